Source: an optimization exercise on an open RTL-to-GDS flow (aim: small area, a short achievable clock period and few clock cycles per item). Production flows keep margins and buffers that such runs may drop. Function was checked by simulation only, so behaviour that the tests miss may differ from the original. The runs stand in the order in which they began. Some may have run side by side, so a run need not build on the results above it, and the first need not be the original design. Some runs may be left out. An edit can pass the tests and still lose a function that they never use.

==> flow/design.v <==
`timescale 1ns / 1ps
package rga_pkg;
  localparam int OPERAND_WIDTH_DEF = 16;
  localparam int RESULT_NUM_W = 32;
  localparam int RESULT_DEN_W = 31;
  typedef logic [1:0] cmd_t;
  localparam cmd_t CMD_ADD = 2'd0;
  localparam cmd_t CMD_SUB = 2'd1;
  localparam cmd_t CMD_MUL = 2'd2;
  localparam cmd_t CMD_DIV = 2'd3;
  localparam logic STATUS_OK       = 1'b0;
  localparam logic STATUS_DIV_ZERO = 1'b1;
endpackage
`timescale 1ns / 1ps
module rational_arith_gcd_reduce_top #(
  parameter int OPERAND_WIDTH = rga_pkg::OPERAND_WIDTH_DEF
) (
  input  logic                                    clk,
  input  logic                                    rst,
  input  logic                                    operands_valid,
  output logic                                    operands_ready,
  input  logic [1:0]                              operands_command,
  input  logic signed [OPERAND_WIDTH-1:0]         operands_left_num,
  input  logic        [OPERAND_WIDTH-2:0]         operands_left_den,
  input  logic signed [OPERAND_WIDTH-1:0]         operands_right_num,
  input  logic        [OPERAND_WIDTH-2:0]         operands_right_den,
  output logic                                    result_valid,
  input  logic                                    result_ready,
  output logic signed [rga_pkg::RESULT_NUM_W-1:0] result_result_num,
  output logic        [rga_pkg::RESULT_DEN_W-1:0] result_result_den,
  output logic                                    result_status
);
  localparam int W  = OPERAND_WIDTH;
  localparam int PW = 2 * W;
  localparam int SW = $clog2(PW + 1);
  localparam int CW = $clog2(PW);
  localparam int XW = (PW > rga_pkg::RESULT_NUM_W) ? PW : rga_pkg::RESULT_NUM_W;
  typedef enum logic [3:0] {
    S_IDLE, S_MUL0, S_MUL1, S_MUL2, S_COMB,
    S_GSHIFT, S_GAEVEN, S_GLOOP, S_DIVN, S_DIVD, S_OUT
  } state_t;
  state_t state;
  rga_pkg::cmd_t         cmd;
  logic [W-1:0] ln;
  logic [W-1:0] rn;
  logic [W-2:0] ld;
  logic [W-2:0] rd;
  logic         ln_neg;
  logic         rn_neg;
  logic [PW-1:0] t1;
  logic [PW-1:0] t2;
  logic [PW-1:0] num_mag;
  logic [PW-1:0] den_mag;
  logic          neg;
  logic [PW-1:0] ga;
  logic [PW-1:0] gb;
  logic [SW-1:0] shift;
  logic [PW-1:0] g;
  logic [PW-1:0] dq;
  logic [PW-1:0] dr;
  logic [CW-1:0] cnt;
  logic signed [rga_pkg::RESULT_NUM_W-1:0] res_num;
  logic        [rga_pkg::RESULT_DEN_W-1:0] res_den;
  logic                           res_status;
  logic         ln_in_neg;
  logic         rn_in_neg;
  logic [W-1:0] ln_in_mag;
  logic [W-1:0] rn_in_mag;
  assign ln_in_neg = operands_left_num[W-1];
  assign rn_in_neg = operands_right_num[W-1];
  assign ln_in_mag = ln_in_neg ? W'(~operands_left_num + 1'b1) : W'(operands_left_num);
  assign rn_in_mag = rn_in_neg ? W'(~operands_right_num + 1'b1) : W'(operands_right_num);
  logic [W-1:0]  ma;
  logic [W-1:0]  mb;
  logic [PW-1:0] prod;
  always_comb begin
    case (state)
      S_MUL0: begin
        ma = ln;
        mb = (cmd == rga_pkg::CMD_MUL) ? rn : {1'b0, rd};
      end
      S_MUL1: begin
        ma = rn;
        mb = {1'b0, ld};
      end
      default: begin
        ma = {1'b0, ld};
        mb = (cmd == rga_pkg::CMD_DIV) ? rn : {1'b0, rd};
      end
    endcase
  end
  assign prod = PW'(ma) * PW'(mb);
  logic [PW-1:0] comb_num;
  logic          comb_neg;
  logic          s2;
  always_comb begin
    s2 = (cmd == rga_pkg::CMD_SUB) ? !rn_neg : rn_neg;
    if (cmd == rga_pkg::CMD_ADD || cmd == rga_pkg::CMD_SUB) begin
      if (ln_neg == s2) begin
        comb_num = t1 + t2;
        comb_neg = ln_neg;
      end else if (t1 >= t2) begin
        comb_num = t1 - t2;
        comb_neg = ln_neg;
      end else begin
        comb_num = t2 - t1;
        comb_neg = s2;
      end
    end else begin
      comb_num = t1;
      comb_neg = ln_neg ^ rn_neg;
    end
  end
  logic          a_gt_b;
  logic [PW-1:0] gdiff;
  assign a_gt_b = ga > gb;
  assign gdiff  = a_gt_b ? (ga - gb) : (gb - ga);
  logic [PW:0]   trial;
  logic          div_bit;
  logic [PW-1:0] dr_next;
  logic [PW-1:0] dq_next;
  assign trial   = {dr, dq[PW-1]};
  assign div_bit = trial >= {1'b0, g};
  assign dr_next = div_bit ? PW'(trial - {1'b0, g}) : trial[PW-1:0];
  assign dq_next = {dq[PW-2:0], div_bit};
  logic [XW-1:0] q_ext;
  logic [XW-1:0] q_signed;
  logic [XW-1:0] d_ext;
  assign q_ext    = XW'(num_mag);
  assign q_signed = neg ? (~q_ext + 1'b1) : q_ext;
  assign d_ext    = XW'(dq_next);
  always_ff @(posedge clk) begin
    if (rst) begin
      state <= S_IDLE;
    end else begin
      unique case (state)
        S_IDLE: begin
          if (operands_valid) begin
            cmd    <= operands_command;
            ln     <= ln_in_mag;
            rn     <= rn_in_mag;
            ln_neg <= ln_in_neg;
            rn_neg <= rn_in_neg;
            ld     <= operands_left_den;
            rd     <= operands_right_den;
            state  <= S_MUL0;
          end
        end
        S_MUL0: begin
          t1    <= prod;
          state <= S_MUL1;
        end
        S_MUL1: begin
          t2    <= prod;
          state <= S_MUL2;
        end
        S_MUL2: begin
          den_mag <= prod;
          state   <= S_COMB;
        end
        S_COMB: begin
          num_mag <= comb_num;
          neg     <= comb_neg;
          ga      <= comb_num;
          gb      <= den_mag;
          shift   <= '0;
          if (den_mag == '0) begin
            res_num    <= '0;
            res_den    <= rga_pkg::RESULT_DEN_W'(1);
            res_status <= rga_pkg::STATUS_DIV_ZERO;
            state      <= S_OUT;
          end else if (comb_num == '0) begin
            res_num    <= '0;
            res_den    <= rga_pkg::RESULT_DEN_W'(1);
            res_status <= rga_pkg::STATUS_OK;
            state      <= S_OUT;
          end else begin
            state <= S_GSHIFT;
          end
        end
        S_GSHIFT: begin
          if (!ga[0] && !gb[0]) begin
            ga    <= ga >> 1;
            gb    <= gb >> 1;
            shift <= shift + 1'b1;
          end else begin
            state <= S_GAEVEN;
          end
        end
        S_GAEVEN: begin
          if (!ga[0]) begin
            ga <= ga >> 1;
          end else begin
            state <= S_GLOOP;
          end
        end
        S_GLOOP: begin
          if (gb == '0) begin
            g     <= ga << shift;
            dq    <= num_mag;
            dr    <= '0;
            cnt   <= '0;
            state <= S_DIVN;
          end else if (!gb[0]) begin
            gb <= gb >> 1;
          end else begin
            if (a_gt_b) begin
              ga <= gb;
            end
            gb <= gdiff;
          end
        end
        S_DIVN: begin
          if (cnt == CW'(PW - 1)) begin
            num_mag <= dq_next;
            dq      <= den_mag;
            dr      <= '0;
            cnt     <= '0;
            state   <= S_DIVD;
          end else begin
            cnt <= cnt + 1'b1;
            dq  <= dq_next;
            dr  <= dr_next;
          end
        end
        S_DIVD: begin
          cnt <= cnt + 1'b1;
          dq  <= dq_next;
          dr  <= dr_next;
          if (cnt == CW'(PW - 1)) begin
            res_num    <= q_signed[rga_pkg::RESULT_NUM_W-1:0];
            res_den    <= d_ext[rga_pkg::RESULT_DEN_W-1:0];
            res_status <= rga_pkg::STATUS_OK;
            state      <= S_OUT;
          end
        end
        S_OUT: begin
          if (result_ready) begin
            state <= S_IDLE;
          end
        end
        default: begin
          state <= S_IDLE;
        end
      endcase
    end
  end
  assign operands_ready    = (state == S_IDLE);
  assign result_valid      = (state == S_OUT);
  assign result_result_num = res_num;
  assign result_result_den = res_den;
  assign result_status     = res_status;
endmodule
==> flow/run.sh <==
#!/bin/bash
# synth_recipe.tcl (not shown) runs the flow's synth.tcl, then flattens the netlist and writes it again
# the make line also repeats each setting of config.mk as NAME=value (left out here)
make -C /OpenROAD-flow-scripts/flow DESIGN_CONFIG=/design/flow/config.mk WORK_HOME=/design/flow/orfs CLKGATE_MAP_FILE= SYNTH_SCRIPT=/design/flow/synth_recipe.tcl finish
==> flow/config.mk <==
export PLATFORM = sky130hd
export DESIGN_NAME = rational_arith_gcd_reduce_top
export DESIGN_NICKNAME = rational_arith_gcd_reduce_top
export VERILOG_FILES = /design/flow/design.v
export SDC_FILE = /design/flow/constraint.sdc
export NUM_CORES = 4
export LEC_CHECK = 0
export CAP_MARGIN = 20
export CORE_MARGIN = 2
export CORE_UTILIZATION = 40
export PLACE_DENSITY = 0.6
export SLEW_MARGIN = 20
==> flow/constraint.sdc <==
create_clock -name core_clock -period 9.0 [get_ports {clk}]
set_input_delay 1.8000 -clock core_clock [delete_from_list [all_inputs] [get_ports {clk}]]
set_output_delay 1.8000 -clock core_clock [all_outputs]
set_load 0.01 [all_outputs]
==> results of run 1 <==
[state kept, by name, summed over array words and instances (netlist names), 15 cells and up]
signal   flops
res_num     32
ld          15
rn          16
t1          32
num_mag     32
gb          32
ga          32
res_den     31
g           32
dq          32
ln          16
dr          32
rd          15
den_mag     32
t2          32
[synth_stat cells, types with 32 or more instances]
cell / instances
edfxtp_1: 430
mux2i_1: 91
nor2_1: 386
a21o_1: 92
a22oi_1: 47
nand4_1: 32
xnor2_1: 115
inv_1: 503
nor3_1: 58
and2_1: 75
o21bai_1: 49
or3_1: 32
xor2_1: 59
clkbuf_1: 163
nor2b_1: 34
a211oi_1: 42
fa_1: 200
o211ai_1: 32
ha_1: 300
o21ai_0: 187
a21oi_1: 300
nand2_1: 405
nand3_1: 58
[worst min path at each step]
stage | cells after the start | slack [ns] | endpoint
2_1_floorplan | 2 | 0.53 | num_mag[1]
3_3_place_gp | 2 | 0.57 | num_mag[31]
3_5_place_dp | 2 | 0.59 | num_mag[31]
4_1_cts | 2 | 0.60 | num_mag[2]
5_1_grt | 1 | 0.61 | cnt[0]
6_report | 2 | 0.60 | num_mag[2]
[worst reg2reg max path, delay by kind of cell, from the launching register on]
kind | cells | cell delay (ns)
adders and majority gates | 7 | 3.38
AOI/OAI and AO/OA | 8 | 2.41
and+or+nand+nor | 6 | 1.16
DFF | 1 | 0.49
buffers and inverters | 4 | 0.46
xor gates and xnor gates | 1 | 0.27
[through the flow]
stage / util, % / cells / hold WS [ns]
after floorplan: - / 4217 / 0.525
after global placement: 43.4 / 5505 / 0.575
after detailed placement: 43.4 / 5505 / 0.585
after CTS: 45.2 / 5599 / 0.596
after global routing: 45.2 / 5600 / 0.615
final: 45.2 / 5602 / 0.597
[layout make-up]
cell class | count | area, sq um
repair buffers | 215 | 1970
multi-input cells | 3077 | 23700
inverters | 504 | 1890
diodes | 2 | 5.00
flip-flops and latches | 434 | 13000
clock buffers | 62 | 1350
fillers | 9369 | 53100
clock inverters | 32 | 410
well taps | 1276 | 1600
[metal layers]
metal  up-vias  routed length (um)
met5         -                  13
met4         2                4100
met3       216                9630
met2      1360               57400
met1     15600               55000
li1      15000                   -
[cells in the final DEF, fill, tap and decap left out, types with 75 or more instances in the layout]
cell	n
inv_1	503
edfxtp_1	430
nand2_1	405
nor2_1	380
ha_1	300
a21oi_1	298
fa_1	200
o21ai_0	187
clkdlybuf4s50_1	133
xnor2_1	114
a21o_1	92
mux2i_1	91
buf_4	80
and2_1	75
[cell families after synthesis]
kind of cell | count (synthesis) | synth area share (%)
compound gates | 1046 | 17.8
fa+ha+maj | 500 | 19.8
xor+xnor | 174 | 3.89
mux | 133 | 4.16
simple gates | 1224 | 14.3
buf+inv | 706 | 6.91
flops | 434 | 33.1
[repair_timing]
| action | in CTS | in global routing |
|---|---|---|
| setup buffers | 0 | 0 |
| setup endpoints to repair | 0 | 15 |
| resized for setup | 0 | 6 |
==> qor.yml, run 1 <==
synth-seq-cells: 434
clock-sinks: 434
antenna_found_initial: 3
ys_warn_count: 1
drt_iter0_markers: 3347
busiest_layer: "met2"
tns_ns: 0
cts_buffers: 51
cp_slowest_stage_delay_ns: 0.81
slew_viol_final: 0
portBuffers: 133
cts_hold_buf: 0
slowest_stage: "o221ai_1"
cts_max_path_buffers: 3
tightest_slew_ns: 1.19
syn-num-nets: 4785
finalCriticalPeriod_ns: 8.40
fin_area_sq_mm: 0.0439
met2_usage_pct: 40.5
cp-start-kind: "flop"
finalNetCount: 4851
synth.avg_cell_area_sq_um: 9.30
maxSlewHeadroom_pct: 21.0
rows: 114
post_drt_wl_per_cell_um: 22.5
synth_seq_area_share_pct: 33.1
antenna_left: 0
layout_setup_ws_ns: 0.603
grt_max_degree: 70
finalCritPeriodShare_pct: 93.3
firstDrtPassIters: 6
num_vias: 32200
overflow: 0
grt_util_met1_pct: 34.4
drive_above_1_share_pct: 6.41
netlist_instances: 4217
synth_edf_count: 430
gp_congestion: 0.967
synth.distinct_cells: 93
cp_data_required_time_ns: 9.40
hp-start: "dq[1]"
insertion_delay_ns: 0.67
die_w_um: 317
synth_top_area_share_pct: 32.9
synth_ff_type: "edfxtp_1"
hp-class: "flop to flop"
synth.top_cells.by_area: "edfxtp_1 (33%), fa_1 (10%), ha_1 (9.6%)"
drt-total-wl_mm: 126
drv_cap: 0
grt_pass1_vias: 31400
dieArea_sq_mm: 0.101
grt_pass1_wl_mm: 194
ff2ff_setup_slack_ns: 0.60
die-height_um: 317
routed_via_density: 5.75
cp_top_family: "adder cells"
timing.rr.start: "state[2]"
crit_path_end_kind: "flop"
hold_viol_final: 0
outcome: "no timing/DRC/antenna violations"
post-dp-hpwl_mm: 98.9
start_util_pct: 40.4
cts_tree: "built"
gr-usage-met3_pct: 4.26
cpMostUsedCell: "fa_1"
netlist_area_sq_mm: 0.0392
synthToLayoutAreaGrowth_pct: 11.9
grt_use_total_pct: 25.1
worst-path-stages: 26
r2r_cells: 26
dp_slack_ns: 0.528
critPathLaunch: "state[2]"
timing.critical_path.buf_inv: 4
pin_count: 134
drc: 0
clkTransAtPathRegs_ns: 0.06
max_freq_mhz: 119
skew_ns: 0.0696
critical_path_class: "flop to flop"
cp_data_arrival_time_ns: 8.80
cp-endpoint: "t2[31]"
critical_path.max_fanout: 18
synth_top_cell_by_area: "edfxtp_1"
cts-root-buf: "clkbuf_16"
dpl_cell_area_sq_mm: 0.0421
htree_num_levels: 2
r2r_end: "t2[31]"
core_area_sq_mm: 0.0970
finalSetupViolations: 0
async_reset_ff_share_pct: 0
Testbench counts, summed over its fixed seeds: cycles 225,234, items 2,400.
Power of run 1 is left out: the tool's default activity adds up to more than one toggle a clock period on the data nets, which glitch-free logic cannot reach.
==> inputs of run 2 (changes only) <==
==> flow/design.v (replaced) <==
`timescale 1ns / 1ps
package rga_pkg;
  localparam int OPERAND_WIDTH_DEF = 16;
  localparam int RESULT_NUM_W = 32;
  localparam int RESULT_DEN_W = 31;
  typedef logic [1:0] cmd_t;
  localparam cmd_t CMD_ADD = 2'd0;
  localparam cmd_t CMD_SUB = 2'd1;
  localparam cmd_t CMD_MUL = 2'd2;
  localparam cmd_t CMD_DIV = 2'd3;
  localparam logic STATUS_OK       = 1'b0;
  localparam logic STATUS_DIV_ZERO = 1'b1;
endpackage
`timescale 1ns / 1ps
module rational_arith_gcd_reduce_top (
  input  logic               clk,
  input  logic               rst,
  input  logic               operands_valid,
  output logic               operands_ready,
  input  logic [1:0]         operands_command,
  input  logic signed [15:0] operands_left_num,
  input  logic        [14:0] operands_left_den,
  input  logic signed [15:0] operands_right_num,
  input  logic        [14:0] operands_right_den,
  output logic               result_valid,
  input  logic               result_ready,
  output logic signed [31:0] result_result_num,
  output logic        [30:0] result_result_den,
  output logic               result_status
);
  localparam int K = 4;
  typedef enum logic [2:0] {
    S_IDLE, S_MUL0, S_MUL1, S_MUL2, S_GCD, S_OUT
  } state_t;
  state_t state;
  logic   pending;   
  logic [1:0]  cmd;
  logic [15:0] am;
  logic [15:0] cm;
  logic [14:0] bd;
  logic [14:0] dd;
  logic        an;
  logic        cn;
  logic [30:0]        u;
  logic [30:0]        v;
  logic signed [31:0] a0;
  logic [29:0]        a1;
  logic signed [31:0] b0;
  logic [29:0]        b1;
  logic               status;
  logic take;
  assign operands_ready = !pending && (state == S_IDLE || state == S_GCD || state == S_OUT);
  assign take = operands_valid && operands_ready;
  logic        is_mul;
  logic        is_div;
  logic        is_sub;
  logic [15:0] ma;
  logic [15:0] mb;
  logic [30:0] prod;
  assign is_mul = (cmd == 2'd2);
  assign is_div = (cmd == 2'd3);
  assign is_sub = (cmd == 2'd1);
  always_comb begin
    if (state == S_MUL1 && !cmd[1]) begin
      ma = {1'b0, bd};
      mb = cm;
    end else if (state == S_MUL1 || state == S_MUL2) begin
      ma = {1'b0, bd};
      mb = is_div ? cm : {1'b0, dd};
    end else begin
      ma = am;
      mb = is_mul ? cm : {1'b0, dd};
    end
  end
  assign prod = 31'(32'(ma) * 32'(mb));
  logic [31:0] s1;   
  logic [31:0] s2;   
  logic        gt;   
  logic        u_zero;
  logic        v_zero;
  logic        uv_eq;
  assign s1     = {1'b0, u} - {1'b0, v};
  assign s2     = {1'b0, v} - {1'b0, u};
  assign gt     = s2[31];
  assign u_zero = (u == '0);
  assign v_zero = (v == '0);
  assign uv_eq  = (u == v);
  function automatic logic [2:0] tz(input logic [K-1:0] x);
    tz = 3'(K);
    for (int i = K - 1; i >= 0; i--) begin
      if (x[i]) tz = 3'(i);
    end
  endfunction
  logic [2:0] tu;   
  logic [2:0] tv;
  logic [2:0] ts;   
  logic [2:0] tc;
  assign tu = tz(u[K-1:0]);
  assign tv = tz(v[K-1:0]);
  assign ts = tz(s1[K-1:0]);
  assign tc = (tu < tv) ? tu : tv;
  logic        s2sgn;
  logic        same;
  logic [30:0] nmag;
  logic        nneg;
  assign s2sgn = cn ^ is_sub;
  assign same  = (an == s2sgn);
  always_comb begin
    if (same) begin
      nmag = 31'(a0 + b0);
      nneg = an;
    end else if (gt) begin
      nmag = s1[30:0];
      nneg = an;
    end else begin
      nmag = s2[30:0];
      nneg = s2sgn;
    end
  end
  always_ff @(posedge clk) begin
    if (rst) begin
      state   <= S_IDLE;
      pending <= 1'b0;
    end else begin
      if (take) begin
        cmd <= operands_command;
        am  <= operands_left_num[15] ? 16'(-operands_left_num) : 16'(operands_left_num);
        cm  <= operands_right_num[15] ? 16'(-operands_right_num) : 16'(operands_right_num);
        an  <= operands_left_num[15];
        cn  <= operands_right_num[15];
        bd  <= operands_left_den;
        dd  <= operands_right_den;
      end
      unique case (state)
        S_IDLE: begin
          if (take) state <= S_MUL0;
        end
        S_MUL0: begin
          u     <= prod;
          b0    <= 32'(prod);
          state <= S_MUL1;
        end
        S_MUL1: begin
          if (!cmd[1]) begin
            v     <= prod;
            a0    <= 32'(prod);
            state <= S_MUL2;
          end else begin
            v     <= prod;
            a0    <= (an ^ cn) ? -32'sd1 : 32'sd1;
            a1    <= '0;
            b0    <= '0;
            b1    <= 30'd1;
            state <= S_GCD;
          end
        end
        S_MUL2: begin
          u     <= nmag;
          v     <= prod;
          a0    <= nneg ? -32'sd1 : 32'sd1;
          a1    <= '0;
          b0    <= '0;
          b1    <= 30'd1;
          state <= S_GCD;
        end
        S_GCD: begin
          if (u_zero || v_zero) begin
            a0     <= '0;
            a1     <= 30'd1;
            status <= v_zero;
            state  <= S_OUT;
          end else if (uv_eq) begin
            a0     <= a0 + b0;
            a1     <= a1 + b1;
            status <= 1'b0;
            state  <= S_OUT;
          end else if (!u[0] && !v[0]) begin
            u <= u >> tc;
            v <= v >> tc;
          end else if (!u[0] || !v[0]) begin
            u  <= u >> tu;
            v  <= v >> tv;
            a0 <= a0 <<< tu;
            a1 <= a1 << tu;
            b0 <= b0 <<< tv;
            b1 <= b1 << tv;
          end else begin
            a0 <= a0 + b0;
            a1 <= a1 + b1;
            if (gt) begin
              u  <= v;
              v  <= 31'(s1 >> ts);
              b0 <= a0 <<< ts;
              b1 <= a1 << ts;
            end else begin
              v  <= 31'(s2 >> ts);
              b0 <= b0 <<< ts;
              b1 <= b1 << ts;
            end
          end
        end
        S_OUT: begin
          u  <= prod;
          b0 <= 32'(prod);
          if (take) pending <= 1'b1;
          if (result_ready) begin
            if (pending) begin
              pending <= 1'b0;
              state   <= S_MUL1;
            end else if (take) begin
              pending <= 1'b0;
              state   <= S_MUL0;
            end else begin
              state <= S_IDLE;
            end
          end
        end
        default: begin
          state <= S_IDLE;
        end
      endcase
      if (state == S_GCD && take) pending <= 1'b1;
    end
  end
  assign result_valid      = (state == S_OUT);
  assign result_result_num = a0;
  assign result_result_den = {1'b0, a1};
  assign result_status     = status;
endmodule
==> run 2 against run 1 <==
  * Die area grew 0.90%
  * Non-clock buffer count increased by 29
  * Area after synthesis increased by 0.91%
  * Critical path type unchanged
  * Cell area shrank 1.6%
  * Clock-buffer cell count shrank 20
  * Final cell count increased by 14%
  * Flip-flop and latch count shrank 177
  * First-iteration DRC count up 72%
  * Critical path depth up 4
  * Register-to-register slack lost 0.04 ns
  * Still clean
  * Clock skew down 0.022 ns
  * Critical endpoint is now u[22]
  * Via count increased by 27%
==> qor.yml, run 2 <==
max_freq_mhz: 119  # -0.42%
routed_via_density: 6.42  # +12%
finalSetupViolations: 0  # unchanged
final_common_cell: "nand2_1"
drv_cap: 0  # unchanged
async_reset_ff_share_pct: 0  # unchanged
drt-total-wl_mm: 180  # +43%
synth_top_cell_by_area: "edfxtp_1"
syn-num-nets: 5628  # +18%
ys_warn_count: 1  # unchanged
cp-start-kind: "flop"
skew_ns: 0.0477  # -0.0219 ns
crit_path_end_kind: "flop"
synth_seq_area_share_pct: 19.4  # -14 points
cts-root-buf: "clkbuf_16"
cts_max_path_buffers: 3  # unchanged
synth_ff_type: "edfxtp_1"
netlist_area_sq_mm: 0.0396  # +0.91%
dpl_cell_area_sq_mm: 0.0421  # +0.15%
maxSlewHeadroom_pct: 4.99  # -16 points
overflow: 0  # unchanged
gp_congestion: 1.00  # +3.7%
cp_data_required_time_ns: 9.40  # about the same
yosys.cell_count.top_type: "nand2_1"
clkTransAtPathRegs_ns: 0.06  # about the same
finalNetCount: 5567  # +15%
drc: 0  # unchanged
cp_slowest_stage_delay_ns: 0.70  # -0.11 ns
worst-path-stages: 30  # +15%
antenna_found_initial: 9  # +6
die-height_um: 319  # +0.45%
tns_ns: 0  # unchanged
drive_above_1_share_pct: 5.69  # -0.72 points
tightest_slew_ns: 1.42  # +0.235 ns
dieArea_sq_mm: 0.101  # +0.90%
postCtsSetupBuffers: 0  # unchanged
synth_edf_count: 253  # -41%
cpMostUsedCell: "fa_1"
start_util_pct: 40.3  # -0.16 points
grt_max_degree: 148  # +110%
synth.avg_cell_area_sq_um: 7.71  # -17%
cts_buffers: 34  # -33%
cp_data_arrival_time_ns: 8.83  # +0.03 ns
synth.distinct_cells: 105  # +13%
post-dp-hpwl_mm: 136  # +37%
grt_pass1_wl_mm: 262  # +35%
rsz0062_at_grt: "no"
clock-sinks: 257  # -41%
antenna_left: 0  # unchanged
hold_depth: 2  # unchanged
grt_pass1_vias: 38300  # +22%
core_area_sq_mm: 0.0983  # +1.3%
synth-seq-cells: 257  # -41%
finalCritPeriodShare_pct: 93.7  # +0.40 points
mostFrequentLayoutCells: "nand2_1 (947), nor2_1 (433), mux2i_1 (423)"
portBuffers: 132  # -0.75%
cts.repair.resized: 0  # unchanged
rows: 115  # +0.88%
netlist_instances: 5134  # +22%
whs_endpoint: "pending"
drt_iter0_markers: 5760  # +72%
finalCriticalPeriod_ns: 8.43  # +0.0357 ns
fin_area_sq_mm: 0.0432  # -1.6%
ff2ff_setup_slack_ns: 0.57  # -0.04 ns
synth_top_area_share_pct: 19.2  # -14 points
hp-start: "pending"
cp_top_family: "adder cells"
cts_tree: "built"
timing.rr.start: "state[2]"
htree_num_levels: 2  # unchanged
synth_common_cells: "nand2_1 (953), nor2_1 (442), mux2i_1 (423)"
critical_path.max_fanout: 28  # +10
timing.critical_path.buf_inv: 8  # +4
post_drt_wl_per_cell_um: 28.3  # +25%
num_vias: 41000  # +27%
top_regs: "a0: 32 flops, b0: 32 flops"
synthToLayoutAreaGrowth_pct: 9.16
cts_hold_buf: 0  # unchanged
hp-class: "flop to flop"
r2r_cells: 30  # +15%
firstDrtPassIters: 8  # +2
grt_use_total_pct: 34.3  # +9.2 points
critical_path_class: "flop to flop"
slowest_stage: "xnor2_1"
insertion_delay_ns: 0.60  # -0.07 ns
hold_viol_final: 0  # unchanged
die_w_um: 319  # +0.45%
synth.top_cells.by_area: "edfxtp_1 (19%), mux2i_1 (11%), fa_1 (10%)"
r2r_end: "u[22]"
outcome: "no timing/DRC/antenna violations"
slew_viol_final: 0  # unchanged
pin_count: 134  # unchanged
run 2: logic make-up (layout without fill, tap and decap cells):
group | count (synthesis) | count (layout) | share of synthesized area, %
muxes | 470 | 470 | 12.1
buffers and inverters | 690 | 653 | 7.19
adders and majority gates | 426 | 426 | 17.2
DFF | 257 | 257 | 19.4
other | 1 | 3 | 0.00948
xor gates and xnor gates | 147 | 147 | 3.27
AOI/OAI and AO/OA | 1260 | 1260 | 20.6
and+or+nand+nor | 1883 | 1883 | 20.3
run 2: area by class of cell:
class                   count  area, sq um
diodes                      2         5.00
clock buffers              42          902
clock inverters            18          133
fillers                  9990        55100
inverters                 349         1310
multi-input cells        4187        29300
flip-flops and latches    257         7680
well taps                1287         1610
repair buffers            244         2230
run 2: per-stage QoR:
| step | setup WS (ns) | std cells | hold WS (ns) | util [%] |
|---|---|---|---|---|
| 2_1_floorplan | 0.689 | 5134 | 0.449 | - |
| 3_3_place_gp | 0.694 | 6323 | 0.475 | 42.9 |
| 3_5_place_dp | 0.639 | 6323 | 0.477 | 42.9 |
| 4_1_cts | 0.638 | 6383 | 0.485 | 43.9 |
| 5_1_grt | 0.105 | 6384 | 0.519 | 44.0 |
| 6_report | 0.567 | 6386 | 0.482 | 44.0 |
run 2: tightest hold or removal path, stage by stage (launching register included):
cell     delay [ns]
dfxtp_1        0.32
nand2_1        0.06
a21oi_1        0.05
run 2: metal layers:
layer,up-vias,GRT usage (%),part of all wire [%]
li1,18100,-,-
met1,19700,49.1,42
met2,2832,48.1,40
met3,432,9.64,14
met4,10,13.8,4.7
met5,-,0.142,0.036
run 2: worst max-delay path by stage:
stage / from / to / slack, ns
final: state[2] / u[22] / 0.57
after global placement: state[2] / a0[30] / 0.69
after global routing: state[2] / v[28] / 0.10
after floorplan: state[2] / a0[28] / 0.69
after detailed placement: state[2] / v[28] / 0.64
after CTS: state[2] / v[28] / 0.64
Testbench counts for the RTL of run 2, summed over its fixed seeds: cycles 37,425, items 2,400.
Power of run 2 is left out for the same reason.
==> inputs of run 3 (changes only) <==
==> flow/design.v (replaced) <==
`timescale 1ns / 1ps
package rga_pkg;
  localparam int OPERAND_WIDTH_DEF = 16;
  localparam int RESULT_NUM_W = 32;
  localparam int RESULT_DEN_W = 31;
  typedef logic [1:0] cmd_t;
  localparam cmd_t CMD_ADD = 2'd0;
  localparam cmd_t CMD_SUB = 2'd1;
  localparam cmd_t CMD_MUL = 2'd2;
  localparam cmd_t CMD_DIV = 2'd3;
  localparam logic STATUS_OK       = 1'b0;
  localparam logic STATUS_DIV_ZERO = 1'b1;
endpackage
`timescale 1ns / 1ps
module rga_csa_mul (
  input  logic [15:0] ma,
  input  logic [15:0] mb,
  output logic [30:0] csa_s,
  output logic [30:0] csa_c
);
  logic cs_1;
  logic cs_2;
  logic cs_3;
  logic cs_4;
  logic cs_5;
  logic cs_6;
  logic cs_7;
  logic cs_8;
  logic cs_9;
  logic cs_10;
  logic cs_11;
  logic cs_12;
  logic cs_13;
  logic cs_14;
  logic cs_15;
  logic cs_16;
  logic cs_17;
  logic cs_18;
  logic cs_19;
  logic cs_20;
  logic cs_21;
  logic cs_22;
  logic cs_23;
  logic cs_24;
  logic cs_25;
  logic cs_26;
  logic cs_27;
  logic cs_28;
  logic cs_29;
  logic cs_30;
  logic cs_31;
  logic cs_32;
  logic cs_33;
  logic cs_34;
  logic cs_35;
  logic cs_36;
  logic cs_37;
  logic cs_38;
  logic cs_39;
  logic cs_40;
  logic cs_41;
  logic cs_42;
  logic cs_43;
  logic cs_44;
  logic cs_45;
  logic cs_46;
  logic cs_47;
  logic cs_48;
  logic cs_49;
  logic cs_50;
  logic cs_51;
  logic cs_52;
  logic cs_53;
  logic cs_54;
  logic cs_55;
  logic cs_56;
  logic cs_57;
  logic cs_58;
  logic cs_59;
  logic cs_60;
  logic cs_61;
  logic cs_62;
  logic cs_63;
  logic cs_64;
  logic cs_65;
  logic cs_66;
  logic cs_67;
  logic cs_68;
  logic cs_69;
  logic cs_70;
  logic cs_71;
  logic cs_72;
  logic cs_73;
  logic cs_74;
  logic cs_75;
  logic cs_76;
  logic cs_77;
  logic cs_78;
  logic cs_79;
  logic cs_80;
  logic cs_81;
  logic cs_82;
  logic cs_83;
  logic cs_84;
  logic cs_85;
  logic cs_86;
  logic cs_87;
  logic cs_88;
  logic cs_89;
  logic cs_90;
  logic cs_91;
  logic cs_92;
  logic cs_93;
  logic cs_94;
  logic cs_95;
  logic cs_96;
  logic cs_97;
  logic cs_98;
  logic cs_99;
  logic cs_100;
  logic cs_101;
  logic cs_102;
  logic cs_103;
  logic cs_104;
  logic cs_105;
  logic cs_106;
  logic cs_107;
  logic cs_108;
  logic cs_109;
  logic cs_110;
  logic cs_111;
  logic cs_112;
  logic cs_113;
  logic cs_114;
  logic cs_115;
  logic cs_116;
  logic cs_117;
  logic cs_118;
  logic cs_119;
  logic cs_120;
  logic cs_121;
  logic cs_122;
  logic cs_123;
  logic cs_124;
  logic cs_125;
  logic cs_126;
  logic cs_127;
  logic cs_128;
  logic cs_129;
  logic cs_130;
  logic cs_131;
  logic cs_132;
  logic cs_133;
  logic cs_134;
  logic cs_135;
  logic cs_136;
  logic cs_137;
  logic cs_138;
  logic cs_139;
  logic cs_140;
  logic cs_141;
  logic cs_142;
  logic cs_143;
  logic cs_144;
  logic cs_145;
  logic cs_146;
  logic cs_147;
  logic cs_148;
  logic cs_149;
  logic cs_150;
  logic cs_151;
  logic cs_152;
  logic cs_153;
  logic cs_154;
  logic cs_155;
  logic cs_156;
  logic cs_157;
  logic cs_158;
  logic cs_159;
  logic cs_160;
  logic cs_161;
  logic cs_162;
  logic cs_163;
  logic cs_164;
  logic cs_165;
  logic cs_166;
  logic cs_167;
  logic cs_168;
  logic cs_169;
  logic cs_170;
  logic cs_171;
  logic cs_172;
  logic cs_173;
  logic cs_174;
  logic cs_175;
  logic cs_176;
  logic cs_177;
  logic cs_178;
  logic cs_179;
  logic cs_180;
  logic cs_181;
  logic cs_182;
  logic cs_183;
  logic cs_184;
  logic cs_185;
  logic cs_186;
  logic cs_187;
  logic cs_188;
  logic cs_189;
  logic cs_190;
  logic cs_191;
  logic cs_192;
  logic cs_193;
  logic cs_194;
  logic cs_195;
  logic cs_196;
  logic cs_197;
  logic cs_198;
  logic cs_199;
  logic cs_200;
  logic cs_201;
  logic cs_202;
  logic cs_203;
  logic cs_204;
  logic cs_205;
  logic cs_206;
  logic cs_207;
  logic cs_208;
  logic cs_209;
  logic cs_210;
  logic cs_211;
  logic cs_212;
  logic cs_213;
  logic cs_214;
  logic cs_215;
  logic cs_216;
  logic cs_217;
  logic cs_218;
  logic cs_219;
  logic cs_220;
  logic cs_221;
  logic cs_222;
  logic cs_223;
  logic cs_224;
  logic cs_225;
  logic cs_226;
  logic cs_227;
  logic cs_228;
  logic cs_229;
  logic cs_230;
  logic cs_231;
  logic cs_232;
  logic cs_233;
  logic cs_234;
  logic cs_235;
  logic cs_236;
  logic cs_237;
  logic cs_238;
  logic cs_239;
  logic cs_240;
  logic cs_241;
  logic cs_242;
  logic cs_243;
  logic cs_244;
  logic cs_245;
  logic cs_246;
  logic cs_247;
  logic cs_248;
  logic cs_249;
  logic cs_250;
  logic cs_251;
  logic cs_252;
  logic cs_253;
  logic cs_254;
  logic cs_255;
  logic cs_256;
  logic cs_257;
  logic cs_258;
  logic cs_259;
  logic cs_260;
  logic cs_261;
  logic cs_262;
  logic cs_263;
  logic cs_264;
  logic cs_265;
  logic cs_266;
  logic cs_267;
  logic cs_268;
  logic cs_269;
  logic cs_270;
  logic cs_271;
  logic cs_272;
  logic cs_273;
  logic cs_274;
  logic cs_275;
  logic cs_276;
  logic cs_277;
  logic cs_278;
  logic cs_279;
  logic cs_280;
  logic cs_281;
  logic cs_282;
  logic cs_283;
  logic cs_284;
  logic cs_285;
  logic cs_286;
  logic cs_287;
  logic cs_288;
  logic cs_289;
  logic cs_290;
  logic cs_291;
  logic cs_292;
  logic cs_293;
  logic cs_294;
  logic cs_295;
  logic cs_296;
  logic cs_297;
  logic cs_298;
  logic cs_299;
  logic cs_300;
  logic cs_301;
  logic cs_302;
  logic cs_303;
  logic cs_304;
  logic cs_305;
  logic cs_306;
  logic cs_307;
  logic cs_308;
  logic cs_309;
  logic cs_310;
  logic cs_311;
  logic cs_312;
  logic cs_313;
  logic cs_314;
  logic cs_315;
  logic cs_316;
  logic cs_317;
  logic cs_318;
  logic cs_319;
  logic cs_320;
  logic cs_321;
  logic cs_322;
  logic cs_323;
  logic cs_324;
  logic cs_325;
  logic cs_326;
  logic cs_327;
  logic cs_328;
  logic cs_329;
  logic cs_330;
  logic cs_331;
  logic cs_332;
  logic cs_333;
  logic cs_334;
  logic cs_335;
  logic cs_336;
  logic cs_337;
  logic cs_338;
  logic cs_339;
  logic cs_340;
  logic cs_341;
  logic cs_342;
  logic cs_343;
  logic cs_344;
  logic cs_345;
  logic cs_346;
  logic cs_347;
  logic cs_348;
  logic cs_349;
  logic cs_350;
  logic cs_351;
  logic cs_352;
  logic cs_353;
  logic cs_354;
  logic cs_355;
  logic cs_356;
  logic cs_357;
  logic cs_358;
  logic cs_359;
  logic cs_360;
  logic cs_361;
  logic cs_362;
  logic cs_363;
  logic cs_364;
  logic cs_365;
  logic cs_366;
  logic cs_367;
  logic cs_368;
  logic cs_369;
  logic cs_370;
  logic cs_371;
  logic cs_372;
  logic cs_373;
  logic cs_374;
  logic cs_375;
  logic cs_376;
  logic cs_377;
  logic cs_378;
  logic cs_379;
  logic cs_380;
  logic cs_381;
  logic cs_382;
  logic cs_383;
  logic cs_384;
  logic cs_385;
  logic cs_386;
  logic cs_387;
  logic cs_388;
  logic cs_389;
  logic cs_390;
  logic cs_391;
  logic cs_392;
  logic cs_393;
  logic cs_394;
  logic cs_395;
  logic cs_396;
  logic cs_397;
  logic cs_398;
  logic cs_399;
  logic cs_400;
  logic cs_401;
  logic cs_402;
  logic cs_403;
  logic cs_404;
  logic cs_405;
  logic cs_406;
  logic cs_407;
  logic cs_408;
  logic cs_409;
  logic cs_410;
  logic cs_411;
  logic cs_412;
  logic cs_413;
  logic cs_414;
  logic cs_415;
  logic cs_416;
  logic cs_417;
  logic cs_418;
  logic cs_419;
  logic cs_420;
  assign cs_1 = (ma[0] & mb[13]) ^ (ma[1] & mb[12]);
  assign cs_2 = (ma[0] & mb[13]) & (ma[1] & mb[12]);
  assign cs_3 = (ma[0] & mb[14]) ^ (ma[1] & mb[13]) ^ (ma[2] & mb[12]);
  assign cs_4 = ((ma[0] & mb[14]) & (ma[1] & mb[13])) | ((ma[0] & mb[14]) & (ma[2] & mb[12])) | ((ma[1] & mb[13]) & (ma[2] & mb[12]));
  assign cs_5 = (ma[3] & mb[11]) ^ (ma[4] & mb[10]);
  assign cs_6 = (ma[3] & mb[11]) & (ma[4] & mb[10]);
  assign cs_7 = (ma[0] & mb[15]) ^ (ma[1] & mb[14]) ^ (ma[2] & mb[13]);
  assign cs_8 = ((ma[0] & mb[15]) & (ma[1] & mb[14])) | ((ma[0] & mb[15]) & (ma[2] & mb[13])) | ((ma[1] & mb[14]) & (ma[2] & mb[13]));
  assign cs_9 = (ma[3] & mb[12]) ^ (ma[4] & mb[11]) ^ (ma[5] & mb[10]);
  assign cs_10 = ((ma[3] & mb[12]) & (ma[4] & mb[11])) | ((ma[3] & mb[12]) & (ma[5] & mb[10])) | ((ma[4] & mb[11]) & (ma[5] & mb[10]));
  assign cs_11 = (ma[6] & mb[9]) ^ (ma[7] & mb[8]);
  assign cs_12 = (ma[6] & mb[9]) & (ma[7] & mb[8]);
  assign cs_13 = (ma[1] & mb[15]) ^ (ma[2] & mb[14]) ^ (ma[3] & mb[13]);
  assign cs_14 = ((ma[1] & mb[15]) & (ma[2] & mb[14])) | ((ma[1] & mb[15]) & (ma[3] & mb[13])) | ((ma[2] & mb[14]) & (ma[3] & mb[13]));
  assign cs_15 = (ma[4] & mb[12]) ^ (ma[5] & mb[11]) ^ (ma[6] & mb[10]);
  assign cs_16 = ((ma[4] & mb[12]) & (ma[5] & mb[11])) | ((ma[4] & mb[12]) & (ma[6] & mb[10])) | ((ma[5] & mb[11]) & (ma[6] & mb[10]));
  assign cs_17 = (ma[7] & mb[9]) ^ (ma[8] & mb[8]);
  assign cs_18 = (ma[7] & mb[9]) & (ma[8] & mb[8]);
  assign cs_19 = (ma[2] & mb[15]) ^ (ma[3] & mb[14]) ^ (ma[4] & mb[13]);
  assign cs_20 = ((ma[2] & mb[15]) & (ma[3] & mb[14])) | ((ma[2] & mb[15]) & (ma[4] & mb[13])) | ((ma[3] & mb[14]) & (ma[4] & mb[13]));
  assign cs_21 = (ma[5] & mb[12]) ^ (ma[6] & mb[11]) ^ (ma[7] & mb[10]);
  assign cs_22 = ((ma[5] & mb[12]) & (ma[6] & mb[11])) | ((ma[5] & mb[12]) & (ma[7] & mb[10])) | ((ma[6] & mb[11]) & (ma[7] & mb[10]));
  assign cs_23 = (ma[3] & mb[15]) ^ (ma[4] & mb[14]) ^ (ma[5] & mb[13]);
  assign cs_24 = ((ma[3] & mb[15]) & (ma[4] & mb[14])) | ((ma[3] & mb[15]) & (ma[5] & mb[13])) | ((ma[4] & mb[14]) & (ma[5] & mb[13]));
  assign cs_25 = (ma[0] & mb[9]) ^ (ma[1] & mb[8]);
  assign cs_26 = (ma[0] & mb[9]) & (ma[1] & mb[8]);
  assign cs_27 = (ma[0] & mb[10]) ^ (ma[1] & mb[9]) ^ (ma[2] & mb[8]);
  assign cs_28 = ((ma[0] & mb[10]) & (ma[1] & mb[9])) | ((ma[0] & mb[10]) & (ma[2] & mb[8])) | ((ma[1] & mb[9]) & (ma[2] & mb[8]));
  assign cs_29 = (ma[3] & mb[7]) ^ (ma[4] & mb[6]);
  assign cs_30 = (ma[3] & mb[7]) & (ma[4] & mb[6]);
  assign cs_31 = (ma[0] & mb[11]) ^ (ma[1] & mb[10]) ^ (ma[2] & mb[9]);
  assign cs_32 = ((ma[0] & mb[11]) & (ma[1] & mb[10])) | ((ma[0] & mb[11]) & (ma[2] & mb[9])) | ((ma[1] & mb[10]) & (ma[2] & mb[9]));
  assign cs_33 = (ma[3] & mb[8]) ^ (ma[4] & mb[7]) ^ (ma[5] & mb[6]);
  assign cs_34 = ((ma[3] & mb[8]) & (ma[4] & mb[7])) | ((ma[3] & mb[8]) & (ma[5] & mb[6])) | ((ma[4] & mb[7]) & (ma[5] & mb[6]));
  assign cs_35 = (ma[6] & mb[5]) ^ (ma[7] & mb[4]);
  assign cs_36 = (ma[6] & mb[5]) & (ma[7] & mb[4]);
  assign cs_37 = (ma[0] & mb[12]) ^ (ma[1] & mb[11]) ^ (ma[2] & mb[10]);
  assign cs_38 = ((ma[0] & mb[12]) & (ma[1] & mb[11])) | ((ma[0] & mb[12]) & (ma[2] & mb[10])) | ((ma[1] & mb[11]) & (ma[2] & mb[10]));
  assign cs_39 = (ma[3] & mb[9]) ^ (ma[4] & mb[8]) ^ (ma[5] & mb[7]);
  assign cs_40 = ((ma[3] & mb[9]) & (ma[4] & mb[8])) | ((ma[3] & mb[9]) & (ma[5] & mb[7])) | ((ma[4] & mb[8]) & (ma[5] & mb[7]));
  assign cs_41 = (ma[6] & mb[6]) ^ (ma[7] & mb[5]) ^ (ma[8] & mb[4]);
  assign cs_42 = ((ma[6] & mb[6]) & (ma[7] & mb[5])) | ((ma[6] & mb[6]) & (ma[8] & mb[4])) | ((ma[7] & mb[5]) & (ma[8] & mb[4]));
  assign cs_43 = (ma[9] & mb[3]) ^ (ma[10] & mb[2]);
  assign cs_44 = (ma[9] & mb[3]) & (ma[10] & mb[2]);
  assign cs_45 = (ma[2] & mb[11]) ^ (ma[3] & mb[10]) ^ (ma[4] & mb[9]);
  assign cs_46 = ((ma[2] & mb[11]) & (ma[3] & mb[10])) | ((ma[2] & mb[11]) & (ma[4] & mb[9])) | ((ma[3] & mb[10]) & (ma[4] & mb[9]));
  assign cs_47 = (ma[5] & mb[8]) ^ (ma[6] & mb[7]) ^ (ma[7] & mb[6]);
  assign cs_48 = ((ma[5] & mb[8]) & (ma[6] & mb[7])) | ((ma[5] & mb[8]) & (ma[7] & mb[6])) | ((ma[6] & mb[7]) & (ma[7] & mb[6]));
  assign cs_49 = (ma[8] & mb[5]) ^ (ma[9] & mb[4]) ^ (ma[10] & mb[3]);
  assign cs_50 = ((ma[8] & mb[5]) & (ma[9] & mb[4])) | ((ma[8] & mb[5]) & (ma[10] & mb[3])) | ((ma[9] & mb[4]) & (ma[10] & mb[3]));
  assign cs_51 = (ma[11] & mb[2]) ^ (ma[12] & mb[1]) ^ (ma[13] & mb[0]);
  assign cs_52 = ((ma[11] & mb[2]) & (ma[12] & mb[1])) | ((ma[11] & mb[2]) & (ma[13] & mb[0])) | ((ma[12] & mb[1]) & (ma[13] & mb[0]));
  assign cs_53 = (ma[5] & mb[9]) ^ (ma[6] & mb[8]) ^ (ma[7] & mb[7]);
  assign cs_54 = ((ma[5] & mb[9]) & (ma[6] & mb[8])) | ((ma[5] & mb[9]) & (ma[7] & mb[7])) | ((ma[6] & mb[8]) & (ma[7] & mb[7]));
  assign cs_55 = (ma[8] & mb[6]) ^ (ma[9] & mb[5]) ^ (ma[10] & mb[4]);
  assign cs_56 = ((ma[8] & mb[6]) & (ma[9] & mb[5])) | ((ma[8] & mb[6]) & (ma[10] & mb[4])) | ((ma[9] & mb[5]) & (ma[10] & mb[4]));
  assign cs_57 = (ma[11] & mb[3]) ^ (ma[12] & mb[2]) ^ (ma[13] & mb[1]);
  assign cs_58 = ((ma[11] & mb[3]) & (ma[12] & mb[2])) | ((ma[11] & mb[3]) & (ma[13] & mb[1])) | ((ma[12] & mb[2]) & (ma[13] & mb[1]));
  assign cs_59 = (ma[14] & mb[0]) ^ cs_3 ^ cs_5;
  assign cs_60 = ((ma[14] & mb[0]) & cs_3) | ((ma[14] & mb[0]) & cs_5) | (cs_3 & cs_5);
  assign cs_61 = (ma[8] & mb[7]) ^ (ma[9] & mb[6]) ^ (ma[10] & mb[5]);
  assign cs_62 = ((ma[8] & mb[7]) & (ma[9] & mb[6])) | ((ma[8] & mb[7]) & (ma[10] & mb[5])) | ((ma[9] & mb[6]) & (ma[10] & mb[5]));
  assign cs_63 = (ma[11] & mb[4]) ^ (ma[12] & mb[3]) ^ (ma[13] & mb[2]);
  assign cs_64 = ((ma[11] & mb[4]) & (ma[12] & mb[3])) | ((ma[11] & mb[4]) & (ma[13] & mb[2])) | ((ma[12] & mb[3]) & (ma[13] & mb[2]));
  assign cs_65 = (ma[14] & mb[1]) ^ (ma[15] & mb[0]) ^ cs_7;
  assign cs_66 = ((ma[14] & mb[1]) & (ma[15] & mb[0])) | ((ma[14] & mb[1]) & cs_7) | ((ma[15] & mb[0]) & cs_7);
  assign cs_67 = cs_9 ^ cs_11 ^ cs_4;
  assign cs_68 = (cs_9 & cs_11) | (cs_9 & cs_4) | (cs_11 & cs_4);
  assign cs_69 = (ma[9] & mb[7]) ^ (ma[10] & mb[6]) ^ (ma[11] & mb[5]);
  assign cs_70 = ((ma[9] & mb[7]) & (ma[10] & mb[6])) | ((ma[9] & mb[7]) & (ma[11] & mb[5])) | ((ma[10] & mb[6]) & (ma[11] & mb[5]));
  assign cs_71 = (ma[12] & mb[4]) ^ (ma[13] & mb[3]) ^ (ma[14] & mb[2]);
  assign cs_72 = ((ma[12] & mb[4]) & (ma[13] & mb[3])) | ((ma[12] & mb[4]) & (ma[14] & mb[2])) | ((ma[13] & mb[3]) & (ma[14] & mb[2]));
  assign cs_73 = (ma[15] & mb[1]) ^ cs_13 ^ cs_15;
  assign cs_74 = ((ma[15] & mb[1]) & cs_13) | ((ma[15] & mb[1]) & cs_15) | (cs_13 & cs_15);
  assign cs_75 = cs_17 ^ cs_8 ^ cs_10;
  assign cs_76 = (cs_17 & cs_8) | (cs_17 & cs_10) | (cs_8 & cs_10);
  assign cs_77 = (ma[8] & mb[9]) ^ (ma[9] & mb[8]) ^ (ma[10] & mb[7]);
  assign cs_78 = ((ma[8] & mb[9]) & (ma[9] & mb[8])) | ((ma[8] & mb[9]) & (ma[10] & mb[7])) | ((ma[9] & mb[8]) & (ma[10] & mb[7]));
  assign cs_79 = (ma[11] & mb[6]) ^ (ma[12] & mb[5]) ^ (ma[13] & mb[4]);
  assign cs_80 = ((ma[11] & mb[6]) & (ma[12] & mb[5])) | ((ma[11] & mb[6]) & (ma[13] & mb[4])) | ((ma[12] & mb[5]) & (ma[13] & mb[4]));
  assign cs_81 = (ma[14] & mb[3]) ^ (ma[15] & mb[2]) ^ cs_19;
  assign cs_82 = ((ma[14] & mb[3]) & (ma[15] & mb[2])) | ((ma[14] & mb[3]) & cs_19) | ((ma[15] & mb[2]) & cs_19);
  assign cs_83 = cs_21 ^ cs_14 ^ cs_16;
  assign cs_84 = (cs_21 & cs_14) | (cs_21 & cs_16) | (cs_14 & cs_16);
  assign cs_85 = (ma[6] & mb[12]) ^ (ma[7] & mb[11]) ^ (ma[8] & mb[10]);
  assign cs_86 = ((ma[6] & mb[12]) & (ma[7] & mb[11])) | ((ma[6] & mb[12]) & (ma[8] & mb[10])) | ((ma[7] & mb[11]) & (ma[8] & mb[10]));
  assign cs_87 = (ma[9] & mb[9]) ^ (ma[10] & mb[8]) ^ (ma[11] & mb[7]);
  assign cs_88 = ((ma[9] & mb[9]) & (ma[10] & mb[8])) | ((ma[9] & mb[9]) & (ma[11] & mb[7])) | ((ma[10] & mb[8]) & (ma[11] & mb[7]));
  assign cs_89 = (ma[12] & mb[6]) ^ (ma[13] & mb[5]) ^ (ma[14] & mb[4]);
  assign cs_90 = ((ma[12] & mb[6]) & (ma[13] & mb[5])) | ((ma[12] & mb[6]) & (ma[14] & mb[4])) | ((ma[13] & mb[5]) & (ma[14] & mb[4]));
  assign cs_91 = (ma[15] & mb[3]) ^ cs_23 ^ cs_20;
  assign cs_92 = ((ma[15] & mb[3]) & cs_23) | ((ma[15] & mb[3]) & cs_20) | (cs_23 & cs_20);
  assign cs_93 = (ma[4] & mb[15]) ^ (ma[5] & mb[14]) ^ (ma[6] & mb[13]);
  assign cs_94 = ((ma[4] & mb[15]) & (ma[5] & mb[14])) | ((ma[4] & mb[15]) & (ma[6] & mb[13])) | ((ma[5] & mb[14]) & (ma[6] & mb[13]));
  assign cs_95 = (ma[7] & mb[12]) ^ (ma[8] & mb[11]) ^ (ma[9] & mb[10]);
  assign cs_96 = ((ma[7] & mb[12]) & (ma[8] & mb[11])) | ((ma[7] & mb[12]) & (ma[9] & mb[10])) | ((ma[8] & mb[11]) & (ma[9] & mb[10]));
  assign cs_97 = (ma[10] & mb[9]) ^ (ma[11] & mb[8]) ^ (ma[12] & mb[7]);
  assign cs_98 = ((ma[10] & mb[9]) & (ma[11] & mb[8])) | ((ma[10] & mb[9]) & (ma[12] & mb[7])) | ((ma[11] & mb[8]) & (ma[12] & mb[7]));
  assign cs_99 = (ma[13] & mb[6]) ^ (ma[14] & mb[5]) ^ (ma[15] & mb[4]);
  assign cs_100 = ((ma[13] & mb[6]) & (ma[14] & mb[5])) | ((ma[13] & mb[6]) & (ma[15] & mb[4])) | ((ma[14] & mb[5]) & (ma[15] & mb[4]));
  assign cs_101 = (ma[5] & mb[15]) ^ (ma[6] & mb[14]) ^ (ma[7] & mb[13]);
  assign cs_102 = ((ma[5] & mb[15]) & (ma[6] & mb[14])) | ((ma[5] & mb[15]) & (ma[7] & mb[13])) | ((ma[6] & mb[14]) & (ma[7] & mb[13]));
  assign cs_103 = (ma[8] & mb[12]) ^ (ma[9] & mb[11]) ^ (ma[10] & mb[10]);
  assign cs_104 = ((ma[8] & mb[12]) & (ma[9] & mb[11])) | ((ma[8] & mb[12]) & (ma[10] & mb[10])) | ((ma[9] & mb[11]) & (ma[10] & mb[10]));
  assign cs_105 = (ma[11] & mb[9]) ^ (ma[12] & mb[8]) ^ (ma[13] & mb[7]);
  assign cs_106 = ((ma[11] & mb[9]) & (ma[12] & mb[8])) | ((ma[11] & mb[9]) & (ma[13] & mb[7])) | ((ma[12] & mb[8]) & (ma[13] & mb[7]));
  assign cs_107 = (ma[6] & mb[15]) ^ (ma[7] & mb[14]) ^ (ma[8] & mb[13]);
  assign cs_108 = ((ma[6] & mb[15]) & (ma[7] & mb[14])) | ((ma[6] & mb[15]) & (ma[8] & mb[13])) | ((ma[7] & mb[14]) & (ma[8] & mb[13]));
  assign cs_109 = (ma[9] & mb[12]) ^ (ma[10] & mb[11]) ^ (ma[11] & mb[10]);
  assign cs_110 = ((ma[9] & mb[12]) & (ma[10] & mb[11])) | ((ma[9] & mb[12]) & (ma[11] & mb[10])) | ((ma[10] & mb[11]) & (ma[11] & mb[10]));
  assign cs_111 = (ma[7] & mb[15]) ^ (ma[8] & mb[14]) ^ (ma[9] & mb[13]);
  assign cs_112 = ((ma[7] & mb[15]) & (ma[8] & mb[14])) | ((ma[7] & mb[15]) & (ma[9] & mb[13])) | ((ma[8] & mb[14]) & (ma[9] & mb[13]));
  assign cs_113 = (ma[0] & mb[6]) ^ (ma[1] & mb[5]);
  assign cs_114 = (ma[0] & mb[6]) & (ma[1] & mb[5]);
  assign cs_115 = (ma[0] & mb[7]) ^ (ma[1] & mb[6]) ^ (ma[2] & mb[5]);
  assign cs_116 = ((ma[0] & mb[7]) & (ma[1] & mb[6])) | ((ma[0] & mb[7]) & (ma[2] & mb[5])) | ((ma[1] & mb[6]) & (ma[2] & mb[5]));
  assign cs_117 = (ma[3] & mb[4]) ^ (ma[4] & mb[3]);
  assign cs_118 = (ma[3] & mb[4]) & (ma[4] & mb[3]);
  assign cs_119 = (ma[0] & mb[8]) ^ (ma[1] & mb[7]) ^ (ma[2] & mb[6]);
  assign cs_120 = ((ma[0] & mb[8]) & (ma[1] & mb[7])) | ((ma[0] & mb[8]) & (ma[2] & mb[6])) | ((ma[1] & mb[7]) & (ma[2] & mb[6]));
  assign cs_121 = (ma[3] & mb[5]) ^ (ma[4] & mb[4]) ^ (ma[5] & mb[3]);
  assign cs_122 = ((ma[3] & mb[5]) & (ma[4] & mb[4])) | ((ma[3] & mb[5]) & (ma[5] & mb[3])) | ((ma[4] & mb[4]) & (ma[5] & mb[3]));
  assign cs_123 = (ma[6] & mb[2]) ^ (ma[7] & mb[1]);
  assign cs_124 = (ma[6] & mb[2]) & (ma[7] & mb[1]);
  assign cs_125 = (ma[2] & mb[7]) ^ (ma[3] & mb[6]) ^ (ma[4] & mb[5]);
  assign cs_126 = ((ma[2] & mb[7]) & (ma[3] & mb[6])) | ((ma[2] & mb[7]) & (ma[4] & mb[5])) | ((ma[3] & mb[6]) & (ma[4] & mb[5]));
  assign cs_127 = (ma[5] & mb[4]) ^ (ma[6] & mb[3]) ^ (ma[7] & mb[2]);
  assign cs_128 = ((ma[5] & mb[4]) & (ma[6] & mb[3])) | ((ma[5] & mb[4]) & (ma[7] & mb[2])) | ((ma[6] & mb[3]) & (ma[7] & mb[2]));
  assign cs_129 = (ma[8] & mb[1]) ^ (ma[9] & mb[0]) ^ cs_25;
  assign cs_130 = ((ma[8] & mb[1]) & (ma[9] & mb[0])) | ((ma[8] & mb[1]) & cs_25) | ((ma[9] & mb[0]) & cs_25);
  assign cs_131 = (ma[5] & mb[5]) ^ (ma[6] & mb[4]) ^ (ma[7] & mb[3]);
  assign cs_132 = ((ma[5] & mb[5]) & (ma[6] & mb[4])) | ((ma[5] & mb[5]) & (ma[7] & mb[3])) | ((ma[6] & mb[4]) & (ma[7] & mb[3]));
  assign cs_133 = (ma[8] & mb[2]) ^ (ma[9] & mb[1]) ^ (ma[10] & mb[0]);
  assign cs_134 = ((ma[8] & mb[2]) & (ma[9] & mb[1])) | ((ma[8] & mb[2]) & (ma[10] & mb[0])) | ((ma[9] & mb[1]) & (ma[10] & mb[0]));
  assign cs_135 = cs_27 ^ cs_29 ^ cs_26;
  assign cs_136 = (cs_27 & cs_29) | (cs_27 & cs_26) | (cs_29 & cs_26);
  assign cs_137 = (ma[8] & mb[3]) ^ (ma[9] & mb[2]) ^ (ma[10] & mb[1]);
  assign cs_138 = ((ma[8] & mb[3]) & (ma[9] & mb[2])) | ((ma[8] & mb[3]) & (ma[10] & mb[1])) | ((ma[9] & mb[2]) & (ma[10] & mb[1]));
  assign cs_139 = (ma[11] & mb[0]) ^ cs_31 ^ cs_33;
  assign cs_140 = ((ma[11] & mb[0]) & cs_31) | ((ma[11] & mb[0]) & cs_33) | (cs_31 & cs_33);
  assign cs_141 = cs_35 ^ cs_28 ^ cs_30;
  assign cs_142 = (cs_35 & cs_28) | (cs_35 & cs_30) | (cs_28 & cs_30);
  assign cs_143 = (ma[11] & mb[1]) ^ (ma[12] & mb[0]) ^ cs_37;
  assign cs_144 = ((ma[11] & mb[1]) & (ma[12] & mb[0])) | ((ma[11] & mb[1]) & cs_37) | ((ma[12] & mb[0]) & cs_37);
  assign cs_145 = cs_39 ^ cs_41 ^ cs_43;
  assign cs_146 = (cs_39 & cs_41) | (cs_39 & cs_43) | (cs_41 & cs_43);
  assign cs_147 = cs_32 ^ cs_34 ^ cs_36;
  assign cs_148 = (cs_32 & cs_34) | (cs_32 & cs_36) | (cs_34 & cs_36);
  assign cs_149 = cs_1 ^ cs_45 ^ cs_47;
  assign cs_150 = (cs_1 & cs_45) | (cs_1 & cs_47) | (cs_45 & cs_47);
  assign cs_151 = cs_49 ^ cs_51 ^ cs_38;
  assign cs_152 = (cs_49 & cs_51) | (cs_49 & cs_38) | (cs_51 & cs_38);
  assign cs_153 = cs_40 ^ cs_42 ^ cs_44;
  assign cs_154 = (cs_40 & cs_42) | (cs_40 & cs_44) | (cs_42 & cs_44);
  assign cs_155 = cs_2 ^ cs_53 ^ cs_55;
  assign cs_156 = (cs_2 & cs_53) | (cs_2 & cs_55) | (cs_53 & cs_55);
  assign cs_157 = cs_57 ^ cs_59 ^ cs_46;
  assign cs_158 = (cs_57 & cs_59) | (cs_57 & cs_46) | (cs_59 & cs_46);
  assign cs_159 = cs_48 ^ cs_50 ^ cs_52;
  assign cs_160 = (cs_48 & cs_50) | (cs_48 & cs_52) | (cs_50 & cs_52);
  assign cs_161 = cs_6 ^ cs_61 ^ cs_63;
  assign cs_162 = (cs_6 & cs_61) | (cs_6 & cs_63) | (cs_61 & cs_63);
  assign cs_163 = cs_65 ^ cs_67 ^ cs_54;
  assign cs_164 = (cs_65 & cs_67) | (cs_65 & cs_54) | (cs_67 & cs_54);
  assign cs_165 = cs_56 ^ cs_58 ^ cs_60;
  assign cs_166 = (cs_56 & cs_58) | (cs_56 & cs_60) | (cs_58 & cs_60);
  assign cs_167 = cs_12 ^ cs_69 ^ cs_71;
  assign cs_168 = (cs_12 & cs_69) | (cs_12 & cs_71) | (cs_69 & cs_71);
  assign cs_169 = cs_73 ^ cs_75 ^ cs_62;
  assign cs_170 = (cs_73 & cs_75) | (cs_73 & cs_62) | (cs_75 & cs_62);
  assign cs_171 = cs_64 ^ cs_66 ^ cs_68;
  assign cs_172 = (cs_64 & cs_66) | (cs_64 & cs_68) | (cs_66 & cs_68);
  assign cs_173 = cs_18 ^ cs_77 ^ cs_79;
  assign cs_174 = (cs_18 & cs_77) | (cs_18 & cs_79) | (cs_77 & cs_79);
  assign cs_175 = cs_81 ^ cs_83 ^ cs_70;
  assign cs_176 = (cs_81 & cs_83) | (cs_81 & cs_70) | (cs_83 & cs_70);
  assign cs_177 = cs_72 ^ cs_74 ^ cs_76;
  assign cs_178 = (cs_72 & cs_74) | (cs_72 & cs_76) | (cs_74 & cs_76);
  assign cs_179 = cs_22 ^ cs_85 ^ cs_87;
  assign cs_180 = (cs_22 & cs_85) | (cs_22 & cs_87) | (cs_85 & cs_87);
  assign cs_181 = cs_89 ^ cs_91 ^ cs_78;
  assign cs_182 = (cs_89 & cs_91) | (cs_89 & cs_78) | (cs_91 & cs_78);
  assign cs_183 = cs_80 ^ cs_82 ^ cs_84;
  assign cs_184 = (cs_80 & cs_82) | (cs_80 & cs_84) | (cs_82 & cs_84);
  assign cs_185 = cs_24 ^ cs_93 ^ cs_95;
  assign cs_186 = (cs_24 & cs_93) | (cs_24 & cs_95) | (cs_93 & cs_95);
  assign cs_187 = cs_97 ^ cs_99 ^ cs_86;
  assign cs_188 = (cs_97 & cs_99) | (cs_97 & cs_86) | (cs_99 & cs_86);
  assign cs_189 = cs_88 ^ cs_90 ^ cs_92;
  assign cs_190 = (cs_88 & cs_90) | (cs_88 & cs_92) | (cs_90 & cs_92);
  assign cs_191 = (ma[14] & mb[6]) ^ (ma[15] & mb[5]) ^ cs_101;
  assign cs_192 = ((ma[14] & mb[6]) & (ma[15] & mb[5])) | ((ma[14] & mb[6]) & cs_101) | ((ma[15] & mb[5]) & cs_101);
  assign cs_193 = cs_103 ^ cs_105 ^ cs_94;
  assign cs_194 = (cs_103 & cs_105) | (cs_103 & cs_94) | (cs_105 & cs_94);
  assign cs_195 = cs_96 ^ cs_98 ^ cs_100;
  assign cs_196 = (cs_96 & cs_98) | (cs_96 & cs_100) | (cs_98 & cs_100);
  assign cs_197 = (ma[12] & mb[9]) ^ (ma[13] & mb[8]) ^ (ma[14] & mb[7]);
  assign cs_198 = ((ma[12] & mb[9]) & (ma[13] & mb[8])) | ((ma[12] & mb[9]) & (ma[14] & mb[7])) | ((ma[13] & mb[8]) & (ma[14] & mb[7]));
  assign cs_199 = (ma[15] & mb[6]) ^ cs_107 ^ cs_109;
  assign cs_200 = ((ma[15] & mb[6]) & cs_107) | ((ma[15] & mb[6]) & cs_109) | (cs_107 & cs_109);
  assign cs_201 = cs_102 ^ cs_104 ^ cs_106;
  assign cs_202 = (cs_102 & cs_104) | (cs_102 & cs_106) | (cs_104 & cs_106);
  assign cs_203 = (ma[10] & mb[12]) ^ (ma[11] & mb[11]) ^ (ma[12] & mb[10]);
  assign cs_204 = ((ma[10] & mb[12]) & (ma[11] & mb[11])) | ((ma[10] & mb[12]) & (ma[12] & mb[10])) | ((ma[11] & mb[11]) & (ma[12] & mb[10]));
  assign cs_205 = (ma[13] & mb[9]) ^ (ma[14] & mb[8]) ^ (ma[15] & mb[7]);
  assign cs_206 = ((ma[13] & mb[9]) & (ma[14] & mb[8])) | ((ma[13] & mb[9]) & (ma[15] & mb[7])) | ((ma[14] & mb[8]) & (ma[15] & mb[7]));
  assign cs_207 = cs_111 ^ cs_108 ^ cs_110;
  assign cs_208 = (cs_111 & cs_108) | (cs_111 & cs_110) | (cs_108 & cs_110);
  assign cs_209 = (ma[8] & mb[15]) ^ (ma[9] & mb[14]) ^ (ma[10] & mb[13]);
  assign cs_210 = ((ma[8] & mb[15]) & (ma[9] & mb[14])) | ((ma[8] & mb[15]) & (ma[10] & mb[13])) | ((ma[9] & mb[14]) & (ma[10] & mb[13]));
  assign cs_211 = (ma[11] & mb[12]) ^ (ma[12] & mb[11]) ^ (ma[13] & mb[10]);
  assign cs_212 = ((ma[11] & mb[12]) & (ma[12] & mb[11])) | ((ma[11] & mb[12]) & (ma[13] & mb[10])) | ((ma[12] & mb[11]) & (ma[13] & mb[10]));
  assign cs_213 = (ma[14] & mb[9]) ^ (ma[15] & mb[8]) ^ cs_112;
  assign cs_214 = ((ma[14] & mb[9]) & (ma[15] & mb[8])) | ((ma[14] & mb[9]) & cs_112) | ((ma[15] & mb[8]) & cs_112);
  assign cs_215 = (ma[9] & mb[15]) ^ (ma[10] & mb[14]) ^ (ma[11] & mb[13]);
  assign cs_216 = ((ma[9] & mb[15]) & (ma[10] & mb[14])) | ((ma[9] & mb[15]) & (ma[11] & mb[13])) | ((ma[10] & mb[14]) & (ma[11] & mb[13]));
  assign cs_217 = (ma[12] & mb[12]) ^ (ma[13] & mb[11]) ^ (ma[14] & mb[10]);
  assign cs_218 = ((ma[12] & mb[12]) & (ma[13] & mb[11])) | ((ma[12] & mb[12]) & (ma[14] & mb[10])) | ((ma[13] & mb[11]) & (ma[14] & mb[10]));
  assign cs_219 = (ma[10] & mb[15]) ^ (ma[11] & mb[14]) ^ (ma[12] & mb[13]);
  assign cs_220 = ((ma[10] & mb[15]) & (ma[11] & mb[14])) | ((ma[10] & mb[15]) & (ma[12] & mb[13])) | ((ma[11] & mb[14]) & (ma[12] & mb[13]));
  assign cs_221 = (ma[0] & mb[4]) ^ (ma[1] & mb[3]);
  assign cs_222 = (ma[0] & mb[4]) & (ma[1] & mb[3]);
  assign cs_223 = (ma[0] & mb[5]) ^ (ma[1] & mb[4]) ^ (ma[2] & mb[3]);
  assign cs_224 = ((ma[0] & mb[5]) & (ma[1] & mb[4])) | ((ma[0] & mb[5]) & (ma[2] & mb[3])) | ((ma[1] & mb[4]) & (ma[2] & mb[3]));
  assign cs_225 = (ma[3] & mb[2]) ^ (ma[4] & mb[1]);
  assign cs_226 = (ma[3] & mb[2]) & (ma[4] & mb[1]);
  assign cs_227 = (ma[2] & mb[4]) ^ (ma[3] & mb[3]) ^ (ma[4] & mb[2]);
  assign cs_228 = ((ma[2] & mb[4]) & (ma[3] & mb[3])) | ((ma[2] & mb[4]) & (ma[4] & mb[2])) | ((ma[3] & mb[3]) & (ma[4] & mb[2]));
  assign cs_229 = (ma[5] & mb[1]) ^ (ma[6] & mb[0]) ^ cs_113;
  assign cs_230 = ((ma[5] & mb[1]) & (ma[6] & mb[0])) | ((ma[5] & mb[1]) & cs_113) | ((ma[6] & mb[0]) & cs_113);
  assign cs_231 = (ma[5] & mb[2]) ^ (ma[6] & mb[1]) ^ (ma[7] & mb[0]);
  assign cs_232 = ((ma[5] & mb[2]) & (ma[6] & mb[1])) | ((ma[5] & mb[2]) & (ma[7] & mb[0])) | ((ma[6] & mb[1]) & (ma[7] & mb[0]));
  assign cs_233 = cs_115 ^ cs_117 ^ cs_114;
  assign cs_234 = (cs_115 & cs_117) | (cs_115 & cs_114) | (cs_117 & cs_114);
  assign cs_235 = (ma[8] & mb[0]) ^ cs_119 ^ cs_121;
  assign cs_236 = ((ma[8] & mb[0]) & cs_119) | ((ma[8] & mb[0]) & cs_121) | (cs_119 & cs_121);
  assign cs_237 = cs_123 ^ cs_116 ^ cs_118;
  assign cs_238 = (cs_123 & cs_116) | (cs_123 & cs_118) | (cs_116 & cs_118);
  assign cs_239 = cs_125 ^ cs_127 ^ cs_129;
  assign cs_240 = (cs_125 & cs_127) | (cs_125 & cs_129) | (cs_127 & cs_129);
  assign cs_241 = cs_120 ^ cs_122 ^ cs_124;
  assign cs_242 = (cs_120 & cs_122) | (cs_120 & cs_124) | (cs_122 & cs_124);
  assign cs_243 = cs_131 ^ cs_133 ^ cs_135;
  assign cs_244 = (cs_131 & cs_133) | (cs_131 & cs_135) | (cs_133 & cs_135);
  assign cs_245 = cs_126 ^ cs_128 ^ cs_130;
  assign cs_246 = (cs_126 & cs_128) | (cs_126 & cs_130) | (cs_128 & cs_130);
  assign cs_247 = cs_137 ^ cs_139 ^ cs_141;
  assign cs_248 = (cs_137 & cs_139) | (cs_137 & cs_141) | (cs_139 & cs_141);
  assign cs_249 = cs_132 ^ cs_134 ^ cs_136;
  assign cs_250 = (cs_132 & cs_134) | (cs_132 & cs_136) | (cs_134 & cs_136);
  assign cs_251 = cs_143 ^ cs_145 ^ cs_147;
  assign cs_252 = (cs_143 & cs_145) | (cs_143 & cs_147) | (cs_145 & cs_147);
  assign cs_253 = cs_138 ^ cs_140 ^ cs_142;
  assign cs_254 = (cs_138 & cs_140) | (cs_138 & cs_142) | (cs_140 & cs_142);
  assign cs_255 = cs_149 ^ cs_151 ^ cs_153;
  assign cs_256 = (cs_149 & cs_151) | (cs_149 & cs_153) | (cs_151 & cs_153);
  assign cs_257 = cs_144 ^ cs_146 ^ cs_148;
  assign cs_258 = (cs_144 & cs_146) | (cs_144 & cs_148) | (cs_146 & cs_148);
  assign cs_259 = cs_155 ^ cs_157 ^ cs_159;
  assign cs_260 = (cs_155 & cs_157) | (cs_155 & cs_159) | (cs_157 & cs_159);
  assign cs_261 = cs_150 ^ cs_152 ^ cs_154;
  assign cs_262 = (cs_150 & cs_152) | (cs_150 & cs_154) | (cs_152 & cs_154);
  assign cs_263 = cs_161 ^ cs_163 ^ cs_165;
  assign cs_264 = (cs_161 & cs_163) | (cs_161 & cs_165) | (cs_163 & cs_165);
  assign cs_265 = cs_156 ^ cs_158 ^ cs_160;
  assign cs_266 = (cs_156 & cs_158) | (cs_156 & cs_160) | (cs_158 & cs_160);
  assign cs_267 = cs_167 ^ cs_169 ^ cs_171;
  assign cs_268 = (cs_167 & cs_169) | (cs_167 & cs_171) | (cs_169 & cs_171);
  assign cs_269 = cs_162 ^ cs_164 ^ cs_166;
  assign cs_270 = (cs_162 & cs_164) | (cs_162 & cs_166) | (cs_164 & cs_166);
  assign cs_271 = cs_173 ^ cs_175 ^ cs_177;
  assign cs_272 = (cs_173 & cs_175) | (cs_173 & cs_177) | (cs_175 & cs_177);
  assign cs_273 = cs_168 ^ cs_170 ^ cs_172;
  assign cs_274 = (cs_168 & cs_170) | (cs_168 & cs_172) | (cs_170 & cs_172);
  assign cs_275 = cs_179 ^ cs_181 ^ cs_183;
  assign cs_276 = (cs_179 & cs_181) | (cs_179 & cs_183) | (cs_181 & cs_183);
  assign cs_277 = cs_174 ^ cs_176 ^ cs_178;
  assign cs_278 = (cs_174 & cs_176) | (cs_174 & cs_178) | (cs_176 & cs_178);
  assign cs_279 = cs_185 ^ cs_187 ^ cs_189;
  assign cs_280 = (cs_185 & cs_187) | (cs_185 & cs_189) | (cs_187 & cs_189);
  assign cs_281 = cs_180 ^ cs_182 ^ cs_184;
  assign cs_282 = (cs_180 & cs_182) | (cs_180 & cs_184) | (cs_182 & cs_184);
  assign cs_283 = cs_191 ^ cs_193 ^ cs_195;
  assign cs_284 = (cs_191 & cs_193) | (cs_191 & cs_195) | (cs_193 & cs_195);
  assign cs_285 = cs_186 ^ cs_188 ^ cs_190;
  assign cs_286 = (cs_186 & cs_188) | (cs_186 & cs_190) | (cs_188 & cs_190);
  assign cs_287 = cs_197 ^ cs_199 ^ cs_201;
  assign cs_288 = (cs_197 & cs_199) | (cs_197 & cs_201) | (cs_199 & cs_201);
  assign cs_289 = cs_192 ^ cs_194 ^ cs_196;
  assign cs_290 = (cs_192 & cs_194) | (cs_192 & cs_196) | (cs_194 & cs_196);
  assign cs_291 = cs_203 ^ cs_205 ^ cs_207;
  assign cs_292 = (cs_203 & cs_205) | (cs_203 & cs_207) | (cs_205 & cs_207);
  assign cs_293 = cs_198 ^ cs_200 ^ cs_202;
  assign cs_294 = (cs_198 & cs_200) | (cs_198 & cs_202) | (cs_200 & cs_202);
  assign cs_295 = cs_209 ^ cs_211 ^ cs_213;
  assign cs_296 = (cs_209 & cs_211) | (cs_209 & cs_213) | (cs_211 & cs_213);
  assign cs_297 = cs_204 ^ cs_206 ^ cs_208;
  assign cs_298 = (cs_204 & cs_206) | (cs_204 & cs_208) | (cs_206 & cs_208);
  assign cs_299 = (ma[15] & mb[9]) ^ cs_215 ^ cs_217;
  assign cs_300 = ((ma[15] & mb[9]) & cs_215) | ((ma[15] & mb[9]) & cs_217) | (cs_215 & cs_217);
  assign cs_301 = cs_210 ^ cs_212 ^ cs_214;
  assign cs_302 = (cs_210 & cs_212) | (cs_210 & cs_214) | (cs_212 & cs_214);
  assign cs_303 = (ma[13] & mb[12]) ^ (ma[14] & mb[11]) ^ (ma[15] & mb[10]);
  assign cs_304 = ((ma[13] & mb[12]) & (ma[14] & mb[11])) | ((ma[13] & mb[12]) & (ma[15] & mb[10])) | ((ma[14] & mb[11]) & (ma[15] & mb[10]));
  assign cs_305 = cs_219 ^ cs_216 ^ cs_218;
  assign cs_306 = (cs_219 & cs_216) | (cs_219 & cs_218) | (cs_216 & cs_218);
  assign cs_307 = (ma[11] & mb[15]) ^ (ma[12] & mb[14]) ^ (ma[13] & mb[13]);
  assign cs_308 = ((ma[11] & mb[15]) & (ma[12] & mb[14])) | ((ma[11] & mb[15]) & (ma[13] & mb[13])) | ((ma[12] & mb[14]) & (ma[13] & mb[13]));
  assign cs_309 = (ma[14] & mb[12]) ^ (ma[15] & mb[11]) ^ cs_220;
  assign cs_310 = ((ma[14] & mb[12]) & (ma[15] & mb[11])) | ((ma[14] & mb[12]) & cs_220) | ((ma[15] & mb[11]) & cs_220);
  assign cs_311 = (ma[12] & mb[15]) ^ (ma[13] & mb[14]) ^ (ma[14] & mb[13]);
  assign cs_312 = ((ma[12] & mb[15]) & (ma[13] & mb[14])) | ((ma[12] & mb[15]) & (ma[14] & mb[13])) | ((ma[13] & mb[14]) & (ma[14] & mb[13]));
  assign cs_313 = (ma[0] & mb[3]) ^ (ma[1] & mb[2]);
  assign cs_314 = (ma[0] & mb[3]) & (ma[1] & mb[2]);
  assign cs_315 = (ma[2] & mb[2]) ^ (ma[3] & mb[1]) ^ (ma[4] & mb[0]);
  assign cs_316 = ((ma[2] & mb[2]) & (ma[3] & mb[1])) | ((ma[2] & mb[2]) & (ma[4] & mb[0])) | ((ma[3] & mb[1]) & (ma[4] & mb[0]));
  assign cs_317 = (ma[5] & mb[0]) ^ cs_223 ^ cs_225;
  assign cs_318 = ((ma[5] & mb[0]) & cs_223) | ((ma[5] & mb[0]) & cs_225) | (cs_223 & cs_225);
  assign cs_319 = cs_227 ^ cs_229 ^ cs_224;
  assign cs_320 = (cs_227 & cs_229) | (cs_227 & cs_224) | (cs_229 & cs_224);
  assign cs_321 = cs_231 ^ cs_233 ^ cs_228;
  assign cs_322 = (cs_231 & cs_233) | (cs_231 & cs_228) | (cs_233 & cs_228);
  assign cs_323 = cs_235 ^ cs_237 ^ cs_232;
  assign cs_324 = (cs_235 & cs_237) | (cs_235 & cs_232) | (cs_237 & cs_232);
  assign cs_325 = cs_239 ^ cs_241 ^ cs_236;
  assign cs_326 = (cs_239 & cs_241) | (cs_239 & cs_236) | (cs_241 & cs_236);
  assign cs_327 = cs_243 ^ cs_245 ^ cs_240;
  assign cs_328 = (cs_243 & cs_245) | (cs_243 & cs_240) | (cs_245 & cs_240);
  assign cs_329 = cs_247 ^ cs_249 ^ cs_244;
  assign cs_330 = (cs_247 & cs_249) | (cs_247 & cs_244) | (cs_249 & cs_244);
  assign cs_331 = cs_251 ^ cs_253 ^ cs_248;
  assign cs_332 = (cs_251 & cs_253) | (cs_251 & cs_248) | (cs_253 & cs_248);
  assign cs_333 = cs_255 ^ cs_257 ^ cs_252;
  assign cs_334 = (cs_255 & cs_257) | (cs_255 & cs_252) | (cs_257 & cs_252);
  assign cs_335 = cs_259 ^ cs_261 ^ cs_256;
  assign cs_336 = (cs_259 & cs_261) | (cs_259 & cs_256) | (cs_261 & cs_256);
  assign cs_337 = cs_263 ^ cs_265 ^ cs_260;
  assign cs_338 = (cs_263 & cs_265) | (cs_263 & cs_260) | (cs_265 & cs_260);
  assign cs_339 = cs_267 ^ cs_269 ^ cs_264;
  assign cs_340 = (cs_267 & cs_269) | (cs_267 & cs_264) | (cs_269 & cs_264);
  assign cs_341 = cs_271 ^ cs_273 ^ cs_268;
  assign cs_342 = (cs_271 & cs_273) | (cs_271 & cs_268) | (cs_273 & cs_268);
  assign cs_343 = cs_275 ^ cs_277 ^ cs_272;
  assign cs_344 = (cs_275 & cs_277) | (cs_275 & cs_272) | (cs_277 & cs_272);
  assign cs_345 = cs_279 ^ cs_281 ^ cs_276;
  assign cs_346 = (cs_279 & cs_281) | (cs_279 & cs_276) | (cs_281 & cs_276);
  assign cs_347 = cs_283 ^ cs_285 ^ cs_280;
  assign cs_348 = (cs_283 & cs_285) | (cs_283 & cs_280) | (cs_285 & cs_280);
  assign cs_349 = cs_287 ^ cs_289 ^ cs_284;
  assign cs_350 = (cs_287 & cs_289) | (cs_287 & cs_284) | (cs_289 & cs_284);
  assign cs_351 = cs_291 ^ cs_293 ^ cs_288;
  assign cs_352 = (cs_291 & cs_293) | (cs_291 & cs_288) | (cs_293 & cs_288);
  assign cs_353 = cs_295 ^ cs_297 ^ cs_292;
  assign cs_354 = (cs_295 & cs_297) | (cs_295 & cs_292) | (cs_297 & cs_292);
  assign cs_355 = cs_299 ^ cs_301 ^ cs_296;
  assign cs_356 = (cs_299 & cs_301) | (cs_299 & cs_296) | (cs_301 & cs_296);
  assign cs_357 = cs_303 ^ cs_305 ^ cs_300;
  assign cs_358 = (cs_303 & cs_305) | (cs_303 & cs_300) | (cs_305 & cs_300);
  assign cs_359 = cs_307 ^ cs_309 ^ cs_304;
  assign cs_360 = (cs_307 & cs_309) | (cs_307 & cs_304) | (cs_309 & cs_304);
  assign cs_361 = (ma[15] & mb[12]) ^ cs_311 ^ cs_308;
  assign cs_362 = ((ma[15] & mb[12]) & cs_311) | ((ma[15] & mb[12]) & cs_308) | (cs_311 & cs_308);
  assign cs_363 = (ma[13] & mb[15]) ^ (ma[14] & mb[14]) ^ (ma[15] & mb[13]);
  assign cs_364 = ((ma[13] & mb[15]) & (ma[14] & mb[14])) | ((ma[13] & mb[15]) & (ma[15] & mb[13])) | ((ma[14] & mb[14]) & (ma[15] & mb[13]));
  assign cs_365 = (ma[0] & mb[2]) ^ (ma[1] & mb[1]);
  assign cs_366 = (ma[0] & mb[2]) & (ma[1] & mb[1]);
  assign cs_367 = (ma[2] & mb[1]) ^ (ma[3] & mb[0]) ^ cs_313;
  assign cs_368 = ((ma[2] & mb[1]) & (ma[3] & mb[0])) | ((ma[2] & mb[1]) & cs_313) | ((ma[3] & mb[0]) & cs_313);
  assign cs_369 = cs_221 ^ cs_315 ^ cs_314;
  assign cs_370 = (cs_221 & cs_315) | (cs_221 & cs_314) | (cs_315 & cs_314);
  assign cs_371 = cs_222 ^ cs_317 ^ cs_316;
  assign cs_372 = (cs_222 & cs_317) | (cs_222 & cs_316) | (cs_317 & cs_316);
  assign cs_373 = cs_226 ^ cs_319 ^ cs_318;
  assign cs_374 = (cs_226 & cs_319) | (cs_226 & cs_318) | (cs_319 & cs_318);
  assign cs_375 = cs_230 ^ cs_321 ^ cs_320;
  assign cs_376 = (cs_230 & cs_321) | (cs_230 & cs_320) | (cs_321 & cs_320);
  assign cs_377 = cs_234 ^ cs_323 ^ cs_322;
  assign cs_378 = (cs_234 & cs_323) | (cs_234 & cs_322) | (cs_323 & cs_322);
  assign cs_379 = cs_238 ^ cs_325 ^ cs_324;
  assign cs_380 = (cs_238 & cs_325) | (cs_238 & cs_324) | (cs_325 & cs_324);
  assign cs_381 = cs_242 ^ cs_327 ^ cs_326;
  assign cs_382 = (cs_242 & cs_327) | (cs_242 & cs_326) | (cs_327 & cs_326);
  assign cs_383 = cs_246 ^ cs_329 ^ cs_328;
  assign cs_384 = (cs_246 & cs_329) | (cs_246 & cs_328) | (cs_329 & cs_328);
  assign cs_385 = cs_250 ^ cs_331 ^ cs_330;
  assign cs_386 = (cs_250 & cs_331) | (cs_250 & cs_330) | (cs_331 & cs_330);
  assign cs_387 = cs_254 ^ cs_333 ^ cs_332;
  assign cs_388 = (cs_254 & cs_333) | (cs_254 & cs_332) | (cs_333 & cs_332);
  assign cs_389 = cs_258 ^ cs_335 ^ cs_334;
  assign cs_390 = (cs_258 & cs_335) | (cs_258 & cs_334) | (cs_335 & cs_334);
  assign cs_391 = cs_262 ^ cs_337 ^ cs_336;
  assign cs_392 = (cs_262 & cs_337) | (cs_262 & cs_336) | (cs_337 & cs_336);
  assign cs_393 = cs_266 ^ cs_339 ^ cs_338;
  assign cs_394 = (cs_266 & cs_339) | (cs_266 & cs_338) | (cs_339 & cs_338);
  assign cs_395 = cs_270 ^ cs_341 ^ cs_340;
  assign cs_396 = (cs_270 & cs_341) | (cs_270 & cs_340) | (cs_341 & cs_340);
  assign cs_397 = cs_274 ^ cs_343 ^ cs_342;
  assign cs_398 = (cs_274 & cs_343) | (cs_274 & cs_342) | (cs_343 & cs_342);
  assign cs_399 = cs_278 ^ cs_345 ^ cs_344;
  assign cs_400 = (cs_278 & cs_345) | (cs_278 & cs_344) | (cs_345 & cs_344);
  assign cs_401 = cs_282 ^ cs_347 ^ cs_346;
  assign cs_402 = (cs_282 & cs_347) | (cs_282 & cs_346) | (cs_347 & cs_346);
  assign cs_403 = cs_286 ^ cs_349 ^ cs_348;
  assign cs_404 = (cs_286 & cs_349) | (cs_286 & cs_348) | (cs_349 & cs_348);
  assign cs_405 = cs_290 ^ cs_351 ^ cs_350;
  assign cs_406 = (cs_290 & cs_351) | (cs_290 & cs_350) | (cs_351 & cs_350);
  assign cs_407 = cs_294 ^ cs_353 ^ cs_352;
  assign cs_408 = (cs_294 & cs_353) | (cs_294 & cs_352) | (cs_353 & cs_352);
  assign cs_409 = cs_298 ^ cs_355 ^ cs_354;
  assign cs_410 = (cs_298 & cs_355) | (cs_298 & cs_354) | (cs_355 & cs_354);
  assign cs_411 = cs_302 ^ cs_357 ^ cs_356;
  assign cs_412 = (cs_302 & cs_357) | (cs_302 & cs_356) | (cs_357 & cs_356);
  assign cs_413 = cs_306 ^ cs_359 ^ cs_358;
  assign cs_414 = (cs_306 & cs_359) | (cs_306 & cs_358) | (cs_359 & cs_358);
  assign cs_415 = cs_310 ^ cs_361 ^ cs_360;
  assign cs_416 = (cs_310 & cs_361) | (cs_310 & cs_360) | (cs_361 & cs_360);
  assign cs_417 = cs_312 ^ cs_363 ^ cs_362;
  assign cs_418 = (cs_312 & cs_363) | (cs_312 & cs_362) | (cs_363 & cs_362);
  assign cs_419 = (ma[14] & mb[15]) ^ (ma[15] & mb[14]) ^ cs_364;
  assign cs_420 = ((ma[14] & mb[15]) & (ma[15] & mb[14])) | ((ma[14] & mb[15]) & cs_364) | ((ma[15] & mb[14]) & cs_364);
  assign csa_s = {(ma[15] & mb[15]), cs_419, cs_417, cs_415, cs_413, cs_411, cs_409, cs_407, cs_405, cs_403, cs_401, cs_399, cs_397, cs_395, cs_393, cs_391, cs_389, cs_387, cs_385, cs_383, cs_381, cs_379, cs_377, cs_375, cs_373, cs_371, cs_369, cs_367, (ma[2] & mb[0]), (ma[0] & mb[1]), (ma[0] & mb[0])};
  assign csa_c = {cs_420, cs_418, cs_416, cs_414, cs_412, cs_410, cs_408, cs_406, cs_404, cs_402, cs_400, cs_398, cs_396, cs_394, cs_392, cs_390, cs_388, cs_386, cs_384, cs_382, cs_380, cs_378, cs_376, cs_374, cs_372, cs_370, cs_368, cs_366, cs_365, (ma[1] & mb[0]), 1'b0};
endmodule
module rational_arith_gcd_reduce_top (
  input  logic               clk,
  input  logic               rst,
  input  logic               operands_valid,
  output logic               operands_ready,
  input  logic [1:0]         operands_command,
  input  logic signed [15:0] operands_left_num,
  input  logic        [14:0] operands_left_den,
  input  logic signed [15:0] operands_right_num,
  input  logic        [14:0] operands_right_den,
  output logic               result_valid,
  input  logic               result_ready,
  output logic signed [31:0] result_result_num,
  output logic        [30:0] result_result_den,
  output logic               result_status
);
  localparam int K = 4;
  typedef enum logic [2:0] {
    S_IDLE, S_M0, S_M1, S_M2, S_M3, S_GCD, S_OUT
  } state_t;
  state_t state;
  state_t state_n;
  logic   pending;     
  logic   pending_n;
  logic   p1;          
  logic   p1_n;
  logic [1:0]  cmd;
  logic [15:0] am;
  logic [15:0] cm;
  logic [14:0] bd;
  logic [14:0] dd;
  logic        an;
  logic        cn;
  logic [30:0]        u;
  logic [30:0]        v;
  logic signed [31:0] a0;
  logic [29:0]        a1;
  logic signed [31:0] b0;
  logic [29:0]        b1;
  logic               status;
  logic take;
  assign operands_ready = !pending && (state == S_IDLE || state == S_GCD || state == S_OUT);
  assign take = operands_valid && operands_ready;
  logic [31:0] s1;     
  logic [30:0] dm;     
  logic [30:0] dmag;   
  logic        gt;     
  logic        u_zero;
  logic        v_zero;
  logic        uv_eq;
  assign s1 = {1'b0, u} - {1'b0, v};
  assign gt = !s1[31];
  always_comb begin
    logic [31:0] m;
    m = {1'b0, u ^ v};
    for (int s = 1; s < 32; s = s * 2) m = m | (m << s);
    dm    = m[29:0] << 1;
    uv_eq = !m[30];
  end
  assign dmag   = s1[30:0] ^ (gt ? 31'd0 : dm);
  assign u_zero = (u == '0);
  assign v_zero = (v == '0);
  function automatic logic [2:0] tz(input logic [K-1:0] x);
    tz = 3'(K);
    for (int i = K - 1; i >= 0; i--) begin
      if (x[i]) tz = 3'(i);
    end
  endfunction
  logic st_both_even;
  logic st_swap;
  logic st_vstrip;
  logic st_sub;
  assign st_both_even = !u[0] && !v[0];
  assign st_swap      = !u[0] && v[0];
  assign st_vstrip    = u[0] && !v[0];
  assign st_sub       = u[0] && v[0];
  logic [2:0] kv;   
  logic [2:0] kb;   
  always_comb begin
    if (st_sub) begin
      kv = tz(s1[K-1:0]);
      kb = kv;
    end else if (st_vstrip) begin
      kv = tz(v[K-1:0]);
      kb = kv;
    end else if (st_both_even) begin
      kv = 3'd1;
      kb = 3'd0;
    end else begin
      kv = 3'd0;
      kb = 3'd0;
    end
  end
  logic [30:0]        vsrc;
  logic signed [31:0] bsrc0;
  logic [29:0]        bsrc1;
  logic [30:0]        v_step;
  logic signed [31:0] b0_step;
  logic [29:0]        b1_step;
  logic [30:0]        u_step;
  always_comb begin
    if (st_sub) begin
      vsrc  = dmag;
      bsrc0 = gt ? a0 : b0;
      bsrc1 = gt ? a1 : b1;
      u_step = gt ? v : u;
    end else if (st_swap) begin
      vsrc  = u;
      bsrc0 = a0;
      bsrc1 = a1;
      u_step = v;
    end else begin
      vsrc  = v;
      bsrc0 = b0;
      bsrc1 = b1;
      u_step = st_both_even ? (u >> 1) : u;
    end
  end
  assign v_step  = vsrc >> kv;
  assign b0_step = bsrc0 <<< kb;
  assign b1_step = bsrc1 << kb;
  logic gcd_done;
  assign gcd_done = u_zero || v_zero || uv_eq;
  always_comb begin
    state_n   = state;
    pending_n = pending;
    p1_n      = p1;
    unique case (state)
      S_IDLE: if (take) state_n = S_M0;
      S_M0:   state_n = S_M1;
      S_M1:   state_n = S_M2;
      S_M2:   state_n = cmd[1] ? S_GCD : S_M3;
      S_M3:   state_n = S_GCD;
      S_GCD: begin
        if (take) pending_n = 1'b1;
        p1_n = pending;
        if (gcd_done) state_n = S_OUT;
      end
      S_OUT: begin
        if (pending && p1) begin
          if (result_ready) begin
            state_n   = S_M2;
            pending_n = 1'b0;
            p1_n      = 1'b0;
          end
        end else if (pending) begin
          p1_n = 1'b1;
          if (result_ready) begin
            state_n   = S_M1;
            pending_n = 1'b0;
            p1_n      = 1'b0;
          end
        end else begin
          if (take) pending_n = 1'b1;
          if (result_ready) begin
            state_n   = take ? S_M0 : S_IDLE;
            pending_n = 1'b0;
          end
        end
      end
      default: state_n = S_IDLE;
    endcase
  end
  logic       iss2_n;
  logic       iss3_n;
  logic       mul_n;
  logic       sel_am;   
  logic       sel_cm;   
  logic [1:0] cmd_n;
  assign cmd_n  = take ? operands_command : cmd;
  assign mul_n  = (cmd_n == 2'd2);
  assign iss2_n = (state_n == S_M1) || (state_n == S_OUT && pending_n && p1_n);
  assign iss3_n = (state_n == S_M2);
  logic [15:0] ma;
  logic [15:0] mb;
  logic [30:0] csa_s;
  logic [30:0] csa_c;
  logic [30:0] ps;
  logic [30:0] pc;
  logic [30:0] prod;
  assign ma = sel_am ? am : {1'b0, bd};
  assign mb = sel_cm ? cm : {1'b0, dd};
  rga_csa_mul u_mul (
    .ma    (ma),
    .mb    (mb),
    .csa_s (csa_s),
    .csa_c (csa_c)
  );
  assign prod = ps + pc;
  logic        s2sgn;
  logic        same;
  logic [30:0] nmag;
  logic        nneg;
  assign s2sgn = cn ^ (cmd == 2'd1);
  assign same  = (an == s2sgn);
  always_comb begin
    if (same) begin
      nmag = 31'(a0 + b0);
      nneg = an;
    end else begin
      nmag = dmag;
      nneg = gt ? an : s2sgn;
    end
  end
  logic first_in;   
  assign first_in = (state == S_M1) || (state == S_OUT && pending && p1 && result_ready);
  always_ff @(posedge clk) begin
    if (rst) begin
      state   <= S_IDLE;
      pending <= 1'b0;
      p1      <= 1'b0;
    end else begin
      state   <= state_n;
      pending <= pending_n;
      p1      <= p1_n;
    end
  end
  always_ff @(posedge clk) begin
    sel_am <= !(iss2_n || iss3_n);
    sel_cm <= (!(iss2_n || iss3_n) && mul_n) || (iss2_n && !mul_n);
    if (take) begin
      cmd <= operands_command;
      am  <= operands_left_num[15] ? 16'(-operands_left_num) : 16'(operands_left_num);
      cm  <= operands_right_num[15] ? 16'(-operands_right_num) : 16'(operands_right_num);
      an  <= operands_left_num[15];
      cn  <= operands_right_num[15];
      bd  <= operands_left_den;
      dd  <= operands_right_den;
    end
    if (!(state == S_OUT && pending && p1 && !result_ready)) begin
      ps <= csa_s;
      pc <= csa_c;
    end
    if (first_in) begin
      u  <= prod;
      b0 <= 32'(prod);
    end
    if (state == S_M2) begin
      v <= prod;
      if (!cmd[1]) begin
        a0 <= 32'(prod);
      end else begin
        a0 <= (an ^ cn) ? -32'sd1 : 32'sd1;
        a1 <= '0;
        b0 <= '0;
        b1 <= 30'd1;
      end
    end
    if (state == S_M3) begin
      u  <= nmag;
      v  <= prod;
      a0 <= nneg ? -32'sd1 : 32'sd1;
      a1 <= '0;
      b0 <= '0;
      b1 <= 30'd1;
    end
    if (state == S_GCD) begin
      if (u_zero || v_zero) begin
        a0     <= '0;
        a1     <= 30'd1;
        status <= v_zero;
      end else if (uv_eq) begin
        a0     <= a0 + b0;
        a1     <= a1 + b1;
        status <= 1'b0;
      end else begin
        u  <= u_step;
        v  <= v_step;
        b0 <= b0_step;
        b1 <= b1_step;
        if (st_sub) begin
          a0 <= a0 + b0;
          a1 <= a1 + b1;
        end else if (st_swap) begin
          a0 <= b0;
          a1 <= b1;
        end
      end
    end
  end
  assign result_valid      = (state == S_OUT);
  assign result_result_num = a0;
  assign result_result_den = {1'b0, a1};
  assign result_status     = status;
endmodule
==> run 3 against run 2 <==
  * Still clean
  * Die area down 18%
  * Clock skew down 0.019 ns
  * Synthesized cell count decreased by 25%
  * Non-clock buffer count decreased by 31
  * Global-route usage decreased by 5.5 points
  * Register-to-register slack improved by 3.1 ns
  * Via count decreased by 26%
  * Setup slack improved by 3.1 ns
  * Final cell count fell by 22%
  * Critical path depth down 16
  * Area after synthesis shrank 19%
  * Routed wire length decreased by 33%
  * Largest cell class unchanged
==> qor.yml, run 3 <==
hp-class: "flop to flop"
antenna_found_initial: 4  # -5
synth_ff_type: "dfxtp_1"
final_common_cell: "nor2_1"
critical_path.max_fanout: 75  # +170%
drive_above_1_share_pct: 8.25  # +2.6 points
synthToLayoutAreaGrowth_pct: 12.1
drc: 0  # unchanged
synth_top_area_share_pct: 14.9  # -4.3 points
cts-root-buf: "clkbuf_16"
drv_cap: 0  # unchanged
tns_ns: 0  # unchanged
cts_hold_buf: 0  # unchanged
synth_common_cells: "nor2_1 (432), nand2_1 (402), o21ai_0 (310)"
max_freq_mhz: 187  # +58%
synth_top_cell_by_area: "edfxtp_1"
post_drt_wl_per_cell_um: 24.4  # -13%
slowest_stage: "buf_4"
skew_ns: 0.0283  # -0.0193 ns
cp_data_arrival_time_ns: 5.63  # -3.20 ns
cts_max_path_buffers: 3  # unchanged
cts_buffers: 40  # +18%
synth-seq-cells: 321  # +25%
drt-total-wl_mm: 121  # -33%
htree_num_levels: 2  # unchanged
grt_max_degree: 76  # -49%
timing.critical_path.buf_inv: 3  # -5
firstDrtPassIters: 8  # unchanged
tightest_slew_ns: 1.28  # -0.137 ns
synth_edf_count: 160  # -37%
syn-num-nets: 4241  # -25%
mostFrequentLayoutCells: "nor2_1 (424), nand2_1 (399), o21ai_0 (309)"
finalCritPeriodShare_pct: 59.3  # -34 points
overflow: 0  # unchanged
finalSetupViolations: 0  # unchanged
critical_path_class: "flop to flop"
synth.distinct_cells: 101  # -3.8%
synth.avg_cell_area_sq_um: 8.41  # +9.0%
post-dp-hpwl_mm: 90.3  # -33%
top_regs: "a0: 32 flops, b0: 32 flops"
cp_top_family: "simple AND/OR/NAND/NOR gates"
gp_congestion: 0.961  # -4.1%
grt_pass1_vias: 29700  # -22%
finalNetCount: 4269  # -23%
maxSlewHeadroom_pct: 14.3  # +9.3 points
insertion_delay_ns: 0.59  # about the same
portBuffers: 132  # unchanged
clock-sinks: 321  # +25%
finalCriticalPeriod_ns: 5.34  # -3.09 ns
cp_cell_sequence: "buf_4 -> inv_1 -> ha_1 -> nand3b_4 -> nor2_1 -> nand3_1 -> nor3_1 -> a31oi_2 -> nand2_2 -> buf_4 -> nand2_1 -> a21oi_1 -> a22o_1 -> a31oi_1"
slew_viol_final: 0  # unchanged
clkTransAtPathRegs_ns: 0.06  # about the same
rows: 104  # -9.6%
cpMostUsedCell: "buf_4"
synth_seq_area_share_pct: 24.9  # +5.5 points
dpl_cell_area_sq_mm: 0.0347  # -18%
die_w_um: 288  # -9.6%
rsz0062_at_grt: "no"
antenna_left: 0  # unchanged
start_util_pct: 40.2  # -0.074 points
ys_warn_count: 1  # unchanged
yosys.cell_count.top_type: "nor2_1"
fillCellCount: 8057  # -19%
postCtsSetupBuffers: 0  # unchanged
netlist_area_sq_mm: 0.0322  # -19%
die-height_um: 288  # -9.6%
hold_viol_final: 0  # unchanged
grt_use_total_pct: 28.8  # -5.5 points
fin_hold_ws_ns: 0.478  # -0.00398 ns
cts.repair.resized: 0  # unchanged
cp_data_required_time_ns: 9.29  # -0.11 ns
fin_area_sq_mm: 0.0361  # -16%
drt_iter0_markers: 3000  # -48%
cts_tree: "built"
cp_slowest_stage_delay_ns: 0.70  # about the same
crit_path_end_kind: "flop"
async_reset_ff_share_pct: 0  # unchanged
num_vias: 30400  # -26%
grt_pass1_wl_mm: 183  # -30%
core_area_sq_mm: 0.0802  # -18%
outcome: "no timing/DRC/antenna violations"
synth.top_cells.by_area: "edfxtp_1 (15%), fa_1 (12%), dfxtp_1 (10%)"
cp-start-kind: "flop"
pin_count: 134  # unchanged
netlist_instances: 3833  # -25%
routed_via_density: 6.14  # -4.4%
dieArea_sq_mm: 0.0828  # -18%
[run 3: changes by cell type after synthesis, moves of 88 or more]
| cell | before | now |
|---|---|---|
| ha_1 | 229 | 141 |
| a21oi_1 | 414 | 269 |
| nand3_1 | 208 | 75 |
| nand2_1 | 953 | 402 |
| mux2i_1 | 423 | 195 |
| dfxtp_1 | 4 | 161 |
| edfxtp_1 | 253 | 160 |
[run 3: cell type report]
type | instances | area, sq um | area share (%)
Inverter | 260 | 976 | 2.70
Sequential cell | 321 | 8030 | 22.2
Antenna cell | 2 | 5.00 | 0.0139
Clock inverter | 29 | 402 | 1.11
Clock buffer | 45 | 1050 | 2.91
Tap cell | 1060 | 1330 | 3.67
Timing Repair Buffer | 213 | 1930 | 5.34
Multi-Input combinational cell | 3025 | 22400 | 62.0
[run 3: worst paths after layout]
kind	start	end	slack [ns]	cells after the start
setup / recovery	v[0]	u[22]	3.66	14
hold / removal	cmd[0]	cmd[0]	0.48	2
setup reg to reg	v[0]	u[22]	3.66	14
hold reg to reg	cmd[0]	cmd[0]	0.48	2
[run 3: metrics by stage]
| stage | std cells | worst slack (ns) | util, % |
|---|---|---|---|
| global route | 4953 | 3.49 | 45.0 |
| finish | 4955 | 3.66 | 45.1 |
| floorplan | 3833 | 3.93 | - |
| CTS | 4953 | 3.89 | 45.0 |
| global placement | 4879 | 3.70 | 43.2 |
| detailed placement | 4879 | 3.90 | 43.2 |
[run 3: per-layer routing]
layer  GRT usage [%]  vias to the layer above  wire length [um]
met5               0                        -                27
met4            16.4                        4              7820
met3            4.75                      398              9640
met2            46.4                     1564             54700
met1            36.7                    14700             49000
li1                -                    13800                 -
[run 3: cell families after synthesis]
logic type               Yosys count  share of synthesized area, %
AO/OA/AOI/OAI                   1091                          21.7
XOR/XNOR                         153                          4.20
adder cells (fa/ha/maj)          340                          17.8
buffers and inverters            487                          5.98
flip-flops                       321                          24.9
multiplexers                     289                          9.66
other                              1                        0.0116
AND/OR/NAND/NOR                 1151                          15.7
[run 3: worst min-delay path, stage by stage (launching register included)]
cell	delay, ns
dfxtp_1	0.32
nand2_1	0.06
nand2_1	0.05
Testbench counts for the RTL of run 3, summed over its fixed seeds: cycles 40,339, items 2,400.
Power of run 3 is left out for the same reason.
==> run 4: too many edits to list; what changed since run 3 <==
flow/design.v: 1148 -> 2370 lines; modules unchanged: 0
  rga_csa_mul: edited, 849 -> 915 lines, shown in part
  rga_add32: new, 397 lines, not shown
  rga_add31: new, 372 lines
  rga_add30: new, 363 lines
  rational_arith_gcd_reduce_top: edited, 285 -> 309 lines
==> module rga_csa_mul, changes in run 4, first 32 of 924 lines <==
@@ -1,6 +1,8 @@
 module rga_csa_mul (
-  input  logic [15:0] ma,
-  input  logic [15:0] mb,
-  output logic [30:0] csa_s,
-  output logic [30:0] csa_c
+  input  logic [14:0] x,
+  input  logic        sx,
+  input  logic [14:0] y,
+  input  logic        sy,
+  output logic [30:0] s,
+  output logic [30:0] c
 );
@@ -426,424 +428,488 @@
   logic cs_420;
-  assign cs_1 = (ma[0] & mb[13]) ^ (ma[1] & mb[12]);
-  assign cs_2 = (ma[0] & mb[13]) & (ma[1] & mb[12]);
-  assign cs_3 = (ma[0] & mb[14]) ^ (ma[1] & mb[13]) ^ (ma[2] & mb[12]);
-  assign cs_4 = ((ma[0] & mb[14]) & (ma[1] & mb[13])) | ((ma[0] & mb[14]) & (ma[2] & mb[12])) | ((ma[1] & mb[13]) & (ma[2] & mb[12]));
-  assign cs_5 = (ma[3] & mb[11]) ^ (ma[4] & mb[10]);
-  assign cs_6 = (ma[3] & mb[11]) & (ma[4] & mb[10]);
-  assign cs_7 = (ma[0] & mb[15]) ^ (ma[1] & mb[14]) ^ (ma[2] & mb[13]);
-  assign cs_8 = ((ma[0] & mb[15]) & (ma[1] & mb[14])) | ((ma[0] & mb[15]) & (ma[2] & mb[13])) | ((ma[1] & mb[14]) & (ma[2] & mb[13]));
-  assign cs_9 = (ma[3] & mb[12]) ^ (ma[4] & mb[11]) ^ (ma[5] & mb[10]);
-  assign cs_10 = ((ma[3] & mb[12]) & (ma[4] & mb[11])) | ((ma[3] & mb[12]) & (ma[5] & mb[10])) | ((ma[4] & mb[11]) & (ma[5] & mb[10]));
-  assign cs_11 = (ma[6] & mb[9]) ^ (ma[7] & mb[8]);
-  assign cs_12 = (ma[6] & mb[9]) & (ma[7] & mb[8]);
-  assign cs_13 = (ma[1] & mb[15]) ^ (ma[2] & mb[14]) ^ (ma[3] & mb[13]);
-  assign cs_14 = ((ma[1] & mb[15]) & (ma[2] & mb[14])) | ((ma[1] & mb[15]) & (ma[3] & mb[13])) | ((ma[2] & mb[14]) & (ma[3] & mb[13]));
-  assign cs_15 = (ma[4] & mb[12]) ^ (ma[5] & mb[11]) ^ (ma[6] & mb[10]);
-  assign cs_16 = ((ma[4] & mb[12]) & (ma[5] & mb[11])) | ((ma[4] & mb[12]) & (ma[6] & mb[10])) | ((ma[5] & mb[11]) & (ma[6] & mb[10]));
-  assign cs_17 = (ma[7] & mb[9]) ^ (ma[8] & mb[8]);
==> module rga_add31 as of run 4 <==
module rga_add31 (
  input  logic [30:0] a,
  input  logic [30:0] b,
  input  logic        cin,
  output logic [30:0] s
);
  logic g0_0;
  logic p0_0;
  logic g1_1;
  logic p1_1;
  logic g2_2;
  logic p2_2;
  logic g3_3;
  logic p3_3;
  logic g4_4;
  logic p4_4;
  logic g5_5;
  logic p5_5;
  logic g6_6;
  logic p6_6;
  logic g7_7;
  logic p7_7;
  logic g8_8;
  logic p8_8;
  logic g9_9;
  logic p9_9;
  logic g10_10;
  logic p10_10;
  logic g11_11;
  logic p11_11;
  logic g12_12;
  logic p12_12;
  logic g13_13;
  logic p13_13;
  logic g14_14;
  logic p14_14;
  logic g15_15;
  logic p15_15;
  logic g16_16;
  logic p16_16;
  logic g17_17;
  logic p17_17;
  logic g18_18;
  logic p18_18;
  logic g19_19;
  logic p19_19;
  logic g20_20;
  logic p20_20;
  logic g21_21;
  logic p21_21;
  logic g22_22;
  logic p22_22;
  logic g23_23;
  logic p23_23;
  logic g24_24;
  logic p24_24;
  logic g25_25;
  logic p25_25;
  logic g26_26;
  logic p26_26;
  logic g27_27;
  logic p27_27;
  logic g28_28;
  logic p28_28;
  logic g29_29;
  logic p29_29;
  logic g30_30;
  logic p30_30;
  logic gc0;
  logic g1_0;
  logic p1_0;
  logic g3_2;
  logic p3_2;
  logic g5_4;
  logic p5_4;
  logic g7_6;
  logic p7_6;
  logic g9_8;
  logic p9_8;
  logic g11_10;
  logic p11_10;
  logic g13_12;
  logic p13_12;
  logic g15_14;
  logic p15_14;
  logic g17_16;
  logic p17_16;
  logic g19_18;
  logic p19_18;
  logic g21_20;
  logic p21_20;
  logic g23_22;
  logic p23_22;
  logic g25_24;
  logic p25_24;
  logic g27_26;
  logic p27_26;
  logic g29_28;
  logic p29_28;
  logic g3_0;
  logic p3_0;
  logic g7_4;
  logic p7_4;
  logic g11_8;
  logic p11_8;
  logic g15_12;
  logic p15_12;
  logic g19_16;
  logic p19_16;
  logic g23_20;
  logic p23_20;
  logic g27_24;
  logic p27_24;
  logic g7_0;
  logic p7_0;
  logic g15_8;
  logic p15_8;
  logic g23_16;
  logic p23_16;
  logic g15_0;
  logic p15_0;
  logic g23_0;
  logic p23_0;
  logic g11_0;
  logic p11_0;
  logic g19_0;
  logic p19_0;
  logic g27_0;
  logic p27_0;
  logic g5_0;
  logic p5_0;
  logic g9_0;
  logic p9_0;
  logic g13_0;
  logic p13_0;
  logic g17_0;
  logic p17_0;
  logic g21_0;
  logic p21_0;
  logic g25_0;
  logic p25_0;
  logic g29_0;
  logic p29_0;
  logic g2_0;
  logic p2_0;
  logic g4_0;
  logic p4_0;
  logic g6_0;
  logic p6_0;
  logic g8_0;
  logic p8_0;
  logic g10_0;
  logic p10_0;
  logic g12_0;
  logic p12_0;
  logic g14_0;
  logic p14_0;
  logic g16_0;
  logic p16_0;
  logic g18_0;
  logic p18_0;
  logic g20_0;
  logic p20_0;
  logic g22_0;
  logic p22_0;
  logic g24_0;
  logic p24_0;
  logic g26_0;
  logic p26_0;
  logic g28_0;
  logic p28_0;
  logic g30_0;
  logic p30_0;
  assign g0_0 = a[0] & b[0];
  assign p0_0 = a[0] ^ b[0];
  assign g1_1 = a[1] & b[1];
  assign p1_1 = a[1] ^ b[1];
  assign g2_2 = a[2] & b[2];
  assign p2_2 = a[2] ^ b[2];
  assign g3_3 = a[3] & b[3];
  assign p3_3 = a[3] ^ b[3];
  assign g4_4 = a[4] & b[4];
  assign p4_4 = a[4] ^ b[4];
  assign g5_5 = a[5] & b[5];
  assign p5_5 = a[5] ^ b[5];
  assign g6_6 = a[6] & b[6];
  assign p6_6 = a[6] ^ b[6];
  assign g7_7 = a[7] & b[7];
  assign p7_7 = a[7] ^ b[7];
  assign g8_8 = a[8] & b[8];
  assign p8_8 = a[8] ^ b[8];
  assign g9_9 = a[9] & b[9];
  assign p9_9 = a[9] ^ b[9];
  assign g10_10 = a[10] & b[10];
  assign p10_10 = a[10] ^ b[10];
  assign g11_11 = a[11] & b[11];
  assign p11_11 = a[11] ^ b[11];
  assign g12_12 = a[12] & b[12];
  assign p12_12 = a[12] ^ b[12];
  assign g13_13 = a[13] & b[13];
  assign p13_13 = a[13] ^ b[13];
  assign g14_14 = a[14] & b[14];
  assign p14_14 = a[14] ^ b[14];
  assign g15_15 = a[15] & b[15];
  assign p15_15 = a[15] ^ b[15];
  assign g16_16 = a[16] & b[16];
  assign p16_16 = a[16] ^ b[16];
  assign g17_17 = a[17] & b[17];
  assign p17_17 = a[17] ^ b[17];
  assign g18_18 = a[18] & b[18];
  assign p18_18 = a[18] ^ b[18];
  assign g19_19 = a[19] & b[19];
  assign p19_19 = a[19] ^ b[19];
  assign g20_20 = a[20] & b[20];
  assign p20_20 = a[20] ^ b[20];
  assign g21_21 = a[21] & b[21];
  assign p21_21 = a[21] ^ b[21];
  assign g22_22 = a[22] & b[22];
  assign p22_22 = a[22] ^ b[22];
  assign g23_23 = a[23] & b[23];
  assign p23_23 = a[23] ^ b[23];
  assign g24_24 = a[24] & b[24];
  assign p24_24 = a[24] ^ b[24];
  assign g25_25 = a[25] & b[25];
  assign p25_25 = a[25] ^ b[25];
  assign g26_26 = a[26] & b[26];
  assign p26_26 = a[26] ^ b[26];
  assign g27_27 = a[27] & b[27];
  assign p27_27 = a[27] ^ b[27];
  assign g28_28 = a[28] & b[28];
  assign p28_28 = a[28] ^ b[28];
  assign g29_29 = a[29] & b[29];
  assign p29_29 = a[29] ^ b[29];
  assign g30_30 = a[30] & b[30];
  assign p30_30 = a[30] ^ b[30];
  assign gc0 = g0_0 | (p0_0 & cin);
  assign g1_0 = g1_1 | (p1_1 & gc0);
  assign p1_0 = p1_1 & p0_0;
  assign g3_2 = g3_3 | (p3_3 & g2_2);
  assign p3_2 = p3_3 & p2_2;
  assign g5_4 = g5_5 | (p5_5 & g4_4);
  assign p5_4 = p5_5 & p4_4;
  assign g7_6 = g7_7 | (p7_7 & g6_6);
  assign p7_6 = p7_7 & p6_6;
  assign g9_8 = g9_9 | (p9_9 & g8_8);
  assign p9_8 = p9_9 & p8_8;
  assign g11_10 = g11_11 | (p11_11 & g10_10);
  assign p11_10 = p11_11 & p10_10;
  assign g13_12 = g13_13 | (p13_13 & g12_12);
  assign p13_12 = p13_13 & p12_12;
  assign g15_14 = g15_15 | (p15_15 & g14_14);
  assign p15_14 = p15_15 & p14_14;
  assign g17_16 = g17_17 | (p17_17 & g16_16);
  assign p17_16 = p17_17 & p16_16;
  assign g19_18 = g19_19 | (p19_19 & g18_18);
  assign p19_18 = p19_19 & p18_18;
  assign g21_20 = g21_21 | (p21_21 & g20_20);
  assign p21_20 = p21_21 & p20_20;
  assign g23_22 = g23_23 | (p23_23 & g22_22);
  assign p23_22 = p23_23 & p22_22;
  assign g25_24 = g25_25 | (p25_25 & g24_24);
  assign p25_24 = p25_25 & p24_24;
  assign g27_26 = g27_27 | (p27_27 & g26_26);
  assign p27_26 = p27_27 & p26_26;
  assign g29_28 = g29_29 | (p29_29 & g28_28);
  assign p29_28 = p29_29 & p28_28;
  assign g3_0 = g3_2 | (p3_2 & g1_0);
  assign p3_0 = p3_2 & p1_0;
  assign g7_4 = g7_6 | (p7_6 & g5_4);
  assign p7_4 = p7_6 & p5_4;
  assign g11_8 = g11_10 | (p11_10 & g9_8);
  assign p11_8 = p11_10 & p9_8;
  assign g15_12 = g15_14 | (p15_14 & g13_12);
  assign p15_12 = p15_14 & p13_12;
  assign g19_16 = g19_18 | (p19_18 & g17_16);
  assign p19_16 = p19_18 & p17_16;
  assign g23_20 = g23_22 | (p23_22 & g21_20);
  assign p23_20 = p23_22 & p21_20;
  assign g27_24 = g27_26 | (p27_26 & g25_24);
  assign p27_24 = p27_26 & p25_24;
  assign g7_0 = g7_4 | (p7_4 & g3_0);
  assign p7_0 = p7_4 & p3_0;
  assign g15_8 = g15_12 | (p15_12 & g11_8);
  assign p15_8 = p15_12 & p11_8;
  assign g23_16 = g23_20 | (p23_20 & g19_16);
  assign p23_16 = p23_20 & p19_16;
  assign g15_0 = g15_8 | (p15_8 & g7_0);
  assign p15_0 = p15_8 & p7_0;
  assign g23_0 = g23_16 | (p23_16 & g15_0);
  assign p23_0 = p23_16 & p15_0;
  assign g11_0 = g11_8 | (p11_8 & g7_0);
  assign p11_0 = p11_8 & p7_0;
  assign g19_0 = g19_16 | (p19_16 & g15_0);
  assign p19_0 = p19_16 & p15_0;
  assign g27_0 = g27_24 | (p27_24 & g23_0);
  assign p27_0 = p27_24 & p23_0;
  assign g5_0 = g5_4 | (p5_4 & g3_0);
  assign p5_0 = p5_4 & p3_0;
  assign g9_0 = g9_8 | (p9_8 & g7_0);
  assign p9_0 = p9_8 & p7_0;
  assign g13_0 = g13_12 | (p13_12 & g11_0);
  assign p13_0 = p13_12 & p11_0;
  assign g17_0 = g17_16 | (p17_16 & g15_0);
  assign p17_0 = p17_16 & p15_0;
  assign g21_0 = g21_20 | (p21_20 & g19_0);
  assign p21_0 = p21_20 & p19_0;
  assign g25_0 = g25_24 | (p25_24 & g23_0);
  assign p25_0 = p25_24 & p23_0;
  assign g29_0 = g29_28 | (p29_28 & g27_0);
  assign p29_0 = p29_28 & p27_0;
  assign g2_0 = g2_2 | (p2_2 & g1_0);
  assign p2_0 = p2_2 & p1_0;
  assign g4_0 = g4_4 | (p4_4 & g3_0);
  assign p4_0 = p4_4 & p3_0;
  assign g6_0 = g6_6 | (p6_6 & g5_0);
  assign p6_0 = p6_6 & p5_0;
  assign g8_0 = g8_8 | (p8_8 & g7_0);
  assign p8_0 = p8_8 & p7_0;
  assign g10_0 = g10_10 | (p10_10 & g9_0);
  assign p10_0 = p10_10 & p9_0;
  assign g12_0 = g12_12 | (p12_12 & g11_0);
  assign p12_0 = p12_12 & p11_0;
  assign g14_0 = g14_14 | (p14_14 & g13_0);
  assign p14_0 = p14_14 & p13_0;
  assign g16_0 = g16_16 | (p16_16 & g15_0);
  assign p16_0 = p16_16 & p15_0;
  assign g18_0 = g18_18 | (p18_18 & g17_0);
  assign p18_0 = p18_18 & p17_0;
  assign g20_0 = g20_20 | (p20_20 & g19_0);
  assign p20_0 = p20_20 & p19_0;
  assign g22_0 = g22_22 | (p22_22 & g21_0);
  assign p22_0 = p22_22 & p21_0;
  assign g24_0 = g24_24 | (p24_24 & g23_0);
  assign p24_0 = p24_24 & p23_0;
  assign g26_0 = g26_26 | (p26_26 & g25_0);
  assign p26_0 = p26_26 & p25_0;
  assign g28_0 = g28_28 | (p28_28 & g27_0);
  assign p28_0 = p28_28 & p27_0;
  assign g30_0 = g30_30 | (p30_30 & g29_0);
  assign p30_0 = p30_30 & p29_0;
  assign s[0] = p0_0 ^ cin;
  assign s[1] = p1_1 ^ gc0;
  assign s[2] = p2_2 ^ g1_0;
  assign s[3] = p3_3 ^ g2_0;
  assign s[4] = p4_4 ^ g3_0;
  assign s[5] = p5_5 ^ g4_0;
  assign s[6] = p6_6 ^ g5_0;
  assign s[7] = p7_7 ^ g6_0;
  assign s[8] = p8_8 ^ g7_0;
  assign s[9] = p9_9 ^ g8_0;
  assign s[10] = p10_10 ^ g9_0;
  assign s[11] = p11_11 ^ g10_0;
  assign s[12] = p12_12 ^ g11_0;
  assign s[13] = p13_13 ^ g12_0;
  assign s[14] = p14_14 ^ g13_0;
  assign s[15] = p15_15 ^ g14_0;
  assign s[16] = p16_16 ^ g15_0;
  assign s[17] = p17_17 ^ g16_0;
  assign s[18] = p18_18 ^ g17_0;
  assign s[19] = p19_19 ^ g18_0;
  assign s[20] = p20_20 ^ g19_0;
  assign s[21] = p21_21 ^ g20_0;
  assign s[22] = p22_22 ^ g21_0;
  assign s[23] = p23_23 ^ g22_0;
  assign s[24] = p24_24 ^ g23_0;
  assign s[25] = p25_25 ^ g24_0;
  assign s[26] = p26_26 ^ g25_0;
  assign s[27] = p27_27 ^ g26_0;
  assign s[28] = p28_28 ^ g27_0;
  assign s[29] = p29_29 ^ g28_0;
  assign s[30] = p30_30 ^ g29_0;
endmodule
==> module rga_add30 as of run 4 <==
module rga_add30 (
  input  logic [29:0] a,
  input  logic [29:0] b,
  input  logic        cin,
  output logic [29:0] s
);
  logic g0_0;
  logic p0_0;
  logic g1_1;
  logic p1_1;
  logic g2_2;
  logic p2_2;
  logic g3_3;
  logic p3_3;
  logic g4_4;
  logic p4_4;
  logic g5_5;
  logic p5_5;
  logic g6_6;
  logic p6_6;
  logic g7_7;
  logic p7_7;
  logic g8_8;
  logic p8_8;
  logic g9_9;
  logic p9_9;
  logic g10_10;
  logic p10_10;
  logic g11_11;
  logic p11_11;
  logic g12_12;
  logic p12_12;
  logic g13_13;
  logic p13_13;
  logic g14_14;
  logic p14_14;
  logic g15_15;
  logic p15_15;
  logic g16_16;
  logic p16_16;
  logic g17_17;
  logic p17_17;
  logic g18_18;
  logic p18_18;
  logic g19_19;
  logic p19_19;
  logic g20_20;
  logic p20_20;
  logic g21_21;
  logic p21_21;
  logic g22_22;
  logic p22_22;
  logic g23_23;
  logic p23_23;
  logic g24_24;
  logic p24_24;
  logic g25_25;
  logic p25_25;
  logic g26_26;
  logic p26_26;
  logic g27_27;
  logic p27_27;
  logic g28_28;
  logic p28_28;
  logic g29_29;
  logic p29_29;
  logic gc0;
  logic g1_0;
  logic p1_0;
  logic g3_2;
  logic p3_2;
  logic g5_4;
  logic p5_4;
  logic g7_6;
  logic p7_6;
  logic g9_8;
  logic p9_8;
  logic g11_10;
  logic p11_10;
  logic g13_12;
  logic p13_12;
  logic g15_14;
  logic p15_14;
  logic g17_16;
  logic p17_16;
  logic g19_18;
  logic p19_18;
  logic g21_20;
  logic p21_20;
  logic g23_22;
  logic p23_22;
  logic g25_24;
  logic p25_24;
  logic g27_26;
  logic p27_26;
  logic g29_28;
  logic p29_28;
  logic g3_0;
  logic p3_0;
  logic g7_4;
  logic p7_4;
  logic g11_8;
  logic p11_8;
  logic g15_12;
  logic p15_12;
  logic g19_16;
  logic p19_16;
  logic g23_20;
  logic p23_20;
  logic g27_24;
  logic p27_24;
  logic g7_0;
  logic p7_0;
  logic g15_8;
  logic p15_8;
  logic g23_16;
  logic p23_16;
  logic g15_0;
  logic p15_0;
  logic g23_0;
  logic p23_0;
  logic g11_0;
  logic p11_0;
  logic g19_0;
  logic p19_0;
  logic g27_0;
  logic p27_0;
  logic g5_0;
  logic p5_0;
  logic g9_0;
  logic p9_0;
  logic g13_0;
  logic p13_0;
  logic g17_0;
  logic p17_0;
  logic g21_0;
  logic p21_0;
  logic g25_0;
  logic p25_0;
  logic g29_0;
  logic p29_0;
  logic g2_0;
  logic p2_0;
  logic g4_0;
  logic p4_0;
  logic g6_0;
  logic p6_0;
  logic g8_0;
  logic p8_0;
  logic g10_0;
  logic p10_0;
  logic g12_0;
  logic p12_0;
  logic g14_0;
  logic p14_0;
  logic g16_0;
  logic p16_0;
  logic g18_0;
  logic p18_0;
  logic g20_0;
  logic p20_0;
  logic g22_0;
  logic p22_0;
  logic g24_0;
  logic p24_0;
  logic g26_0;
  logic p26_0;
  logic g28_0;
  logic p28_0;
  assign g0_0 = a[0] & b[0];
  assign p0_0 = a[0] ^ b[0];
  assign g1_1 = a[1] & b[1];
  assign p1_1 = a[1] ^ b[1];
  assign g2_2 = a[2] & b[2];
  assign p2_2 = a[2] ^ b[2];
  assign g3_3 = a[3] & b[3];
  assign p3_3 = a[3] ^ b[3];
  assign g4_4 = a[4] & b[4];
  assign p4_4 = a[4] ^ b[4];
  assign g5_5 = a[5] & b[5];
  assign p5_5 = a[5] ^ b[5];
  assign g6_6 = a[6] & b[6];
  assign p6_6 = a[6] ^ b[6];
  assign g7_7 = a[7] & b[7];
  assign p7_7 = a[7] ^ b[7];
  assign g8_8 = a[8] & b[8];
  assign p8_8 = a[8] ^ b[8];
  assign g9_9 = a[9] & b[9];
  assign p9_9 = a[9] ^ b[9];
  assign g10_10 = a[10] & b[10];
  assign p10_10 = a[10] ^ b[10];
  assign g11_11 = a[11] & b[11];
  assign p11_11 = a[11] ^ b[11];
  assign g12_12 = a[12] & b[12];
  assign p12_12 = a[12] ^ b[12];
  assign g13_13 = a[13] & b[13];
  assign p13_13 = a[13] ^ b[13];
  assign g14_14 = a[14] & b[14];
  assign p14_14 = a[14] ^ b[14];
  assign g15_15 = a[15] & b[15];
  assign p15_15 = a[15] ^ b[15];
  assign g16_16 = a[16] & b[16];
  assign p16_16 = a[16] ^ b[16];
  assign g17_17 = a[17] & b[17];
  assign p17_17 = a[17] ^ b[17];
  assign g18_18 = a[18] & b[18];
  assign p18_18 = a[18] ^ b[18];
  assign g19_19 = a[19] & b[19];
  assign p19_19 = a[19] ^ b[19];
  assign g20_20 = a[20] & b[20];
  assign p20_20 = a[20] ^ b[20];
  assign g21_21 = a[21] & b[21];
  assign p21_21 = a[21] ^ b[21];
  assign g22_22 = a[22] & b[22];
  assign p22_22 = a[22] ^ b[22];
  assign g23_23 = a[23] & b[23];
  assign p23_23 = a[23] ^ b[23];
  assign g24_24 = a[24] & b[24];
  assign p24_24 = a[24] ^ b[24];
  assign g25_25 = a[25] & b[25];
  assign p25_25 = a[25] ^ b[25];
  assign g26_26 = a[26] & b[26];
  assign p26_26 = a[26] ^ b[26];
  assign g27_27 = a[27] & b[27];
  assign p27_27 = a[27] ^ b[27];
  assign g28_28 = a[28] & b[28];
  assign p28_28 = a[28] ^ b[28];
  assign g29_29 = a[29] & b[29];
  assign p29_29 = a[29] ^ b[29];
  assign gc0 = g0_0 | (p0_0 & cin);
  assign g1_0 = g1_1 | (p1_1 & gc0);
  assign p1_0 = p1_1 & p0_0;
  assign g3_2 = g3_3 | (p3_3 & g2_2);
  assign p3_2 = p3_3 & p2_2;
  assign g5_4 = g5_5 | (p5_5 & g4_4);
  assign p5_4 = p5_5 & p4_4;
  assign g7_6 = g7_7 | (p7_7 & g6_6);
  assign p7_6 = p7_7 & p6_6;
  assign g9_8 = g9_9 | (p9_9 & g8_8);
  assign p9_8 = p9_9 & p8_8;
  assign g11_10 = g11_11 | (p11_11 & g10_10);
  assign p11_10 = p11_11 & p10_10;
  assign g13_12 = g13_13 | (p13_13 & g12_12);
  assign p13_12 = p13_13 & p12_12;
  assign g15_14 = g15_15 | (p15_15 & g14_14);
  assign p15_14 = p15_15 & p14_14;
  assign g17_16 = g17_17 | (p17_17 & g16_16);
  assign p17_16 = p17_17 & p16_16;
  assign g19_18 = g19_19 | (p19_19 & g18_18);
  assign p19_18 = p19_19 & p18_18;
  assign g21_20 = g21_21 | (p21_21 & g20_20);
  assign p21_20 = p21_21 & p20_20;
  assign g23_22 = g23_23 | (p23_23 & g22_22);
  assign p23_22 = p23_23 & p22_22;
  assign g25_24 = g25_25 | (p25_25 & g24_24);
  assign p25_24 = p25_25 & p24_24;
  assign g27_26 = g27_27 | (p27_27 & g26_26);
  assign p27_26 = p27_27 & p26_26;
  assign g29_28 = g29_29 | (p29_29 & g28_28);
  assign p29_28 = p29_29 & p28_28;
  assign g3_0 = g3_2 | (p3_2 & g1_0);
  assign p3_0 = p3_2 & p1_0;
  assign g7_4 = g7_6 | (p7_6 & g5_4);
  assign p7_4 = p7_6 & p5_4;
  assign g11_8 = g11_10 | (p11_10 & g9_8);
  assign p11_8 = p11_10 & p9_8;
  assign g15_12 = g15_14 | (p15_14 & g13_12);
  assign p15_12 = p15_14 & p13_12;
  assign g19_16 = g19_18 | (p19_18 & g17_16);
  assign p19_16 = p19_18 & p17_16;
  assign g23_20 = g23_22 | (p23_22 & g21_20);
  assign p23_20 = p23_22 & p21_20;
  assign g27_24 = g27_26 | (p27_26 & g25_24);
  assign p27_24 = p27_26 & p25_24;
  assign g7_0 = g7_4 | (p7_4 & g3_0);
  assign p7_0 = p7_4 & p3_0;
  assign g15_8 = g15_12 | (p15_12 & g11_8);
  assign p15_8 = p15_12 & p11_8;
  assign g23_16 = g23_20 | (p23_20 & g19_16);
  assign p23_16 = p23_20 & p19_16;
  assign g15_0 = g15_8 | (p15_8 & g7_0);
  assign p15_0 = p15_8 & p7_0;
  assign g23_0 = g23_16 | (p23_16 & g15_0);
  assign p23_0 = p23_16 & p15_0;
  assign g11_0 = g11_8 | (p11_8 & g7_0);
  assign p11_0 = p11_8 & p7_0;
  assign g19_0 = g19_16 | (p19_16 & g15_0);
  assign p19_0 = p19_16 & p15_0;
  assign g27_0 = g27_24 | (p27_24 & g23_0);
  assign p27_0 = p27_24 & p23_0;
  assign g5_0 = g5_4 | (p5_4 & g3_0);
  assign p5_0 = p5_4 & p3_0;
  assign g9_0 = g9_8 | (p9_8 & g7_0);
  assign p9_0 = p9_8 & p7_0;
  assign g13_0 = g13_12 | (p13_12 & g11_0);
  assign p13_0 = p13_12 & p11_0;
  assign g17_0 = g17_16 | (p17_16 & g15_0);
  assign p17_0 = p17_16 & p15_0;
  assign g21_0 = g21_20 | (p21_20 & g19_0);
  assign p21_0 = p21_20 & p19_0;
  assign g25_0 = g25_24 | (p25_24 & g23_0);
  assign p25_0 = p25_24 & p23_0;
  assign g29_0 = g29_28 | (p29_28 & g27_0);
  assign p29_0 = p29_28 & p27_0;
  assign g2_0 = g2_2 | (p2_2 & g1_0);
  assign p2_0 = p2_2 & p1_0;
  assign g4_0 = g4_4 | (p4_4 & g3_0);
  assign p4_0 = p4_4 & p3_0;
  assign g6_0 = g6_6 | (p6_6 & g5_0);
  assign p6_0 = p6_6 & p5_0;
  assign g8_0 = g8_8 | (p8_8 & g7_0);
  assign p8_0 = p8_8 & p7_0;
  assign g10_0 = g10_10 | (p10_10 & g9_0);
  assign p10_0 = p10_10 & p9_0;
  assign g12_0 = g12_12 | (p12_12 & g11_0);
  assign p12_0 = p12_12 & p11_0;
  assign g14_0 = g14_14 | (p14_14 & g13_0);
  assign p14_0 = p14_14 & p13_0;
  assign g16_0 = g16_16 | (p16_16 & g15_0);
  assign p16_0 = p16_16 & p15_0;
  assign g18_0 = g18_18 | (p18_18 & g17_0);
  assign p18_0 = p18_18 & p17_0;
  assign g20_0 = g20_20 | (p20_20 & g19_0);
  assign p20_0 = p20_20 & p19_0;
  assign g22_0 = g22_22 | (p22_22 & g21_0);
  assign p22_0 = p22_22 & p21_0;
  assign g24_0 = g24_24 | (p24_24 & g23_0);
  assign p24_0 = p24_24 & p23_0;
  assign g26_0 = g26_26 | (p26_26 & g25_0);
  assign p26_0 = p26_26 & p25_0;
  assign g28_0 = g28_28 | (p28_28 & g27_0);
  assign p28_0 = p28_28 & p27_0;
  assign s[0] = p0_0 ^ cin;
  assign s[1] = p1_1 ^ gc0;
  assign s[2] = p2_2 ^ g1_0;
  assign s[3] = p3_3 ^ g2_0;
  assign s[4] = p4_4 ^ g3_0;
  assign s[5] = p5_5 ^ g4_0;
  assign s[6] = p6_6 ^ g5_0;
  assign s[7] = p7_7 ^ g6_0;
  assign s[8] = p8_8 ^ g7_0;
  assign s[9] = p9_9 ^ g8_0;
  assign s[10] = p10_10 ^ g9_0;
  assign s[11] = p11_11 ^ g10_0;
  assign s[12] = p12_12 ^ g11_0;
  assign s[13] = p13_13 ^ g12_0;
  assign s[14] = p14_14 ^ g13_0;
  assign s[15] = p15_15 ^ g14_0;
  assign s[16] = p16_16 ^ g15_0;
  assign s[17] = p17_17 ^ g16_0;
  assign s[18] = p18_18 ^ g17_0;
  assign s[19] = p19_19 ^ g18_0;
  assign s[20] = p20_20 ^ g19_0;
  assign s[21] = p21_21 ^ g20_0;
  assign s[22] = p22_22 ^ g21_0;
  assign s[23] = p23_23 ^ g22_0;
  assign s[24] = p24_24 ^ g23_0;
  assign s[25] = p25_25 ^ g24_0;
  assign s[26] = p26_26 ^ g25_0;
  assign s[27] = p27_27 ^ g26_0;
  assign s[28] = p28_28 ^ g27_0;
  assign s[29] = p29_29 ^ g28_0;
endmodule
==> module rational_arith_gcd_reduce_top, changes in run 4 <==
@@ -27,4 +27,3 @@
   logic [1:0]  cmd;
-  logic [15:0] am;
-  logic [15:0] cm;
+  logic [14:0] cm;
   logic [14:0] bd;
@@ -163,14 +162,10 @@
   end
-  logic       iss2_n;
-  logic       iss3_n;
-  logic       mul_n;
-  logic       sel_am;   
-  logic       sel_cm;   
-  logic [1:0] cmd_n;
-  assign cmd_n  = take ? operands_command : cmd;
-  assign mul_n  = (cmd_n == 2'd2);
+  logic iss2_n;
+  logic iss3_n;
   assign iss2_n = (state_n == S_M1) || (state_n == S_OUT && pending_n && p1_n);
   assign iss3_n = (state_n == S_M2);
-  logic [15:0] ma;
-  logic [15:0] mb;
+  logic [14:0] mx;
+  logic        mxs;
+  logic [14:0] my;
+  logic        mys;
   logic [30:0] csa_s;
@@ -180,11 +175,30 @@
   logic [30:0] prod;
-  assign ma = sel_am ? am : {1'b0, bd};
-  assign mb = sel_cm ? cm : {1'b0, dd};
   rga_csa_mul u_mul (
-    .ma    (ma),
-    .mb    (mb),
-    .csa_s (csa_s),
-    .csa_c (csa_c)
+    .x  (mx),
+    .sx (mxs),
+    .y  (my),
+    .sy (mys),
+    .s (csa_s),
+    .c (csa_c)
   );
-  assign prod = ps + pc;
+  rga_add31 u_add_p (
+    .a   (ps),
+    .b   (pc),
+    .cin (1'b0),
+    .s   (prod)
+  );
+  logic signed [31:0] ab0;
+  logic [29:0]        ab1;
+  rga_add32 u_add_0 (
+    .a   (a0),
+    .b   (b0),
+    .cin (1'b0),
+    .s   (ab0)
+  );
+  rga_add30 u_add_1 (
+    .a   (a1),
+    .b   (b1),
+    .cin (1'b0),
+    .s   (ab1)
+  );
   logic        s2sgn;
@@ -197,3 +211,3 @@
     if (same) begin
-      nmag = 31'(a0 + b0);
+      nmag = ab0[30:0];
       nneg = an;
@@ -218,8 +232,10 @@
   always_ff @(posedge clk) begin
-    sel_am <= !(iss2_n || iss3_n);
-    sel_cm <= (!(iss2_n || iss3_n) && mul_n) || (iss2_n && !mul_n);
     if (take) begin
       cmd <= operands_command;
-      am  <= operands_left_num[15] ? 16'(-operands_left_num) : 16'(operands_left_num);
-      cm  <= operands_right_num[15] ? 16'(-operands_right_num) : 16'(operands_right_num);
+      mx  <= operands_left_num[14:0] ^ {15{operands_left_num[15]}};
+      mxs <= operands_left_num[15];
+      cm  <= operands_right_num[14:0] ^ {15{operands_right_num[15]}};
+      my  <= (operands_command != 2'd2) ? operands_right_den :
+             operands_right_num[14:0] ^ {15{operands_right_num[15]}};
+      mys <= (operands_command == 2'd2) && operands_right_num[15];
       an  <= operands_left_num[15];
@@ -228,2 +244,10 @@
       dd  <= operands_right_den;
+    end else if (iss2_n) begin
+      mx  <= bd;
+      mxs <= 1'b0;
+      my  <= (cmd == 2'd2) ? dd : cm;
+      mys <= (cmd != 2'd2) && cn;
+    end else if (iss3_n) begin
+      my  <= dd;
+      mys <= 1'b0;
     end
@@ -262,4 +286,4 @@
       end else if (uv_eq) begin
-        a0     <= a0 + b0;
-        a1     <= a1 + b1;
+        a0     <= ab0;
+        a1     <= ab1;
         status <= 1'b0;
@@ -271,4 +295,4 @@
         if (st_sub) begin
-          a0 <= a0 + b0;
-          a1 <= a1 + b1;
+          a0 <= ab0;
+          a1 <= ab1;
         end else if (st_swap) begin
--- a/flow/config.mk
+++ b/flow/config.mk
@@ -9,4 +9,5 @@
 export CORE_MARGIN = 2
-export CORE_UTILIZATION = 40
-export PLACE_DENSITY = 0.6
+export CORE_UTILIZATION = 60
+export PLACE_DENSITY = 0.7
+export SETUP_SLACK_MARGIN = 5
 export SLEW_MARGIN = 20
==> run 4 against run 3 <==
  * Routed wire length down 3.2%
  * Critical endpoint is now ps[13]
  * Clock skew up 0.00065 ns
  * Final cell count down 7.0%
  * Largest cell class unchanged
  * Non-clock buffer count up 94
  * Synthesized cell count down 1.5%
  * Area after synthesis up 0.46%
==> qor.yml, run 4 <==
synth.distinct_cells: 92  # -8.9%
clock-sinks: 332  # +3.4%
synth_seq_area_share_pct: 25.9  # +1.0 points
synth_edf_count: 175  # +9.4%
cts-root-buf: "clkbuf_16"
htree_num_levels: 2  # unchanged
grt_max_degree: 88  # +16%
critical_path_class: "flop to flop"
num_vias: 30500  # +0.27%
drt_iter0_markers: 3644  # +21%
synth.avg_cell_area_sq_um: 8.57  # +1.9%
cp_data_arrival_time_ns: 4.47  # -1.16 ns
insertion_delay_ns: 0.60  # about the same
cts_buffers: 42  # +5.0%
hp-class: "flop to flop"
antenna_left: 0  # unchanged
synth_top_area_share_pct: 16.2  # +1.3 points
netlist_instances: 3777  # -1.5%
routed_via_density: 6.62  # +7.8%
fillCellCount: 4168  # -48%
timing.rr.start: "mx[3]"
post_drt_wl_per_cell_um: 25.4  # +4.0%
maxSlewHeadroom_pct: 18.2  # +3.9 points
r2r_cells: 10  # -4
drive_above_1_share_pct: 12.8  # +4.6 points
dieArea_sq_mm: 0.0558  # -33%
synth_common_cells: "nand2_1 (400), inv_1 (345), a21oi_1 (294)"
finalCriticalPeriod_ns: 4.14  # -1.20 ns
tightest_slew_ns: 1.23  # -0.0566 ns
rows: 85  # -18%
gp_congestion: 1.03  # +7.4%
die-height_um: 236  # -18%
yosys.cell_count.top_type: "nand2_1"
whs_endpoint: "b1[0]"
netlist_area_sq_mm: 0.0324  # +0.46%
portBuffers: 132  # unchanged
finalCritPeriodShare_pct: 46.0  # -13 points
grt_pass1_wl_mm: 176  # -3.9%
drc: 0  # unchanged
overflow: 0  # unchanged
cts_tree: "built"
top_regs: "a0: 32 flops, b0: 32 flops"
synth_ff_type: "edfxtp_1"
core_area_sq_mm: 0.0536  # -33%
drt-total-wl_mm: 117  # -3.2%
post-route-util_pct: 70.1  # +25 points
hold_depth: 2  # unchanged
crit_path_end_kind: "flop"
firstDrtPassIters: 9  # +1
r2r_end: "ps[13]"
grt_pass1_vias: 29800  # +0.13%
clkTransAtPathRegs_ns: 0.06  # about the same
start_util_pct: 60.4  # +20 points
outcome: "no timing/DRC/antenna violations"
synthToLayoutAreaGrowth_pct: 16.1
pin_count: 134  # unchanged
critical_path.max_fanout: 4  # -95%
skew_ns: 0.0290  # +0.000650 ns
slew_viol_final: 0  # unchanged
synth_top_cell_by_area: "edfxtp_1"
post-dp-hpwl_mm: 80.6  # -11%
antenna_found_initial: 2  # -2
antenna_cells: 0  # -2
cp_data_required_time_ns: 9.32  # +0.03 ns
hold_viol_final: 0  # unchanged
tns_ns: 0  # unchanged
syn-num-nets: 4237  # -0.094%
rsz0062_at_grt: "yes"
async_reset_ff_share_pct: 0  # unchanged
hp-start: "b1[0]"
mostFrequentLayoutCells: "nand2_1 (393), inv_1 (332), a21oi_1 (278)"
finalNetCount: 4340  # +1.7%
synth-seq-cells: 332  # +3.4%
finalSetupViolations: 0  # unchanged
cts_max_path_buffers: 3  # unchanged
die_w_um: 236  # -18%
final_common_cell: "nand2_1"
drv_cap: 0  # unchanged
synth.top_cells.by_area: "edfxtp_1 (16%), fa_1 (15%), dfxtp_1 (9.7%)"
ys_warn_count: 1  # unchanged
grt_use_total_pct: 41.0  # +12 points
ff2ff_setup_slack_ns: 4.86  # +1.20 ns
max_freq_mhz: 241  # +29%
cp-start-kind: "flop"
## run 4: cell count changes after synthesis, moves of 45 or more
cell | before | now
o21ai_0 | 310 | 256
fa_1 | 199 | 244
xnor2_1 | 105 | 58
and2_1 | 16 | 240
nor2_1 | 432 | 262
inv_1 | 259 | 345
mux2_2 | 85 | 5
## run 4: layout make-up
type                            instances  area [sq um]  share of cell area, %
Clock inverter                         24           234                  0.623
Multi-Input combinational cell       2851         22700                   60.5
Inverter                              346          1300                   3.46
Timing Repair Buffer                  307          2850                   7.58
Clock buffer                           54          1170                   3.10
Sequential cell                       332          8420                   22.4
Tap cell                              696           871                   2.32
## run 4: worst max-delay path by stage
stage                       startpoint     end  slack, ns  cells after the start
after global placement    result_ready   my[6]       4.11                      8
after global routing             mx[3]  ps[13]       4.79                     10
after CTS                        mx[3]  ps[14]       4.88                      9
final                            mx[3]  ps[13]       4.86                     10
after detailed placement  result_ready   my[8]       3.99                      8
after floorplan                 my[10]  ps[13]       5.01                     10
## run 4: cell families after synthesis
| family | Yosys count | share of synthesized area, % |
|---|---|---|
| and+or+nand+nor | 1121 | 16.5 |
| AOI/OAI and AO/OA | 1006 | 19.6 |
| buffers and inverters | 599 | 7.23 |
| adders and majority gates | 392 | 20.8 |
| DFF | 332 | 25.9 |
| muxes | 201 | 6.51 |
| xor gates and xnor gates | 125 | 3.42 |
| other | 1 | 0.0116 |
## run 4: critical path, cell delays in order, from the launching register on
cell	delay (ns)
edfxtp_1	0.51
buf_4	0.19
and2_4	0.15
fa_1	0.52
inv_2	0.04
fa_1	0.47
fa_1	0.55
fa_1	0.45
fa_1	0.47
inv_1	0.08
fa_2	0.43
## run 4: timing repair
action,in CTS,in global routing
hold buffers,0,0
gates cloned,4,3
gates resized for setup,126,147
setup buffers,77,46
pin swaps,49,96
setup endpoints to repair,241,233
## run 4: stage by stage
stage                     instances  setup slack [ns]  area, sq um  hold slack [ns]
after global placement         4402              4.11        34000            0.484
after detailed placement       4402              3.99        34000            0.501
after floorplan                3777              5.01        32400            0.468
after CTS                      4561              4.88        36600            0.504
final                          4610              4.86        37600            0.510
after global routing           4610              4.79        37600            0.520
## run 4: layer usage
metal / vias up / track usage, % / wire [um]
li1: 13300 / - / -
met1: 14600 / 51.2 / 43200
met2: 2032 / 63.8 / 52100
met3: 522 / 10.1 / 13200
met4: 2 / 25.9 / 8760
met5: - / 0 / 20
Testbench counts for the RTL of run 4, summed over its fixed seeds: cycles 40,339, items 2,400.
Power of run 4 is left out for the same reason.
==> inputs of run 5 (changes only) <==
--- a/flow/design.v
+++ b/flow/design.v
@@ -929,399 +929,2 @@
 endmodule
-module rga_add32 (
-  input  logic [31:0] a,
-  input  logic [31:0] b,
-  input  logic        cin,
-  output logic [31:0] s
-);
-  logic g0_0;
-  logic p0_0;
-  logic g1_1;
-  logic p1_1;
-  logic g2_2;
-  logic p2_2;
-  logic g3_3;
-  logic p3_3;
-  logic g4_4;
-  logic p4_4;
-  logic g5_5;
-  logic p5_5;
-  logic g6_6;
-  logic p6_6;
-  logic g7_7;
-  logic p7_7;
-  logic g8_8;
-  logic p8_8;
-  logic g9_9;
-  logic p9_9;
-  logic g10_10;
-  logic p10_10;
-  logic g11_11;
-  logic p11_11;
-  logic g12_12;
-  logic p12_12;
-  logic g13_13;
-  logic p13_13;
-  logic g14_14;
-  logic p14_14;
-  logic g15_15;
-  logic p15_15;
-  logic g16_16;
-  logic p16_16;
-  logic g17_17;
-  logic p17_17;
-  logic g18_18;
-  logic p18_18;
-  logic g19_19;
-  logic p19_19;
-  logic g20_20;
-  logic p20_20;
-  logic g21_21;
-  logic p21_21;
-  logic g22_22;
-  logic p22_22;
-  logic g23_23;
-  logic p23_23;
-  logic g24_24;
-  logic p24_24;
-  logic g25_25;
-  logic p25_25;
-  logic g26_26;
-  logic p26_26;
-  logic g27_27;
-  logic p27_27;
-  logic g28_28;
-  logic p28_28;
-  logic g29_29;
-  logic p29_29;
-  logic g30_30;
-  logic p30_30;
-  logic g31_31;
-  logic p31_31;
-  logic gc0;
-  logic g1_0;
-  logic p1_0;
-  logic g3_2;
-  logic p3_2;
-  logic g5_4;
-  logic p5_4;
-  logic g7_6;
-  logic p7_6;
-  logic g9_8;
-  logic p9_8;
-  logic g11_10;
-  logic p11_10;
-  logic g13_12;
-  logic p13_12;
-  logic g15_14;
-  logic p15_14;
-  logic g17_16;
-  logic p17_16;
-  logic g19_18;
-  logic p19_18;
-  logic g21_20;
-  logic p21_20;
-  logic g23_22;
-  logic p23_22;
-  logic g25_24;
-  logic p25_24;
-  logic g27_26;
-  logic p27_26;
-  logic g29_28;
-  logic p29_28;
-  logic g31_30;
-  logic p31_30;
-  logic g3_0;
-  logic p3_0;
-  logic g7_4;
-  logic p7_4;
-  logic g11_8;
-  logic p11_8;
-  logic g15_12;
-  logic p15_12;
-  logic g19_16;
-  logic p19_16;
-  logic g23_20;
-  logic p23_20;
-  logic g27_24;
-  logic p27_24;
-  logic g31_28;
-  logic p31_28;
-  logic g7_0;
-  logic p7_0;
-  logic g15_8;
-  logic p15_8;
-  logic g23_16;
-  logic p23_16;
-  logic g31_24;
-  logic p31_24;
-  logic g15_0;
-  logic p15_0;
-  logic g31_16;
-  logic p31_16;
-  logic g31_0;
-  logic p31_0;
-  logic g23_0;
-  logic p23_0;
-  logic g11_0;
-  logic p11_0;
-  logic g19_0;
-  logic p19_0;
-  logic g27_0;
-  logic p27_0;
-  logic g5_0;
-  logic p5_0;
-  logic g9_0;
-  logic p9_0;
-  logic g13_0;
-  logic p13_0;
-  logic g17_0;
-  logic p17_0;
-  logic g21_0;
-  logic p21_0;
-  logic g25_0;
-  logic p25_0;
-  logic g29_0;
-  logic p29_0;
-  logic g2_0;
-  logic p2_0;
-  logic g4_0;
-  logic p4_0;
-  logic g6_0;
-  logic p6_0;
-  logic g8_0;
-  logic p8_0;
-  logic g10_0;
-  logic p10_0;
-  logic g12_0;
-  logic p12_0;
-  logic g14_0;
-  logic p14_0;
-  logic g16_0;
-  logic p16_0;
-  logic g18_0;
-  logic p18_0;
-  logic g20_0;
-  logic p20_0;
-  logic g22_0;
-  logic p22_0;
-  logic g24_0;
-  logic p24_0;
-  logic g26_0;
-  logic p26_0;
-  logic g28_0;
-  logic p28_0;
-  logic g30_0;
-  logic p30_0;
-  assign g0_0 = a[0] & b[0];
-  assign p0_0 = a[0] ^ b[0];
-  assign g1_1 = a[1] & b[1];
-  assign p1_1 = a[1] ^ b[1];
-  assign g2_2 = a[2] & b[2];
-  assign p2_2 = a[2] ^ b[2];
-  assign g3_3 = a[3] & b[3];
-  assign p3_3 = a[3] ^ b[3];
-  assign g4_4 = a[4] & b[4];
-  assign p4_4 = a[4] ^ b[4];
-  assign g5_5 = a[5] & b[5];
-  assign p5_5 = a[5] ^ b[5];
-  assign g6_6 = a[6] & b[6];
-  assign p6_6 = a[6] ^ b[6];
-  assign g7_7 = a[7] & b[7];
-  assign p7_7 = a[7] ^ b[7];
-  assign g8_8 = a[8] & b[8];
-  assign p8_8 = a[8] ^ b[8];
-  assign g9_9 = a[9] & b[9];
-  assign p9_9 = a[9] ^ b[9];
-  assign g10_10 = a[10] & b[10];
-  assign p10_10 = a[10] ^ b[10];
-  assign g11_11 = a[11] & b[11];
-  assign p11_11 = a[11] ^ b[11];
-  assign g12_12 = a[12] & b[12];
-  assign p12_12 = a[12] ^ b[12];
-  assign g13_13 = a[13] & b[13];
-  assign p13_13 = a[13] ^ b[13];
-  assign g14_14 = a[14] & b[14];
-  assign p14_14 = a[14] ^ b[14];
-  assign g15_15 = a[15] & b[15];
-  assign p15_15 = a[15] ^ b[15];
-  assign g16_16 = a[16] & b[16];
-  assign p16_16 = a[16] ^ b[16];
-  assign g17_17 = a[17] & b[17];
-  assign p17_17 = a[17] ^ b[17];
-  assign g18_18 = a[18] & b[18];
-  assign p18_18 = a[18] ^ b[18];
-  assign g19_19 = a[19] & b[19];
-  assign p19_19 = a[19] ^ b[19];
-  assign g20_20 = a[20] & b[20];
-  assign p20_20 = a[20] ^ b[20];
-  assign g21_21 = a[21] & b[21];
-  assign p21_21 = a[21] ^ b[21];
-  assign g22_22 = a[22] & b[22];
-  assign p22_22 = a[22] ^ b[22];
-  assign g23_23 = a[23] & b[23];
-  assign p23_23 = a[23] ^ b[23];
-  assign g24_24 = a[24] & b[24];
-  assign p24_24 = a[24] ^ b[24];
-  assign g25_25 = a[25] & b[25];
-  assign p25_25 = a[25] ^ b[25];
-  assign g26_26 = a[26] & b[26];
-  assign p26_26 = a[26] ^ b[26];
-  assign g27_27 = a[27] & b[27];
-  assign p27_27 = a[27] ^ b[27];
-  assign g28_28 = a[28] & b[28];
-  assign p28_28 = a[28] ^ b[28];
-  assign g29_29 = a[29] & b[29];
-  assign p29_29 = a[29] ^ b[29];
-  assign g30_30 = a[30] & b[30];
-  assign p30_30 = a[30] ^ b[30];
-  assign g31_31 = a[31] & b[31];
-  assign p31_31 = a[31] ^ b[31];
-  assign gc0 = g0_0 | (p0_0 & cin);
-  assign g1_0 = g1_1 | (p1_1 & gc0);
-  assign p1_0 = p1_1 & p0_0;
-  assign g3_2 = g3_3 | (p3_3 & g2_2);
-  assign p3_2 = p3_3 & p2_2;
-  assign g5_4 = g5_5 | (p5_5 & g4_4);
-  assign p5_4 = p5_5 & p4_4;
-  assign g7_6 = g7_7 | (p7_7 & g6_6);
-  assign p7_6 = p7_7 & p6_6;
-  assign g9_8 = g9_9 | (p9_9 & g8_8);
-  assign p9_8 = p9_9 & p8_8;
-  assign g11_10 = g11_11 | (p11_11 & g10_10);
-  assign p11_10 = p11_11 & p10_10;
-  assign g13_12 = g13_13 | (p13_13 & g12_12);
-  assign p13_12 = p13_13 & p12_12;
-  assign g15_14 = g15_15 | (p15_15 & g14_14);
-  assign p15_14 = p15_15 & p14_14;
-  assign g17_16 = g17_17 | (p17_17 & g16_16);
-  assign p17_16 = p17_17 & p16_16;
-  assign g19_18 = g19_19 | (p19_19 & g18_18);
-  assign p19_18 = p19_19 & p18_18;
-  assign g21_20 = g21_21 | (p21_21 & g20_20);
-  assign p21_20 = p21_21 & p20_20;
-  assign g23_22 = g23_23 | (p23_23 & g22_22);
-  assign p23_22 = p23_23 & p22_22;
-  assign g25_24 = g25_25 | (p25_25 & g24_24);
-  assign p25_24 = p25_25 & p24_24;
-  assign g27_26 = g27_27 | (p27_27 & g26_26);
-  assign p27_26 = p27_27 & p26_26;
-  assign g29_28 = g29_29 | (p29_29 & g28_28);
-  assign p29_28 = p29_29 & p28_28;
-  assign g31_30 = g31_31 | (p31_31 & g30_30);
-  assign p31_30 = p31_31 & p30_30;
-  assign g3_0 = g3_2 | (p3_2 & g1_0);
-  assign p3_0 = p3_2 & p1_0;
-  assign g7_4 = g7_6 | (p7_6 & g5_4);
-  assign p7_4 = p7_6 & p5_4;
-  assign g11_8 = g11_10 | (p11_10 & g9_8);
-  assign p11_8 = p11_10 & p9_8;
-  assign g15_12 = g15_14 | (p15_14 & g13_12);
-  assign p15_12 = p15_14 & p13_12;
-  assign g19_16 = g19_18 | (p19_18 & g17_16);
-  assign p19_16 = p19_18 & p17_16;
-  assign g23_20 = g23_22 | (p23_22 & g21_20);
-  assign p23_20 = p23_22 & p21_20;
-  assign g27_24 = g27_26 | (p27_26 & g25_24);
-  assign p27_24 = p27_26 & p25_24;
-  assign g31_28 = g31_30 | (p31_30 & g29_28);
-  assign p31_28 = p31_30 & p29_28;
-  assign g7_0 = g7_4 | (p7_4 & g3_0);
-  assign p7_0 = p7_4 & p3_0;
-  assign g15_8 = g15_12 | (p15_12 & g11_8);
-  assign p15_8 = p15_12 & p11_8;
-  assign g23_16 = g23_20 | (p23_20 & g19_16);
-  assign p23_16 = p23_20 & p19_16;
-  assign g31_24 = g31_28 | (p31_28 & g27_24);
-  assign p31_24 = p31_28 & p27_24;
-  assign g15_0 = g15_8 | (p15_8 & g7_0);
-  assign p15_0 = p15_8 & p7_0;
-  assign g31_16 = g31_24 | (p31_24 & g23_16);
-  assign p31_16 = p31_24 & p23_16;
-  assign g31_0 = g31_16 | (p31_16 & g15_0);
-  assign p31_0 = p31_16 & p15_0;
-  assign g23_0 = g23_16 | (p23_16 & g15_0);
-  assign p23_0 = p23_16 & p15_0;
-  assign g11_0 = g11_8 | (p11_8 & g7_0);
-  assign p11_0 = p11_8 & p7_0;
-  assign g19_0 = g19_16 | (p19_16 & g15_0);
-  assign p19_0 = p19_16 & p15_0;
-  assign g27_0 = g27_24 | (p27_24 & g23_0);
-  assign p27_0 = p27_24 & p23_0;
-  assign g5_0 = g5_4 | (p5_4 & g3_0);
-  assign p5_0 = p5_4 & p3_0;
-  assign g9_0 = g9_8 | (p9_8 & g7_0);
-  assign p9_0 = p9_8 & p7_0;
-  assign g13_0 = g13_12 | (p13_12 & g11_0);
-  assign p13_0 = p13_12 & p11_0;
-  assign g17_0 = g17_16 | (p17_16 & g15_0);
-  assign p17_0 = p17_16 & p15_0;
-  assign g21_0 = g21_20 | (p21_20 & g19_0);
-  assign p21_0 = p21_20 & p19_0;
-  assign g25_0 = g25_24 | (p25_24 & g23_0);
-  assign p25_0 = p25_24 & p23_0;
-  assign g29_0 = g29_28 | (p29_28 & g27_0);
-  assign p29_0 = p29_28 & p27_0;
-  assign g2_0 = g2_2 | (p2_2 & g1_0);
-  assign p2_0 = p2_2 & p1_0;
-  assign g4_0 = g4_4 | (p4_4 & g3_0);
-  assign p4_0 = p4_4 & p3_0;
-  assign g6_0 = g6_6 | (p6_6 & g5_0);
-  assign p6_0 = p6_6 & p5_0;
-  assign g8_0 = g8_8 | (p8_8 & g7_0);
-  assign p8_0 = p8_8 & p7_0;
-  assign g10_0 = g10_10 | (p10_10 & g9_0);
-  assign p10_0 = p10_10 & p9_0;
-  assign g12_0 = g12_12 | (p12_12 & g11_0);
-  assign p12_0 = p12_12 & p11_0;
-  assign g14_0 = g14_14 | (p14_14 & g13_0);
-  assign p14_0 = p14_14 & p13_0;
-  assign g16_0 = g16_16 | (p16_16 & g15_0);
-  assign p16_0 = p16_16 & p15_0;
-  assign g18_0 = g18_18 | (p18_18 & g17_0);
-  assign p18_0 = p18_18 & p17_0;
-  assign g20_0 = g20_20 | (p20_20 & g19_0);
-  assign p20_0 = p20_20 & p19_0;
-  assign g22_0 = g22_22 | (p22_22 & g21_0);
-  assign p22_0 = p22_22 & p21_0;
-  assign g24_0 = g24_24 | (p24_24 & g23_0);
-  assign p24_0 = p24_24 & p23_0;
-  assign g26_0 = g26_26 | (p26_26 & g25_0);
-  assign p26_0 = p26_26 & p25_0;
-  assign g28_0 = g28_28 | (p28_28 & g27_0);
-  assign p28_0 = p28_28 & p27_0;
-  assign g30_0 = g30_30 | (p30_30 & g29_0);
-  assign p30_0 = p30_30 & p29_0;
-  assign s[0] = p0_0 ^ cin;
-  assign s[1] = p1_1 ^ gc0;
-  assign s[2] = p2_2 ^ g1_0;
-  assign s[3] = p3_3 ^ g2_0;
-  assign s[4] = p4_4 ^ g3_0;
-  assign s[5] = p5_5 ^ g4_0;
-  assign s[6] = p6_6 ^ g5_0;
-  assign s[7] = p7_7 ^ g6_0;
-  assign s[8] = p8_8 ^ g7_0;
-  assign s[9] = p9_9 ^ g8_0;
-  assign s[10] = p10_10 ^ g9_0;
-  assign s[11] = p11_11 ^ g10_0;
-  assign s[12] = p12_12 ^ g11_0;
-  assign s[13] = p13_13 ^ g12_0;
-  assign s[14] = p14_14 ^ g13_0;
-  assign s[15] = p15_15 ^ g14_0;
-  assign s[16] = p16_16 ^ g15_0;
-  assign s[17] = p17_17 ^ g16_0;
-  assign s[18] = p18_18 ^ g17_0;
-  assign s[19] = p19_19 ^ g18_0;
-  assign s[20] = p20_20 ^ g19_0;
-  assign s[21] = p21_21 ^ g20_0;
-  assign s[22] = p22_22 ^ g21_0;
-  assign s[23] = p23_23 ^ g22_0;
-  assign s[24] = p24_24 ^ g23_0;
-  assign s[25] = p25_25 ^ g24_0;
-  assign s[26] = p26_26 ^ g25_0;
-  assign s[27] = p27_27 ^ g26_0;
-  assign s[28] = p28_28 ^ g27_0;
-  assign s[29] = p29_29 ^ g28_0;
-  assign s[30] = p30_30 ^ g29_0;
-  assign s[31] = p31_31 ^ g30_0;
-endmodule
 module rga_add31 (
@@ -1698,365 +1301,2 @@
 endmodule
-module rga_add30 (
-  input  logic [29:0] a,
-  input  logic [29:0] b,
-  input  logic        cin,
-  output logic [29:0] s
-);
-  logic g0_0;
-  logic p0_0;
-  logic g1_1;
-  logic p1_1;
-  logic g2_2;
-  logic p2_2;
-  logic g3_3;
-  logic p3_3;
-  logic g4_4;
-  logic p4_4;
-  logic g5_5;
-  logic p5_5;
-  logic g6_6;
-  logic p6_6;
-  logic g7_7;
-  logic p7_7;
-  logic g8_8;
-  logic p8_8;
-  logic g9_9;
-  logic p9_9;
-  logic g10_10;
-  logic p10_10;
-  logic g11_11;
-  logic p11_11;
-  logic g12_12;
-  logic p12_12;
-  logic g13_13;
-  logic p13_13;
-  logic g14_14;
-  logic p14_14;
-  logic g15_15;
-  logic p15_15;
-  logic g16_16;
-  logic p16_16;
-  logic g17_17;
-  logic p17_17;
-  logic g18_18;
-  logic p18_18;
-  logic g19_19;
-  logic p19_19;
-  logic g20_20;
-  logic p20_20;
-  logic g21_21;
-  logic p21_21;
-  logic g22_22;
-  logic p22_22;
-  logic g23_23;
-  logic p23_23;
-  logic g24_24;
-  logic p24_24;
-  logic g25_25;
-  logic p25_25;
-  logic g26_26;
-  logic p26_26;
-  logic g27_27;
-  logic p27_27;
-  logic g28_28;
-  logic p28_28;
-  logic g29_29;
-  logic p29_29;
-  logic gc0;
-  logic g1_0;
-  logic p1_0;
-  logic g3_2;
-  logic p3_2;
-  logic g5_4;
-  logic p5_4;
-  logic g7_6;
-  logic p7_6;
-  logic g9_8;
-  logic p9_8;
-  logic g11_10;
-  logic p11_10;
-  logic g13_12;
-  logic p13_12;
-  logic g15_14;
-  logic p15_14;
-  logic g17_16;
-  logic p17_16;
-  logic g19_18;
-  logic p19_18;
-  logic g21_20;
-  logic p21_20;
-  logic g23_22;
-  logic p23_22;
-  logic g25_24;
-  logic p25_24;
-  logic g27_26;
-  logic p27_26;
-  logic g29_28;
-  logic p29_28;
-  logic g3_0;
-  logic p3_0;
-  logic g7_4;
-  logic p7_4;
-  logic g11_8;
-  logic p11_8;
-  logic g15_12;
-  logic p15_12;
-  logic g19_16;
-  logic p19_16;
-  logic g23_20;
-  logic p23_20;
-  logic g27_24;
-  logic p27_24;
-  logic g7_0;
-  logic p7_0;
-  logic g15_8;
-  logic p15_8;
-  logic g23_16;
-  logic p23_16;
-  logic g15_0;
-  logic p15_0;
-  logic g23_0;
-  logic p23_0;
-  logic g11_0;
-  logic p11_0;
-  logic g19_0;
-  logic p19_0;
-  logic g27_0;
-  logic p27_0;
-  logic g5_0;
-  logic p5_0;
-  logic g9_0;
-  logic p9_0;
-  logic g13_0;
-  logic p13_0;
-  logic g17_0;
-  logic p17_0;
-  logic g21_0;
-  logic p21_0;
-  logic g25_0;
-  logic p25_0;
-  logic g29_0;
-  logic p29_0;
-  logic g2_0;
-  logic p2_0;
-  logic g4_0;
-  logic p4_0;
-  logic g6_0;
-  logic p6_0;
-  logic g8_0;
-  logic p8_0;
-  logic g10_0;
-  logic p10_0;
-  logic g12_0;
-  logic p12_0;
-  logic g14_0;
-  logic p14_0;
-  logic g16_0;
-  logic p16_0;
-  logic g18_0;
-  logic p18_0;
-  logic g20_0;
-  logic p20_0;
-  logic g22_0;
-  logic p22_0;
-  logic g24_0;
-  logic p24_0;
-  logic g26_0;
-  logic p26_0;
-  logic g28_0;
-  logic p28_0;
-  assign g0_0 = a[0] & b[0];
-  assign p0_0 = a[0] ^ b[0];
-  assign g1_1 = a[1] & b[1];
-  assign p1_1 = a[1] ^ b[1];
-  assign g2_2 = a[2] & b[2];
-  assign p2_2 = a[2] ^ b[2];
-  assign g3_3 = a[3] & b[3];
-  assign p3_3 = a[3] ^ b[3];
-  assign g4_4 = a[4] & b[4];
-  assign p4_4 = a[4] ^ b[4];
-  assign g5_5 = a[5] & b[5];
-  assign p5_5 = a[5] ^ b[5];
-  assign g6_6 = a[6] & b[6];
-  assign p6_6 = a[6] ^ b[6];
-  assign g7_7 = a[7] & b[7];
-  assign p7_7 = a[7] ^ b[7];
-  assign g8_8 = a[8] & b[8];
-  assign p8_8 = a[8] ^ b[8];
-  assign g9_9 = a[9] & b[9];
-  assign p9_9 = a[9] ^ b[9];
-  assign g10_10 = a[10] & b[10];
-  assign p10_10 = a[10] ^ b[10];
-  assign g11_11 = a[11] & b[11];
-  assign p11_11 = a[11] ^ b[11];
-  assign g12_12 = a[12] & b[12];
-  assign p12_12 = a[12] ^ b[12];
-  assign g13_13 = a[13] & b[13];
-  assign p13_13 = a[13] ^ b[13];
-  assign g14_14 = a[14] & b[14];
-  assign p14_14 = a[14] ^ b[14];
-  assign g15_15 = a[15] & b[15];
-  assign p15_15 = a[15] ^ b[15];
-  assign g16_16 = a[16] & b[16];
-  assign p16_16 = a[16] ^ b[16];
-  assign g17_17 = a[17] & b[17];
-  assign p17_17 = a[17] ^ b[17];
-  assign g18_18 = a[18] & b[18];
-  assign p18_18 = a[18] ^ b[18];
-  assign g19_19 = a[19] & b[19];
-  assign p19_19 = a[19] ^ b[19];
-  assign g20_20 = a[20] & b[20];
-  assign p20_20 = a[20] ^ b[20];
-  assign g21_21 = a[21] & b[21];
-  assign p21_21 = a[21] ^ b[21];
-  assign g22_22 = a[22] & b[22];
-  assign p22_22 = a[22] ^ b[22];
-  assign g23_23 = a[23] & b[23];
-  assign p23_23 = a[23] ^ b[23];
-  assign g24_24 = a[24] & b[24];
-  assign p24_24 = a[24] ^ b[24];
-  assign g25_25 = a[25] & b[25];
-  assign p25_25 = a[25] ^ b[25];
-  assign g26_26 = a[26] & b[26];
-  assign p26_26 = a[26] ^ b[26];
-  assign g27_27 = a[27] & b[27];
-  assign p27_27 = a[27] ^ b[27];
-  assign g28_28 = a[28] & b[28];
-  assign p28_28 = a[28] ^ b[28];
-  assign g29_29 = a[29] & b[29];
-  assign p29_29 = a[29] ^ b[29];
-  assign gc0 = g0_0 | (p0_0 & cin);
-  assign g1_0 = g1_1 | (p1_1 & gc0);
-  assign p1_0 = p1_1 & p0_0;
-  assign g3_2 = g3_3 | (p3_3 & g2_2);
-  assign p3_2 = p3_3 & p2_2;
-  assign g5_4 = g5_5 | (p5_5 & g4_4);
-  assign p5_4 = p5_5 & p4_4;
-  assign g7_6 = g7_7 | (p7_7 & g6_6);
-  assign p7_6 = p7_7 & p6_6;
-  assign g9_8 = g9_9 | (p9_9 & g8_8);
-  assign p9_8 = p9_9 & p8_8;
-  assign g11_10 = g11_11 | (p11_11 & g10_10);
-  assign p11_10 = p11_11 & p10_10;
-  assign g13_12 = g13_13 | (p13_13 & g12_12);
-  assign p13_12 = p13_13 & p12_12;
-  assign g15_14 = g15_15 | (p15_15 & g14_14);
-  assign p15_14 = p15_15 & p14_14;
-  assign g17_16 = g17_17 | (p17_17 & g16_16);
-  assign p17_16 = p17_17 & p16_16;
-  assign g19_18 = g19_19 | (p19_19 & g18_18);
-  assign p19_18 = p19_19 & p18_18;
-  assign g21_20 = g21_21 | (p21_21 & g20_20);
-  assign p21_20 = p21_21 & p20_20;
-  assign g23_22 = g23_23 | (p23_23 & g22_22);
-  assign p23_22 = p23_23 & p22_22;
-  assign g25_24 = g25_25 | (p25_25 & g24_24);
-  assign p25_24 = p25_25 & p24_24;
-  assign g27_26 = g27_27 | (p27_27 & g26_26);
-  assign p27_26 = p27_27 & p26_26;
-  assign g29_28 = g29_29 | (p29_29 & g28_28);
-  assign p29_28 = p29_29 & p28_28;
-  assign g3_0 = g3_2 | (p3_2 & g1_0);
-  assign p3_0 = p3_2 & p1_0;
-  assign g7_4 = g7_6 | (p7_6 & g5_4);
-  assign p7_4 = p7_6 & p5_4;
-  assign g11_8 = g11_10 | (p11_10 & g9_8);
-  assign p11_8 = p11_10 & p9_8;
-  assign g15_12 = g15_14 | (p15_14 & g13_12);
-  assign p15_12 = p15_14 & p13_12;
-  assign g19_16 = g19_18 | (p19_18 & g17_16);
-  assign p19_16 = p19_18 & p17_16;
-  assign g23_20 = g23_22 | (p23_22 & g21_20);
-  assign p23_20 = p23_22 & p21_20;
-  assign g27_24 = g27_26 | (p27_26 & g25_24);
-  assign p27_24 = p27_26 & p25_24;
-  assign g7_0 = g7_4 | (p7_4 & g3_0);
-  assign p7_0 = p7_4 & p3_0;
-  assign g15_8 = g15_12 | (p15_12 & g11_8);
-  assign p15_8 = p15_12 & p11_8;
-  assign g23_16 = g23_20 | (p23_20 & g19_16);
-  assign p23_16 = p23_20 & p19_16;
-  assign g15_0 = g15_8 | (p15_8 & g7_0);
-  assign p15_0 = p15_8 & p7_0;
-  assign g23_0 = g23_16 | (p23_16 & g15_0);
-  assign p23_0 = p23_16 & p15_0;
-  assign g11_0 = g11_8 | (p11_8 & g7_0);
-  assign p11_0 = p11_8 & p7_0;
-  assign g19_0 = g19_16 | (p19_16 & g15_0);
-  assign p19_0 = p19_16 & p15_0;
-  assign g27_0 = g27_24 | (p27_24 & g23_0);
-  assign p27_0 = p27_24 & p23_0;
-  assign g5_0 = g5_4 | (p5_4 & g3_0);
-  assign p5_0 = p5_4 & p3_0;
-  assign g9_0 = g9_8 | (p9_8 & g7_0);
-  assign p9_0 = p9_8 & p7_0;
-  assign g13_0 = g13_12 | (p13_12 & g11_0);
-  assign p13_0 = p13_12 & p11_0;
-  assign g17_0 = g17_16 | (p17_16 & g15_0);
-  assign p17_0 = p17_16 & p15_0;
-  assign g21_0 = g21_20 | (p21_20 & g19_0);
-  assign p21_0 = p21_20 & p19_0;
-  assign g25_0 = g25_24 | (p25_24 & g23_0);
-  assign p25_0 = p25_24 & p23_0;
-  assign g29_0 = g29_28 | (p29_28 & g27_0);
-  assign p29_0 = p29_28 & p27_0;
-  assign g2_0 = g2_2 | (p2_2 & g1_0);
-  assign p2_0 = p2_2 & p1_0;
-  assign g4_0 = g4_4 | (p4_4 & g3_0);
-  assign p4_0 = p4_4 & p3_0;
-  assign g6_0 = g6_6 | (p6_6 & g5_0);
-  assign p6_0 = p6_6 & p5_0;
-  assign g8_0 = g8_8 | (p8_8 & g7_0);
-  assign p8_0 = p8_8 & p7_0;
-  assign g10_0 = g10_10 | (p10_10 & g9_0);
-  assign p10_0 = p10_10 & p9_0;
-  assign g12_0 = g12_12 | (p12_12 & g11_0);
-  assign p12_0 = p12_12 & p11_0;
-  assign g14_0 = g14_14 | (p14_14 & g13_0);
-  assign p14_0 = p14_14 & p13_0;
-  assign g16_0 = g16_16 | (p16_16 & g15_0);
-  assign p16_0 = p16_16 & p15_0;
-  assign g18_0 = g18_18 | (p18_18 & g17_0);
-  assign p18_0 = p18_18 & p17_0;
-  assign g20_0 = g20_20 | (p20_20 & g19_0);
-  assign p20_0 = p20_20 & p19_0;
-  assign g22_0 = g22_22 | (p22_22 & g21_0);
-  assign p22_0 = p22_22 & p21_0;
-  assign g24_0 = g24_24 | (p24_24 & g23_0);
-  assign p24_0 = p24_24 & p23_0;
-  assign g26_0 = g26_26 | (p26_26 & g25_0);
-  assign p26_0 = p26_26 & p25_0;
-  assign g28_0 = g28_28 | (p28_28 & g27_0);
-  assign p28_0 = p28_28 & p27_0;
-  assign s[0] = p0_0 ^ cin;
-  assign s[1] = p1_1 ^ gc0;
-  assign s[2] = p2_2 ^ g1_0;
-  assign s[3] = p3_3 ^ g2_0;
-  assign s[4] = p4_4 ^ g3_0;
-  assign s[5] = p5_5 ^ g4_0;
-  assign s[6] = p6_6 ^ g5_0;
-  assign s[7] = p7_7 ^ g6_0;
-  assign s[8] = p8_8 ^ g7_0;
-  assign s[9] = p9_9 ^ g8_0;
-  assign s[10] = p10_10 ^ g9_0;
-  assign s[11] = p11_11 ^ g10_0;
-  assign s[12] = p12_12 ^ g11_0;
-  assign s[13] = p13_13 ^ g12_0;
-  assign s[14] = p14_14 ^ g13_0;
-  assign s[15] = p15_15 ^ g14_0;
-  assign s[16] = p16_16 ^ g15_0;
-  assign s[17] = p17_17 ^ g16_0;
-  assign s[18] = p18_18 ^ g17_0;
-  assign s[19] = p19_19 ^ g18_0;
-  assign s[20] = p20_20 ^ g19_0;
-  assign s[21] = p21_21 ^ g20_0;
-  assign s[22] = p22_22 ^ g21_0;
-  assign s[23] = p23_23 ^ g22_0;
-  assign s[24] = p24_24 ^ g23_0;
-  assign s[25] = p25_25 ^ g24_0;
-  assign s[26] = p26_26 ^ g25_0;
-  assign s[27] = p27_27 ^ g26_0;
-  assign s[28] = p28_28 ^ g27_0;
-  assign s[29] = p29_29 ^ g28_0;
-endmodule
 module rational_arith_gcd_reduce_top (
@@ -2093,2 +1333,5 @@
   logic        cn;
+  logic fl_md;    
+  logic fl_an;    
+  logic fl_s2;    
   logic [30:0]        u;
@@ -2100,5 +1343,11 @@
   logic               status;
+  logic in_m1;
+  logic in_m2;
+  logic in_m3;
+  logic in_gcd;
+  logic in_out;
+  logic ready_q;
   logic take;
-  assign operands_ready = !pending && (state == S_IDLE || state == S_GCD || state == S_OUT);
-  assign take = operands_valid && operands_ready;
+  assign operands_ready = ready_q;
+  assign take = operands_valid && ready_q;
   logic [31:0] s1;     
@@ -2108,3 +1357,2 @@
   logic        u_zero;
-  logic        v_zero;
   logic        uv_eq;
@@ -2121,3 +1369,2 @@
   assign u_zero = (u == '0);
-  assign v_zero = (v == '0);
   function automatic logic [2:0] tz(input logic [K-1:0] x);
@@ -2182,3 +1429,9 @@
   logic gcd_done;
-  assign gcd_done = u_zero || v_zero || uv_eq;
+  assign gcd_done = uv_eq;
+  logic den_zero;
+  logic n_zero;
+  logic early;
+  assign den_zero = ((ps ^ pc) == 31'((ps | pc) << 1));
+  assign n_zero   = in_m2 ? u_zero : (same ? (u_zero && uv_eq) : uv_eq);
+  assign early    = den_zero || n_zero;
   always_comb begin
@@ -2190,5 +1443,16 @@
       S_M0:   state_n = S_M1;
-      S_M1:   state_n = S_M2;
-      S_M2:   state_n = cmd[1] ? S_GCD : S_M3;
-      S_M3:   state_n = S_GCD;
+      S_M1: begin
+        if (take) pending_n = 1'b1;
+        state_n = S_M2;
+      end
+      S_M2: begin
+        if (take) pending_n = 1'b1;
+        p1_n    = pending;
+        state_n = !fl_md ? S_M3 : early ? S_OUT : S_GCD;
+      end
+      S_M3: begin
+        if (take) pending_n = 1'b1;
+        p1_n    = pending;
+        state_n = early ? S_OUT : S_GCD;
+      end
       S_GCD: begin
@@ -2252,14 +1516,4 @@
   logic [29:0]        ab1;
-  rga_add32 u_add_0 (
-    .a   (a0),
-    .b   (b0),
-    .cin (1'b0),
-    .s   (ab0)
-  );
-  rga_add30 u_add_1 (
-    .a   (a1),
-    .b   (b1),
-    .cin (1'b0),
-    .s   (ab1)
-  );
+  assign ab0 = a0 + b0;
+  assign ab1 = a1 + b1;
   logic        s2sgn;
@@ -2268,4 +1522,4 @@
   logic        nneg;
-  assign s2sgn = cn ^ (cmd == 2'd1);
-  assign same  = (an == s2sgn);
+  assign s2sgn = fl_s2;
+  assign same  = (fl_an == fl_s2);
   always_comb begin
@@ -2273,6 +1527,6 @@
       nmag = ab0[30:0];
-      nneg = an;
+      nneg = fl_an;
     end else begin
       nmag = dmag;
-      nneg = gt ? an : s2sgn;
+      nneg = gt ? fl_an : s2sgn;
     end
@@ -2280,3 +1534,5 @@
   logic first_in;   
-  assign first_in = (state == S_M1) || (state == S_OUT && pending && p1 && result_ready);
+  assign first_in = in_m1 || (in_out && pending && p1 && result_ready);
+  logic [1:0] cmd_n;
+  assign cmd_n = take ? operands_command : cmd;
   always_ff @(posedge clk) begin
@@ -2286,2 +1542,8 @@
       p1      <= 1'b0;
+      in_m1   <= 1'b0;
+      in_m2   <= 1'b0;
+      in_m3   <= 1'b0;
+      in_gcd  <= 1'b0;
+      in_out  <= 1'b0;
+      ready_q <= 1'b0;
     end else begin
@@ -2290,2 +1552,10 @@
       p1      <= p1_n;
+      in_m1   <= (state_n == S_M1);
+      in_m2   <= (state_n == S_M2);
+      in_m3   <= (state_n == S_M3);
+      in_gcd  <= (state_n == S_GCD);
+      in_out  <= (state_n == S_OUT);
+      ready_q <= !pending_n && (state_n == S_IDLE || state_n == S_GCD || state_n == S_OUT ||
+                                state_n == S_M2 || state_n == S_M3 ||
+                                (state_n == S_M1 && cmd_n[1]));
     end
@@ -2314,3 +1584,3 @@
     end
-    if (!(state == S_OUT && pending && p1 && !result_ready)) begin
+    if (!(in_out && pending && p1 && !result_ready)) begin
       ps <= csa_s;
@@ -2319,2 +1589,7 @@
     if (first_in) begin
+      fl_md <= cmd[1];
+      fl_an <= cmd[1] ? (an ^ cn) : an;
+      fl_s2 <= cn ^ (cmd == 2'd1);
+    end
+    if (first_in) begin
       u  <= prod;
@@ -2322,30 +1597,27 @@
     end
-    if (state == S_M2) begin
+    if (in_m2) begin
       v <= prod;
-      if (!cmd[1]) begin
+      if (!fl_md) begin
         a0 <= 32'(prod);
       end else begin
-        a0 <= (an ^ cn) ? -32'sd1 : 32'sd1;
-        a1 <= '0;
-        b0 <= '0;
-        b1 <= 30'd1;
+        a0     <= early ? 32'sd0 : fl_an ? -32'sd1 : 32'sd1;
+        a1     <= early ? 30'd1 : 30'd0;
+        b0     <= '0;
+        b1     <= 30'd1;
+        status <= den_zero;
       end
     end
-    if (state == S_M3) begin
-      u  <= nmag;
-      v  <= prod;
-      a0 <= nneg ? -32'sd1 : 32'sd1;
-      a1 <= '0;
-      b0 <= '0;
-      b1 <= 30'd1;
-    end
-    if (state == S_GCD) begin
-      if (u_zero || v_zero) begin
-        a0     <= '0;
-        a1     <= 30'd1;
-        status <= v_zero;
-      end else if (uv_eq) begin
-        a0     <= ab0;
-        a1     <= ab1;
-        status <= 1'b0;
+    if (in_m3) begin
+      u      <= nmag;
+      v      <= prod;
+      a0     <= early ? 32'sd0 : nneg ? -32'sd1 : 32'sd1;
+      a1     <= early ? 30'd1 : 30'd0;
+      b0     <= '0;
+      b1     <= 30'd1;
+      status <= den_zero;
+    end
+    if (in_gcd) begin
+      if (uv_eq) begin
+        a0 <= ab0;
+        a1 <= ab1;
       end else begin
@@ -2365,3 +1637,3 @@
   end
-  assign result_valid      = (state == S_OUT);
+  assign result_valid      = in_out;
   assign result_result_num = a0;
--- a/flow/config.mk
+++ b/flow/config.mk
@@ -9,4 +9,4 @@
 export CORE_MARGIN = 2
-export CORE_UTILIZATION = 60
-export PLACE_DENSITY = 0.7
+export CORE_UTILIZATION = 70
+export PLACE_DENSITY = 0.8
 export SETUP_SLACK_MARGIN = 5
==> run 5 against run 4 <==
  * The run now fails in 5_1_grt
  * Area after synthesis is 4.9% higher
  * Synthesized cell count up 1.9%
==> qor.yml, run 5 <==
outcome: "aborted with a tool error"
haltStage: "5_1_grt"
error: "[ERROR GRT-0232] Routing congestion too high. Check the congestion heatmap in the GUI."
die-height_um: 224  # -5.1%
htree_num_levels: 2  # unchanged
start_util_pct: 71.0  # +11 points
cts-root-buf: "clkbuf_16"
synth.top_cells.by_area: "edfxtp_1 (16%), fa_1 (13%), dfxtp_1 (9.7%)"
synth_edf_count: 177  # +1.1%
grt-worst-endpoint: "ps[13]$_DFFE_PN_/D"
overflow: 12
synth_top_area_share_pct: 15.6  # -0.59 points
synth_common_cells: "inv_1 (321), nand2_1 (288), a21oi_1 (274)"
clock-sinks: 341  # +2.7%
synth_ff_type: "edfxtp_1"
portBuffers: 132  # unchanged
die_w_um: 224  # -5.1%
pin_count: 134  # unchanged
async_reset_ff_share_pct: 0  # unchanged
synth_seq_area_share_pct: 25.3  # -0.63 points
grt_max_degree: 77
synth_top_cell_by_area: "edfxtp_1"
netlist_instances: 3850  # +1.9%
gp_congestion: 0.991  # -4.0%
post-dp-hpwl_mm: 83.7  # +3.8%
synth-seq-cells: 341  # +2.7%
worstEndpointType: "register data pin"
synth.distinct_cells: 103  # +12%
cts_max_path_buffers: 3  # unchanged
yosys.cell_count.top_type: "inv_1"
ys_warn_count: 1  # unchanged
synth.avg_cell_area_sq_um: 8.82  # +3.0%
netlist_area_sq_mm: 0.0340  # +4.9%
rows: 80  # -5.9%
syn-num-nets: 4313  # +1.8%
grt_use_total_pct: 73.3
cts_buffers: 40  # -4.8%
[run 5: cells by family after synthesis]
group	synth area share (%)
DFF	25.3
muxes	8.37
AOI/OAI and AO/OA	19.2
and+or+nand+nor	16.6
other	0.0110
adders and majority gates	19.3
xor gates and xnor gates	4.41
buffers and inverters	6.87
[run 5: worst max path at each step]
stage	slack, ns	startpoint	to	cells past startpoint
2_1_floorplan	4.56	result_ready	pc[0]	1
3_3_place_gp	3.65	operands_valid	my[7]	12
3_5_place_dp	3.36	operands_valid	my[5]	12
4_1_cts	4.83	mx[3]	ps[14]	9
[run 5: through the flow]
step / setup WS, ns / util (%) / cells / area [sq um] / hold WS [ns]
after floorplan: 4.56 / - / 3850 / 34000 / 0.462
after global placement: 3.65 / 74.1 / 4413 / 35500 / 0.505
after detailed placement: 3.36 / 74.1 / 4413 / 35500 / 0.526
after CTS: 4.83 / 79.6 / 4570 / 38100 / 0.540
[run 5: routing by layer]
metal  track usage [%]  GRT overflow
met3              57.5             0
met1              73.0             0
met5              39.1             0
met2              91.0             7
met4              69.2             5
[run 5: timing repair]
| action | in CTS |
|---|---|
| pin swaps | 42 |
| endpoints found under the setup margin | 293 |
| gates resized for setup | 130 |
| gates cloned | 1 |
| setup buffers | 82 |
| hold buffers | 0 |
Testbench counts for the RTL of run 5, summed over its fixed seeds: cycles 39,685, items 2,400.
==> inputs of run 6 (changes only) <==
--- a/flow/config.mk
+++ b/flow/config.mk
@@ -9,4 +9,4 @@
 export CORE_MARGIN = 2
-export CORE_UTILIZATION = 70
-export PLACE_DENSITY = 0.8
+export CORE_UTILIZATION = 55
+export PLACE_DENSITY = 0.65
 export SETUP_SLACK_MARGIN = 5
==> run 6 against run 5 <==
  * Now clean on timing, DRC and antenna
  * Synthesized cell count stayed put
  * Area after synthesis stayed put
==> qor.yml, run 6 <==
antenna_found_initial: 2
cts_tree: "built"
cts-root-buf: "clkbuf_16"
slew_viol_final: 0
clock-sinks: 341  # unchanged
rsz0062_at_grt: "yes"
drt-total-wl_mm: 120
synth_top_area_share_pct: 15.6  # unchanged
cp-start-kind: "flop"
synth_top_cell_by_area: "edfxtp_1"
cts_buffers: 42  # +5.0%
grt_use_total_pct: 36.8
firstDrtPassIters: 6
yosys.cell_count.top_type: "inv_1"
post_drt_wl_per_cell_um: 24.9
critPathLaunch: "mx[4]"
grt_pass1_vias: 30800
clkTransAtPathRegs_ns: 0.06
rows: 91  # +14%
pin_count: 134  # unchanged
r2r_cells: 11
antenna_left: 0
gp_congestion: 0.950  # -4.2%
synth.distinct_cells: 103  # unchanged
start_util_pct: 55.4  # -16 points
skew_ns: 0.0188
synth.top_cells.by_area: "edfxtp_1 (16%), fa_1 (13%), dfxtp_1 (9.7%)"
maxSlewHeadroom_pct: 22.5
synth_ff_type: "edfxtp_1"
syn-num-nets: 4313  # unchanged
portBuffers: 132  # unchanged
max_freq_mhz: 243
die-height_um: 253  # +13%
netlist_instances: 3850  # unchanged
fin_hold_ws_ns: 0.526
outcome: "no timing/DRC/antenna violations"
top_regs: "a0: 32 flops, b0: 32 flops"
drv_cap: 0
post-dp-hpwl_mm: 84.4  # +0.90%
synth-seq-cells: 341  # unchanged
synth_common_cells: "inv_1 (321), nand2_1 (288), a21oi_1 (274)"
hold_viol_final: 0
cp_data_required_time_ns: 9.32
ys_warn_count: 1  # unchanged
dieArea_sq_mm: 0.0638
finalCriticalPeriod_ns: 4.12
htree_num_levels: 2  # unchanged
timing.rr.start: "mx[4]"
num_vias: 31000
die_w_um: 253  # +13%
mostFrequentLayoutCells: "inv_1 (310), nand2_1 (280), a21oi_1 (261)"
insertion_delay_ns: 0.59
netlist_area_sq_mm: 0.0340  # unchanged
critical_path_class: "flop to flop"
core_area_sq_mm: 0.0614
async_reset_ff_share_pct: 0  # unchanged
drive_above_1_share_pct: 13.3
cp-endpoint: "ps[16]"
synthToLayoutAreaGrowth_pct: 16.7
cp_data_arrival_time_ns: 4.45
cts_max_path_buffers: 3  # unchanged
r2r_end: "ps[16]"
finalSetupViolations: 0
overflow: 0
finalNetCount: 4456
routed_via_density: 6.43
finalCritPeriodShare_pct: 45.8
ff2ff_setup_slack_ns: 4.88
synth_seq_area_share_pct: 25.3  # unchanged
final_common_cell: "inv_1"
synth.avg_cell_area_sq_um: 8.82  # unchanged
grt_pass1_wl_mm: 181
tightest_slew_ns: 1.16
crit_path_end_kind: "flop"
critical_path.max_fanout: 3
grt_max_degree: 70
synth_edf_count: 177  # unchanged
tns_ns: 0
drc: 0
drt_iter0_markers: 3002
hp-class: "flop to flop"
run 6: layout make-up:
type / count / area, sq um
clock buffers: 50 / 1120
fillers: 5149 / 21700
repair buffers: 333 / 3290
well taps: 790 / 988
flip-flops and latches: 341 / 8610
multi-input cells: 2954 / 24200
clock inverters: 26 / 254
diodes: 1 / 2.50
inverters: 321 / 1210
run 6: worst min path at each step:
| stage | from | end | slack (ns) | cells past startpoint |
|---|---|---|---|---|
| final | b1[3] | b1[3] | 0.53 | 2 |
| after CTS | b1[3] | b1[3] | 0.53 | 2 |
| after global placement | cmd[1] | fl_md | 0.51 | 0 |
| after global routing | cmd[1] | fl_md | 0.54 | 0 |
| after detailed placement | cmd[1] | fl_md | 0.51 | 0 |
| after floorplan | cmd[1] | fl_md | 0.46 | 0 |
run 6: cell families (layout without fill, tap and decap cells):
family	Yosys count	after routing	share of synthesized area, %
flops	341	341	25.3
other cells	1	2	0.0110
simple gates	1119	1120	16.6
fa+ha+maj	395	395	19.3
buf+inv	556	730	6.87
mux	266	266	8.37
compound gates	1002	1002	19.2
xor+xnor	170	170	4.41
run 6: critical path, cell delays in order, from the launching register on:
cell,delay (ns)
edfxtp_1,0.42
buf_6,0.14
buf_6,0.12
and2_4,0.15
fa_2,0.54
inv_2,0.05
fa_2,0.54
fa_1,0.43
fa_2,0.55
fa_1,0.43
inv_2,0.08
fa_2,0.41
run 6: per-layer routing:
layer | global-route usage, % | vias to the layer above | part of all wire (%)
met5 | 0 | - | 0.011
met4 | 21.8 | 2 | 6.5
met3 | 5.33 | 408 | 7.9
met2 | 61.5 | 1610 | 48
met1 | 45.2 | 15100 | 38
li1 | - | 13800 | -
run 6: repair_timing:
item	CTS	global route
cloned	3	5
endpoints found under the setup margin	289	196
hold buffers	0	0
pin swaps	72	62
setup buffers	95	48
gates resized for setup	136	157
hold endpoints to repair	0	0
run 6: metrics by stage:
step                instance area (sq um)  instances  util, %  worst slack, ns
finish                              39600       4816     64.6             4.88
global route                        39600       4815     64.6             4.78
CTS                                 38400       4762     62.6             4.90
detailed placement                  35700       4588     58.1             3.60
global placement                    35700       4588     58.1             3.84
floorplan                           34000       3850        -             4.56
Power of run 6 is left out for the same reason.
==> inputs of run 7 (changes only) <==
--- a/flow/config.mk
+++ b/flow/config.mk
@@ -11,3 +11,3 @@
 export PLACE_DENSITY = 0.65
-export SETUP_SLACK_MARGIN = 5
+export SETUP_SLACK_MARGIN = 3.5
 export SLEW_MARGIN = 20
==> run 7 against run 6 <==
  * Still clean on timing, DRC and antenna
  * Clock-buffer cell count up 3
  * Final cell count decreased by 3.1%
  * Flip-flop and latch count is the same
  * Routed wire length decreased by 6.0%
  * Global-route usage decreased by 1.5 points
  * Highest routed layer unchanged
==> qor.yml, run 7 <==
netlist_instances: 3850  # unchanged
drive_above_1_share_pct: 5.31  # -8.0 points
cts_tree: "built"
antenna_left: 0  # unchanged
tightest_slew_ns: 1.18  # +0.0205 ns
synth_top_cell_by_area: "edfxtp_1"
post_drt_wl_per_cell_um: 24.2  # -3.0%
finalCritPeriodShare_pct: 57.9  # +12 points
final_common_cell: "inv_1"
synth.avg_cell_area_sq_um: 8.82  # unchanged
routed_via_density: 6.40  # -0.47%
cts-root-buf: "clkbuf_16"
top_regs: "a0: 32 flops, b0: 32 flops"
dieArea_sq_mm: 0.0638  # unchanged
cp-start-kind: "flop"
start_util_pct: 55.4  # unchanged
cp_data_arrival_time_ns: 5.66  # +1.21 ns
portBuffers: 132  # unchanged
synth_ff_type: "edfxtp_1"
grt_max_degree: 77  # +10%
slowest_stage: "ha_4"
die-height_um: 253  # unchanged
grt_pass1_vias: 30100  # -2.2%
cpMostUsedCell: "buf_4"
firstDrtPassIters: 6  # unchanged
hp-class: "flop to flop"
critical_path_class: "flop to flop"
cts.repair.resized: 0  # -100%
async_reset_ff_share_pct: 0  # unchanged
timing.rr.start: "v[0]"
gp_congestion: 0.973  # +2.4%
antenna_cells: 0  # -1
crit_path_end_kind: "flop"
postCtsSetupBuffers: 0  # -100%
clkTransAtPathRegs_ns: 0.06  # about the same
grt_pass1_wl_mm: 174  # -3.8%
synth_seq_area_share_pct: 25.3  # unchanged
ys_warn_count: 1  # unchanged
mostFrequentLayoutCells: "inv_1 (320), nand2_1 (288), a21oi_1 (273)"
yosys.cell_count.top_type: "inv_1"
synth_common_cells: "inv_1 (321), nand2_1 (288), a21oi_1 (274)"
cp_data_required_time_ns: 9.45  # +0.13 ns
synth_top_area_share_pct: 15.6  # unchanged
insertion_delay_ns: 0.60  # about the same
tns_ns: 0  # unchanged
drt-total-wl_mm: 113  # -6.0%
synth.distinct_cells: 103  # unchanged
finalNetCount: 4306  # -3.4%
critPathLaunch: "v[0]"
finalSetupViolations: 0  # unchanged
synth-seq-cells: 341  # unchanged
die_w_um: 253  # unchanged
outcome: "no timing/DRC/antenna violations"
drc: 0  # unchanged
grt_use_total_pct: 35.2  # -1.5 points
finalCriticalPeriod_ns: 5.21  # +1.09 ns
rsz0062_at_grt: "no"
pin_count: 134  # unchanged
cp_cell_sequence: "buf_4 -> ha_4 -> fa_1 -> o21ai_0 -> a21o_1 -> buf_4 -> and2_4 -> buf_4 -> mux2i_1 -> mux2i_1 -> mux2_2 -> a21oi_1 -> o21ai_0"
htree_num_levels: 2  # unchanged
num_vias: 29900  # -3.6%
core_area_sq_mm: 0.0614  # unchanged
cp_slowest_stage_delay_ns: 0.67  # +0.12 ns
hp-start: "b0[28]"
timing.critical_path.buf_inv: 3  # -1
synthToLayoutAreaGrowth_pct: 9.09
post-dp-hpwl_mm: 84.1  # -0.34%
cts_hold_buf: 0  # unchanged
antenna_found_initial: 1  # -1
max_freq_mhz: 192  # -21%
fin_area_sq_mm: 0.0371  # -6.5%
cts_buffers: 43  # +2.4%
clock-sinks: 341  # unchanged
drt_iter0_markers: 2571  # -14%
hold_viol_final: 0  # unchanged
cts_max_path_buffers: 3  # unchanged
fillCellCount: 5446  # +5.8%
netlist_area_sq_mm: 0.0340  # unchanged
rows: 91  # unchanged
synth_edf_count: 177  # unchanged
synth.top_cells.by_area: "edfxtp_1 (16%), fa_1 (13%), dfxtp_1 (9.7%)"
critical_path.max_fanout: 46  # +43
drv_cap: 0  # unchanged
dpl_cell_area_sq_mm: 0.0357  # about the same
skew_ns: 0.0273  # +0.00850 ns
cp_top_family: "buffers and inverters"
maxSlewHeadroom_pct: 20.9  # -1.6 points
syn-num-nets: 4313  # unchanged
slew_viol_final: 0  # unchanged
overflow: 0  # unchanged
==> run 7: cell counts after synthesis <==
No cell type changed its count.
==> run 7: logic make-up (layout without fill, tap and decap cells) <==
kind of cell             count (synthesis)  count (layout)  share of synthesized area (%)
other                                    1               1                         0.0110
buffers and inverters                  556             582                           6.87
flip-flops                             341             341                           25.3
XOR/XNOR                               170             170                           4.41
adder cells (fa/ha/maj)                395             395                           19.3
AO/OA/AOI/OAI                         1002            1002                           19.2
multiplexers                           266             266                           8.37
AND/OR/NAND/NOR                       1119            1119                           16.6
==> run 7: worst reg2reg max path, stage by stage, from the launching register on <==
cell      delay (ns)
edfxtp_1        0.35
buf_4           0.45
ha_4            0.67
fa_1            0.62
o21ai_0         0.31
a21o_1          0.13
buf_4           0.34
and2_4          0.54
buf_4           0.66
mux2i_1         0.35
mux2i_1         0.14
mux2_2          0.31
a21oi_1         0.14
o21ai_0         0.08
==> run 7: final cells by class <==
cell class                      instances  area (sq um)  share of cell area, %
Multi-Input combinational cell       2953         23200                   62.5
Tap cell                              790           988                   2.67
Sequential cell                       341          8600                   23.2
Clock buffer                           53          1120                   3.03
Inverter                              321          1200                   3.25
Timing Repair Buffer                  183          1700                   4.60
Clock inverter                         25           260                  0.702
==> run 7: routing by layer <==
layer / global-route usage (%) / wire length, um
met2: 59.2 / 54100
met5: 0 / 10
met1: 43.2 / 43600
met3: 5.39 / 8210
met4: 20.0 / 6870
==> run 7: final timing paths <==
check                           depth (start not counted)  slack [ns]     end
worst max-delay path                                   13        3.79  b1[18]
worst min-delay path                                    2        0.52  a0[28]
worst max register to register                         13        3.79  b1[18]
worst min register to register                          2        0.52  a0[28]
==> run 7: per-stage QoR <==
stage | util [%] | worst slack [ns] | hold slack (ns) | cells
floorplan | - | 3.68 | 0.462 | 3850
global placement | 58.1 | 4.07 | 0.506 | 4587
detailed placement | 58.1 | 3.87 | 0.506 | 4587
CTS | 60.4 | 3.84 | 0.514 | 4665
global route | 60.4 | 3.52 | 0.536 | 4666
finish | 60.4 | 3.79 | 0.518 | 4666
Power of run 7 is left out for the same reason.
==> inputs of run 8 (changes only) <==
--- a/flow/design.v
+++ b/flow/design.v
@@ -1328,5 +1328,5 @@
   logic [1:0]  cmd;
-  logic [14:0] cm;
   logic [14:0] bd;
-  logic [14:0] dd;
+  logic [14:0] mo;
+  logic        mos;
   logic        an;
@@ -1383,17 +1383,12 @@
   assign st_sub       = u[0] && v[0];
-  logic [2:0] kv;   
-  logic [2:0] kb;   
+  logic [1:0] ks;   
   always_comb begin
     if (st_sub) begin
-      kv = tz(s1[K-1:0]);
-      kb = kv;
+      ks = 2'(tz(s1[K-1:0]) - 3'd1);
     end else if (st_vstrip) begin
-      kv = tz(v[K-1:0]);
-      kb = kv;
-    end else if (st_both_even) begin
-      kv = 3'd1;
-      kb = 3'd0;
+      ks = 2'(tz(v[K-1:0]) - 3'd1);
+    end else if (st_swap) begin
+      ks = 2'(tz(u[K-1:0]) - 3'd1);
     end else begin
-      kv = 3'd0;
-      kb = 3'd0;
+      ks = 2'd0;
     end
@@ -1425,5 +1420,5 @@
   end
-  assign v_step  = vsrc >> kv;
-  assign b0_step = bsrc0 <<< kb;
-  assign b1_step = bsrc1 << kb;
+  assign v_step  = (vsrc >> 1) >> ks;
+  assign b0_step = (bsrc0 <<< 1) <<< ks;
+  assign b1_step = (bsrc1 << 1) << ks;
   logic gcd_done;
@@ -1567,6 +1562,13 @@
       mxs <= operands_left_num[15];
-      cm  <= operands_right_num[14:0] ^ {15{operands_right_num[15]}};
-      my  <= (operands_command != 2'd2) ? operands_right_den :
-             operands_right_num[14:0] ^ {15{operands_right_num[15]}};
-      mys <= (operands_command == 2'd2) && operands_right_num[15];
+      if (operands_command == 2'd2) begin
+        my  <= operands_right_num[14:0] ^ {15{operands_right_num[15]}};
+        mys <= operands_right_num[15];
+        mo  <= operands_right_den;
+        mos <= 1'b0;
+      end else begin
+        my  <= operands_right_den;
+        mys <= 1'b0;
+        mo  <= operands_right_num[14:0] ^ {15{operands_right_num[15]}};
+        mos <= operands_right_num[15];
+      end
       an  <= operands_left_num[15];
@@ -1574,11 +1576,9 @@
       bd  <= operands_left_den;
-      dd  <= operands_right_den;
-    end else if (iss2_n) begin
+    end else if ((iss2_n && !(in_m1 || (in_out && pending && p1))) || iss3_n) begin
       mx  <= bd;
       mxs <= 1'b0;
-      my  <= (cmd == 2'd2) ? dd : cm;
-      mys <= (cmd != 2'd2) && cn;
-    end else if (iss3_n) begin
-      my  <= dd;
-      mys <= 1'b0;
+      my  <= mo;
+      mys <= mos;
+      mo  <= my;
+      mos <= mys;
     end
@@ -1623,6 +1623,8 @@
       end else begin
-        u  <= u_step;
-        v  <= v_step;
-        b0 <= b0_step;
-        b1 <= b1_step;
+        u <= u_step;
+        v <= v_step;
+        if (!st_both_even) begin
+          b0 <= b0_step;
+          b1 <= b1_step;
+        end
         if (st_sub) begin
--- a/flow/config.mk
+++ b/flow/config.mk
@@ -11,3 +11,4 @@
 export PLACE_DENSITY = 0.65
-export SETUP_SLACK_MARGIN = 3.5
+export SETUP_SLACK_MARGIN = 5
 export SLEW_MARGIN = 20
+export TNS_END_PERCENT = 30
==> run 8 against run 7 <==
  * Sequential share of layout area shrank 1.1 points
  * Fmax grew 25%
  * Cell area shrank 0.43%
  * Register-to-register slack gained 1.1 ns
  * Critical path type unchanged
==> qor.yml, run 8 <==
critical_path.max_fanout: 6  # -87%
htree_num_levels: 2  # unchanged
cts_tree: "built"
hp-class: "flop to flop"
cp-start-kind: "flop"
cpMostUsedCell: "fa_1"
ys_warn_count: 1  # unchanged
grt_max_degree: 100  # +30%
drive_above_1_share_pct: 9.65  # +4.3 points
overflow: 0  # unchanged
cts-root-buf: "clkbuf_16"
antenna_left: 0  # unchanged
cp_cell_sequence: "and2_4 -> fa_1 -> inv_1 -> fa_1 -> fa_2 -> fa_1 -> fa_1 -> inv_1 -> fa_1"
netlist_area_sq_mm: 0.0323  # -4.9%
synth-seq-cells: 327  # -4.1%
wl_met1_mm: 43.8  # +0.39%
netlist_instances: 3807  # -1.1%
critPathLaunch: "my[10]"
synth_edf_count: 160  # -9.6%
finalSetupViolations: 0  # unchanged
firstDrtPassIters: 8  # +2
start_util_pct: 55.8  # +0.45 points
grt_use_total_pct: 36.8  # +1.6 points
die_w_um: 246  # -2.4%
max_freq_mhz: 241  # +25%
syn-num-nets: 4270  # -1.0%
drt_iter0_markers: 2944  # +15%
synth_top_cell_by_area: "edfxtp_1"
synth_top_area_share_pct: 14.9  # -0.78 points
finalCritPeriodShare_pct: 46.2  # -12 points
post_drt_wl_per_cell_um: 24.3  # +0.56%
ff2ff_setup_slack_ns: 4.84  # +1.05 ns
slowest_stage: "fa_2"
slew_viol_final: 0  # unchanged
portBuffers: 132  # unchanged
synth.avg_cell_area_sq_um: 8.49  # -3.8%
num_vias: 30000  # +0.43%
rsz0062_at_grt: "yes"
synth.top_cells.by_area: "edfxtp_1 (15%), fa_1 (13%), dfxtp_1 (10%)"
clkTransAtPathRegs_ns: 0.06  # about the same
top_regs: "a0: 32 flops, b0: 32 flops"
clock-sinks: 327  # -4.1%
timing.rr.start: "my[10]"
insertion_delay_ns: 0.59  # about the same
finalNetCount: 4348  # +0.98%
outcome: "no timing/DRC/antenna violations"
cts_buffers: 41  # -4.7%
routed_via_density: 6.41  # about the same
maxSlewHeadroom_pct: 23.8  # +2.8 points
mostFrequentLayoutCells: "nand2_1 (363), inv_1 (318), a21oi_1 (292)"
yosys.cell_count.top_type: "nand2_1"
core_area_sq_mm: 0.0579  # -5.6%
antenna_cells: 0  # unchanged
final_common_cell: "nand2_1"
r2r_end: "ps[14]"
cts_hold_buf: 0  # unchanged
finalCriticalPeriod_ns: 4.16  # -1.05 ns
cp_data_arrival_time_ns: 4.46  # -1.20 ns
synth_seq_area_share_pct: 25.2  # -0.10 points
critical_path_class: "flop to flop"
dieArea_sq_mm: 0.0607  # -4.8%
grt_pass1_wl_mm: 172  # -1.0%
antenna_found_initial: 1  # unchanged
r2r_cells: 9  # -4
skew_ns: 0.0306  # +0.00329 ns
rows: 88  # -3.3%
cts_max_path_buffers: 3  # unchanged
drc: 0  # unchanged
wl_met2_mm: 53.1  # -1.9%
hold_viol_final: 0  # unchanged
crit_path_end_kind: "flop"
tns_ns: 0  # unchanged
synthToLayoutAreaGrowth_pct: 14.2
met3_length_mm: 9.95  # +21%
cp-endpoint: "ps[14]"
pin_count: 134  # unchanged
post-dp-hpwl_mm: 80.8  # -3.9%
cp_slowest_stage_delay_ns: 0.60  # -0.07 ns
die-height_um: 246  # -2.4%
synth_common_cells: "nand2_1 (372), inv_1 (321), a21oi_1 (303)"
drv_cap: 0  # unchanged
top_layer_used: "met5"
cp_data_required_time_ns: 9.30  # -0.15 ns
tightest_slew_ns: 1.13  # -0.0486 ns
async_reset_ff_share_pct: 0  # unchanged
synth_ff_type: "dfxtp_1"
grt_pass1_vias: 29700  # -1.3%
synth.distinct_cells: 97  # -5.8%
gp_congestion: 0.978  # +0.52%
drt-total-wl_mm: 114  # +0.92%
run 8: cell count changes after synthesis, moves of 22 or more:
cell / delta
nand3b_1: -27
a211oi_1: +27
a31oi_1: +22
nand2_1: +84
a21oi_1: +29
mux2i_1: -98
run 8: cell families (layout without fill, tap and decap cells):
family,Yosys count,count (layout),share of synthesized area [%]
muxes,157,157,5.21
and+or+nand+nor,1170,1171,17.4
adders and majority gates,395,395,20.3
xor gates and xnor gates,167,167,4.53
AOI/OAI and AO/OA,1039,1040,20.5
other,1,1,0.0116
DFF,327,327,25.2
buffers and inverters,551,660,6.85
run 8: final cells by class:
class / instances / area (sq um)
multi-input cells: 2931 / 22700
fillers: 4961 / 21000
flip-flops and latches: 327 / 8150
repair buffers: 259 / 2460
inverters: 324 / 1220
clock buffers: 53 / 1110
well taps: 765 / 957
clock inverters: 23 / 304
repair inverters: 1 / 5.00
run 8: critical path: cells and delay by family, from the launching register on:
family                     cells  cell delay [ns]
adders and majority gates      6             3.00
buffers and inverters          2             0.10
DFF                            1             0.54
and+or+nand+nor                1             0.21
run 8: per-layer routing:
| metal | up-vias | global-route usage, % |
|---|---|---|
| met5 | - | 0 |
| li1 | 13500 | - |
| met4 | 2 | 20.7 |
| met3 | 436 | 6.88 |
| met2 | 1622 | 60.1 |
| met1 | 14500 | 45.8 |
run 8: per-stage QoR:
| stage | std cells | setup WS (ns) | area [sq um] | hold WS (ns) | util, % |
|---|---|---|---|---|---|
| after detailed placement | 4515 | 3.71 | 34000 | 0.464 | 58.7 |
| after floorplan | 3807 | 4.95 | 32300 | 0.438 | - |
| after CTS | 4650 | 4.84 | 36200 | 0.471 | 62.6 |
| after global placement | 4515 | 3.78 | 34000 | 0.460 | 58.7 |
| after global routing | 4683 | 4.72 | 36900 | 0.497 | 63.7 |
| final | 4683 | 4.84 | 36900 | 0.471 | 63.7 |
run 8: how the worst min path moves through the flow:
stage                     startpoint  cells past startpoint  slack [ns]  endpoint
after CTS                      b1[8]                      2        0.47     b1[8]
after floorplan               cmd[1]                      0        0.44     fl_md
final                          b1[8]                      2        0.47     b1[8]
after detailed placement      b0[31]                      2        0.46    b0[31]
after global routing          b1[12]                      2        0.50    b1[12]
after global placement        b0[31]                      2        0.46    b0[31]
run 8: repair_timing:
item                                   4_1_cts  5_1_grt
cloned                                       4        2
setup endpoints to repair                  285      251
setup buffers                               55       30
endpoints found under the hold margin        0        0
resized for setup                           90       90
pin swaps                                   29       27
Testbench counts for the RTL of run 8, summed over its fixed seeds: cycles 38,964, items 2,400.
Power of run 8 is left out for the same reason.
==> inputs of run 9 (changes only) <==
--- a/flow/config.mk
+++ b/flow/config.mk
@@ -13,2 +13 @@
 export SLEW_MARGIN = 20
-export TNS_END_PERCENT = 30
==> run 9 against run 8 <==
  * Still clean on timing, DRC and antenna
  * Register-to-register slack better by 0.07 ns
  * Cell area is 0.67% higher
  * Core utilization is 0.43 points higher
  * Via count is 0.81% lower
  * Synthesized cell count stayed put
  * Die area stayed put
  * First-iteration DRC count is 1.6% lower
  * Hold slack hardly changed
  * Critical path type unchanged
==> qor.yml, run 9 <==
outcome: "no timing/DRC/antenna violations"
netlist_instances: 3807  # unchanged
tightest_slew_ns: 1.06  # -0.0779 ns
syn-num-nets: 4270  # unchanged
cp-start-kind: "flop"
synth_seq_area_share_pct: 25.2  # unchanged
r2r_end: "ps[14]"
start_util_pct: 55.8  # unchanged
timing.rr.start: "my[13]"
overflow: 0  # unchanged
htree_num_levels: 2  # unchanged
layout_setup_ws_ns: 4.91  # +0.0701 ns
top_regs: "a0: 32 flops, b0: 32 flops"
gp_congestion: 0.995  # +1.7%
finalCriticalPeriod_ns: 4.09  # -0.0701 ns
hold_depth: 2  # unchanged
synth_edf_count: 160  # unchanged
critical_path_class: "flop to flop"
crit_path_end_kind: "flop"
antenna_left: 0  # unchanged
ff2ff_setup_slack_ns: 4.91  # +0.07 ns
clock-sinks: 327  # unchanged
antenna_found_initial: 2  # +1
cts_hold_buf: 0  # unchanged
slew_viol_final: 0  # unchanged
synth_comb_area_leader: "compound AO/OA/AOI/OAI gates"
synth_common_cells: "nand2_1 (372), inv_1 (321), a21oi_1 (303)"
pin_count: 134  # unchanged
max_freq_mhz: 245  # +1.7%
portBuffers: 132  # unchanged
netlist_area_sq_mm: 0.0323  # unchanged
synth.distinct_cells: 97  # unchanged
cts_tree: "built"
finalNetCount: 4358  # +0.23%
synthXorXnorAreaFrac_pct: 4.53  # unchanged
synth_top_area_share_pct: 14.9  # unchanged
synth_top_cell_by_area: "edfxtp_1"
post-route-util_pct: 64.1  # +0.43 points
drt-total-wl_mm: 111  # -2.5%
skew_ns: 0.0293  # -0.00127 ns
firstDrtPassIters: 6  # -2
synthToLayoutAreaGrowth_pct: 14.9
grt_use_total_pct: 35.7  # -1.1 points
tns_ns: 0  # unchanged
cts_buffers: 40  # -2.4%
finalCritPeriodShare_pct: 45.4  # -0.78 points
die-height_um: 246  # unchanged
grt_pass1_vias: 29200  # -1.5%
drt_iter0_markers: 2897  # -1.6%
insertion_delay_ns: 0.59  # about the same
synthSimpleGateAreaFrac_pct: 17.4  # unchanged
grt_pass1_wl_mm: 167  # -2.6%
synth-seq-cells: 327  # unchanged
fillCellCount: 5029  # +1.4%
synth.mux.area_fraction_pct: 5.21  # unchanged
die_w_um: 246  # unchanged
hp-start: "b1[11]"
clkTransAtPathRegs_ns: 0.06  # about the same
dp_slack_ns: 3.73  # +0.0120 ns
core_area_sq_mm: 0.0579  # unchanged
rows: 88  # unchanged
r2r_cells: 10  # +1
cts-root-buf: "clkbuf_16"
rsz0062_at_grt: "yes"
yosys.cell_count.top_type: "nand2_1"
fin_area_sq_mm: 0.0371  # +0.67%
synth.avg_cell_area_sq_um: 8.49  # unchanged
cts_max_path_buffers: 3  # unchanged
drive_above_1_share_pct: 10.5  # +0.87 points
num_vias: 29800  # -0.81%
synthAdderAreaFrac_pct: 20.3  # unchanged
synth_ff_type: "dfxtp_1"
grt_max_degree: 100  # unchanged
maxSlewHeadroom_pct: 29.5  # +5.8 points
dpl_cell_area_sq_mm: 0.0340  # about the same
hp-class: "flop to flop"
synth.top_cells.by_area: "edfxtp_1 (15%), fa_1 (13%), dfxtp_1 (10%)"
synth_compound_area_share_pct: 20.5  # unchanged
final_common_cell: "nand2_1"
cp_data_arrival_time_ns: 4.39  # -0.07 ns
drc: 0  # unchanged
hold_viol_final: 0  # unchanged
drv_cap: 0  # unchanged
whs_endpoint: "b1[11]"
finalSetupViolations: 0  # unchanged
critical_path.max_fanout: 4  # -2
post_drt_wl_per_cell_um: 23.6  # -2.8%
async_reset_ff_share_pct: 0  # unchanged
cp_data_required_time_ns: 9.30  # about the same
ys_warn_count: 1  # unchanged
dieArea_sq_mm: 0.0607  # unchanged
mostFrequentLayoutCells: "nand2_1 (362), inv_1 (316), a21oi_1 (296)"
post-dp-hpwl_mm: 79.8  # -1.3%
routed_via_density: 6.34  # -1.0%
## run 9: changes by cell type in the layout (fill, tap and decap cells not counted), sizes merged
cell / before / now
nor2: 280 / 281
clkinvlp: 6 / 4
inv: 323 / 321
or2: 3 / 4
bufinv: 5 / 6
clkinv: 14 / 12
bufbuf: 1 / 0
dlymetal6s2s: 1 / 0
diode: 0 / 1
buf: 125 / 134
clkbuf: 54 / 59
## run 9: layer usage
layer	global-route usage, %	part of all wire [%]
met3	6.09	8.5
met4	19.1	6.3
met5	0	0
met2	58.9	47
met1	44.7	39
## run 9: per-stage QoR
step,hold WS (ns),std cells
2_1_floorplan,0.438,3807
3_3_place_gp,0.458,4511
3_5_place_dp,0.466,4511
4_1_cts,0.473,4645
5_1_grt,0.490,4692
6_report,0.471,4693
## run 9: layout make-up
class / count / area (sq um) / area share (%)
Clock buffer: 56 / 1120 / 3.02
Tap cell: 765 / 957 / 2.58
Timing Repair inverter: 1 / 5.00 / 0.0135
Clock inverter: 18 / 285 / 0.768
Multi-Input combinational cell: 2933 / 22800 / 61.4
Inverter: 324 / 1230 / 3.31
Timing Repair Buffer: 268 / 2590 / 6.98
Sequential cell: 327 / 8150 / 21.9
Antenna cell: 1 / 2.50 / 0.00674
## run 9: what timing repair did
item / CTS / global route
setup buffers: 57 / 40
endpoints found under the setup margin: 272 / 281
pin swaps: 55 / 55
gates cloned: 3 / 6
gates resized for setup: 121 / 100
## run 9: how the worst max path moves through the flow
stage                              start  endpoint  slack, ns  depth (start not counted)
after global placement    operands_valid     my[1]       3.81                         10
after CTS                         my[13]    ps[16]       4.89                         10
after floorplan                   my[11]    ps[15]       5.01                         10
final                             my[13]    ps[14]       4.91                         10
after detailed placement  operands_valid     mo[3]       3.73                         10
after global routing              my[13]    ps[14]       4.86                         10
## run 9: cell families after synthesis
logic type	count (synthesis)
AOI/OAI and AO/OA	1039
DFF	327
and+or+nand+nor	1170
adders and majority gates	395
buffers and inverters	551
muxes	157
xor gates and xnor gates	167
other	1
## run 9: critical path, cell delays in order (launching register included)
cell	delay, ns
edfxtp_1	0.53
buf_6	0.19
and2_4	0.15
fa_1	0.47
inv_1	0.05
fa_2	0.53
fa_1	0.43
fa_2	0.55
fa_1	0.42
inv_2	0.07
fa_2	0.42
Power of run 9 is left out for the same reason.
==> inputs of run 10 (changes only) <==
==> flow/design.v (replaced) <==
`timescale 1ns / 1ps
package rga_pkg;
  localparam int OPERAND_WIDTH_DEF = 16;
  localparam int RESULT_NUM_W = 32;
  localparam int RESULT_DEN_W = 31;
  typedef logic [1:0] cmd_t;
  localparam cmd_t CMD_ADD = 2'd0;
  localparam cmd_t CMD_SUB = 2'd1;
  localparam cmd_t CMD_MUL = 2'd2;
  localparam cmd_t CMD_DIV = 2'd3;
  localparam logic STATUS_OK       = 1'b0;
  localparam logic STATUS_DIV_ZERO = 1'b1;
endpackage
`timescale 1ns / 1ps
module rga_csa_mul (
  input  logic [15:0] x,
  input  logic [14:0] y,
  input  logic        sy,
  output logic [30:0] s,
  output logic [30:0] c
);
  logic bo_0, bt_0, bn_0;
  logic bo_1, bt_1, bn_1;
  logic bo_2, bt_2, bn_2;
  logic bo_3, bt_3, bn_3;
  logic bo_4, bt_4, bn_4;
  logic bo_5, bt_5, bn_5;
  logic bo_6, bt_6, bn_6;
  logic bo_7, bt_7, bn_7;
  logic pp_0_0;
  logic pp_0_1;
  logic pp_0_2;
  logic pp_0_3;
  logic pp_0_4;
  logic pp_0_5;
  logic pp_0_6;
  logic pp_0_7;
  logic pp_0_8;
  logic pp_0_9;
  logic pp_0_10;
  logic pp_0_11;
  logic pp_0_12;
  logic pp_0_13;
  logic pp_0_14;
  logic pp_0_15;
  logic pp_0_16;
  logic ns_0;
  logic pp_1_0;
  logic pp_1_1;
  logic pp_1_2;
  logic pp_1_3;
  logic pp_1_4;
  logic pp_1_5;
  logic pp_1_6;
  logic pp_1_7;
  logic pp_1_8;
  logic pp_1_9;
  logic pp_1_10;
  logic pp_1_11;
  logic pp_1_12;
  logic pp_1_13;
  logic pp_1_14;
  logic pp_1_15;
  logic pp_1_16;
  logic ns_1;
  logic pp_2_0;
  logic pp_2_1;
  logic pp_2_2;
  logic pp_2_3;
  logic pp_2_4;
  logic pp_2_5;
  logic pp_2_6;
  logic pp_2_7;
  logic pp_2_8;
  logic pp_2_9;
  logic pp_2_10;
  logic pp_2_11;
  logic pp_2_12;
  logic pp_2_13;
  logic pp_2_14;
  logic pp_2_15;
  logic pp_2_16;
  logic ns_2;
  logic pp_3_0;
  logic pp_3_1;
  logic pp_3_2;
  logic pp_3_3;
  logic pp_3_4;
  logic pp_3_5;
  logic pp_3_6;
  logic pp_3_7;
  logic pp_3_8;
  logic pp_3_9;
  logic pp_3_10;
  logic pp_3_11;
  logic pp_3_12;
  logic pp_3_13;
  logic pp_3_14;
  logic pp_3_15;
  logic pp_3_16;
  logic ns_3;
  logic pp_4_0;
  logic pp_4_1;
  logic pp_4_2;
  logic pp_4_3;
  logic pp_4_4;
  logic pp_4_5;
  logic pp_4_6;
  logic pp_4_7;
  logic pp_4_8;
  logic pp_4_9;
  logic pp_4_10;
  logic pp_4_11;
  logic pp_4_12;
  logic pp_4_13;
  logic pp_4_14;
  logic pp_4_15;
  logic pp_4_16;
  logic ns_4;
  logic pp_5_0;
  logic pp_5_1;
  logic pp_5_2;
  logic pp_5_3;
  logic pp_5_4;
  logic pp_5_5;
  logic pp_5_6;
  logic pp_5_7;
  logic pp_5_8;
  logic pp_5_9;
  logic pp_5_10;
  logic pp_5_11;
  logic pp_5_12;
  logic pp_5_13;
  logic pp_5_14;
  logic pp_5_15;
  logic pp_5_16;
  logic ns_5;
  logic pp_6_0;
  logic pp_6_1;
  logic pp_6_2;
  logic pp_6_3;
  logic pp_6_4;
  logic pp_6_5;
  logic pp_6_6;
  logic pp_6_7;
  logic pp_6_8;
  logic pp_6_9;
  logic pp_6_10;
  logic pp_6_11;
  logic pp_6_12;
  logic pp_6_13;
  logic pp_6_14;
  logic pp_6_15;
  logic pp_6_16;
  logic ns_6;
  logic pp_7_0;
  logic pp_7_1;
  logic pp_7_2;
  logic pp_7_3;
  logic pp_7_4;
  logic pp_7_5;
  logic pp_7_6;
  logic pp_7_7;
  logic pp_7_8;
  logic pp_7_9;
  logic pp_7_10;
  logic pp_7_11;
  logic pp_7_12;
  logic pp_7_13;
  logic pp_7_14;
  logic pp_7_15;
  logic pp_7_16;
  logic cs_1;
  logic cs_2;
  logic cs_3;
  logic cs_4;
  logic cs_5;
  logic cs_6;
  logic cs_7;
  logic cs_8;
  logic cs_9;
  logic cs_10;
  logic cs_11;
  logic cs_12;
  logic cs_13;
  logic cs_14;
  logic cs_15;
  logic cs_16;
  logic cs_17;
  logic cs_18;
  logic cs_19;
  logic cs_20;
  logic cs_21;
  logic cs_22;
  logic cs_23;
  logic cs_24;
  logic cs_25;
  logic cs_26;
  logic cs_27;
  logic cs_28;
  logic cs_29;
  logic cs_30;
  logic cs_31;
  logic cs_32;
  logic cs_33;
  logic cs_34;
  logic cs_35;
  logic cs_36;
  logic cs_37;
  logic cs_38;
  logic cs_39;
  logic cs_40;
  logic cs_41;
  logic cs_42;
  logic cs_43;
  logic cs_44;
  logic cs_45;
  logic cs_46;
  logic cs_47;
  logic cs_48;
  logic cs_49;
  logic cs_50;
  logic cs_51;
  logic cs_52;
  logic cs_53;
  logic cs_54;
  logic cs_55;
  logic cs_56;
  logic cs_57;
  logic cs_58;
  logic cs_59;
  logic cs_60;
  logic cs_61;
  logic cs_62;
  logic cs_63;
  logic cs_64;
  logic cs_65;
  logic cs_66;
  logic cs_67;
  logic cs_68;
  logic cs_69;
  logic cs_70;
  logic cs_71;
  logic cs_72;
  logic cs_73;
  logic cs_74;
  logic cs_75;
  logic cs_76;
  logic cs_77;
  logic cs_78;
  logic cs_79;
  logic cs_80;
  logic cs_81;
  logic cs_82;
  logic cs_83;
  logic cs_84;
  logic cs_85;
  logic cs_86;
  logic cs_87;
  logic cs_88;
  logic cs_89;
  logic cs_90;
  logic cs_91;
  logic cs_92;
  logic cs_93;
  logic cs_94;
  logic cs_95;
  logic cs_96;
  logic cs_97;
  logic cs_98;
  logic cs_99;
  logic cs_100;
  logic cs_101;
  logic cs_102;
  logic cs_103;
  logic cs_104;
  logic cs_105;
  logic cs_106;
  logic cs_107;
  logic cs_108;
  logic cs_109;
  logic cs_110;
  logic cs_111;
  logic cs_112;
  logic cs_113;
  logic cs_114;
  logic cs_115;
  logic cs_116;
  logic cs_117;
  logic cs_118;
  logic cs_119;
  logic cs_120;
  logic cs_121;
  logic cs_122;
  logic cs_123;
  logic cs_124;
  logic cs_125;
  logic cs_126;
  logic cs_127;
  logic cs_128;
  logic cs_129;
  logic cs_130;
  logic cs_131;
  logic cs_132;
  logic cs_133;
  logic cs_134;
  logic cs_135;
  logic cs_136;
  logic cs_137;
  logic cs_138;
  logic cs_139;
  logic cs_140;
  logic cs_141;
  logic cs_142;
  logic cs_143;
  logic cs_144;
  logic cs_145;
  logic cs_146;
  logic cs_147;
  logic cs_148;
  logic cs_149;
  logic cs_150;
  logic cs_151;
  logic cs_152;
  logic cs_153;
  logic cs_154;
  logic cs_155;
  logic cs_156;
  logic cs_157;
  logic cs_158;
  logic cs_159;
  logic cs_160;
  logic cs_161;
  logic cs_162;
  logic cs_163;
  logic cs_164;
  logic cs_165;
  logic cs_166;
  logic cs_167;
  logic cs_168;
  logic cs_169;
  logic cs_170;
  logic cs_171;
  logic cs_172;
  logic cs_173;
  logic cs_174;
  logic cs_175;
  logic cs_176;
  logic cs_177;
  logic cs_178;
  logic cs_179;
  logic cs_180;
  logic cs_181;
  logic cs_182;
  logic cs_183;
  logic cs_184;
  logic cs_185;
  logic cs_186;
  logic cs_187;
  logic cs_188;
  logic cs_189;
  logic cs_190;
  logic cs_191;
  logic cs_192;
  logic cs_193;
  logic cs_194;
  logic cs_195;
  logic cs_196;
  logic cs_197;
  logic cs_198;
  logic cs_199;
  logic cs_200;
  logic cs_201;
  logic cs_202;
  logic cs_203;
  logic cs_204;
  logic cs_205;
  logic cs_206;
  logic cs_207;
  logic cs_208;
  logic cs_209;
  logic cs_210;
  logic cs_211;
  logic cs_212;
  logic cs_213;
  logic cs_214;
  logic cs_215;
  logic cs_216;
  logic cs_217;
  logic cs_218;
  logic cs_219;
  logic cs_220;
  logic cs_221;
  logic cs_222;
  logic cs_223;
  logic cs_224;
  logic cs_225;
  logic cs_226;
  logic cs_227;
  logic cs_228;
  assign bo_0 = y[0] ^ sy;
  assign bt_0 = (y[1] & ~y[0] & ~sy) | (~y[1] & y[0] & sy);
  assign bn_0 = y[1];
  assign bo_1 = y[2] ^ y[1];
  assign bt_1 = (y[3] & ~y[2] & ~y[1]) | (~y[3] & y[2] & y[1]);
  assign bn_1 = y[3];
  assign bo_2 = y[4] ^ y[3];
  assign bt_2 = (y[5] & ~y[4] & ~y[3]) | (~y[5] & y[4] & y[3]);
  assign bn_2 = y[5];
  assign bo_3 = y[6] ^ y[5];
  assign bt_3 = (y[7] & ~y[6] & ~y[5]) | (~y[7] & y[6] & y[5]);
  assign bn_3 = y[7];
  assign bo_4 = y[8] ^ y[7];
  assign bt_4 = (y[9] & ~y[8] & ~y[7]) | (~y[9] & y[8] & y[7]);
  assign bn_4 = y[9];
  assign bo_5 = y[10] ^ y[9];
  assign bt_5 = (y[11] & ~y[10] & ~y[9]) | (~y[11] & y[10] & y[9]);
  assign bn_5 = y[11];
  assign bo_6 = y[12] ^ y[11];
  assign bt_6 = (y[13] & ~y[12] & ~y[11]) | (~y[13] & y[12] & y[11]);
  assign bn_6 = y[13];
  assign bo_7 = y[14] ^ y[13];
  assign bt_7 = (1'b0 & ~y[14] & ~y[13]) | (~1'b0 & y[14] & y[13]);
  assign bn_7 = 1'b0;
  assign pp_0_0 = ((bo_0 & x[0]) | (bt_0 & 1'b0)) ^ bn_0;
  assign pp_0_1 = ((bo_0 & x[1]) | (bt_0 & x[0])) ^ bn_0;
  assign pp_0_2 = ((bo_0 & x[2]) | (bt_0 & x[1])) ^ bn_0;
  assign pp_0_3 = ((bo_0 & x[3]) | (bt_0 & x[2])) ^ bn_0;
  assign pp_0_4 = ((bo_0 & x[4]) | (bt_0 & x[3])) ^ bn_0;
  assign pp_0_5 = ((bo_0 & x[5]) | (bt_0 & x[4])) ^ bn_0;
  assign pp_0_6 = ((bo_0 & x[6]) | (bt_0 & x[5])) ^ bn_0;
  assign pp_0_7 = ((bo_0 & x[7]) | (bt_0 & x[6])) ^ bn_0;
  assign pp_0_8 = ((bo_0 & x[8]) | (bt_0 & x[7])) ^ bn_0;
  assign pp_0_9 = ((bo_0 & x[9]) | (bt_0 & x[8])) ^ bn_0;
  assign pp_0_10 = ((bo_0 & x[10]) | (bt_0 & x[9])) ^ bn_0;
  assign pp_0_11 = ((bo_0 & x[11]) | (bt_0 & x[10])) ^ bn_0;
  assign pp_0_12 = ((bo_0 & x[12]) | (bt_0 & x[11])) ^ bn_0;
  assign pp_0_13 = ((bo_0 & x[13]) | (bt_0 & x[12])) ^ bn_0;
  assign pp_0_14 = ((bo_0 & x[14]) | (bt_0 & x[13])) ^ bn_0;
  assign pp_0_15 = ((bo_0 & x[15]) | (bt_0 & x[14])) ^ bn_0;
  assign pp_0_16 = ((bo_0 & 1'b0) | (bt_0 & x[15])) ^ bn_0;
  assign ns_0 = ~bn_0;
  assign pp_1_0 = ((bo_1 & x[0]) | (bt_1 & 1'b0)) ^ bn_1;
  assign pp_1_1 = ((bo_1 & x[1]) | (bt_1 & x[0])) ^ bn_1;
  assign pp_1_2 = ((bo_1 & x[2]) | (bt_1 & x[1])) ^ bn_1;
  assign pp_1_3 = ((bo_1 & x[3]) | (bt_1 & x[2])) ^ bn_1;
  assign pp_1_4 = ((bo_1 & x[4]) | (bt_1 & x[3])) ^ bn_1;
  assign pp_1_5 = ((bo_1 & x[5]) | (bt_1 & x[4])) ^ bn_1;
  assign pp_1_6 = ((bo_1 & x[6]) | (bt_1 & x[5])) ^ bn_1;
  assign pp_1_7 = ((bo_1 & x[7]) | (bt_1 & x[6])) ^ bn_1;
  assign pp_1_8 = ((bo_1 & x[8]) | (bt_1 & x[7])) ^ bn_1;
  assign pp_1_9 = ((bo_1 & x[9]) | (bt_1 & x[8])) ^ bn_1;
  assign pp_1_10 = ((bo_1 & x[10]) | (bt_1 & x[9])) ^ bn_1;
  assign pp_1_11 = ((bo_1 & x[11]) | (bt_1 & x[10])) ^ bn_1;
  assign pp_1_12 = ((bo_1 & x[12]) | (bt_1 & x[11])) ^ bn_1;
  assign pp_1_13 = ((bo_1 & x[13]) | (bt_1 & x[12])) ^ bn_1;
  assign pp_1_14 = ((bo_1 & x[14]) | (bt_1 & x[13])) ^ bn_1;
  assign pp_1_15 = ((bo_1 & x[15]) | (bt_1 & x[14])) ^ bn_1;
  assign pp_1_16 = ((bo_1 & 1'b0) | (bt_1 & x[15])) ^ bn_1;
  assign ns_1 = ~bn_1;
  assign pp_2_0 = ((bo_2 & x[0]) | (bt_2 & 1'b0)) ^ bn_2;
  assign pp_2_1 = ((bo_2 & x[1]) | (bt_2 & x[0])) ^ bn_2;
  assign pp_2_2 = ((bo_2 & x[2]) | (bt_2 & x[1])) ^ bn_2;
  assign pp_2_3 = ((bo_2 & x[3]) | (bt_2 & x[2])) ^ bn_2;
  assign pp_2_4 = ((bo_2 & x[4]) | (bt_2 & x[3])) ^ bn_2;
  assign pp_2_5 = ((bo_2 & x[5]) | (bt_2 & x[4])) ^ bn_2;
  assign pp_2_6 = ((bo_2 & x[6]) | (bt_2 & x[5])) ^ bn_2;
  assign pp_2_7 = ((bo_2 & x[7]) | (bt_2 & x[6])) ^ bn_2;
  assign pp_2_8 = ((bo_2 & x[8]) | (bt_2 & x[7])) ^ bn_2;
  assign pp_2_9 = ((bo_2 & x[9]) | (bt_2 & x[8])) ^ bn_2;
  assign pp_2_10 = ((bo_2 & x[10]) | (bt_2 & x[9])) ^ bn_2;
  assign pp_2_11 = ((bo_2 & x[11]) | (bt_2 & x[10])) ^ bn_2;
  assign pp_2_12 = ((bo_2 & x[12]) | (bt_2 & x[11])) ^ bn_2;
  assign pp_2_13 = ((bo_2 & x[13]) | (bt_2 & x[12])) ^ bn_2;
  assign pp_2_14 = ((bo_2 & x[14]) | (bt_2 & x[13])) ^ bn_2;
  assign pp_2_15 = ((bo_2 & x[15]) | (bt_2 & x[14])) ^ bn_2;
  assign pp_2_16 = ((bo_2 & 1'b0) | (bt_2 & x[15])) ^ bn_2;
  assign ns_2 = ~bn_2;
  assign pp_3_0 = ((bo_3 & x[0]) | (bt_3 & 1'b0)) ^ bn_3;
  assign pp_3_1 = ((bo_3 & x[1]) | (bt_3 & x[0])) ^ bn_3;
  assign pp_3_2 = ((bo_3 & x[2]) | (bt_3 & x[1])) ^ bn_3;
  assign pp_3_3 = ((bo_3 & x[3]) | (bt_3 & x[2])) ^ bn_3;
  assign pp_3_4 = ((bo_3 & x[4]) | (bt_3 & x[3])) ^ bn_3;
  assign pp_3_5 = ((bo_3 & x[5]) | (bt_3 & x[4])) ^ bn_3;
  assign pp_3_6 = ((bo_3 & x[6]) | (bt_3 & x[5])) ^ bn_3;
  assign pp_3_7 = ((bo_3 & x[7]) | (bt_3 & x[6])) ^ bn_3;
  assign pp_3_8 = ((bo_3 & x[8]) | (bt_3 & x[7])) ^ bn_3;
  assign pp_3_9 = ((bo_3 & x[9]) | (bt_3 & x[8])) ^ bn_3;
  assign pp_3_10 = ((bo_3 & x[10]) | (bt_3 & x[9])) ^ bn_3;
  assign pp_3_11 = ((bo_3 & x[11]) | (bt_3 & x[10])) ^ bn_3;
  assign pp_3_12 = ((bo_3 & x[12]) | (bt_3 & x[11])) ^ bn_3;
  assign pp_3_13 = ((bo_3 & x[13]) | (bt_3 & x[12])) ^ bn_3;
  assign pp_3_14 = ((bo_3 & x[14]) | (bt_3 & x[13])) ^ bn_3;
  assign pp_3_15 = ((bo_3 & x[15]) | (bt_3 & x[14])) ^ bn_3;
  assign pp_3_16 = ((bo_3 & 1'b0) | (bt_3 & x[15])) ^ bn_3;
  assign ns_3 = ~bn_3;
  assign pp_4_0 = ((bo_4 & x[0]) | (bt_4 & 1'b0)) ^ bn_4;
  assign pp_4_1 = ((bo_4 & x[1]) | (bt_4 & x[0])) ^ bn_4;
  assign pp_4_2 = ((bo_4 & x[2]) | (bt_4 & x[1])) ^ bn_4;
  assign pp_4_3 = ((bo_4 & x[3]) | (bt_4 & x[2])) ^ bn_4;
  assign pp_4_4 = ((bo_4 & x[4]) | (bt_4 & x[3])) ^ bn_4;
  assign pp_4_5 = ((bo_4 & x[5]) | (bt_4 & x[4])) ^ bn_4;
  assign pp_4_6 = ((bo_4 & x[6]) | (bt_4 & x[5])) ^ bn_4;
  assign pp_4_7 = ((bo_4 & x[7]) | (bt_4 & x[6])) ^ bn_4;
  assign pp_4_8 = ((bo_4 & x[8]) | (bt_4 & x[7])) ^ bn_4;
  assign pp_4_9 = ((bo_4 & x[9]) | (bt_4 & x[8])) ^ bn_4;
  assign pp_4_10 = ((bo_4 & x[10]) | (bt_4 & x[9])) ^ bn_4;
  assign pp_4_11 = ((bo_4 & x[11]) | (bt_4 & x[10])) ^ bn_4;
  assign pp_4_12 = ((bo_4 & x[12]) | (bt_4 & x[11])) ^ bn_4;
  assign pp_4_13 = ((bo_4 & x[13]) | (bt_4 & x[12])) ^ bn_4;
  assign pp_4_14 = ((bo_4 & x[14]) | (bt_4 & x[13])) ^ bn_4;
  assign pp_4_15 = ((bo_4 & x[15]) | (bt_4 & x[14])) ^ bn_4;
  assign pp_4_16 = ((bo_4 & 1'b0) | (bt_4 & x[15])) ^ bn_4;
  assign ns_4 = ~bn_4;
  assign pp_5_0 = ((bo_5 & x[0]) | (bt_5 & 1'b0)) ^ bn_5;
  assign pp_5_1 = ((bo_5 & x[1]) | (bt_5 & x[0])) ^ bn_5;
  assign pp_5_2 = ((bo_5 & x[2]) | (bt_5 & x[1])) ^ bn_5;
  assign pp_5_3 = ((bo_5 & x[3]) | (bt_5 & x[2])) ^ bn_5;
  assign pp_5_4 = ((bo_5 & x[4]) | (bt_5 & x[3])) ^ bn_5;
  assign pp_5_5 = ((bo_5 & x[5]) | (bt_5 & x[4])) ^ bn_5;
  assign pp_5_6 = ((bo_5 & x[6]) | (bt_5 & x[5])) ^ bn_5;
  assign pp_5_7 = ((bo_5 & x[7]) | (bt_5 & x[6])) ^ bn_5;
  assign pp_5_8 = ((bo_5 & x[8]) | (bt_5 & x[7])) ^ bn_5;
  assign pp_5_9 = ((bo_5 & x[9]) | (bt_5 & x[8])) ^ bn_5;
  assign pp_5_10 = ((bo_5 & x[10]) | (bt_5 & x[9])) ^ bn_5;
  assign pp_5_11 = ((bo_5 & x[11]) | (bt_5 & x[10])) ^ bn_5;
  assign pp_5_12 = ((bo_5 & x[12]) | (bt_5 & x[11])) ^ bn_5;
  assign pp_5_13 = ((bo_5 & x[13]) | (bt_5 & x[12])) ^ bn_5;
  assign pp_5_14 = ((bo_5 & x[14]) | (bt_5 & x[13])) ^ bn_5;
  assign pp_5_15 = ((bo_5 & x[15]) | (bt_5 & x[14])) ^ bn_5;
  assign pp_5_16 = ((bo_5 & 1'b0) | (bt_5 & x[15])) ^ bn_5;
  assign ns_5 = ~bn_5;
  assign pp_6_0 = ((bo_6 & x[0]) | (bt_6 & 1'b0)) ^ bn_6;
  assign pp_6_1 = ((bo_6 & x[1]) | (bt_6 & x[0])) ^ bn_6;
  assign pp_6_2 = ((bo_6 & x[2]) | (bt_6 & x[1])) ^ bn_6;
  assign pp_6_3 = ((bo_6 & x[3]) | (bt_6 & x[2])) ^ bn_6;
  assign pp_6_4 = ((bo_6 & x[4]) | (bt_6 & x[3])) ^ bn_6;
  assign pp_6_5 = ((bo_6 & x[5]) | (bt_6 & x[4])) ^ bn_6;
  assign pp_6_6 = ((bo_6 & x[6]) | (bt_6 & x[5])) ^ bn_6;
  assign pp_6_7 = ((bo_6 & x[7]) | (bt_6 & x[6])) ^ bn_6;
  assign pp_6_8 = ((bo_6 & x[8]) | (bt_6 & x[7])) ^ bn_6;
  assign pp_6_9 = ((bo_6 & x[9]) | (bt_6 & x[8])) ^ bn_6;
  assign pp_6_10 = ((bo_6 & x[10]) | (bt_6 & x[9])) ^ bn_6;
  assign pp_6_11 = ((bo_6 & x[11]) | (bt_6 & x[10])) ^ bn_6;
  assign pp_6_12 = ((bo_6 & x[12]) | (bt_6 & x[11])) ^ bn_6;
  assign pp_6_13 = ((bo_6 & x[13]) | (bt_6 & x[12])) ^ bn_6;
  assign pp_6_14 = ((bo_6 & x[14]) | (bt_6 & x[13])) ^ bn_6;
  assign pp_6_15 = ((bo_6 & x[15]) | (bt_6 & x[14])) ^ bn_6;
  assign pp_6_16 = ((bo_6 & 1'b0) | (bt_6 & x[15])) ^ bn_6;
  assign ns_6 = ~bn_6;
  assign pp_7_0 = (bo_7 & x[0]) | (bt_7 & 1'b0);
  assign pp_7_1 = (bo_7 & x[1]) | (bt_7 & x[0]);
  assign pp_7_2 = (bo_7 & x[2]) | (bt_7 & x[1]);
  assign pp_7_3 = (bo_7 & x[3]) | (bt_7 & x[2]);
  assign pp_7_4 = (bo_7 & x[4]) | (bt_7 & x[3]);
  assign pp_7_5 = (bo_7 & x[5]) | (bt_7 & x[4]);
  assign pp_7_6 = (bo_7 & x[6]) | (bt_7 & x[5]);
  assign pp_7_7 = (bo_7 & x[7]) | (bt_7 & x[6]);
  assign pp_7_8 = (bo_7 & x[8]) | (bt_7 & x[7]);
  assign pp_7_9 = (bo_7 & x[9]) | (bt_7 & x[8]);
  assign pp_7_10 = (bo_7 & x[10]) | (bt_7 & x[9]);
  assign pp_7_11 = (bo_7 & x[11]) | (bt_7 & x[10]);
  assign pp_7_12 = (bo_7 & x[12]) | (bt_7 & x[11]);
  assign pp_7_13 = (bo_7 & x[13]) | (bt_7 & x[12]);
  assign pp_7_14 = (bo_7 & x[14]) | (bt_7 & x[13]);
  assign pp_7_15 = (bo_7 & x[15]) | (bt_7 & x[14]);
  assign pp_7_16 = (bo_7 & 1'b0) | (bt_7 & x[15]);
  assign cs_1 = pp_0_10 ^ pp_1_8;
  assign cs_2 = pp_0_10 & pp_1_8;
  assign cs_3 = pp_0_11 ^ pp_1_9;
  assign cs_4 = pp_0_11 & pp_1_9;
  assign cs_5 = pp_0_12 ^ pp_1_10 ^ pp_2_8;
  assign cs_6 = (pp_0_12 & pp_1_10) | (pp_0_12 & pp_2_8) | (pp_1_10 & pp_2_8);
  assign cs_7 = pp_3_6 ^ pp_4_4;
  assign cs_8 = pp_3_6 & pp_4_4;
  assign cs_9 = pp_0_13 ^ pp_1_11 ^ pp_2_9;
  assign cs_10 = (pp_0_13 & pp_1_11) | (pp_0_13 & pp_2_9) | (pp_1_11 & pp_2_9);
  assign cs_11 = pp_3_7 ^ pp_4_5;
  assign cs_12 = pp_3_7 & pp_4_5;
  assign cs_13 = pp_0_14 ^ pp_1_12 ^ pp_2_10;
  assign cs_14 = (pp_0_14 & pp_1_12) | (pp_0_14 & pp_2_10) | (pp_1_12 & pp_2_10);
  assign cs_15 = pp_3_8 ^ pp_4_6 ^ pp_5_4;
  assign cs_16 = (pp_3_8 & pp_4_6) | (pp_3_8 & pp_5_4) | (pp_4_6 & pp_5_4);
  assign cs_17 = pp_0_15 ^ pp_1_13 ^ pp_2_11;
  assign cs_18 = (pp_0_15 & pp_1_13) | (pp_0_15 & pp_2_11) | (pp_1_13 & pp_2_11);
  assign cs_19 = pp_3_9 ^ pp_4_7 ^ pp_5_5;
  assign cs_20 = (pp_3_9 & pp_4_7) | (pp_3_9 & pp_5_5) | (pp_4_7 & pp_5_5);
  assign cs_21 = pp_0_16 ^ pp_1_14 ^ pp_2_12;
  assign cs_22 = (pp_0_16 & pp_1_14) | (pp_0_16 & pp_2_12) | (pp_1_14 & pp_2_12);
  assign cs_23 = pp_3_10 ^ pp_4_8 ^ pp_5_6;
  assign cs_24 = (pp_3_10 & pp_4_8) | (pp_3_10 & pp_5_6) | (pp_4_8 & pp_5_6);
  assign cs_25 = pp_1_15 ^ pp_2_13 ^ pp_3_11;
  assign cs_26 = (pp_1_15 & pp_2_13) | (pp_1_15 & pp_3_11) | (pp_2_13 & pp_3_11);
  assign cs_27 = pp_4_9 ^ pp_5_7 ^ pp_6_5;
  assign cs_28 = (pp_4_9 & pp_5_7) | (pp_4_9 & pp_6_5) | (pp_5_7 & pp_6_5);
  assign cs_29 = pp_1_16 ^ pp_2_14 ^ pp_3_12;
  assign cs_30 = (pp_1_16 & pp_2_14) | (pp_1_16 & pp_3_12) | (pp_2_14 & pp_3_12);
  assign cs_31 = pp_4_10 ^ pp_5_8 ^ pp_6_6;
  assign cs_32 = (pp_4_10 & pp_5_8) | (pp_4_10 & pp_6_6) | (pp_5_8 & pp_6_6);
  assign cs_33 = ns_1 ^ pp_2_15 ^ pp_3_13;
  assign cs_34 = (ns_1 & pp_2_15) | (ns_1 & pp_3_13) | (pp_2_15 & pp_3_13);
  assign cs_35 = pp_4_11 ^ pp_5_9 ^ pp_6_7;
  assign cs_36 = (pp_4_11 & pp_5_9) | (pp_4_11 & pp_6_7) | (pp_5_9 & pp_6_7);
  assign cs_37 = pp_2_16 ^ pp_3_14 ^ pp_4_12;
  assign cs_38 = (pp_2_16 & pp_3_14) | (pp_2_16 & pp_4_12) | (pp_3_14 & pp_4_12);
  assign cs_39 = pp_5_10 ^ pp_6_8;
  assign cs_40 = pp_5_10 & pp_6_8;
  assign cs_41 = ns_2 ^ pp_3_15 ^ pp_4_13;
  assign cs_42 = (ns_2 & pp_3_15) | (ns_2 & pp_4_13) | (pp_3_15 & pp_4_13);
  assign cs_43 = pp_3_16 ^ pp_4_14;
  assign cs_44 = pp_3_16 & pp_4_14;
  assign cs_45 = pp_0_6 ^ pp_1_4;
  assign cs_46 = pp_0_6 & pp_1_4;
  assign cs_47 = pp_0_7 ^ pp_1_5;
  assign cs_48 = pp_0_7 & pp_1_5;
  assign cs_49 = pp_0_8 ^ pp_1_6 ^ pp_2_4;
  assign cs_50 = (pp_0_8 & pp_1_6) | (pp_0_8 & pp_2_4) | (pp_1_6 & pp_2_4);
  assign cs_51 = pp_3_2 ^ pp_4_0;
  assign cs_52 = pp_3_2 & pp_4_0;
  assign cs_53 = pp_0_9 ^ pp_1_7 ^ pp_2_5;
  assign cs_54 = (pp_0_9 & pp_1_7) | (pp_0_9 & pp_2_5) | (pp_1_7 & pp_2_5);
  assign cs_55 = pp_3_3 ^ pp_4_1;
  assign cs_56 = pp_3_3 & pp_4_1;
  assign cs_57 = pp_2_6 ^ pp_3_4 ^ pp_4_2;
  assign cs_58 = (pp_2_6 & pp_3_4) | (pp_2_6 & pp_4_2) | (pp_3_4 & pp_4_2);
  assign cs_59 = pp_5_0 ^ bn_5 ^ cs_1;
  assign cs_60 = (pp_5_0 & bn_5) | (pp_5_0 & cs_1) | (bn_5 & cs_1);
  assign cs_61 = pp_2_7 ^ pp_3_5 ^ pp_4_3;
  assign cs_62 = (pp_2_7 & pp_3_5) | (pp_2_7 & pp_4_3) | (pp_3_5 & pp_4_3);
  assign cs_63 = pp_5_1 ^ cs_3 ^ cs_2;
  assign cs_64 = (pp_5_1 & cs_3) | (pp_5_1 & cs_2) | (cs_3 & cs_2);
  assign cs_65 = pp_5_2 ^ pp_6_0 ^ bn_6;
  assign cs_66 = (pp_5_2 & pp_6_0) | (pp_5_2 & bn_6) | (pp_6_0 & bn_6);
  assign cs_67 = cs_5 ^ cs_7 ^ cs_4;
  assign cs_68 = (cs_5 & cs_7) | (cs_5 & cs_4) | (cs_7 & cs_4);
  assign cs_69 = pp_5_3 ^ pp_6_1 ^ cs_9;
  assign cs_70 = (pp_5_3 & pp_6_1) | (pp_5_3 & cs_9) | (pp_6_1 & cs_9);
  assign cs_71 = cs_11 ^ cs_6 ^ cs_8;
  assign cs_72 = (cs_11 & cs_6) | (cs_11 & cs_8) | (cs_6 & cs_8);
  assign cs_73 = pp_6_2 ^ pp_7_0 ^ cs_13;
  assign cs_74 = (pp_6_2 & pp_7_0) | (pp_6_2 & cs_13) | (pp_7_0 & cs_13);
  assign cs_75 = cs_15 ^ cs_10 ^ cs_12;
  assign cs_76 = (cs_15 & cs_10) | (cs_15 & cs_12) | (cs_10 & cs_12);
  assign cs_77 = pp_6_3 ^ pp_7_1 ^ cs_17;
  assign cs_78 = (pp_6_3 & pp_7_1) | (pp_6_3 & cs_17) | (pp_7_1 & cs_17);
  assign cs_79 = cs_19 ^ cs_14 ^ cs_16;
  assign cs_80 = (cs_19 & cs_14) | (cs_19 & cs_16) | (cs_14 & cs_16);
  assign cs_81 = pp_6_4 ^ pp_7_2 ^ cs_21;
  assign cs_82 = (pp_6_4 & pp_7_2) | (pp_6_4 & cs_21) | (pp_7_2 & cs_21);
  assign cs_83 = cs_23 ^ cs_18 ^ cs_20;
  assign cs_84 = (cs_23 & cs_18) | (cs_23 & cs_20) | (cs_18 & cs_20);
  assign cs_85 = pp_7_3 ^ bn_0 ^ cs_25;
  assign cs_86 = (pp_7_3 & bn_0) | (pp_7_3 & cs_25) | (bn_0 & cs_25);
  assign cs_87 = cs_27 ^ cs_22 ^ cs_24;
  assign cs_88 = (cs_27 & cs_22) | (cs_27 & cs_24) | (cs_22 & cs_24);
  assign cs_89 = pp_7_4 ^ bn_0 ^ cs_29;
  assign cs_90 = (pp_7_4 & bn_0) | (pp_7_4 & cs_29) | (bn_0 & cs_29);
  assign cs_91 = cs_31 ^ cs_26 ^ cs_28;
  assign cs_92 = (cs_31 & cs_26) | (cs_31 & cs_28) | (cs_26 & cs_28);
  assign cs_93 = pp_7_5 ^ ns_0 ^ cs_33;
  assign cs_94 = (pp_7_5 & ns_0) | (pp_7_5 & cs_33) | (ns_0 & cs_33);
  assign cs_95 = cs_35 ^ cs_30 ^ cs_32;
  assign cs_96 = (cs_35 & cs_30) | (cs_35 & cs_32) | (cs_30 & cs_32);
  assign cs_97 = pp_7_6 ^ 1'b1 ^ cs_37;
  assign cs_98 = (pp_7_6 & 1'b1) | (pp_7_6 & cs_37) | (1'b1 & cs_37);
  assign cs_99 = cs_39 ^ cs_34 ^ cs_36;
  assign cs_100 = (cs_39 & cs_34) | (cs_39 & cs_36) | (cs_34 & cs_36);
  assign cs_101 = pp_5_11 ^ pp_6_9 ^ pp_7_7;
  assign cs_102 = (pp_5_11 & pp_6_9) | (pp_5_11 & pp_7_7) | (pp_6_9 & pp_7_7);
  assign cs_103 = cs_41 ^ cs_38 ^ cs_40;
  assign cs_104 = (cs_41 & cs_38) | (cs_41 & cs_40) | (cs_38 & cs_40);
  assign cs_105 = pp_5_12 ^ pp_6_10 ^ pp_7_8;
  assign cs_106 = (pp_5_12 & pp_6_10) | (pp_5_12 & pp_7_8) | (pp_6_10 & pp_7_8);
  assign cs_107 = 1'b1 ^ cs_43 ^ cs_42;
  assign cs_108 = (1'b1 & cs_43) | (1'b1 & cs_42) | (cs_43 & cs_42);
  assign cs_109 = ns_3 ^ pp_4_15 ^ pp_5_13;
  assign cs_110 = (ns_3 & pp_4_15) | (ns_3 & pp_5_13) | (pp_4_15 & pp_5_13);
  assign cs_111 = pp_6_11 ^ pp_7_9 ^ cs_44;
  assign cs_112 = (pp_6_11 & pp_7_9) | (pp_6_11 & cs_44) | (pp_7_9 & cs_44);
  assign cs_113 = pp_4_16 ^ pp_5_14 ^ pp_6_12;
  assign cs_114 = (pp_4_16 & pp_5_14) | (pp_4_16 & pp_6_12) | (pp_5_14 & pp_6_12);
  assign cs_115 = pp_7_10 ^ 1'b1;
  assign cs_116 = pp_7_10 & 1'b1;
  assign cs_117 = ns_4 ^ pp_5_15 ^ pp_6_13;
  assign cs_118 = (ns_4 & pp_5_15) | (ns_4 & pp_6_13) | (pp_5_15 & pp_6_13);
  assign cs_119 = pp_5_16 ^ pp_6_14;
  assign cs_120 = pp_5_16 & pp_6_14;
  assign cs_121 = pp_0_4 ^ pp_1_2;
  assign cs_122 = pp_0_4 & pp_1_2;
  assign cs_123 = pp_0_5 ^ pp_1_3;
  assign cs_124 = pp_0_5 & pp_1_3;
  assign cs_125 = pp_2_2 ^ pp_3_0 ^ bn_3;
  assign cs_126 = (pp_2_2 & pp_3_0) | (pp_2_2 & bn_3) | (pp_3_0 & bn_3);
  assign cs_127 = pp_2_3 ^ pp_3_1 ^ cs_47;
  assign cs_128 = (pp_2_3 & pp_3_1) | (pp_2_3 & cs_47) | (pp_3_1 & cs_47);
  assign cs_129 = bn_4 ^ cs_49 ^ cs_51;
  assign cs_130 = (bn_4 & cs_49) | (bn_4 & cs_51) | (cs_49 & cs_51);
  assign cs_131 = cs_53 ^ cs_55 ^ cs_50;
  assign cs_132 = (cs_53 & cs_55) | (cs_53 & cs_50) | (cs_55 & cs_50);
  assign cs_133 = cs_57 ^ cs_59 ^ cs_54;
  assign cs_134 = (cs_57 & cs_59) | (cs_57 & cs_54) | (cs_59 & cs_54);
  assign cs_135 = cs_61 ^ cs_63 ^ cs_58;
  assign cs_136 = (cs_61 & cs_63) | (cs_61 & cs_58) | (cs_63 & cs_58);
  assign cs_137 = cs_65 ^ cs_67 ^ cs_62;
  assign cs_138 = (cs_65 & cs_67) | (cs_65 & cs_62) | (cs_67 & cs_62);
  assign cs_139 = cs_69 ^ cs_71 ^ cs_66;
  assign cs_140 = (cs_69 & cs_71) | (cs_69 & cs_66) | (cs_71 & cs_66);
  assign cs_141 = cs_73 ^ cs_75 ^ cs_70;
  assign cs_142 = (cs_73 & cs_75) | (cs_73 & cs_70) | (cs_75 & cs_70);
  assign cs_143 = cs_77 ^ cs_79 ^ cs_74;
  assign cs_144 = (cs_77 & cs_79) | (cs_77 & cs_74) | (cs_79 & cs_74);
  assign cs_145 = cs_81 ^ cs_83 ^ cs_78;
  assign cs_146 = (cs_81 & cs_83) | (cs_81 & cs_78) | (cs_83 & cs_78);
  assign cs_147 = cs_85 ^ cs_87 ^ cs_82;
  assign cs_148 = (cs_85 & cs_87) | (cs_85 & cs_82) | (cs_87 & cs_82);
  assign cs_149 = cs_89 ^ cs_91 ^ cs_86;
  assign cs_150 = (cs_89 & cs_91) | (cs_89 & cs_86) | (cs_91 & cs_86);
  assign cs_151 = cs_93 ^ cs_95 ^ cs_90;
  assign cs_152 = (cs_93 & cs_95) | (cs_93 & cs_90) | (cs_95 & cs_90);
  assign cs_153 = cs_97 ^ cs_99 ^ cs_94;
  assign cs_154 = (cs_97 & cs_99) | (cs_97 & cs_94) | (cs_99 & cs_94);
  assign cs_155 = cs_101 ^ cs_103 ^ cs_98;
  assign cs_156 = (cs_101 & cs_103) | (cs_101 & cs_98) | (cs_103 & cs_98);
  assign cs_157 = cs_105 ^ cs_107 ^ cs_102;
  assign cs_158 = (cs_105 & cs_107) | (cs_105 & cs_102) | (cs_107 & cs_102);
  assign cs_159 = cs_109 ^ cs_111 ^ cs_106;
  assign cs_160 = (cs_109 & cs_111) | (cs_109 & cs_106) | (cs_111 & cs_106);
  assign cs_161 = cs_113 ^ cs_115 ^ cs_110;
  assign cs_162 = (cs_113 & cs_115) | (cs_113 & cs_110) | (cs_115 & cs_110);
  assign cs_163 = pp_7_11 ^ cs_117 ^ cs_114;
  assign cs_164 = (pp_7_11 & cs_117) | (pp_7_11 & cs_114) | (cs_117 & cs_114);
  assign cs_165 = pp_7_12 ^ 1'b1 ^ cs_119;
  assign cs_166 = (pp_7_12 & 1'b1) | (pp_7_12 & cs_119) | (1'b1 & cs_119);
  assign cs_167 = ns_5 ^ pp_6_15 ^ pp_7_13;
  assign cs_168 = (ns_5 & pp_6_15) | (ns_5 & pp_7_13) | (pp_6_15 & pp_7_13);
  assign cs_169 = pp_6_16 ^ pp_7_14;
  assign cs_170 = pp_6_16 & pp_7_14;
  assign cs_171 = pp_0_2 ^ pp_1_0;
  assign cs_172 = pp_0_2 & pp_1_0;
  assign cs_173 = pp_0_3 ^ pp_1_1;
  assign cs_174 = pp_0_3 & pp_1_1;
  assign cs_175 = pp_2_0 ^ bn_2 ^ cs_121;
  assign cs_176 = (pp_2_0 & bn_2) | (pp_2_0 & cs_121) | (bn_2 & cs_121);
  assign cs_177 = pp_2_1 ^ cs_123 ^ cs_122;
  assign cs_178 = (pp_2_1 & cs_123) | (pp_2_1 & cs_122) | (cs_123 & cs_122);
  assign cs_179 = cs_45 ^ cs_125 ^ cs_124;
  assign cs_180 = (cs_45 & cs_125) | (cs_45 & cs_124) | (cs_125 & cs_124);
  assign cs_181 = cs_46 ^ cs_127 ^ cs_126;
  assign cs_182 = (cs_46 & cs_127) | (cs_46 & cs_126) | (cs_127 & cs_126);
  assign cs_183 = cs_48 ^ cs_129 ^ cs_128;
  assign cs_184 = (cs_48 & cs_129) | (cs_48 & cs_128) | (cs_129 & cs_128);
  assign cs_185 = cs_52 ^ cs_131 ^ cs_130;
  assign cs_186 = (cs_52 & cs_131) | (cs_52 & cs_130) | (cs_131 & cs_130);
  assign cs_187 = cs_56 ^ cs_133 ^ cs_132;
  assign cs_188 = (cs_56 & cs_133) | (cs_56 & cs_132) | (cs_133 & cs_132);
  assign cs_189 = cs_60 ^ cs_135 ^ cs_134;
  assign cs_190 = (cs_60 & cs_135) | (cs_60 & cs_134) | (cs_135 & cs_134);
  assign cs_191 = cs_64 ^ cs_137 ^ cs_136;
  assign cs_192 = (cs_64 & cs_137) | (cs_64 & cs_136) | (cs_137 & cs_136);
  assign cs_193 = cs_68 ^ cs_139 ^ cs_138;
  assign cs_194 = (cs_68 & cs_139) | (cs_68 & cs_138) | (cs_139 & cs_138);
  assign cs_195 = cs_72 ^ cs_141 ^ cs_140;
  assign cs_196 = (cs_72 & cs_141) | (cs_72 & cs_140) | (cs_141 & cs_140);
  assign cs_197 = cs_76 ^ cs_143 ^ cs_142;
  assign cs_198 = (cs_76 & cs_143) | (cs_76 & cs_142) | (cs_143 & cs_142);
  assign cs_199 = cs_80 ^ cs_145 ^ cs_144;
  assign cs_200 = (cs_80 & cs_145) | (cs_80 & cs_144) | (cs_145 & cs_144);
  assign cs_201 = cs_84 ^ cs_147 ^ cs_146;
  assign cs_202 = (cs_84 & cs_147) | (cs_84 & cs_146) | (cs_147 & cs_146);
  assign cs_203 = cs_88 ^ cs_149 ^ cs_148;
  assign cs_204 = (cs_88 & cs_149) | (cs_88 & cs_148) | (cs_149 & cs_148);
  assign cs_205 = cs_92 ^ cs_151 ^ cs_150;
  assign cs_206 = (cs_92 & cs_151) | (cs_92 & cs_150) | (cs_151 & cs_150);
  assign cs_207 = cs_96 ^ cs_153 ^ cs_152;
  assign cs_208 = (cs_96 & cs_153) | (cs_96 & cs_152) | (cs_153 & cs_152);
  assign cs_209 = cs_100 ^ cs_155 ^ cs_154;
  assign cs_210 = (cs_100 & cs_155) | (cs_100 & cs_154) | (cs_155 & cs_154);
  assign cs_211 = cs_104 ^ cs_157 ^ cs_156;
  assign cs_212 = (cs_104 & cs_157) | (cs_104 & cs_156) | (cs_157 & cs_156);
  assign cs_213 = cs_108 ^ cs_159 ^ cs_158;
  assign cs_214 = (cs_108 & cs_159) | (cs_108 & cs_158) | (cs_159 & cs_158);
  assign cs_215 = cs_112 ^ cs_161 ^ cs_160;
  assign cs_216 = (cs_112 & cs_161) | (cs_112 & cs_160) | (cs_161 & cs_160);
  assign cs_217 = cs_116 ^ cs_163 ^ cs_162;
  assign cs_218 = (cs_116 & cs_163) | (cs_116 & cs_162) | (cs_163 & cs_162);
  assign cs_219 = cs_118 ^ cs_165 ^ cs_164;
  assign cs_220 = (cs_118 & cs_165) | (cs_118 & cs_164) | (cs_165 & cs_164);
  assign cs_221 = cs_120 ^ cs_167 ^ cs_166;
  assign cs_222 = (cs_120 & cs_167) | (cs_120 & cs_166) | (cs_167 & cs_166);
  assign cs_223 = 1'b1 ^ cs_169 ^ cs_168;
  assign cs_224 = (1'b1 & cs_169) | (1'b1 & cs_168) | (cs_169 & cs_168);
  assign cs_225 = ns_6 ^ pp_7_15 ^ cs_170;
  assign cs_226 = (ns_6 & pp_7_15) | (ns_6 & cs_170) | (pp_7_15 & cs_170);
  assign cs_227 = pp_7_16 ^ 1'b1;
  assign cs_228 = pp_7_16 & 1'b1;
  assign s = {cs_227, cs_225, cs_223, cs_221, cs_219, cs_217, cs_215, cs_213, cs_211, cs_209, cs_207, cs_205, cs_203, cs_201, cs_199, cs_197, cs_195, cs_193, cs_191, cs_189, cs_187, cs_185, cs_183, cs_181, cs_179, cs_177, cs_175, cs_173, bn_1, pp_0_1, pp_0_0};
  assign c = {cs_226, cs_224, cs_222, cs_220, cs_218, cs_216, cs_214, cs_212, cs_210, cs_208, cs_206, cs_204, cs_202, cs_200, cs_198, cs_196, cs_194, cs_192, cs_190, cs_188, cs_186, cs_184, cs_182, cs_180, cs_178, cs_176, cs_174, cs_172, cs_171, 1'b0, bn_0};
endmodule
module rga_add31 (
  input  logic [30:0] a,
  input  logic [30:0] b,
  input  logic        cin,
  output logic [30:0] s
);
  logic g0_0;
  logic p0_0;
  logic g1_1;
  logic p1_1;
  logic g2_2;
  logic p2_2;
  logic g3_3;
  logic p3_3;
  logic g4_4;
  logic p4_4;
  logic g5_5;
  logic p5_5;
  logic g6_6;
  logic p6_6;
  logic g7_7;
  logic p7_7;
  logic g8_8;
  logic p8_8;
  logic g9_9;
  logic p9_9;
  logic g10_10;
  logic p10_10;
  logic g11_11;
  logic p11_11;
  logic g12_12;
  logic p12_12;
  logic g13_13;
  logic p13_13;
  logic g14_14;
  logic p14_14;
  logic g15_15;
  logic p15_15;
  logic g16_16;
  logic p16_16;
  logic g17_17;
  logic p17_17;
  logic g18_18;
  logic p18_18;
  logic g19_19;
  logic p19_19;
  logic g20_20;
  logic p20_20;
  logic g21_21;
  logic p21_21;
  logic g22_22;
  logic p22_22;
  logic g23_23;
  logic p23_23;
  logic g24_24;
  logic p24_24;
  logic g25_25;
  logic p25_25;
  logic g26_26;
  logic p26_26;
  logic g27_27;
  logic p27_27;
  logic g28_28;
  logic p28_28;
  logic g29_29;
  logic p29_29;
  logic g30_30;
  logic p30_30;
  logic gc0;
  logic g1_0;
  logic p1_0;
  logic g3_2;
  logic p3_2;
  logic g5_4;
  logic p5_4;
  logic g7_6;
  logic p7_6;
  logic g9_8;
  logic p9_8;
  logic g11_10;
  logic p11_10;
  logic g13_12;
  logic p13_12;
  logic g15_14;
  logic p15_14;
  logic g17_16;
  logic p17_16;
  logic g19_18;
  logic p19_18;
  logic g21_20;
  logic p21_20;
  logic g23_22;
  logic p23_22;
  logic g25_24;
  logic p25_24;
  logic g27_26;
  logic p27_26;
  logic g29_28;
  logic p29_28;
  logic g3_0;
  logic p3_0;
  logic g7_4;
  logic p7_4;
  logic g11_8;
  logic p11_8;
  logic g15_12;
  logic p15_12;
  logic g19_16;
  logic p19_16;
  logic g23_20;
  logic p23_20;
  logic g27_24;
  logic p27_24;
  logic g7_0;
  logic p7_0;
  logic g15_8;
  logic p15_8;
  logic g23_16;
  logic p23_16;
  logic g15_0;
  logic p15_0;
  logic g23_0;
  logic p23_0;
  logic g11_0;
  logic p11_0;
  logic g19_0;
  logic p19_0;
  logic g27_0;
  logic p27_0;
  logic g5_0;
  logic p5_0;
  logic g9_0;
  logic p9_0;
  logic g13_0;
  logic p13_0;
  logic g17_0;
  logic p17_0;
  logic g21_0;
  logic p21_0;
  logic g25_0;
  logic p25_0;
  logic g29_0;
  logic p29_0;
  logic g2_0;
  logic p2_0;
  logic g4_0;
  logic p4_0;
  logic g6_0;
  logic p6_0;
  logic g8_0;
  logic p8_0;
  logic g10_0;
  logic p10_0;
  logic g12_0;
  logic p12_0;
  logic g14_0;
  logic p14_0;
  logic g16_0;
  logic p16_0;
  logic g18_0;
  logic p18_0;
  logic g20_0;
  logic p20_0;
  logic g22_0;
  logic p22_0;
  logic g24_0;
  logic p24_0;
  logic g26_0;
  logic p26_0;
  logic g28_0;
  logic p28_0;
  logic g30_0;
  logic p30_0;
  assign g0_0 = a[0] & b[0];
  assign p0_0 = a[0] ^ b[0];
  assign g1_1 = a[1] & b[1];
  assign p1_1 = a[1] ^ b[1];
  assign g2_2 = a[2] & b[2];
  assign p2_2 = a[2] ^ b[2];
  assign g3_3 = a[3] & b[3];
  assign p3_3 = a[3] ^ b[3];
  assign g4_4 = a[4] & b[4];
  assign p4_4 = a[4] ^ b[4];
  assign g5_5 = a[5] & b[5];
  assign p5_5 = a[5] ^ b[5];
  assign g6_6 = a[6] & b[6];
  assign p6_6 = a[6] ^ b[6];
  assign g7_7 = a[7] & b[7];
  assign p7_7 = a[7] ^ b[7];
  assign g8_8 = a[8] & b[8];
  assign p8_8 = a[8] ^ b[8];
  assign g9_9 = a[9] & b[9];
  assign p9_9 = a[9] ^ b[9];
  assign g10_10 = a[10] & b[10];
  assign p10_10 = a[10] ^ b[10];
  assign g11_11 = a[11] & b[11];
  assign p11_11 = a[11] ^ b[11];
  assign g12_12 = a[12] & b[12];
  assign p12_12 = a[12] ^ b[12];
  assign g13_13 = a[13] & b[13];
  assign p13_13 = a[13] ^ b[13];
  assign g14_14 = a[14] & b[14];
  assign p14_14 = a[14] ^ b[14];
  assign g15_15 = a[15] & b[15];
  assign p15_15 = a[15] ^ b[15];
  assign g16_16 = a[16] & b[16];
  assign p16_16 = a[16] ^ b[16];
  assign g17_17 = a[17] & b[17];
  assign p17_17 = a[17] ^ b[17];
  assign g18_18 = a[18] & b[18];
  assign p18_18 = a[18] ^ b[18];
  assign g19_19 = a[19] & b[19];
  assign p19_19 = a[19] ^ b[19];
  assign g20_20 = a[20] & b[20];
  assign p20_20 = a[20] ^ b[20];
  assign g21_21 = a[21] & b[21];
  assign p21_21 = a[21] ^ b[21];
  assign g22_22 = a[22] & b[22];
  assign p22_22 = a[22] ^ b[22];
  assign g23_23 = a[23] & b[23];
  assign p23_23 = a[23] ^ b[23];
  assign g24_24 = a[24] & b[24];
  assign p24_24 = a[24] ^ b[24];
  assign g25_25 = a[25] & b[25];
  assign p25_25 = a[25] ^ b[25];
  assign g26_26 = a[26] & b[26];
  assign p26_26 = a[26] ^ b[26];
  assign g27_27 = a[27] & b[27];
  assign p27_27 = a[27] ^ b[27];
  assign g28_28 = a[28] & b[28];
  assign p28_28 = a[28] ^ b[28];
  assign g29_29 = a[29] & b[29];
  assign p29_29 = a[29] ^ b[29];
  assign g30_30 = a[30] & b[30];
  assign p30_30 = a[30] ^ b[30];
  assign gc0 = g0_0 | (p0_0 & cin);
  assign g1_0 = g1_1 | (p1_1 & gc0);
  assign p1_0 = p1_1 & p0_0;
  assign g3_2 = g3_3 | (p3_3 & g2_2);
  assign p3_2 = p3_3 & p2_2;
  assign g5_4 = g5_5 | (p5_5 & g4_4);
  assign p5_4 = p5_5 & p4_4;
  assign g7_6 = g7_7 | (p7_7 & g6_6);
  assign p7_6 = p7_7 & p6_6;
  assign g9_8 = g9_9 | (p9_9 & g8_8);
  assign p9_8 = p9_9 & p8_8;
  assign g11_10 = g11_11 | (p11_11 & g10_10);
  assign p11_10 = p11_11 & p10_10;
  assign g13_12 = g13_13 | (p13_13 & g12_12);
  assign p13_12 = p13_13 & p12_12;
  assign g15_14 = g15_15 | (p15_15 & g14_14);
  assign p15_14 = p15_15 & p14_14;
  assign g17_16 = g17_17 | (p17_17 & g16_16);
  assign p17_16 = p17_17 & p16_16;
  assign g19_18 = g19_19 | (p19_19 & g18_18);
  assign p19_18 = p19_19 & p18_18;
  assign g21_20 = g21_21 | (p21_21 & g20_20);
  assign p21_20 = p21_21 & p20_20;
  assign g23_22 = g23_23 | (p23_23 & g22_22);
  assign p23_22 = p23_23 & p22_22;
  assign g25_24 = g25_25 | (p25_25 & g24_24);
  assign p25_24 = p25_25 & p24_24;
  assign g27_26 = g27_27 | (p27_27 & g26_26);
  assign p27_26 = p27_27 & p26_26;
  assign g29_28 = g29_29 | (p29_29 & g28_28);
  assign p29_28 = p29_29 & p28_28;
  assign g3_0 = g3_2 | (p3_2 & g1_0);
  assign p3_0 = p3_2 & p1_0;
  assign g7_4 = g7_6 | (p7_6 & g5_4);
  assign p7_4 = p7_6 & p5_4;
  assign g11_8 = g11_10 | (p11_10 & g9_8);
  assign p11_8 = p11_10 & p9_8;
  assign g15_12 = g15_14 | (p15_14 & g13_12);
  assign p15_12 = p15_14 & p13_12;
  assign g19_16 = g19_18 | (p19_18 & g17_16);
  assign p19_16 = p19_18 & p17_16;
  assign g23_20 = g23_22 | (p23_22 & g21_20);
  assign p23_20 = p23_22 & p21_20;
  assign g27_24 = g27_26 | (p27_26 & g25_24);
  assign p27_24 = p27_26 & p25_24;
  assign g7_0 = g7_4 | (p7_4 & g3_0);
  assign p7_0 = p7_4 & p3_0;
  assign g15_8 = g15_12 | (p15_12 & g11_8);
  assign p15_8 = p15_12 & p11_8;
  assign g23_16 = g23_20 | (p23_20 & g19_16);
  assign p23_16 = p23_20 & p19_16;
  assign g15_0 = g15_8 | (p15_8 & g7_0);
  assign p15_0 = p15_8 & p7_0;
  assign g23_0 = g23_16 | (p23_16 & g15_0);
  assign p23_0 = p23_16 & p15_0;
  assign g11_0 = g11_8 | (p11_8 & g7_0);
  assign p11_0 = p11_8 & p7_0;
  assign g19_0 = g19_16 | (p19_16 & g15_0);
  assign p19_0 = p19_16 & p15_0;
  assign g27_0 = g27_24 | (p27_24 & g23_0);
  assign p27_0 = p27_24 & p23_0;
  assign g5_0 = g5_4 | (p5_4 & g3_0);
  assign p5_0 = p5_4 & p3_0;
  assign g9_0 = g9_8 | (p9_8 & g7_0);
  assign p9_0 = p9_8 & p7_0;
  assign g13_0 = g13_12 | (p13_12 & g11_0);
  assign p13_0 = p13_12 & p11_0;
  assign g17_0 = g17_16 | (p17_16 & g15_0);
  assign p17_0 = p17_16 & p15_0;
  assign g21_0 = g21_20 | (p21_20 & g19_0);
  assign p21_0 = p21_20 & p19_0;
  assign g25_0 = g25_24 | (p25_24 & g23_0);
  assign p25_0 = p25_24 & p23_0;
  assign g29_0 = g29_28 | (p29_28 & g27_0);
  assign p29_0 = p29_28 & p27_0;
  assign g2_0 = g2_2 | (p2_2 & g1_0);
  assign p2_0 = p2_2 & p1_0;
  assign g4_0 = g4_4 | (p4_4 & g3_0);
  assign p4_0 = p4_4 & p3_0;
  assign g6_0 = g6_6 | (p6_6 & g5_0);
  assign p6_0 = p6_6 & p5_0;
  assign g8_0 = g8_8 | (p8_8 & g7_0);
  assign p8_0 = p8_8 & p7_0;
  assign g10_0 = g10_10 | (p10_10 & g9_0);
  assign p10_0 = p10_10 & p9_0;
  assign g12_0 = g12_12 | (p12_12 & g11_0);
  assign p12_0 = p12_12 & p11_0;
  assign g14_0 = g14_14 | (p14_14 & g13_0);
  assign p14_0 = p14_14 & p13_0;
  assign g16_0 = g16_16 | (p16_16 & g15_0);
  assign p16_0 = p16_16 & p15_0;
  assign g18_0 = g18_18 | (p18_18 & g17_0);
  assign p18_0 = p18_18 & p17_0;
  assign g20_0 = g20_20 | (p20_20 & g19_0);
  assign p20_0 = p20_20 & p19_0;
  assign g22_0 = g22_22 | (p22_22 & g21_0);
  assign p22_0 = p22_22 & p21_0;
  assign g24_0 = g24_24 | (p24_24 & g23_0);
  assign p24_0 = p24_24 & p23_0;
  assign g26_0 = g26_26 | (p26_26 & g25_0);
  assign p26_0 = p26_26 & p25_0;
  assign g28_0 = g28_28 | (p28_28 & g27_0);
  assign p28_0 = p28_28 & p27_0;
  assign g30_0 = g30_30 | (p30_30 & g29_0);
  assign p30_0 = p30_30 & p29_0;
  assign s[0] = p0_0 ^ cin;
  assign s[1] = p1_1 ^ gc0;
  assign s[2] = p2_2 ^ g1_0;
  assign s[3] = p3_3 ^ g2_0;
  assign s[4] = p4_4 ^ g3_0;
  assign s[5] = p5_5 ^ g4_0;
  assign s[6] = p6_6 ^ g5_0;
  assign s[7] = p7_7 ^ g6_0;
  assign s[8] = p8_8 ^ g7_0;
  assign s[9] = p9_9 ^ g8_0;
  assign s[10] = p10_10 ^ g9_0;
  assign s[11] = p11_11 ^ g10_0;
  assign s[12] = p12_12 ^ g11_0;
  assign s[13] = p13_13 ^ g12_0;
  assign s[14] = p14_14 ^ g13_0;
  assign s[15] = p15_15 ^ g14_0;
  assign s[16] = p16_16 ^ g15_0;
  assign s[17] = p17_17 ^ g16_0;
  assign s[18] = p18_18 ^ g17_0;
  assign s[19] = p19_19 ^ g18_0;
  assign s[20] = p20_20 ^ g19_0;
  assign s[21] = p21_21 ^ g20_0;
  assign s[22] = p22_22 ^ g21_0;
  assign s[23] = p23_23 ^ g22_0;
  assign s[24] = p24_24 ^ g23_0;
  assign s[25] = p25_25 ^ g24_0;
  assign s[26] = p26_26 ^ g25_0;
  assign s[27] = p27_27 ^ g26_0;
  assign s[28] = p28_28 ^ g27_0;
  assign s[29] = p29_29 ^ g28_0;
  assign s[30] = p30_30 ^ g29_0;
endmodule
module rational_arith_gcd_reduce_top (
  input  logic               clk,
  input  logic               rst,
  input  logic               operands_valid,
  output logic               operands_ready,
  input  logic [1:0]         operands_command,
  input  logic signed [15:0] operands_left_num,
  input  logic        [14:0] operands_left_den,
  input  logic signed [15:0] operands_right_num,
  input  logic        [14:0] operands_right_den,
  output logic               result_valid,
  input  logic               result_ready,
  output logic signed [31:0] result_result_num,
  output logic        [30:0] result_result_den,
  output logic               result_status
);
  localparam int K = 4;
  typedef enum logic [2:0] {
    S_IDLE, S_M0, S_M1, S_M2, S_M3, S_GCD, S_OUT
  } state_t;
  state_t state;
  state_t state_n;
  logic   pending;     
  logic   pending_n;
  logic   p1;          
  logic   p1_n;
  logic [1:0]  cmd;
  logic [14:0] bd;
  logic [14:0] mo;
  logic        mos;
  logic        an;
  logic        cn;
  logic fl_md;    
  logic fl_an;    
  logic fl_s2;    
  logic [30:0]        u;
  logic [30:0]        v;
  logic signed [31:0] a0;
  logic [29:0]        a1;
  logic signed [31:0] b0;
  logic [29:0]        b1;
  logic               status;
  logic in_m1;
  logic in_m2;
  logic in_m3;
  logic in_gcd;
  logic in_out;
  logic ready_q;
  logic take;
  assign operands_ready = ready_q;
  assign take = operands_valid && ready_q;
  logic [31:0] s1;     
  logic [30:0] dm;     
  logic [30:0] dmag;   
  logic        gt;     
  logic        u_zero;
  logic        uv_eq;
  assign s1 = {1'b0, u} - {1'b0, v};
  assign gt = !s1[31];
  always_comb begin
    logic [31:0] m;
    m = {1'b0, u ^ v};
    for (int s = 1; s < 32; s = s * 2) m = m | (m << s);
    dm    = m[29:0] << 1;
    uv_eq = !m[30];
  end
  assign dmag   = s1[30:0] ^ (gt ? 31'd0 : dm);
  assign u_zero = (u == '0);
  function automatic logic [2:0] tz(input logic [K-1:0] x);
    tz = 3'(K);
    for (int i = K - 1; i >= 0; i--) begin
      if (x[i]) tz = 3'(i);
    end
  endfunction
  logic st_both_even;
  logic st_swap;
  logic st_vstrip;
  logic st_sub;
  assign st_both_even = !u[0] && !v[0];
  assign st_swap      = !u[0] && v[0];
  assign st_vstrip    = u[0] && !v[0];
  assign st_sub       = u[0] && v[0];
  logic [1:0] ks;   
  always_comb begin
    if (st_sub) begin
      ks = 2'(tz(s1[K-1:0]) - 3'd1);
    end else if (st_vstrip) begin
      ks = 2'(tz(v[K-1:0]) - 3'd1);
    end else if (st_swap) begin
      ks = 2'(tz(u[K-1:0]) - 3'd1);
    end else begin
      ks = 2'(tz(u[K-1:0] | v[K-1:0]) - 3'd1);
    end
  end
  logic [30:0]        vsrc;
  logic signed [31:0] bsrc0;
  logic [29:0]        bsrc1;
  logic [30:0]        v_step;
  logic signed [31:0] b0_step;
  logic [29:0]        b1_step;
  logic [30:0]        u_step;
  always_comb begin
    if (st_sub) begin
      vsrc  = dmag;
      bsrc0 = gt ? a0 : b0;
      bsrc1 = gt ? a1 : b1;
      u_step = gt ? v : u;
    end else if (st_swap) begin
      vsrc  = u;
      bsrc0 = a0;
      bsrc1 = a1;
      u_step = v;
    end else begin
      vsrc  = v;
      bsrc0 = b0;
      bsrc1 = b1;
      u_step = st_both_even ? ((u >> 1) >> ks) : u;
    end
  end
  assign v_step  = (vsrc >> 1) >> ks;
  assign b0_step = (bsrc0 <<< 1) <<< ks;
  assign b1_step = (bsrc1 << 1) << ks;
  logic gcd_done;
  assign gcd_done = uv_eq;
  logic den_zero;
  logic n_zero;
  logic early;
  assign den_zero = ((ps ^ pc) == 31'((ps | pc) << 1));
  assign n_zero   = in_m2 ? u_zero : (same ? (u_zero && uv_eq) : uv_eq);
  assign early    = den_zero || n_zero;
  always_comb begin
    state_n   = state;
    pending_n = pending;
    p1_n      = p1;
    unique case (state)
      S_IDLE: if (take) state_n = S_M0;
      S_M0:   state_n = S_M1;
      S_M1: begin
        if (take) pending_n = 1'b1;
        state_n = S_M2;
      end
      S_M2: begin
        if (take) pending_n = 1'b1;
        p1_n    = pending;
        state_n = !fl_md ? S_M3 : early ? S_OUT : S_GCD;
      end
      S_M3: begin
        if (take) pending_n = 1'b1;
        p1_n    = pending;
        state_n = early ? S_OUT : S_GCD;
      end
      S_GCD: begin
        if (take) pending_n = 1'b1;
        p1_n = pending;
        if (gcd_done) state_n = S_OUT;
      end
      S_OUT: begin
        if (pending && p1) begin
          if (result_ready) begin
            state_n   = S_M2;
            pending_n = 1'b0;
            p1_n      = 1'b0;
          end
        end else if (pending) begin
          p1_n = 1'b1;
          if (result_ready) begin
            state_n   = S_M1;
            pending_n = 1'b0;
            p1_n      = 1'b0;
          end
        end else begin
          if (take) pending_n = 1'b1;
          if (result_ready) begin
            state_n   = take ? S_M0 : S_IDLE;
            pending_n = 1'b0;
          end
        end
      end
      default: state_n = S_IDLE;
    endcase
  end
  logic iss2_n;
  logic iss3_n;
  assign iss2_n = (state_n == S_M1) || (state_n == S_OUT && pending_n && p1_n);
  assign iss3_n = (state_n == S_M2);
  logic [15:0] mx;
  logic [14:0] my;
  logic        mys;
  logic [30:0] csa_s;
  logic [30:0] csa_c;
  logic [30:0] ps;
  logic [30:0] pc;
  logic [30:0] prod;
  rga_csa_mul u_mul (
    .x  (mx),
    .y  (my),
    .sy (mys),
    .s (csa_s),
    .c (csa_c)
  );
  rga_add31 u_add_p (
    .a   (ps),
    .b   (pc),
    .cin (1'b0),
    .s   (prod)
  );
  logic signed [31:0] ab0;
  logic [29:0]        ab1;
  assign ab0 = a0 + b0;
  assign ab1 = a1 + b1;
  logic        s2sgn;
  logic        same;
  logic [30:0] nmag;
  logic        nneg;
  assign s2sgn = fl_s2;
  assign same  = (fl_an == fl_s2);
  always_comb begin
    if (same) begin
      nmag = ab0[30:0];
      nneg = fl_an;
    end else begin
      nmag = dmag;
      nneg = gt ? fl_an : s2sgn;
    end
  end
  logic m1done;
  logic first_in;
  assign first_in = in_m1 || (in_out && pending && p1 && !m1done);
  logic [1:0] cmd_n;
  assign cmd_n = take ? operands_command : cmd;
  always_ff @(posedge clk) begin
    if (rst) begin
      state   <= S_IDLE;
      pending <= 1'b0;
      p1      <= 1'b0;
      m1done  <= 1'b0;
      in_m1   <= 1'b0;
      in_m2   <= 1'b0;
      in_m3   <= 1'b0;
      in_gcd  <= 1'b0;
      in_out  <= 1'b0;
      ready_q <= 1'b0;
    end else begin
      state   <= state_n;
      pending <= pending_n;
      p1      <= p1_n;
      m1done  <= (state_n == S_OUT) && (m1done || first_in);
      in_m1   <= (state_n == S_M1);
      in_m2   <= (state_n == S_M2);
      in_m3   <= (state_n == S_M3);
      in_gcd  <= (state_n == S_GCD);
      in_out  <= (state_n == S_OUT);
      ready_q <= !pending_n && (state_n == S_IDLE || state_n == S_GCD || state_n == S_OUT ||
                                state_n == S_M2 || state_n == S_M3 ||
                                (state_n == S_M1 && cmd_n[1]));
    end
  end
  always_ff @(posedge clk) begin
    if (take) begin
      cmd <= operands_command;
      mx  <= operands_left_num[15] ? 16'(-operands_left_num) : 16'(operands_left_num);
      if (operands_command == 2'd2) begin
        my  <= operands_right_num[14:0] ^ {15{operands_right_num[15]}};
        mys <= operands_right_num[15];
        mo  <= operands_right_den;
        mos <= 1'b0;
      end else begin
        my  <= operands_right_den;
        mys <= 1'b0;
        mo  <= operands_right_num[14:0] ^ {15{operands_right_num[15]}};
        mos <= operands_right_num[15];
      end
      an  <= operands_left_num[15];
      cn  <= operands_right_num[15];
      bd  <= operands_left_den;
    end else if ((iss2_n && !(in_m1 || (in_out && pending && p1))) || iss3_n) begin
      mx  <= {1'b0, bd};
      my  <= mo;
      mys <= mos;
      mo  <= my;
      mos <= mys;
    end
    ps <= csa_s;
    pc <= csa_c;
    if (first_in) begin
      fl_md <= cmd[1];
      fl_an <= cmd[1] ? (an ^ cn) : an;
      fl_s2 <= cn ^ (cmd == 2'd1);
    end
    if (first_in) begin
      u  <= prod;
      b0 <= 32'(prod);
    end
    if (in_m2) begin
      v <= prod;
      if (!fl_md) begin
        a0 <= 32'(prod);
      end else begin
        a0     <= early ? 32'sd0 : fl_an ? -32'sd1 : 32'sd1;
        a1     <= early ? 30'd1 : 30'd0;
        b0     <= '0;
        b1     <= 30'd1;
        status <= den_zero;
      end
    end
    if (in_m3) begin
      u      <= nmag;
      v      <= prod;
      a0     <= early ? 32'sd0 : nneg ? -32'sd1 : 32'sd1;
      a1     <= early ? 30'd1 : 30'd0;
      b0     <= '0;
      b1     <= 30'd1;
      status <= den_zero;
    end
    if (in_gcd) begin
      if (uv_eq) begin
        a0 <= ab0;
        a1 <= ab1;
      end else begin
        u <= u_step;
        v <= v_step;
        if (!st_both_even) begin
          b0 <= b0_step;
          b1 <= b1_step;
        end
        if (st_sub) begin
          a0 <= ab0;
          a1 <= ab1;
        end else if (st_swap) begin
          a0 <= b0;
          a1 <= b1;
        end
      end
    end
  end
  assign result_valid      = in_out;
  assign result_result_num = a0;
  assign result_result_den = {1'b0, a1};
  assign result_status     = status;
endmodule
==> run 10 against run 9 <==
  * Register-to-register slack improved by 0.15 ns
  * Non-clock buffer count increased by 4
  * Via count increased by 11%
  * Clock-buffer cell count increased by 2
  * Synthesized cell count increased by 11%
  * Setup slack improved by 0.15 ns
  * Sequential share of layout area decreased by 1.3 points
  * Hold slack got worse by 0.0064 ns
  * Fmax increased by 3.8%
  * Global-route usage increased by 1.8 points
  * Cell area decreased by 0.76%
  * First-iteration DRC count increased by 23%
==> qor.yml, run 10 <==
drt_iter0_markers: 3576  # +23%
hp-start: "m1done"
hold_viol_final: 0  # unchanged
cts_tree: "built"
drv_cap: 0  # unchanged
cp_top_family: "compound AO/OA/AOI/OAI gates"
grt_use_total_pct: 37.5  # +1.8 points
slew_viol_final: 0  # unchanged
r2r_cells: 16  # +6
timing.critical_path.buf_inv: 2  # -1
hp-class: "flop to flop"
drt-total-wl_mm: 117  # +5.2%
cpMostUsedCell: "inv_2"
grt_pass1_vias: 30000  # +2.5%
rsz0062_at_grt: "yes"
tns_ns: 0  # unchanged
antenna_found_initial: 1  # -1
pin_count: 134  # unchanged
routed_via_density: 6.57  # +3.6%
maxSlewHeadroom_pct: 28.3  # -1.2 points
finalSetupViolations: 0  # unchanged
synth_top_cell_by_area: "dfxtp_1"
grt_pass1_wl_mm: 178  # +6.1%
max_freq_mhz: 254  # +3.8%
htree_num_levels: 2  # unchanged
gp_congestion: 0.951  # -4.4%
synth_edf_count: 101  # -37%
finalCriticalPeriod_ns: 3.94  # -0.151 ns
start_util_pct: 55.8  # about the same
insertion_delay_ns: 0.58  # about the same
outcome: "no timing/DRC/antenna violations"
critical_path_class: "flop to flop"
portBuffers: 132  # unchanged
rows: 88  # unchanged
dieArea_sq_mm: 0.0607  # about the same
synth_top_area_share_pct: 14.2  # -0.68 points
post-dp-hpwl_mm: 81.5  # +2.0%
slowest_stage: "edfxtp_1"
ys_warn_count: 1  # unchanged
netlist_area_sq_mm: 0.0323  # about the same
synth_ff_type: "dfxtp_1"
drive_above_1_share_pct: 10.3  # -0.19 points
hold_depth: 1  # -1
netlist_instances: 4243  # +11%
cp_cell_sequence: "inv_2 -> ha_4 -> inv_2 -> fa_1 -> nor2b_2 -> o311a_4 -> o2111a_1 -> nor3_4 -> a21boi_2 -> o31ai_2 -> o221ai_2 -> xor2_2 -> mux2_2 -> a21oi_1 -> a21o_1 -> o22ai_2"
timing.rr.start: "u[0]"
async_reset_ff_share_pct: 0  # unchanged
cp-start-kind: "flop"
cp_data_required_time_ns: 9.41  # +0.11 ns
skew_ns: 0.0330  # +0.00376 ns
r2r_end: "v[19]"
die-height_um: 246  # about the same
syn-num-nets: 4594  # +7.6%
cts_max_path_buffers: 3  # unchanged
finalNetCount: 4560  # +4.6%
post-route-util_pct: 63.6  # -0.49 points
post_drt_wl_per_cell_um: 23.3  # -1.3%
cts_buffers: 40  # unchanged
die_w_um: 246  # about the same
yosys.cell_count.top_type: "nor2_1"
clkTransAtPathRegs_ns: 0.07  # about the same
drc: 0  # unchanged
synth_seq_area_share_pct: 23.6  # -1.6 points
crit_path_end_kind: "flop"
synth_common_cells: "nor2_1 (511), a21oi_1 (440), nand2_1 (387)"
critPathLaunch: "u[0]"
finalCritPeriodShare_pct: 43.7  # -1.7 points
mostFrequentLayoutCells: "nor2_1 (489), a21oi_1 (433), nand2_1 (372)"
clock-sinks: 330  # +0.92%
overflow: 0  # unchanged
final_common_cell: "nor2_1"
num_vias: 32900  # +11%
ff2ff_setup_slack_ns: 5.06  # +0.15 ns
synth.avg_cell_area_sq_um: 7.62  # -10%
tightest_slew_ns: 1.07  # +0.0169 ns
whs_endpoint: "m1done"
critical_path.max_fanout: 8  # +4
synthToLayoutAreaGrowth_pct: 14.1
firstDrtPassIters: 9  # +3
antenna_left: 0  # unchanged
synth-seq-cells: 330  # +0.92%
fin_cells: 5006  # +6.7%
placed_cells: 4858  # +7.7%
synth.distinct_cells: 112  # +15%
cp_slowest_stage_delay_ns: 0.44  # -0.11 ns
synth.top_cells.by_area: "dfxtp_1 (14%), edfxtp_1 (9.4%), ha_1 (6.9%)"
grt_max_degree: 100  # unchanged
cp_data_arrival_time_ns: 4.34  # -0.05 ns
core_area_sq_mm: 0.0579  # unchanged
cts-root-buf: "clkbuf_16"
top_regs: "a0: 32 flops, b0: 32 flops"
-- run 10: changes by cell type in the layout (fill, tap and decap cells not counted), sizes merged, moves of 18 or more --
cell    delta
nor2     +233
inv       -87
edfxtp    -59
xor2      +36
a21oi    +136
xnor2     -18
a221oi    +35
o21ai     +94
and2     -222
dfxtp     +62
fa       -110
o22ai     +91
a22oi     +96
-- run 10: logic make-up (layout without fill, tap and decap cells) --
logic type | Yosys count | in the layout | share of synthesized area [%]
simple gates | 1211 | 1211 | 16.4
flops | 330 | 330 | 23.6
fa+ha+maj | 283 | 283 | 13.4
other cells | 1 | 2 | 0.0116
buf+inv | 585 | 582 | 7.16
xor+xnor | 185 | 185 | 5.04
compound gates | 1496 | 1496 | 29.4
mux | 152 | 152 | 5.00
-- run 10: stage by stage --
step	hold WS [ns]	area, sq um	worst slack (ns)
after global placement	0.458	33800	3.65
after global routing	0.496	36900	4.91
after floorplan	0.408	32300	5.02
final	0.464	36900	5.06
after detailed placement	0.456	33800	3.60
after CTS	0.469	36000	4.92
-- run 10: worst max path at each step --
stage	to	slack [ns]	cells past startpoint
floorplan	v[19]	5.02	19
global placement	mx[12]	3.65	12
detailed placement	mx[12]	3.60	12
CTS	u[27]	4.92	16
global route	u[26]	4.91	17
finish	v[19]	5.06	16
-- run 10: area by class of cell --
| class | instances | area, sq um |
|---|---|---|
| diodes | 1 | 2.50 |
| clock buffers | 58 | 1220 |
| clock inverters | 15 | 219 |
| fillers | 5194 | 21100 |
| inverters | 236 | 890 |
| multi-input cells | 3328 | 23300 |
| flip-flops and latches | 330 | 7620 |
| well taps | 765 | 957 |
| repair buffers | 272 | 2680 |
| repair inverters | 1 | 5.00 |
-- run 10: what timing repair did --
action                                 in CTS  in global routing
setup endpoints to repair                 298                257
endpoints found under the hold margin       0                  0
hold buffers                                0                  0
setup buffers                              33                 36
resized for setup                          83                134
gates cloned                                3                  1
pin swaps                                  14                 19
-- run 10: layer usage --
| metal | vias to the layer above | global-route usage (%) | wire length (um) |
|---|---|---|---|
| li1 | 15200 | - | - |
| met1 | 15500 | 49.3 | 46300 |
| met2 | 1798 | 60.0 | 52700 |
| met3 | 364 | 5.02 | 10400 |
| met4 | 0 | 20.0 | 7370 |
| met5 | - | 0 | 0 |
Testbench counts for the RTL of run 10, summed over its fixed seeds: cycles 37,240, items 2,400.
Power of run 10 is left out for the same reason.
==> inputs of run 11 (changes only) <==
--- a/flow/design.v
+++ b/flow/design.v
@@ -1261,3 +1261,3 @@
     end else begin
-      ks = 2'(tz(u[K-1:0] | v[K-1:0]) - 3'd1);
+      ks = 2'd0;
     end
@@ -1286,3 +1286,3 @@
       bsrc1 = b1;
-      u_step = st_both_even ? ((u >> 1) >> ks) : u;
+      u_step = st_both_even ? (u >> 1) : u;
     end
==> run 11 against run 10 <==
  * Critical path type unchanged
  * Register-to-register slack worse by 0.06 ns
  * Hold slack got worse by 0.0015 ns
  * Fmax decreased by 1.4%
  * Setup slack got worse by 0.057 ns
==> qor.yml, run 11 <==
outcome: "no timing/DRC/antenna violations"
cts-root-buf: "clkbuf_16"
synth.top_cells.by_area: "dfxtp_1 (15%), edfxtp_1 (9.6%), ha_1 (6.9%)"
rows: 87  # -1.1%
cts_hold_buf: 0  # unchanged
cp_data_arrival_time_ns: 4.44  # +0.10 ns
slowest_stage: "or4_4"
drt-total-wl_mm: 114  # -2.8%
cp_cell_sequence: "ha_2 -> and4b_2 -> nand2_1 -> or4_4 -> nor4_4 -> buf_4 -> buf_4 -> nor2_4 -> buf_8 -> a21boi_4 -> buf_12 -> o21ai_0 -> o211ai_1 -> a21oi_1 -> a311oi_1"
met3_length_mm: 9.82  # -5.5%
maxSlewHeadroom_pct: 19.7  # -8.6 points
cts_tree: "built"
synth_edf_count: 101  # unchanged
cp-start-kind: "flop"
async_reset_ff_share_pct: 0  # unchanged
cp_data_required_time_ns: 9.44  # +0.03 ns
start_util_pct: 55.8  # about the same
synth_top_area_share_pct: 14.5  # +0.35 points
cp_top_family: "simple AND/OR/NAND/NOR gates"
top_regs: "a0: 32 flops, b0: 32 flops"
mostFrequentLayoutCells: "nand2_1 (416), nor2_1 (386), o21ai_0 (311)"
drt_iter0_markers: 3587  # +0.31%
wl_met1_mm: 44.4  # -4.2%
dieArea_sq_mm: 0.0593  # -2.3%
core_area_sq_mm: 0.0565  # -2.5%
cts_max_path_buffers: 3  # unchanged
num_vias: 32200  # -2.2%
final_common_cell: "nand2_1"
timing.critical_path.buf_inv: 4  # +2
netlist_area_sq_mm: 0.0315  # -2.4%
finalCritPeriodShare_pct: 44.4  # +0.64 points
pin_count: 134  # unchanged
grt_pass1_vias: 30300  # +1.2%
post_drt_wl_per_cell_um: 23.5  # +0.88%
crit_path_end_kind: "flop"
fin_area_sq_mm: 0.0361  # -2.0%
synth_common_cells: "nand2_1 (428), nor2_1 (404), a21oi_1 (321), o21ai_0 (321), clkbuf_1 (265)"
finalNetCount: 4385  # -3.8%
cpMostUsedCell: "buf_4"
grt_max_degree: 80  # -20%
wl_met2_mm: 52.6  # about the same
hp-class: "flop to flop"
grt_pass1_wl_mm: 174  # -2.3%
synth.distinct_cells: 93  # -17%
max_freq_mhz: 250  # -1.4%
die-height_um: 243  # -1.2%
synth.avg_cell_area_sq_um: 7.77  # +2.1%
hold_viol_final: 0  # unchanged
skew_ns: 0.0354  # +0.00234 ns
overflow: 0  # unchanged
grt_use_total_pct: 36.9  # -0.66 points
netlist_instances: 4058  # -4.4%
routed_via_density: 6.67  # +1.5%
antenna_left: 0  # unchanged
slew_viol_final: 0  # unchanged
syn-num-nets: 4406  # -4.1%
synth_seq_area_share_pct: 24.2  # +0.58 points
critical_path_class: "flop to flop"
gp_congestion: 0.971  # +2.1%
clock-sinks: 330  # unchanged
finalSetupViolations: 0  # unchanged
yosys.cell_count.top_type: "nand2_1"
drive_above_1_share_pct: 10.1  # -0.25 points
htree_num_levels: 2  # unchanged
ff2ff_setup_slack_ns: 5.01  # -0.06 ns
drv_cap: 0  # unchanged
post-dp-hpwl_mm: 79.5  # -2.4%
synth_top_cell_by_area: "dfxtp_1"
insertion_delay_ns: 0.57  # about the same
antenna_found_initial: 0  # -1
die_w_um: 243  # -1.2%
synth-seq-cells: 330  # unchanged
cp_slowest_stage_delay_ns: 0.63  # +0.19 ns
cts_buffers: 39  # -2.5%
tns_ns: 0  # unchanged
finalCriticalPeriod_ns: 3.99  # +0.0574 ns
ys_warn_count: 1  # unchanged
clkTransAtPathRegs_ns: 0.06  # about the same
tightest_slew_ns: 1.20  # +0.128 ns
portBuffers: 132  # unchanged
top_layer_used: "met4"
firstDrtPassIters: 8  # -1
dpl_cell_area_sq_mm: 0.0332  # -2.0%
rsz0062_at_grt: "yes"
drc: 0  # unchanged
fin_hold_ws_ns: 0.463  # -0.00153 ns
synth_ff_type: "dfxtp_1"
synthToLayoutAreaGrowth_pct: 14.6
critical_path.max_fanout: 49  # +41
## run 11: what timing repair did
item / 4_1_cts / 5_1_grt
gates resized for setup: 109 / 120
setup endpoints to repair: 285 / 250
pin swaps: 20 / 28
setup buffers: 31 / 29
cloned: 7 / 1
## run 11: kinds of logic after synthesis
family          Yosys count  synth area share, %
flops                   330                 24.2
compound gates         1395                 28.6
other cells               1               0.0119
simple gates           1142                 15.9
mux                     171                 6.01
xor+xnor                172                 4.82
fa+ha+maj               280                 13.6
buf+inv                 567                 6.90
## run 11: per-stage QoR
stage,setup slack (ns),utilization (%),cells
after floorplan,4.62,-,4058
after global placement,4.09,58.7,4683
after detailed placement,4.01,58.7,4683
after CTS,4.97,62.6,4792
after global routing,4.80,64.0,4823
final,5.01,64.0,4824
## run 11: area by class of cell
class                   count  area (sq um)
repair buffers            260          2580
flip-flops and latches    330          7620
well taps                 756           946
inverters                 240           912
clock inverters            12           110
fillers                  4820         20400
clock buffers              59          1250
diodes                      1          2.50
multi-input cells        3165         22700
repair inverters            1          5.00
## run 11: worst min-delay path, stage by stage (launching register included)
cell and delay (ns):
dfxtp_1 0.31, inv_1 0.05, a211oi_1 0.05
## run 11: final timing paths
check	startpoint	to	depth (start not counted)
max reg2reg	u[3]	a0[30]	15
max	u[3]	a0[30]	15
min	m1done	m1done	2
min reg2reg	m1done	m1done	2
## run 11: per-layer routing
| metal | vias to the layer above | GRT usage (%) |
|---|---|---|
| met4 | 0 | 20.8 |
| met5 | - | 0 |
| met1 | 15400 | 45.9 |
| li1 | 14700 | - |
| met3 | 386 | 6.31 |
| met2 | 1771 | 60.5 |
Testbench counts for the RTL of run 11, summed over its fixed seeds: cycles 38,964, items 2,400.
Power of run 11 is left out for the same reason.
==> inputs of run 12 (changes only) <==
--- a/flow/design.v
+++ b/flow/design.v
@@ -1186,3 +1186,4 @@
 );
-  localparam int K = 4;
+  localparam int K = 8;
+  localparam int KC = 4;
   typedef enum logic [2:0] {
@@ -1238,6 +1239,6 @@
   assign u_zero = (u == '0);
-  function automatic logic [2:0] tz(input logic [K-1:0] x);
-    tz = 3'(K);
+  function automatic logic [3:0] tz(input logic [K-1:0] x);
+    tz = 4'(K);
     for (int i = K - 1; i >= 0; i--) begin
-      if (x[i]) tz = 3'(i);
+      if (x[i]) tz = 4'(i);
     end
@@ -1252,12 +1253,14 @@
   assign st_sub       = u[0] && v[0];
-  logic [1:0] ks;   
+  logic [2:0] ks;   
+  logic [1:0] kc;   
+  assign kc = 2'(tz({{(K-KC){1'b1}}, u[KC-1:0] | v[KC-1:0]}) - 4'd1);
   always_comb begin
     if (st_sub) begin
-      ks = 2'(tz(s1[K-1:0]) - 3'd1);
+      ks = 3'(tz(s1[K-1:0]) - 4'd1);
     end else if (st_vstrip) begin
-      ks = 2'(tz(v[K-1:0]) - 3'd1);
+      ks = 3'(tz(v[K-1:0]) - 4'd1);
     end else if (st_swap) begin
-      ks = 2'(tz(u[K-1:0]) - 3'd1);
+      ks = 3'(tz(u[K-1:0]) - 4'd1);
     end else begin
-      ks = 2'd0;
+      ks = {1'b0, kc};
     end
@@ -1286,3 +1289,3 @@
       bsrc1 = b1;
-      u_step = st_both_even ? (u >> 1) : u;
+      u_step = st_both_even ? ((u >> 1) >> kc) : u;
     end
--- a/flow/config.mk
+++ b/flow/config.mk
@@ -7,3 +7,3 @@
 export LEC_CHECK = 0
-export CAP_MARGIN = 20
+export CAP_MARGIN = 10
 export CORE_MARGIN = 2
@@ -12,2 +12,2 @@
 export SETUP_SLACK_MARGIN = 5
-export SLEW_MARGIN = 20
+export SLEW_MARGIN = 10
==> run 12 against run 11 <==
  * Still clean
  * Clock skew up 0.0037 ns
  * Cell area up 12%
  * Final cell count grew 9.6%
  * Global-route usage up 2.7 points
  * Via count increased by 9.4%
  * Core utilization is 3.6 points higher
  * Clock-buffer cell count shrank 7
  * Fmax is 3.1% lower
  * Hold slack improved by 0.036 ns
  * Routed wire length grew 15%
  * Critical path type unchanged
  * Largest cell class unchanged
==> qor.yml, run 12 <==
htree_num_levels: 2  # unchanged
ys_warn_count: 1  # unchanged
synth_common_cells: "nor2_1 (477), a21oi_1 (448), nand2_1 (413)"
top_regs: "a0: 32 flops, b0: 32 flops"
top_layer_used: "met4"
finalSetupViolations: 0  # unchanged
met3_length_mm: 12.5  # +27%
maxSlewHeadroom_pct: 25.0  # +5.4 points
die_w_um: 250  # +2.7%
wl_met2_mm: 58.8  # +12%
hp-class: "flop to flop"
synthToLayoutAreaGrowth_pct: 22.0
tns_ns: 0  # unchanged
wl_met1_mm: 49.8  # +12%
antenna_left: 0  # unchanged
rows: 90  # +3.4%
grt_pass1_wl_mm: 194  # +12%
synth_top_area_share_pct: 13.8  # -0.77 points
cp_cell_sequence: "ha_1 -> a21o_1 -> a32o_1 -> o41ai_1 -> buf_4 -> nand4_1 -> a31oi_1 -> o21ai_0 -> a31oi_1 -> xor2_2 -> nor2_1 -> or3_4 -> a32oi_2 -> o22ai_1"
fin_area_sq_mm: 0.0406  # +12%
cts_max_path_buffers: 3  # unchanged
cp_slowest_stage_delay_ns: 0.55  # -0.08 ns
netlist_area_sq_mm: 0.0333  # +5.6%
critical_path_class: "flop to flop"
grt_max_degree: 100  # +25%
hold_viol_final: 0  # unchanged
cp-start-kind: "flop"
start_util_pct: 55.4  # -0.46 points
tightest_slew_ns: 1.12  # -0.0782 ns
num_vias: 35200  # +9.4%
slowest_stage: "edfxtp_1"
insertion_delay_ns: 0.59  # +0.02 ns
cp_data_required_time_ns: 9.45  # about the same
synth_edf_count: 101  # unchanged
dpl_cell_area_sq_mm: 0.0350  # +5.6%
portBuffers: 132  # unchanged
firstDrtPassIters: 7  # -1
outcome: "no timing/DRC/antenna violations"
fin_cells: 5288  # +9.6%
cts_buffers: 41  # +5.1%
yosys.cell_count.top_type: "nor2_1"
die-height_um: 250  # +2.7%
cts_hold_buf: 0  # unchanged
cp_top_family: "compound AO/OA/AOI/OAI gates"
async_reset_ff_share_pct: 0  # unchanged
core_area_sq_mm: 0.0601  # +6.4%
pin_count: 134  # unchanged
post-dp-hpwl_mm: 86.1  # +8.4%
drt_iter0_markers: 3786  # +5.5%
gp_congestion: 0.997  # +2.7%
finalCriticalPeriod_ns: 4.12  # +0.127 ns
drc: 0  # unchanged
critical_path.max_fanout: 6  # -88%
cts_tree: "built"
antenna_found_initial: 1  # +1
synth_ff_type: "dfxtp_1"
clkTransAtPathRegs_ns: 0.06  # about the same
placed_cells: 5014  # +7.1%
post_drt_wl_per_cell_um: 24.7  # +4.9%
synth_top_cell_by_area: "dfxtp_1"
drive_above_1_share_pct: 15.9  # +5.8 points
cts-root-buf: "clkbuf_16"
drv_cap: 0  # unchanged
mostFrequentLayoutCells: "nor2_1 (453), a21oi_1 (419), nand2_1 (398)"
finalNetCount: 4827  # +10%
cpMostUsedCell: "a31oi_1"
drt-total-wl_mm: 131  # +15%
overflow: 0  # unchanged
dieArea_sq_mm: 0.0625  # +5.5%
final_common_cell: "nor2_1"
max_freq_mhz: 243  # -3.1%
routed_via_density: 6.66  # -0.19%
synth.top_cells.by_area: "dfxtp_1 (14%), edfxtp_1 (9.1%), ha_1 (6.8%)"
finalCritPeriodShare_pct: 45.8  # +1.4 points
cp_data_arrival_time_ns: 4.57  # +0.13 ns
grt_use_total_pct: 39.6  # +2.7 points
skew_ns: 0.0391  # +0.00369 ns
synth_seq_area_share_pct: 22.9  # -1.3 points
synth.distinct_cells: 100  # +7.5%
syn-num-nets: 4736  # +7.5%
crit_path_end_kind: "flop"
synth-seq-cells: 330  # unchanged
slew_viol_final: 0  # unchanged
synth.avg_cell_area_sq_um: 7.60  # -2.2%
clock-sinks: 330  # unchanged
timing.critical_path.buf_inv: 1  # -3
netlist_instances: 4382  # +8.0%
rsz0062_at_grt: "yes"
grt_pass1_vias: 32200  # +6.2%
==> run 12: cell count changes in the layout (fill, tap and decap cells not counted), moves of 17 or more <==
cell     change
buf_6       +18
mux2i_1     +19
mux2i_2     +22
a21o_1      +22
buf_4      +112
nor2_1      +67
ha_4        +21
a22oi_1     -61
a21oi_1    +110
o22a_1      +21
o21ai_0     +17
nand2_1     -18
==> run 12: final timing paths <==
check	startpoint	endpoint	slack, ns	cells after the start
setup / recovery	u[14]	v[27]	4.88	14
hold / removal	cmd[1]	fl_md	0.50	0
setup reg to reg	u[14]	v[27]	4.88	14
hold reg to reg	cmd[1]	fl_md	0.50	0
==> run 12: logic make-up after synthesis <==
logic type	share of synthesized area, %
xor+xnor	5.01
mux	6.91
flops	22.9
other cells	0.0113
buf+inv	7.06
compound gates	28.9
fa+ha+maj	13.4
simple gates	15.9
==> run 12: metrics by stage <==
stage / worst slack [ns] / hold WS [ns] / utilization [%]
after detailed placement: 3.13 / 0.483 / 58.2
after floorplan: 5.01 / 0.408 / -
after CTS: 4.90 / 0.497 / 63.9
after global routing: 4.75 / 0.519 / 67.6
final: 4.88 / 0.499 / 67.6
after global placement: 3.18 / 0.478 / 58.2
==> run 12: layout make-up <==
| class | count | area [sq um] |
|---|---|---|
| Antenna cell | 2 | 5.00 |
| Clock buffer | 52 | 1120 |
| Clock inverter | 22 | 236 |
| Fill cell | 5174 | 19500 |
| Inverter | 245 | 923 |
| Multi-Input combinational cell | 3442 | 25500 |
| Sequential cell | 330 | 7650 |
| Tap cell | 782 | 978 |
| Timing Repair Buffer | 412 | 4160 |
| Timing Repair inverter | 1 | 5.00 |
==> run 12: repair_timing <==
item / 4_1_cts / 5_1_grt
setup buffers: 83 / 94
hold endpoints to repair: 0 / 0
cloned: 13 / 8
gates resized for setup: 243 / 267
pin swaps: 47 / 84
endpoints found under the setup margin: 277 / 233
==> run 12: routing by layer <==
layer | up-vias | track usage [%]
met5 | - | 0
met4 | 0 | 23.2
met3 | 548 | 6.80
met2 | 2059 | 63.5
met1 | 16600 | 50.2
li1 | 16000 | -
Testbench counts for the RTL of run 12, summed over its fixed seeds: cycles 35,492, items 2,400.
Power of run 12 is left out for the same reason.
==> inputs of run 13 (changes only) <==
--- a/flow/config.mk
+++ b/flow/config.mk
@@ -7,3 +7,3 @@
 export LEC_CHECK = 0
-export CAP_MARGIN = 10
+export CAP_MARGIN = 20
 export CORE_MARGIN = 2
@@ -12,2 +12,2 @@
 export SETUP_SLACK_MARGIN = 5
-export SLEW_MARGIN = 10
+export SLEW_MARGIN = 20
==> run 13 against run 12 <==
  * Still clean on timing, DRC and antenna
  * Routed wire length hardly changed
  * Sequential share of layout area is essentially flat
  * Hold slack better by 0.0017 ns
  * Via count increased by 0.15%
  * Die area stayed put
  * Critical path type unchanged
  * Largest cell class unchanged
==> qor.yml, run 13 <==
grt_pass1_vias: 32200  # unchanged
slew_viol_final: 0  # unchanged
ys_warn_count: 1  # unchanged
cp_top_family: "compound AO/OA/AOI/OAI gates"
gp_congestion: 0.997  # unchanged
cp_slowest_stage_delay_ns: 0.56  # about the same
drt-total-wl_mm: 130  # about the same
synth_seq_area_share_pct: 22.9  # unchanged
cts_max_path_buffers: 3  # unchanged
critical_path_class: "flop to flop"
portBuffers: 132  # unchanged
grt_max_degree: 100  # unchanged
outcome: "no timing/DRC/antenna violations"
critical_path.max_fanout: 6  # unchanged
finalCriticalPeriod_ns: 4.16  # +0.0434 ns
rows: 90  # unchanged
post-dp-hpwl_mm: 86.1  # unchanged
fin_cells: 5285  # -0.057%
num_vias: 35300  # +0.15%
cp_cell_sequence: "ha_1 -> a21o_1 -> a32o_1 -> o41ai_1 -> buf_4 -> nand4_1 -> a31oi_1 -> o21ai_0 -> a31oi_1 -> xor2_2 -> nor2_1 -> or3_4 -> a32oi_2 -> o22ai_1"
max_freq_mhz: 240  # -1.0%
finalSetupViolations: 0  # unchanged
rsz0062_at_grt: "yes"
start_util_pct: 55.4  # unchanged
synth_top_area_share_pct: 13.8  # unchanged
firstDrtPassIters: 9  # +2
cts_hold_buf: 0  # unchanged
placed_cells: 5014  # unchanged
synthToLayoutAreaGrowth_pct: 22.2
skew_ns: 0.0388  # -0.000312 ns
synth_top_cell_by_area: "dfxtp_1"
clock-sinks: 330  # unchanged
routed_via_density: 6.67  # +0.21%
netlist_area_sq_mm: 0.0333  # unchanged
grt_use_total_pct: 39.6  # unchanged
synth.avg_cell_area_sq_um: 7.60  # unchanged
hold_viol_final: 0  # unchanged
maxSlewHeadroom_pct: 28.6  # +3.6 points
antenna_found_initial: 1  # unchanged
grt_pass1_wl_mm: 194  # unchanged
post_drt_wl_per_cell_um: 24.7  # about the same
synth-seq-cells: 330  # unchanged
cts_tree: "built"
netlist_instances: 4382  # unchanged
crit_path_end_kind: "flop"
clkTransAtPathRegs_ns: 0.06  # about the same
pin_count: 134  # unchanged
finalNetCount: 4825  # -0.041%
syn-num-nets: 4736  # unchanged
die_w_um: 250  # unchanged
synth_common_cells: "nor2_1 (477), a21oi_1 (448), nand2_1 (413)"
final_common_cell: "nor2_1"
synth.distinct_cells: 100  # unchanged
insertion_delay_ns: 0.59  # about the same
overflow: 0  # unchanged
die-height_um: 250  # unchanged
post-route-util_pct: 67.7  # +0.10 points
cp_data_arrival_time_ns: 4.61  # +0.04 ns
drt_iter0_markers: 4130  # +9.1%
dieArea_sq_mm: 0.0625  # unchanged
cts_buffers: 41  # unchanged
antenna_left: 0  # unchanged
synth_ff_type: "dfxtp_1"
synth.top_cells.by_area: "dfxtp_1 (14%), edfxtp_1 (9.1%), ha_1 (6.8%)"
timing.critical_path.buf_inv: 1  # unchanged
synth_edf_count: 101  # unchanged
cp-start-kind: "flop"
mostFrequentLayoutCells: "nor2_1 (452), a21oi_1 (419), nand2_1 (397)"
cts-root-buf: "clkbuf_16"
cpMostUsedCell: "a31oi_1"
drive_above_1_share_pct: 16.2  # +0.25 points
async_reset_ff_share_pct: 0  # unchanged
tns_ns: 0  # unchanged
drv_cap: 0  # unchanged
yosys.cell_count.top_type: "nor2_1"
drc: 0  # unchanged
finalCritPeriodShare_pct: 46.3  # +0.48 points
htree_num_levels: 2  # unchanged
core_area_sq_mm: 0.0601  # unchanged
slowest_stage: "edfxtp_1"
tightest_slew_ns: 1.07  # -0.0543 ns
cp_data_required_time_ns: 9.45  # about the same
top_regs: "a0: 32 flops, b0: 32 flops"
hp-class: "flop to flop"
==> run 13: routing by layer <==
metal | global-route usage, % | vias up | share of wire (%)
li1 | - | 16000 | -
met1 | 50.2 | 16600 | 38
met3 | 6.80 | 539 | 9.7
met4 | 23.2 | 0 | 7.2
met2 | 63.5 | 2099 | 45
met5 | 0 | - | 0
==> run 13: final cells by class <==
class | count | area (sq um)
Multi-Input combinational cell | 3442 | 25600
Fill cell | 5134 | 19400
Sequential cell | 330 | 7650
Timing Repair Buffer | 410 | 4160
Clock buffer | 52 | 1120
Tap cell | 782 | 978
Inverter | 245 | 923
Clock inverter | 22 | 236
Timing Repair inverter | 1 | 5.00
Antenna cell | 1 | 2.50
==> run 13: kinds of logic after synthesis <==
logic type                 share of synthesized area, %
buffers and inverters                              7.06
DFF                                                22.9
muxes                                              6.91
adders and majority gates                          13.4
xor gates and xnor gates                           5.01
other                                            0.0113
AOI/OAI and AO/OA                                  28.9
and+or+nand+nor                                    15.9
==> run 13: final timing paths <==
kind           from  endpoint  slack [ns]  depth (start not counted)
max           u[14]     v[27]        4.84                         14
min          cmd[1]     fl_md        0.50                          0
max reg2reg   u[14]     v[27]        4.84                         14
min reg2reg  cmd[1]     fl_md        0.50                          0
==> run 13: stage by stage <==
step | worst slack, ns | cell area, sq um | hold WS [ns]
after detailed placement | 3.13 | 35000 | 0.483
after floorplan | 5.01 | 33400 | 0.408
after CTS | 4.90 | 38500 | 0.497
final | 4.84 | 40700 | 0.501
after global placement | 3.18 | 35000 | 0.478
after global routing | 4.68 | 40700 | 0.519
==> run 13: repair_timing <==
action                                  CTS  global route
pin swaps                                47            83
endpoints found under the setup margin  277           233
resized for setup                       243           286
setup buffers                            83            91
cloned                                   13             8
==> run 13: worst register-to-register path: stages, from the launching register on <==
cell and delay [ns]:
edfxtp_1 0.56, ha_1 0.33, a21o_1 0.27, a32o_1 0.31
o41ai_1 0.31, buf_4 0.23, nand4_1 0.13, a31oi_1 0.28
o21ai_0 0.13, a31oi_1 0.32, xor2_2 0.31, nor2_1 0.07
or3_4 0.41, a32oi_2 0.24, o22ai_1 0.13
Power of run 13 is left out for the same reason.
==> inputs of run 14 (changes only) <==
--- a/flow/design.v
+++ b/flow/design.v
@@ -1186,4 +1186,3 @@
 );
-  localparam int K = 8;
-  localparam int KC = 4;
+  localparam int K = 4;
   typedef enum logic [2:0] {
@@ -1239,6 +1238,6 @@
   assign u_zero = (u == '0);
-  function automatic logic [3:0] tz(input logic [K-1:0] x);
-    tz = 4'(K);
+  function automatic logic [2:0] tz(input logic [K-1:0] x);
+    tz = 3'(K);
     for (int i = K - 1; i >= 0; i--) begin
-      if (x[i]) tz = 4'(i);
+      if (x[i]) tz = 3'(i);
     end
@@ -1253,14 +1252,12 @@
   assign st_sub       = u[0] && v[0];
-  logic [2:0] ks;   
-  logic [1:0] kc;   
-  assign kc = 2'(tz({{(K-KC){1'b1}}, u[KC-1:0] | v[KC-1:0]}) - 4'd1);
+  logic [1:0] ks;   
   always_comb begin
     if (st_sub) begin
-      ks = 3'(tz(s1[K-1:0]) - 4'd1);
+      ks = 2'(tz(s1[K-1:0]) - 3'd1);
     end else if (st_vstrip) begin
-      ks = 3'(tz(v[K-1:0]) - 4'd1);
+      ks = 2'(tz(v[K-1:0]) - 3'd1);
     end else if (st_swap) begin
-      ks = 3'(tz(u[K-1:0]) - 4'd1);
+      ks = 2'(tz(u[K-1:0]) - 3'd1);
     end else begin
-      ks = {1'b0, kc};
+      ks = 2'(tz(u[K-1:0] | v[K-1:0]) - 3'd1);
     end
@@ -1289,3 +1286,3 @@
       bsrc1 = b1;
-      u_step = st_both_even ? ((u >> 1) >> kc) : u;
+      u_step = st_both_even ? ((u >> 1) >> ks) : u;
     end
--- a/flow/config.mk
+++ b/flow/config.mk
@@ -9,4 +9,4 @@
 export CORE_MARGIN = 2
-export CORE_UTILIZATION = 55
-export PLACE_DENSITY = 0.65
+export CORE_UTILIZATION = 48
+export PLACE_DENSITY = 0.6
 export SETUP_SLACK_MARGIN = 5
==> run 14 against run 13 <==
  * Still clean on timing, DRC and antenna
  * Hold slack worse by 0.036 ns
  * Non-clock buffer count fell by 141
  * Via count decreased by 6.7%
  * Register-to-register slack gained 0.20 ns
  * Global-route usage down 5.9 points
  * Cell area decreased by 8.9%
==> qor.yml, run 14 <==
cts_buffers: 42  # +2.4%
top_regs: "a0: 32 flops, b0: 32 flops"
finalCritPeriodShare_pct: 44.1  # -2.2 points
fillCellCount: 6358  # +24%
overflow: 0  # unchanged
cts-root-buf: "clkbuf_16"
syn-num-nets: 4594  # -3.0%
grt_pass1_vias: 29900  # -7.1%
maxSlewHeadroom_pct: 15.9  # -13 points
tightest_slew_ns: 1.26  # +0.190 ns
cp_cell_sequence: "inv_2 -> ha_4 -> clkinv_8 -> fa_2 -> nor2b_4 -> o311a_4 -> o2111a_1 -> nor3_4 -> a21boi_4 -> nor2_2 -> o31ai_2 -> xor2_2 -> mux2_2 -> a21oi_1 -> o21ai_0"
max_freq_mhz: 252  # +4.9%
synth-seq-cells: 330  # unchanged
crit_path_end_kind: "flop"
fin_area_sq_mm: 0.0371  # -8.9%
antenna_left: 0  # unchanged
core_area_sq_mm: 0.0669  # +11%
drc: 0  # unchanged
synth.top_cells.by_area: "dfxtp_1 (14%), edfxtp_1 (9.4%), ha_1 (6.9%)"
tns_ns: 0  # unchanged
async_reset_ff_share_pct: 0  # unchanged
ys_warn_count: 1  # unchanged
critical_path_class: "flop to flop"
cts_tree: "built"
antenna_found_initial: 2  # +1
synthToLayoutAreaGrowth_pct: 14.7
synth_common_cells: "nor2_1 (511), a21oi_1 (440), nand2_1 (387)"
synth_top_cell_by_area: "dfxtp_1"
dpl_cell_area_sq_mm: 0.0340  # -2.9%
cp_slowest_stage_delay_ns: 0.43  # -0.13 ns
clock-sinks: 330  # unchanged
hold_viol_final: 0  # unchanged
synth_seq_area_share_pct: 23.6  # +0.70 points
post-dp-hpwl_mm: 83.3  # -3.3%
rows: 95  # +5.6%
post_drt_wl_per_cell_um: 23.7  # -4.0%
firstDrtPassIters: 8  # -1
fin_hold_ws_ns: 0.464  # -0.0362 ns
insertion_delay_ns: 0.60  # about the same
dieArea_sq_mm: 0.0694  # +11%
clkTransAtPathRegs_ns: 0.06  # about the same
yosys.cell_count.top_type: "nor2_1"
start_util_pct: 48.3  # -7.1 points
netlist_instances: 4243  # -3.2%
cp_top_family: "compound AO/OA/AOI/OAI gates"
cp_data_arrival_time_ns: 4.27  # -0.34 ns
die-height_um: 263  # +5.4%
portBuffers: 132  # unchanged
slew_viol_final: 0  # unchanged
finalNetCount: 4564  # -5.4%
htree_num_levels: 2  # unchanged
rsz0062_at_grt: "yes"
final_common_cell: "nor2_1"
drt_iter0_markers: 3522  # -15%
grt_pass1_wl_mm: 183  # -5.4%
routed_via_density: 6.42  # -3.7%
timing.critical_path.buf_inv: 2  # +1
finalSetupViolations: 0  # unchanged
drv_cap: 0  # unchanged
num_vias: 32900  # -6.7%
drt-total-wl_mm: 121  # -7.0%
grt_use_total_pct: 33.6  # -5.9 points
pin_count: 134  # unchanged
cp_data_required_time_ns: 9.30  # -0.15 ns
netlist_area_sq_mm: 0.0323  # -3.0%
hp-class: "flop to flop"
synth_edf_count: 101  # unchanged
slowest_stage: "edfxtp_1"
cts_hold_buf: 0  # unchanged
drive_above_1_share_pct: 10.6  # -5.6 points
grt_max_degree: 100  # unchanged
critical_path.max_fanout: 8  # +2
synth.distinct_cells: 112  # +12%
mostFrequentLayoutCells: "nor2_1 (488), a21oi_1 (427), nand2_1 (374)"
skew_ns: 0.0564  # +0.0177 ns
synth.avg_cell_area_sq_um: 7.62  # +0.22%
synth_top_area_share_pct: 14.2  # +0.42 points
finalCriticalPeriod_ns: 3.97  # -0.196 ns
antenna_cells: 0  # -1
cts_max_path_buffers: 3  # unchanged
synth_ff_type: "dfxtp_1"
gp_congestion: 0.963  # -3.4%
die_w_um: 263  # +5.4%
outcome: "no timing/DRC/antenna violations"
cp-start-kind: "flop"
## run 14: cell types whose count changed in the layout (fill, tap and decap cells not counted), moves of 24 or more
cell     before  now
a22oi_1      79  127
buf_4       208  103
mux2i_1     152  125
mux2i_2      36    4
nor2_1      452  488
or3_1        14   38
## run 14: worst register-to-register path: stages (launching register included)
cell and delay [ns]:
edfxtp_1 0.43, inv_2 0.12, ha_4 0.23, clkinv_8 0.08
fa_2 0.41, nor2b_4 0.15, o311a_4 0.40, o2111a_1 0.29
nor3_4 0.19, a21boi_4 0.24, nor2_2 0.05, o31ai_2 0.34
xor2_2 0.19, mux2_2 0.29, a21oi_1 0.16, o21ai_0 0.08
## run 14: timing repair
action                     CTS  global route
setup buffers               33            26
setup endpoints to repair  287           252
gates cloned                 8             3
pin swaps                   16            29
resized for setup          109           124
## run 14: final cells by class
class                      instances  area [sq um]  area share [%]
clock buffer                      59          1240            3.34
clock inverter                    19           180           0.486
inverter                         236           902            2.43
multi-input combinational       3332         23300            62.9
sequential                       330          7620            20.6
tap                              873          1090            2.95
timing repair buffer             269          2690            7.27
timing repair inverter             2          13.8          0.0371
## run 14: path summary, 6_finish.rpt
path                                to   start  cells after the start  slack (ns)
worst max-delay path             u[18]    u[0]                     15        5.03
worst max register to register   u[18]    u[0]                     15        5.03
worst min-delay path            m1done  m1done                      1        0.46
worst min register to register  m1done  m1done                      1        0.46
## run 14: cell families after synthesis
| logic type | count (synthesis) | share of synthesized area (%) |
|---|---|---|
| AND/OR/NAND/NOR | 1211 | 16.4 |
| adder cells (fa/ha/maj) | 283 | 13.4 |
| flip-flops | 330 | 23.6 |
| multiplexers | 152 | 5.00 |
| AO/OA/AOI/OAI | 1496 | 29.4 |
| other | 1 | 0.0116 |
| buffers and inverters | 585 | 7.16 |
| XOR/XNOR | 185 | 5.04 |
## run 14: layer usage
metal / vias to the layer above / part of all wire, % / routed length, um / GRT usage [%]
li1: 15200 / - / - / -
met1: 15500 / 40 / 48300 / 44.3
met2: 1788 / 45 / 54000 / 52.8
met3: 395 / 9.2 / 11100 / 5.14
met4: 2 / 6.5 / 7850 / 18.7
met5: - / 0.011 / 13 / 0
## run 14: metrics by stage
stage	util, %	instances	setup WS, ns
floorplan	-	4243	5.02
global placement	50.8	4970	2.84
detailed placement	50.8	4971	2.71
CTS	54.2	5090	4.95
global route	55.4	5120	4.88
finish	55.4	5120	5.03
Testbench counts for the RTL of run 14, summed over its fixed seeds: cycles 37,240, items 2,400.
Power of run 14 is left out for the same reason.
==> inputs of run 15 (changes only) <==
--- a/flow/config.mk
+++ b/flow/config.mk
@@ -7,7 +7,7 @@
 export LEC_CHECK = 0
-export CAP_MARGIN = 20
+export CAP_MARGIN = 10
 export CORE_MARGIN = 2
-export CORE_UTILIZATION = 48
-export PLACE_DENSITY = 0.6
+export CORE_UTILIZATION = 55
+export PLACE_DENSITY = 0.65
 export SETUP_SLACK_MARGIN = 5
-export SLEW_MARGIN = 20
+export SLEW_MARGIN = 10
==> run 15 against run 14 <==
  * Global-route usage up 4.3 points
  * Area after synthesis stayed put
  * Routed wire length down 2.5%
  * Still clean
  * Register-to-register slack barely moved
  * Flip-flop and latch count unchanged
  * Largest cell class unchanged
  * Clock-buffer cell count is 2 higher
  * Clock skew decreased by 0.016 ns
  * Sequential share of layout area up 0.16 points
  * Via count is 0.14% lower
  * Fmax up 0.34%
==> qor.yml, run 15 <==
grt_max_degree: 100  # unchanged
max_freq_mhz: 253  # +0.34%
die-height_um: 246  # -6.5%
pin_count: 134  # unchanged
clkTransAtPathRegs_ns: 0.06  # about the same
critical_path.max_fanout: 7  # -1
drc: 0  # unchanged
whs_endpoint: "b1[22]"
synthToLayoutAreaGrowth_pct: 13.8
dieArea_sq_mm: 0.0607  # -13%
synth_top_area_share_pct: 14.2  # unchanged
synth_top_cell_by_area: "dfxtp_1"
finalSetupViolations: 0  # unchanged
routed_via_density: 6.55  # +2.0%
mostFrequentLayoutCells: "nor2_1 (489), a21oi_1 (433), nand2_1 (375)"
synth_ff_type: "dfxtp_1"
r2r_cells: 14  # -1
grt_pass1_wl_mm: 179  # -2.1%
grt_use_total_pct: 38.0  # +4.3 points
tightest_slew_ns: 1.08  # -0.176 ns
finalNetCount: 4567  # +0.066%
timing.rr.start: "u[3]"
finalCriticalPeriod_ns: 3.95  # -0.0134 ns
antenna_left: 0  # unchanged
syn-num-nets: 4594  # unchanged
gp_congestion: 0.951  # -1.2%
cp-start-kind: "flop"
drive_above_1_share_pct: 10.1  # -0.52 points
post_drt_wl_per_cell_um: 23.6  # -0.50%
slew_viol_final: 0  # unchanged
insertion_delay_ns: 0.58  # -0.02 ns
tns_ns: 0  # unchanged
start_util_pct: 55.8  # +7.5 points
synth_edf_count: 101  # unchanged
hp-start: "b1[22]"
synth.top_cells.by_area: "dfxtp_1 (14%), edfxtp_1 (9.4%), ha_1 (6.9%)"
ys_warn_count: 1  # unchanged
rsz0062_at_grt: "yes"
dpl_cell_area_sq_mm: 0.0338  # -0.60%
cts_hold_buf: 0  # unchanged
core_area_sq_mm: 0.0579  # -13%
netlist_instances: 4243  # unchanged
layout_setup_ws_ns: 5.05  # +0.0134 ns
critical_path_class: "flop to flop"
antenna_found_initial: 0  # -2
final_common_cell: "nor2_1"
finalCritPeriodShare_pct: 43.9  # -0.15 points
overflow: 0  # unchanged
post-dp-hpwl_mm: 81.4  # -2.3%
hp-class: "flop to flop"
maxSlewHeadroom_pct: 27.7  # +12 points
synth.distinct_cells: 112  # unchanged
grt_pass1_vias: 29900  # -0.094%
cts_max_path_buffers: 3  # unchanged
post-route-util_pct: 63.5  # +8.1 points
hold_depth: 2  # +1
hold_viol_final: 0  # unchanged
cts-root-buf: "clkbuf_16"
drv_cap: 0  # unchanged
clock-sinks: 330  # unchanged
top_regs: "a0: 32 flops, b0: 32 flops"
cp_data_required_time_ns: 9.44  # +0.14 ns
synth_seq_area_share_pct: 23.6  # unchanged
rows: 88  # -7.4%
synth-seq-cells: 330  # unchanged
cts_tree: "built"
async_reset_ff_share_pct: 0  # unchanged
yosys.cell_count.top_type: "nor2_1"
cp_data_arrival_time_ns: 4.39  # +0.12 ns
crit_path_end_kind: "flop"
drt_iter0_markers: 3636  # +3.2%
firstDrtPassIters: 8  # unchanged
ff2ff_setup_slack_ns: 5.05  # about the same
drt-total-wl_mm: 118  # -2.5%
portBuffers: 132  # unchanged
dp_slack_ns: 3.61  # +0.900 ns
outcome: "no timing/DRC/antenna violations"
num_vias: 32800  # -0.14%
htree_num_levels: 2  # unchanged
skew_ns: 0.0407  # -0.0157 ns
fin_area_sq_mm: 0.0368  # -0.77%
synth.avg_cell_area_sq_um: 7.62  # unchanged
fillCellCount: 5327  # -16%
netlist_area_sq_mm: 0.0323  # unchanged
r2r_end: "a0[0]"
cts_buffers: 41  # -2.4%
synth_common_cells: "nor2_1 (511), a21oi_1 (440), nand2_1 (387)"
die_w_um: 246  # -6.5%
## run 15: critical path: stages, from the launching register on
cell and delay, ns:
edfxtp_1 0.43, inv_1 0.15, ha_2 0.36, nor4_4 0.38, nand4_2 0.23, nor3_2 0.27
and3_1 0.21, and2_4 0.26, nor2_1 0.10, o32ai_4 0.27, buf_4 0.20, buf_4 0.12
o21ai_0 0.30, a221oi_1 0.46, a21oi_1 0.07
## run 15: cells by family (layout without fill, tap and decap cells)
logic type	count (synthesis)	count (layout)	synth area share (%)
DFF	330	330	23.6
muxes	152	152	5.00
and+or+nand+nor	1211	1217	16.4
other	1	3	0.0116
buffers and inverters	585	584	7.16
adders and majority gates	283	283	13.4
AOI/OAI and AO/OA	1496	1496	29.4
xor gates and xnor gates	185	185	5.04
## run 15: metrics by stage
| step | hold WS (ns) | std cells |
|---|---|---|
| global route | 0.496 | 5013 |
| global placement | 0.458 | 4856 |
| floorplan | 0.408 | 4243 |
| CTS | 0.471 | 4980 |
| detailed placement | 0.464 | 4856 |
| finish | 0.470 | 5015 |
## run 15: per-layer routing
| metal | track usage, % | routed length, um | up-vias | share of wire (%) |
|---|---|---|---|---|
| met3 | 5.90 | 11100 | 413 | 9.4 |
| met2 | 60.1 | 52900 | 1867 | 45 |
| met5 | 0 | 0 | - | 0 |
| met4 | 20.7 | 7640 | 0 | 6.5 |
| met1 | 49.6 | 46600 | 15300 | 39 |
| li1 | - | - | 15200 | - |
## run 15: final cells by class
cell class              count  area [sq um]  share of cell area (%)
well taps                 765           957                    2.60
repair buffers            272          2660                    7.24
clock buffers              61          1180                    3.21
diodes                      2          5.00                  0.0136
repair inverters            1          5.00                  0.0136
flip-flops and latches    330          7620                    20.7
inverters                 236           890                    2.42
multi-input cells        3334         23300                    63.4
clock inverters            14           131                   0.357
## run 15: how the worst max path moves through the flow
stage,startpoint,endpoint,slack [ns]
6_report,u[3],a0[0],5.05
5_1_grt,pc[2],u[26],4.95
4_1_cts,u[24],v[25],5.00
3_5_place_dp,u[0],b0[28],3.61
3_3_place_gp,operands_valid,mx[12],3.65
2_1_floorplan,u[0],v[19],5.02
## run 15: what timing repair did
action | CTS | global route
endpoints found under the setup margin | 296 | 251
resized for setup | 103 | 115
pin swaps | 18 | 19
setup buffers | 40 | 31
cloned | 9 | 2
Power of run 15 is left out for the same reason.
==> inputs of run 16 (changes only) <==
--- a/flow/config.mk
+++ b/flow/config.mk
@@ -7,7 +7,8 @@
 export LEC_CHECK = 0
-export CAP_MARGIN = 10
+export CAP_MARGIN = 20
 export CORE_MARGIN = 2
 export CORE_UTILIZATION = 55
+export CTS_BUF_LIST = sky130_fd_sc_hd__clkbuf_4 sky130_fd_sc_hd__clkbuf_8
 export PLACE_DENSITY = 0.65
 export SETUP_SLACK_MARGIN = 5
-export SLEW_MARGIN = 10
+export SLEW_MARGIN = 20
==> run 16 against run 15 <==
  * Die area did not move
  * Critical path type unchanged
  * Cell area fell by 0.14%
  * Highest routed layer unchanged
  * Routed wire length fell by 1.6%
  * Largest cell class unchanged
  * Still clean
  * Area after synthesis did not move
  * Setup slack got worse by 0.046 ns
==> qor.yml, run 16 <==
outcome: "no timing/DRC/antenna violations"
cts_max_path_buffers: 3  # unchanged
syn-num-nets: 4594  # unchanged
synth.distinct_cells: 112  # unchanged
ff2ff_setup_slack_ns: 5.00  # -0.05 ns
synth_seq_area_share_pct: 23.6  # unchanged
grt_pass1_wl_mm: 177  # -1.2%
tightest_slew_ns: 1.10  # +0.0134 ns
mostFrequentLayoutCells: "nor2_1 (491), a21oi_1 (432), nand2_1 (374)"
synth_edf_count: 101  # unchanged
ys_warn_count: 1  # unchanged
grt_pass1_vias: 30000  # +0.51%
final_common_cell: "nor2_1"
core_area_sq_mm: 0.0579  # unchanged
r2r_end: "a0[0]"
drt-total-wl_mm: 116  # -1.6%
post-dp-hpwl_mm: 81.5  # about the same
drt_iter0_markers: 3786  # +4.1%
synth.top_cells.by_area: "dfxtp_1 (14%), edfxtp_1 (9.4%), ha_1 (6.9%)"
rows: 88  # unchanged
post_drt_wl_per_cell_um: 23.1  # -2.1%
overflow: 0  # unchanged
netlist_instances: 4243  # unchanged
timing.critical_path.buf_inv: 4  # +1
drive_above_1_share_pct: 11.3  # +1.2 points
top_regs: "a0: 32 flops, b0: 32 flops"
synth_common_cells: "nor2_1 (511), a21oi_1 (440), nand2_1 (387)"
antenna_left: 0  # unchanged
cts_hold_buf: 0  # unchanged
timing.rr.start: "u[2]"
finalCritPeriodShare_pct: 44.4  # +0.51 points
start_util_pct: 55.8  # unchanged
finalCriticalPeriod_ns: 4.00  # +0.0462 ns
cts_buffers: 60  # +46%
synthToLayoutAreaGrowth_pct: 13.6
rsz0062_at_grt: "yes"
cp_data_required_time_ns: 9.57  # +0.13 ns
cp_cell_sequence: "inv_2 -> ha_2 -> nor4_4 -> nand4_4 -> nor3_4 -> and3_1 -> and2_4 -> nor2_1 -> o32ai_4 -> buf_4 -> buf_4 -> buf_4 -> o21ai_0 -> a221oi_2 -> a21oi_1"
hold_viol_final: 0  # unchanged
synth_top_area_share_pct: 14.2  # unchanged
die_w_um: 246  # unchanged
cts-root-buf: "clkbuf_8"
netlist_area_sq_mm: 0.0323  # unchanged
yosys.cell_count.top_type: "nor2_1"
cp-start-kind: "flop"
synth.avg_cell_area_sq_um: 7.62  # unchanged
drv_cap: 0  # unchanged
synth_top_cell_by_area: "dfxtp_1"
antenna_found_initial: 1  # +1
synth_ff_type: "dfxtp_1"
synth-seq-cells: 330  # unchanged
tns_ns: 0  # unchanged
whs_endpoint: "m1done"
worst-path-stages: 15  # +1
finalNetCount: 4572  # +0.11%
skew_ns: 0.0870  # +0.0462 ns
insertion_delay_ns: 0.71  # +0.13 ns
num_vias: 32800  # -0.15%
cpMostUsedCell: "buf_4"
finalSetupViolations: 0  # unchanged
hp-start: "m1done"
max_freq_mhz: 250  # -1.2%
clock-sinks: 330  # unchanged
drc: 0  # unchanged
routed_via_density: 6.51  # -0.62%
portBuffers: 132  # unchanged
cp_data_arrival_time_ns: 4.57  # +0.18 ns
firstDrtPassIters: 6  # -2
grt_use_total_pct: 37.4  # -0.61 points
htree_num_levels: 2  # unchanged
gp_congestion: 0.951  # unchanged
slew_viol_final: 0  # unchanged
crit_path_end_kind: "flop"
r2r_cells: 15  # +1
critical_path_class: "flop to flop"
slowest_stage: "edfxtp_1"
cp_top_family: "simple AND/OR/NAND/NOR gates"
grt_max_degree: 100  # unchanged
clkTransAtPathRegs_ns: 0.07  # about the same
dp_slack_ns: 3.60  # -0.00899 ns
critical_path.max_fanout: 7  # unchanged
hp-class: "flop to flop"
dieArea_sq_mm: 0.0607  # unchanged
hold_depth: 1  # -1
layout_setup_ws_ns: 5.00  # -0.0462 ns
maxSlewHeadroom_pct: 26.7  # -0.97 points
die-height_um: 246  # unchanged
pin_count: 134  # unchanged
cts_tree: "built"
cp_slowest_stage_delay_ns: 0.48  # +0.02 ns
async_reset_ff_share_pct: 0  # unchanged
[run 16: changes by cell type in the layout (fill, tap and decap cells not counted), sizes merged]
cell	before	now
clkbuf	66	96
inv	235	234
nor2	520	514
buf	133	126
diode	2	1
clkinv	9	21
clkinvlp	5	2
[run 16: area by class of cell]
type | instances | area (sq um)
fill | 5264 | 21200
inverter | 236 | 890
multi-input combinational | 3328 | 23200
timing repair buffer | 264 | 2640
clock inverter | 22 | 184
sequential | 330 | 7620
tap | 765 | 957
clock buffer | 92 | 1170
antenna | 1 | 2.50
timing repair inverter | 1 | 5.00
[run 16: cells by family after synthesis]
group | share of synthesized area [%]
buf+inv | 7.16
fa+ha+maj | 13.4
flops | 23.6
other cells | 0.0116
compound gates | 29.4
simple gates | 16.4
xor+xnor | 5.04
mux | 5.00
[run 16: worst max path at each step]
stage | slack, ns | start | end
finish | 5.00 | u[2] | a0[0]
global route | 4.87 | u[21] | b0[29]
CTS | 4.96 | pc[2] | u[27]
detailed placement | 3.60 | operands_valid | mx[12]
global placement | 3.65 | operands_valid | mx[12]
floorplan | 5.02 | u[0] | v[19]
[run 16: repair_timing]
item	4_1_cts	5_1_grt
cloned	3	1
endpoints found under the setup margin	298	262
gates resized for setup	93	129
pin swaps	17	18
setup buffers	34	27
[run 16: routing by layer]
metal / up-vias / GRT usage, % / wire (um)
met3: 374 / 5.09 / 10800
met2: 1868 / 59.2 / 52000
met4: 0 / 21.3 / 7360
li1: 15300 / - / -
met5: - / 0 / 0
met1: 15300 / 48.9 / 46100
[run 16: through the flow]
stage	util, %	std cells	hold WS [ns]	instance area [sq um]
floorplan	-	4243	0.408	32300
global placement	58.4	4856	0.458	33800
detailed placement	58.4	4858	0.456	33800
CTS	62.1	5009	0.470	35900
global route	63.4	5039	0.496	36700
finish	63.4	5039	0.465	36700
[run 16: worst register-to-register path: stages (launching register included)]
cell      delay, ns
edfxtp_1       0.48
inv_2          0.15
ha_2           0.35
nor4_4         0.41
nand4_4        0.21
nor3_4         0.26
and3_1         0.21
and2_4         0.26
nor2_1         0.10
o32ai_4        0.25
buf_4          0.19
buf_4          0.10
buf_4          0.11
o21ai_0        0.35
a221oi_2       0.37
a21oi_1        0.07
Power of run 16 is left out for the same reason.

[what the ideal ports hide]
How much do the figures lean on ideal ports? The routed layouts below were timed once more, with nothing changed but the port constraints. Step 1 assumes that a clkbuf_16 drives the clock port and a buf_2 every other input. Step 2, shift: input delay + t, output delay - t, t = (earliest + latest rising clock arrival at the registers) / 2. This alone moves slack from input paths to output paths. a / b / c = ideal ports / drivers / drivers and shift; a / b = the first two.
run	t (ns)	slack for setup (ns)	worst slew at a driven data input, ns
run 1	0.708	0.603 / 0.603 / 0.603	0.09
run 2	0.650	0.567 / 0.567 / 0.567	0.06
run 3	0.636	3.660 / 3.660 / 3.660	0.07
run 4	0.649	4.859 / 4.859 / 4.627	0.06
run 6	0.649	4.878 / 4.878 / 4.510	0.04
run 7	0.649	3.792 / 3.792 / 3.792	0.04
run 8	0.635	4.843 / 4.843 / 4.698	0.05
run 9	0.637	4.913 / 4.913 / 4.593	0.05
run 10	0.629	5.064 / 5.064 / 4.660	0.05
run 11	0.615	5.007 / 5.007 / 4.611	0.04
run 12	0.640	4.880 / 4.880 / 4.588	0.06
run 13	0.642	4.837 / 4.837 / 4.579	0.06
run 14	0.630	5.032 / 5.032 / 4.777	0.05
run 15	0.625	5.046 / 5.046 / 4.696	0.05
run 16	0.727	5.000 / 5.000 / 4.470	0.05
After both steps every run listed still meets setup and hold. For run 16, which loses most, drivers alone change the setup slack by 0.000 ns; drivers and shift together by -0.530 ns.
